From an optimization exercise on the open Yosys and OpenROAD flow, aimed at a short achievable clock period and few clock cycles; shortcuts taken in it are not production practice.
At most, simulation tests tie the RTL to the original design; equivalence was not proved.
Order is by start time. A run may have started before the one above it ended, and the first run may already hold edits.
Not every run is shown, and edits may drop behaviour that the tests do not exercise.
Function not checked in runs 4 to 9, 11 to 15, 17, 18, 20, 22, 23, 26 to 29, 31, 33 to 43 and 45 to 49: the RTL went through the layout flow alone.
No activity file was given, so power comes from the tool's default toggle rates.

### flow/design.v
package lc3b_pkg;
    typedef logic [15:0] lc3b_word;
    typedef logic [2:0] lc3b_reg;
    typedef logic [1:0] lc3b_mem_wmask;
    typedef logic [2:0] lc3b_nzp;
    typedef enum logic [3:0] {
        op_br  = 4'b0000,
        op_add = 4'b0001,
        op_ldb = 4'b0010,
        op_stb = 4'b0011,
        op_and = 4'b0101,
        op_ldr = 4'b0110,
        op_str = 4'b0111,
        op_not = 4'b1001
    } lc3b_opcode;
    typedef enum logic [1:0] {
        alu_add,
        alu_and,
        alu_not,
        alu_pass
    } lc3b_aluop;
endpackage
module lc3b_pipeline
#(
    parameter logic [15:0] RESET_PC = 16'h0000
)
(
    input  logic        clk,
    input  logic        rst,
    output logic        imem_read,
    output logic [15:0] imem_address,
    input  logic        imem_resp,
    input  logic [15:0] imem_rdata,
    output logic        dmem_read,
    output logic        dmem_write,
    output logic [15:0] dmem_address,
    output logic [15:0] dmem_wdata,
    output logic [1:0]  dmem_byte_enable,
    input  logic        dmem_resp,
    input  logic [15:0] dmem_rdata
);
    logic [15:0] pc_f;
    logic        ird;
    logic        btb_v;
    logic [15:0] btb_tag;
    logic [15:0] btb_tgt;
    logic [15:0] btb_ir;
    logic        d_v;
    logic [15:0] d_ir;
    logic [15:0] d_pcn;
    logic        d_pred;
    logic [15:0] d_pir;
    logic        e_v;
    logic        e_add, e_and, e_not;
    logic [15:0] e_a, e_b, e_sd;
    logic        e_fa, e_fb, e_fsd;
    logic        e_wen, e_load, e_store, e_byte, e_br, e_pred;
    logic [2:0]  e_dest;
    logic [2:0]  e_nzp;
    logic [15:0] e_alt;
    logic        m_wen, m_load, m_store, m_byte;
    logic [2:0]  m_dest;
    logic [15:0] m_res;
    logic [15:0] m_wdata;
    logic [1:0]  m_be;
    logic [15:0] rf [8];
    logic [2:0]  cc;
    logic        stall_m;
    logic [15:0] ld_data;
    logic [15:0] m_val;
    assign dmem_read        = m_load;
    assign dmem_write       = m_store;
    assign dmem_address     = m_res;
    assign dmem_wdata       = m_wdata;
    assign dmem_byte_enable = m_be;
    assign stall_m = (m_load | m_store) & ~dmem_resp;
    assign ld_data = !m_byte ? dmem_rdata :
                     m_res[0] ? {8'h00, dmem_rdata[15:8]} : {8'h00, dmem_rdata[7:0]};
    assign m_val   = m_load ? ld_data : m_res;
    function automatic logic [2:0] flags(input logic [15:0] v);
        flags = v[15] ? 3'b100 : (v == 16'h0000) ? 3'b010 : 3'b001;
    endfunction
    logic [15:0] op_a, op_b, sum, alu;
    logic [15:0] sd;
    logic [2:0]  cc_e;
    logic        taken_e;
    logic        e_redirect;
    assign op_a = e_fa ? m_res : e_a;
    assign op_b = e_fb ? m_res : e_b;
    assign sum  = op_a + op_b;
    assign alu  = ({16{e_add}} & sum) | ({16{e_and}} & (op_a & op_b)) | ({16{e_not}} & ~op_a);
    assign sd   = e_fsd ? m_val : e_sd;
    assign cc_e       = m_wen ? flags(m_res) : cc;
    assign taken_e    = |(e_nzp & cc_e);
    assign e_redirect = e_v & e_br & (taken_e != e_pred) & ~stall_m;
    logic [3:0]  opc;
    logic [2:0]  s1, s2, s3, dd;
    logic        is_add, is_and, is_not, is_ldr, is_ldb, is_str, is_stb, is_br;
    logic        use1, use2, wen_d, load_d, store_d, byte_d;
    logic [15:0] imm;
    logic [15:0] r1, r2, r3;
    logic [15:0] tgt_d;
    logic        pred_d;
    logic        lu_stall, d_go, d_free, d_redirect;
    logic [15:0] d_next;
    assign opc    = d_ir[15:12];
    assign s1     = d_ir[8:6];
    assign s2     = d_ir[2:0];
    assign s3     = d_ir[11:9];
    assign dd     = d_ir[11:9];
    assign is_add = (opc == 4'b0001);
    assign is_and = (opc == 4'b0101);
    assign is_not = (opc == 4'b1001);
    assign is_ldr = (opc == 4'b0110);
    assign is_ldb = (opc == 4'b0010);
    assign is_str = (opc == 4'b0111);
    assign is_stb = (opc == 4'b0011);
    assign is_br  = (opc == 4'b0000);
    assign load_d  = is_ldr | is_ldb;
    assign store_d = is_str | is_stb;
    assign byte_d  = is_ldb | is_stb;
    assign wen_d   = is_add | is_and | is_not | load_d;
    assign use1    = wen_d | store_d;
    assign use2    = (is_add | is_and) & ~d_ir[5];
    always_comb
    begin
        if (is_add | is_and)
            imm = {{11{d_ir[4]}}, d_ir[4:0]};
        else if (is_ldr | is_str)
            imm = {{9{d_ir[5]}}, d_ir[5:0], 1'b0};
        else
            imm = {{10{d_ir[5]}}, d_ir[5:0]};
    end
    assign r1 = (m_wen && m_dest == s1) ? m_val : rf[s1];
    assign r2 = (m_wen && m_dest == s2) ? m_val : rf[s2];
    assign r3 = (m_wen && m_dest == s3) ? m_val : rf[s3];
    assign tgt_d  = d_pcn + {d_ir[8], d_ir[8], d_ir[8], d_ir[8], d_ir[8], d_ir[8], d_ir[8:0], 1'b0};
    assign pred_d = is_br & (d_ir[11:9] != 3'b000) & (d_ir[8] | (d_ir[11:9] == 3'b111));
    assign d_next = pred_d ? tgt_d : d_pcn;
    assign lu_stall = e_v & e_load &
                      ((use1 & (e_dest == s1)) | (use2 & (e_dest == s2)) | is_br);
    assign d_go     = d_v & ~stall_m & ~lu_stall;
    assign d_free   = ~d_v | d_go;
    assign d_redirect = d_go & ~e_redirect &
                        ((pred_d != d_pred) | (d_pred & (d_ir != d_pir)));
    logic        btb_hit;
    logic [15:0] pcn_f;
    logic        f_take;
    assign imem_read    = ird;
    assign imem_address = pc_f;
    assign btb_hit      = btb_v & (btb_tag == pc_f);
    assign pcn_f        = pc_f + 16'd2;
    assign f_take       = imem_resp & d_free & ~e_redirect & ~d_redirect;
    always_ff @(posedge clk)
    begin
        if (rst)
        begin
            pc_f  <= RESET_PC;
            btb_v <= 1'b0;
            d_v   <= 1'b0;
        end
        else
        begin
            if (e_redirect)
                pc_f <= e_alt;
            else if (d_redirect)
                pc_f <= d_next;
            else if (f_take)
                pc_f <= btb_hit ? btb_tgt : pcn_f;
            if (d_redirect & pred_d)
            begin
                btb_v   <= 1'b1;
                btb_tag <= d_pcn - 16'd2;
                btb_tgt <= tgt_d;
                btb_ir  <= d_ir;
            end
            if (d_free | e_redirect)
                d_v <= f_take;
        end
    end
    always_ff @(posedge clk)
    begin
        ird <= ~rst;
    end
    always_ff @(posedge clk)
    begin
        if (f_take)
        begin
            d_ir   <= imem_rdata;
            d_pcn  <= pcn_f;
            d_pred <= btb_hit;
            d_pir  <= btb_ir;
        end
    end
    always_ff @(posedge clk)
    begin
        if (rst)
        begin
            e_v     <= 1'b0;
            e_wen   <= 1'b0;
            e_load  <= 1'b0;
            e_store <= 1'b0;
            e_br    <= 1'b0;
        end
        else if (!stall_m)
        begin
            if (d_go & ~e_redirect)
            begin
                e_v     <= 1'b1;
                e_wen   <= wen_d;
                e_load  <= load_d;
                e_store <= store_d;
                e_br    <= is_br;
            end
            else
            begin
                e_v     <= 1'b0;
                e_wen   <= 1'b0;
                e_load  <= 1'b0;
                e_store <= 1'b0;
                e_br    <= 1'b0;
            end
        end
    end
    always_ff @(posedge clk)
    begin
        if (d_go)
        begin
            e_add  <= is_add | load_d | store_d;
            e_and  <= is_and;
            e_not  <= is_not;
            e_a    <= r1;
            e_b    <= use2 ? r2 : imm;
            e_sd   <= r3;
            e_fa   <= e_wen & (e_dest == s1);
            e_fb   <= use2 & e_wen & (e_dest == s2);
            e_fsd  <= e_wen & (e_dest == s3);
            e_byte <= byte_d;
            e_dest <= dd;
            e_nzp  <= d_ir[11:9];
            e_pred <= pred_d;
            e_alt  <= pred_d ? d_pcn : tgt_d;
        end
    end
    always_ff @(posedge clk)
    begin
        if (rst)
        begin
            m_wen   <= 1'b0;
            m_load  <= 1'b0;
            m_store <= 1'b0;
        end
        else if (!stall_m)
        begin
            m_wen   <= e_wen;
            m_load  <= e_load;
            m_store <= e_store;
        end
    end
    always_ff @(posedge clk)
    begin
        if (!stall_m)
        begin
            m_byte  <= e_byte;
            m_dest  <= e_dest;
            m_res   <= alu;
            m_wdata <= e_byte ? {sd[7:0], sd[7:0]} : sd;
            m_be    <= e_byte ? ((op_a[0] ^ op_b[0]) ? 2'b10 : 2'b01) : 2'b11;
        end
    end
    always_ff @(posedge clk)
    begin
        if (rst)
        begin
            for (int i = 0; i < 8; i++)
                rf[i] <= 16'h0000;
            cc <= 3'b000;
        end
        else if (m_wen)
        begin
            rf[m_dest] <= m_val;
            cc         <= flags(m_val);
        end
    end
endmodule
### flow/run.sh
#!/bin/bash
# synth_recipe.tcl (not shown) runs the flow's synth.tcl, then flattens the netlist and writes it again
# the make line also repeats each setting of config.mk as NAME=value (left out here)
make -C /OpenROAD-flow-scripts/flow DESIGN_CONFIG=/design/flow/config.mk WORK_HOME=/design/flow/orfs CLKGATE_MAP_FILE= SYNTH_SCRIPT=/design/flow/synth_recipe.tcl finish
### flow/config.mk
export PLATFORM = sky130hd
export DESIGN_NAME = lc3b_pipeline
export DESIGN_NICKNAME = lc3b_pipeline
export VERILOG_FILES = /design/flow/design.v
export SDC_FILE = /design/flow/constraint.sdc
export NUM_CORES = 4
export LEC_CHECK = 0
export CAP_MARGIN = 20
export CORE_MARGIN = 2
export CORE_UTILIZATION = 40
export SLEW_MARGIN = 20
### flow/constraint.sdc
create_clock -name core_clock -period 4.5 [get_ports {clk}]
set_input_delay 0.9000 -clock core_clock [delete_from_list [all_inputs] [get_ports {clk}]]
set_output_delay 0.9000 -clock core_clock [all_outputs]
set_load 0.01 [all_outputs]
==> out/qor.yml, run 1 <==
final_layout:
  nets: 1826
  area_growth_pct: 15.4
  final_cells: 2460
  diodes: 0
  final_util: 0.469
  design_area_um2: 23600
  drive_gt1_frac: 0.181
logic_synthesis:
  synthMuxAreaShare: 0.175
  synth_edf_count: 337
  ys_seq_area_frac: 0.532
  synth_xor_area_frac: 0.0415
  synthCells: 1676
  synth_area_um2: 20500
  synthSimpleGateAreaFrac: 0.110
  avgSynthCellArea_um2: 12.2
  synth_ff_type: "edfxtp_1"
  synth_cell_types: 77
  synth-compound-area-share: 0.0910
  synth_comb_area_leader: "multiplexers"
  ys_ff_latch: 376
  synth_adder_area_share: 0.0215
  synth-warning-count: 1
  postSynth.asyncResetShare: 0
worst_setup_path:
  setup.worst_path.start: "m_res[10]$_DFFE_PN_"
  cp_num_buf_inv: 0
  cp_top_family: "compound AO/OA/AOI/OAI gates"
  reg2reg_from: "m_res[10]$_DFFE_PN_"
  crit_required_ns: 4.92
  cpMostUsedCell: "o211a_1"
  crit_chain: "nor4_1 > nand4_1 > o311ai_0 > o211a_1 > o211a_1 > nand2b_1 > o21ai_0"
  cpPeakStageDelay_ns: 0.70
  criticalPathCategory: "reg -> reg"
  cp-start-kind: "flop"
  arrival_ns: 4.11
  crit_slowest_cell: "nor4_1"
  critPathMaxFanout: 21
  cp-end-kind: "flop"
clock_network:
  path_clk_slew_ns: 0.06
  cts-root-buf: "clkbuf_16"
  cts-resized-gates: 0
  cts_tree: "built"
  clk-insertion-delay-late_ns: 0.56
  clk_path_buf_depth: 3
  cts_made_buffers: 42
  htreeDepth: 2
  cts_sinks: 376
  holdBufCountCts: 0
  post-cts-setup-buffer-count: 0
detailed_routing:
  antenna_left: 0
  post_drt_wl_per_cell_um: 23.7
  drc: 0
  postRouteWirelength_um: 58400
  first_pass_iters: 5
  drtIter0Drc: 1466
  vias_per_cell: 5.90
  num_vias: 14500
timing:
  worstMarginPinSlew_ns: 1.02
  hold_viol: 0
  grt_setup_unrepaired: "false"
  fin_crit_ns: 3.69
  setup_violations: 0
  slew_violations: 0
  setup_tns_ns: 0
  max_clock_freq_mhz: 271
  period_share: 0.819
  relSlewSlack: 0.318
  fin_worst_skew_ns: 0.0203
  holdWs_ns: 0.414
  setup_ws_ns: 0.813
run_status:
  status: "complete, no violations"
power:
  switching_share: 0.304
  total_power_mw: 10.7
  power_leakage_nw: 8.57
  p_per_area_nw_per_um2: 453
  power.share.sequential: 0.415
  p_clk_frac: 0.326
  p_int_mw: 7.44
  p_comb_frac: 0.259
  p_switching_mw: 3.26
  ir_drop_mv: 0.261
placed_design:
  dp_hpwl_um: 40100
  post-place-cells: 2384
  io_buffers: 88
  place_congestion: 0.858
  postPlaceCellArea_um2: 22200
  pre_cts_ws_ns: 0.424
worst_hold_path:
  hp-start: "btb_ir[11]$_DFFE_PP_"
  hold_path.class: "reg -> reg"
floorplan:
  core_um2: 50400
  initial_core_util: 0.406
  fp.dieH_um: 230
  dieArea_um2: 53000
  die_w_um: 230
  num_rows: 82
  boundaryPins: 89
global_routing:
  grt_pass1_vias: 14200
  grt_pass1_wl_um: 88000
  grt_usage: 0.219
  grt_antenna_before_repair: 0
  grt_max_degree: 61
  grt_overflow: 0
flow_run:
  cap_violations: 0
state kept, by name (all words and copies together) (netlist names), 3 cells and up, named ones only:
register	cells
rf	128
btb_ir	16
btb_tgt	16
d_ir	16
d_pcn	16
d_pir	16
e_a	16
e_alt	16
e_b	16
e_sd	16
m_res	16
m_wdata	16
pc_f	16
btb_tag	15
cc	3
e_nzp	3
m_dest	3
worst reg2reg max path, stage by stage (launching register included):
cell and delay (ns):
edfxtp_1 0.46, nor4_1 0.70, nand4_1 0.30, o311ai_0 0.51
o211a_1 0.45, o211a_1 0.66, nand2b_1 0.33, o21ai_0 0.15
synthesized netlist by cell type, drive strengths merged, types with 39 or more instances:
library cell	n	area, µm²
mux4	96	2160
a21oi	76	380
dfxtp	39	781
clkbuf	79	297
mux2i	41	410
inv	41	156
nor2	222	833
mux2	89	1000
xnor2	71	622
edfxtp	337	10100
nand2	136	510
o21ai	75	387
layout by cell type, fill, tap and decap left out, types with 16 or more instances in the layout:
cell type        Yosys  layout
edfxtp_1           337     337
nor2_1             222     221
nand2_1            136     136
mux4_2              96      96
mux2_2              89      89
clkdlybuf4s50_1      0      88
a21oi_1             76      76
o21ai_0             74      74
xnor2_1             71      71
buf_4                2      57
clkbuf_16            0      45
mux2i_1             41      41
inv_1               40      39
dfxtp_1             39      36
ha_1                32      32
xor2_1              26      26
nand3_1             26      26
nor3_1              23      23
a21o_1              18      18
nand4_1             16      16
nor4_1              16      16
worst paths after layout:
kind | cells after the start | slack, ns | endpoint
worst max-delay path | 7 | 0.81 | pc_f[3]$_SDFFE_PP0P_
worst min register to register | 0 | 0.41 | d_pir[11]$_DFFE_PN_
worst max register to register | 7 | 0.81 | pc_f[3]$_SDFFE_PP0P_
worst min-delay path | 0 | 0.41 | d_pir[11]$_DFFE_PN_
cell families (layout without fill, tap and decap cells):
logic type      count (synthesis)  count (layout)
simple gates                  505             505
flops                         376             376
compound gates                285             285
mux                           226             226
buf+inv                       153             265
xor+xnor                       97              97
fa+ha+maj                      34              34
area by class of cell:
class,instances,area (µm²)
clock buffer,59,1200
clock inverter,17,193
fill,4415,26700
inverter,42,164
multi-input combinational,1147,8980
sequential,376,10900
tap,672,841
timing repair buffer,147,1350
metal layers:
| metal | wire (µm) | GRT usage | part of all wire | vias up |
|---|---|---|---|---|
| met2 | 28300 | 0.365 | 0.49 | 588 |
| met1 | 24400 | 0.296 | 0.42 | 7313 |
| met3 | 4130 | 0.0345 | 0.071 | 104 |
| met5 | 0 | 0 | 0 | - |
| met4 | 1540 | 0.0659 | 0.026 | 0 |
| li1 | - | - | - | 6510 |
power groups by stage:
stage / clock network (mW) / registers (mW) / logic [mW]
after floorplan: 0 / 4.42 / 1.76
final: 3.49 / 4.44 / 2.77
after detailed placement: 0 / 4.51 / 2.74
after global placement: 0 / 4.50 / 2.71
after CTS: 3.54 / 4.44 / 2.76
after global routing: 3.66 / 4.48 / 3.01
Testbench counts, summed over its fixed seeds: cycles 74,271.
==> run 2, diff against run 1 <==
--- a/flow/config.mk
+++ b/flow/config.mk
@@ -6,6 +6,8 @@
 export NUM_CORES = 4
 export LEC_CHECK = 0
+export ABC_CLOCK_PERIOD_IN_PS = 2000
 export CAP_MARGIN = 20
 export CORE_MARGIN = 2
 export CORE_UTILIZATION = 40
+export SETUP_SLACK_MARGIN = 2.5
 export SLEW_MARGIN = 20
==> run 2 against run 1 <==
  * Critical endpoint is now m_res[10]$_DFFE_PN_
  * Critical path type unchanged
  * Largest power group unchanged
  * Total power increased by 15%
  * Die area unchanged
  * Sequential share of layout area decreased by 8.3 points
  * Combinational power increased by 56%
  * Design area increased by 23%
  * Final cell count increased by 11%
  * Routed wire length increased by 22%
==> out/qor.yml, run 2 <==
run_status:
  status: "complete, no violations"  # unchanged
worst_setup_path:
  critPathMaxFanout: 11  # was 21
  setup.worst_path.start: "e_fa$_DFFE_PP_"  # was m_res[10]$_DFFE_PN_
  arrival_ns: 3.17  # was 4.11 ns
  cp-end-kind: "flop"  # unchanged
  cp-start-kind: "flop"  # unchanged
  reg2reg_from: "e_fa$_DFFE_PP_"  # was m_res[10]$_DFFE_PN_
  criticalPathCategory: "reg -> reg"  # unchanged
  crit_required_ns: 4.77  # was 4.92 ns
final_layout:
  nets: 2091  # was 1826
  multi_input_area_um2: 11000  # was 8980 µm²
  regMostFlops: "rf"  # unchanged
  area_growth_pct: 41.7  # was 15.4%
  largest_reg_flops: 128  # unchanged
  diodes: 0  # unchanged
  num-fill-cells: 3796  # was 4415
  final_common_cell: "edfxtp_1"  # unchanged
  layout_common_cells: "337 x edfxtp_1, 198 x nor2_1, 171 x buf_4"  # was 337 x edfxtp_1, 221 x nor2_1, 136 x nand2_1
  final_util: 0.576  # was 0.469
  final_cells: 2725  # was 2460
  seq_area_um2: 11000  # was 10900 µm²
  drive_gt1_frac: 0.446  # was 0.181
floorplan:
  boundaryPins: 89  # unchanged
  dieArea_um2: 53000  # unchanged
  die_w_um: 230  # unchanged
  initial_core_util: 0.406  # unchanged
  core_um2: 50400  # unchanged
  num_rows: 82  # unchanged
  fp.dieH_um: 230  # unchanged
clock_network:
  cts_made_buffers: 42  # unchanged
  htreeDepth: 2  # unchanged
  cts-root-buf: "clkbuf_16"  # unchanged
  clk_path_buf_depth: 3  # unchanged
  clk-insertion-delay-late_ns: 0.56  # about the same
  cts_tree: "built"  # unchanged
  path_clk_slew_ns: 0.06  # about the same
  holdBufCountCts: 0  # unchanged
  cts_sinks: 376  # unchanged
detailed_routing:
  antenna_left: 0  # unchanged
  first_pass_iters: 5  # unchanged
  postRouteWirelength_um: 71400  # was 58400 µm
  vias_per_cell: 6.00  # was 5.90
  post_drt_wl_per_cell_um: 26.2  # was 23.7 µm
  drc: 0  # unchanged
  num_vias: 16300  # was 14500
  drtIter0Drc: 1632  # was 1466
logic_synthesis:
  postSynth.asyncResetShare: 0  # unchanged
  avgSynthCellArea_um2: 12.2  # unchanged
  synth_edf_count: 337  # unchanged
  ys_ff_latch: 376  # unchanged
  ys_seq_area_frac: 0.532  # unchanged
  yosysTopAreaCell: "edfxtp_1"  # unchanged
  synth-warning-count: 1  # unchanged
  netlist.area_leader.share: 0.494  # unchanged
  synth_ff_type: "edfxtp_1"  # unchanged
  synth_area_um2: 20500  # unchanged
  synthCells: 1676  # unchanged
  yosysMostFrequentCell: "edfxtp_1"  # unchanged
  synth_cell_types: 77  # unchanged
  synthTopCellsByArea: "edfxtp_1 49%, mux4_2 11%, mux2_2 4.9%, nor2_1 4.1%, dfxtp_1 3.8%"  # unchanged
  synth_commonest_cells: "337 x edfxtp_1, 222 x nor2_1, 136 x nand2_1"  # unchanged
power:
  p_per_area_nw_per_um2: 423  # was 453 nW/µm²
  ir_drop_mv: 0.250  # was 0.261 mV
  power_leakage_nw: 10.9  # was 8.57 nW
  total_power_mw: 12.3  # was 10.7 mW
timing:
  slew_violations: 0  # unchanged
  max_clock_freq_mhz: 345  # was 271 MHz
  relSlewSlack: 0.336  # was 0.318
  hold_viol: 0  # unchanged
  setup_tns_ns: 0  # unchanged
  fin_crit_ns: 2.90  # was 3.69 ns
  setup_ws_ns: 1.60  # was 0.813 ns
  worstMarginPinSlew_ns: 0.996  # was 1.02 ns
  fin_worst_skew_ns: 0.0195  # was 0.0203 ns
  setup_violations: 0  # unchanged
  grt_setup_unrepaired: "true"  # was false
  period_share: 0.643  # was 0.819
global_routing:
  grt_max_degree: 41  # was 61
  grt_pass1_vias: 16200  # was 14200
  grt_antenna_before_repair: 0  # unchanged
  grt_pass1_wl_um: 103000  # was 88000 µm
  grt_overflow: 0  # unchanged
  grt_usage: 0.260  # was 0.219
worst_hold_path:
  hold_path.class: "reg -> reg"  # unchanged
  hp-start: "btb_ir[3]$_DFFE_PP_"  # was btb_ir[11]$_DFFE_PP_
placed_design:
  post-place-cells: 2369  # was 2384
  io_buffers: 88  # unchanged
  place_congestion: 0.887  # was 0.858
  pre_cts_ws_ns: 0.775  # was 0.424 ns
  dp_hpwl_um: 40700  # was 40100 µm
flow_run:
  cap_violations: 0  # unchanged
## run 2: cell counts after synthesis
No cell type changed its count.
## run 2: routing by layer
metal | vias to the layer above | share of wire | track usage
met4 | 0 | 0.051 | 0.113
met3 | 227 | 0.087 | 0.0408
met2 | 899 | 0.48 | 0.429
li1 | 7080 | - | -
met1 | 8143 | 0.39 | 0.341
met5 | - | 0 | 0
## run 2: final timing paths
kind	end	slack, ns	cells past startpoint
min	d_pir[3]$_DFFE_PN_	0.42	0
max reg2reg	m_res[10]$_DFFE_PN_	1.60	11
max	m_res[10]$_DFFE_PN_	1.60	11
min reg2reg	d_pir[3]$_DFFE_PN_	0.42	0
## run 2: worst max-delay path, cell delays in order (launching register included)
cell and delay, ns:
edfxtp_1 0.42, buf_12 0.17, mux2_4 0.32, ha_4 0.18, fa_2 0.35, a21oi_2 0.18, o21a_1 0.20, o21ai_2 0.10
a31o_2 0.23, a21oi_2 0.16, xor2_1 0.18, o221ai_2 0.11
## run 2: where the power goes
part	leakage, nW	internal [mW]	switching, mW
sequential	3.67	4.13	0.265
clock	0.687	2.10	1.45
combinational	6.52	2.12	2.21
## run 2: layout make-up
cell class / count / area share
Sequential cell: 376 / 0.379
Inverter: 42 / 0.00742
Multi-Input combinational cell: 1153 / 0.378
Tap cell: 672 / 0.0290
Timing Repair Buffer: 405 / 0.158
Clock inverter: 24 / 0.00863
Timing Repair inverter: 1 / 0.000388
Clock buffer: 52 / 0.0396
## run 2: kinds of logic after synthesis
logic type / share of synthesized area
muxes: 0.175
xor gates and xnor gates: 0.0415
and+or+nand+nor: 0.110
DFF: 0.532
buffers and inverters: 0.0291
AOI/OAI and AO/OA: 0.0910
adders and majority gates: 0.0215
## run 2: through the flow
stage                     hold WS (ns)  instance area, µm²
after floorplan                  0.400               21200
after global placement           0.402               22600
after detailed placement         0.405               22600
after CTS                        0.419               27700
after global routing             0.428               29000
final                            0.419               29000
## run 2: what timing repair did
| action | 4_1_cts | 5_1_grt |
|---|---|---|
| endpoints found under the setup margin | 623 | 431 |
| endpoints found under the hold margin | 0 | 0 |
| gates resized for setup | 567 | 204 |
| pin swaps | 67 | 59 |
| cloned | 33 | 4 |
| setup buffers | 193 | 50 |
==> run 3, diff against run 2 <==
--- a/flow/config.mk
+++ b/flow/config.mk
@@ -6,8 +6,9 @@
 export NUM_CORES = 4
 export LEC_CHECK = 0
-export ABC_CLOCK_PERIOD_IN_PS = 2000
+export ABC_CLOCK_PERIOD_IN_PS = 2300
 export CAP_MARGIN = 20
 export CORE_MARGIN = 2
 export CORE_UTILIZATION = 40
-export SETUP_SLACK_MARGIN = 2.5
+export SETUP_SLACK_MARGIN = 2.2
 export SLEW_MARGIN = 20
+export TNS_END_PERCENT = 100
==> run 3 against run 2 <==
  * Clock-buffer cell count increased by 1
  * Hold slack improved by 0.00051 ns
  * Combinational power decreased by 14%
  * Critical path depth increased by 1
  * Flip-flop and latch count unchanged
  * Non-clock buffer count decreased by 51
  * Synthesized cell count unchanged
  * Maximum frequency decreased by 4.9%
  * Design area decreased by 6.2%
  * Via count decreased by 4.2%
  * Clock power decreased by 8.7%
  * Sequential power about the same
  * Critical path type unchanged
==> out/qor.yml, run 3 <==
power:
  power.share.sequential: 0.388  # was 0.358
  switching_share: 0.324  # was 0.320
  p_per_area_nw_per_um2: 419  # was 423 nW/µm²
  p_switching_mw: 3.69  # was 3.92 mW
  p_int_mw: 7.72  # was 8.35 mW
  p_clk_frac: 0.284  # was 0.289
  p_comb_frac: 0.328  # was 0.353
  power_leakage_nw: 10.3  # was 10.9 nW
  total_power_mw: 11.4  # was 12.3 mW
  ir_drop_mv: 0.217  # was 0.250 mV
worst_setup_path:
  crit_slowest_cell: "edfxtp_1"  # unchanged
  cpPeakStageDelay_ns: 0.45  # was 0.42 ns
  reg2reg_from: "d_ir[6]$_DFFE_PN_"  # was e_fa$_DFFE_PP_
  criticalPathCategory: "reg -> reg"  # unchanged
  cp-start-kind: "flop"  # unchanged
  setup.worst_path.start: "d_ir[6]$_DFFE_PN_"  # was e_fa$_DFFE_PP_
  cp_num_buf_inv: 7  # was 1
  r2r_setup_slack_ns: 1.45  # was 1.60 ns
  crit_required_ns: 4.78  # was 4.77 ns
  cp_top_family: "buffers and inverters"  # was compound AO/OA/AOI/OAI gates
  critPathMaxFanout: 6  # was 11
  crit_chain: "buf_4 > buf_4 > xnor2_1 > nand2_1 > nor4b_4 > a21oi_4 > a211oi_4 > buf_6 > buf_12 > buf_8 > buf_12 > buf_16"  # was buf_12 > mux2_4 > ha_4 > fa_2 > a21oi_2 > o21a_1 > o21ai_2 > a31o_2 > a21oi_2 > xor2_1 > o221ai_2
  cp-end-kind: "flop"  # unchanged
  arrival_ns: 3.32  # was 3.17 ns
timing:
  hold_viol: 0  # unchanged
  slew_violations: 0  # unchanged
  setup_violations: 0  # unchanged
  fin_crit_ns: 3.05  # was 2.90 ns
  period_share: 0.677  # was 0.643
  grt_setup_unrepaired: "true"  # unchanged
  worstMarginPinSlew_ns: 0.974  # was 0.996 ns
  setup_tns_ns: 0  # unchanged
  relSlewSlack: 0.351  # was 0.336
  max_clock_freq_mhz: 328  # was 345 MHz
  fin_worst_skew_ns: 0.0260  # was 0.0195 ns
placed_design:
  dp_hpwl_um: 40700  # about the same
  place_congestion: 0.871  # was 0.887
  post-place-cells: 2371  # was 2369
  io_buffers: 88  # unchanged
logic_synthesis:
  synth_commonest_cells: "337 x edfxtp_1, 222 x nor2_1, 136 x nand2_1"  # unchanged
  synth_edf_count: 337  # unchanged
  yosysTopAreaCell: "edfxtp_1"  # unchanged
  netlist.area_leader.share: 0.494  # unchanged
  synth_area_um2: 20500  # unchanged
  ys_ff_latch: 376  # unchanged
  synth_ff_type: "edfxtp_1"  # unchanged
  synth-warning-count: 1  # unchanged
  avgSynthCellArea_um2: 12.2  # unchanged
  synthTopCellsByArea: "edfxtp_1 49%, mux4_2 11%, mux2_2 4.9%, nor2_1 4.1%, dfxtp_1 3.8%"  # unchanged
  postSynth.asyncResetShare: 0  # unchanged
  yosysMostFrequentCell: "edfxtp_1"  # unchanged
  synthCells: 1676  # unchanged
  synth_cell_types: 77  # unchanged
  ys_seq_area_frac: 0.532  # unchanged
final_layout:
  final_cells: 2667  # was 2725
  final_util: 0.540  # was 0.576
  regMostFlops: "rf"  # unchanged
  num-fill-cells: 3970  # was 3796
  largest_reg_flops: 128  # unchanged
  multi_input_area_um2: 10100  # was 11000 µm²
  seq_area_um2: 11000  # about the same
  drive_gt1_frac: 0.355  # was 0.446
  layout_common_cells: "337 x edfxtp_1, 216 x nor2_1, 151 x buf_4"  # was 337 x edfxtp_1, 198 x nor2_1, 171 x buf_4
  final_common_cell: "edfxtp_1"  # unchanged
  diodes: 0  # unchanged
  area_growth_pct: 32.9  # was 41.7%
  nets: 2035  # was 2091
global_routing:
  grt_usage: 0.239  # was 0.260
  grt_antenna_before_repair: 0  # unchanged
  grt_max_degree: 41  # unchanged
  grt_pass1_vias: 15200  # was 16200
  grt_pass1_wl_um: 95800  # was 103000 µm
  grt_overflow: 0  # unchanged
worst_hold_path:
  hold_path.class: "reg -> reg"  # unchanged
  hp-start: "btb_ir[9]$_DFFE_PP_"  # was btb_ir[3]$_DFFE_PP_
clock_network:
  path_clk_slew_ns: 0.06  # about the same
  htreeDepth: 2  # unchanged
  cts_sinks: 376  # unchanged
  cts-root-buf: "clkbuf_16"  # unchanged
  clk_path_buf_depth: 3  # unchanged
  cts_tree: "built"  # unchanged
  clk-insertion-delay-late_ns: 0.56  # about the same
  cts_made_buffers: 42  # unchanged
  holdBufCountCts: 0  # unchanged
floorplan:
  boundaryPins: 89  # unchanged
  dieArea_um2: 53000  # unchanged
  num_rows: 82  # unchanged
  initial_core_util: 0.406  # unchanged
  fp.dieH_um: 230  # unchanged
  core_um2: 50400  # unchanged
  die_w_um: 230  # unchanged
detailed_routing:
  drc: 0  # unchanged
  antenna_left: 0  # unchanged
  drtIter0Drc: 1469  # was 1632
  first_pass_iters: 5  # unchanged
  post_drt_wl_per_cell_um: 24.7  # was 26.2 µm
  vias_per_cell: 5.87  # was 6.00
  postRouteWirelength_um: 65800  # was 71400 µm
  num_vias: 15700  # was 16300
run_status:
  status: "complete, no violations"  # unchanged
flow_run:
  cap_violations: 0  # unchanged
==> run 3: what timing repair did <==
action | CTS | global route
gates cloned | 24 | 2
pin swaps | 63 | 63
endpoints found under the setup margin | 382 | 259
setup buffers | 144 | 52
gates resized for setup | 329 | 73
==> run 3: final timing paths <==
kind / to / cells past startpoint
worst min-delay path: d_pir[9]$_DFFE_PN_ / 0
worst max register to register: d_pir[5]$_DFFE_PN_ / 12
worst max-delay path: d_pir[5]$_DFFE_PN_ / 12
worst min register to register: d_pir[9]$_DFFE_PN_ / 0
==> run 3: per-stage QoR <==
step                cell area, µm²  hold WS (ns)  setup slack, ns
CTS                          26300         0.415             1.57
floorplan                    20800         0.400            0.568
global route                 27200         0.424             1.40
global placement             22400         0.401            0.776
finish                       27200         0.419             1.45
detailed placement           22400         0.406            0.707
==> run 3: power by group through the flow <==
| stage | combinational (mW) | sequential [mW] | clock, mW |
|---|---|---|---|
| after detailed placement | 2.84 | 4.55 | 0 |
| after global placement | 2.81 | 4.53 | 0 |
| after floorplan | 1.88 | 4.42 | 0 |
| final | 3.74 | 4.43 | 3.24 |
| after global routing | 3.98 | 4.46 | 3.39 |
| after CTS | 3.42 | 4.43 | 3.25 |
==> run 3: logic make-up after synthesis <==
family | Yosys count | share of synthesized area
simple gates | 505 | 0.110
fa+ha+maj | 34 | 0.0215
flops | 376 | 0.532
xor+xnor | 97 | 0.0415
mux | 226 | 0.175
buf+inv | 153 | 0.0291
compound gates | 285 | 0.0910
==> run 3: layout make-up <==
| type | instances | share of cell area |
|---|---|---|
| repair inverters | 1 | 0.000322 |
| multi-input cells | 1148 | 0.371 |
| flip-flops and latches | 376 | 0.403 |
| clock buffers | 53 | 0.0424 |
| well taps | 672 | 0.0309 |
| inverters | 42 | 0.00694 |
| repair buffers | 354 | 0.141 |
| clock inverters | 21 | 0.00386 |
==> run 3: worst register-to-register path, stage by stage (launching register included) <==
cell and delay [ns]:
edfxtp_1 0.45, buf_4 0.20, buf_4 0.18, xnor2_1 0.28
nand2_1 0.16, nor4b_4 0.34, a21oi_4 0.21, a211oi_4 0.35
buf_6 0.16, buf_12 0.12, buf_8 0.12, buf_12 0.10
buf_16 0.10
==> run 3: per-layer routing <==
| metal | global-route usage | vias up | wire length, µm |
|---|---|---|---|
| met3 | 0.0344 | 118 | 4570 |
| met4 | 0.0663 | 0 | 1810 |
| met5 | 0 | - | 0 |
| li1 | - | 6935 | - |
| met2 | 0.394 | 661 | 31800 |
| met1 | 0.329 | 7953 | 27700 |
## Run 4: large edit since run 3, in outline
flow/design.v: 285 -> 300 lines; modules unchanged: 0
  lc3b_pipeline: edited, 263 -> 278 lines, shown in part
==> module lc3b_pipeline, changes in run 4, first 14 of 338 lines <==
@@ -18,26 +18,48 @@
     input  logic [15:0] dmem_rdata
 );
+    function automatic logic [15:0] ks_add(input logic [15:0] a, input logic [15:0] b);
+        logic [15:0] g, p, t;
+        g = a & b;
+        p = a ^ b;
+        t = p;
+        for (int d = 1; d < 16; d = d * 2)
+        begin
+            for (int i = 15; i >= d; i--)
+            begin
+                g[i] = g[i] | (p[i] & g[i-d]);
+                p[i] = p[i] & p[i-d];
--- a/flow/config.mk
+++ b/flow/config.mk
@@ -6,9 +6,8 @@
 export NUM_CORES = 4
 export LEC_CHECK = 0
-export ABC_CLOCK_PERIOD_IN_PS = 2300
+export ABC_CLOCK_PERIOD_IN_PS = 2000
 export CAP_MARGIN = 20
 export CORE_MARGIN = 2
 export CORE_UTILIZATION = 40
-export SETUP_SLACK_MARGIN = 2.2
+export SETUP_SLACK_MARGIN = 2.5
 export SLEW_MARGIN = 20
-export TNS_END_PERCENT = 100
==> run 4 against run 3 <==
  * Utilization increased by 2.3 points
  * Sequential share of layout area down 2.7 points
  * Flip-flop and latch count down 21
  * Sequential power is 7.7% lower
  * Still clean on timing, DRC and antenna
==> out/qor.yml, run 4 <==
final_layout:
  final_cells: 2591  # was 2667
  multi_input_area_um2: 11300  # was 10100 µm²
  nets: 1981  # was 2035
  num-fill-cells: 3927  # was 3970
  design_area_um2: 27500  # was 27200 µm²
  final_common_cell: "edfxtp_1"  # unchanged
  seq_area_um2: 10400  # was 11000 µm²
  drive_gt1_frac: 0.458  # was 0.355
  area_growth_pct: 39.5  # was 32.9%
logic_synthesis:
  synthCells: 1617  # was 1676
  synth-warning-count: 1  # unchanged
  yosysMostFrequentCell: "edfxtp_1"  # unchanged
  synthTopCellsByArea: "edfxtp_1 48%, mux4_2 11%, dfxtp_1 4.0%, mux2i_1 3.9%, nor2_1 3.4%"  # was edfxtp_1 49%, mux4_2 11%, mux2_2 4.9%, nor2_1 4.1%, dfxtp_1 3.8%
  netlist.area_leader.share: 0.481  # was 0.494
  yosysTopAreaCell: "edfxtp_1"  # unchanged
timing:
  grt_setup_unrepaired: "true"  # unchanged
  worstMarginPinSlew_ns: 0.978  # was 0.974 ns
  slew_violations: 0  # unchanged
  setup_violations: 0  # unchanged
  setup_tns_ns: 0  # unchanged
  hold_viol: 0  # unchanged
  setup_ws_ns: 1.57  # was 1.45 ns
  holdWs_ns: 0.422  # was 0.419 ns
  fin_crit_ns: 2.93  # was 3.05 ns
floorplan:
  core_um2: 48800  # was 50400 µm²
  die_w_um: 226  # was 230 µm
  num_rows: 81  # was 82
  initial_core_util: 0.404  # was 0.406
  dieArea_um2: 51100  # was 53000 µm²
detailed_routing:
  antenna_left: 0  # unchanged
  first_pass_iters: 5  # unchanged
  num_vias: 15300  # was 15700
  post_drt_wl_per_cell_um: 25.8  # was 24.7 µm
  postRouteWirelength_um: 66900  # was 65800 µm
worst_setup_path:
  crit_slowest_cell: "fa_2"  # was edfxtp_1
  crit_chain: "buf_6 > mux2i_2 > inv_1 > fa_2 > a211oi_2 > o21a_1 > o211ai_1 > a311oi_1 > xnor2_1 > a222oi_1 > inv_1"  # was buf_4 > buf_4 > xnor2_1 > nand2_1 > nor4b_4 > a21oi_4 > a211oi_4 > buf_6 > buf_12 > buf_8 > buf_12 > buf_16
  reg2reg_from: "e_fa$_SDFFCE_PN0P_"  # was d_ir[6]$_DFFE_PN_
  cpMostUsedCell: "inv_1"
  r2r-end: "m_addr[14]$_DFFE_PP_"  # was d_pir[5]$_DFFE_PN_
  cp_top_family: "compound AO/OA/AOI/OAI gates"  # was buffers and inverters
  cp_num_buf_inv: 3  # was 7
global_routing:
  grt_pass1_wl_um: 97200  # was 95800 µm
  globalRoute.busiestLayer: "met2"  # unchanged
  met1_usage: 0.345  # was 0.329
  gr-usage-met2: 0.428  # was 0.394
  grt_pass1_vias: 15100  # was 15200
  use_met3: 0.0370  # was 0.0344
  grt_overflow: 0  # unchanged
  grt_usage: 0.258  # was 0.239
placed_design:
  place_congestion: 0.903  # was 0.871
  pre_cts_ws_ns: 0.680  # was 0.707 ns
  dp_hpwl_um: 40800  # was 40700 µm
  post-place-cells: 2285  # was 2371
  postPlaceCellArea_um2: 21900  # was 22400 µm²
power:
  power.share.sequential: 0.423  # was 0.388
  p_per_area_nw_per_um2: 352  # was 419 nW/µm²
  power_leakage_nw: 10.4  # was 10.3 nW
  ir_drop_mv: 0.260  # was 0.217 mV
  p_clk_frac: 0.363  # was 0.284
  total_power_mw: 9.69  # was 11.4 mW
  p_comb_frac: 0.215  # was 0.328
  switching_share: 0.287  # was 0.324
worst_hold_path:
  hp-start: "d_and$_DFFE_PN_"  # was btb_ir[9]$_DFFE_PP_
  hold_end: "e_and$_DFFE_PP_"  # was d_pir[9]$_DFFE_PN_
  hold_depth: 0  # unchanged
clock_network:
  clk_path_buf_depth: 3  # unchanged
  cts_sinks: 355  # was 376
  holdBufCountCts: 0  # unchanged
  htreeDepth: 2  # unchanged
flow_run:
  cap_violations: 0  # unchanged
run_status:
  status: "complete, no violations"  # unchanged
==> run 4: cell count changes after synthesis, moves of 18 or more <==
cell      change
mux2_2       -43
nor2_1       -43
mux2i_1      +36
inv_1        +32
o21ai_0      -31
nand2_1      -30
o21ai_1      +30
buf_2        +27
xnor2_1      -27
edfxtp_1     -21
o211ai_1     +19
o22ai_1      +19
ha_1         +18
==> run 4: how the worst max path moves through the flow <==
stage | start | to | slack, ns | depth (start not counted)
after floorplan | e_fb$_SDFFCE_PN0P_ | m_addr[14]$_DFFE_PP_ | 1.58 | 13
after global placement | imem_rdata[8] | pc_f[6]$_SDFFE_PP0P_ | 0.75 | 9
after detailed placement | imem_rdata[8] | pc_f[6]$_SDFFE_PP0P_ | 0.68 | 9
after CTS | e_fb$_SDFFCE_PN0P_ | m_addr[14]$_DFFE_PP_ | 1.57 | 12
after global routing | e_fa$_SDFFCE_PN0P_ | m_addr[14]$_DFFE_PP_ | 1.38 | 11
final | e_fa$_SDFFCE_PN0P_ | m_addr[14]$_DFFE_PP_ | 1.57 | 11
==> run 4: cells by family after synthesis <==
logic type	synth area share
AO/OA/AOI/OAI	0.0983
XOR/XNOR	0.0315
adder cells (fa/ha/maj)	0.0337
buffers and inverters	0.0393
flip-flops	0.521
multiplexers	0.177
AND/OR/NAND/NOR	0.0999
==> run 4: worst reg2reg max path, stage by stage (launching register included) <==
cell	delay, ns
edfxtp_1	0.38
buf_6	0.16
mux2i_2	0.26
inv_1	0.16
fa_2	0.47
a211oi_2	0.25
o21a_1	0.16
o211ai_1	0.13
a311oi_1	0.29
xnor2_1	0.10
a222oi_1	0.22
inv_1	0.10
==> run 4: power groups by stage <==
stage	registers, mW	logic, mW	clock network [mW]
floorplan	4.03	1.05	0
global placement	4.14	1.47	0
detailed placement	4.15	1.48	0
CTS	4.09	1.83	3.55
global route	4.11	2.21	3.66
finish	4.09	2.08	3.51
==> run 4: repair_timing <==
item / 4_1_cts / 5_1_grt
setup buffers: 137 / 73
endpoints found under the hold margin: 0 / 0
setup endpoints to repair: 610 / 275
cloned: 11 / 7
pin swaps: 86 / 92
resized for setup: 589 / 189
==> run 4: area by class of cell <==
cell class                      instances  share of cell area
Clock inverter                         21             0.00846
Tap cell                              664              0.0302
Timing Repair inverter                  4             0.00168
Timing Repair Buffer                  335               0.118
Inverter                               76              0.0129
Sequential cell                       355               0.376
Clock buffer                           57              0.0425
Multi-Input combinational cell       1079               0.410
==> run 4: routing by layer <==
layer | up-vias | wire [µm]
li1 | 6707 | -
met1 | 7910 | 27500
met2 | 590 | 33100
met3 | 112 | 4050
met4 | 0 | 2250
met5 | - | 0
==> run 5, diff against run 4 <==
==> flow/flow/run.sh (new file) <==
#!/bin/bash
# Standard layout, with the resizer free to change cell footprints.
set -euo pipefail
bash standard.sh MATCH_CELL_FOOTPRINT=0 finish > make_finish.log 2>&1
==> flow/standard.sh (new file) <==
#!/bin/bash
# synth_recipe.tcl (not shown) runs the flow's synth.tcl, then flattens the netlist and writes it again
# the make line also repeats each setting of config.mk as NAME=value (left out here)
make -C /OpenROAD-flow-scripts/flow DESIGN_CONFIG=/design/flow/config.mk WORK_HOME=/design/flow/orfs CLKGATE_MAP_FILE= SYNTH_SCRIPT=/design/flow/synth_recipe.tcl "${@:-finish}"
removed: flow/run.sh
==> run 5 against run 4 <==
  * Still clean
  * Utilization down 0.079 points
  * Routed wire length shrank 2.2%
  * Global-route usage decreased by 1.2 points
  * Sequential power about the same
  * Critical path type unchanged
  * Largest power group unchanged
==> out/qor.yml, run 5 <==
worst_setup_path:
  cp_num_buf_inv: 3  # unchanged
  crit_chain: "buf_12 > mux2i_4 > inv_2 > ha_4 > fa_2 > a211oi_4 > o21a_1 > o211ai_1 > a31oi_1 > xnor2_1 > a222oi_1 > inv_1"  # was buf_6 > mux2i_2 > inv_1 > fa_2 > a211oi_2 > o21a_1 > o211ai_1 > a311oi_1 > xnor2_1 > a222oi_1 > inv_1
  crit_required_ns: 4.79  # was 4.82 ns
  criticalPathCategory: "reg -> reg"  # unchanged
  cp-end-kind: "flop"  # unchanged
  critPathMaxFanout: 6  # was 5
  cp_top_family: "compound AO/OA/AOI/OAI gates"  # unchanged
  crit_slowest_cell: "edfxtp_1"  # was fa_2
  cpPeakStageDelay_ns: 0.37  # was 0.47 ns
  cp-start-kind: "flop"  # unchanged
  arrival_ns: 3.31  # was 3.25 ns
logic_synthesis:
  synth_comb_area_leader: "multiplexers"  # unchanged
  avgSynthCellArea_um2: 12.2  # unchanged
  synth_adder_area_share: 0.0337  # unchanged
  synth_commonest_cells: "316 x edfxtp_1, 179 x nor2_1, 106 x nand2_1"  # unchanged
  synth_xor_area_frac: 0.0315  # unchanged
  synth-warning-count: 1  # unchanged
  postSynth.asyncResetShare: 0  # unchanged
  synthTopCellsByArea: "edfxtp_1 48%, mux4_2 11%, dfxtp_1 4.0%, mux2i_1 3.9%, nor2_1 3.4%"  # unchanged
  synthMuxAreaShare: 0.177  # unchanged
  synthCells: 1617  # unchanged
  synthSimpleGateAreaFrac: 0.0999  # unchanged
  synth_cell_types: 75  # unchanged
  synth_edf_count: 316  # unchanged
  yosysMostFrequentCell: "edfxtp_1"  # unchanged
  ys_ff_latch: 355  # unchanged
  ys_seq_area_frac: 0.521  # unchanged
  synth-compound-area-share: 0.0983  # unchanged
  yosysTopAreaCell: "edfxtp_1"  # unchanged
  synth_area_um2: 19700  # unchanged
  synth_ff_type: "edfxtp_1"  # unchanged
  netlist.area_leader.share: 0.481  # unchanged
power:
  p_clk_frac: 0.353  # was 0.363
  p_int_mw: 6.89  # was 6.91 mW
  power_leakage_nw: 10.4  # about the same
  power.share.sequential: 0.423  # about the same
  p_per_area_nw_per_um2: 351  # was 352 nW/µm²
  p_switching_mw: 2.75  # was 2.78 mW
  p_comb_frac: 0.224  # was 0.215
  ir_drop_mv: 0.242  # was 0.260 mV
  switching_share: 0.285  # was 0.287
detailed_routing:
  first_pass_iters: 6  # was 5
  wl_met2_um: 32300  # was 33100 µm
  postRouteWirelength_um: 65400  # was 66900 µm
  vias_per_cell: 5.85  # was 5.91
  wl_met1_um: 26100  # was 27500 µm
  route.met3.wl_um: 4420  # was 4050 µm
  top_layer: "met4"  # unchanged
  drtIter0Drc: 1554  # was 1488
  drc: 0  # unchanged
  num_vias: 15100  # was 15300
  post_drt_wl_per_cell_um: 25.3  # was 25.8 µm
  antenna_left: 0  # unchanged
final_layout:
  drive_gt1_frac: 0.457  # was 0.458
  diodes: 0  # unchanged
  layout_common_cells: "316 x edfxtp_1, 165 x nor2_1, 163 x buf_4"  # was 316 x edfxtp_1, 169 x nor2_1, 153 x buf_4
  regMostFlops: "rf"  # unchanged
  nets: 1978  # was 1981
  final_common_cell: "edfxtp_1"  # unchanged
  largest_reg_flops: 128  # unchanged
  num-fill-cells: 3893  # was 3927
  area_growth_pct: 39.3  # was 39.5%
clock_network:
  cts_tree: "built"  # unchanged
  clk_path_buf_depth: 3  # unchanged
  path_clk_slew_ns: 0.06  # about the same
  htreeDepth: 2  # unchanged
  cts-root-buf: "clkbuf_16"  # unchanged
  cts_sinks: 355  # unchanged
  clk-insertion-delay-late_ns: 0.57  # was 0.59 ns
  cts_made_buffers: 40  # was 42
global_routing:
  grt_overflow: 0  # unchanged
  grt_pass1_wl_um: 93400  # was 97200 µm
  grt_max_degree: 68  # unchanged
  grt_usage: 0.246  # was 0.258
  grt_antenna_before_repair: 0  # unchanged
  grt_pass1_vias: 14800  # was 15100
floorplan:
  initial_core_util: 0.404  # unchanged
  boundaryPins: 89  # unchanged
  fp.dieH_um: 226  # unchanged
  die_w_um: 226  # unchanged
  core_um2: 48800  # unchanged
  num_rows: 81  # unchanged
  dieArea_um2: 51100  # unchanged
worst_hold_path:
  hold_path.class: "reg -> reg"  # unchanged
timing:
  hold_viol: 0  # unchanged
  worstMarginPinSlew_ns: 0.959  # was 0.978 ns
  slew_violations: 0  # unchanged
  setup_tns_ns: 0  # unchanged
  fin_crit_ns: 3.02  # was 2.93 ns
  setup_ws_ns: 1.48  # was 1.57 ns
  period_share: 0.670  # was 0.652
  relSlewSlack: 0.361  # was 0.348
  fin_worst_skew_ns: 0.0217  # was 0.0149 ns
  setup_violations: 0  # unchanged
  max_clock_freq_mhz: 332  # was 341 MHz
  grt_setup_unrepaired: "true"  # unchanged
placed_design:
  io_buffers: 88  # unchanged
  pre_cts_ws_ns: 0.732  # was 0.680 ns
  place_congestion: 0.915  # was 0.903
  dp_hpwl_um: 39200  # was 40800 µm
flow_run:
  cap_violations: 0  # unchanged
run_status:
  status: "complete, no violations"  # unchanged
## run 5: cell types whose count changed in the layout (fill, tap and decap cells not counted), moves of 6 or more
cell            before  now
buf_2               40    1
clkbuf_2             2   41
buf_6               73   61
buf_4              153  163
dlymetal6s2s_1      12   22
dlygate4sd2_1        7    0
mux2_2              31   25
mux2_4              18   24
## run 5: path summary, 6_finish.rpt
check	from	end	slack, ns	depth (start not counted)
max	e_fa$_SDFFCE_PN0P_	m_addr[12]$_DFFE_PP_	1.48	12
min	d_not$_DFFE_PN_	e_not$_DFFE_PP_	0.42	0
min reg2reg	d_not$_DFFE_PN_	e_not$_DFFE_PP_	0.42	0
max reg2reg	e_fa$_SDFFCE_PN0P_	m_addr[12]$_DFFE_PP_	1.48	12
## run 5: power by group through the flow
stage                     Clock [mW]  Sequential (mW)  Combinational (mW)
after floorplan                    0             4.03                1.04
after global placement             0             4.12                1.45
after detailed placement           0             4.13                1.46
after CTS                       3.43             4.06                1.78
after global routing            3.56             4.09                2.28
final                           3.40             4.07                2.16
## run 5: what timing repair did
action	4_1_cts	5_1_grt
endpoints found under the setup margin	566	197
pin swaps	69	103
hold buffers	0	0
resized for setup	432	239
setup buffers	134	73
gates cloned	10	5
## run 5: metal layers
metal / up-vias / track usage
met1: 7640 / 0.320
met5: - / 0
met2: 651 / 0.413
met4: 0 / 0.0862
li1: 6672 / -
met3: 142 / 0.0458
## run 5: cell type report
| cell class | count | area [µm²] | area share |
|---|---|---|---|
| flip-flops and latches | 355 | 10400 | 0.377 |
| well taps | 664 | 831 | 0.0302 |
| multi-input cells | 1075 | 11300 | 0.409 |
| repair inverters | 4 | 50.0 | 0.00182 |
| clock buffers | 48 | 1060 | 0.0387 |
| clock inverters | 24 | 268 | 0.00974 |
| repair buffers | 338 | 3300 | 0.120 |
| inverters | 76 | 363 | 0.0132 |
## run 5: cells by family after synthesis
logic type | count (synthesis)
xor gates and xnor gates | 70
adders and majority gates | 52
buffers and inverters | 190
DFF | 355
AOI/OAI and AO/OA | 300
muxes | 222
and+or+nand+nor | 428
## run 5: through the flow
stage	total power [mW]	hold WS [ns]	utilization	instance area, µm²	std cells
after floorplan	5.07	0.400	-	20600	1617
after global placement	5.57	0.407	0.448	21900	2288
after detailed placement	5.59	0.405	0.448	21900	2290
after CTS	9.28	0.418	0.525	25600	2506
after global routing	9.94	0.437	0.563	27500	2584
final	9.63	0.419	0.563	27500	2584
==> run 6, diff against run 5 <==
==> flow/run.sh (new file) <==
#!/bin/bash
# synth_recipe.tcl (not shown) runs the flow's synth.tcl, then flattens the netlist and writes it again
# the make line also repeats each setting of config.mk as NAME=value (left out here)
make -C /OpenROAD-flow-scripts/flow DESIGN_CONFIG=/design/flow/config.mk WORK_HOME=/design/flow/orfs CLKGATE_MAP_FILE= SYNTH_SCRIPT=/design/flow/synth_recipe.tcl finish
--- a/flow/config.mk
+++ b/flow/config.mk
@@ -6,5 +6,5 @@
 export NUM_CORES = 4
 export LEC_CHECK = 0
-export ABC_CLOCK_PERIOD_IN_PS = 2000
+export ABC_CLOCK_PERIOD_IN_PS = 1000
 export CAP_MARGIN = 20
 export CORE_MARGIN = 2
removed: flow/flow/run.sh
removed: flow/standard.sh
==> run 6 against run 5 <==
  * Global-route usage rose by 1.2 points
  * Critical path type unchanged
  * First-iteration DRC count shrank 4.2%
  * Routed wire length is 2.3% higher
  * Maximum frequency rose by 2.8%
  * Clock-buffer cell count grew 9
  * Worst setup slack improved by 0.083 ns
  * Sequential power is essentially flat
  * Die area unchanged
  * Design area is 0.14% higher
==> out/qor.yml, run 6 <==
run_status:
  status: "complete, no violations"  # unchanged
timing:
  relSlewSlack: 0.348  # was 0.361
  fin_worst_skew_ns: 0.0149  # was 0.0217 ns
  max_clock_freq_mhz: 341  # was 332 MHz
  fin_crit_ns: 2.93  # was 3.02 ns
  worstMarginPinSlew_ns: 0.978  # was 0.959 ns
  holdWs_ns: 0.422  # was 0.419 ns
  setup_violations: 0  # unchanged
  hold_viol: 0  # unchanged
  setup_ws_ns: 1.57  # was 1.48 ns
  setup_tns_ns: 0  # unchanged
  period_share: 0.652  # was 0.670
  grt_setup_unrepaired: "true"  # unchanged
  slew_violations: 0  # unchanged
detailed_routing:
  postRouteWirelength_um: 66900  # was 65400 µm
  drc: 0  # unchanged
  antenna_left: 0  # unchanged
  vias_per_cell: 5.91  # was 5.85
  num_vias: 15300  # was 15100
  first_pass_iters: 5  # was 6
  drtIter0Drc: 1488  # was 1554
  post_drt_wl_per_cell_um: 25.8  # was 25.3 µm
final_layout:
  design_area_um2: 27500  # about the same
  area_growth_pct: 39.5  # was 39.3%
  layout_common_cells: "316 x edfxtp_1, 169 x nor2_1, 153 x buf_4"  # was 316 x edfxtp_1, 165 x nor2_1, 163 x buf_4
  final_common_cell: "edfxtp_1"  # unchanged
  regMostFlops: "rf"  # unchanged
  nets: 1981  # was 1978
  diodes: 0  # unchanged
  num-fill-cells: 3927  # was 3893
  drive_gt1_frac: 0.458  # was 0.457
  largest_reg_flops: 128  # unchanged
clock_network:
  cts_tree: "built"  # unchanged
  path_clk_slew_ns: 0.06  # about the same
  cts-root-buf: "clkbuf_16"  # unchanged
  holdBufCountCts: 0  # unchanged
  clk-insertion-delay-late_ns: 0.59  # was 0.57 ns
  cts_made_buffers: 42  # was 40
  clk_path_buf_depth: 3  # unchanged
  cts_sinks: 355  # unchanged
  htreeDepth: 2  # unchanged
logic_synthesis:
  synth_area_um2: 19700  # unchanged
  postSynth.asyncResetShare: 0  # unchanged
  yosysTopAreaCell: "edfxtp_1"  # unchanged
  synth_cell_types: 75  # unchanged
  ys_seq_area_frac: 0.521  # unchanged
  ys_ff_latch: 355  # unchanged
  netlist.area_leader.share: 0.481  # unchanged
  yosysMostFrequentCell: "edfxtp_1"  # unchanged
  synth_commonest_cells: "316 x edfxtp_1, 179 x nor2_1, 106 x nand2_1"  # unchanged
  synth_edf_count: 316  # unchanged
  avgSynthCellArea_um2: 12.2  # unchanged
  synthTopCellsByArea: "edfxtp_1 48%, mux4_2 11%, dfxtp_1 4.0%, mux2i_1 3.9%, nor2_1 3.4%"  # unchanged
  synth-warning-count: 1  # unchanged
  synthCells: 1617  # unchanged
  synth_ff_type: "edfxtp_1"  # unchanged
global_routing:
  grt_overflow: 0  # unchanged
  grt_pass1_vias: 15100  # was 14800
  grt_antenna_before_repair: 0  # unchanged
  grt_usage: 0.258  # was 0.246
  grt_max_degree: 68  # unchanged
  grt_pass1_wl_um: 97200  # was 93400 µm
placed_design:
  io_buffers: 88  # unchanged
  pre_cts_ws_ns: 0.680  # was 0.732 ns
  dp_hpwl_um: 40800  # was 39200 µm
  postPlaceCellArea_um2: 21900  # about the same
  place_congestion: 0.903  # was 0.915
flow_run:
  cap_violations: 0  # unchanged
floorplan:
  dieArea_um2: 51100  # unchanged
  initial_core_util: 0.404  # unchanged
  boundaryPins: 89  # unchanged
  die_w_um: 226  # unchanged
  fp.dieH_um: 226  # unchanged
  num_rows: 81  # unchanged
  core_um2: 48800  # unchanged
worst_setup_path:
  arrival_ns: 3.25  # was 3.31 ns
  cp-start-kind: "flop"  # unchanged
  crit_required_ns: 4.82  # was 4.79 ns
  critPathMaxFanout: 5  # was 6
  criticalPathCategory: "reg -> reg"  # unchanged
  cp-end-kind: "flop"  # unchanged
power:
  p_per_area_nw_per_um2: 352  # was 351 nW/µm²
  power_leakage_nw: 10.4  # about the same
  total_power_mw: 9.69  # was 9.63 mW
  ir_drop_mv: 0.260  # was 0.242 mV
worst_hold_path:
  hold_path.class: "reg -> reg"  # unchanged
[run 6: metal layers]
metal | global-route usage | routed length [µm] | up-vias
li1 | - | - | 6707
met1 | 0.345 | 27500 | 7910
met2 | 0.428 | 33100 | 590
met3 | 0.0370 | 4050 | 112
met4 | 0.0961 | 2250 | 0
met5 | 0 | 0 | -
[run 6: path summary, 6_finish.rpt]
path | startpoint | to | slack (ns) | cells after the start
max | e_fa$_SDFFCE_PN0P_ | m_addr[14]$_DFFE_PP_ | 1.57 | 11
min | d_and$_DFFE_PN_ | e_and$_DFFE_PP_ | 0.42 | 0
max reg2reg | e_fa$_SDFFCE_PN0P_ | m_addr[14]$_DFFE_PP_ | 1.57 | 11
min reg2reg | d_and$_DFFE_PN_ | e_and$_DFFE_PP_ | 0.42 | 0
[run 6: final cells by class]
type	count	area (µm²)	share of cell area
inverter	76	355	0.0129
clock buffer	57	1170	0.0425
tap	664	831	0.0302
multi-input combinational	1079	11300	0.410
timing repair inverter	4	46.3	0.00168
timing repair buffer	335	3240	0.118
sequential	355	10400	0.376
clock inverter	21	233	0.00846
[run 6: critical path, stage by stage, from the launching register on]
cell	delay, ns
edfxtp_1	0.38
buf_6	0.16
mux2i_2	0.26
inv_1	0.16
fa_2	0.47
a211oi_2	0.25
o21a_1	0.16
o211ai_1	0.13
a311oi_1	0.29
xnor2_1	0.10
a222oi_1	0.22
inv_1	0.10
[run 6: report_power, final]
part / switching [mW] / leakage (nW) / internal, mW / total (mW)
Clock: 1.45 / 0.677 / 2.06 / 3.51
Sequential: 0.233 / 3.72 / 3.86 / 4.09
Combinational: 1.09 / 6.00 / 0.990 / 2.08
[run 6: repair_timing]
action,CTS,global route
endpoints found under the hold margin,0,0
pin swaps,86,92
endpoints found under the setup margin,610,275
setup buffers,137,73
resized for setup,589,189
gates cloned,11,7
[run 6: cell families after synthesis]
| group | count (synthesis) | synth area share |
|---|---|---|
| buffers and inverters | 190 | 0.0393 |
| adder cells (fa/ha/maj) | 52 | 0.0337 |
| XOR/XNOR | 70 | 0.0315 |
| multiplexers | 222 | 0.177 |
| flip-flops | 355 | 0.521 |
| AO/OA/AOI/OAI | 300 | 0.0983 |
| AND/OR/NAND/NOR | 428 | 0.0999 |
[run 6: metrics by stage]
step                instances   util
floorplan                1617      -
global placement         2285  0.448
detailed placement       2285  0.448
CTS                      2511  0.532
global route             2591  0.563
finish                   2591  0.563
--- run 7: outline of the changes from run 6 ---
flow/design.v: 300 -> 313 lines; modules unchanged: 0
  lc3b_pipeline: edited, 278 -> 291 lines, shown in part
==> module lc3b_pipeline, changes in run 7, first 19 of 119 lines <==
@@ -18,9 +18,8 @@
     input  logic [15:0] dmem_rdata
 );
-    function automatic logic [15:0] ks_add(input logic [15:0] a, input logic [15:0] b);
-        logic [15:0] g, p, t;
+    function automatic logic [15:0] carries(input logic [15:0] a, input logic [15:0] b);
+        logic [15:0] g, p;
         g = a & b;
-        p = a ^ b;
-        t = p;
+        p = a | b;
         for (int d = 1; d < 16; d = d * 2)
         begin
@@ -31,5 +30,5 @@
             end
         end
-        ks_add = t ^ {g[14:0], 1'b0};
+        carries = {g[14:0], 1'b0};
     endfunction
--- a/flow/config.mk
+++ b/flow/config.mk
@@ -6,5 +6,5 @@
 export NUM_CORES = 4
 export LEC_CHECK = 0
-export ABC_CLOCK_PERIOD_IN_PS = 1000
+export ABC_CLOCK_PERIOD_IN_PS = 2000
 export CAP_MARGIN = 20
 export CORE_MARGIN = 2
==> run 7 against run 6 <==
  * First-iteration DRC count is 9.8% lower
  * Non-clock buffer count is 12 higher
  * Clock-buffer cell count is 1 lower
  * Global-route usage is 1.1 points lower
  * Utilization is 0.67 points lower
  * Critical endpoint is now pc_f[13]$_SDFFE_PP0P_
  * Largest power group unchanged
  * Highest routed layer unchanged
==> out/qor.yml, run 7 <==
floorplan:
  boundaryPins: 89  # unchanged
  die_w_um: 226  # about the same
  fp.dieH_um: 226  # about the same
  dieArea_um2: 50900  # was 51100 µm²
  core_um2: 48700  # was 48800 µm²
  num_rows: 81  # unchanged
  initial_core_util: 0.403  # was 0.404
logic_synthesis:
  synth_commonest_cells: "287 x edfxtp_1, 204 x nor2_1, 135 x nand2_1"  # was 316 x edfxtp_1, 179 x nor2_1, 106 x nand2_1
  synth_area_um2: 19700  # about the same
  ys_ff_latch: 343  # was 355
  synthTopCellsByArea: "edfxtp_1 44%, mux4_2 11%, dfxtp_1 5.7%, ha_1 4.0%, nor2_1 3.9%"  # was edfxtp_1 48%, mux4_2 11%, dfxtp_1 4.0%, mux2i_1 3.9%, nor2_1 3.4%
  yosysTopAreaCell: "edfxtp_1"  # unchanged
  netlist.area_leader.share: 0.438  # was 0.481
  synthCells: 1713  # was 1617
  synth_cell_types: 72  # was 75
  avgSynthCellArea_um2: 11.5  # was 12.2 µm²
  synth_edf_count: 287  # was 316
  ys_seq_area_frac: 0.495  # was 0.521
  synth_ff_type: "edfxtp_1"  # unchanged
  yosysMostFrequentCell: "edfxtp_1"  # unchanged
  synth-warning-count: 1  # unchanged
  postSynth.asyncResetShare: 0  # unchanged
worst_setup_path:
  crit_chain: "buf_4 > nand3_1 > xor2_2 > inv_1 > ha_4 > nor3_4 > a221oi_4 > o311a_4 > a21oi_4 > ha_4 > a21o_1 > a41o_1 > buf_6 > nor3_4 > xnor2_2 > a21oi_1 > o221ai_1 > nor4_1 > nor4_1"  # was buf_6 > mux2i_2 > inv_1 > fa_2 > a211oi_2 > o21a_1 > o211ai_1 > a311oi_1 > xnor2_1 > a222oi_1 > inv_1
  cp_top_family: "compound AO/OA/AOI/OAI gates"  # unchanged
  cp_num_buf_inv: 3  # unchanged
  cpPeakStageDelay_ns: 0.36  # was 0.47 ns
  crit_required_ns: 4.96  # was 4.82 ns
  arrival_ns: 4.30  # was 3.25 ns
  criticalPathCategory: "reg -> reg"  # unchanged
  crit_slowest_cell: "dfxtp_4"  # was fa_2
  cp-start-kind: "flop"  # unchanged
  cp-end-kind: "flop"  # unchanged
  critPathMaxFanout: 7  # was 5
detailed_routing:
  drtIter0Drc: 1342  # was 1488
  drc: 0  # unchanged
  num_vias: 15500  # was 15300
  postRouteWirelength_um: 63700  # was 66900 µm
  vias_per_cell: 5.73  # was 5.91
  post_drt_wl_per_cell_um: 23.6  # was 25.8 µm
  first_pass_iters: 5  # unchanged
  antenna_left: 0  # unchanged
clock_network:
  path_clk_slew_ns: 0.06  # about the same
  cts_made_buffers: 41  # was 42
  cts_tree: "built"  # unchanged
  htreeDepth: 2  # unchanged
  clk_path_buf_depth: 3  # unchanged
  cts_sinks: 343  # was 355
  cts-root-buf: "clkbuf_16"  # unchanged
  clk-insertion-delay-late_ns: 0.58  # was 0.59 ns
timing:
  holdWs_ns: 0.421  # was 0.422 ns
  hold_viol: 0  # unchanged
  setup_tns_ns: 0  # unchanged
  worstMarginPinSlew_ns: 0.884  # was 0.978 ns
  period_share: 0.853  # was 0.652
  fin_crit_ns: 3.84  # was 2.93 ns
  fin_worst_skew_ns: 0.0148  # was 0.0149 ns
  grt_setup_unrepaired: "true"  # unchanged
  max_clock_freq_mhz: 260  # was 341 MHz
  slew_violations: 0  # unchanged
  relSlewSlack: 0.410  # was 0.348
  setup_ws_ns: 0.660  # was 1.57 ns
  setup_violations: 0  # unchanged
final_layout:
  regMostFlops: "rf"  # unchanged
  largest_reg_flops: 128  # unchanged
  layout_common_cells: "287 x edfxtp_1, 188 x nor2_1, 173 x buf_4"  # was 316 x edfxtp_1, 169 x nor2_1, 153 x buf_4
  area_growth_pct: 38.1  # was 39.5%
  diodes: 0  # unchanged
  num-fill-cells: 3988  # was 3927
  final_common_cell: "edfxtp_1"  # unchanged
  drive_gt1_frac: 0.422  # was 0.458
  nets: 2102  # was 1981
power:
  total_power_mw: 9.52  # was 9.69 mW
  p_per_area_nw_per_um2: 351  # was 352 nW/µm²
  power_leakage_nw: 10.5  # was 10.4 nW
  ir_drop_mv: 0.255  # was 0.260 mV
placed_design:
  dp_hpwl_um: 39200  # was 40800 µm
  place_congestion: 0.892  # was 0.903
  io_buffers: 88  # unchanged
  pre_cts_ws_ns: -0.105  # was 0.680 ns
flow_run:
  cap_violations: 0  # unchanged
run_status:
  status: "complete, no violations"  # unchanged
global_routing:
  grt_usage: 0.247  # was 0.258
  grt_max_degree: 36  # was 68
  grt_pass1_wl_um: 93900  # was 97200 µm
  grt_antenna_before_repair: 0  # unchanged
  grt_pass1_vias: 15200  # was 15100
  grt_overflow: 0  # unchanged
worst_hold_path:
  hold_path.class: "reg -> reg"  # unchanged
run 7: cell types whose count changed after synthesis, sizes merged, moves of 10 or more:
cell    change
edfxtp     -29
nand2      +29
nor2       +25
buf        -22
clkbuf     +18
dfxtp      +17
xor2       +16
ha         +13
inv        +13
mux2       -13
a21oi      +12
a222oi     -11
nor3       +10
run 7: metrics by stage:
stage / instance area [µm²] / util / instances
floorplan: 20800 / - / 1713
global placement: 22100 / 0.454 / 2413
detailed placement: 22100 / 0.454 / 2413
CTS: 25900 / 0.532 / 2645
global route: 27100 / 0.557 / 2697
finish: 27100 / 0.557 / 2697
run 7: report_power, final:
| group | leakage (nW) | internal [mW] | switching (mW) |
|---|---|---|---|
| registers | 3.53 | 3.70 | 0.195 |
| logic | 6.26 | 1.03 | 1.17 |
| clock network | 0.670 | 2.05 | 1.37 |
| total | 10.5 | 6.78 | 2.74 |
run 7: cell type report:
class                   count  area [µm²]  area share
clock buffers              56        1170      0.0433
clock inverters            20         195     0.00719
inverters                  90         388      0.0143
multi-input cells        1173       11500       0.423
flip-flops and latches    343        9820       0.362
well taps                 664         831      0.0306
repair buffers            347        3230       0.119
repair inverters            4        30.0     0.00111
run 7: timing repair:
item / 4_1_cts / 5_1_grt
endpoints found under the setup margin: 501 / 234
hold buffers: 0 / 0
resized for setup: 522 / 181
setup buffers: 144 / 49
gates cloned: 12 / 3
pin swaps: 99 / 68
run 7: kinds of logic (layout without fill, tap and decap cells):
| kind of cell | count (synthesis) | count (layout) | synth area share |
|---|---|---|---|
| compound gates | 326 | 326 | 0.105 |
| xor+xnor | 81 | 81 | 0.0361 |
| fa+ha+maj | 66 | 66 | 0.0432 |
| buf+inv | 200 | 517 | 0.0391 |
| flops | 343 | 343 | 0.495 |
| mux | 208 | 208 | 0.170 |
| simple gates | 489 | 492 | 0.111 |
run 7: final timing paths:
check	from	end	slack (ns)	cells past startpoint
setup / recovery	pc_f[1]$_SDFFE_PP0P_	pc_f[13]$_SDFFE_PP0P_	0.66	19
hold reg to reg	d_add$_DFFE_PN_	e_add$_DFFE_PP_	0.42	0
hold / removal	d_add$_DFFE_PN_	e_add$_DFFE_PP_	0.42	0
setup reg to reg	pc_f[1]$_SDFFE_PP0P_	pc_f[13]$_SDFFE_PP0P_	0.66	19
run 7: metal layers:
metal  vias up  share of wire  GRT usage
met5         -              0          0
met3       129          0.060     0.0341
li1       6991              -          -
met4         0          0.038      0.100
met1      7730           0.41      0.319
met2       616           0.49      0.420
==> run 8, diff against run 7 <==
==> flow/flow/run.sh (new file) <==
#!/bin/bash
# Standard layout; ports buffered with buf_4 instead of the smallest buffer.
set -euo pipefail
bash standard.sh "BUFFER_PORTS_ARGS=-buffer_cell sky130_fd_sc_hd__buf_4" finish > make_finish.log 2>&1
==> flow/standard.sh (new file) <==
#!/bin/bash
# synth_recipe.tcl (not shown) runs the flow's synth.tcl, then flattens the netlist and writes it again
# the make line also repeats each setting of config.mk as NAME=value (left out here)
make -C /OpenROAD-flow-scripts/flow DESIGN_CONFIG=/design/flow/config.mk WORK_HOME=/design/flow/orfs CLKGATE_MAP_FILE= SYNTH_SCRIPT=/design/flow/synth_recipe.tcl "${@:-finish}"
removed: flow/run.sh
==> run 8 against run 7 <==
  * Largest power group unchanged
  * Critical endpoint is now pc_f[15]$_SDFFE_PP0P_
  * Synthesized cell count is the same
  * Maximum frequency increased by 0.48%
  * Clock skew increased by 0.0045 ns
  * Global-route usage fell by 0.20 points
  * Largest cell class unchanged
  * Design area shrank 0.82%
  * Clock-buffer cell count up 1
  * Die area stayed put
==> out/qor.yml, run 8 <==
run_status:
  status: "complete, no violations"  # unchanged
floorplan:
  core_um2: 48700  # unchanged
  fp.dieH_um: 226  # unchanged
  num_rows: 81  # unchanged
  dieArea_um2: 50900  # unchanged
  initial_core_util: 0.403  # unchanged
  boundaryPins: 89  # unchanged
  die_w_um: 226  # unchanged
global_routing:
  grt_usage: 0.245  # was 0.247
  use_met3: 0.0399  # was 0.0341
  globalRoute.busiestLayer: "met2"  # unchanged
  grt_overflow: 0  # unchanged
  met1_usage: 0.317  # was 0.319
  grt_pass1_wl_um: 92100  # was 93900 µm
  grt_pass1_vias: 14900  # was 15200
  grt_max_degree: 36  # unchanged
  grt_antenna_before_repair: 0  # unchanged
  gr-usage-met2: 0.415  # was 0.420
logic_synthesis:
  synth_ff_type: "edfxtp_1"  # unchanged
  synth_cell_types: 72  # unchanged
  netlist.area_leader.share: 0.438  # unchanged
  synth_edf_count: 287  # unchanged
  avgSynthCellArea_um2: 11.5  # unchanged
  synth-warning-count: 1  # unchanged
  synthTopCellsByArea: "edfxtp_1 44%, mux4_2 11%, dfxtp_1 5.7%, ha_1 4.0%, nor2_1 3.9%"  # unchanged
  ys_ff_latch: 343  # unchanged
  synthCells: 1713  # unchanged
  yosysTopAreaCell: "edfxtp_1"  # unchanged
  postSynth.asyncResetShare: 0  # unchanged
  yosysMostFrequentCell: "edfxtp_1"  # unchanged
  ys_seq_area_frac: 0.495  # unchanged
  synth_area_um2: 19700  # unchanged
  synth_commonest_cells: "287 x edfxtp_1, 204 x nor2_1, 135 x nand2_1"  # unchanged
power:
  p_switching_mw: 2.74  # about the same
  switching_share: 0.290  # was 0.288
  p_clk_frac: 0.356  # was 0.360
  total_power_mw: 9.45  # was 9.52 mW
  power_leakage_nw: 10.2  # was 10.5 nW
  power.share.sequential: 0.414  # was 0.409
  p_comb_frac: 0.230  # was 0.231
  ir_drop_mv: 0.236  # was 0.255 mV
  p_per_area_nw_per_um2: 351  # about the same
  p_int_mw: 6.71  # was 6.78 mW
timing:
  setup_tns_ns: 0  # unchanged
  period_share: 0.849  # was 0.853
  grt_setup_unrepaired: "true"  # unchanged
  slew_violations: 0  # unchanged
  max_clock_freq_mhz: 262  # was 260 MHz
  worstMarginPinSlew_ns: 0.904  # was 0.884 ns
  hold_viol: 0  # unchanged
  relSlewSlack: 0.397  # was 0.410
  fin_worst_skew_ns: 0.0192  # was 0.0148 ns
  fin_crit_ns: 3.82  # was 3.84 ns
  holdWs_ns: 0.423  # was 0.421 ns
  setup_violations: 0  # unchanged
clock_network:
  cts_sinks: 343  # unchanged
  cts_made_buffers: 41  # unchanged
  htreeDepth: 2  # unchanged
  cts-root-buf: "clkbuf_16"  # unchanged
  clk_path_buf_depth: 3  # unchanged
  cts_tree: "built"  # unchanged
  clk-insertion-delay-late_ns: 0.57  # was 0.58 ns
  path_clk_slew_ns: 0.07  # was 0.06 ns
placed_design:
  place_congestion: 0.898  # was 0.892
  dp_hpwl_um: 39200  # about the same
  io_buffers: 88  # unchanged
worst_hold_path:
  hold_path.class: "reg -> reg"  # unchanged
final_layout:
  area_growth_pct: 37.0  # was 38.1%
  nets: 2062  # was 2102
  drive_gt1_frac: 0.426  # was 0.422
  layout_common_cells: "287 x edfxtp_1, 189 x nor2_1, 185 x buf_4"  # was 287 x edfxtp_1, 188 x nor2_1, 173 x buf_4
  diodes: 0  # unchanged
  regMostFlops: "rf"  # unchanged
  num-fill-cells: 3961  # was 3988
  largest_reg_flops: 128  # unchanged
  final_util: 0.552  # was 0.557
  final_common_cell: "edfxtp_1"  # unchanged
detailed_routing:
  route.met3.wl_um: 5070  # was 3820 µm
  first_pass_iters: 5  # unchanged
  vias_per_cell: 5.77  # was 5.73
  drtIter0Drc: 1413  # was 1342
  drc: 0  # unchanged
  postRouteWirelength_um: 64100  # was 63700 µm
  wl_met1_um: 24900  # was 25900 µm
  antenna_left: 0  # unchanged
  post_drt_wl_per_cell_um: 24.2  # was 23.6 µm
  wl_met2_um: 31400  # was 31500 µm
  top_layer: "met4"  # unchanged
  num_vias: 15300  # was 15500
worst_setup_path:
  cp-end-kind: "flop"  # unchanged
  crit_required_ns: 4.97  # was 4.96 ns
  critPathMaxFanout: 4  # was 7
  cp-start-kind: "flop"  # unchanged
  arrival_ns: 4.29  # was 4.30 ns
  criticalPathCategory: "reg -> reg"  # unchanged
flow_run:
  cap_violations: 0  # unchanged
-- run 8: cell count changes in the layout (fill, tap and decap cells not counted), sizes merged --
cell	change
clkdlybuf4s15	-3
clkbuf	-2
clkinv	-7
bufbuf	-2
dlymetal6s2s	-5
dlygate4sd2	-14
nand2	-1
inv	+1
clkinvlp	+2
clkdlybuf4s50	-12
-- run 8: kinds of logic after synthesis --
logic type,after synthesis,share of synthesized area
simple gates,489,0.111
fa+ha+maj,66,0.0432
mux,208,0.170
buf+inv,200,0.0391
compound gates,326,0.105
flops,343,0.495
xor+xnor,81,0.0361
-- run 8: repair_timing --
item	in CTS	in global routing
hold buffers	0	0
pin swaps	84	69
resized for setup	272	179
gates cloned	10	4
setup buffers	112	65
endpoints found under the setup margin	431	268
-- run 8: worst max-delay path, stage by stage (launching register included) --
cell and delay (ns):
dfxtp_4 0.36, ha_4 0.20, xor2_4 0.17, inv_2 0.08, ha_4 0.15, inv_2 0.04, a221oi_4 0.33, a221oi_4 0.12
o311a_4 0.35, a21oi_4 0.26, buf_4 0.17, buf_6 0.10, ha_4 0.20, or2_2 0.28, a21oi_2 0.13, a21oi_1 0.06
or2_4 0.23, mux2i_1 0.16, xnor2_1 0.08, o41ai_1 0.23
-- run 8: worst paths after layout --
kind / from / slack (ns) / endpoint / cells past startpoint
min: d_add$_DFFE_PN_ / 0.42 / e_add$_DFFE_PP_ / 0
max: pc_f[1]$_SDFFE_PP0P_ / 0.68 / pc_f[15]$_SDFFE_PP0P_ / 19
max reg2reg: pc_f[1]$_SDFFE_PP0P_ / 0.68 / pc_f[15]$_SDFFE_PP0P_ / 19
min reg2reg: d_add$_DFFE_PN_ / 0.42 / e_add$_DFFE_PP_ / 0
-- run 8: power groups by stage --
stage          Clock (mW)  Sequential (mW)  Combinational (mW)
2_1_floorplan           0             3.87                1.11
3_5_place_dp            0             3.96                1.53
4_1_cts              3.40             3.91                1.86
6_report             3.37             3.91                2.17
3_3_place_gp            0             3.95                1.51
5_1_grt              3.51             3.94                2.31
-- run 8: area by class of cell --
class | instances | area (µm²) | share of cell area
multi-input cells | 1172 | 11400 | 0.423
clock inverters | 16 | 204 | 0.00758
well taps | 664 | 831 | 0.0309
clock buffers | 57 | 1120 | 0.0415
inverters | 90 | 397 | 0.0147
repair buffers | 308 | 3110 | 0.116
repair inverters | 4 | 46.3 | 0.00172
flip-flops and latches | 343 | 9810 | 0.365
-- run 8: through the flow --
stage / cells / area [µm²] / worst slack, ns
after global routing: 2654 / 26900 / 0.514
final: 2654 / 26900 / 0.679
after detailed placement: 2390 / 21800 / 0.131
after global placement: 2390 / 21800 / 0.201
after floorplan: 1713 / 20800 / 0.651
after CTS: 2585 / 25400 / 0.808
--- run 9: outline of the changes from run 8 ---
flow/design.v: 313 -> 327 lines; modules unchanged: 0
  lc3b_pipeline: edited, 291 -> 305 lines, shown in part
==> module lc3b_pipeline, changes in run 9, first 21 of 108 lines <==
@@ -80,6 +80,6 @@
     logic [2:0]  cc_e;
     logic        taken_e, e_redirect, e_hold, e_take;
-    assign op_a = e_fa ? m_res : e_a;
-    assign op_b = e_fb ? m_res : e_b;
+    assign op_a = e_a;
+    assign op_b = e_b;
     assign cy   = carries(op_a, op_b);
     assign t    = op_a ^ op_b;
@@ -89,5 +89,5 @@
     assign alu  = (cy & x1) | (~cy & x0);
     assign z_e  = (e_add & sum_zero(op_a, op_b)) | (e_and & ~|(op_a & op_b)) | (e_not & (&op_a));
-    assign sd   = e_fsd ? m_val : e_sd;
+    assign sd   = e_fsd ? ld_data : e_sd;
     assign cc_e       = m_wen ? {m_res[15], m_z, ~m_res[15] & ~m_z} : cc;
     assign taken_e    = |(e_nzp & cc_e);
@@ -96,5 +96,6 @@
     assign e_take = ~e_hold;
     logic [2:0]  s1, s2, s3, dd;
-    logic [15:0] r1, r2, r3, tgt_d;
+    logic [15:0] r1, r3, ra1, ra2, ra3, b_d, tgt_d;
==> run 9 against run 8 <==
  * Maximum frequency grew 17%
  * Sequential share of layout area is 0.43 points lower
  * First-iteration DRC count grew 18%
  * Highest routed layer unchanged
==> out/qor.yml, run 9 <==
timing:
  hold_viol: 0  # unchanged
  period_share: 0.724  # was 0.849
  setup_violations: 0  # unchanged
  slew_violations: 0  # unchanged
  setup_tns_ns: 0  # unchanged
  relSlewSlack: 0.259  # was 0.397
  grt_setup_unrepaired: "true"  # unchanged
  worstMarginPinSlew_ns: 1.11  # was 0.904 ns
  max_clock_freq_mhz: 307  # was 262 MHz
  fin_crit_ns: 3.26  # was 3.82 ns
  holdWs_ns: 0.421  # was 0.423 ns
  fin_worst_skew_ns: 0.0180  # was 0.0192 ns
detailed_routing:
  vias_per_cell: 5.87  # was 5.77
  drc: 0  # unchanged
  antenna_left: 0  # unchanged
  post_drt_wl_per_cell_um: 24.7  # was 24.2 µm
  drtIter0Drc: 1674  # was 1413
  first_pass_iters: 7  # was 5
  num_vias: 16100  # was 15300
  postRouteWirelength_um: 67700  # was 64100 µm
floorplan:
  initial_core_util: 0.407  # was 0.403
  dieArea_um2: 51900  # was 50900 µm²
  boundaryPins: 89  # unchanged
  fp.dieH_um: 228  # was 226 µm
  core_um2: 49200  # was 48700 µm²
  num_rows: 81  # unchanged
  die_w_um: 228  # was 226 µm
logic_synthesis:
  synth_cell_types: 67  # was 72
  synth_commonest_cells: "287 x edfxtp_1, 233 x nor2_1, 148 x nand2_1"  # was 287 x edfxtp_1, 204 x nor2_1, 135 x nand2_1
  synth_area_um2: 20000  # was 19700 µm²
  avgSynthCellArea_um2: 11.2  # was 11.5 µm²
  synthTopCellsByArea: "edfxtp_1 43%, mux4_2 11%, dfxtp_1 5.6%, mux2i_1 4.6%, nor2_1 4.4%"  # was edfxtp_1 44%, mux4_2 11%, dfxtp_1 5.7%, ha_1 4.0%, nor2_1 3.9%
  netlist.area_leader.share: 0.430  # was 0.438
  synthCells: 1792  # was 1713
  yosysTopAreaCell: "edfxtp_1"  # unchanged
  synth-warning-count: 1  # unchanged
  ys_seq_area_frac: 0.486  # was 0.495
  ys_ff_latch: 343  # unchanged
  synth_edf_count: 287  # unchanged
  postSynth.asyncResetShare: 0  # unchanged
  synth_ff_type: "edfxtp_1"  # unchanged
  yosysMostFrequentCell: "edfxtp_1"  # unchanged
worst_setup_path:
  cpPeakStageDelay_ns: 0.48  # was 0.36 ns
  crit_required_ns: 4.98  # was 4.97 ns
  cp-start-kind: "flop"  # unchanged
  arrival_ns: 3.74  # was 4.29 ns
  cp-end-kind: "flop"  # unchanged
  criticalPathCategory: "reg -> reg"  # unchanged
  crit_slowest_cell: "or4_4"  # was dfxtp_4
  crit_chain: "nand2_4 > o21a_1 > or2_4 > ha_4 > or4_4 > a31o_4 > a41oi_4 > buf_6 > nor4_2 > o21a_1 > or4_4 > a311oi_2"  # was ha_4 > xor2_4 > inv_2 > ha_4 > inv_2 > a221oi_4 > a221oi_4 > o311a_4 > a21oi_4 > buf_4 > buf_6 > ha_4 > or2_2 > a21oi_2 > a21oi_1 > or2_4 > mux2i_1 > xnor2_1 > o41ai_1
  cp_top_family: "simple AND/OR/NAND/NOR gates"  # was compound AO/OA/AOI/OAI gates
  cp_num_buf_inv: 1  # was 4
  critPathMaxFanout: 5  # was 4
placed_design:
  dp_hpwl_um: 42100  # was 39200 µm
  place_congestion: 0.925  # was 0.898
  io_buffers: 88  # unchanged
  postPlaceCellArea_um2: 21800  # about the same
global_routing:
  grt_pass1_vias: 15500  # was 14900
  grt_pass1_wl_um: 96800  # was 92100 µm
  grt_overflow: 0  # unchanged
  grt_max_degree: 47  # was 36
  grt_antenna_before_repair: 0  # unchanged
  grt_usage: 0.246  # was 0.245
final_layout:
  nets: 2146  # was 2062
  design_area_um2: 27200  # was 26900 µm²
  largest_reg_flops: 128  # unchanged
  regMostFlops: "rf"  # unchanged
  layout_common_cells: "287 x edfxtp_1, 221 x nor2_1, 201 x buf_4"  # was 287 x edfxtp_1, 189 x nor2_1, 185 x buf_4
  final_common_cell: "edfxtp_1"  # unchanged
  diodes: 0  # unchanged
  area_growth_pct: 35.9  # was 37.0%
  final_util: 0.554  # was 0.552
  num-fill-cells: 3988  # was 3961
  drive_gt1_frac: 0.400  # was 0.426
clock_network:
  cts-root-buf: "clkbuf_16"  # unchanged
  clk_path_buf_depth: 3  # unchanged
  clk-insertion-delay-late_ns: 0.57  # about the same
  holdBufCountCts: 0  # unchanged
  cts_tree: "built"  # unchanged
  cts_sinks: 343  # unchanged
  htreeDepth: 2  # unchanged
  cts-resized-gates: 305  # was 272
  path_clk_slew_ns: 0.06  # was 0.07 ns
  cts_made_buffers: 38  # was 41
  post-cts-setup-buffer-count: 123  # was 112
power:
  p_int_mw: 6.45  # was 6.71 mW
  power.share.sequential: 0.426  # was 0.414
  ir_drop_mv: 0.261  # was 0.236 mV
  power_leakage_nw: 10.5  # was 10.2 nW
  p_clk_frac: 0.336  # was 0.356
  p_switching_mw: 2.67  # was 2.74 mW
  p_per_area_nw_per_um2: 335  # was 351 nW/µm²
  p_comb_frac: 0.238  # was 0.230
  switching_share: 0.292  # was 0.290
flow_run:
  cap_violations: 0  # unchanged
worst_hold_path:
  hold_path.class: "reg -> reg"  # unchanged
run_status:
  status: "complete, no violations"  # unchanged
## run 9: cell count changes in the layout (fill, tap and decap cells not counted), sizes merged, moves of 7 or more
cell	change
buf	+16
mux2	-15
o21ai	+14
nor2	+29
clkbuf	-7
nand3	-7
a21oi	+8
mux2i	+17
a22oi	+8
inv	-12
o211ai	+9
o22ai	-8
nand2	+16
## run 9: kinds of logic (layout without fill, tap and decap cells)
logic type	Yosys count	in the layout	share of synthesized area
and+or+nand+nor	540	545	0.122
buffers and inverters	194	472	0.0369
muxes	210	210	0.166
DFF	343	343	0.486
xor gates and xnor gates	79	79	0.0346
adders and majority gates	63	63	0.0397
AOI/OAI and AO/OA	363	364	0.115
## run 9: final cells by class
type | instances | area, µm² | share of cell area
Clock buffer | 52 | 1090 | 0.0399
Inverter | 77 | 322 | 0.0118
Sequential cell | 343 | 9810 | 0.360
Clock inverter | 17 | 110 | 0.00404
Multi-Input combinational cell | 1261 | 11700 | 0.430
Timing Repair Buffer | 326 | 3370 | 0.124
Tap cell | 664 | 831 | 0.0305
## run 9: per-layer routing
metal | vias to the layer above | global-route usage | share of wire
met2 | 673 | 0.409 | 0.49
met3 | 142 | 0.0343 | 0.067
met1 | 8018 | 0.325 | 0.41
li1 | 7241 | - | -
met5 | - | 0 | 0
met4 | 0 | 0.0997 | 0.036
## run 9: path summary, 6_finish.rpt
kind | startpoint | end | slack (ns) | cells after the start
worst max register to register | pc_f[1]$_SDFFE_PP0P_ | pc_f[14]$_SDFFE_PP0P_ | 1.24 | 12
worst max-delay path | pc_f[1]$_SDFFE_PP0P_ | pc_f[14]$_SDFFE_PP0P_ | 1.24 | 12
worst min register to register | d_add$_DFFE_PN_ | e_add$_DFFE_PP_ | 0.42 | 0
worst min-delay path | d_add$_DFFE_PN_ | e_add$_DFFE_PP_ | 0.42 | 0
## run 9: through the flow
| stage | std cells | power (mW) | setup slack, ns |
|---|---|---|---|
| 3_3_place_gp | 2460 | 5.37 | 0.897 |
| 3_5_place_dp | 2460 | 5.39 | 0.812 |
| 6_report | 2740 | 9.12 | 1.24 |
| 5_1_grt | 2740 | 9.42 | 1.14 |
| 2_1_floorplan | 1792 | 4.89 | 1.30 |
| 4_1_cts | 2664 | 8.85 | 1.26 |
## run 9: power by group through the flow
stage / logic [mW] / registers [mW] / clock network [mW]
2_1_floorplan: 1.02 / 3.87 / 0
3_3_place_gp: 1.43 / 3.94 / 0
3_5_place_dp: 1.44 / 3.95 / 0
4_1_cts: 1.89 / 3.87 / 3.09
5_1_grt: 2.29 / 3.91 / 3.22
6_report: 2.17 / 3.88 / 3.07
==> run 10, diff against run 9 <==
--- a/flow/design.v
+++ b/flow/design.v
@@ -102,6 +102,6 @@
     logic [2:0]  cc_e;
     logic        taken_e, e_redirect, e_hold, e_take;
-    assign op_a = e_a;
-    assign op_b = e_b;
+    assign op_a = e_fa ? m_res : e_a;
+    assign op_b = e_fb ? m_res : e_b;
     assign cy   = carries(op_a, op_b);
     assign t    = op_a ^ op_b;
@@ -111,5 +111,5 @@
     assign alu  = (cy & x1) | (~cy & x0);
     assign z_e  = (e_add & sum_zero(op_a, op_b)) | (e_and & ~|(op_a & op_b)) | (e_not & (&op_a));
-    assign sd   = e_fsd ? ld_data : e_sd;
+    assign sd   = e_fsd ? m_val : e_sd;
     assign cc_e       = m_wen ? {m_res[15], m_z, ~m_res[15] & ~m_z} : cc;
     assign taken_e    = |(e_nzp & cc_e);
@@ -119,5 +119,5 @@
     logic [2:0]  s1, s2, s3, dd;
     logic [15:0] r1, r3, ra1, ra2, ra3, b_d, tgt_d;
-    logic        wl1, wl2, wl3, fa_d, fb_d, fsd_d;
+    logic        wl1, wl2, wl3;
     logic        d_go, d_free;
     assign s1 = d_ir[8:6];
@@ -135,7 +135,4 @@
     assign b_d = (d_use2 & wl2) ? ld_data : d_use2 ? ra2 : d_imm;
     assign tgt_d  = d_pcn + {{6{d_ir[8]}}, d_ir[8:0], 1'b0};
-    assign fa_d   = e_wen & (e_dest == s1);
-    assign fb_d   = d_use2 & e_wen & (e_dest == s2);
-    assign fsd_d  = e_wen & (e_dest == s3);
     assign d_go   = d_v & e_take;
     assign d_free = ~d_v | e_take;
@@ -257,10 +254,10 @@
             e_and  <= d_and;
             e_not  <= d_not;
-            e_a    <= fa_d ? alu : r1;
-            e_b    <= fb_d ? alu : b_d;
-            e_sd   <= fsd_d ? alu : r3;
-            e_fa   <= fa_d & e_load;
-            e_fb   <= fb_d & e_load;
-            e_fsd  <= fsd_d & e_load;
+            e_a    <= r1;
+            e_b    <= b_d;
+            e_sd   <= r3;
+            e_fa   <= e_wen & (e_dest == s1);
+            e_fb   <= d_use2 & e_wen & (e_dest == s2);
+            e_fsd  <= e_wen & (e_dest == s3);
             e_byte <= d_byte;
             e_dest <= dd;
@@ -271,7 +268,7 @@
         else if (!stall_m)
         begin
-            if (e_fa)  e_a  <= ld_data;
-            if (e_fb)  e_b  <= ld_data;
-            if (e_fsd) e_sd <= ld_data;
+            if (e_fa)  e_a  <= m_val;
+            if (e_fb)  e_b  <= m_val;
+            if (e_fsd) e_sd <= m_val;
             e_fa  <= 1'b0;
             e_fb  <= 1'b0;
==> run 10 against run 9 <==
  * Combinational power about the same
  * Maximum frequency increased by 16%
  * Critical path depth fell by 1
  * Clock-buffer cell count is 3 higher
  * Hold slack worse by 0.0011 ns
  * Largest power group unchanged
  * Worst setup slack improved by 0.44 ns
  * Highest routed layer unchanged
  * Routed wire length up 1.0%
  * Critical path type unchanged
  * Non-clock buffer count rose by 6
  * Synthesized cell count is 0.28% lower
  * Die area increased by 0.22%
==> out/qor.yml, run 10 <==
run_status:
  status: "complete, no violations"  # unchanged
power:
  p_per_area_nw_per_um2: 344  # was 335 nW/µm²
  power.share.sequential: 0.412  # was 0.426
  p_comb_frac: 0.225  # was 0.238
  p_int_mw: 6.84  # was 6.45 mW
  power_leakage_nw: 10.7  # was 10.5 nW
  ir_drop_mv: 0.249  # was 0.261 mV
  switching_share: 0.291  # was 0.292
  p_switching_mw: 2.81  # was 2.67 mW
  p_clk_frac: 0.362  # was 0.336
worst_setup_path:
  critPathMaxFanout: 8  # was 5
  r2r_setup_slack_ns: 1.68  # was 1.24 ns
  criticalPathCategory: "reg -> reg"  # unchanged
  arrival_ns: 3.12  # was 3.74 ns
  cp-end-kind: "flop"  # unchanged
  crit_required_ns: 4.80  # was 4.98 ns
  reg2reg_from: "e_fa$_SDFFCE_PN0P_"  # was pc_f[1]$_SDFFE_PP0P_
  cp-start-kind: "flop"  # unchanged
  reg2reg_depth: 11  # was 12
  setup.worst_path.start: "e_fa$_SDFFCE_PN0P_"  # was pc_f[1]$_SDFFE_PP0P_
  r2r-end: "m_addr[15]$_DFFE_PP_"  # was pc_f[14]$_SDFFE_PP0P_
logic_synthesis:
  synth_cell_types: 71  # was 67
  synth_area_um2: 20100  # was 20000 µm²
  synth-warning-count: 1  # unchanged
  synth_commonest_cells: "287 x edfxtp_1, 252 x nor2_1, 125 x a21oi_1"  # was 287 x edfxtp_1, 233 x nor2_1, 148 x nand2_1
  synth_edf_count: 287  # unchanged
  yosysMostFrequentCell: "edfxtp_1"  # unchanged
  synthCells: 1787  # was 1792
  avgSynthCellArea_um2: 11.2  # about the same
  postSynth.asyncResetShare: 0  # unchanged
  ys_ff_latch: 343  # unchanged
  netlist.area_leader.share: 0.429  # was 0.430
  yosysTopAreaCell: "edfxtp_1"  # unchanged
  synth_ff_type: "edfxtp_1"  # unchanged
  ys_seq_area_frac: 0.485  # was 0.486
  synthTopCellsByArea: "edfxtp_1 43%, mux4_2 11%, dfxtp_1 5.6%, mux2i_1 5.0%, nor2_1 4.7%"  # was edfxtp_1 43%, mux4_2 11%, dfxtp_1 5.6%, mux2i_1 4.6%, nor2_1 4.4%
timing:
  slew_violations: 0  # unchanged
  hold_viol: 0  # unchanged
  setup_violations: 0  # unchanged
  period_share: 0.626  # was 0.724
  fin_crit_ns: 2.82  # was 3.26 ns
  worstMarginPinSlew_ns: 1.07  # was 1.11 ns
  setup_tns_ns: 0  # unchanged
  grt_setup_unrepaired: "true"  # unchanged
  holdWs_ns: 0.420  # was 0.421 ns
  relSlewSlack: 0.290  # was 0.259
  fin_worst_skew_ns: 0.0214  # was 0.0180 ns
  max_clock_freq_mhz: 355  # was 307 MHz
floorplan:
  boundaryPins: 89  # unchanged
  core_um2: 49900  # was 49200 µm²
  fp.dieH_um: 228  # about the same
  die_w_um: 228  # about the same
  num_rows: 82  # was 81
  dieArea_um2: 52000  # was 51900 µm²
  initial_core_util: 0.402  # was 0.407
detailed_routing:
  drc: 0  # unchanged
  antenna_left: 0  # unchanged
  drtIter0Drc: 1785  # was 1674
  postRouteWirelength_um: 68400  # was 67700 µm
  num_vias: 16300  # was 16100
  vias_per_cell: 5.92  # was 5.87
  first_pass_iters: 6  # was 7
  post_drt_wl_per_cell_um: 24.9  # was 24.7 µm
final_layout:
  final_common_cell: "edfxtp_1"  # unchanged
  area_growth_pct: 39.9  # was 35.9%
  regMostFlops: "rf"  # unchanged
  nets: 2149  # was 2146
  final_cells: 2753  # was 2740
  diodes: 0  # unchanged
  num-fill-cells: 3925  # was 3988
  layout_common_cells: "287 x edfxtp_1, 210 x nor2_1, 205 x buf_4"  # was 287 x edfxtp_1, 221 x nor2_1, 201 x buf_4
  largest_reg_flops: 128  # unchanged
  drive_gt1_frac: 0.450  # was 0.400
  design_area_um2: 28100  # was 27200 µm²
placed_design:
  postPlaceCellArea_um2: 21900  # was 21800 µm²
  io_buffers: 88  # unchanged
  dp_hpwl_um: 40300  # was 42100 µm
  post-place-cells: 2458  # was 2460
  place_congestion: 0.891  # was 0.925
clock_network:
  holdBufCountCts: 0  # unchanged
  cts_made_buffers: 41  # was 38
  clk_path_buf_depth: 3  # unchanged
  cts_tree: "built"  # unchanged
  path_clk_slew_ns: 0.06  # about the same
  cts_sinks: 343  # unchanged
  htreeDepth: 2  # unchanged
  clk-insertion-delay-late_ns: 0.58  # was 0.57 ns
  cts-root-buf: "clkbuf_16"  # unchanged
worst_hold_path:
  hold_end: "e_and$_DFFE_PP_"  # was e_add$_DFFE_PP_
  hp-start: "d_and$_DFFE_PN_"  # was d_add$_DFFE_PN_
  hold_depth: 0  # unchanged
  hold_path.class: "reg -> reg"  # unchanged
flow_run:
  cap_violations: 0  # unchanged
global_routing:
  grt_overflow: 0  # unchanged
  grt_max_degree: 62  # was 47
  grt_pass1_wl_um: 98200  # was 96800 µm
  grt_usage: 0.248  # was 0.246
  grt_antenna_before_repair: 0  # unchanged
  grt_pass1_vias: 16000  # was 15500
[run 10: cells by family after synthesis]
group                    count (synthesis)  synth area share
flip-flops                             343             0.485
XOR/XNOR                                80            0.0349
AO/OA/AOI/OAI                          347             0.109
AND/OR/NAND/NOR                        518             0.116
buffers and inverters                  208            0.0400
adder cells (fa/ha/maj)                 63            0.0397
multiplexers                           228             0.175
[run 10: worst max-delay path by stage]
stage	endpoint	slack, ns
final	m_addr[15]$_DFFE_PP_	1.68
after global routing	m_addr[15]$_DFFE_PP_	1.55
after CTS	pc_f[10]$_SDFFE_PP0P_	1.65
after detailed placement	m_addr[15]$_DFFE_PP_	0.99
after global placement	m_addr[15]$_DFFE_PP_	1.09
after floorplan	pc_f[10]$_SDFFE_PP0P_	1.63
[run 10: critical path, stage by stage (launching register included)]
cell       delay, ns
edfxtp_1        0.44
buf_12          0.19
mux2i_4         0.20
ha_2            0.21
nand2b_4        0.15
a21oi_4         0.18
o21bai_4        0.09
a2111oi_4       0.41
o21ai_4         0.14
o31ai_4         0.25
and4b_1         0.25
nor3_2          0.05
[run 10: final cells by class]
type / instances / area, µm² / area share
Inverter: 83 / 350 / 0.0125
Tap cell: 672 / 841 / 0.0300
Clock buffer: 55 / 1150 / 0.0410
Timing Repair Buffer: 332 / 3360 / 0.120
Sequential cell: 343 / 9820 / 0.350
Clock inverter: 19 / 248 / 0.00883
Multi-Input combinational cell: 1249 / 12300 / 0.438
[run 10: layer usage]
metal	vias to the layer above	part of all wire	global-route usage
li1	7193	-	-
met1	8043	0.39	0.318
met2	831	0.48	0.423
met3	237	0.072	0.0278
met4	0	0.056	0.115
met5	-	0	0
[run 10: timing repair]
| action | 4_1_cts | 5_1_grt |
|---|---|---|
| resized for setup | 425 | 187 |
| endpoints found under the setup margin | 409 | 234 |
| pin swaps | 120 | 112 |
| gates cloned | 15 | 6 |
| setup buffers | 149 | 50 |
[run 10: power groups by stage]
stage	Combinational (mW)	Clock (mW)	Sequential (mW)
after floorplan	1.07	0	3.88
after global placement	1.47	0	4.00
after detailed placement	1.48	0	4.00
after CTS	1.94	3.52	3.95
after global routing	2.30	3.64	4.00
final	2.17	3.49	3.98
[run 10: through the flow]
stage | utilization | total power, mW | setup slack [ns]
2_1_floorplan | - | 4.96 | 1.63
3_3_place_gp | 0.440 | 5.47 | 1.09
5_1_grt | 0.563 | 9.94 | 1.55
6_report | 0.563 | 9.65 | 1.68
3_5_place_dp | 0.440 | 5.48 | 0.991
4_1_cts | 0.536 | 9.42 | 1.65
Testbench counts for the RTL of run 10, summed over its fixed seeds: cycles 72,892.
--- run 11: outline of the changes from run 10 ---
flow/design.v: 324 -> 342 lines; modules unchanged: 0
  lc3b_pipeline: edited, 302 -> 320 lines, shown in part
==> module lc3b_pipeline, changes in run 11, first 25 of 115 lines <==
@@ -32,4 +32,19 @@
         carries = {g[14:0], 1'b0};
     endfunction
+    function automatic logic [9:0] carries_ci9(input logic [8:0] a, input logic [8:0] b);
+        logic [8:0] g, p;
+        g = a & b;
+        p = a | b;
+        g[0] = g[0] | p[0];
+        for (int d = 1; d < 9; d = d * 2)
+        begin
+            for (int i = 8; i >= d; i--)
+            begin
+                g[i] = g[i] | (p[i] & g[i-d]);
+                p[i] = p[i] & p[i-d];
+            end
+        end
+        carries_ci9 = {g, 1'b1};
+    endfunction
     function automatic logic sum_zero(input logic [15:0] a, input logic [15:0] b);
         logic [15:0] t, c;
@@ -80,6 +95,6 @@
     logic [2:0]  cc_e;
     logic        taken_e, e_redirect, e_hold, e_take;
-    assign op_a = e_fa ? m_res : e_a;
-    assign op_b = e_fb ? m_res : e_b;
==> run 11 against run 10 <==
  * Clock-buffer cell count is 8 lower
  * Combinational power is 3% higher
  * Largest cell class unchanged
  * Utilization down 0.75 points
  * Highest routed layer unchanged
  * Hold slack about the same
==> out/qor.yml, run 11 <==
timing:
  period_share: 0.718  # was 0.626
  grt_setup_unrepaired: "true"  # unchanged
  max_clock_freq_mhz: 310  # was 355 MHz
  fin_worst_skew_ns: 0.0240  # was 0.0214 ns
  relSlewSlack: 0.433  # was 0.290
  holdWs_ns: 0.420  # about the same
  worstMarginPinSlew_ns: 0.841  # was 1.07 ns
  fin_crit_ns: 3.23  # was 2.82 ns
  setup_violations: 0  # unchanged
  setup_tns_ns: 0  # unchanged
  slew_violations: 0  # unchanged
  hold_viol: 0  # unchanged
  setup_ws_ns: 1.27  # was 1.68 ns
logic_synthesis:
  synth-warning-count: 1  # unchanged
  synth_ff_type: "edfxtp_1"  # unchanged
  synth_area_um2: 20000  # was 20100 µm²
  ys_seq_area_frac: 0.487  # was 0.485
  avgSynthCellArea_um2: 11.2  # about the same
  synth_edf_count: 287  # unchanged
  postSynth.asyncResetShare: 0  # unchanged
  synthTopCellsByArea: "edfxtp_1 43%, mux4_2 11%, dfxtp_1 5.6%, nor2_1 5.0%, ha_1 4.3%"  # was edfxtp_1 43%, mux4_2 11%, dfxtp_1 5.6%, mux2i_1 5.0%, nor2_1 4.7%
  yosysTopAreaCell: "edfxtp_1"  # unchanged
  ys_ff_latch: 343  # unchanged
  netlist.area_leader.share: 0.431  # was 0.429
  synthCells: 1782  # was 1787
  yosysMostFrequentCell: "edfxtp_1"  # unchanged
  synth_commonest_cells: "287 x edfxtp_1, 268 x nor2_1, 129 x a21oi_1"  # was 287 x edfxtp_1, 252 x nor2_1, 125 x a21oi_1
  synth_cell_types: 76  # was 71
placed_design:
  place_congestion: 0.995  # was 0.891
  io_buffers: 88  # unchanged
  pre_cts_ws_ns: 0.376  # was 0.991 ns
  post-place-cells: 2463  # was 2458
  dp_hpwl_um: 43900  # was 40300 µm
flow_run:
  cap_violations: 0  # unchanged
detailed_routing:
  num_vias: 16500  # was 16300
  drtIter0Drc: 2025  # was 1785
  post_drt_wl_per_cell_um: 25.0  # was 24.9 µm
  wl_met2_um: 33100  # was 33200 µm
  first_pass_iters: 6  # unchanged
  wl_met1_um: 27700  # was 26500 µm
  top_layer: "met4"  # unchanged
  antenna_left: 0  # unchanged
  postRouteWirelength_um: 68900  # was 68400 µm
  vias_per_cell: 6.00  # was 5.92
  drc: 0  # unchanged
  route.met3.wl_um: 5120  # was 4900 µm
final_layout:
  regMostFlops: "rf"  # unchanged
  final_cells: 2752  # was 2753
  largest_reg_flops: 128  # unchanged
  final_common_cell: "edfxtp_1"  # unchanged
  area_growth_pct: 36.5  # was 39.9%
  nets: 2166  # was 2149
  diodes: 0  # unchanged
  layout_common_cells: "287 x edfxtp_1, 241 x nor2_1, 237 x buf_4"  # was 287 x edfxtp_1, 210 x nor2_1, 205 x buf_4
  drive_gt1_frac: 0.427  # was 0.450
  final_util: 0.555  # was 0.563
clock_network:
  cts_sinks: 343  # unchanged
  cts_tree: "built"  # unchanged
  clk-insertion-delay-late_ns: 0.55  # was 0.58 ns
  clk_path_buf_depth: 3  # unchanged
  holdBufCountCts: 0  # unchanged
  path_clk_slew_ns: 0.06  # about the same
  cts_made_buffers: 37  # was 41
  htreeDepth: 2  # unchanged
  cts-root-buf: "clkbuf_16"  # unchanged
floorplan:
  core_um2: 49200  # was 49900 µm²
  die_w_um: 228  # about the same
  dieArea_um2: 51800  # was 52000 µm²
  num_rows: 81  # was 82
  boundaryPins: 89  # unchanged
  initial_core_util: 0.407  # was 0.402
  fp.dieH_um: 228  # about the same
worst_setup_path:
  r2r-end: "pc_f[14]$_SDFFE_PP0P_"  # was m_addr[15]$_DFFE_PP_
  cp-start-kind: "input pin"  # was flop
  criticalPathCategory: "in -> reg"  # was reg -> reg
  reg2reg_from: "pc_f[1]$_SDFFE_PP0P_"  # was e_fa$_SDFFCE_PN0P_
  setup.worst_path.start: "imem_rdata[1]"  # was e_fa$_SDFFCE_PN0P_
  crit_end: "pc_f[15]$_SDFFE_PP0P_"  # was m_addr[15]$_DFFE_PP_
  cp-end-kind: "flop"  # unchanged
  crit_required_ns: 4.91  # was 4.80 ns
  r2r_setup_slack_ns: 1.29  # was 1.68 ns
  arrival_ns: 3.64  # was 3.12 ns
  reg2reg_depth: 18  # was 11
  critPathMaxFanout: 5  # was 8
global_routing:
  grt_antenna_before_repair: 0  # unchanged
  met1_usage: 0.346  # was 0.318
  grt_max_degree: 66  # was 62
  grt_pass1_wl_um: 101000  # was 98200 µm
  gr-usage-met2: 0.438  # was 0.423
  globalRoute.busiestLayer: "met2"  # unchanged
  grt_pass1_vias: 16200  # was 16000
  grt_overflow: 0  # unchanged
  use_met3: 0.0397  # was 0.0278
  grt_usage: 0.263  # was 0.248
power:
  power_leakage_nw: 10.3  # was 10.7 nW
  ir_drop_mv: 0.230  # was 0.249 mV
  p_per_area_nw_per_um2: 342  # was 344 nW/µm²
run_status:
  status: "complete, no violations"  # unchanged
worst_hold_path:
  hold_path.class: "reg -> reg"  # unchanged
  hp-start: "d_and$_DFFE_PN_"  # unchanged
## run 11: changes by cell type after synthesis, moves of 12 or more
cell      change
a221oi_1     +20
nor2_1       +16
clkbuf_1     -37
buf_2        +12
a211oi_1     -48
xnor2_1      +18
mux2i_1      -25
xor2_1       -14
o22ai_1      +16
o21ai_0      +12
## run 11: logic make-up (layout without fill, tap and decap cells)
kind of cell             after synthesis  after routing  share of synthesized area
AO/OA/AOI/OAI                        378            380                      0.119
XOR/XNOR                              84             84                     0.0368
adder cells (fa/ha/maj)               70             70                     0.0445
buffers and inverters                200            494                     0.0406
flip-flops                           343            343                      0.487
multiplexers                         199            199                      0.161
AND/OR/NAND/NOR                      508            518                      0.111
## run 11: stage by stage
| step | total power, mW | instance area, µm² |
|---|---|---|
| 3_3_place_gp | 5.50 | 22100 |
| 5_1_grt | 9.63 | 27300 |
| 4_1_cts | 9.11 | 26200 |
| 2_1_floorplan | 4.98 | 21100 |
| 3_5_place_dp | 5.52 | 22100 |
| 6_report | 9.35 | 27300 |
## run 11: layout make-up
| type | count | area [µm²] |
|---|---|---|
| Fill cell | 3963 | 21900 |
| Tap cell | 664 | 831 |
| Inverter | 94 | 395 |
| Clock buffer | 47 | 1010 |
| Multi-Input combinational cell | 1251 | 11900 |
| Sequential cell | 343 | 9820 |
| Timing Repair Buffer | 333 | 3130 |
| Clock inverter | 20 | 235 |
## run 11: worst max-delay path, stage by stage
cell      delay [ns]
buf_8           0.11
ha_4            0.14
o21bai_4        0.18
a221oi_4        0.26
o21ai_2         0.10
a21oi_2         0.21
o21ba_4         0.17
o21bai_1        0.07
ha_2            0.21
inv_4           0.11
buf_12          0.11
ha_4            0.18
a21o_1          0.16
a21oi_2         0.15
o21bai_1        0.09
a21oi_1         0.18
xnor2_1         0.08
a22oi_1         0.14
o22ai_1         0.09
## run 11: how the worst min path moves through the flow
stage                    endpoint  cells past startpoint  slack (ns)
2_1_floorplan     e_add$_DFFE_PP_                      0        0.40
3_3_place_gp   e_alt[0]$_DFFE_PP_                      0        0.40
3_5_place_dp     e_byte$_DFFE_PP_                      0        0.40
4_1_cts          e_byte$_DFFE_PP_                      0        0.42
5_1_grt           e_add$_DFFE_PP_                      0        0.43
6_report          e_and$_DFFE_PP_                      0        0.42
## run 11: power breakdown
group	internal (mW)	total, mW	switching [mW]
combinational	1.04	2.24	1.19
clock	1.89	3.19	1.30
sequential	3.70	3.92	0.230
## run 11: what timing repair did
action / CTS / global route
endpoints found under the setup margin: 380 / 285
pin swaps: 136 / 87
resized for setup: 338 / 148
setup buffers: 161 / 46
gates cloned: 13 / 2
==> run 12, diff against run 11 <==
--- a/flow/design.v
+++ b/flow/design.v
@@ -88,4 +88,5 @@
     logic        e_add, e_and, e_not;
     logic [15:0] e_a, e_b, e_sd;
+    logic [15:0] e_a_sh, e_b_sh;
     logic        e_fa, e_fb, e_fsd, e_lu;
     logic        e_wen, e_load, e_store, e_byte, e_br, e_pred;
@@ -135,4 +136,5 @@
     logic [15:0] r1, r3, ra1, ra2, ra3, b_d, tgt_d;
     logic        wl1, wl2, wl3, fa_d, fb_d, fsd_d;
+    logic [15:0] a_d, b_dn;
     logic        d_go, d_free;
     assign s1 = d_ir[8:6];
@@ -153,4 +155,6 @@
     assign fb_d   = d_use2 & e_wen & (e_dest == s2);
     assign fsd_d  = e_wen & (e_dest == s3);
+    assign a_d    = fa_d ? alu : r1;
+    assign b_dn   = fb_d ? alu : b_d;
     assign d_go   = d_v & e_take;
     assign d_free = ~d_v | e_take;
@@ -272,6 +276,6 @@
             e_and  <= d_and;
             e_not  <= d_not;
-            e_a    <= fa_d ? alu : r1;
-            e_b    <= fb_d ? alu : b_d;
+            e_a_sh <= a_d;
+            e_b_sh <= b_dn;
             e_sd   <= fsd_d ? alu : r3;
             e_fa   <= fa_d & e_load;
@@ -286,6 +290,4 @@
         else if (!stall_m)
         begin
-            if (e_fa)  e_a  <= ld_data;
-            if (e_fb)  e_b  <= ld_data;
             if (e_fsd) e_sd <= ld_data;
             e_fa  <= 1'b0;
@@ -295,4 +297,9 @@
     end
     always_ff @(posedge clk)
+    begin
+        e_a <= e_take ? a_d  : (~stall_m & e_fa) ? ld_data : e_a_sh;
+        e_b <= e_take ? b_dn : (~stall_m & e_fb) ? ld_data : e_b_sh;
+    end
+    always_ff @(posedge clk)
     begin
         if (rst)
==> flow/flow/run.sh (replaced) <==
#!/bin/bash
# Standard layout; ports buffered with buf_4 instead of the smallest buffer,
# and the resizer free to change a cell's footprint.
set -euo pipefail
bash standard.sh "BUFFER_PORTS_ARGS=-buffer_cell sky130_fd_sc_hd__buf_4" MATCH_CELL_FOOTPRINT=0 finish > make_finish.log 2>&1
==> run 12 against run 11 <==
  * Worst setup slack improved by 0.067 ns
  * Area after synthesis increased by 8.2%
  * Critical path depth decreased by 2
  * Sequential power increased by 7.4%
  * Flip-flop and latch count increased by 32
  * Clock power increased by 15%
  * Via count increased by 11%
  * Sequential share of layout area decreased by 1.3 points
  * Routed wire length increased by 10%
  * Final cell count increased by 11%
  * Critical path type unchanged
  * Critical endpoint unchanged
  * Highest routed layer unchanged
==> out/qor.yml, run 12 <==
timing:
  grt_setup_unrepaired: "true"  # unchanged
  setup_ws_ns: 1.34  # was 1.27 ns
  holdWs_ns: 0.422  # was 0.420 ns
  worstMarginPinSlew_ns: 0.957  # was 0.841 ns
  hold_viol: 0  # unchanged
  setup_tns_ns: 0  # unchanged
  max_clock_freq_mhz: 316  # was 310 MHz
  relSlewSlack: 0.358  # was 0.433
  period_share: 0.703  # was 0.718
  setup_violations: 0  # unchanged
  fin_crit_ns: 3.16  # was 3.23 ns
  slew_violations: 0  # unchanged
  fin_worst_skew_ns: 0.0214  # was 0.0240 ns
worst_setup_path:
  criticalPathCategory: "in -> reg"  # unchanged
  critPathMaxFanout: 5  # unchanged
  arrival_ns: 3.63  # was 3.64 ns
  cpPeakStageDelay_ns: 0.43  # was 0.26 ns
  crit_chain: "buf_8 > ha_4 > o21bai_4 > a2111o_1 > a21oi_4 > o31ai_4 > a21o_1 > ha_4 > clkinv_4 > ha_4 > a21o_1 > a21oi_2 > o21bai_1 > a21oi_1 > xnor2_1 > o311ai_1 > a21oi_1"  # was buf_8 > ha_4 > o21bai_4 > a221oi_4 > o21ai_2 > a21oi_2 > o21ba_4 > o21bai_1 > ha_2 > inv_4 > buf_12 > ha_4 > a21o_1 > a21oi_2 > o21bai_1 > a21oi_1 > xnor2_1 > a22oi_1 > o22ai_1
  crit_required_ns: 4.96  # was 4.91 ns
  crit_slowest_cell: "a2111o_1"  # was a221oi_4
  cp_top_family: "compound AO/OA/AOI/OAI gates"  # unchanged
  cpMostUsedCell: "ha_4"
  cp-start-kind: "input pin"  # unchanged
  cp-end-kind: "flop"  # unchanged
  cp_num_buf_inv: 2  # was 3
placed_design:
  pre_cts_ws_ns: 0.456  # was 0.376 ns
  dp_hpwl_um: 48000  # was 43900 µm
  postPlaceCellArea_um2: 23800  # was 22100 µm²
  io_buffers: 88  # unchanged
  place_congestion: 0.920  # was 0.995
floorplan:
  num_rows: 85  # was 81
  initial_core_util: 0.403  # was 0.407
  core_um2: 53700  # was 49200 µm²
  fp.dieH_um: 237  # was 228 µm
  boundaryPins: 89  # unchanged
  die_w_um: 237  # was 228 µm
  dieArea_um2: 56000  # was 51800 µm²
final_layout:
  drive_gt1_frac: 0.440  # was 0.427
  largest_reg_flops: 128  # unchanged
  design_area_um2: 30300  # was 27300 µm²
  nets: 2424  # was 2166
  multi_input_area_um2: 13100  # was 11900 µm²
  diodes: 0  # unchanged
  regMostFlops: "rf"  # unchanged
  seq_area_um2: 10500  # was 9820 µm²
  final_common_cell: "edfxtp_1"  # unchanged
  layout_common_cells: "287 x edfxtp_1, 247 x nor2_1, 240 x buf_4"  # was 287 x edfxtp_1, 241 x nor2_1, 237 x buf_4
  num-fill-cells: 4255  # was 3963
  area_growth_pct: 40.0  # was 36.5%
  final_util: 0.564  # was 0.555
global_routing:
  grt_usage: 0.267  # was 0.263
  grt_overflow: 0  # unchanged
  grt_pass1_vias: 18100  # was 16200
  grt_pass1_wl_um: 113000  # was 101000 µm
  grt_antenna_before_repair: 0  # unchanged
  grt_max_degree: 61  # was 66
clock_network:
  cts-root-buf: "clkbuf_16"  # unchanged
  htreeDepth: 2  # unchanged
  clk-insertion-delay-late_ns: 0.59  # was 0.55 ns
  path_clk_slew_ns: 0.06  # about the same
  clk_path_buf_depth: 3  # unchanged
  cts_tree: "built"  # unchanged
  cts_sinks: 375  # was 343
  holdBufCountCts: 0  # unchanged
  cts_made_buffers: 43  # was 37
detailed_routing:
  vias_per_cell: 5.99  # was 6.00
  post_drt_wl_per_cell_um: 24.9  # was 25.0 µm
  num_vias: 18300  # was 16500
  antenna_left: 0  # unchanged
  drtIter0Drc: 1952  # was 2025
  first_pass_iters: 5  # was 6
  drc: 0  # unchanged
  postRouteWirelength_um: 76000  # was 68900 µm
logic_synthesis:
  netlist.area_leader.share: 0.398  # was 0.431
  avgSynthCellArea_um2: 10.9  # was 11.2 µm²
  postSynth.asyncResetShare: 0  # unchanged
  yosysMostFrequentCell: "edfxtp_1"  # unchanged
  synth_ff_type: "edfxtp_1"  # unchanged
  synth_commonest_cells: "287 x edfxtp_1, 271 x nor2_1, 140 x nand2_1"  # was 287 x edfxtp_1, 268 x nor2_1, 129 x a21oi_1
  synth_area_um2: 21600  # was 20000 µm²
  synth-warning-count: 1  # unchanged
  yosysTopAreaCell: "edfxtp_1"  # unchanged
  synth_cell_types: 84  # was 76
  synthCells: 1986  # was 1782
  synth_edf_count: 287  # unchanged
  ys_seq_area_frac: 0.480  # was 0.487
  synthTopCellsByArea: "edfxtp_1 40%, mux4_2 10%, dfxtp_1 8.1%, nor2_1 4.7%, ha_1 3.9%"  # was edfxtp_1 43%, mux4_2 11%, dfxtp_1 5.6%, nor2_1 5.0%, ha_1 4.3%
  ys_ff_latch: 375  # was 343
power:
  ir_drop_mv: 0.263  # was 0.230 mV
  power_leakage_nw: 11.5  # was 10.3 nW
  p_per_area_nw_per_um2: 340  # was 342 nW/µm²
run_status:
  status: "complete, no violations"  # unchanged
flow_run:
  cap_violations: 0  # unchanged
worst_hold_path:
  hold_path.class: "reg -> reg"  # unchanged
==> run 12: changes by cell type in the layout (fill, tap and decap cells not counted), moves of 14 or more <==
| cell | delta |
|---|---|
| buf_6 | +52 |
| mux2i_1 | -19 |
| a211oi_2 | +20 |
| nand2_1 | +23 |
| nor2b_1 | +16 |
| nand2b_1 | +14 |
| a21oi_1 | +20 |
==> run 12: what timing repair did <==
item,4_1_cts,5_1_grt
endpoints found under the setup margin,438,321
pin swaps,171,105
setup buffers,210,54
gates cloned,9,0
gates resized for setup,489,143
==> run 12: cells by family after synthesis <==
family	Yosys count	share of synthesized area
AO/OA/AOI/OAI	455	0.136
XOR/XNOR	73	0.0295
adder cells (fa/ha/maj)	70	0.0412
buffers and inverters	204	0.0375
flip-flops	375	0.480
multiplexers	193	0.146
AND/OR/NAND/NOR	616	0.130
==> run 12: cell type report <==
class	count	share of cell area
Multi-Input combinational cell	1409	0.433
Sequential cell	375	0.347
Tap cell	696	0.0287
Clock inverter	25	0.00867
Timing Repair Buffer	397	0.130
Timing Repair inverter	1	0.000372
Clock buffer	55	0.0393
Inverter	91	0.0134
==> run 12: power by group <==
part | internal [mW] | switching (mW)
clock | 2.16 | 1.51
sequential | 4.00 | 0.213
combinational | 1.14 | 1.28
==> run 12: path summary, 6_finish.rpt <==
kind,depth (start not counted),slack [ns],start,endpoint
worst max-delay path,17,1.34,imem_rdata[1],pc_f[15]$_SDFFE_PP0P_
worst min register to register,0,0.42,d_not$_DFFE_PN_,e_not$_DFFE_PP_
worst max register to register,18,1.37,pc_f[3]$_SDFFE_PP0P_,pc_f[14]$_SDFFE_PP0P_
worst min-delay path,0,0.42,d_not$_DFFE_PN_,e_not$_DFFE_PP_
==> run 12: routing by layer <==
layer | vias up | track usage | part of all wire
met5 | - | 0 | 0
met4 | 0 | 0.114 | 0.046
met3 | 187 | 0.0360 | 0.068
met2 | 865 | 0.450 | 0.49
met1 | 9087 | 0.345 | 0.40
li1 | 8120 | - | -
==> run 12: metrics by stage <==
stage,total power [mW],cells
floorplan,5.31,1986
global placement,5.85,2696
detailed placement,5.88,2696
CTS,10.1,2995
global route,10.6,3049
finish,10.3,3049
==> run 13, diff against run 12 <==
--- a/flow/design.v
+++ b/flow/design.v
@@ -69,4 +69,22 @@
         carries_ci9 = {g, 1'b1};
     endfunction
+    function automatic logic [5:0] inc6(input logic [5:0] x);
+        logic c;
+        c = 1'b1;
+        for (int i = 0; i < 6; i++)
+        begin
+            inc6[i] = x[i] ^ c;
+            c = c & x[i];
+        end
+    endfunction
+    function automatic logic [5:0] dec6(input logic [5:0] x);
+        logic b;
+        b = 1'b1;
+        for (int i = 0; i < 6; i++)
+        begin
+            dec6[i] = x[i] ^ b;
+            b = b & ~x[i];
+        end
+    endfunction
     function automatic logic sum_zero(input logic [15:0] a, input logic [15:0] b);
         logic [15:0] t, c;
@@ -173,6 +191,6 @@
     assign cy_f         = carries_ci9(pc_f[9:1], imem_rdata[8:0]);
     assign t_f          = pc_f[9:1] ^ imem_rdata[8:0];
-    assign hi_inc       = pc_f[15:10] + 6'd1;
-    assign hi_dec       = pc_f[15:10] - 6'd1;
+    assign hi_inc       = inc6(pc_f[15:10]);
+    assign hi_dec       = dec6(pc_f[15:10]);
     assign hi_f         = ~pred_f ? pcn_f[15:10] :
                           (cy_f[9] & ~imem_rdata[8]) ? hi_inc :
==> run 13 against run 12 <==
  * Still clean on timing, DRC and antenna
  * Synthesized cell count is 0.50% higher
  * Die area is 0.15% lower
  * Register-to-register slack better by 0.35 ns
  * Clock power is 7.9% lower
  * Routed wire length is 0.23% lower
  * First-iteration DRC count is 2.5% higher
  * Design area is 2.5% lower
  * Global-route usage is 0.14 points lower
  * Critical path type unchanged
  * Highest routed layer unchanged
==> out/qor.yml, run 13 <==
floorplan:
  fp.dieH_um: 236  # was 237 µm
  die_w_um: 236  # was 237 µm
  num_rows: 85  # unchanged
  dieArea_um2: 55900  # was 56000 µm²
  initial_core_util: 0.403  # about the same
  boundaryPins: 89  # unchanged
  core_um2: 53600  # was 53700 µm²
final_layout:
  diodes: 0  # unchanged
  largest_reg_flops: 128  # unchanged
  final_common_cell: "edfxtp_1"  # unchanged
  nets: 2373  # was 2424
  num-fill-cells: 4381  # was 4255
  regMostFlops: "rf"  # unchanged
  layout_common_cells: "287 x edfxtp_1, 268 x nor2_1, 196 x buf_4"  # was 287 x edfxtp_1, 247 x nor2_1, 240 x buf_4
  drive_gt1_frac: 0.400  # was 0.440
  area_growth_pct: 36.7  # was 40.0%
power:
  p_switching_mw: 2.93  # was 3.00 mW
  total_power_mw: 9.92  # was 10.3 mW
  power.share.sequential: 0.425  # was 0.409
  power_leakage_nw: 11.1  # was 11.5 nW
  p_int_mw: 6.98  # was 7.30 mW
  ir_drop_mv: 0.253  # was 0.263 mV
  switching_share: 0.296  # was 0.291
  p_per_area_nw_per_um2: 336  # was 340 nW/µm²
  p_comb_frac: 0.234  # about the same
  p_clk_frac: 0.341  # was 0.356
global_routing:
  met1_usage: 0.346  # was 0.345
  grt_pass1_wl_um: 113000  # about the same
  grt_max_degree: 125  # was 61
  gr-usage-met2: 0.447  # was 0.450
  grt_usage: 0.265  # was 0.267
  grt_antenna_before_repair: 2  # was 0
  use_met3: 0.0338  # was 0.0360
  grt_pass1_vias: 17700  # was 18100
  globalRoute.busiestLayer: "met2"  # unchanged
  grt_overflow: 0  # unchanged
timing:
  setup_tns_ns: 0  # unchanged
  max_clock_freq_mhz: 357  # was 316 MHz
  fin_worst_skew_ns: 0.0311  # was 0.0214 ns
  hold_viol: 0  # unchanged
  setup_violations: 0  # unchanged
  period_share: 0.623  # was 0.703
  setup_ws_ns: 1.70  # was 1.34 ns
  slew_violations: 0  # unchanged
  worstMarginPinSlew_ns: 1.08  # was 0.957 ns
  holdWs_ns: 0.423  # was 0.422 ns
  grt_setup_unrepaired: "true"  # unchanged
  relSlewSlack: 0.279  # was 0.358
  fin_crit_ns: 2.80  # was 3.16 ns
detailed_routing:
  drc: 0  # unchanged
  post_drt_wl_per_cell_um: 25.3  # was 24.9 µm
  first_pass_iters: 8  # was 5
  num_vias: 18300  # about the same
  drtIter0Drc: 2000  # was 1952
  vias_per_cell: 6.10  # was 5.99
  postRouteWirelength_um: 75800  # was 76000 µm
  antenna_left: 0  # unchanged
logic_synthesis:
  avgSynthCellArea_um2: 10.8  # was 10.9 µm²
  synth_area_um2: 21600  # about the same
  synth_ff_type: "edfxtp_1"  # unchanged
  synth_cell_types: 85  # was 84
  synthSimpleGateAreaFrac: 0.126  # was 0.130
  postSynth.asyncResetShare: 0  # unchanged
  synthTopCellsByArea: "edfxtp_1 40%, mux4_2 10%, dfxtp_1 8.2%, nor2_1 5.2%, ha_1 3.8%"  # was edfxtp_1 40%, mux4_2 10%, dfxtp_1 8.1%, nor2_1 4.7%, ha_1 3.9%
  yosysTopAreaCell: "edfxtp_1"  # unchanged
  synth_comb_area_leader: "multiplexers"  # unchanged
  yosysMostFrequentCell: "nor2_1"  # was edfxtp_1
  synth-warning-count: 1  # unchanged
  synthMuxAreaShare: 0.149  # was 0.146
  ys_seq_area_frac: 0.480  # about the same
  synth_commonest_cells: "297 x nor2_1, 287 x edfxtp_1, 152 x nand2_1"  # was 287 x edfxtp_1, 271 x nor2_1, 140 x nand2_1
  ys_ff_latch: 375  # unchanged
  synthCells: 1996  # was 1986
  synth-compound-area-share: 0.136  # about the same
  synth_xor_area_frac: 0.0300  # was 0.0295
  netlist.area_leader.share: 0.399  # was 0.398
  synth_edf_count: 287  # unchanged
  synth_adder_area_share: 0.0386  # was 0.0412
worst_setup_path:
  arrival_ns: 3.27  # was 3.63 ns
  cp-start-kind: "input pin"  # unchanged
  r2r_setup_slack_ns: 1.72  # was 1.37 ns
  criticalPathCategory: "in -> reg"  # unchanged
  critPathMaxFanout: 4  # was 5
  cp-end-kind: "flop"  # unchanged
  crit_required_ns: 4.97  # was 4.96 ns
clock_network:
  htreeDepth: 2  # unchanged
  cts_sinks: 375  # unchanged
  cts_tree: "built"  # unchanged
  clk-insertion-delay-late_ns: 0.58  # was 0.59 ns
  clk_path_buf_depth: 3  # unchanged
  path_clk_slew_ns: 0.06  # about the same
  cts_made_buffers: 42  # was 43
  cts-root-buf: "clkbuf_16"  # unchanged
placed_design:
  io_buffers: 88  # unchanged
  dp_hpwl_um: 48700  # was 48000 µm
  place_congestion: 0.914  # was 0.920
  pre_cts_ws_ns: 1.03  # was 0.456 ns
run_status:
  status: "complete, no violations"  # unchanged
flow_run:
  cap_violations: 0  # unchanged
worst_hold_path:
  hold_path.class: "reg -> reg"  # unchanged
==> run 13: power groups by stage <==
stage	clock [mW]	combinational (mW)	sequential [mW]
after floorplan	0	1.07	4.19
after global placement	0	1.51	4.28
after detailed placement	0	1.53	4.29
after CTS	3.40	2.03	4.20
after global routing	3.54	2.44	4.24
final	3.38	2.32	4.21
==> run 13: layout make-up <==
class | instances | area, µm² | area share
clock buffer | 55 | 1150 | 0.0390
clock inverter | 22 | 165 | 0.00559
inverter | 95 | 462 | 0.0156
multi-input combinational | 1412 | 12900 | 0.437
sequential | 375 | 10500 | 0.355
tap | 696 | 871 | 0.0295
timing repair buffer | 342 | 3490 | 0.118
timing repair inverter | 3 | 28.8 | 0.000974
==> run 13: per-layer routing <==
layer | up-vias | routed length, µm
met4 | 0 | 3290
met3 | 211 | 5780
met1 | 9131 | 29600
met5 | - | 0
met2 | 946 | 37200
li1 | 8025 | -
==> run 13: logic make-up after synthesis <==
logic type      count (synthesis)
compound gates                450
xor+xnor                       74
fa+ha+maj                      66
buf+inv                       214
flops                         375
mux                           196
simple gates                  621
==> run 13: path summary, 6_finish.rpt <==
check | startpoint | endpoint | depth (start not counted)
worst max-delay path | imem_rdata[1] | pc_f[11]$_SDFFE_PP0P_ | 18
worst max register to register | pc_f[2]$_SDFFE_PP0P_ | pc_f[11]$_SDFFE_PP0P_ | 17
worst min-delay path | d_pcn[0]$_DFFE_PN_ | e_alt[0]$_DFFE_PP_ | 0
worst min register to register | d_pcn[0]$_DFFE_PN_ | e_alt[0]$_DFFE_PP_ | 0
==> run 13: critical path, stage by stage <==
cell,delay [ns]
buf_8,0.09
inv_4,0.04
ha_4,0.16
o21bai_4,0.16
a21oi_4,0.08
o21ai_2,0.16
a21oi_2,0.10
nor2_1,0.15
nor2_1,0.07
o21bai_1,0.20
ha_2,0.26
xor2_1,0.15
a21oi_1,0.08
o22ai_1,0.21
a22oi_1,0.11
nor2_1,0.10
a21oi_1,0.05
a211oi_1,0.20
==> run 13: through the flow <==
step | utilization | std cells | instance area, µm²
global route | 0.551 | 3000 | 29500
detailed placement | 0.440 | 2690 | 23600
floorplan | - | 1996 | 22600
finish | 0.551 | 3000 | 29500
global placement | 0.440 | 2690 | 23600
CTS | 0.529 | 2957 | 28300
==> run 13: repair_timing <==
item / CTS / global route
gates resized for setup: 414 / 172
hold buffers: 0 / 0
endpoints found under the setup margin: 478 / 300
setup buffers: 179 / 41
cloned: 11 / 2
pin swaps: 129 / 73
--- run 14: outline of the changes from run 13 ---
flow/design.v: 367 -> 382 lines; modules unchanged: 0
  lc3b_pipeline: edited, 345 -> 360 lines, shown in part
==> module lc3b_pipeline, changes in run 14, first 22 of 90 lines <==
@@ -79,4 +79,6 @@
     logic [15:0] d_ir;
     logic [15:0] d_pcn;
+    logic [15:0] d_tgt;
+    logic        d_cross;
     logic [15:0] d_imm;
     logic        d_add, d_and, d_not, d_ld, d_st, d_byte, d_br, d_wen, d_use1, d_use2, d_pred;
@@ -85,4 +87,5 @@
     logic [15:0] e_a, e_b, e_sd;
     logic [15:0] e_a_sh, e_b_sh;
+    logic [15:0] hold_a, hold_b, ya0, ya1, yb0, yb1;
     logic        e_fa, e_fb, e_fsd, e_lu;
     logic        e_wen, e_load, e_store, e_byte, e_br, e_pred;
@@ -130,5 +133,6 @@
     assign e_take = ~e_hold;
     logic [2:0]  s1, s2, s3, dd;
-    logic [15:0] r1, r3, ra1, ra2, ra3, b_d, tgt_d;
+    logic [15:0] r1, r3, ra1, ra2, ra3, b_d;
+    logic        d_redirect;
     logic        wl1, wl2, wl3, fa_d, fb_d, fsd_d;
     logic [15:0] a_d, b_dn;
@@ -147,5 +151,5 @@
==> run 14 against run 13 <==
  * Worst setup slack improved by 0.25 ns
  * Register-to-register slack improved by 0.23 ns
  * Synthesized cell count decreased by 2.7%
  * Combinational power increased by 4%
  * First-iteration DRC count decreased by 16%
  * Clock power increased by 4%
  * Maximum frequency increased by 9.9%
  * Critical endpoint is now e_sd[15]$_DFFE_PP_
  * Largest power group unchanged
==> out/qor.yml, run 14 <==
worst_setup_path:
  crit_chain: "inv_2 > ha_4 > nand2b_4 > a211o_4 > buf_4 > buf_6 > a21boi_4 > o21ai_2 > mux2i_1 > o211ai_1 > buf_4 > a21oi_2"  # was buf_8 > inv_4 > ha_4 > o21bai_4 > a21oi_4 > o21ai_2 > a21oi_2 > nor2_1 > nor2_1 > o21bai_1 > ha_2 > xor2_1 > a21oi_1 > o22ai_1 > a22oi_1 > nor2_1 > a21oi_1 > a211oi_1
  cpPeakStageDelay_ns: 0.35  # was 0.26 ns
  cpMostUsedCell: "buf_4"  # was nor2_1
  cp-end-kind: "flop"  # unchanged
  cp-start-kind: "flop"  # was input pin
  arrival_ns: 2.87  # was 3.27 ns
  crit_slowest_cell: "dfxtp_2"  # was ha_2
  cp_top_family: "compound AO/OA/AOI/OAI gates"  # unchanged
  critPathMaxFanout: 4  # unchanged
  cp_num_buf_inv: 4  # was 2
  crit_required_ns: 4.82  # was 4.97 ns
  criticalPathCategory: "reg -> reg"  # was in -> reg
logic_synthesis:
  synth_cell_types: 94  # was 85
  postSynth.asyncResetShare: 0  # unchanged
  ys_ff_latch: 388  # was 375
  synth-warning-count: 1  # unchanged
  ys_seq_area_frac: 0.490  # was 0.480
  synth_edf_count: 300  # was 287
  synth_commonest_cells: "300 x edfxtp_1, 263 x nor2_1, 145 x nand2_1"  # was 297 x nor2_1, 287 x edfxtp_1, 152 x nand2_1
  avgSynthCellArea_um2: 11.3  # was 10.8 µm²
  netlist.area_leader.share: 0.410  # was 0.399
  synthTopCellsByArea: "edfxtp_1 41%, mux4_2 9.8%, dfxtp_1 8.0%, nor2_1 4.5%, mux2i_1 3.3%"  # was edfxtp_1 40%, mux4_2 10%, dfxtp_1 8.2%, nor2_1 5.2%, ha_1 3.8%
  yosysTopAreaCell: "edfxtp_1"  # unchanged
  yosysMostFrequentCell: "edfxtp_1"  # was nor2_1
  synthCells: 1942  # was 1996
  synth_area_um2: 22000  # was 21600 µm²
  synth_ff_type: "edfxtp_1"  # unchanged
power:
  p_per_area_nw_per_um2: 349  # was 336 nW/µm²
  power_leakage_nw: 11.2  # was 11.1 nW
  total_power_mw: 10.4  # was 9.92 mW
  ir_drop_mv: 0.263  # was 0.253 mV
final_layout:
  regMostFlops: "rf"  # unchanged
  design_area_um2: 29800  # was 29500 µm²
  layout_common_cells: "300 x edfxtp_1, 248 x nor2_1, 191 x buf_4"  # was 287 x edfxtp_1, 268 x nor2_1, 196 x buf_4
  drive_gt1_frac: 0.432  # was 0.400
  diodes: 0  # unchanged
  largest_reg_flops: 128  # unchanged
  nets: 2299  # was 2373
  final_util: 0.551  # about the same
  final_common_cell: "edfxtp_1"  # unchanged
  area_growth_pct: 35.5  # was 36.7%
timing:
  fin_worst_skew_ns: 0.0172  # was 0.0311 ns
  slew_violations: 0  # unchanged
  fin_crit_ns: 2.55  # was 2.80 ns
  relSlewSlack: 0.426  # was 0.279
  period_share: 0.567  # was 0.623
  setup_tns_ns: 0  # unchanged
  setup_violations: 0  # unchanged
  hold_viol: 0  # unchanged
  worstMarginPinSlew_ns: 0.837  # was 1.08 ns
  grt_setup_unrepaired: "true"  # unchanged
  max_clock_freq_mhz: 392  # was 357 MHz
floorplan:
  dieArea_um2: 56800  # was 55900 µm²
  num_rows: 85  # unchanged
  fp.dieH_um: 238  # was 236 µm
  boundaryPins: 89  # unchanged
  die_w_um: 238  # was 236 µm
  core_um2: 54000  # was 53600 µm²
  initial_core_util: 0.407  # was 0.403
placed_design:
  io_buffers: 88  # unchanged
  dp_hpwl_um: 48300  # was 48700 µm
  place_congestion: 0.914  # about the same
  postPlaceCellArea_um2: 23900  # was 23600 µm²
detailed_routing:
  post_drt_wl_per_cell_um: 25.9  # was 25.3 µm
  vias_per_cell: 6.11  # was 6.10
  drc: 0  # unchanged
  antenna_left: 0  # unchanged
  num_vias: 18000  # was 18300
  postRouteWirelength_um: 76300  # was 75800 µm
  first_pass_iters: 7  # was 8
  drtIter0Drc: 1676  # was 2000
clock_network:
  cts_made_buffers: 43  # was 42
  cts_tree: "built"  # unchanged
  path_clk_slew_ns: 0.06  # about the same
  htreeDepth: 2  # unchanged
  cts-root-buf: "clkbuf_16"  # unchanged
  clk-insertion-delay-late_ns: 0.58  # about the same
  clk_path_buf_depth: 3  # unchanged
  cts_sinks: 388  # was 375
worst_hold_path:
  hold_path.class: "reg -> reg"  # unchanged
flow_run:
  cap_violations: 0  # unchanged
global_routing:
  grt_antenna_before_repair: 0  # was 2
  grt_usage: 0.262  # was 0.265
  grt_pass1_wl_um: 112000  # was 113000 µm
  grt_max_degree: 62  # was 125
  grt_pass1_vias: 17200  # was 17700
  grt_overflow: 0  # unchanged
run_status:
  status: "complete, no violations"  # unchanged
## run 14: changes by cell type after synthesis, moves of 9 or more
cell,before,now
o21ai_0,76,57
clkbuf_1,92,68
nor2_1,297,263
inv_1,93,81
mux2_2,20,40
ha_1,65,50
edfxtp_1,287,300
xor2_1,31,21
o211ai_2,0,9
buf_2,13,33
nor2b_1,16,25
## run 14: cells by family after synthesis
kind of cell             synth area share
adder cells (fa/ha/maj)            0.0294
flip-flops                          0.490
buffers and inverters              0.0418
multiplexers                        0.162
AND/OR/NAND/NOR                     0.121
AO/OA/AOI/OAI                       0.129
XOR/XNOR                           0.0271
## run 14: stage by stage
stage               instances  worst slack (ns)  hold WS (ns)
CTS                      2883              2.08         0.422
global placement         2626              1.34         0.423
finish                   2939              1.95         0.420
global route             2939              1.89         0.438
floorplan                1942              1.93         0.400
detailed placement       2627              1.28         0.408
## run 14: final timing paths
| path | startpoint | end | slack [ns] | cells after the start |
|---|---|---|---|---|
| worst max-delay path | e_a[1]$_DFF_P_ | e_sd[15]$_DFFE_PP_ | 1.95 | 12 |
| worst min-delay path | d_add$_DFFE_PN_ | e_add$_DFFE_PP_ | 0.42 | 0 |
| worst max register to register | e_a[1]$_DFF_P_ | e_sd[15]$_DFFE_PP_ | 1.95 | 12 |
| worst min register to register | d_add$_DFFE_PN_ | e_add$_DFFE_PP_ | 0.42 | 0 |
## run 14: routing by layer
layer,share of wire,track usage,vias to the layer above
met3,0.075,0.0421,210
met2,0.47,0.427,919
met4,0.052,0.118,0
li1,-,-,7841
met5,0,0,-
met1,0.40,0.345,8993
## run 14: timing repair
action                     4_1_cts  5_1_grt
setup endpoints to repair      554      349
hold buffers                     0        0
resized for setup              399      168
pin swaps                      111       75
setup buffers                  165       54
cloned                          15        2
## run 14: cell type report
type	instances	area, µm²
fillers	4423	24200
multi-input cells	1349	12800
flip-flops and latches	388	10900
repair buffers	342	3430
clock buffers	60	1220
well taps	696	871
inverters	86	430
clock inverters	16	135
repair inverters	2	18.8
## run 14: report_power, final
group	total, mW	switching, mW	internal, mW
combinational	2.42	1.29	1.13
sequential	4.46	0.265	4.20
clock	3.50	1.49	2.02
## run 14: worst reg2reg max path: cells and delay by family, from the launching register on
family	cells	cell delay [ns]
AOI/OAI and AO/OA	5	0.97
buffers and inverters	4	0.55
DFF	1	0.35
adders and majority gates	1	0.15
and+or+nand+nor	1	0.15
muxes	1	0.13
==> run 15, diff against run 14 <==
--- a/flow/design.v
+++ b/flow/design.v
@@ -118,7 +118,7 @@
     logic [2:0]  m_dest;
     logic [15:0] m_res;
-    logic [15:0] m_addr;
-    logic [15:0] m_wdata;
-    logic [1:0]  m_be;
+    logic [15:0] m_addr, m_addr_sh;
+    logic [15:0] m_wdata, m_wdata_sh, wd_e;
+    logic [1:0]  m_be, m_be_sh, be_e;
     logic [15:0] rf [8];
     logic [2:0]  cc;
@@ -133,5 +133,5 @@
     assign stall_m = (m_load | m_store) & ~dmem_resp;
     assign ld_data = !m_byte ? dmem_rdata :
-                     m_addr[0] ? {8'h00, dmem_rdata[15:8]} : {8'h00, dmem_rdata[7:0]};
+                     m_addr_sh[0] ? {8'h00, dmem_rdata[15:8]} : {8'h00, dmem_rdata[7:0]};
     assign m_val   = m_load ? ld_data : m_res;
     logic [15:0] op_a, op_b, cy, t, oth, x0, x1, alu, sd;
@@ -355,9 +355,17 @@
             m_byte  <= e_byte;
             m_dest  <= e_dest;
-            m_wdata <= e_byte ? {sd[7:0], sd[7:0]} : sd;
-            m_be    <= e_byte ? ((op_a[0] ^ op_b[0]) ? 2'b10 : 2'b01) : 2'b11;
+            m_wdata_sh <= wd_e;
+            m_be_sh    <= be_e;
         end
         if (!stall_m & (e_load | e_store))
-            m_addr <= alu;
+            m_addr_sh <= alu;
+    end
+    assign wd_e = e_byte ? {sd[7:0], sd[7:0]} : sd;
+    assign be_e = e_byte ? ((op_a[0] ^ op_b[0]) ? 2'b10 : 2'b01) : 2'b11;
+    always_ff @(posedge clk)
+    begin
+        m_wdata <= ~stall_m ? wd_e : m_wdata_sh;
+        m_be    <= ~stall_m ? be_e : m_be_sh;
+        m_addr  <= (~stall_m & (e_load | e_store)) ? alu : m_addr_sh;
     end
     always_ff @(posedge clk)
==> run 15 against run 14 <==
  * Still clean
  * Global-route usage increased by 1.6 points
  * Utilization up 1.6 points
  * Clock-buffer cell count is 5 higher
  * Combinational power rose by 18%
  * Sequential share of layout area down 0.64 points
  * Sequential power up 4%
  * Total power grew 9.2%
  * Flip-flop and latch count rose by 16
  * Highest routed layer unchanged
==> out/qor.yml, run 15 <==
timing:
  setup_ws_ns: 1.94  # was 1.95 ns
  fin_worst_skew_ns: 0.0293  # was 0.0172 ns
  period_share: 0.568  # was 0.567
  setup_violations: 0  # unchanged
  holdWs_ns: 0.418  # was 0.420 ns
  grt_setup_unrepaired: "true"  # unchanged
  slew_violations: 0  # unchanged
  fin_crit_ns: 2.56  # was 2.55 ns
  max_clock_freq_mhz: 391  # was 392 MHz
  worstMarginPinSlew_ns: 1.12  # was 0.837 ns
  setup_tns_ns: 0  # unchanged
  relSlewSlack: 0.253  # was 0.426
  hold_viol: 0  # unchanged
power:
  power_leakage_nw: 11.7  # was 11.2 nW
  total_power_mw: 11.3  # was 10.4 mW
  p_per_area_nw_per_um2: 362  # was 349 nW/µm²
  ir_drop_mv: 0.259  # was 0.263 mV
worst_setup_path:
  cp-start-kind: "flop"  # unchanged
  criticalPathCategory: "reg -> reg"  # unchanged
  critPathMaxFanout: 7  # was 4
  crit_required_ns: 4.89  # was 4.82 ns
  r2r-end: "e_sd[15]$_DFFE_PP_"  # unchanged
  arrival_ns: 2.95  # was 2.87 ns
  reg2reg_depth: 9  # was 12
  r2r_setup_slack_ns: 1.94  # was 1.95 ns
  reg2reg_from: "e_a[10]$_DFF_P_"  # was e_a[1]$_DFF_P_
  cp-end-kind: "flop"  # unchanged
final_layout:
  final_common_cell: "edfxtp_1"  # unchanged
  multi_input_area_um2: 13200  # was 12800 µm²
  largest_reg_flops: 128  # unchanged
  num-fill-cells: 4383  # was 4423
  regMostFlops: "rf"  # unchanged
  seq_area_um2: 11200  # was 10900 µm²
  design_area_um2: 31300  # was 29800 µm²
  layout_common_cells: "300 x edfxtp_1, 274 x buf_4, 259 x nor2_1"  # was 300 x edfxtp_1, 248 x nor2_1, 191 x buf_4
  drive_gt1_frac: 0.445  # was 0.432
  final_util: 0.567  # was 0.551
  nets: 2471  # was 2299
  final_cells: 3170  # was 2939
  area_growth_pct: 40.1  # was 35.5%
logic_synthesis:
  synth_ff_type: "edfxtp_1"  # unchanged
  synthTopCellsByArea: "edfxtp_1 40%, mux4_2 9.7%, dfxtp_1 9.3%, nor2_1 4.6%, mux2i_1 3.6%"  # was edfxtp_1 41%, mux4_2 9.8%, dfxtp_1 8.0%, nor2_1 4.5%, mux2i_1 3.3%
  ys_seq_area_frac: 0.496  # was 0.490
  yosysMostFrequentCell: "edfxtp_1"  # unchanged
  netlist.area_leader.share: 0.403  # was 0.410
  avgSynthCellArea_um2: 10.9  # was 11.3 µm²
  synth-warning-count: 1  # unchanged
  synth_commonest_cells: "300 x edfxtp_1, 274 x nor2_1, 145 x nand2_1"  # was 300 x edfxtp_1, 263 x nor2_1, 145 x nand2_1
  synth_area_um2: 22400  # was 22000 µm²
  synth_cell_types: 80  # was 94
  postSynth.asyncResetShare: 0  # unchanged
  yosysTopAreaCell: "edfxtp_1"  # unchanged
  synth_edf_count: 300  # unchanged
  synthCells: 2043  # was 1942
  ys_ff_latch: 404  # was 388
clock_network:
  htreeDepth: 2  # unchanged
  clk-insertion-delay-late_ns: 0.60  # was 0.58 ns
  cts_made_buffers: 46  # was 43
  cts_sinks: 404  # was 388
  holdBufCountCts: 0  # unchanged
  path_clk_slew_ns: 0.06  # about the same
  cts-root-buf: "clkbuf_16"  # unchanged
  cts_tree: "built"  # unchanged
  clk_path_buf_depth: 3  # unchanged
worst_hold_path:
  hold_end: "e_and$_DFFE_PP_"  # was e_add$_DFFE_PP_
  hold_path.class: "reg -> reg"  # unchanged
  hp-start: "d_and$_DFFE_PN_"  # was d_add$_DFFE_PN_
  hold_depth: 0  # unchanged
global_routing:
  grt_pass1_wl_um: 119000  # was 112000 µm
  grt_overflow: 0  # unchanged
  grt_pass1_vias: 18300  # was 17200
  grt_usage: 0.278  # was 0.262
  grt_antenna_before_repair: 2  # was 0
  grt_max_degree: 70  # was 62
placed_design:
  postPlaceCellArea_um2: 24600  # was 23900 µm²
  pre_cts_ws_ns: 1.48  # was 1.28 ns
  io_buffers: 88  # unchanged
  post-place-cells: 2785  # was 2627
  dp_hpwl_um: 50800  # was 48300 µm
  place_congestion: 0.972  # was 0.914
detailed_routing:
  first_pass_iters: 9  # was 7
  postRouteWirelength_um: 83700  # was 76300 µm
  num_vias: 19400  # was 18000
  antenna_left: 0  # unchanged
  vias_per_cell: 6.12  # was 6.11
  drtIter0Drc: 2444  # was 1676
  post_drt_wl_per_cell_um: 26.4  # was 25.9 µm
  drc: 0  # unchanged
floorplan:
  num_rows: 86  # was 85
  initial_core_util: 0.405  # was 0.407
  die_w_um: 240  # was 238 µm
  dieArea_um2: 57800  # was 56800 µm²
  boundaryPins: 89  # unchanged
  fp.dieH_um: 240  # was 238 µm
  core_um2: 55200  # was 54000 µm²
run_status:
  status: "complete, no violations"  # unchanged
flow_run:
  cap_violations: 0  # unchanged
[run 15: cell types whose count changed after synthesis, moves of 12 or more]
cell,delta
o211ai_1,-13
xnor2_1,-12
o21ai_0,+70
o21ai_1,-25
nand3_1,+15
a21oi_1,+20
clkbuf_1,+17
inv_1,+13
dfxtp_1,+16
[run 15: what timing repair did]
action | 4_1_cts | 5_1_grt
gates cloned | 10 | 4
setup buffers | 193 | 92
gates resized for setup | 386 | 233
setup endpoints to repair | 434 | 325
pin swaps | 97 | 140
[run 15: worst max path at each step]
stage | from | end | slack, ns | cells after the start
after detailed placement | m_dest[1]$_DFFE_PN_ | e_a[10]$_DFF_P_ | 1.48 | 7
final | e_a[10]$_DFF_P_ | e_sd[15]$_DFFE_PP_ | 1.94 | 9
after CTS | e_a[12]$_DFF_P_ | e_sd[15]$_DFFE_PP_ | 1.92 | 9
after floorplan | imem_rdata[1] | d_tgt[11]$_DFFE_PN_ | 1.94 | 8
after global routing | e_a[10]$_DFF_P_ | e_sd[15]$_DFFE_PP_ | 1.86 | 9
after global placement | dmem_resp | e_sd[1]$_DFFE_PP_ | 1.50 | 9
[run 15: worst max-delay path, cell delays in order (launching register included)]
cell      delay, ns
dfxtp_2        0.35
inv_4          0.06
ha_4           0.16
or4_4          0.53
or4b_4         0.51
a21oi_4        0.15
or4_4          0.15
a31oi_4        0.09
buf_12         0.16
a222oi_1       0.21
[run 15: kinds of logic (layout without fill, tap and decap cells)]
kind of cell	Yosys count	count (layout)	synth area share
buffers and inverters	224	594	0.0398
AND/OR/NAND/NOR	629	635	0.129
multiplexers	220	220	0.155
XOR/XNOR	66	66	0.0259
other	0	3	0
adder cells (fa/ha/maj)	51	51	0.0289
flip-flops	404	404	0.496
AO/OA/AOI/OAI	449	449	0.125
[run 15: cell type report]
class                      instances  area share
multi-input combinational       1421       0.422
sequential                       404       0.359
timing repair buffer             410       0.124
clock buffer                      65      0.0430
tap                              748      0.0299
inverter                          96      0.0146
clock inverter                    18     0.00560
timing repair inverter             5     0.00140
antenna                            3    0.000240
[run 15: layer usage]
layer | up-vias | track usage | wire length [µm] | share of wire
li1 | 8352 | - | - | -
met2 | 1128 | 0.457 | 39300 | 0.47
met5 | - | 0 | 0 | 0
met3 | 308 | 0.0525 | 7370 | 0.088
met1 | 9608 | 0.352 | 31500 | 0.38
met4 | 0 | 0.138 | 5400 | 0.064
[run 15: where the power goes]
part	switching, mW	internal (mW)	leakage (nW)	total [mW]
Clock	1.59	2.25	0.735	3.84
Sequential	0.293	4.35	4.09	4.64
Combinational	1.52	1.34	6.92	2.86
Total	3.40	7.94	11.7	11.3
==> run 16, diff against run 15 <==
--- a/flow/design.v
+++ b/flow/design.v
@@ -109,5 +109,4 @@
     logic [15:0] e_a, e_b, e_sd;
     logic [15:0] e_a_sh, e_b_sh;
-    logic [15:0] hold_a, hold_b, ya0, ya1, yb0, yb1;
     logic        e_fa, e_fb, e_fsd, e_lu;
     logic        e_wen, e_load, e_store, e_byte, e_br, e_pred;
@@ -118,7 +117,7 @@
     logic [2:0]  m_dest;
     logic [15:0] m_res;
-    logic [15:0] m_addr, m_addr_sh;
-    logic [15:0] m_wdata, m_wdata_sh, wd_e;
-    logic [1:0]  m_be, m_be_sh, be_e;
+    logic [15:0] m_addr;
+    logic [15:0] m_wdata;
+    logic [1:0]  m_be;
     logic [15:0] rf [8];
     logic [2:0]  cc;
@@ -133,5 +132,5 @@
     assign stall_m = (m_load | m_store) & ~dmem_resp;
     assign ld_data = !m_byte ? dmem_rdata :
-                     m_addr_sh[0] ? {8'h00, dmem_rdata[15:8]} : {8'h00, dmem_rdata[7:0]};
+                     m_addr[0] ? {8'h00, dmem_rdata[15:8]} : {8'h00, dmem_rdata[7:0]};
     assign m_val   = m_load ? ld_data : m_res;
     logic [15:0] op_a, op_b, cy, t, oth, x0, x1, alu, sd;
@@ -323,14 +322,8 @@
         end
     end
-    assign hold_a = (~stall_m & e_fa) ? ld_data : e_a_sh;
-    assign hold_b = (~stall_m & e_fb) ? ld_data : e_b_sh;
-    assign ya0    = e_take ? (fa_d ? x0 : r1)  : hold_a;
-    assign ya1    = e_take ? (fa_d ? x1 : r1)  : hold_a;
-    assign yb0    = e_take ? (fb_d ? x0 : b_d) : hold_b;
-    assign yb1    = e_take ? (fb_d ? x1 : b_d) : hold_b;
     always_ff @(posedge clk)
     begin
-        e_a <= (cy & ya1) | (~cy & ya0);
-        e_b <= (cy & yb1) | (~cy & yb0);
+        e_a <= e_take ? a_d  : (~stall_m & e_fa) ? ld_data : e_a_sh;
+        e_b <= e_take ? b_dn : (~stall_m & e_fb) ? ld_data : e_b_sh;
     end
     always_ff @(posedge clk)
@@ -355,17 +348,9 @@
             m_byte  <= e_byte;
             m_dest  <= e_dest;
-            m_wdata_sh <= wd_e;
-            m_be_sh    <= be_e;
+            m_wdata <= e_byte ? {sd[7:0], sd[7:0]} : sd;
+            m_be    <= e_byte ? ((op_a[0] ^ op_b[0]) ? 2'b10 : 2'b01) : 2'b11;
         end
         if (!stall_m & (e_load | e_store))
-            m_addr_sh <= alu;
-    end
-    assign wd_e = e_byte ? {sd[7:0], sd[7:0]} : sd;
-    assign be_e = e_byte ? ((op_a[0] ^ op_b[0]) ? 2'b10 : 2'b01) : 2'b11;
-    always_ff @(posedge clk)
-    begin
-        m_wdata <= ~stall_m ? wd_e : m_wdata_sh;
-        m_be    <= ~stall_m ? be_e : m_be_sh;
-        m_addr  <= (~stall_m & (e_load | e_store)) ? alu : m_addr_sh;
+            m_addr <= alu;
     end
     always_ff @(posedge clk)
--- a/flow/config.mk
+++ b/flow/config.mk
@@ -9,5 +9,7 @@
 export CAP_MARGIN = 20
 export CORE_MARGIN = 2
-export CORE_UTILIZATION = 40
+export CORE_UTILIZATION = 55
+export PLACE_DENSITY = 0.65
 export SETUP_SLACK_MARGIN = 2.5
 export SLEW_MARGIN = 20
+export TNS_END_PERCENT = 100
==> run 16 against run 15 <==
  * Still clean on timing, DRC and antenna
  * Die area shrank 29%
  * Final cell count shrank 11%
  * Critical path depth grew 1
  * Largest cell class unchanged
==> out/qor.yml, run 16 <==
worst_setup_path:
  r2r-end: "e_sd[11]$_DFFE_PP_"  # was e_sd[15]$_DFFE_PP_
  reg2reg_depth: 10  # was 9
  criticalPathCategory: "reg -> reg"  # unchanged
  arrival_ns: 2.82  # was 2.95 ns
  reg2reg_from: "e_a[4]$_DFF_P_"  # was e_a[10]$_DFF_P_
  r2r_setup_slack_ns: 1.99  # was 1.94 ns
  crit_chain: "inv_4 > ha_4 > and2b_4 > nor3_4 > a211oi_4 > o21ai_1 > or4b_1 > o211ai_1 > clkbuf_16 > a221oi_2"  # was inv_4 > ha_4 > or4_4 > or4b_4 > a21oi_4 > or4_4 > a31oi_4 > buf_12 > a222oi_1
  crit_end: "e_sd[11]$_DFFE_PP_"  # was e_sd[15]$_DFFE_PP_
  crit_required_ns: 4.81  # was 4.89 ns
  setup.worst_path.start: "e_a[4]$_DFF_P_"  # was e_a[10]$_DFF_P_
  cp-start-kind: "flop"  # unchanged
logic_synthesis:
  synthTopCellsByArea: "edfxtp_1 42%, mux4_2 10%, dfxtp_1 8.1%, nor2_1 4.9%, mux2i_1 3.9%"  # was edfxtp_1 40%, mux4_2 9.7%, dfxtp_1 9.3%, nor2_1 4.6%, mux2i_1 3.6%
  synth-warning-count: 1  # unchanged
  postSynth.asyncResetShare: 0  # unchanged
  yosysMostFrequentCell: "edfxtp_1"  # unchanged
  netlist.area_leader.share: 0.416  # was 0.403
  yosysTopAreaCell: "edfxtp_1"  # unchanged
  ys_seq_area_frac: 0.497  # was 0.496
  ys_ff_latch: 388  # was 404
  synth_ff_type: "edfxtp_1"  # unchanged
  synth_cell_types: 83  # was 80
  avgSynthCellArea_um2: 11.1  # was 10.9 µm²
  synth_commonest_cells: "300 x edfxtp_1, 283 x nor2_1, 138 x nand2_1"  # was 300 x edfxtp_1, 274 x nor2_1, 145 x nand2_1
detailed_routing:
  first_pass_iters: 7  # was 9
  drtIter0Drc: 2498  # was 2444
  num_vias: 18900  # was 19400
  antenna_left: 0  # unchanged
  vias_per_cell: 6.66  # was 6.12
  drc: 0  # unchanged
clock_network:
  path_clk_slew_ns: 0.06  # about the same
  cts_sinks: 388  # was 404
  clk_path_buf_depth: 3  # unchanged
  htreeDepth: 2  # unchanged
  clk-insertion-delay-late_ns: 0.58  # was 0.60 ns
  cts-root-buf: "clkbuf_16"  # unchanged
  cts_tree: "built"  # unchanged
power:
  ir_drop_mv: 0.343  # was 0.259 mV
  p_per_area_nw_per_um2: 341  # was 362 nW/µm²
timing:
  fin_worst_skew_ns: 0.0237  # was 0.0293 ns
  setup_ws_ns: 1.99  # was 1.94 ns
  period_share: 0.557  # was 0.568
  worstMarginPinSlew_ns: 0.947  # was 1.12 ns
  grt_setup_unrepaired: "true"  # unchanged
  hold_viol: 0  # unchanged
floorplan:
  boundaryPins: 89  # unchanged
  num_rows: 72  # was 86
  initial_core_util: 0.560  # was 0.405
  core_um2: 38700  # was 55200 µm²
final_layout:
  drive_gt1_frac: 0.450  # was 0.445
  layout_common_cells: "300 x edfxtp_1, 265 x nor2_1, 261 x buf_4"  # was 300 x edfxtp_1, 274 x buf_4, 259 x nor2_1
  final_common_cell: "edfxtp_1"  # unchanged
  design_area_um2: 29900  # was 31300 µm²
  num-fill-cells: 2381  # was 4383
  nets: 2372  # was 2471
  area_growth_pct: 38.0  # was 40.1%
  final_util: 0.772  # was 0.567
  diodes: 0  # was 3
  multi_input_area_um2: 12600  # was 13200 µm²
placed_design:
  postPlaceCellArea_um2: 23400  # was 24600 µm²
  post-place-cells: 2472  # was 2785
  pre_cts_ws_ns: 1.13  # was 1.48 ns
  dp_hpwl_um: 47200  # was 50800 µm
  place_congestion: 0.931  # was 0.972
  io_buffers: 88  # unchanged
global_routing:
  grt_antenna_before_repair: 0  # was 2
  grt_usage: 0.371  # was 0.278
  grt_pass1_vias: 17900  # was 18300
  grt_max_degree: 59  # was 70
  grt_overflow: 0  # unchanged
flow_run:
  cap_violations: 0  # unchanged
run_status:
  status: "complete, no violations"  # unchanged
[run 16: cell count changes after synthesis, sizes merged, moves of 8 or more]
cell | previous run | this run
o211ai | 10 | 26
o22ai | 20 | 12
nand3 | 38 | 29
nor2 | 274 | 283
dfxtp | 104 | 88
a21oi | 133 | 114
a211oi | 34 | 45
mux2 | 44 | 36
o21ai | 133 | 89
[run 16: layer usage]
layer	routed length, µm	part of all wire	global-route usage	vias to the layer above
met5	0	0	0	-
met1	28800	0.37	0.498	9246
li1	-	-	-	7983
met2	35900	0.46	0.574	1341
met4	4810	0.061	0.190	0
met3	9220	0.12	0.0770	308
[run 16: critical path, delay by kind of cell, from the launching register on]
| family | cells | cell delay (ns) |
|---|---|---|
| buf+inv | 2 | 0.30 |
| simple gates | 3 | 0.91 |
| flops | 1 | 0.37 |
| fa+ha+maj | 1 | 0.14 |
| compound gates | 4 | 0.53 |
[run 16: area by class of cell]
| cell class | count | share of cell area |
|---|---|---|
| clock buffer | 57 | 0.0384 |
| clock inverter | 20 | 0.00523 |
| inverter | 100 | 0.0164 |
| multi-input combinational | 1347 | 0.422 |
| sequential | 388 | 0.364 |
| tap | 518 | 0.0217 |
| timing repair buffer | 400 | 0.130 |
| timing repair inverter | 6 | 0.00192 |
[run 16: worst min path at each step]
stage                           from               end  slack, ns  depth (start not counted)
global placement    d_byte$_DFFE_PN_  e_byte$_DFFE_PP_       0.41                          0
CTS                 d_byte$_DFFE_PN_  e_byte$_DFFE_PP_       0.44                          0
global route        d_byte$_DFFE_PN_  e_byte$_DFFE_PP_       0.46                          0
floorplan            d_add$_DFFE_PN_   e_add$_DFFE_PP_       0.40                          0
detailed placement   d_not$_DFFE_PN_   e_not$_DFFE_PP_       0.41                          0
finish              d_byte$_DFFE_PN_  e_byte$_DFFE_PP_       0.44                          0
[run 16: what timing repair did]
item,4_1_cts,5_1_grt
endpoints found under the hold margin,0,0
hold buffers,0,0
setup buffers,171,97
gates resized for setup,476,175
setup endpoints to repair,402,335
cloned,14,5
pin swaps,113,96
[run 16: kinds of logic (layout without fill, tap and decap cells)]
family / after synthesis / count (layout) / share of synthesized area
compound gates: 410 / 411 / 0.124
xor+xnor: 68 / 68 / 0.0275
fa+ha+maj: 51 / 51 / 0.0298
buf+inv: 226 / 583 / 0.0421
flops: 388 / 388 / 0.497
mux: 217 / 217 / 0.158
simple gates: 595 / 600 / 0.122
[run 16: where the power goes]
| part | internal (mW) | switching, mW | leakage (nW) | total (mW) |
|---|---|---|---|---|
| Combinational | 1.13 | 1.30 | 6.79 | 2.43 |
| Clock | 1.91 | 1.45 | 0.639 | 3.36 |
| Sequential | 4.15 | 0.253 | 3.95 | 4.41 |
Testbench counts for the RTL of run 16, summed over its fixed seeds: cycles 72,892.
==> run 17: too many edits to list; what changed since run 16 <==
flow/design.v: 375 -> 445 lines; modules unchanged: 0
  lc3b_pipeline: edited, 353 -> 423 lines, shown in part
==> module lc3b_pipeline, changes in run 17, first 14 of 459 lines <==
@@ -18,11 +18,12 @@
     input  logic [15:0] dmem_rdata
 );
-    function automatic logic [15:0] carries(input logic [15:0] a, input logic [15:0] b);
-        logic [15:0] g, p;
+    function automatic logic [8:0] carries8(input logic [7:0] a, input logic [7:0] b, input logic ci);
+        logic [7:0] g, p;
         g = a & b;
         p = a | b;
-        for (int d = 1; d < 16; d = d * 2)
+        g[0] = g[0] | (p[0] & ci);
+        for (int d = 1; d < 8; d = d * 2)
         begin
-            for (int i = 15; i >= d; i--)
--- a/flow/config.mk
+++ b/flow/config.mk
@@ -9,7 +9,5 @@
 export CAP_MARGIN = 20
 export CORE_MARGIN = 2
-export CORE_UTILIZATION = 55
-export PLACE_DENSITY = 0.65
+export CORE_UTILIZATION = 40
 export SETUP_SLACK_MARGIN = 2.5
 export SLEW_MARGIN = 20
-export TNS_END_PERCENT = 100
==> run 17 against run 16 <==
  * Area after synthesis is 7.3% higher
  * Worst setup slack got worse by 0.14 ns
  * Via count decreased by 7.2%
  * Clock skew grew 0.012 ns
  * Clock-buffer cell count grew 6
  * Sequential share of layout area grew 2.4 points
  * Total power rose by 9.0%
  * Largest power group unchanged
==> out/qor.yml, run 17 <==
run_status:
  status: "complete, no violations"  # unchanged
worst_setup_path:
  cp-start-kind: "flop"  # unchanged
  crit_cells: 14  # was 10
  setup.worst_path.start: "m_addr_sh[0]$_DFFE_PP_"  # was e_a[4]$_DFF_P_
  critPathMaxFanout: 4  # was 6
  cp_num_buf_inv: 2  # unchanged
  r2r_setup_slack_ns: 1.85  # was 1.99 ns
  crit_chain: "nand2_8 > mux2i_4 > a21o_1 > inv_2 > ha_4 > inv_4 > fa_2 > o21bai_1 > a21oi_2 > o21bai_1 > a21oi_2 > xnor2_1 > nor2_1 > a21oi_1"  # was inv_4 > ha_4 > and2b_4 > nor3_4 > a211oi_4 > o21ai_1 > or4b_1 > o211ai_1 > clkbuf_16 > a221oi_2
  crit_end: "b_lo[6]$_DFFE_PN_"  # was e_sd[11]$_DFFE_PP_
  criticalPathCategory: "reg -> reg"  # unchanged
flow_run:
  cap_violations: 0  # unchanged
detailed_routing:
  antenna_left: 0  # unchanged
  num_vias: 17500  # was 18900
  post_drt_wl_per_cell_um: 22.9  # was 27.7 µm
  drtIter0Drc: 1377  # was 2498
  first_pass_iters: 5  # was 7
  drc: 0  # unchanged
  postRouteWirelength_um: 71300  # was 78700 µm
global_routing:
  grt_overflow: 0  # unchanged
  grt_pass1_vias: 17100  # was 17900
  grt_usage: 0.229  # was 0.371
  grt_max_degree: 88  # was 59
logic_synthesis:
  avgSynthCellArea_um2: 11.7  # was 11.1 µm²
  synth_area_um2: 23300  # was 21700 µm²
  synthCells: 1991  # was 1955
  ys_ff_latch: 429  # was 388
  ys_seq_area_frac: 0.528  # was 0.497
  synth_ff_type: "edfxtp_1"  # unchanged
  synthTopCellsByArea: "edfxtp_1 48%, mux4_2 9.3%, dfxtp_1 5.2%, mux2_2 3.8%, nor2_1 3.7%"  # was edfxtp_1 42%, mux4_2 10%, dfxtp_1 8.1%, nor2_1 4.9%, mux2i_1 3.9%
  synth_commonest_cells: "369 x edfxtp_1, 228 x nor2_1, 175 x nand2_1"  # was 300 x edfxtp_1, 283 x nor2_1, 138 x nand2_1
  yosysTopAreaCell: "edfxtp_1"  # unchanged
  yosysMostFrequentCell: "edfxtp_1"  # unchanged
  synth-warning-count: 1  # unchanged
  synth_edf_count: 369  # was 300
floorplan:
  fp.dieH_um: 245  # was 203 µm
  core_um2: 57600  # was 38700 µm²
  die_w_um: 245  # was 203 µm
  boundaryPins: 89  # unchanged
  num_rows: 88  # was 72
  dieArea_um2: 60100  # was 41000 µm²
final_layout:
  drive_gt1_frac: 0.440  # was 0.450
  final_cells: 3112  # was 2836
  final_common_cell: "edfxtp_1"  # unchanged
  largest_reg_flops: 128  # unchanged
  diodes: 0  # unchanged
  nets: 2412  # was 2372
timing:
  period_share: 0.588  # was 0.557
  worstMarginPinSlew_ns: 0.952  # was 0.947 ns
  hold_viol: 0  # unchanged
  grt_setup_unrepaired: "true"  # unchanged
  slew_violations: 0  # unchanged
  max_clock_freq_mhz: 378  # was 399 MHz
  setup_violations: 0  # unchanged
  fin_worst_skew_ns: 0.0356  # was 0.0237 ns
  fin_crit_ns: 2.65  # was 2.51 ns
power:
  powerClk_mw: 3.99  # was 3.36 mW
  p_comb_frac: 0.198  # was 0.238
  p_int_mw: 8.05  # was 7.19 mW
  p_switching_mw: 3.07  # was 3.00 mW
  powerComb_mw: 2.20  # was 2.43 mW
  p_per_area_nw_per_um2: 349  # was 341 nW/µm²
  ir_drop_mv: 0.290  # was 0.343 mV
  power_leakage_nw: 12.5  # was 11.4 nW
clock_network:
  clk_path_buf_depth: 3  # unchanged
  cts_tree: "built"  # unchanged
  clk-insertion-delay-late_ns: 0.61  # was 0.58 ns
  htreeDepth: 2  # unchanged
  cts_made_buffers: 49  # was 42
placed_design:
  io_buffers: 88  # unchanged
  dp_hpwl_um: 42900  # was 47200 µm
worst_hold_path:
  hold_path.class: "reg -> reg"  # unchanged
## run 17: cell types whose count changed after synthesis, sizes merged, moves of 13 or more
cell    delta
buf       -19
edfxtp    +69
mux2      +43
o21ai     +60
o211ai    -22
a221oi    -13
nand2     +36
a211oi    -18
nor2      -54
clkbuf    +30
a21oi     -19
dfxtp     -28
## run 17: area by class of cell
| type | instances | area [µm²] | area share |
|---|---|---|---|
| Clock buffer | 63 | 1300 | 0.0408 |
| Clock inverter | 26 | 289 | 0.00907 |
| Inverter | 111 | 467 | 0.0147 |
| Multi-Input combinational cell | 1317 | 12200 | 0.384 |
| Sequential cell | 429 | 12400 | 0.389 |
| Tap cell | 765 | 957 | 0.0300 |
| Timing Repair Buffer | 400 | 4240 | 0.133 |
| Timing Repair inverter | 1 | 5.00 | 0.000157 |
## run 17: per-stage QoR
step	total power, mW	cell area (µm²)	worst slack [ns]	TNS, ns
6_report	11.1	31900	1.85	0
5_1_grt	11.5	31900	1.73	0
4_1_cts	10.9	30100	1.86	0
3_5_place_dp	6.43	25100	1.32	0
3_3_place_gp	6.39	25100	1.35	0
2_1_floorplan	5.93	24000	-0.173	-4.10
## run 17: what timing repair did
| action | CTS | global route |
|---|---|---|
| cloned | 16 | 7 |
| gates resized for setup | 443 | 216 |
| setup endpoints to repair | 654 | 378 |
| setup buffers | 166 | 98 |
| pin swaps | 111 | 114 |
## run 17: logic make-up (layout without fill, tap and decap cells)
group / count (synthesis) / in the layout / synth area share
compound gates: 368 / 368 / 0.0954
xor+xnor: 74 / 74 / 0.0279
fa+ha+maj: 67 / 67 / 0.0376
buf+inv: 248 / 601 / 0.0414
flops: 429 / 429 / 0.528
mux: 255 / 255 / 0.166
simple gates: 550 / 553 / 0.104
## run 17: worst min-delay path by stage
stage	startpoint	cells after the start	slack, ns	end
4_1_cts	d_add$_DFFE_PP_	0	0.42	a_add$_DFFE_PN_
2_1_floorplan	b_lo[2]$_DFFE_PN_	0	0.39	m_res[2]$_DFF_P_
3_3_place_gp	a_alt[7]$_DFFE_PN_	0	0.40	b_alt[7]$_DFFE_PN_
5_1_grt	a_pred$_DFFE_PN_	0	0.43	b_pred$_DFFE_PN_
3_5_place_dp	a_alt[12]$_DFFE_PN_	0	0.40	b_alt[12]$_DFFE_PN_
6_report	a_alt[12]$_DFFE_PN_	0	0.42	b_alt[12]$_DFFE_PN_
## run 17: routing by layer
layer	GRT usage	vias to the layer above	routed length [µm]
met2	0.390	661	35900
met4	0.0936	0	2490
li1	-	7939	-
met5	0	-	0
met1	0.294	8783	28900
met3	0.0329	127	3990
==> run 18, diff against run 17 <==
==> flow/flow/run.sh (replaced) <==
#!/bin/bash
# Standard layout; ports buffered with buf_4 instead of the smallest buffer,
# the resizer free to change a cell's footprint, and adders left to ABC as
# plain logic instead of full/half-adder cells.
set -euo pipefail
bash standard.sh "BUFFER_PORTS_ARGS=-buffer_cell sky130_fd_sc_hd__buf_4" MATCH_CELL_FOOTPRINT=0 ADDER_MAP_FILE= finish > make_finish.log 2>&1
==> run 18 against run 17 <==
  * Hold slack better by 0.0030 ns
  * Utilization about the same
  * Final cell count about the same
  * Design area fell by 1.8%
  * Highest routed layer is now met5
==> out/qor.yml, run 18 <==
detailed_routing:
  antenna_left: 0  # unchanged
  vias_per_cell: 5.68  # was 5.63
  drtIter0Drc: 1573  # was 1377
  post_drt_wl_per_cell_um: 22.6  # was 22.9 µm
  num_vias: 17700  # was 17500
  first_pass_iters: 5  # unchanged
  postRouteWirelength_um: 70500  # was 71300 µm
  drc: 0  # unchanged
floorplan:
  die_w_um: 244  # was 245 µm
  fp.dieH_um: 244  # was 245 µm
  core_um2: 56600  # was 57600 µm²
  num_rows: 87  # was 88
  dieArea_um2: 59400  # was 60100 µm²
  initial_core_util: 0.406  # was 0.404
  boundaryPins: 89  # unchanged
clock_network:
  path_clk_slew_ns: 0.06  # about the same
  cts-root-buf: "clkbuf_16"  # unchanged
  holdBufCountCts: 0  # unchanged
  htreeDepth: 2  # unchanged
  clk-insertion-delay-late_ns: 0.60  # was 0.61 ns
  clk_path_buf_depth: 3  # unchanged
  cts_tree: "built"  # unchanged
  cts_made_buffers: 47  # was 49
  cts_sinks: 429  # unchanged
logic_synthesis:
  yosysTopAreaCell: "edfxtp_1"  # unchanged
  netlist.area_leader.share: 0.482  # was 0.476
  synth_area_um2: 23000  # was 23300 µm²
  synth_commonest_cells: "369 x edfxtp_1, 286 x nor2_1, 210 x nand2_1"  # was 369 x edfxtp_1, 228 x nor2_1, 175 x nand2_1
  synthCells: 2032  # was 1991
  yosysMostFrequentCell: "edfxtp_1"  # unchanged
  synthTopCellsByArea: "edfxtp_1 48%, mux4_2 9.4%, dfxtp_1 5.2%, nor2_1 4.7%, mux2_2 4.1%"  # was edfxtp_1 48%, mux4_2 9.3%, dfxtp_1 5.2%, mux2_2 3.8%, nor2_1 3.7%
  synth_cell_types: 72  # was 73
  ys_seq_area_frac: 0.535  # was 0.528
  synth_edf_count: 369  # unchanged
  ys_ff_latch: 429  # unchanged
  postSynth.asyncResetShare: 0  # unchanged
  avgSynthCellArea_um2: 11.3  # was 11.7 µm²
  synth-warning-count: 1  # unchanged
  synth_ff_type: "edfxtp_1"  # unchanged
global_routing:
  grt_pass1_wl_um: 105000  # about the same
  grt_max_degree: 174  # was 88
  grt_usage: 0.230  # was 0.229
  grt_antenna_before_repair: 3  # was 0
  grt_overflow: 0  # unchanged
  grt_pass1_vias: 17400  # was 17100
power:
  p_int_mw: 7.90  # was 8.05 mW
  switching_share: 0.272  # was 0.276
  ir_drop_mv: 0.331  # was 0.290 mV
  power_leakage_nw: 11.7  # was 12.5 nW
  power.share.sequential: 0.452  # was 0.443
  p_switching_mw: 2.94  # was 3.07 mW
  p_clk_frac: 0.355  # was 0.359
  p_per_area_nw_per_um2: 346  # was 349 nW/µm²
  p_comb_frac: 0.193  # was 0.198
final_layout:
  layout_common_cells: "369 x edfxtp_1, 257 x nor2_1, 211 x buf_4"  # was 369 x edfxtp_1, 222 x nor2_1, 209 x buf_4
  regMostFlops: "rf"  # unchanged
  drive_gt1_frac: 0.425  # was 0.440
  nets: 2355  # was 2412
  num-fill-cells: 4574  # was 4654
  diodes: 0  # unchanged
  seq_area_um2: 12400  # about the same
  final_common_cell: "edfxtp_1"  # unchanged
  area_growth_pct: 36.2  # was 36.9%
  final_cells: 3114  # was 3112
  design_area_um2: 31300  # was 31900 µm²
  final_util: 0.553  # about the same
  largest_reg_flops: 128  # unchanged
  multi_input_area_um2: 12100  # was 12200 µm²
placed_design:
  post-place-cells: 2766  # was 2736
  postPlaceCellArea_um2: 24800  # was 25100 µm²
  io_buffers: 88  # unchanged
  pre_cts_ws_ns: 0.859  # was 1.32 ns
  dp_hpwl_um: 42400  # was 42900 µm
  place_congestion: 0.846  # was 0.896
worst_setup_path:
  crit_end: "m_z$_DFF_P_"  # was b_lo[6]$_DFFE_PN_
  reg2reg_depth: 9  # was 14
  r2r_setup_slack_ns: 1.56  # was 1.85 ns
  crit_required_ns: 5.01  # was 4.85 ns
  setup.worst_path.start: "b_c8$_DFFE_PN_"  # was m_addr_sh[0]$_DFFE_PP_
  cp-end-kind: "flop"  # unchanged
  criticalPathCategory: "reg -> reg"  # unchanged
  critPathMaxFanout: 3  # was 4
  arrival_ns: 3.45  # was 2.99 ns
  reg2reg_from: "b_c8$_DFFE_PN_"  # was m_addr_sh[0]$_DFFE_PP_
  r2r-end: "m_z$_DFF_P_"  # was b_lo[6]$_DFFE_PN_
  cp-start-kind: "flop"  # unchanged
worst_hold_path:
  hold_path.class: "reg -> reg"  # unchanged
timing:
  fin_crit_ns: 2.94  # was 2.65 ns
  slew_violations: 0  # unchanged
  worstMarginPinSlew_ns: 1.11  # was 0.952 ns
  period_share: 0.653  # was 0.588
  max_clock_freq_mhz: 340  # was 378 MHz
  relSlewSlack: 0.259  # was 0.365
  setup_ws_ns: 1.56  # was 1.85 ns
  setup_tns_ns: 0  # unchanged
  hold_viol: 0  # unchanged
  setup_violations: 0  # unchanged
  grt_setup_unrepaired: "true"  # unchanged
  fin_worst_skew_ns: 0.0322  # was 0.0356 ns
run_status:
  status: "complete, no violations"  # unchanged
flow_run:
  cap_violations: 0  # unchanged
## run 18: cell families (layout without fill, tap and decap cells)
family          after synthesis  after routing  synth area share
flops                       429            429             0.535
mux                         239            239             0.161
compound gates              386            386            0.0985
fa+ha+maj                    12             12           0.00556
simple gates                662            663             0.125
xor+xnor                    113            113            0.0431
buf+inv                     191            516            0.0322
## run 18: timing repair
action	4_1_cts	5_1_grt
cloned	13	1
gates resized for setup	360	286
setup buffers	149	97
setup endpoints to repair	442	478
pin swaps	104	110
endpoints found under the hold margin	0	0
## run 18: layout make-up
| cell class | instances | share of cell area |
|---|---|---|
| multi-input combinational | 1413 | 0.386 |
| inverter | 30 | 0.00496 |
| clock inverter | 26 | 0.00720 |
| clock buffer | 62 | 0.0420 |
| sequential | 429 | 0.395 |
| tap | 756 | 0.0302 |
| timing repair buffer | 398 | 0.135 |
## run 18: power by group through the flow
stage                     Combinational, mW  Sequential [mW]  Clock, mW
after global routing                   2.23             4.93       4.07
after detailed placement               1.35             5.00          0
final                                  2.09             4.90       3.85
after floorplan                        1.03             4.86          0
after CTS                              1.71             4.89       3.91
after global placement                 1.33             4.99          0
## run 18: worst min-delay path by stage
| stage | from | to | slack [ns] | cells past startpoint |
|---|---|---|---|---|
| after CTS | d_byte$_DFFE_PP_ | a_byte$_DFFE_PN_ | 0.42 | 0 |
| after global routing | a_alt[4]$_DFFE_PN_ | b_alt[4]$_DFFE_PN_ | 0.42 | 0 |
| final | a_alt[2]$_DFFE_PN_ | b_alt[2]$_DFFE_PN_ | 0.42 | 0 |
| after global placement | a_alt[6]$_DFFE_PN_ | b_alt[6]$_DFFE_PN_ | 0.40 | 0 |
| after detailed placement | a_alt[7]$_DFFE_PN_ | b_alt[7]$_DFFE_PN_ | 0.40 | 0 |
| after floorplan | d_add$_DFFE_PP_ | a_add$_DFFE_PN_ | 0.40 | 0 |
## run 18: metal layers
metal  up-vias  track usage  wire length [µm]
li1       8079            -                 -
met2       626        0.396             35800
met3       131       0.0393              4230
met1      8838        0.292             28300
met5         -            0                35
met4         6       0.0786              2090
## run 18: critical path: stages (launching register included)
cell and delay (ns):
edfxtp_1 0.47, maj3_2 0.36, maj3_2 0.36, o221a_4 0.14
or2_4 0.23, maj3_2 0.35, xnor2_4 0.19, a21oi_4 0.10
or4_4 0.46, nor3_4 0.21
## run 18: per-stage QoR
| step | hold WS, ns | power, mW |
|---|---|---|
| detailed placement | 0.405 | 6.35 |
| CTS | 0.416 | 10.5 |
| finish | 0.419 | 10.8 |
| global route | 0.423 | 11.2 |
| floorplan | 0.400 | 5.89 |
| global placement | 0.401 | 6.32 |
==> run 19, diff against run 18 <==
==> flow/design.v: back to that of run 16 <==
==> run 19 against run 18 <==
  * Utilization decreased by 1.3 points
  * Combinational power about the same
  * Final cell count down 5.7%
  * Via count grew 2.1%
  * Sequential power fell by 9.4%
  * Area after synthesis down 6.1%
  * Total power shrank 4.3%
  * Still clean on timing, DRC and antenna
  * Clock-buffer cell count is 4 lower
  * Highest routed layer is now met4
==> out/qor.yml, run 19 <==
run_status:
  status: "complete, no violations"  # unchanged
clock_network:
  cts-root-buf: "clkbuf_16"  # unchanged
  cts_tree: "built"  # unchanged
  htreeDepth: 2  # unchanged
  cts_sinks: 388  # was 429
  path_clk_slew_ns: 0.07  # was 0.06 ns
  clk-insertion-delay-late_ns: 0.61  # was 0.60 ns
  cts_made_buffers: 44  # was 47
  clk_path_buf_depth: 3  # unchanged
logic_synthesis:
  postSynth.asyncResetShare: 0  # unchanged
  synth_ff_type: "edfxtp_1"  # unchanged
  yosysMostFrequentCell: "edfxtp_1"  # unchanged
  synthTopCellsByArea: "edfxtp_1 42%, mux4_2 10%, dfxtp_1 8.2%, nor2_1 4.1%, mux2i_1 4.1%"  # was edfxtp_1 48%, mux4_2 9.4%, dfxtp_1 5.2%, nor2_1 4.7%, mux2_2 4.1%
  yosysTopAreaCell: "edfxtp_1"  # unchanged
  synth_edf_count: 300  # was 369
  synthCells: 1969  # was 2032
  synth_commonest_cells: "300 x edfxtp_1, 237 x nor2_1, 213 x nand2_1"  # was 369 x edfxtp_1, 286 x nor2_1, 210 x nand2_1
  synth_cell_types: 90  # was 72
  synth_area_um2: 21600  # was 23000 µm²
  synth-warning-count: 1  # unchanged
  ys_ff_latch: 388  # was 429
  ys_seq_area_frac: 0.499  # was 0.535
  avgSynthCellArea_um2: 11.0  # was 11.3 µm²
  netlist.area_leader.share: 0.418  # was 0.482
global_routing:
  grt_antenna_before_repair: 0  # was 3
  grt_pass1_wl_um: 108000  # was 105000 µm
  grt_usage: 0.254  # was 0.230
  grt_overflow: 0  # unchanged
  grt_max_degree: 71  # was 174
  grt_pass1_vias: 17900  # was 17400
floorplan:
  boundaryPins: 89  # unchanged
  dieArea_um2: 55800  # was 59400 µm²
  num_rows: 85  # was 87
  initial_core_util: 0.402  # was 0.406
  die_w_um: 236  # was 244 µm
  fp.dieH_um: 236  # was 244 µm
  core_um2: 53600  # was 56600 µm²
timing:
  setup_tns_ns: 0  # unchanged
  hold_viol: 0  # unchanged
  grt_setup_unrepaired: "true"  # unchanged
  fin_crit_ns: 2.52  # was 2.94 ns
  setup_ws_ns: 1.98  # was 1.56 ns
  fin_worst_skew_ns: 0.0264  # was 0.0322 ns
  max_clock_freq_mhz: 397  # was 340 MHz
  slew_violations: 0  # unchanged
  relSlewSlack: 0.275  # was 0.259
  period_share: 0.560  # was 0.653
  setup_violations: 0  # unchanged
  worstMarginPinSlew_ns: 1.09  # was 1.11 ns
final_layout:
  seq_area_um2: 10900  # was 12400 µm²
  design_area_um2: 28900  # was 31300 µm²
  area_growth_pct: 34.1  # was 36.2%
  final_common_cell: "edfxtp_1"  # unchanged
  final_util: 0.540  # was 0.553
  largest_reg_flops: 128  # unchanged
  multi_input_area_um2: 12200  # was 12100 µm²
  drive_gt1_frac: 0.412  # was 0.425
  regMostFlops: "rf"  # unchanged
  num-fill-cells: 4460  # was 4574
  diodes: 0  # unchanged
  nets: 2240  # was 2355
  layout_common_cells: "300 x edfxtp_1, 223 x nor2_1, 212 x buf_4"  # was 369 x edfxtp_1, 257 x nor2_1, 211 x buf_4
power:
  total_power_mw: 10.4  # was 10.8 mW
  ir_drop_mv: 0.247  # was 0.331 mV
  p_per_area_nw_per_um2: 359  # was 346 nW/µm²
  power_leakage_nw: 10.8  # was 11.7 nW
placed_design:
  io_buffers: 88  # unchanged
  place_congestion: 0.944  # was 0.846
  dp_hpwl_um: 44100  # was 42400 µm
  pre_cts_ws_ns: 1.38  # was 0.859 ns
  postPlaceCellArea_um2: 23200  # was 24800 µm²
worst_setup_path:
  r2r-end: "pc_f[9]$_SDFFE_PP0P_"  # was m_z$_DFF_P_
  arrival_ns: 3.05  # was 3.45 ns
  crit_slowest_cell: "or3_4"  # was edfxtp_1
  criticalPathCategory: "reg -> reg"  # unchanged
  cpMostUsedCell: "buf_4"  # was maj3_2
  reg2reg_depth: 11  # was 9
  reg2reg_from: "m_wen$_SDFFE_PP0N_"  # was b_c8$_DFFE_PN_
  crit_required_ns: 5.03  # was 5.01 ns
  r2r_setup_slack_ns: 1.98  # was 1.56 ns
  cpPeakStageDelay_ns: 0.42  # was 0.47 ns
  cp-start-kind: "flop"  # unchanged
  cp-end-kind: "flop"  # unchanged
  critPathMaxFanout: 4  # was 3
  crit_chain: "buf_4 > buf_4 > nor2b_1 > o21a_2 > or3_4 > a31oi_4 > a21boi_2 > buf_6 > nor3_1 > a2111o_1 > nor3_2"  # was maj3_2 > maj3_2 > o221a_4 > or2_4 > maj3_2 > xnor2_4 > a21oi_4 > or4_4 > nor3_4
detailed_routing:
  drc: 0  # unchanged
  drtIter0Drc: 2141  # was 1573
  vias_per_cell: 6.15  # was 5.68
  num_vias: 18100  # was 17700
  postRouteWirelength_um: 73100  # was 70500 µm
  post_drt_wl_per_cell_um: 24.9  # was 22.6 µm
  antenna_left: 0  # unchanged
  first_pass_iters: 7  # was 5
worst_hold_path:
  hold_path.class: "reg -> reg"  # unchanged
  hold_depth: 0  # unchanged
  hold_end: "e_not$_DFFE_PP_"  # was b_alt[2]$_DFFE_PN_
  hp-start: "d_not$_DFFE_PN_"  # was a_alt[2]$_DFFE_PN_
flow_run:
  cap_violations: 0  # unchanged
## run 19: through the flow
step	hold WS (ns)	instances
3_5_place_dp	0.405	2618
2_1_floorplan	0.400	1969
5_1_grt	0.423	2936
3_3_place_gp	0.403	2618
4_1_cts	0.421	2877
6_report	0.421	2936
## run 19: critical path, delay by kind of cell, from the launching register on
family | cells | cell delay [ns]
buffers and inverters | 3 | 0.37
AO/OA/AOI/OAI | 4 | 1.07
AND/OR/NAND/NOR | 4 | 0.63
flip-flops | 1 | 0.38
## run 19: worst max path at each step
| stage | startpoint | end | slack, ns | depth (start not counted) |
|---|---|---|---|---|
| 6_report | m_wen$_SDFFE_PP0N_ | pc_f[9]$_SDFFE_PP0P_ | 1.98 | 11 |
| 4_1_cts | m_wen$_SDFFE_PP0N_ | pc_f[9]$_SDFFE_PP0P_ | 2.01 | 9 |
| 3_3_place_gp | imem_rdata[1] | d_tgt[15]$_DFFE_PN_ | 1.39 | 9 |
| 5_1_grt | m_dest[0]$_DFFE_PN_ | e_b[5]$_DFF_P_ | 1.91 | 8 |
| 2_1_floorplan | imem_rdata[0] | d_tgt[15]$_DFFE_PN_ | 1.64 | 9 |
| 3_5_place_dp | imem_rdata[1] | d_tgt[15]$_DFFE_PN_ | 1.38 | 9 |
## run 19: power breakdown
part           internal, mW  switching, mW  total, mW
clock network          2.21           1.62       3.82
logic                 0.961           1.15       2.11
registers              4.16          0.280       4.44
total                  7.33           3.05       10.4
## run 19: cells by family after synthesis
group	share of synthesized area
xor gates and xnor gates	0.0333
buffers and inverters	0.0367
adders and majority gates	0.00278
and+or+nand+nor	0.132
DFF	0.499
muxes	0.161
AOI/OAI and AO/OA	0.135
## run 19: layout make-up
| class | count | share of cell area |
|---|---|---|
| clock buffer | 58 | 0.0426 |
| clock inverter | 24 | 0.0105 |
| inverter | 30 | 0.00458 |
| multi-input combinational | 1397 | 0.421 |
| sequential | 388 | 0.378 |
| tap | 696 | 0.0301 |
| timing repair buffer | 343 | 0.114 |
## run 19: per-layer routing
layer  track usage  up-vias  share of wire  wire [µm]
li1              -     7892              -          -
met1         0.336     9018           0.40      29000
met2         0.417      952           0.48      35100
met3        0.0460      197          0.087       6370
met4        0.0957        0          0.037       2710
met5             0        -              0          0
## run 19: what timing repair did
item,CTS,global route
setup buffers,163,57
hold endpoints to repair,0,0
gates resized for setup,380,150
hold buffers,0,0
endpoints found under the setup margin,439,367
gates cloned,14,2
pin swaps,110,98
Testbench counts for the RTL of run 19, summed over its fixed seeds: cycles 72,892.
==> run 20, diff against run 19 <==
==> flow/design.v: back to that of run 17 <==
--- a/flow/config.mk
+++ b/flow/config.mk
@@ -6,5 +6,5 @@
 export NUM_CORES = 4
 export LEC_CHECK = 0
-export ABC_CLOCK_PERIOD_IN_PS = 2000
+export ABC_CLOCK_PERIOD_IN_PS = 300
 export CAP_MARGIN = 20
 export CORE_MARGIN = 2
==> run 20 against run 19 <==
  * Synthesized cell count is 3.2% higher
  * Largest cell class is now flip-flops and latches
  * First-iteration DRC count is 27% lower
  * Clock power hardly changed
  * Sequential share of layout area is 1.7 points higher
  * Critical path depth is 2 lower
==> out/qor.yml, run 20 <==
run_status:
  status: "complete, no violations"  # unchanged
global_routing:
  use_met3: 0.0393  # was 0.0460
  grt_usage: 0.230  # was 0.254
  grt_antenna_before_repair: 3  # was 0
  grt_overflow: 0  # unchanged
  gr-usage-met2: 0.396  # was 0.417
  met1_usage: 0.292  # was 0.336
  globalRoute.busiestLayer: "met2"  # unchanged
  grt_pass1_vias: 17400  # was 17900
  grt_max_degree: 174  # was 71
  grt_pass1_wl_um: 105000  # was 108000 µm
worst_setup_path:
  cp-start-kind: "flop"  # unchanged
  reg2reg_from: "b_c8$_DFFE_PN_"  # was m_wen$_SDFFE_PP0N_
  setup.worst_path.start: "b_c8$_DFFE_PN_"  # was m_wen$_SDFFE_PP0N_
  arrival_ns: 3.45  # was 3.05 ns
  crit_required_ns: 5.01  # was 5.03 ns
  cp-end-kind: "flop"  # unchanged
  criticalPathCategory: "reg -> reg"  # unchanged
  critPathMaxFanout: 3  # was 4
power:
  p_int_mw: 7.90  # was 7.33 mW
  total_power_mw: 10.8  # was 10.4 mW
  p_per_area_nw_per_um2: 346  # was 359 nW/µm²
  p_clk_frac: 0.355  # was 0.368
  power_leakage_nw: 11.7  # was 10.8 nW
  p_switching_mw: 2.94  # was 3.05 mW
  power.share.sequential: 0.452  # was 0.428
  switching_share: 0.272  # was 0.294
  ir_drop_mv: 0.331  # was 0.247 mV
  p_comb_frac: 0.193  # was 0.204
final_layout:
  final_util: 0.553  # was 0.540
  drive_gt1_frac: 0.425  # was 0.412
  final_cells: 3114  # was 2936
  diodes: 0  # unchanged
  final_common_cell: "edfxtp_1"  # unchanged
  area_growth_pct: 36.2  # was 34.1%
  layout_common_cells: "369 x edfxtp_1, 257 x nor2_1, 211 x buf_4"  # was 300 x edfxtp_1, 223 x nor2_1, 212 x buf_4
  largest_reg_flops: 128  # unchanged
  regMostFlops: "rf"  # unchanged
  nets: 2355  # was 2240
  design_area_um2: 31300  # was 28900 µm²
logic_synthesis:
  netlist.area_leader.share: 0.482  # was 0.418
  avgSynthCellArea_um2: 11.3  # was 11.0 µm²
  synth-warning-count: 1  # unchanged
  synth_area_um2: 23000  # was 21600 µm²
  synth_ff_type: "edfxtp_1"  # unchanged
  synth_edf_count: 369  # was 300
  yosysMostFrequentCell: "edfxtp_1"  # unchanged
  synthTopCellsByArea: "edfxtp_1 48%, mux4_2 9.4%, dfxtp_1 5.2%, nor2_1 4.7%, mux2_2 4.1%"  # was edfxtp_1 42%, mux4_2 10%, dfxtp_1 8.2%, nor2_1 4.1%, mux2i_1 4.1%
  yosysTopAreaCell: "edfxtp_1"  # unchanged
  synthCells: 2032  # was 1969
  ys_seq_area_frac: 0.535  # was 0.499
  synth_commonest_cells: "369 x edfxtp_1, 286 x nor2_1, 210 x nand2_1"  # was 300 x edfxtp_1, 237 x nor2_1, 213 x nand2_1
  ys_ff_latch: 429  # was 388
  postSynth.asyncResetShare: 0  # unchanged
  synth_cell_types: 72  # was 90
timing:
  holdWs_ns: 0.419  # was 0.421 ns
  setup_tns_ns: 0  # unchanged
  fin_worst_skew_ns: 0.0322  # was 0.0264 ns
  setup_violations: 0  # unchanged
  worstMarginPinSlew_ns: 1.11  # was 1.09 ns
  max_clock_freq_mhz: 340  # was 397 MHz
  relSlewSlack: 0.259  # was 0.275
  setup_ws_ns: 1.56  # was 1.98 ns
  period_share: 0.653  # was 0.560
  slew_violations: 0  # unchanged
  grt_setup_unrepaired: "true"  # unchanged
  fin_crit_ns: 2.94  # was 2.52 ns
  hold_viol: 0  # unchanged
floorplan:
  die_w_um: 244  # was 236 µm
  dieArea_um2: 59400  # was 55800 µm²
  num_rows: 87  # was 85
  initial_core_util: 0.406  # was 0.402
  boundaryPins: 89  # unchanged
  fp.dieH_um: 244  # was 236 µm
  core_um2: 56600  # was 53600 µm²
worst_hold_path:
  hp-start: "a_alt[2]$_DFFE_PN_"  # was d_not$_DFFE_PN_
  hold_path.class: "reg -> reg"  # unchanged
clock_network:
  cts_tree: "built"  # unchanged
  cts_made_buffers: 47  # was 44
  clk_path_buf_depth: 3  # unchanged
  holdBufCountCts: 0  # unchanged
  cts-root-buf: "clkbuf_16"  # unchanged
  cts_sinks: 429  # was 388
  path_clk_slew_ns: 0.06  # was 0.07 ns
  htreeDepth: 2  # unchanged
  clk-insertion-delay-late_ns: 0.60  # was 0.61 ns
detailed_routing:
  post_drt_wl_per_cell_um: 22.6  # was 24.9 µm
  drtIter0Drc: 1573  # was 2141
  drc: 0  # unchanged
  num_vias: 17700  # was 18100
  first_pass_iters: 5  # was 7
  postRouteWirelength_um: 70500  # was 73100 µm
  antenna_left: 0  # unchanged
  vias_per_cell: 5.68  # was 6.15
placed_design:
  place_congestion: 0.846  # was 0.944
  post-place-cells: 2766  # was 2618
  io_buffers: 88  # unchanged
  postPlaceCellArea_um2: 24800  # was 23200 µm²
  dp_hpwl_um: 42400  # was 44100 µm
  pre_cts_ws_ns: 0.859  # was 1.38 ns
flow_run:
  cap_violations: 0  # unchanged
==> run 20: cell types whose count changed after synthesis, sizes merged, moves of 24 or more <==
cell / previous run / this run
xnor2: 49 / 73
a21oi: 75 / 138
mux2: 37 / 84
dfxtp: 88 / 60
o211ai: 87 / 11
mux2i: 88 / 59
nor2: 237 / 286
edfxtp: 300 / 369
==> run 20: timing repair <==
action,CTS,global route
setup endpoints to repair,442,478
setup buffers,149,97
gates resized for setup,360,286
cloned,13,1
pin swaps,104,110
==> run 20: cell type report <==
type | instances | area [µm²]
Fill cell | 4574 | 25300
Multi-Input combinational cell | 1413 | 12100
Clock inverter | 26 | 225
Timing Repair Buffer | 398 | 4220
Inverter | 30 | 155
Tap cell | 756 | 946
Clock buffer | 62 | 1320
Sequential cell | 429 | 12400
==> run 20: path summary, 6_finish.rpt <==
check / cells after the start / slack [ns] / endpoint
hold / removal: 0 / 0.42 / b_alt[2]$_DFFE_PN_
hold reg to reg: 0 / 0.42 / b_alt[2]$_DFFE_PN_
setup / recovery: 9 / 1.56 / m_z$_DFF_P_
setup reg to reg: 9 / 1.56 / m_z$_DFF_P_
==> run 20: metal layers <==
metal	wire length, µm	up-vias
met3	4230	131
met5	35	-
met4	2090	6
li1	-	8079
met2	35800	626
met1	28300	8838
==> run 20: power groups by stage <==
stage / registers [mW] / clock network (mW) / logic [mW]
floorplan: 4.86 / 0 / 1.03
global placement: 4.99 / 0 / 1.33
detailed placement: 5.00 / 0 / 1.35
CTS: 4.89 / 3.91 / 1.71
global route: 4.93 / 4.07 / 2.23
finish: 4.90 / 3.85 / 2.09
==> run 20: cell families after synthesis <==
kind of cell               after synthesis  synth area share
AOI/OAI and AO/OA                      386            0.0985
xor gates and xnor gates               113            0.0431
adders and majority gates               12           0.00556
buffers and inverters                  191            0.0322
DFF                                    429             0.535
muxes                                  239             0.161
and+or+nand+nor                        662             0.125
==> run 20: worst max-delay path, cell delays in order, from the launching register on <==
cell	delay, ns
edfxtp_1	0.47
maj3_2	0.36
maj3_2	0.36
o221a_4	0.14
or2_4	0.23
maj3_2	0.35
xnor2_4	0.19
a21oi_4	0.10
or4_4	0.46
nor3_4	0.21
==> run 21, diff against run 20 <==
==> flow/design.v: back to that of run 16 <==
==> run 21 against run 20 <==
  * Global-route usage is 2.4 points higher
  * Combinational power hardly changed
  * Critical path depth is 2 higher
  * Routed wire length is 3.8% higher
  * Sequential power is 9.4% lower
==> out/qor.yml, run 21 <==
timing:
  hold_viol: 0  # unchanged
  setup_tns_ns: 0  # unchanged
  worstMarginPinSlew_ns: 1.09  # was 1.11 ns
  fin_worst_skew_ns: 0.0264  # was 0.0322 ns
  fin_crit_ns: 2.52  # was 2.94 ns
  period_share: 0.560  # was 0.653
  setup_violations: 0  # unchanged
  slew_violations: 0  # unchanged
  relSlewSlack: 0.275  # was 0.259
  max_clock_freq_mhz: 397  # was 340 MHz
  grt_setup_unrepaired: "true"  # unchanged
power:
  p_comb_frac: 0.204  # was 0.193
  ir_drop_mv: 0.247  # was 0.331 mV
  p_per_area_nw_per_um2: 359  # was 346 nW/µm²
  total_power_mw: 10.4  # was 10.8 mW
  p_switching_mw: 3.05  # was 2.94 mW
  pg_seq_mw: 4.44  # was 4.90 mW
  p_clk_frac: 0.368  # was 0.355
  powerComb_mw: 2.11  # was 2.09 mW
  powerClk_mw: 3.82  # was 3.85 mW
  power_leakage_nw: 10.8  # was 11.7 nW
  maxPowerGroup: "registers"  # unchanged
  p_int_mw: 7.33  # was 7.90 mW
  power.share.sequential: 0.428  # was 0.452
  switching_share: 0.294  # was 0.272
logic_synthesis:
  synth_commonest_cells: "300 x edfxtp_1, 237 x nor2_1, 213 x nand2_1"  # was 369 x edfxtp_1, 286 x nor2_1, 210 x nand2_1
  postSynth.asyncResetShare: 0  # unchanged
  synthTopCellsByArea: "edfxtp_1 42%, mux4_2 10%, dfxtp_1 8.2%, nor2_1 4.1%, mux2i_1 4.1%"  # was edfxtp_1 48%, mux4_2 9.4%, dfxtp_1 5.2%, nor2_1 4.7%, mux2_2 4.1%
  ys_ff_latch: 388  # was 429
  synthCells: 1969  # was 2032
  synth_cell_types: 90  # was 72
  avgSynthCellArea_um2: 11.0  # was 11.3 µm²
  yosysTopAreaCell: "edfxtp_1"  # unchanged
  netlist.area_leader.share: 0.418  # was 0.482
  synth_area_um2: 21600  # was 23000 µm²
  synth_ff_type: "edfxtp_1"  # unchanged
  synth-warning-count: 1  # unchanged
  ys_seq_area_frac: 0.499  # was 0.535
  yosysMostFrequentCell: "edfxtp_1"  # unchanged
  synth_edf_count: 300  # was 369
worst_hold_path:
  hold_end: "e_not$_DFFE_PP_"  # was b_alt[2]$_DFFE_PN_
  hold_depth: 0  # unchanged
  hp-start: "d_not$_DFFE_PN_"  # was a_alt[2]$_DFFE_PN_
  hold_path.class: "reg -> reg"  # unchanged
global_routing:
  grt_antenna_before_repair: 0  # was 3
  grt_pass1_vias: 17900  # was 17400
  grt_pass1_wl_um: 108000  # was 105000 µm
  grt_usage: 0.254  # was 0.230
  grt_max_degree: 71  # was 174
  grt_overflow: 0  # unchanged
final_layout:
  largest_reg_flops: 128  # unchanged
  nets: 2240  # was 2355
  num-fill-cells: 4460  # was 4574
  design_area_um2: 28900  # was 31300 µm²
  layout_common_cells: "300 x edfxtp_1, 223 x nor2_1, 212 x buf_4"  # was 369 x edfxtp_1, 257 x nor2_1, 211 x buf_4
  drive_gt1_frac: 0.412  # was 0.425
  diodes: 0  # unchanged
  area_growth_pct: 34.1  # was 36.2%
  final_common_cell: "edfxtp_1"  # unchanged
  regMostFlops: "rf"  # unchanged
run_status:
  status: "complete, no violations"  # unchanged
floorplan:
  boundaryPins: 89  # unchanged
  die_w_um: 236  # was 244 µm
  initial_core_util: 0.402  # was 0.406
  fp.dieH_um: 236  # was 244 µm
  core_um2: 53600  # was 56600 µm²
  num_rows: 85  # was 87
  dieArea_um2: 55800  # was 59400 µm²
worst_setup_path:
  reg2reg_depth: 11  # was 9
  cp-start-kind: "flop"  # unchanged
  cp-end-kind: "flop"  # unchanged
  r2r-end: "pc_f[9]$_SDFFE_PP0P_"  # was m_z$_DFF_P_
  criticalPathCategory: "reg -> reg"  # unchanged
  arrival_ns: 3.05  # was 3.45 ns
  reg2reg_from: "m_wen$_SDFFE_PP0N_"  # was b_c8$_DFFE_PN_
  setup.worst_path.start: "m_wen$_SDFFE_PP0N_"  # was b_c8$_DFFE_PN_
  crit_required_ns: 5.03  # was 5.01 ns
  r2r_setup_slack_ns: 1.98  # was 1.56 ns
  critPathMaxFanout: 4  # was 3
detailed_routing:
  first_pass_iters: 7  # was 5
  drc: 0  # unchanged
  drtIter0Drc: 2141  # was 1573
  antenna_left: 0  # unchanged
  num_vias: 18100  # was 17700
  vias_per_cell: 6.15  # was 5.68
  post_drt_wl_per_cell_um: 24.9  # was 22.6 µm
  postRouteWirelength_um: 73100  # was 70500 µm
placed_design:
  postPlaceCellArea_um2: 23200  # was 24800 µm²
  io_buffers: 88  # unchanged
  dp_hpwl_um: 44100  # was 42400 µm
  place_congestion: 0.944  # was 0.846
clock_network:
  path_clk_slew_ns: 0.07  # was 0.06 ns
  cts_sinks: 388  # was 429
  cts_tree: "built"  # unchanged
  clk_path_buf_depth: 3  # unchanged
  cts-root-buf: "clkbuf_16"  # unchanged
  cts_made_buffers: 44  # was 47
  htreeDepth: 2  # unchanged
  holdBufCountCts: 0  # unchanged
  clk-insertion-delay-late_ns: 0.61  # was 0.60 ns
flow_run:
  cap_violations: 0  # unchanged
-- run 21: cell types whose count changed after synthesis, sizes merged, moves of 16 or more --
| cell | delta |
|---|---|
| nor2 | -49 |
| mux2i | +29 |
| mux2 | -47 |
| a21oi | -63 |
| xnor2 | -24 |
| dfxtp | +28 |
| o21ai | -16 |
| o211ai | +76 |
| edfxtp | -69 |
-- run 21: cell type report --
class                           instances  area (µm²)  area share
Inverter                               30         133     0.00458
Timing Repair Buffer                  343        3290       0.114
Clock buffer                           58        1230      0.0426
Tap cell                              696         871      0.0301
Clock inverter                         24         304      0.0105
Sequential cell                       388       10900       0.378
Multi-Input combinational cell       1397       12200       0.421
-- run 21: per-layer routing --
layer / global-route usage / part of all wire / vias to the layer above
li1: - / - / 7892
met1: 0.336 / 0.40 / 9018
met2: 0.417 / 0.48 / 952
met3: 0.0460 / 0.087 / 197
met4: 0.0957 / 0.037 / 0
met5: 0 / 0 / -
-- run 21: kinds of logic (layout without fill, tap and decap cells) --
family | count (synthesis) | in the layout | share of synthesized area
simple gates | 641 | 654 | 0.132
buf+inv | 197 | 455 | 0.0367
xor+xnor | 82 | 82 | 0.0333
flops | 388 | 388 | 0.499
compound gates | 434 | 434 | 0.135
mux | 221 | 221 | 0.161
fa+ha+maj | 6 | 6 | 0.00278
-- run 21: critical path, cell delays in order, from the launching register on --
cell      delay [ns]
dfxtp_4         0.38
buf_4           0.12
buf_4           0.12
nor2b_1         0.06
o21a_2          0.24
or3_4           0.42
a31oi_4         0.26
a21boi_2        0.22
buf_6           0.13
nor3_1          0.05
a2111o_1        0.35
nor3_2          0.10
-- run 21: repair_timing --
item / CTS / global route
setup buffers: 163 / 57
gates resized for setup: 380 / 150
endpoints found under the setup margin: 439 / 367
endpoints found under the hold margin: 0 / 0
pin swaps: 110 / 98
cloned: 14 / 2
-- run 21: worst max path at each step --
stage,endpoint,slack [ns],cells past startpoint
after floorplan,d_tgt[15]$_DFFE_PN_,1.64,9
after global placement,d_tgt[15]$_DFFE_PN_,1.39,9
after detailed placement,d_tgt[15]$_DFFE_PN_,1.38,9
after CTS,pc_f[9]$_SDFFE_PP0P_,2.01,9
after global routing,e_b[5]$_DFF_P_,1.91,8
final,pc_f[9]$_SDFFE_PP0P_,1.98,11
-- run 21: metrics by stage --
step | instances | utilization | hold WS (ns) | setup slack, ns
after floorplan | 1969 | - | 0.400 | 1.64
after global placement | 2618 | 0.434 | 0.403 | 1.39
after detailed placement | 2618 | 0.434 | 0.405 | 1.38
after CTS | 2877 | 0.519 | 0.421 | 2.01
after global routing | 2936 | 0.540 | 0.423 | 1.91
final | 2936 | 0.540 | 0.421 | 1.98
Testbench counts for the RTL of run 21, summed over its fixed seeds: cycles 72,892.
--- run 22: outline of the changes from run 21 ---
flow/design.v: 375 -> 472 lines; modules unchanged: 0
  lc3b_carry9: new, 28 lines, not shown
  lc3b_carry8: new, 29 lines, not shown
  lc3b_pipeline: edited, 353 -> 393 lines, shown in part
==> module lc3b_pipeline, changes in run 22, first 11 of 476 lines <==
@@ -18,33 +18,4 @@
     input  logic [15:0] dmem_rdata
 );
-    function automatic logic [15:0] carries(input logic [15:0] a, input logic [15:0] b);
-        logic [15:0] g, p;
-        g = a & b;
-        p = a | b;
-        for (int d = 1; d < 16; d = d * 2)
-        begin
-            for (int i = 15; i >= d; i--)
-            begin
--- a/flow/config.mk
+++ b/flow/config.mk
@@ -6,5 +6,5 @@
 export NUM_CORES = 4
 export LEC_CHECK = 0
-export ABC_CLOCK_PERIOD_IN_PS = 300
+export ABC_CLOCK_PERIOD_IN_PS = 2000
 export CAP_MARGIN = 20
 export CORE_MARGIN = 2
@@ -12,2 +12,4 @@
 export SETUP_SLACK_MARGIN = 2.5
 export SLEW_MARGIN = 20
+export SYNTH_HIERARCHICAL = 1
+export SYNTH_MINIMUM_KEEP_SIZE = 0
==> run 22 against run 21 <==
  * Critical path depth fell by 1
  * Worst setup slack got worse by 0.28 ns
  * Largest power group unchanged
  * First-iteration DRC count fell by 35%
  * Clock skew rose by 0.032 ns
  * Clock power rose by 4%
  * Hold slack got worse by 0.0018 ns
  * Global-route usage fell by 2.7 points
  * Still clean
  * Combinational power barely moved
  * Utilization rose by 1.4 points
  * Design area rose by 8.5%
  * Highest routed layer is now met5
  * Sequential share of layout area rose by 1.6 points
==> out/qor.yml, run 22 <==
global_routing:
  grt_antenna_before_repair: 2  # was 0
  use_met3: 0.0336  # was 0.0460
  gr-usage-met2: 0.391  # was 0.417
  grt_pass1_vias: 17300  # was 17900
  grt_pass1_wl_um: 104000  # was 108000 µm
  globalRoute.busiestLayer: "met2"  # unchanged
  met1_usage: 0.294  # was 0.336
  grt_usage: 0.228  # was 0.254
  grt_max_degree: 78  # was 71
  grt_overflow: 0  # unchanged
floorplan:
  die_w_um: 244  # was 236 µm
  fp.dieH_um: 244  # was 236 µm
  num_rows: 87  # was 85
  core_um2: 56700  # was 53600 µm²
  dieArea_um2: 59500  # was 55800 µm²
  initial_core_util: 0.406  # was 0.402
  boundaryPins: 89  # unchanged
timing:
  fin_crit_ns: 2.80  # was 2.52 ns
  setup_tns_ns: 0  # unchanged
  relSlewSlack: 0.336  # was 0.275
  period_share: 0.623  # was 0.560
  fin_worst_skew_ns: 0.0582  # was 0.0264 ns
  worstMarginPinSlew_ns: 0.996  # was 1.09 ns
  setup_violations: 0  # unchanged
  hold_viol: 0  # unchanged
  setup_ws_ns: 1.70  # was 1.98 ns
  grt_setup_unrepaired: "true"  # unchanged
  max_clock_freq_mhz: 357  # was 397 MHz
  slew_violations: 0  # unchanged
worst_hold_path:
  hold_depth: 0  # unchanged
  hold_path.class: "reg -> reg"  # unchanged
placed_design:
  dp_hpwl_um: 42100  # was 44100 µm
  place_congestion: 0.894  # was 0.944
  io_buffers: 88  # unchanged
  pre_cts_ws_ns: 0.672  # was 1.38 ns
power:
  p_int_mw: 7.98  # was 7.33 mW
  p_per_area_nw_per_um2: 350  # was 359 nW/µm²
  p_clk_frac: 0.363  # was 0.368
  power_leakage_nw: 12.0  # was 10.8 nW
  p_switching_mw: 2.99  # was 3.05 mW
  switching_share: 0.272  # was 0.294
  ir_drop_mv: 0.328  # was 0.247 mV
  p_comb_frac: 0.191  # was 0.204
  power.share.sequential: 0.445  # was 0.428
worst_setup_path:
  r2r_setup_slack_ns: 1.70  # was 1.98 ns
  cp-start-kind: "flop"  # unchanged
  crit_required_ns: 4.83  # was 5.03 ns
  critPathMaxFanout: 5  # was 4
  arrival_ns: 3.14  # was 3.05 ns
  reg2reg_depth: 10  # was 11
  cp-end-kind: "flop"  # unchanged
  criticalPathCategory: "reg -> reg"  # unchanged
logic_synthesis:
  synth-warning-count: 13  # was 1
  synthCells: 2002  # was 1969
  avgSynthCellArea_um2: 11.5  # was 11.0 µm²
  synth_area_um2: 23000  # was 21600 µm²
detailed_routing:
  post_drt_wl_per_cell_um: 22.3  # was 24.9 µm
  num_vias: 17600  # was 18100
  drc: 0  # unchanged
  postRouteWirelength_um: 70000  # was 73100 µm
  first_pass_iters: 5  # was 7
  antenna_left: 0  # unchanged
  drtIter0Drc: 1386  # was 2141
  vias_per_cell: 5.61  # was 6.15
final_layout:
  drive_gt1_frac: 0.429  # was 0.412
  largest_reg_flops: 128  # unchanged
  final_util: 0.553  # was 0.540
  num-fill-cells: 4582  # was 4460
  nets: 2381  # was 2240
  diodes: 0  # unchanged
  layout_common_cells: "369 x edfxtp_1, 253 x buf_4, 221 x nor2_1"  # was 300 x edfxtp_1, 223 x nor2_1, 212 x buf_4
  final_common_cell: "edfxtp_1"  # unchanged
  regMostFlops: "rf"  # unchanged
  area_growth_pct: 36.2  # was 34.1%
clock_network:
  cts_tree: "built"  # unchanged
  htreeDepth: 2  # unchanged
  clk-insertion-delay-late_ns: 0.64  # was 0.61 ns
  cts_made_buffers: 50  # was 44
  cts_sinks: 429  # was 388
  clk_path_buf_depth: 3  # unchanged
  cts-root-buf: "clkbuf_16"  # unchanged
  path_clk_slew_ns: 0.06  # was 0.07 ns
flow_run:
  cap_violations: 0  # unchanged
run_status:
  status: "complete, no violations"  # unchanged
[run 22: area by class of cell]
type	count	area (µm²)	area share
tap	756	946	0.0301
clock buffer	76	1410	0.0449
multi-input combinational	1408	12000	0.383
sequential	429	12400	0.394
timing repair buffer	424	4240	0.135
timing repair inverter	2	20.0	0.000638
inverter	30	190	0.00606
clock inverter	17	188	0.00598
[run 22: per-stage QoR]
stage	hold slack (ns)	cell area, µm²	total power, mW	std cells
finish	0.420	31400	11.0	3142
global route	0.423	31400	11.3	3142
CTS	0.420	29800	10.7	3058
detailed placement	0.405	24900	6.37	2741
global placement	0.401	24900	6.34	2741
floorplan	0.365	23900	5.94	2009
[run 22: per-layer routing]
layer / wire, µm / vias up / part of all wire
li1: - / 8105 / -
met1: 28300 / 8780 / 0.41
met2: 35100 / 606 / 0.50
met3: 4150 / 137 / 0.059
met4: 2350 / 4 / 0.034
met5: 29 / - / 0.00041
[run 22: timing repair]
| item | in CTS | in global routing |
|---|---|---|
| gates cloned | 10 | 4 |
| endpoints found under the setup margin | 605 | 353 |
| hold buffers | 0 | 0 |
| hold endpoints to repair | 0 | 0 |
| gates resized for setup | 355 | 215 |
| setup buffers | 214 | 80 |
| pin swaps | 88 | 101 |
[run 22: power groups by stage]
stage / logic (mW) / registers, mW / clock network [mW]
after floorplan: 1.06 / 4.87 / 0
after global placement: 1.36 / 4.99 / 0
after detailed placement: 1.37 / 5.00 / 0
after CTS: 1.84 / 4.87 / 4.03
after global routing: 2.24 / 4.92 / 4.19
final: 2.10 / 4.88 / 3.99
[run 22: path summary, 6_finish.rpt]
kind / from / to
setup / recovery: m_byte$_DFFE_PN_ / b_lo[5]$_DFFE_PN_
hold / removal: a_alt[11]$_DFFE_PN_ / b_alt[11]$_DFFE_PN_
setup reg to reg: m_byte$_DFFE_PN_ / b_lo[5]$_DFFE_PN_
hold reg to reg: a_alt[11]$_DFFE_PN_ / b_alt[11]$_DFFE_PN_
[run 22: worst max-delay path, stage by stage (launching register included)]
cell      delay (ns)
edfxtp_1        0.51
nand2_4         0.14
mux2i_4         0.25
buf_12          0.15
a21oi_4         0.06
a222oi_1        0.39
o21ai_1         0.23
a21boi_2        0.22
maj3_2          0.33
xnor2_2         0.15
a21oi_1         0.07
==> run 23: too many edits to list; what changed since run 22 <==
flow/design.v: 472 -> 434 lines; modules unchanged: 1
  lc3b_carry16: new, 29 lines, not shown
  lc3b_pipeline: edited, 393 -> 355 lines, shown in part
  removed: lc3b_carry8
==> module lc3b_pipeline, changes in run 23, first 25 of 471 lines <==
@@ -18,4 +18,33 @@
     input  logic [15:0] dmem_rdata
 );
+    function automatic logic [15:0] carries(input logic [15:0] a, input logic [15:0] b);
+        logic [15:0] g, p;
+        g = a & b;
+        p = a | b;
+        for (int d = 1; d < 16; d = d * 2)
+        begin
+            for (int i = 15; i >= d; i--)
+            begin
+                g[i] = g[i] | (p[i] & g[i-d]);
+                p[i] = p[i] & p[i-d];
+            end
+        end
+        carries = {g[14:0], 1'b0};
+    endfunction
+    function automatic logic [9:0] carries_ci9(input logic [8:0] a, input logic [8:0] b);
+        logic [8:0] g, p;
+        g = a & b;
+        p = a | b;
+        g[0] = g[0] | p[0];
+        for (int d = 1; d < 9; d = d * 2)
+        begin
+            for (int i = 8; i >= d; i--)
==> run 23 against run 22 <==
  * Register-to-register slack got worse by 0.32 ns
  * Largest cell class is now multi-input gates
  * Still clean
  * Largest power group unchanged
  * Design area fell by 12%
  * Flip-flop and latch count fell by 41
==> out/qor.yml, run 23 <==
worst_setup_path:
  crit_chain: "maj3_2 > o21ai_4 > a311oi_4 > o311ai_4 > nand3_2 > maj3_2 > maj3_2 > xnor2_2 > a21oi_2 > buf_4 > a222oi_1"  # was nand2_4 > mux2i_4 > buf_12 > a21oi_4 > a222oi_1 > o21ai_1 > a21boi_2 > maj3_2 > xnor2_2 > a21oi_1
  cp-end-kind: "flop"  # unchanged
  cp-start-kind: "flop"  # unchanged
  criticalPathCategory: "reg -> reg"  # unchanged
  cp_top_family: "compound AO/OA/AOI/OAI gates"  # unchanged
  arrival_ns: 3.46  # was 3.14 ns
  critPathMaxFanout: 4  # was 5
  setup.worst_path.start: "e_b[0]$_DFF_P_"  # was m_byte$_DFFE_PN_
  cpPeakStageDelay_ns: 0.36  # was 0.51 ns
  reg2reg_depth: 11  # was 10
  r2r_setup_slack_ns: 1.37  # was 1.70 ns
  crit_cells: 11  # was 10
  cpMostUsedCell: "maj3_2"
  cp_num_buf_inv: 1  # unchanged
  crit_required_ns: 4.83  # about the same
  r2r-end: "e_sd[13]$_DFFE_PP_"  # was b_lo[5]$_DFFE_PN_
  crit_slowest_cell: "a222oi_1"  # was edfxtp_1
  reg2reg_from: "e_b[0]$_DFF_P_"  # was m_byte$_DFFE_PN_
  crit_end: "e_sd[13]$_DFFE_PP_"  # was b_lo[5]$_DFFE_PN_
floorplan:
  fp.dieH_um: 236  # was 244 µm
  core_um2: 52800  # was 56700 µm²
  die_w_um: 236  # was 244 µm
  num_rows: 84  # was 87
  dieArea_um2: 55500  # was 59500 µm²
  initial_core_util: 0.407  # was 0.406
  boundaryPins: 89  # unchanged
logic_synthesis:
  synth-warning-count: 13  # unchanged
  synth_area_um2: 21500  # was 23000 µm²
  synthCells: 1913  # was 2002
  avgSynthCellArea_um2: 11.2  # was 11.5 µm²
placed_design:
  place_congestion: 0.948  # was 0.894
  dp_hpwl_um: 45000  # was 42100 µm
  io_buffers: 88  # unchanged
  pre_cts_ws_ns: 1.24  # was 0.672 ns
final_layout:
  layout_common_cells: "300 x edfxtp_1, 239 x nor2_1, 191 x buf_4"  # was 369 x edfxtp_1, 253 x buf_4, 221 x nor2_1
  diodes: 0  # unchanged
  drive_gt1_frac: 0.375  # was 0.429
  area_growth_pct: 29.2  # was 36.2%
  multi_input_area_um2: 11700  # was 12000 µm²
  regMostFlops: "rf"  # unchanged
  nets: 2139  # was 2381
  largest_reg_flops: 128  # unchanged
  seq_area_um2: 10900  # was 12400 µm²
  num-fill-cells: 4431  # was 4582
  final_common_cell: "edfxtp_1"  # unchanged
detailed_routing:
  num_vias: 17500  # was 17600
  first_pass_iters: 6  # was 5
  postRouteWirelength_um: 72800  # was 70000 µm
  vias_per_cell: 6.19  # was 5.61
  drtIter0Drc: 2141  # was 1386
  post_drt_wl_per_cell_um: 25.8  # was 22.3 µm
  drc: 0  # unchanged
  antenna_left: 0  # unchanged
clock_network:
  cts_sinks: 388  # was 429
  htreeDepth: 2  # unchanged
  clk_path_buf_depth: 3  # unchanged
  cts_tree: "built"  # unchanged
  cts_made_buffers: 40  # was 50
  holdBufCountCts: 0  # unchanged
  clk-insertion-delay-late_ns: 0.57  # was 0.64 ns
  path_clk_slew_ns: 0.06  # about the same
  cts-root-buf: "clkbuf_16"  # unchanged
worst_hold_path:
  hold_depth: 0  # unchanged
  hold_path.class: "reg -> reg"  # unchanged
timing:
  setup_violations: 0  # unchanged
  fin_crit_ns: 3.13  # was 2.80 ns
  hold_viol: 0  # unchanged
  setup_tns_ns: 0  # unchanged
  fin_worst_skew_ns: 0.0392  # was 0.0582 ns
  relSlewSlack: 0.383  # was 0.336
  setup_ws_ns: 1.37  # was 1.70 ns
  period_share: 0.695  # was 0.623
  slew_violations: 0  # unchanged
  grt_setup_unrepaired: "true"  # unchanged
  max_clock_freq_mhz: 320  # was 357 MHz
  worstMarginPinSlew_ns: 0.920  # was 0.996 ns
global_routing:
  grt_pass1_wl_um: 108000  # was 104000 µm
  grt_max_degree: 44  # was 78
  grt_antenna_before_repair: 0  # was 2
  grt_overflow: 0  # unchanged
  grt_pass1_vias: 16800  # was 17300
  grt_usage: 0.255  # was 0.228
flow_run:
  cap_violations: 0  # unchanged
run_status:
  status: "complete, no violations"  # unchanged
power:
  power_leakage_nw: 9.97  # was 12.0 nW
  ir_drop_mv: 0.235  # was 0.328 mV
  p_per_area_nw_per_um2: 352  # was 350 nW/µm²
run 23: layout make-up:
cell class,count,area share
flip-flops and latches,388,0.393
multi-input cells,1355,0.422
clock inverters,21,0.00821
clock buffers,52,0.0403
well taps,688,0.0310
inverters,35,0.00645
repair buffers,283,0.0992
run 23: metal layers:
| metal | up-vias | track usage | share of wire |
|---|---|---|---|
| li1 | 7628 | - | - |
| met1 | 8697 | 0.354 | 0.41 |
| met2 | 967 | 0.406 | 0.47 |
| met3 | 163 | 0.0313 | 0.083 |
| met4 | 0 | 0.102 | 0.041 |
| met5 | - | 0 | 0 |
run 23: worst min-delay path by stage:
stage | startpoint | endpoint
after floorplan | d_add$_DFFE_PN_ | e_add$_DFFE_PP_
after global placement | d_and$_DFFE_PN_ | e_and$_DFFE_PP_
after detailed placement | d_byte$_DFFE_PN_ | e_byte$_DFFE_PP_
after CTS | d_byte$_DFFE_PN_ | e_byte$_DFFE_PP_
after global routing | d_byte$_DFFE_PN_ | e_byte$_DFFE_PP_
final | d_byte$_DFFE_PN_ | e_byte$_DFFE_PP_
run 23: where the power goes:
part | total [mW] | leakage, nW | internal (mW) | switching [mW]
Combinational | 1.87 | 5.36 | 0.852 | 1.02
Sequential | 4.42 | 3.95 | 4.14 | 0.278
Clock | 3.47 | 0.656 | 2.00 | 1.48
run 23: what timing repair did:
action / 4_1_cts / 5_1_grt
setup buffers: 109 / 51
setup endpoints to repair: 505 / 286
pin swaps: 90 / 53
resized for setup: 286 / 117
gates cloned: 17 / 0
run 23: through the flow:
stage	util	total power, mW	hold slack [ns]	instance area [µm²]	std cells
2_1_floorplan	-	5.36	0.400	22200	1914
3_3_place_gp	0.437	5.85	0.402	23000	2572
3_5_place_dp	0.437	5.87	0.405	23000	2572
4_1_cts	0.507	9.54	0.420	26800	2771
5_1_grt	0.526	10.0	0.436	27700	2822
6_report	0.526	9.76	0.423	27700	2822
==> run 24, diff against run 23 <==
--- a/flow/design.v
+++ b/flow/design.v
@@ -21,61 +21,4 @@
     } lc3b_aluop;
 endpackage
-module lc3b_carry9
-(
-    input  logic [8:0] a,
-    input  logic [8:0] b,
-    output logic [9:0] cy
-);
-    logic [8:0] g [5];
-    logic [8:0] p [5];
-    assign g[0] = (a & b) | {8'd0, a[0] | b[0]};
-    assign p[0] = a | b;
-    for (genvar l = 1; l < 5; l++)
-    begin : level
-        for (genvar i = 0; i < 9; i++)
-        begin : bit_
-            if (i >= (1 << (l - 1)))
-            begin : merge
-                assign g[l][i] = g[l-1][i] | (p[l-1][i] & g[l-1][i - (1 << (l - 1))]);
-                assign p[l][i] = p[l-1][i] & p[l-1][i - (1 << (l - 1))];
-            end
-            else
-            begin : pass
-                assign g[l][i] = g[l-1][i];
-                assign p[l][i] = p[l-1][i];
-            end
-        end
-    end
-    assign cy = {g[4], 1'b1};
-endmodule
-module lc3b_carry16
-(
-    input  logic [15:0] a,
-    input  logic [15:0] b,
-    input  logic       ci,
-    output logic [16:0] cy
-);
-    logic [15:0] g [5];
-    logic [15:0] p [5];
-    assign g[0] = (a & b) | {15'd0, (a[0] | b[0]) & ci};
-    assign p[0] = a | b;
-    for (genvar l = 1; l < 5; l++)
-    begin : level
-        for (genvar i = 0; i < 16; i++)
-        begin : bit_
-            if (i >= (1 << (l - 1)))
-            begin : merge
-                assign g[l][i] = g[l-1][i] | (p[l-1][i] & g[l-1][i - (1 << (l - 1))]);
-                assign p[l][i] = p[l-1][i] & p[l-1][i - (1 << (l - 1))];
-            end
-            else
-            begin : pass
-                assign g[l][i] = g[l-1][i];
-                assign p[l][i] = p[l-1][i];
-            end
-        end
-    end
-    assign cy = {g[4], ci};
-endmodule
 module lc3b_pipeline
 #(
@@ -197,7 +140,5 @@
     assign op_a = e_a;
     assign op_b = e_b;
-    logic [16:0] cy17;
-    lc3b_carry16 u_cy (.a(op_a), .b(op_b), .ci(1'b0), .cy(cy17));
-    assign cy   = cy17[15:0];
+    assign cy   = carries(op_a, op_b);
     assign t    = op_a ^ op_b;
     assign oth  = e_and ? (op_a & op_b) : ~op_a;
@@ -253,5 +194,5 @@
     assign f_op         = imem_rdata[15:12];
     assign pcn_f        = pc_f + 16'd2;
-    lc3b_carry9 u_cy_f (.a(pc_f[9:1]), .b(imem_rdata[8:0]), .cy(cy_f));
+    assign cy_f         = carries_ci9(pc_f[9:1], imem_rdata[8:0]);
     assign t_f          = pc_f[9:1] ^ imem_rdata[8:0];
     assign cross_f      = cy_f[9] ^ imem_rdata[8];
==> flow/flow/run.sh (replaced) <==
#!/bin/bash
# Standard layout; ports buffered with buf_4 instead of the smallest buffer,
# and the resizer free to change a cell's footprint.
set -euo pipefail
bash standard.sh "BUFFER_PORTS_ARGS=-buffer_cell sky130_fd_sc_hd__buf_4" MATCH_CELL_FOOTPRINT=0 finish > make_finish.log 2>&1
--- a/flow/config.mk
+++ b/flow/config.mk
@@ -12,4 +12,2 @@
 export SETUP_SLACK_MARGIN = 2.5
 export SLEW_MARGIN = 20
-export SYNTH_HIERARCHICAL = 1
-export SYNTH_MINIMUM_KEEP_SIZE = 0
==> run 24 against run 23 <==
  * Still clean on timing, DRC and antenna
  * Clock skew fell by 0.023 ns
  * Critical path depth fell by 1
  * Final cell count rose by 8.1%
  * Sequential power barely moved
  * Total power rose by 8.4%
  * Synthesized cell count rose by 2.2%
  * Clock-buffer cell count rose by 6
  * Via count rose by 7.8%
  * Area after synthesis rose by 1.0%
  * Hold slack got worse by 0.0051 ns
  * Routed wire length rose by 13%
  * Worst setup slack improved by 0.61 ns
==> out/qor.yml, run 24 <==
run_status:
  status: "complete, no violations"  # unchanged
logic_synthesis:
  yosysMostFrequentCell: "edfxtp_1"
  synth-warning-count: 1  # was 13
  synth_edf_count: 300
  synth_area_um2: 21700  # was 21500 µm²
  postSynth.asyncResetShare: 0
  ys_seq_area_frac: 0.497
  netlist.area_leader.share: 0.416
  avgSynthCellArea_um2: 11.1  # was 11.2 µm²
  yosysTopAreaCell: "edfxtp_1"
  synth_cell_types: 83
  synthTopCellsByArea: "edfxtp_1 42%, mux4_2 10%, dfxtp_1 8.1%, nor2_1 4.9%, mux2i_1 3.9%"
  synth_commonest_cells: "300 x edfxtp_1, 283 x nor2_1, 138 x nand2_1"
  synthCells: 1955  # was 1913
  synth_ff_type: "edfxtp_1"
  ys_ff_latch: 388
power:
  total_power_mw: 10.6  # was 9.76 mW
  power_leakage_nw: 11.8  # was 9.97 nW
  p_per_area_nw_per_um2: 342  # was 352 nW/µm²
  ir_drop_mv: 0.228  # was 0.235 mV
placed_design:
  dp_hpwl_um: 49400  # was 45000 µm
  place_congestion: 0.930  # was 0.948
  pre_cts_ws_ns: 1.14  # was 1.24 ns
  io_buffers: 88  # unchanged
global_routing:
  grt_max_degree: 59  # was 44
  grt_pass1_wl_um: 115000  # was 108000 µm
  grt_overflow: 0  # unchanged
  grt_antenna_before_repair: 0  # unchanged
  grt_usage: 0.274  # was 0.255
  grt_pass1_vias: 17700  # was 16800
timing:
  setup_tns_ns: 0  # unchanged
  worstMarginPinSlew_ns: 0.977  # was 0.920 ns
  fin_crit_ns: 2.52  # was 3.13 ns
  fin_worst_skew_ns: 0.0164  # was 0.0392 ns
  holdWs_ns: 0.418  # was 0.423 ns
  setup_ws_ns: 1.98  # was 1.37 ns
  hold_viol: 0  # unchanged
  relSlewSlack: 0.349  # was 0.383
  max_clock_freq_mhz: 397  # was 320 MHz
  slew_violations: 0  # unchanged
  setup_violations: 0  # unchanged
  period_share: 0.560  # was 0.695
  grt_setup_unrepaired: "true"  # unchanged
worst_setup_path:
  cp-start-kind: "flop"  # unchanged
  cp-end-kind: "flop"  # unchanged
  crit_required_ns: 4.81  # was 4.83 ns
  criticalPathCategory: "reg -> reg"  # unchanged
  critPathMaxFanout: 5  # was 4
  arrival_ns: 2.83  # was 3.46 ns
floorplan:
  dieArea_um2: 56100  # was 55500 µm²
  die_w_um: 237  # was 236 µm
  fp.dieH_um: 237  # was 236 µm
  core_um2: 53700  # was 52800 µm²
  num_rows: 85  # was 84
  initial_core_util: 0.404  # was 0.407
  boundaryPins: 89  # unchanged
final_layout:
  layout_common_cells: "300 x edfxtp_1, 262 x buf_4, 255 x nor2_1"  # was 300 x edfxtp_1, 239 x nor2_1, 191 x buf_4
  diodes: 0  # unchanged
  final_util: 0.576  # was 0.526
  regMostFlops: "rf"  # unchanged
  nets: 2408  # was 2139
  final_common_cell: "edfxtp_1"  # unchanged
  num-fill-cells: 4166  # was 4431
  drive_gt1_frac: 0.462  # was 0.375
  largest_reg_flops: 128  # unchanged
  area_growth_pct: 42.6  # was 29.2%
detailed_routing:
  drtIter0Drc: 2339  # was 2141
  postRouteWirelength_um: 82000  # was 72800 µm
  drc: 0  # unchanged
  post_drt_wl_per_cell_um: 26.9  # was 25.8 µm
  num_vias: 18800  # was 17500
  first_pass_iters: 6  # unchanged
  antenna_left: 0  # unchanged
  vias_per_cell: 6.16  # was 6.19
flow_run:
  cap_violations: 0  # unchanged
clock_network:
  cts_sinks: 388  # unchanged
  clk_path_buf_depth: 3  # unchanged
  cts_tree: "built"  # unchanged
  holdBufCountCts: 0  # unchanged
  path_clk_slew_ns: 0.06  # about the same
  cts-root-buf: "clkbuf_16"  # unchanged
  clk-insertion-delay-late_ns: 0.58  # was 0.57 ns
  cts_made_buffers: 44  # was 40
  htreeDepth: 2  # unchanged
worst_hold_path:
  hold_path.class: "reg -> reg"  # unchanged
==> run 24: timing repair <==
action                                  in CTS  in global routing
gates resized for setup                    435                275
gates cloned                                17                  7
setup buffers                              164                131
endpoints found under the setup margin     417                319
pin swaps                                  117                136
==> run 24: where the power goes <==
part / switching (mW) / total [mW] / leakage, nW / internal (mW)
Clock: 1.54 / 3.79 / 0.717 / 2.26
Combinational: 1.27 / 2.39 / 7.11 / 1.12
Sequential: 0.241 / 4.40 / 3.95 / 4.16
==> run 24: per-stage QoR <==
step / instance area, µm² / std cells
2_1_floorplan: 22600 / 1955
3_3_place_gp: 23600 / 2652
3_5_place_dp: 23600 / 2652
4_1_cts: 28500 / 2913
5_1_grt: 30900 / 3051
6_report: 30900 / 3051
==> run 24: cell families (layout without fill, tap and decap cells) <==
logic type,Yosys count,count (layout),synth area share
simple gates,595,601,0.122
compound gates,410,411,0.124
flops,388,388,0.497
buf+inv,226,619,0.0421
mux,217,217,0.158
xor+xnor,68,68,0.0275
fa+ha+maj,51,51,0.0298
==> run 24: worst paths after layout <==
kind / startpoint / endpoint / slack, ns / cells after the start
hold reg to reg: d_byte$_DFFE_PN_ / e_byte$_DFFE_PP_ / 0.42 / 0
hold / removal: d_byte$_DFFE_PN_ / e_byte$_DFFE_PP_ / 0.42 / 0
setup reg to reg: e_b[4]$_DFF_P_ / e_sd[5]$_DFFE_PP_ / 1.98 / 10
setup / recovery: e_b[4]$_DFF_P_ / e_sd[5]$_DFFE_PP_ / 1.98 / 10
==> run 24: area by class of cell <==
class	count	area, µm²	share of cell area
clock buffer	58	1180	0.0383
multi-input combinational	1348	12700	0.410
timing repair inverter	6	57.6	0.00186
timing repair buffer	433	4450	0.144
inverter	100	495	0.0160
clock inverter	22	293	0.00947
tap	696	871	0.0282
sequential	388	10900	0.352
==> run 24: layer usage <==
metal | GRT usage | routed length (µm) | part of all wire
met1 | 0.359 | 31200 | 0.38
met2 | 0.438 | 38600 | 0.47
met3 | 0.0484 | 7750 | 0.094
met4 | 0.137 | 4570 | 0.056
met5 | 0 | 0 | 0
==> run 24: worst max-delay path: stages, from the launching register on <==
cell and delay [ns]:
dfxtp_4 0.36, inv_4 0.06, ha_4 0.15, and2b_4 0.19
nor3_4 0.27, nand2_1 0.11, xor2_1 0.17, a21oi_2 0.28
inv_2 0.06, o211ai_1 0.48, nand2_1 0.11
Testbench counts for the RTL of run 24, summed over its fixed seeds: cycles 72,892.
==> run 25, diff against run 24 <==
==> flow/flow/run.sh (replaced) <==
#!/bin/bash
# Standard layout; ports buffered with buf_4 instead of the smallest buffer,
# the resizer free to change a cell's footprint, and adders left to ABC as
# plain logic instead of full/half-adder cells.
set -euo pipefail
bash standard.sh "BUFFER_PORTS_ARGS=-buffer_cell sky130_fd_sc_hd__buf_4" MATCH_CELL_FOOTPRINT=0 ADDER_MAP_FILE= finish > make_finish.log 2>&1
--- a/flow/config.mk
+++ b/flow/config.mk
@@ -10,4 +10,4 @@
 export CORE_MARGIN = 2
 export CORE_UTILIZATION = 40
-export SETUP_SLACK_MARGIN = 2.5
+export SETUP_SLACK_MARGIN = 3.0
 export SLEW_MARGIN = 20
==> run 25 against run 24 <==
  * Non-clock buffer count grew 54
  * Clock power fell by 5.3%
  * Register-to-register slack worse by 0.16 ns
  * Maximum frequency shrank 6.0%
  * Die area is 0.48% lower
  * First-iteration DRC count down 10%
  * Worst setup slack got worse by 0.16 ns
  * Critical path type unchanged
==> out/qor.yml, run 25 <==
placed_design:
  dp_hpwl_um: 44800  # was 49400 µm
  place_congestion: 0.927  # was 0.930
  io_buffers: 88  # unchanged
detailed_routing:
  antenna_left: 0  # unchanged
  drtIter0Drc: 2098  # was 2339
  drc: 0  # unchanged
  postRouteWirelength_um: 83400  # was 82000 µm
  vias_per_cell: 6.26  # was 6.16
  num_vias: 19300  # was 18800
  post_drt_wl_per_cell_um: 27.0  # was 26.9 µm
  first_pass_iters: 5  # was 6
timing:
  fin_worst_skew_ns: 0.0245  # was 0.0164 ns
  period_share: 0.596  # was 0.560
  slew_violations: 0  # unchanged
  max_clock_freq_mhz: 373  # was 397 MHz
  holdWs_ns: 0.424  # was 0.418 ns
  setup_violations: 0  # unchanged
  hold_viol: 0  # unchanged
  fin_crit_ns: 2.68  # was 2.52 ns
  setup_tns_ns: 0  # unchanged
  worstMarginPinSlew_ns: 0.951  # was 0.977 ns
  relSlewSlack: 0.366  # was 0.349
  grt_setup_unrepaired: "true"  # unchanged
floorplan:
  fp.dieH_um: 236  # was 237 µm
  die_w_um: 236  # was 237 µm
  initial_core_util: 0.402  # was 0.404
  boundaryPins: 89  # unchanged
  dieArea_um2: 55800  # was 56100 µm²
  core_um2: 53600  # was 53700 µm²
  num_rows: 85  # unchanged
clock_network:
  path_clk_slew_ns: 0.06  # about the same
  cts_made_buffers: 43  # was 44
  clk-insertion-delay-late_ns: 0.60  # was 0.58 ns
  htreeDepth: 2  # unchanged
  cts_tree: "built"  # unchanged
  holdBufCountCts: 0  # unchanged
  clk_path_buf_depth: 3  # unchanged
  cts-root-buf: "clkbuf_16"  # unchanged
  cts_sinks: 388  # unchanged
global_routing:
  grt_antenna_before_repair: 0  # unchanged
  grt_max_degree: 44  # was 59
  grt_overflow: 0  # unchanged
  grt_pass1_wl_um: 119000  # was 115000 µm
  grt_pass1_vias: 18500  # was 17700
  grt_usage: 0.281  # was 0.274
logic_synthesis:
  postSynth.asyncResetShare: 0  # unchanged
  synth_edf_count: 300  # unchanged
  netlist.area_leader.share: 0.418  # was 0.416
  ys_ff_latch: 388  # unchanged
  synth_cell_types: 90  # was 83
  synth_area_um2: 21600  # was 21700 µm²
  ys_seq_area_frac: 0.499  # was 0.497
  yosysMostFrequentCell: "edfxtp_1"  # unchanged
  avgSynthCellArea_um2: 11.0  # was 11.1 µm²
  yosysTopAreaCell: "edfxtp_1"  # unchanged
  synth_ff_type: "edfxtp_1"  # unchanged
  synth_commonest_cells: "300 x edfxtp_1, 237 x nor2_1, 213 x nand2_1"  # was 300 x edfxtp_1, 283 x nor2_1, 138 x nand2_1
  synthTopCellsByArea: "edfxtp_1 42%, mux4_2 10%, dfxtp_1 8.2%, nor2_1 4.1%, mux2i_1 4.1%"  # was edfxtp_1 42%, mux4_2 10%, dfxtp_1 8.1%, nor2_1 4.9%, mux2i_1 3.9%
  synth-warning-count: 1  # unchanged
  synthCells: 1969  # was 1955
final_layout:
  largest_reg_flops: 128  # unchanged
  regMostFlops: "rf"  # unchanged
  layout_common_cells: "300 x edfxtp_1, 221 x buf_4, 166 x nand2_1"  # was 300 x edfxtp_1, 262 x buf_4, 255 x nor2_1
  diodes: 0  # unchanged
  final_common_cell: "edfxtp_1"  # unchanged
  nets: 2394  # was 2408
  multi_input_area_um2: 13500  # was 12700 µm²
  num-fill-cells: 3993  # was 4166
  drive_gt1_frac: 0.507  # was 0.462
  area_growth_pct: 50.4  # was 42.6%
  seq_area_um2: 10900  # about the same
power:
  p_per_area_nw_per_um2: 326  # was 342 nW/µm²
  ir_drop_mv: 0.264  # was 0.228 mV
  power_leakage_nw: 12.3  # was 11.8 nW
run_status:
  status: "complete, no violations"  # unchanged
worst_setup_path:
  critPathMaxFanout: 8  # was 5
  cp-start-kind: "flop"  # unchanged
  arrival_ns: 3.15  # was 2.83 ns
  cp-end-kind: "flop"  # unchanged
  crit_required_ns: 4.97  # was 4.81 ns
  criticalPathCategory: "reg -> reg"  # unchanged
worst_hold_path:
  hold_path.class: "reg -> reg"  # unchanged
flow_run:
  cap_violations: 0  # unchanged
run 25: where the power goes:
part	internal, mW	leakage, nW	switching, mW
sequential	4.16	3.96	0.298
combinational	1.18	7.64	1.35
clock	2.05	0.675	1.54
run 25: worst max-delay path, cell delays in order, from the launching register on:
cell,delay (ns)
edfxtp_1,0.53
xor2_2,0.29
or4b_4,0.68
o211ai_1,0.43
o211ai_1,0.17
o21ai_1,0.14
o21ai_1,0.11
a21o_1,0.19
run 25: what timing repair did:
item | CTS | global route
cloned | 42 | 9
setup buffers | 266 | 76
pin swaps | 133 | 142
endpoints found under the setup margin | 669 | 617
gates resized for setup | 514 | 311
run 25: final timing paths:
check	startpoint	end	slack, ns	depth (start not counted)
max	m_dest[2]$_DFFE_PN_	e_b[2]$_DFF_P_	1.82	7
min	d_and$_DFFE_PN_	e_and$_DFFE_PP_	0.42	0
max reg2reg	m_dest[2]$_DFFE_PN_	e_b[2]$_DFF_P_	1.82	7
min reg2reg	d_and$_DFFE_PN_	e_and$_DFFE_PP_	0.42	0
run 25: cell type report:
cell class                 instances  share of cell area
clock buffer                      54              0.0354
sequential                       388               0.337
clock inverter                    24             0.00740
multi-input combinational       1406               0.415
timing repair inverter             2            0.000501
tap                              696              0.0268
timing repair buffer             487               0.172
inverter                          30             0.00555
run 25: metal layers:
layer,track usage,up-vias,part of all wire
met4,0.130,0,0.057
met1,0.368,9648,0.38
li1,-,8258,-
met5,0,-,0
met2,0.459,1148,0.48
met3,0.0468,270,0.086
run 25: per-stage QoR:
stage	worst slack, ns	power [mW]	utilization	instance area (µm²)	cells
2_1_floorplan	1.64	5.58	-	23300	1969
3_3_place_gp	1.26	6.06	0.445	23800	2616
3_5_place_dp	1.26	6.08	0.445	23800	2616
4_1_cts	2.03	10.2	0.567	30400	3002
5_1_grt	1.73	10.9	0.605	32400	3087
6_report	1.82	10.6	0.605	32400	3087
run 25: cells by family after synthesis:
logic type,after synthesis,synth area share
AO/OA/AOI/OAI,434,0.135
XOR/XNOR,82,0.0333
adder cells (fa/ha/maj),6,0.00278
buffers and inverters,197,0.0367
flip-flops,388,0.499
multiplexers,221,0.161
AND/OR/NAND/NOR,641,0.132
## Run 26: large edit since run 25, in outline
flow/design.v: 375 -> 373 lines; modules unchanged: 0
  lc3b_pipeline: edited, 353 -> 351 lines, shown in part
==> module lc3b_pipeline, changes in run 26, first 18 of 303 lines <==
@@ -78,7 +78,9 @@
     logic        d_v;
     logic [15:0] d_ir;
-    logic [15:0] d_pcn;
+    logic [15:0] d_pc, d_pcn;
     logic [15:0] d_tgt;
-    logic        d_cross;
+    logic [8:0]  d_tlo;
+    logic        d_c9, d_xr, d_cross;
+    logic [5:0]  hi_inc, hi_dec;
     logic [15:0] d_imm;
     logic        d_add, d_and, d_not, d_ld, d_st, d_byte, d_br, d_wen, d_use1, d_use2, d_pred;
@@ -86,16 +88,16 @@
     logic        e_add, e_and, e_not;
     logic [15:0] e_a, e_b, e_sd;
-    logic [15:0] e_a_sh, e_b_sh;
-    logic        e_fa, e_fb, e_fsd, e_lu;
+    logic        e_fsd;
--- a/flow/config.mk
+++ b/flow/config.mk
@@ -10,4 +10,4 @@
 export CORE_MARGIN = 2
 export CORE_UTILIZATION = 40
-export SETUP_SLACK_MARGIN = 3.0
+export SETUP_SLACK_MARGIN = 2.5
 export SLEW_MARGIN = 20
==> run 26 against run 25 <==
  * Still clean
  * Total power fell by 5.3%
  * Worst setup slack got worse by 0.35 ns
  * First-iteration DRC count fell by 16%
  * Non-clock buffer count fell by 197
  * Register-to-register slack got worse by 0.35 ns
  * Critical path depth rose by 4
  * Critical path type unchanged
  * Critical endpoint is now pc_f[14]$_SDFFE_PP0P_
  * Largest cell class unchanged
==> out/qor.yml, run 26 <==
run_status:
  status: "complete, no violations"  # unchanged
timing:
  setup_tns_ns: 0  # unchanged
  period_share: 0.674  # was 0.596
  relSlewSlack: 0.410  # was 0.366
  fin_crit_ns: 3.03  # was 2.68 ns
  slew_violations: 0  # unchanged
  setup_violations: 0  # unchanged
  worstMarginPinSlew_ns: 0.885  # was 0.951 ns
  max_clock_freq_mhz: 330  # was 373 MHz
  hold_viol: 0  # unchanged
  grt_setup_unrepaired: "true"  # unchanged
  holdWs_ns: 0.343  # was 0.424 ns
  fin_worst_skew_ns: 0.0278  # was 0.0245 ns
logic_synthesis:
  synth_edf_count: 236  # was 300
  avgSynthCellArea_um2: 10.9  # was 11.0 µm²
  yosysTopAreaCell: "edfxtp_1"  # unchanged
  synthCells: 1869  # was 1969
  synth_cell_types: 73  # was 90
  synth-warning-count: 1  # unchanged
  netlist.area_leader.share: 0.349  # was 0.418
  synth_area_um2: 20300  # was 21600 µm²
  synthTopCellsByArea: "edfxtp_1 35%, dfxtp_1 16%, mux4_2 11%, mux2i_1 4.7%, nand2_1 4.2%"  # was edfxtp_1 42%, mux4_2 10%, dfxtp_1 8.2%, nor2_1 4.1%, mux2i_1 4.1%
  yosysMostFrequentCell: "edfxtp_1"  # unchanged
  ys_seq_area_frac: 0.508  # was 0.499
  synth_commonest_cells: "236 x edfxtp_1, 227 x nand2_1, 213 x nor2_1"  # was 300 x edfxtp_1, 237 x nor2_1, 213 x nand2_1
  ys_ff_latch: 397  # was 388
  synth_ff_type: "edfxtp_1"  # unchanged
  postSynth.asyncResetShare: 0  # unchanged
worst_setup_path:
  cp-end-kind: "flop"  # unchanged
  arrival_ns: 3.51  # was 3.15 ns
  critPathMaxFanout: 8  # unchanged
  crit_required_ns: 4.97  # about the same
  criticalPathCategory: "reg -> reg"  # unchanged
  r2r_setup_slack_ns: 1.47  # was 1.82 ns
  cp-start-kind: "flop"  # unchanged
clock_network:
  cts_tree: "built"  # unchanged
  cts_sinks: 397  # was 388
  clk-insertion-delay-late_ns: 0.60  # about the same
  cts-root-buf: "clkbuf_16"  # unchanged
  htreeDepth: 2  # unchanged
  clk_path_buf_depth: 3  # unchanged
  holdBufCountCts: 0  # unchanged
  cts_made_buffers: 44  # was 43
  path_clk_slew_ns: 0.06  # about the same
power:
  ir_drop_mv: 0.270  # was 0.264 mV
  total_power_mw: 10.0  # was 10.6 mW
  p_per_area_nw_per_um2: 375  # was 326 nW/µm²
  power_leakage_nw: 10.2  # was 12.3 nW
floorplan:
  fp.dieH_um: 229  # was 236 µm
  core_um2: 50200  # was 53600 µm²
  dieArea_um2: 52600  # was 55800 µm²
  die_w_um: 229  # was 236 µm
  num_rows: 82  # was 85
  boundaryPins: 89  # unchanged
  initial_core_util: 0.405  # was 0.402
final_layout:
  largest_reg_flops: 128  # unchanged
  layout_common_cells: "236 x edfxtp_1, 202 x nor2_1, 199 x nand2_1"  # was 300 x edfxtp_1, 221 x buf_4, 166 x nand2_1
  num-fill-cells: 4198  # was 3993
  final_util: 0.533  # was 0.605
  drive_gt1_frac: 0.369  # was 0.507
  diodes: 0  # unchanged
  design_area_um2: 26700  # was 32400 µm²
  multi_input_area_um2: 10900  # was 13500 µm²
  area_growth_pct: 31.6  # was 50.4%
  final_common_cell: "edfxtp_1"  # unchanged
  nets: 2104  # was 2394
  seq_area_um2: 10500  # was 10900 µm²
  regMostFlops: "rf"  # unchanged
detailed_routing:
  drc: 0  # unchanged
  post_drt_wl_per_cell_um: 23.0  # was 27.0 µm
  first_pass_iters: 5  # unchanged
  drtIter0Drc: 1752  # was 2098
  postRouteWirelength_um: 63900  # was 83400 µm
  antenna_left: 0  # unchanged
  vias_per_cell: 5.80  # was 6.26
  num_vias: 16100  # was 19300
global_routing:
  grt_overflow: 0  # unchanged
  grt_pass1_vias: 15600  # was 18500
  grt_antenna_before_repair: 0  # unchanged
  grt_max_degree: 41  # was 44
  grt_usage: 0.239  # was 0.281
  grt_pass1_wl_um: 95700  # was 119000 µm
placed_design:
  io_buffers: 88  # unchanged
  postPlaceCellArea_um2: 21900  # was 23800 µm²
  dp_hpwl_um: 39000  # was 44800 µm
  place_congestion: 0.911  # was 0.927
flow_run:
  cap_violations: 0  # unchanged
worst_hold_path:
  hold_path.class: "reg -> reg"  # unchanged
## run 26: cell types whose count changed after synthesis, sizes merged, moves of 10 or more
cell,previous run,this run
dfxtp,88,161
o22ai,12,2
a21oi,75,57
a31oi,19,8
a211oi,28,18
buf,45,32
a21o,17,3
nand2,213,228
o211ai,87,58
nor2,237,213
clkbuf,122,111
xnor2,49,60
o21ai,123,169
edfxtp,300,236
## run 26: kinds of logic after synthesis
group	Yosys count	share of synthesized area
multiplexers	231	0.175
AO/OA/AOI/OAI	363	0.110
AND/OR/NAND/NOR	600	0.129
XOR/XNOR	90	0.0388
buffers and inverters	178	0.0339
flip-flops	397	0.508
adder cells (fa/ha/maj)	10	0.00512
## run 26: repair_timing
item | in CTS | in global routing
resized for setup | 301 | 171
hold endpoints to repair | 0 | 0
setup endpoints to repair | 409 | 438
pin swaps | 53 | 65
gates cloned | 13 | 1
setup buffers | 107 | 50
## run 26: stage by stage
| step | setup WS, ns | instances |
|---|---|---|
| after global placement | 1.02 | 2523 |
| after CTS | 1.55 | 2724 |
| after floorplan | 1.69 | 1869 |
| final | 1.47 | 2775 |
| after detailed placement | 1.02 | 2523 |
| after global routing | 1.38 | 2775 |
## run 26: power breakdown
group,total (mW),internal [mW],switching (mW)
Combinational,1.94,0.930,1.01
Sequential,4.42,4.14,0.289
Clock,3.65,2.12,1.53
Total,10.0,7.19,2.83
## run 26: layout make-up
type | count | share of cell area
Multi-Input combinational cell | 1299 | 0.410
Sequential cell | 397 | 0.392
Timing Repair Buffer | 290 | 0.106
Clock buffer | 60 | 0.0465
Tap cell | 672 | 0.0315
Clock inverter | 21 | 0.00829
Inverter | 35 | 0.00670
Timing Repair inverter | 1 | 0.000281
## run 26: final timing paths
kind | cells past startpoint | startpoint | to
worst max register to register | 11 | m_wen$_SDFFE_PP0N_ | pc_f[14]$_SDFFE_PP0P_
worst max-delay path | 11 | m_wen$_SDFFE_PP0N_ | pc_f[14]$_SDFFE_PP0P_
worst min-delay path | 0 | d_add$_DFFE_PP_ | e_add$_DFF_P_
worst min register to register | 0 | d_add$_DFFE_PP_ | e_add$_DFF_P_
## run 26: critical path: stages, from the launching register on
cell      delay (ns)
dfxtp_4         0.37
mux2_4          0.30
a222oi_1        0.57
mux2i_4         0.38
buf_6           0.14
a21oi_4         0.06
o21ai_4         0.20
buf_12          0.16
mux2_4          0.29
mux2i_1         0.14
nand2_1         0.07
a32o_1          0.25
## run 26: metal layers
metal	GRT usage	part of all wire	vias to the layer above
met2	0.387	0.47	716
met1	0.332	0.43	7978
met3	0.0354	0.068	126
li1	-	-	7278
met4	0.0733	0.031	0
met5	0	0	-
==> run 27, diff against run 26 <==
==> flow/flow/run.sh (replaced) <==
#!/bin/bash
# Standard layout with these changes: ports buffered with buf_4 instead of the
# smallest buffer; the resizer free to change a cell's footprint; adders left
# to ABC as plain logic instead of full/half-adder cells; and a few slow
# gates (majority, and the 3x2 AND-OR-invert that comes in one size) kept out of the
# combinational logic, on top of the platform's own don't-use list.
set -euo pipefail
PLATFORM_DONT_USE="sky130_fd_sc_hd__probe_p_8 sky130_fd_sc_hd__probec_p_8 sky130_fd_sc_hd__lpflow_bleeder_1 sky130_fd_sc_hd__lpflow_clkbufkapwr_1 sky130_fd_sc_hd__lpflow_clkbufkapwr_16 sky130_fd_sc_hd__lpflow_clkbufkapwr_2 sky130_fd_sc_hd__lpflow_clkbufkapwr_4 sky130_fd_sc_hd__lpflow_clkbufkapwr_8 sky130_fd_sc_hd__lpflow_clkinvkapwr_1 sky130_fd_sc_hd__lpflow_clkinvkapwr_16 sky130_fd_sc_hd__lpflow_clkinvkapwr_2 sky130_fd_sc_hd__lpflow_clkinvkapwr_4 sky130_fd_sc_hd__lpflow_clkinvkapwr_8 sky130_fd_sc_hd__lpflow_decapkapwr_12 sky130_fd_sc_hd__lpflow_decapkapwr_3 sky130_fd_sc_hd__lpflow_decapkapwr_4 sky130_fd_sc_hd__lpflow_decapkapwr_6 sky130_fd_sc_hd__lpflow_decapkapwr_8 sky130_fd_sc_hd__lpflow_inputiso0n_1 sky130_fd_sc_hd__lpflow_inputiso0p_1 sky130_fd_sc_hd__lpflow_inputiso1n_1 sky130_fd_sc_hd__lpflow_inputiso1p_1 sky130_fd_sc_hd__lpflow_inputisolatch_1 sky130_fd_sc_hd__lpflow_isobufsrc_1 sky130_fd_sc_hd__lpflow_isobufsrc_16 sky130_fd_sc_hd__lpflow_isobufsrc_2 sky130_fd_sc_hd__lpflow_isobufsrc_4 sky130_fd_sc_hd__lpflow_isobufsrc_8 sky130_fd_sc_hd__lpflow_isobufsrckapwr_16 sky130_fd_sc_hd__lpflow_lsbuf_lh_hl_isowell_tap_1 sky130_fd_sc_hd__lpflow_lsbuf_lh_hl_isowell_tap_2 sky130_fd_sc_hd__lpflow_lsbuf_lh_hl_isowell_tap_4 sky130_fd_sc_hd__lpflow_lsbuf_lh_isowell_4 sky130_fd_sc_hd__lpflow_lsbuf_lh_isowell_tap_1 sky130_fd_sc_hd__lpflow_lsbuf_lh_isowell_tap_2 sky130_fd_sc_hd__lpflow_lsbuf_lh_isowell_tap_4"
SLOW="sky130_fd_sc_hd__maj3_1 sky130_fd_sc_hd__maj3_2 sky130_fd_sc_hd__maj3_4 sky130_fd_sc_hd__a222oi_1"
bash standard.sh "BUFFER_PORTS_ARGS=-buffer_cell sky130_fd_sc_hd__buf_4" MATCH_CELL_FOOTPRINT=0 ADDER_MAP_FILE= \
    "DONT_USE_CELLS=$PLATFORM_DONT_USE $SLOW" finish > make_finish.log 2>&1
==> run 27 against run 26 <==
  * Hold slack worse by 0.0016 ns
  * Maximum frequency is 17% higher
  * Highest routed layer unchanged
  * Clock skew is 0.0095 ns lower
  * Flip-flop and latch count stayed put
  * Area after synthesis is 0.69% higher
  * Clock-buffer cell count is 4 lower
  * Non-clock buffer count is 34 higher
==> out/qor.yml, run 27 <==
detailed_routing:
  drc: 0  # unchanged
  num_vias: 16300  # was 16100
  first_pass_iters: 5  # unchanged
  post_drt_wl_per_cell_um: 23.3  # was 23.0 µm
  antenna_left: 0  # unchanged
  vias_per_cell: 5.78  # was 5.80
  postRouteWirelength_um: 65800  # was 63900 µm
  drtIter0Drc: 1634  # was 1752
power:
  power_leakage_nw: 10.6  # was 10.2 nW
  p_int_mw: 7.23  # was 7.19 mW
  power.share.sequential: 0.441  # was 0.442
  p_comb_frac: 0.200  # was 0.194
  p_switching_mw: 2.80  # was 2.83 mW
  total_power_mw: 10.0  # about the same
  p_per_area_nw_per_um2: 365  # was 375 nW/µm²
  p_clk_frac: 0.360  # was 0.364
  switching_share: 0.279  # was 0.282
  ir_drop_mv: 0.246  # was 0.270 mV
logic_synthesis:
  synth_ff_type: "edfxtp_1"  # unchanged
  synth-compound-area-share: 0.116  # was 0.110
  synth_edf_count: 236  # unchanged
  synthTopCellsByArea: "edfxtp_1 35%, dfxtp_1 16%, mux4_2 11%, mux2i_1 5.4%, nor2_1 4.1%"  # was edfxtp_1 35%, dfxtp_1 16%, mux4_2 11%, mux2i_1 4.7%, nand2_1 4.2%
  synth-warning-count: 1  # unchanged
  yosysMostFrequentCell: "edfxtp_1"  # unchanged
  synth_xor_area_frac: 0.0377  # was 0.0388
  synth_adder_area_share: 0  # was 0.00512
  synth_area_um2: 20400  # was 20300 µm²
  netlist.area_leader.share: 0.347  # was 0.349
  synthMuxAreaShare: 0.179  # was 0.175
  synth_comb_area_leader: "multiplexers"  # unchanged
  avgSynthCellArea_um2: 10.8  # was 10.9 µm²
  synth_commonest_cells: "236 x edfxtp_1, 222 x nor2_1, 195 x nand2_1"  # was 236 x edfxtp_1, 227 x nand2_1, 213 x nor2_1
  synth_cell_types: 72  # was 73
  synthCells: 1892  # was 1869
  ys_ff_latch: 397  # unchanged
  ys_seq_area_frac: 0.504  # was 0.508
  postSynth.asyncResetShare: 0  # unchanged
  synthSimpleGateAreaFrac: 0.125  # was 0.129
  yosysTopAreaCell: "edfxtp_1"  # unchanged
clock_network:
  clk-insertion-delay-late_ns: 0.56  # was 0.60 ns
  path_clk_slew_ns: 0.07  # was 0.06 ns
  htreeDepth: 2  # unchanged
  cts_tree: "built"  # unchanged
  clk_path_buf_depth: 3  # unchanged
  cts-root-buf: "clkbuf_16"  # unchanged
  cts_made_buffers: 42  # was 44
  cts_sinks: 397  # unchanged
timing:
  grt_setup_unrepaired: "true"  # unchanged
  slew_violations: 0  # unchanged
  period_share: 0.576  # was 0.674
  setup_tns_ns: 0  # unchanged
  relSlewSlack: 0.343  # was 0.410
  max_clock_freq_mhz: 386  # was 330 MHz
  fin_crit_ns: 2.59  # was 3.03 ns
  fin_worst_skew_ns: 0.0183  # was 0.0278 ns
  hold_viol: 0  # unchanged
  holdWs_ns: 0.342  # was 0.343 ns
  setup_violations: 0  # unchanged
  setup_ws_ns: 1.91  # was 1.47 ns
  worstMarginPinSlew_ns: 0.986  # was 0.885 ns
placed_design:
  place_congestion: 0.930  # was 0.911
  dp_hpwl_um: 40400  # was 39000 µm
  pre_cts_ws_ns: 1.10  # was 1.02 ns
  io_buffers: 88  # unchanged
flow_run:
  cap_violations: 0  # unchanged
final_layout:
  nets: 2154  # was 2104
  diodes: 0  # unchanged
  layout_common_cells: "236 x edfxtp_1, 212 x buf_4, 209 x nor2_1"  # was 236 x edfxtp_1, 202 x nor2_1, 199 x nand2_1
  drive_gt1_frac: 0.390  # was 0.369
  final_common_cell: "edfxtp_1"  # unchanged
  regMostFlops: "rf"  # unchanged
  largest_reg_flops: 128  # unchanged
  area_growth_pct: 34.3  # was 31.6%
global_routing:
  grt_max_degree: 34  # was 41
  grt_antenna_before_repair: 0  # unchanged
  grt_usage: 0.236  # was 0.239
  grt_overflow: 0  # unchanged
  grt_pass1_wl_um: 95500  # was 95700 µm
  grt_pass1_vias: 15700  # was 15600
worst_setup_path:
  cpMostUsedCell: "buf_6"  # was mux2_4
  arrival_ns: 2.90  # was 3.51 ns
  criticalPathCategory: "reg -> reg"  # unchanged
  critPathMaxFanout: 5  # was 8
  crit_required_ns: 4.81  # was 4.97 ns
  cp-start-kind: "flop"  # unchanged
  cpPeakStageDelay_ns: 0.37  # was 0.57 ns
  crit_slowest_cell: "dfxtp_4"  # was a222oi_1
  cp-end-kind: "flop"  # unchanged
  crit_chain: "a22oi_2 > o41ai_4 > buf_4 > a221oi_4 > buf_6 > nor2_4 > o21ai_4 > a31oi_4 > buf_6 > xnor2_2 > mux2i_2 > buf_6 > inv_2"  # was mux2_4 > a222oi_1 > mux2i_4 > buf_6 > a21oi_4 > o21ai_4 > buf_12 > mux2_4 > mux2i_1 > nand2_1 > a32o_1
floorplan:
  dieArea_um2: 52900  # was 52600 µm²
  initial_core_util: 0.407  # was 0.405
  num_rows: 82  # unchanged
  die_w_um: 230  # was 229 µm
  core_um2: 50300  # was 50200 µm²
  fp.dieH_um: 230  # was 229 µm
  boundaryPins: 89  # unchanged
worst_hold_path:
  hold_path.class: "reg -> reg"  # unchanged
run_status:
  status: "complete, no violations"  # unchanged
==> run 27: what timing repair did <==
action	CTS	global route
setup buffers	121	72
hold buffers	0	0
cloned	17	9
resized for setup	390	179
endpoints found under the setup margin	456	352
pin swaps	80	90
==> run 27: power by group through the flow <==
stage                     Sequential, mW  Clock, mW  Combinational (mW)
after CTS                           4.40       3.64                1.76
after floorplan                     4.33          0                1.05
after global placement              4.48          0                1.34
after detailed placement            4.49          0                1.36
after global routing                4.45       3.78                2.12
final                               4.42       3.61                2.00
==> run 27: critical path, delay by kind of cell (launching register included) <==
family                 cells  cell delay [ns]
AO/OA/AOI/OAI              5             0.90
AND/OR/NAND/NOR            1             0.06
flip-flops                 1             0.37
XOR/XNOR                   1             0.12
multiplexers               1             0.21
buffers and inverters      5             0.69
==> run 27: area by class of cell <==
cell class	instances	area (µm²)
well taps	672	841
multi-input cells	1303	11200
fillers	4130	22800
inverters	47	218
repair buffers	324	3250
flip-flops and latches	397	10500
repair inverters	3	23.8
clock buffers	56	1200
clock inverters	21	229
==> run 27: metal layers <==
metal	routed length, µm	GRT usage	vias up
li1	-	-	7403
met1	27400	0.324	8026
met2	31500	0.387	752
met3	4820	0.0314	130
met4	2160	0.0766	0
met5	0	0	-
==> run 27: cells by family after synthesis <==
family,count (synthesis)
xor gates and xnor gates,88
AOI/OAI and AO/OA,386
muxes,241
buffers and inverters,199
DFF,397
and+or+nand+nor,581
==> run 27: stage by stage <==
stage | cell area [µm²] | cells | utilization
2_1_floorplan | 21000 | 1892 | -
3_3_place_gp | 21900 | 2527 | 0.436
3_5_place_dp | 21900 | 2527 | 0.436
4_1_cts | 26000 | 2742 | 0.517
5_1_grt | 27500 | 2823 | 0.546
6_report | 27500 | 2823 | 0.546
==> run 27: path summary, 6_finish.rpt <==
kind | start | endpoint | slack [ns] | cells past startpoint
setup / recovery | e_a[1]$_DFF_P_ | m_addr_sh[8]$_DFFE_PP_ | 1.91 | 13
hold reg to reg | d_and$_DFFE_PP_ | e_and$_DFF_P_ | 0.34 | 0
setup reg to reg | e_a[1]$_DFF_P_ | m_addr_sh[8]$_DFFE_PP_ | 1.91 | 13
hold / removal | d_and$_DFFE_PP_ | e_and$_DFF_P_ | 0.34 | 0
--- run 28: outline of the changes from run 27 ---
flow/design.v: 373 -> 352 lines; modules unchanged: 0
  lc3b_pipeline: edited, 351 -> 330 lines, shown in part
==> module lc3b_pipeline, changes in run 28, first 14 of 141 lines <==
@@ -80,7 +80,5 @@
     logic [15:0] d_pc, d_pcn;
     logic [15:0] d_tgt;
-    logic [8:0]  d_tlo;
-    logic        d_c9, d_xr, d_cross;
-    logic [5:0]  hi_inc, hi_dec;
+    logic        d_cross;
     logic [15:0] d_imm;
     logic        d_add, d_and, d_not, d_ld, d_st, d_byte, d_br, d_wen, d_use1, d_use2, d_pred;
@@ -93,6 +91,5 @@
     logic [2:0]  e_nzp;
     logic [15:0] e_alt, e_pc;
-    logic        m_wen, m_load, m_store, m_byte, m_z, m_p, m_rd, m_wr;
-    logic        e_brt, e_brn;
==> flow/flow/run.sh (replaced) <==
#!/bin/bash
# Standard layout; ports buffered with buf_4 instead of the smallest buffer,
# the resizer free to change a cell's footprint, and adders left to ABC as
# plain logic instead of full/half-adder cells.
set -euo pipefail
bash standard.sh "BUFFER_PORTS_ARGS=-buffer_cell sky130_fd_sc_hd__buf_4" MATCH_CELL_FOOTPRINT=0 ADDER_MAP_FILE= finish > make_finish.log 2>&1
==> run 28 against run 27 <==
  * Still clean
  * Maximum frequency fell by 0.29%
  * Clock skew increased by 0.0078 ns
  * Synthesized cell count rose by 8.1%
  * Total power is 12% lower
  * Final cell count up 4.0%
  * First-iteration DRC count rose by 23%
  * Critical endpoint is now pc_f[4]$_SDFFE_PP0P_
  * Largest power group unchanged
==> out/qor.yml, run 28 <==
run_status:
  status: "complete, no violations"  # unchanged
timing:
  relSlewSlack: 0.342  # was 0.343
  fin_crit_ns: 2.60  # was 2.59 ns
  setup_tns_ns: 0  # unchanged
  fin_worst_skew_ns: 0.0261  # was 0.0183 ns
  holdWs_ns: 0.341  # was 0.342 ns
  max_clock_freq_mhz: 385  # was 386 MHz
  slew_violations: 0  # unchanged
  period_share: 0.578  # was 0.576
  worstMarginPinSlew_ns: 0.986  # about the same
  hold_viol: 0  # unchanged
  setup_violations: 0  # unchanged
  grt_setup_unrepaired: "true"  # unchanged
power:
  p_comb_frac: 0.132  # was 0.200
  ir_drop_mv: 0.227  # was 0.246 mV
  total_power_mw: 8.80  # was 10.0 mW
  p_switching_mw: 2.29  # was 2.80 mW
  p_per_area_nw_per_um2: 328  # was 365 nW/µm²
  p_clk_frac: 0.420  # was 0.360
  power_leakage_nw: 9.85  # was 10.6 nW
  switching_share: 0.260  # was 0.279
  p_int_mw: 6.51  # was 7.23 mW
  power.share.sequential: 0.449  # was 0.441
logic_synthesis:
  ys_seq_area_frac: 0.448  # was 0.504
  synth_area_um2: 20000  # was 20400 µm²
  synth-warning-count: 1  # unchanged
  yosysTopAreaCell: "dfxtp_1"  # was edfxtp_1
  synth_edf_count: 112  # was 236
  synth_ff_type: "dfxtp_1"  # was edfxtp_1
  postSynth.asyncResetShare: 0  # unchanged
  synthTopCellsByArea: "dfxtp_1 28%, edfxtp_1 17%, mux4_2 11%, nand2_1 6.0%, mux2i_1 5.0%"  # was edfxtp_1 35%, dfxtp_1 16%, mux4_2 11%, mux2i_1 5.4%, nor2_1 4.1%
  avgSynthCellArea_um2: 9.77  # was 10.8 µm²
  synthCells: 2045  # was 1892
  netlist.area_leader.share: 0.279  # was 0.347
  synth_cell_types: 84  # was 72
  yosysMostFrequentCell: "nand2_1"  # was edfxtp_1
  ys_ff_latch: 391  # was 397
  synth_commonest_cells: "318 x nand2_1, 279 x dfxtp_1, 166 x nor2_1"  # was 236 x edfxtp_1, 222 x nor2_1, 195 x nand2_1
global_routing:
  grt_overflow: 0  # unchanged
  grt_pass1_wl_um: 99400  # was 95500 µm
  grt_pass1_vias: 16400  # was 15700
  grt_antenna_before_repair: 1  # was 0
  grt_usage: 0.252  # was 0.236
  grt_max_degree: 97  # was 34
detailed_routing:
  num_vias: 17300  # was 16300
  postRouteWirelength_um: 68200  # was 65800 µm
  drtIter0Drc: 2008  # was 1634
  antenna_left: 0  # unchanged
  first_pass_iters: 7  # was 5
  post_drt_wl_per_cell_um: 23.2  # was 23.3 µm
  drc: 0  # unchanged
  vias_per_cell: 5.91  # was 5.78
worst_setup_path:
  arrival_ns: 3.08  # was 2.90 ns
  cp-end-kind: "flop"  # unchanged
  cp-start-kind: "flop"  # unchanged
  crit_chain: "xor2_2 > nor4b_2 > buf_4 > o311ai_4 > buf_4 > buf_6 > a211oi_4 > o21ba_4 > buf_6 > a2111oi_2 > a31o_1"  # was a22oi_2 > o41ai_4 > buf_4 > a221oi_4 > buf_6 > nor2_4 > o21ai_4 > a31oi_4 > buf_6 > xnor2_2 > mux2i_2 > buf_6 > inv_2
  criticalPathCategory: "reg -> reg"  # unchanged
  critPathMaxFanout: 8  # was 5
  r2r_setup_slack_ns: 1.90  # was 1.91 ns
  cpPeakStageDelay_ns: 0.49  # was 0.37 ns
  crit_required_ns: 4.98  # was 4.81 ns
  crit_slowest_cell: "edfxtp_1"  # was dfxtp_4
floorplan:
  boundaryPins: 89  # unchanged
  fp.dieH_um: 228  # was 230 µm
  die_w_um: 228  # was 230 µm
  num_rows: 81  # was 82
  dieArea_um2: 51800  # was 52900 µm²
  core_um2: 49200  # was 50300 µm²
  initial_core_util: 0.407  # about the same
placed_design:
  place_congestion: 0.969  # was 0.930
  postPlaceCellArea_um2: 21100  # was 21900 µm²
  dp_hpwl_um: 40300  # was 40400 µm
  io_buffers: 88  # unchanged
final_layout:
  layout_common_cells: "291 x nand2_1, 234 x dfxtp_1, 170 x buf_4"  # was 236 x edfxtp_1, 212 x buf_4, 209 x nor2_1
  final_common_cell: "nand2_1"  # was edfxtp_1
  drive_gt1_frac: 0.363  # was 0.390
  largest_reg_flops: 128  # unchanged
  area_growth_pct: 34.3  # about the same
  num-fill-cells: 4049  # was 4130
  nets: 2272  # was 2154
  design_area_um2: 26800  # was 27500 µm²
  final_util: 0.546  # about the same
  regMostFlops: "rf"  # unchanged
clock_network:
  path_clk_slew_ns: 0.07  # about the same
  clk-insertion-delay-late_ns: 0.59  # was 0.56 ns
  htreeDepth: 2  # unchanged
  cts_sinks: 391  # was 397
  cts_made_buffers: 42  # unchanged
  cts_tree: "built"  # unchanged
  clk_path_buf_depth: 3  # unchanged
  cts-root-buf: "clkbuf_16"  # unchanged
flow_run:
  cap_violations: 0  # unchanged
worst_hold_path:
  hold_path.class: "reg -> reg"  # unchanged
run 28: final timing paths:
| check | depth (start not counted) | start | to |
|---|---|---|---|
| hold reg to reg | 0 | d_and$_DFFE_PN_ | e_and$_DFF_P_ |
| setup / recovery | 11 | d_ir[8]$_DFFE_PN_ | pc_f[4]$_SDFFE_PP0P_ |
| setup reg to reg | 11 | d_ir[8]$_DFFE_PN_ | pc_f[4]$_SDFFE_PP0P_ |
| hold / removal | 0 | d_and$_DFFE_PN_ | e_and$_DFF_P_ |
run 28: power groups by stage:
stage | combinational [mW] | sequential (mW) | clock, mW
after floorplan | 0.565 | 3.96 | 0
after global placement | 0.753 | 4.03 | 0
after detailed placement | 0.759 | 4.03 | 0
after CTS | 1.03 | 3.93 | 3.72
after global routing | 1.22 | 3.96 | 3.85
final | 1.16 | 3.95 | 3.69
run 28: kinds of logic after synthesis:
kind of cell,share of synthesized area
compound gates,0.155
xor+xnor,0.0403
fa+ha+maj,0.00313
buf+inv,0.0416
flops,0.448
mux,0.174
simple gates,0.138
run 28: metal layers:
metal / GRT usage / wire length [µm]
met3: 0.0358 / 5270
met1: 0.335 / 27400
met2: 0.412 / 32800
met4: 0.111 / 2750
met5: 0 / 0
run 28: layout make-up:
type | instances | area (µm²) | area share
tap | 664 | 831 | 0.0309
timing repair buffer | 314 | 3500 | 0.130
sequential | 391 | 9070 | 0.338
antenna | 1 | 2.50 | 0.0000932
clock inverter | 28 | 344 | 0.0128
inverter | 29 | 126 | 0.00471
clock buffer | 50 | 1110 | 0.0414
multi-input combinational | 1458 | 11900 | 0.442
run 28: worst max-delay path, delay by kind of cell (launching register included):
kind / cells / cell delay (ns)
AO/OA/AOI/OAI: 5 / 0.96
XOR/XNOR: 1 / 0.20
buffers and inverters: 4 / 0.61
flip-flops: 1 / 0.49
AND/OR/NAND/NOR: 1 / 0.26
run 28: what timing repair did:
action	4_1_cts	5_1_grt
endpoints found under the setup margin	399	317
gates resized for setup	442	206
cloned	25	6
hold buffers	0	0
pin swaps	87	81
setup buffers	115	51
run 28: metrics by stage:
step	setup slack (ns)	std cells
6_report	1.90	2935
5_1_grt	1.82	2934
4_1_cts	1.90	2877
3_5_place_dp	0.791	2659
3_3_place_gp	0.892	2659
2_1_floorplan	0.332	2045
--- run 29: outline of the changes from run 28 ---
flow/design.v: 352 -> 373 lines; modules unchanged: 0
  lc3b_pipeline: edited, 330 -> 351 lines, shown in part
==> module lc3b_pipeline, changes in run 29, first 24 of 135 lines <==
@@ -80,5 +80,7 @@
     logic [15:0] d_pc, d_pcn;
     logic [15:0] d_tgt;
-    logic        d_cross;
+    logic [8:0]  d_tlo;
+    logic        d_c9, d_xr, d_cross;
+    logic [5:0]  hi_inc, hi_dec;
     logic [15:0] d_imm;
     logic        d_add, d_and, d_not, d_ld, d_st, d_byte, d_br, d_wen, d_use1, d_use2, d_pred;
@@ -91,5 +93,6 @@
     logic [2:0]  e_nzp;
     logic [15:0] e_alt, e_pc;
-    logic        m_wen, m_load, m_store, m_byte, m_z;
+    logic        m_wen, m_load, m_store, m_byte, m_z, m_p, m_rd, m_wr;
+    logic        e_brt, e_brn;
     logic [2:0]  m_dest;
     logic [15:0] m_res;
@@ -102,6 +105,6 @@
     logic [15:0] ld_data;
     logic [15:0] m_val;
-    assign dmem_read        = m_load;
-    assign dmem_write       = m_store;
+    assign dmem_read        = m_rd;
+    assign dmem_write       = m_wr;
changed, not shown: flow/flow/run.sh
==> run 29 against run 28 <==
  * Still clean
  * Flip-flop and latch count shrank 3
  * Sequential share of layout area up 0.59 points
  * Hold slack got worse by 0.0019 ns
  * Largest cell class unchanged
  * Highest routed layer unchanged
==> out/qor.yml, run 29 <==
timing:
  fin_worst_skew_ns: 0.0366  # was 0.0261 ns
  slew_violations: 0  # unchanged
  worstMarginPinSlew_ns: 0.939  # was 0.986 ns
  relSlewSlack: 0.374  # was 0.342
  setup_tns_ns: 0  # unchanged
  setup_violations: 0  # unchanged
  fin_crit_ns: 2.48  # was 2.60 ns
  period_share: 0.552  # was 0.578
  grt_setup_unrepaired: "true"  # unchanged
  hold_viol: 0  # unchanged
  max_clock_freq_mhz: 403  # was 385 MHz
global_routing:
  grt_overflow: 0  # unchanged
  grt_antenna_before_repair: 0  # was 1
  grt_pass1_wl_um: 98600  # was 99400 µm
  grt_pass1_vias: 16200  # was 16400
  grt_max_degree: 105  # was 97
  grt_usage: 0.250  # was 0.252
logic_synthesis:
  netlist.area_leader.share: 0.281  # was 0.279
  postSynth.asyncResetShare: 0  # unchanged
  synth-warning-count: 1  # unchanged
  ys_seq_area_frac: 0.444  # was 0.448
  avgSynthCellArea_um2: 9.75  # was 9.77 µm²
  synth_area_um2: 19900  # was 20000 µm²
  yosysMostFrequentCell: "nand2_1"  # unchanged
  synth_ff_type: "dfxtp_1"  # unchanged
  synth_edf_count: 108  # was 112
  synth_commonest_cells: "310 x nand2_1, 280 x dfxtp_1, 159 x nor2_1"  # was 318 x nand2_1, 279 x dfxtp_1, 166 x nor2_1
  synthCells: 2045  # unchanged
  yosysTopAreaCell: "dfxtp_1"  # unchanged
  synth_cell_types: 74  # was 84
  synthTopCellsByArea: "dfxtp_1 28%, edfxtp_1 16%, mux4_2 11%, nand2_1 5.8%, mux2i_1 5.0%"  # was dfxtp_1 28%, edfxtp_1 17%, mux4_2 11%, nand2_1 6.0%, mux2i_1 5.0%
  ys_ff_latch: 388  # was 391
final_layout:
  final_cells: 2919  # was 2935
  largest_reg_flops: 128  # unchanged
  design_area_um2: 26100  # was 26800 µm²
  diodes: 0  # was 1
  drive_gt1_frac: 0.340  # was 0.363
  regMostFlops: "rf"  # unchanged
  area_growth_pct: 31.0  # was 34.3%
  layout_common_cells: "294 x nand2_1, 235 x dfxtp_1, 207 x buf_4"  # was 291 x nand2_1, 234 x dfxtp_1, 170 x buf_4
  final_common_cell: "nand2_1"  # unchanged
  nets: 2258  # was 2272
detailed_routing:
  antenna_left: 0  # unchanged
  drtIter0Drc: 1944  # was 2008
  postRouteWirelength_um: 68400  # was 68200 µm
  post_drt_wl_per_cell_um: 23.4  # was 23.2 µm
  vias_per_cell: 5.97  # was 5.91
  first_pass_iters: 7  # unchanged
  num_vias: 17400  # was 17300
  drc: 0  # unchanged
clock_network:
  cts_made_buffers: 42  # unchanged
  htreeDepth: 2  # unchanged
  cts-root-buf: "clkbuf_16"  # unchanged
  clk-insertion-delay-late_ns: 0.57  # was 0.59 ns
  holdBufCountCts: 0  # unchanged
  path_clk_slew_ns: 0.06  # was 0.07 ns
  cts_tree: "built"  # unchanged
  cts_sinks: 388  # was 391
  clk_path_buf_depth: 3  # unchanged
run_status:
  status: "complete, no violations"  # unchanged
power:
  ir_drop_mv: 0.202  # was 0.227 mV
  p_clk_frac: 0.400  # was 0.420
  power_leakage_nw: 9.63  # was 9.85 nW
  switching_share: 0.265  # was 0.260
  power.share.sequential: 0.464  # was 0.449
  p_comb_frac: 0.136  # was 0.132
  p_int_mw: 6.21  # was 6.51 mW
  p_switching_mw: 2.24  # was 2.29 mW
  p_per_area_nw_per_um2: 324  # was 328 nW/µm²
placed_design:
  io_buffers: 88  # unchanged
  dp_hpwl_um: 40700  # was 40300 µm
  postPlaceCellArea_um2: 21200  # was 21100 µm²
  place_congestion: 0.910  # was 0.969
  post-place-cells: 2662  # was 2659
worst_setup_path:
  criticalPathCategory: "reg -> reg"  # unchanged
  cpPeakStageDelay_ns: 0.42  # was 0.49 ns
  crit_chain: "buf_12 > xnor2_4 > and4_4 > o311ai_4 > o211ai_1 > buf_4 > mux2i_1 > a21o_1 > a2111oi_4"  # was xor2_2 > nor4b_2 > buf_4 > o311ai_4 > buf_4 > buf_6 > a211oi_4 > o21ba_4 > buf_6 > a2111oi_2 > a31o_1
  critPathMaxFanout: 7  # was 8
  arrival_ns: 2.94  # was 3.08 ns
  crit_required_ns: 4.95  # was 4.98 ns
  crit_slowest_cell: "edfxtp_1"  # unchanged
  cp-end-kind: "flop"  # unchanged
  cp-start-kind: "flop"  # unchanged
  r2r_setup_slack_ns: 2.02  # was 1.90 ns
floorplan:
  die_w_um: 227  # was 228 µm
  dieArea_um2: 51700  # was 51800 µm²
  boundaryPins: 89  # unchanged
  fp.dieH_um: 227  # was 228 µm
  initial_core_util: 0.407  # about the same
  num_rows: 81  # unchanged
  core_um2: 49100  # was 49200 µm²
worst_hold_path:
  hold_path.class: "reg -> reg"  # unchanged
flow_run:
  cap_violations: 0  # unchanged
==> run 29: path summary, 6_finish.rpt <==
kind	startpoint	end	cells after the start
min reg2reg	d_add$_DFFE_PP_	e_add$_DFF_P_	0
max	d_ir[2]$_DFFE_PP_	pc_f[14]$_SDFFE_PP0P_	9
max reg2reg	d_ir[2]$_DFFE_PP_	pc_f[14]$_SDFFE_PP0P_	9
min	d_add$_DFFE_PP_	e_add$_DFF_P_	0
==> run 29: area by class of cell <==
| class | instances | area (µm²) |
|---|---|---|
| Clock buffer | 58 | 1200 |
| Fill cell | 4229 | 22900 |
| Clock inverter | 19 | 123 |
| Multi-Input combinational cell | 1457 | 11700 |
| Tap cell | 664 | 831 |
| Inverter | 34 | 145 |
| Sequential cell | 388 | 8980 |
| Timing Repair Buffer | 299 | 3100 |
==> run 29: through the flow <==
step	hold slack [ns]	util	setup slack [ns]	power, mW
after floorplan	0.323	-	0.470	4.52
after global placement	0.328	0.432	1.14	4.79
after detailed placement	0.327	0.432	0.956	4.80
after CTS	0.340	0.507	2.06	8.35
after global routing	0.354	0.533	1.92	8.71
final	0.339	0.533	2.02	8.46
==> run 29: worst max-delay path, delay by kind of cell (launching register included) <==
family | cells | cell delay (ns)
AND/OR/NAND/NOR | 1 | 0.18
XOR/XNOR | 1 | 0.11
AO/OA/AOI/OAI | 4 | 1.14
flip-flops | 1 | 0.42
multiplexers | 1 | 0.13
buffers and inverters | 2 | 0.41
==> run 29: metal layers <==
layer / routed length [µm] / GRT usage / vias up / part of all wire
met3: 5690 / 0.0361 / 190 / 0.083
met1: 27900 / 0.340 / 8460 / 0.41
met4: 2830 / 0.107 / 0 / 0.041
met2: 31900 / 0.399 / 954 / 0.47
li1: - / - / 7826 / -
met5: 0 / 0 / - / 0
==> run 29: cell families after synthesis <==
| family | synth area share |
|---|---|
| simple gates | 0.135 |
| xor+xnor | 0.0426 |
| flops | 0.444 |
| mux | 0.177 |
| buf+inv | 0.0428 |
| compound gates | 0.159 |
==> run 29: power by group through the flow <==
stage | Combinational [mW] | Sequential (mW) | Clock, mW
after floorplan | 0.600 | 3.92 | 0
after global placement | 0.796 | 3.99 | 0
after detailed placement | 0.805 | 3.99 | 0
after CTS | 1.03 | 3.91 | 3.41
after global routing | 1.21 | 3.94 | 3.56
final | 1.15 | 3.92 | 3.38
==> run 29: repair_timing <==
item                                    in CTS  in global routing
hold endpoints to repair                     0                  0
resized for setup                          375                145
setup buffers                               93                 52
pin swaps                                   70                 52
gates cloned                                21                 14
endpoints found under the setup margin     369                303
==> run 30, diff against run 29 <==
--- a/flow/design.v
+++ b/flow/design.v
@@ -116,5 +116,6 @@
     logic [15:0] e_alt, e_pc;
     logic        m_wen, m_load, m_store, m_byte, m_z, m_p, m_rd, m_wr;
-    logic        e_brt, e_brn;
+    logic        e_brt, e_brn, e_tk;
+    logic        tk_old, tk_alu, tk_d;
     logic [2:0]  m_dest;
     logic [15:0] m_res;
@@ -138,6 +139,5 @@
     logic [15:0] op_a, op_b, cy, t, oth, x0, x1, alu, sd;
     logic        z_e;
-    logic [2:0]  cc_e;
-    logic        taken_e, e_redirect;
+    logic        e_redirect;
     assign op_a = e_a;
     assign op_b = e_b;
@@ -150,7 +150,5 @@
     assign z_e  = (e_add & sum_zero(op_a, op_b)) | (e_and & ~|(op_a & op_b)) | (e_not & (&op_a));
     assign sd   = e_fsd ? ld_data : e_sd;
-    assign cc_e       = m_wen ? {m_res[15], m_z, m_p} : cc;
-    assign taken_e    = |(e_nzp & cc_e);
-    assign e_redirect = taken_e ? e_brn : e_brt;
+    assign e_redirect = e_tk ? e_brn : e_brt;
     logic [2:0]  s1, s2, s3, dd;
     logic [15:0] r1, r3, ra1, ra2, ra3, b_d;
@@ -175,4 +173,8 @@
     assign hi_dec = dec6(d_pc[15:10]);
     assign d_tgt  = {~d_xr ? d_pc[15:10] : d_c9 ? hi_inc : hi_dec, d_tlo, d_pc[0]};
+    assign tk_old = ~m_wen ? |(d_ir[11:9] & cc) :
+                    m_load ? |(d_ir[11:9] & flags(ld_data)) : |(d_ir[11:9] & {m_res[15], m_z, m_p});
+    assign tk_alu = alu[15] ? d_ir[11] : z_e ? d_ir[10] : d_ir[9];
+    assign tk_d   = e_wen ? tk_alu : tk_old;
     assign d_redirect = d_v & d_cross & ~e_redirect;
     assign fa_d   = e_wen & (e_dest == s1);
@@ -300,4 +302,5 @@
         e_nzp  <= d_ir[11:9];
         e_pred <= d_pred;
+        e_tk   <= tk_d;
         e_alt  <= d_pred ? d_pcn : d_tgt;
         e_pc   <= d_pc;
==> run 30 against run 29 <==
  * Still clean
  * Clock-buffer cell count decreased by 3
  * Non-clock buffer count increased by 38
  * Via count increased by 0.95%
  * Die area increased by 0.64%
  * Clock skew decreased by 0.018 ns
  * Critical path type unchanged
==> out/qor.yml, run 30 <==
logic_synthesis:
  synthTopCellsByArea: "dfxtp_1 28%, edfxtp_1 16%, mux4_2 11%, nand2_1 6.2%, mux2i_1 5.2%"  # was dfxtp_1 28%, edfxtp_1 16%, mux4_2 11%, nand2_1 5.8%, mux2i_1 5.0%
  synth_edf_count: 108  # unchanged
  synth_area_um2: 20100  # was 19900 µm²
  postSynth.asyncResetShare: 0  # unchanged
  ys_seq_area_frac: 0.442  # was 0.444
  synth_commonest_cells: "329 x nand2_1, 281 x dfxtp_1, 160 x o21ai_0"  # was 310 x nand2_1, 280 x dfxtp_1, 159 x nor2_1
  yosysTopAreaCell: "dfxtp_1"  # unchanged
  ys_ff_latch: 389  # was 388
  synth-warning-count: 1  # unchanged
  synth_ff_type: "dfxtp_1"  # unchanged
  netlist.area_leader.share: 0.280  # was 0.281
  yosysMostFrequentCell: "nand2_1"  # unchanged
  synthCells: 2064  # was 2045
  synth_cell_types: 80  # was 74
  avgSynthCellArea_um2: 9.72  # was 9.75 µm²
timing:
  fin_crit_ns: 2.36  # was 2.48 ns
  period_share: 0.524  # was 0.552
  slew_violations: 0  # unchanged
  setup_tns_ns: 0  # unchanged
  worstMarginPinSlew_ns: 1.07  # was 0.939 ns
  grt_setup_unrepaired: "true"  # unchanged
  fin_worst_skew_ns: 0.0185  # was 0.0366 ns
  hold_viol: 0  # unchanged
  max_clock_freq_mhz: 424  # was 403 MHz
  relSlewSlack: 0.289  # was 0.374
  setup_violations: 0  # unchanged
worst_setup_path:
  cpPeakStageDelay_ns: 0.42  # about the same
  cpMostUsedCell: "buf_6"
  critPathMaxFanout: 6  # was 7
  arrival_ns: 2.79  # was 2.94 ns
  cp-end-kind: "flop"  # unchanged
  cp-start-kind: "flop"  # unchanged
  crit_chain: "buf_12 > xnor2_4 > a41oi_2 > a21oi_4 > clkinvlp_4 > buf_6 > nand3_4 > buf_6 > a2111oi_4 > o21ba_2 > mux2i_1 > nor2_1"  # was buf_12 > xnor2_4 > and4_4 > o311ai_4 > o211ai_1 > buf_4 > mux2i_1 > a21o_1 > a2111oi_4
  crit_required_ns: 4.93  # was 4.95 ns
  cp_top_family: "compound AO/OA/AOI/OAI gates"  # unchanged
  reg2reg_from: "d_ir[2]$_DFFE_PP_"  # unchanged
  cp_num_buf_inv: 4  # was 2
  criticalPathCategory: "reg -> reg"  # unchanged
  crit_slowest_cell: "edfxtp_1"  # unchanged
  setup.worst_path.start: "d_ir[2]$_DFFE_PP_"  # unchanged
floorplan:
  boundaryPins: 89  # unchanged
  num_rows: 82  # was 81
  initial_core_util: 0.403  # was 0.407
  core_um2: 49900  # was 49100 µm²
  die_w_um: 228  # was 227 µm
  dieArea_um2: 52000  # was 51700 µm²
  fp.dieH_um: 228  # was 227 µm
final_layout:
  area_growth_pct: 34.2  # was 31.0%
  num-fill-cells: 4243  # was 4229
  design_area_um2: 26900  # was 26100 µm²
  final_common_cell: "nand2_1"  # unchanged
  largest_reg_flops: 128  # unchanged
  regMostFlops: "rf"  # unchanged
  diodes: 0  # unchanged
  layout_common_cells: "315 x nand2_1, 229 x dfxtp_1, 198 x buf_4"  # was 294 x nand2_1, 235 x dfxtp_1, 207 x buf_4
  drive_gt1_frac: 0.353  # was 0.340
  nets: 2316  # was 2258
worst_hold_path:
  hold_path.class: "reg -> reg"  # unchanged
  hp-start: "d_add$_DFFE_PP_"  # unchanged
global_routing:
  grt_pass1_wl_um: 104000  # was 98600 µm
  grt_usage: 0.257  # was 0.250
  grt_antenna_before_repair: 0  # unchanged
  grt_overflow: 0  # unchanged
  grt_pass1_vias: 17000  # was 16200
  grt_max_degree: 115  # was 105
clock_network:
  path_clk_slew_ns: 0.06  # about the same
  cts_made_buffers: 43  # was 42
  clk-insertion-delay-late_ns: 0.58  # was 0.57 ns
  cts_tree: "built"  # unchanged
  htreeDepth: 2  # unchanged
  cts_sinks: 389  # was 388
  clk_path_buf_depth: 3  # unchanged
  holdBufCountCts: 0  # unchanged
  cts-root-buf: "clkbuf_16"  # unchanged
placed_design:
  io_buffers: 88  # unchanged
  dp_hpwl_um: 40900  # was 40700 µm
  postPlaceCellArea_um2: 21300  # was 21200 µm²
  place_congestion: 0.931  # was 0.910
power:
  ir_drop_mv: 0.281  # was 0.202 mV
  p_switching_mw: 2.28  # was 2.24 mW
  p_int_mw: 6.41  # was 6.21 mW
  p_clk_frac: 0.413  # was 0.400
  switching_share: 0.262  # was 0.265
  p_comb_frac: 0.136  # about the same
  p_per_area_nw_per_um2: 323  # was 324 nW/µm²
  power_leakage_nw: 10.0  # was 9.63 nW
  power.share.sequential: 0.452  # was 0.464
detailed_routing:
  drc: 0  # unchanged
  antenna_left: 0  # unchanged
  drtIter0Drc: 2059  # was 1944
  postRouteWirelength_um: 70200  # was 68400 µm
  vias_per_cell: 5.90  # was 5.97
  post_drt_wl_per_cell_um: 23.5  # was 23.4 µm
  num_vias: 17600  # was 17400
  first_pass_iters: 6  # was 7
flow_run:
  cap_violations: 0  # unchanged
run_status:
  status: "complete, no violations"  # unchanged
run 30: layer usage:
metal  vias up  track usage  wire length [µm]
met1      8584        0.336             28600
li1       7989            -                 -
met4         0        0.124              3410
met3       198       0.0436              5260
met2       824        0.416             32900
met5         -            0                 0
run 30: cell type report:
cell class,instances,area (µm²),share of cell area
multi-input combinational,1471,11900,0.440
sequential,389,9020,0.335
timing repair buffer,337,3610,0.134
clock buffer,55,1230,0.0455
tap,672,841,0.0312
clock inverter,22,193,0.00715
inverter,37,188,0.00697
timing repair inverter,1,11.3,0.000418
run 30: through the flow:
step	hold slack, ns	power [mW]	worst slack [ns]	utilization	cells
CTS	0.345	8.60	2.17	0.517	2928
global route	0.359	8.94	2.02	0.540	2984
finish	0.341	8.69	2.14	0.540	2984
global placement	0.329	4.79	0.964	0.428	2687
floorplan	0.323	4.52	1.41	-	2064
detailed placement	0.331	4.80	0.821	0.428	2688
run 30: kinds of logic (layout without fill, tap and decap cells):
logic type / count (synthesis) / after routing / share of synthesized area
xor gates and xnor gates: 81 / 81 / 0.0361
DFF: 389 / 389 / 0.442
muxes: 230 / 231 / 0.176
and+or+nand+nor: 631 / 635 / 0.135
buffers and inverters: 210 / 452 / 0.0429
AOI/OAI and AO/OA: 523 / 524 / 0.167
run 30: final timing paths:
path,end,slack [ns],cells after the start
worst max register to register,pc_f[5]$_SDFFE_PP0P_,2.14,12
worst max-delay path,pc_f[5]$_SDFFE_PP0P_,2.14,12
worst min-delay path,e_add$_DFF_P_,0.34,0
worst min register to register,e_add$_DFF_P_,0.34,0
run 30: power groups by stage:
stage	registers [mW]	logic, mW	clock network (mW)
global route	3.94	1.24	3.75
detailed placement	4.00	0.799	0
floorplan	3.93	0.596	0
finish	3.93	1.18	3.59
CTS	3.91	1.05	3.63
global placement	4.00	0.791	0
run 30: timing repair:
action / in CTS / in global routing
pin swaps: 88 / 90
gates cloned: 29 / 5
endpoints found under the setup margin: 361 / 293
endpoints found under the hold margin: 0 / 0
gates resized for setup: 416 / 182
setup buffers: 134 / 51
Testbench counts for the RTL of run 30, summed over its fixed seeds: cycles 72,892.
==> run 31, diff against run 30 <==
--- a/flow/design.v
+++ b/flow/design.v
@@ -110,5 +110,5 @@
     logic        e_add, e_and, e_not;
     logic [15:0] e_a, e_b, e_sd;
-    logic        e_fsd;
+    logic        e_fsd, e_fsm;
     logic        e_wen, e_load, e_store, e_byte, e_br, e_pred;
     logic [2:0]  e_dest;
@@ -137,5 +137,5 @@
                      m_addr_sh[0] ? {8'h00, dmem_rdata[15:8]} : {8'h00, dmem_rdata[7:0]};
     assign m_val   = m_load ? ld_data : m_res;
-    logic [15:0] op_a, op_b, cy, t, oth, x0, x1, alu, sd;
+    logic [15:0] op_a, op_b, cy, t, oth, x0, x1, alu, agu, sd;
     logic        z_e;
     logic        e_redirect;
@@ -148,6 +148,7 @@
     assign x1   = e_add ? ~t : oth;
     assign alu  = (cy & x1) | (~cy & x0);
+    assign agu  = t ^ cy;
     assign z_e  = (e_add & sum_zero(op_a, op_b)) | (e_and & ~|(op_a & op_b)) | (e_not & (&op_a));
-    assign sd   = e_fsd ? ld_data : e_sd;
+    assign sd   = e_fsm ? m_res : e_fsd ? ld_data : e_sd;
     assign e_redirect = e_tk ? e_brn : e_brt;
     logic [2:0]  s1, s2, s3, dd;
@@ -156,5 +157,5 @@
     logic        wl1, wl2, wl3, fa_d, fb_d, fsd_d;
     logic [15:0] a_d, b_dn;
-    logic        lu_stall, d_go, d_free;
+    logic        lu_stall, d_go, d_free, d_lu, lu_f;
     assign s1 = d_ir[8:6];
     assign s2 = d_ir[2:0];
@@ -183,5 +184,5 @@
     assign a_d    = fa_d ? alu : r1;
     assign b_dn   = fb_d ? alu : b_d;
-    assign lu_stall = e_load & ((d_use1 & (e_dest == s1)) | (d_use2 & (e_dest == s2)) | d_br);
+    assign lu_stall = d_lu;
     assign d_go     = d_v & ~lu_stall;
     assign d_free   = ~d_v | d_go;
@@ -231,4 +232,16 @@
         ird <= ~rst;
     end
+    assign lu_f = d_ld & ~stall_m & d_go & ~e_redirect &
+                  ((((f_op == 4'b0001) | (f_op == 4'b0101) | (f_op == 4'b1001) | (f_op == 4'b0110) |
+                     (f_op == 4'b0010) | (f_op == 4'b0111) | (f_op == 4'b0011)) & (imem_rdata[8:6] == dd)) |
+                   (((f_op == 4'b0001) | (f_op == 4'b0101)) & ~imem_rdata[5] & (imem_rdata[2:0] == dd)) |
+                   (f_op == 4'b0000));
+    always_ff @(posedge clk)
+    begin
+        if (rst)
+            d_lu <= 1'b0;
+        else
+            d_lu <= d_free & lu_f;
+    end
     always_ff @(posedge clk)
     begin
@@ -296,5 +309,6 @@
         e_a    <= a_d;
         e_b    <= b_dn;
-        e_sd   <= fsd_d ? alu : r3;
+        e_sd   <= r3;
+        e_fsm  <= fsd_d & ~e_load;
         e_fsd  <= fsd_d & e_load;
         e_byte <= d_byte;
@@ -331,5 +345,5 @@
         end
         if (!stall_m & (e_load | e_store))
-            m_addr_sh <= alu;
+            m_addr_sh <= agu;
     end
     assign wd_e = e_byte ? {sd[7:0], sd[7:0]} : sd;
@@ -339,5 +353,5 @@
         m_wdata <= ~stall_m ? wd_e : m_wdata_sh;
         m_be    <= ~stall_m ? be_e : m_be_sh;
-        m_addr  <= (~stall_m & (e_load | e_store)) ? alu : m_addr_sh;
+        m_addr  <= (~stall_m & (e_load | e_store)) ? agu : m_addr_sh;
     end
     always_ff @(posedge clk)
==> run 31 against run 30 <==
  * First-iteration DRC count is 23% lower
  * Maximum frequency decreased by 4.2%
  * Non-clock buffer count grew 19
  * Synthesized cell count is 2.7% higher
  * Routed wire length down 2.7%
  * Global-route usage down 1.5 points
  * Final cell count grew 2.4%
  * Highest routed layer is now met5
  * Largest power group unchanged
  * Die area up 1.3%
  * Still clean on timing, DRC and antenna
  * Critical path type is now in -> reg
  * Design area grew 1.5%
==> out/qor.yml, run 31 <==
placed_design:
  dp_hpwl_um: 40100  # was 40900 µm
  postPlaceCellArea_um2: 21800  # was 21300 µm²
  place_congestion: 0.925  # was 0.931
floorplan:
  die_w_um: 229  # was 228 µm
  initial_core_util: 0.405  # was 0.403
  dieArea_um2: 52700  # was 52000 µm²
  num_rows: 82  # unchanged
  core_um2: 50200  # was 49900 µm²
detailed_routing:
  vias_per_cell: 5.84  # was 5.90
  postRouteWirelength_um: 68300  # was 70200 µm
  num_vias: 17800  # was 17600
global_routing:
  grt_overflow: 0  # unchanged
  grt_pass1_wl_um: 99100  # was 104000 µm
  globalRoute.busiestLayer: "met2"  # unchanged
  grt_antenna_before_repair: 1  # was 0
  gr-usage-met2: 0.397  # was 0.416
  met1_usage: 0.313  # was 0.336
  grt_usage: 0.242  # was 0.257
worst_setup_path:
  crit_end: "pc_f[8]$_SDFFE_PP0P_"  # was pc_f[5]$_SDFFE_PP0P_
  cp-start-kind: "input pin"  # was flop
  cp-end-kind: "flop"  # unchanged
  critPathMaxFanout: 5  # was 6
  reg2reg_depth: 11  # was 12
  arrival_ns: 2.95  # was 2.79 ns
  r2r-end: "pc_f[8]$_SDFFE_PP0P_"  # was pc_f[5]$_SDFFE_PP0P_
  setup.worst_path.start: "imem_rdata[1]"  # was d_ir[2]$_DFFE_PP_
  crit_required_ns: 4.98  # was 4.93 ns
final_layout:
  area_growth_pct: 34.4  # was 34.2%
  nets: 2385  # was 2316
  seq_area_um2: 9020  # about the same
  regMostFlops: "rf"  # unchanged
  design_area_um2: 27300  # was 26900 µm²
  largest_reg_flops: 128  # unchanged
  multi_input_area_um2: 12300  # was 11900 µm²
  drive_gt1_frac: 0.362  # was 0.353
clock_network:
  clk-insertion-delay-late_ns: 0.59  # was 0.58 ns
  cts_tree: "built"  # unchanged
  path_clk_slew_ns: 0.06  # about the same
  cts-root-buf: "clkbuf_16"  # unchanged
  cts_sinks: 390  # was 389
  clk_path_buf_depth: 3  # unchanged
  htreeDepth: 2  # unchanged
timing:
  fin_worst_skew_ns: 0.0255  # was 0.0185 ns
  relSlewSlack: 0.308  # was 0.289
  grt_setup_unrepaired: "true"  # unchanged
  period_share: 0.547  # was 0.524
  setup_tns_ns: 0  # unchanged
  setup_violations: 0  # unchanged
  worstMarginPinSlew_ns: 1.04  # was 1.07 ns
  hold_viol: 0  # unchanged
  max_clock_freq_mhz: 406  # was 424 MHz
  fin_crit_ns: 2.46  # was 2.36 ns
  slew_violations: 0  # unchanged
logic_synthesis:
  ys_ff_latch: 390  # was 389
  synth_edf_count: 107  # was 108
  synthTopCellsByArea: "dfxtp_1 28%, edfxtp_1 16%, mux4_2 11%, nand2_1 6.1%, mux2i_1 5.4%"  # was dfxtp_1 28%, edfxtp_1 16%, mux4_2 11%, nand2_1 6.2%, mux2i_1 5.2%
  synthCells: 2120  # was 2064
  yosysMostFrequentCell: "nand2_1"  # unchanged
  yosysTopAreaCell: "dfxtp_1"  # unchanged
  avgSynthCellArea_um2: 9.59  # was 9.72 µm²
  synth_commonest_cells: "329 x nand2_1, 283 x dfxtp_1, 182 x nor2_1"  # was 329 x nand2_1, 281 x dfxtp_1, 160 x o21ai_0
  postSynth.asyncResetShare: 0  # unchanged
  synth_area_um2: 20300  # was 20100 µm²
flow_run:
  cap_violations: 0  # unchanged
power:
  ir_drop_mv: 0.248  # was 0.281 mV
  p_comb_frac: 0.146  # was 0.136
  p_int_mw: 6.56  # was 6.41 mW
  switching_share: 0.265  # was 0.262
  p_per_area_nw_per_um2: 326  # was 323 nW/µm²
  power_leakage_nw: 10.3  # was 10.0 nW
run_status:
  status: "complete, no violations"  # unchanged
## run 31: cell type report
type / count / share of cell area
multi-input cells: 1521 / 0.451
flip-flops and latches: 390 / 0.330
repair buffers: 356 / 0.129
clock buffers: 62 / 0.0468
well taps: 672 / 0.0308
clock inverters: 18 / 0.00650
inverters: 36 / 0.00536
repair inverters: 1 / 0.000183
diodes: 1 / 0.0000915
## run 31: power by group through the flow
stage	Combinational, mW	Sequential [mW]	Clock [mW]
3_3_place_gp	0.842	4.04	0
4_1_cts	1.12	3.94	3.72
6_report	1.31	3.95	3.67
3_5_place_dp	0.855	4.04	0
2_1_floorplan	0.670	3.95	0
5_1_grt	1.38	3.96	3.85
## run 31: cells by family (layout without fill, tap and decap cells)
logic type	Yosys count	after routing	share of synthesized area
compound gates	507	507	0.157
xor+xnor	96	96	0.0413
buf+inv	216	473	0.0431
flops	390	390	0.437
mux	243	243	0.181
other cells	0	1	0
simple gates	668	675	0.141
## run 31: worst min path at each step
| stage | end | cells after the start | slack [ns] | from |
|---|---|---|---|---|
| 3_5_place_dp | e_and$_DFF_P_ | 0 | 0.33 | d_and$_DFFE_PN_ |
| 2_1_floorplan | e_add$_DFF_P_ | 0 | 0.32 | d_add$_DFFE_PN_ |
| 3_3_place_gp | e_and$_DFF_P_ | 0 | 0.33 | d_and$_DFFE_PN_ |
| 6_report | e_and$_DFF_P_ | 0 | 0.34 | d_and$_DFFE_PN_ |
| 5_1_grt | e_not$_DFF_P_ | 0 | 0.37 | d_not$_DFFE_PN_ |
| 4_1_cts | e_and$_DFF_P_ | 0 | 0.34 | d_and$_DFFE_PN_ |
## run 31: metal layers
metal	part of all wire	routed length, µm	vias up
met5	0.00023	16	-
met4	0.045	3060	2
met3	0.076	5170	168
met2	0.48	32500	805
met1	0.40	27600	8727
li1	-	-	8138
## run 31: worst max-delay path, stage by stage
cell and delay, ns:
buf_12 0.11, a211oi_4 0.30, o21ai_4 0.14, o21ai_4 0.25, buf_6 0.14, a31oi_4 0.14
buf_6 0.17, o31ai_4 0.22, a21oi_2 0.09, nor3_2 0.20, mux2i_1 0.22, nand2_1 0.06
## run 31: timing repair
item | CTS | global route
endpoints found under the hold margin | 0 | 0
cloned | 15 | 6
resized for setup | 335 | 201
setup buffers | 141 | 81
setup endpoints to repair | 264 | 186
pin swaps | 70 | 92
hold buffers | 0 | 0
## run 31: stage by stage
step                setup WS (ns)  hold WS [ns]   util  power [mW]  std cells
global placement             1.38         0.330  0.434        4.88       2733
detailed placement           1.30         0.329  0.434        4.90       2733
CTS                          2.17         0.343  0.514        8.78       2969
global route                 1.99         0.366  0.545        9.19       3056
floorplan                    1.73         0.323      -        4.62       2120
finish                       2.04         0.344  0.545        8.92       3057
==> run 32, diff against run 31 <==
--- a/flow/design.v
+++ b/flow/design.v
@@ -110,5 +110,5 @@
     logic        e_add, e_and, e_not;
     logic [15:0] e_a, e_b, e_sd;
-    logic        e_fsd, e_fsm;
+    logic        e_fsd;
     logic        e_wen, e_load, e_store, e_byte, e_br, e_pred;
     logic [2:0]  e_dest;
@@ -137,5 +137,5 @@
                      m_addr_sh[0] ? {8'h00, dmem_rdata[15:8]} : {8'h00, dmem_rdata[7:0]};
     assign m_val   = m_load ? ld_data : m_res;
-    logic [15:0] op_a, op_b, cy, t, oth, x0, x1, alu, agu, sd;
+    logic [15:0] op_a, op_b, cy, t, oth, x0, x1, alu, sd;
     logic        z_e;
     logic        e_redirect;
@@ -148,7 +148,6 @@
     assign x1   = e_add ? ~t : oth;
     assign alu  = (cy & x1) | (~cy & x0);
-    assign agu  = t ^ cy;
     assign z_e  = (e_add & sum_zero(op_a, op_b)) | (e_and & ~|(op_a & op_b)) | (e_not & (&op_a));
-    assign sd   = e_fsm ? m_res : e_fsd ? ld_data : e_sd;
+    assign sd   = e_fsd ? ld_data : e_sd;
     assign e_redirect = e_tk ? e_brn : e_brt;
     logic [2:0]  s1, s2, s3, dd;
@@ -309,6 +308,5 @@
         e_a    <= a_d;
         e_b    <= b_dn;
-        e_sd   <= r3;
-        e_fsm  <= fsd_d & ~e_load;
+        e_sd   <= fsd_d ? alu : r3;
         e_fsd  <= fsd_d & e_load;
         e_byte <= d_byte;
@@ -345,5 +343,5 @@
         end
         if (!stall_m & (e_load | e_store))
-            m_addr_sh <= agu;
+            m_addr_sh <= alu;
     end
     assign wd_e = e_byte ? {sd[7:0], sd[7:0]} : sd;
@@ -353,5 +351,5 @@
         m_wdata <= ~stall_m ? wd_e : m_wdata_sh;
         m_be    <= ~stall_m ? be_e : m_be_sh;
-        m_addr  <= (~stall_m & (e_load | e_store)) ? agu : m_addr_sh;
+        m_addr  <= (~stall_m & (e_load | e_store)) ? alu : m_addr_sh;
     end
     always_ff @(posedge clk)
==> run 32 against run 31 <==
  * Still clean on timing, DRC and antenna
  * First-iteration DRC count is 54% higher
  * Synthesized cell count down 1.8%
  * Global-route usage rose by 2.1 points
  * Worst setup slack improved by 0.13 ns
  * Hold slack better by 0.00097 ns
  * Maximum frequency rose by 5.5%
  * Register-to-register slack improved by 0.08 ns
  * Largest power group unchanged
==> out/qor.yml, run 32 <==
logic_synthesis:
  ys_seq_area_frac: 0.437  # about the same
  netlist.area_leader.share: 0.279  # about the same
  ys_ff_latch: 389  # was 390
  synthTopCellsByArea: "dfxtp_1 28%, edfxtp_1 16%, mux4_2 11%, nand2_1 5.9%, mux2i_1 4.4%"  # was dfxtp_1 28%, edfxtp_1 16%, mux4_2 11%, nand2_1 6.1%, mux2i_1 5.4%
  synth_commonest_cells: "321 x nand2_1, 282 x dfxtp_1, 155 x nor2_1"  # was 329 x nand2_1, 283 x dfxtp_1, 182 x nor2_1
  yosysTopAreaCell: "dfxtp_1"  # unchanged
  synthCells: 2082  # was 2120
  synth-warning-count: 1  # unchanged
  synth_cell_types: 84  # was 73
  yosysMostFrequentCell: "nand2_1"  # unchanged
  avgSynthCellArea_um2: 9.73  # was 9.59 µm²
  synth_ff_type: "dfxtp_1"  # unchanged
  synth_area_um2: 20300  # about the same
  postSynth.asyncResetShare: 0  # unchanged
  synth_edf_count: 107  # unchanged
global_routing:
  grt_pass1_vias: 17100  # was 16900
  grt_usage: 0.263  # was 0.242
  grt_pass1_wl_um: 106000  # was 99100 µm
  grt_antenna_before_repair: 0  # was 1
  grt_overflow: 0  # unchanged
  grt_max_degree: 71  # was 133
worst_setup_path:
  arrival_ns: 2.79  # was 2.95 ns
  reg2reg_depth: 8  # was 11
  cp-start-kind: "flop"  # was input pin
  reg2reg_from: "e_a[5]$_DFF_P_"  # was pc_f[2]$_SDFFE_PP0P_
  r2r_setup_slack_ns: 2.17  # was 2.09 ns
  criticalPathCategory: "reg -> reg"  # was in -> reg
  r2r-end: "e_b[14]$_DFF_P_"  # was pc_f[8]$_SDFFE_PP0P_
  critPathMaxFanout: 7  # was 5
  crit_required_ns: 4.95  # was 4.98 ns
  cp-end-kind: "flop"  # unchanged
detailed_routing:
  drc: 0  # unchanged
  route.met3.wl_um: 6370  # was 5170 µm
  num_vias: 18200  # was 17800
  postRouteWirelength_um: 72900  # was 68300 µm
  post_drt_wl_per_cell_um: 24.0  # was 22.3 µm
  vias_per_cell: 5.99  # was 5.84
  top_layer: "met4"  # was met5
  first_pass_iters: 7  # was 6
  wl_met1_um: 29700  # was 27600 µm
  wl_met2_um: 32900  # was 32500 µm
  drtIter0Drc: 2451  # was 1590
  antenna_left: 0  # unchanged
timing:
  relSlewSlack: 0.322  # was 0.308
  period_share: 0.519  # was 0.547
  slew_violations: 0  # unchanged
  worstMarginPinSlew_ns: 1.02  # was 1.04 ns
  hold_viol: 0  # unchanged
  max_clock_freq_mhz: 428  # was 406 MHz
  fin_crit_ns: 2.33  # was 2.46 ns
  grt_setup_unrepaired: "true"  # unchanged
  fin_worst_skew_ns: 0.0151  # was 0.0255 ns
  setup_tns_ns: 0  # unchanged
  setup_violations: 0  # unchanged
final_layout:
  layout_common_cells: "307 x nand2_1, 253 x buf_4, 231 x dfxtp_1"  # was 300 x nand2_1, 239 x dfxtp_1, 235 x buf_4
  area_growth_pct: 34.3  # was 34.4%
  nets: 2370  # was 2385
  final_util: 0.544  # was 0.545
  diodes: 0  # was 1
  num-fill-cells: 4249  # was 4275
  multi_input_area_um2: 12100  # was 12300 µm²
  largest_reg_flops: 128  # unchanged
  final_common_cell: "nand2_1"  # unchanged
  seq_area_um2: 9010  # was 9020 µm²
  regMostFlops: "rf"  # unchanged
  drive_gt1_frac: 0.367  # was 0.362
worst_hold_path:
  hold_path.class: "reg -> reg"  # unchanged
  hp-start: "d_not$_DFFE_PN_"  # was d_and$_DFFE_PN_
  hold_end: "e_not$_DFF_P_"  # was e_and$_DFF_P_
  hold_depth: 0  # unchanged
floorplan:
  boundaryPins: 89  # unchanged
  fp.dieH_um: 229  # about the same
  dieArea_um2: 52500  # was 52700 µm²
  die_w_um: 229  # about the same
  core_um2: 50100  # was 50200 µm²
  initial_core_util: 0.405  # about the same
  num_rows: 82  # unchanged
flow_run:
  cap_violations: 0  # unchanged
clock_network:
  clk-insertion-delay-late_ns: 0.57  # was 0.59 ns
  htreeDepth: 2  # unchanged
  cts_sinks: 389  # was 390
  cts-root-buf: "clkbuf_16"  # unchanged
  path_clk_slew_ns: 0.06  # about the same
  cts_tree: "built"  # unchanged
  holdBufCountCts: 0  # unchanged
  clk_path_buf_depth: 3  # unchanged
  cts_made_buffers: 43  # unchanged
power:
  p_per_area_nw_per_um2: 323  # was 326 nW/µm²
  p_int_mw: 6.43  # was 6.56 mW
  p_comb_frac: 0.149  # was 0.146
  total_power_mw: 8.80  # was 8.92 mW
  p_clk_frac: 0.406  # was 0.411
  ir_drop_mv: 0.287  # was 0.248 mV
  p_switching_mw: 2.37  # about the same
  power.share.sequential: 0.445  # was 0.442
  power_leakage_nw: 10.1  # was 10.3 nW
  switching_share: 0.269  # was 0.265
run_status:
  status: "complete, no violations"  # unchanged
placed_design:
  io_buffers: 88  # unchanged
  place_congestion: 0.923  # was 0.925
  dp_hpwl_um: 42900  # was 40100 µm
[run 32: kinds of logic (layout without fill, tap and decap cells)]
logic type / after synthesis / after routing / synth area share
simple gates: 646 / 650 / 0.140
compound gates: 539 / 539 / 0.176
flops: 389 / 389 / 0.437
mux: 215 / 215 / 0.167
buf+inv: 205 / 487 / 0.0414
xor+xnor: 88 / 88 / 0.0391
[run 32: cell type report]
class	instances	share of cell area
clock inverter	19	0.00717
multi-input combinational	1492	0.445
sequential	389	0.331
tap	672	0.0309
timing repair buffer	375	0.136
clock buffer	60	0.0445
inverter	33	0.00506
[run 32: per-stage QoR]
step	std cells	hold WS, ns	setup slack, ns	area [µm²]
2_1_floorplan	2082	0.323	2.05	20700
3_3_place_gp	2709	0.327	1.32	21700
3_5_place_dp	2709	0.327	1.22	21700
4_1_cts	2933	0.342	2.17	25700
5_1_grt	3040	0.343	2.12	27200
6_report	3040	0.345	2.17	27200
[run 32: what timing repair did]
action | in CTS | in global routing
cloned | 18 | 4
setup buffers | 127 | 103
pin swaps | 67 | 73
gates resized for setup | 376 | 167
setup endpoints to repair | 284 | 200
[run 32: power by group through the flow]
stage          registers [mW]  clock network [mW]  logic, mW
6_report                 3.92                3.57       1.31
4_1_cts                  3.91                3.62       1.12
5_1_grt                  3.93                3.74       1.37
2_1_floorplan            3.93                   0      0.634
3_3_place_gp             4.00                   0      0.842
3_5_place_dp             4.00                   0      0.851
[run 32: how the worst max path moves through the flow]
| stage | cells after the start | slack [ns] | startpoint | endpoint |
|---|---|---|---|---|
| after floorplan | 9 | 2.05 | imem_rdata[0] | pc_f[8]$_SDFFE_PP0P_ |
| after global placement | 9 | 1.32 | dmem_resp | pc_f[7]$_SDFFE_PP0P_ |
| after detailed placement | 9 | 1.22 | dmem_resp | pc_f[7]$_SDFFE_PP0P_ |
| after CTS | 8 | 2.17 | e_b[1]$_DFF_P_ | e_sd[11]$_DFF_P_ |
| after global routing | 8 | 2.12 | e_a[4]$_DFF_P_ | e_b[14]$_DFF_P_ |
| final | 8 | 2.17 | e_a[5]$_DFF_P_ | e_b[14]$_DFF_P_ |
[run 32: worst max-delay path: stages, from the launching register on]
cell,delay (ns)
dfxtp_4,0.39
a31oi_1,0.08
or3_4,0.40
a31oi_4,0.29
a211o_4,0.23
mux2_4,0.32
nor2_4,0.10
o21ai_4,0.11
mux2_2,0.28
[run 32: per-layer routing]
layer,track usage,vias up
met5,0,-
met4,0.128,0
met3,0.0407,222
met2,0.405,1029
met1,0.362,8835
li1,-,8125
Testbench counts for the RTL of run 32, summed over its fixed seeds: cycles 72,892.
==> run 33, diff against run 32 <==
--- a/flow/design.v
+++ b/flow/design.v
@@ -101,4 +101,5 @@
     logic [15:0] d_ir;
     logic [15:0] d_pc, d_pcn;
+    logic [7:0]  d_oh1, d_oh2, d_oh3;    
     logic [15:0] d_tgt;
     logic [8:0]  d_tlo;
@@ -151,4 +152,9 @@
     assign sd   = e_fsd ? ld_data : e_sd;
     assign e_redirect = e_tk ? e_brn : e_brt;
+    function automatic logic [15:0] rd_oh(input logic [7:0] oh);
+        rd_oh = 16'h0000;
+        for (int k = 0; k < 8; k++)
+            rd_oh = rd_oh | (rf[k] & {16{oh[k]}});
+    endfunction
     logic [2:0]  s1, s2, s3, dd;
     logic [15:0] r1, r3, ra1, ra2, ra3, b_d;
@@ -164,7 +170,7 @@
     assign wl2 = m_load & (m_dest == s2);
     assign wl3 = m_load & (m_dest == s3);
-    assign ra1 = (m_wen && m_dest == s1) ? m_res : rf[s1];
-    assign ra2 = (m_wen && m_dest == s2) ? m_res : rf[s2];
-    assign ra3 = (m_wen && m_dest == s3) ? m_res : rf[s3];
+    assign ra1 = (m_wen && m_dest == s1) ? m_res : rd_oh(d_oh1);
+    assign ra2 = (m_wen && m_dest == s2) ? m_res : rd_oh(d_oh2);
+    assign ra3 = (m_wen && m_dest == s3) ? m_res : rd_oh(d_oh3);
     assign r1  = wl1 ? ld_data : ra1;
     assign r3  = wl3 ? ld_data : ra3;
@@ -192,4 +198,5 @@
     logic        cross_f;
     logic [8:0]  lo0_f, lo1_f;
+    logic [15:0] pcq0, pcq1, pc_n;
     logic [15:0] pc_alt, pc_replay;
     logic        pred_f, f_take0, f_take;
@@ -205,4 +212,9 @@
     assign f_next       = {pred_f ? pc_f[15:10] : pcn_f[15:10],
                            (cy_f[8:0] & lo1_f) | (~cy_f[8:0] & lo0_f), pc_f[0]};
+    assign pcq0 = rst ? RESET_PC : stall_m ? pc_replay : e_redirect ? e_alt :
+                  f_take0 ? {f_next[15:10], lo0_f, f_next[0]} : pc_alt;
+    assign pcq1 = rst ? RESET_PC : stall_m ? pc_replay : e_redirect ? e_alt :
+                  f_take0 ? {f_next[15:10], lo1_f, f_next[0]} : pc_alt;
+    assign pc_n = {pcq0[15:10], (cy_f[8:0] & pcq1[9:1]) | (~cy_f[8:0] & pcq0[9:1]), pcq0[0]};
     assign pc_alt       = d_redirect ? d_tgt : pc_f;
     assign pc_replay    = e_v ? e_pc : d_v ? d_pc : pc_f;
@@ -213,12 +225,11 @@
     always_ff @(posedge clk)
     begin
+        pc_f <= pc_n;
         if (rst)
         begin
-            pc_f <= RESET_PC;
             d_v  <= 1'b0;
         end
         else
         begin
-            pc_f <= stall_m ? pc_replay : e_redirect ? e_alt : f_take0 ? f_next : pc_alt;
             if (stall_m)
                 d_v <= 1'b0;
@@ -248,4 +259,7 @@
         begin
             d_ir   <= imem_rdata;
+            d_oh1  <= 8'd1 << imem_rdata[8:6];
+            d_oh2  <= 8'd1 << imem_rdata[2:0];
+            d_oh3  <= 8'd1 << imem_rdata[11:9];
             d_pc   <= pc_f;
             d_pcn  <= pcn_f;
==> run 33 against run 32 <==
  * Flip-flop and latch count increased by 23
  * Non-clock buffer count decreased by 14
  * Largest cell class unchanged
  * Critical path type unchanged
  * Utilization decreased by 0.55 points
  * Still clean on timing, DRC and antenna
  * Die area decreased by 0.40%
  * Clock skew increased by 0.0070 ns
  * Critical path depth increased by 3
  * First-iteration DRC count increased by 21%
  * Clock-buffer cell count increased by 7
  * Clock power increased by 12%
  * Sequential power increased by 4%
  * Via count increased by 7.1%
  * Final cell count increased by 2.6%
==> out/qor.yml, run 33 <==
run_status:
  status: "complete, no violations"  # unchanged
power:
  p_comb_frac: 0.108  # was 0.149
  power.share.sequential: 0.450  # was 0.445
  p_int_mw: 6.80  # was 6.43 mW
  p_clk_frac: 0.442  # was 0.406
  switching_share: 0.248  # was 0.269
  ir_drop_mv: 0.284  # was 0.287 mV
  power_leakage_nw: 9.96  # was 10.1 nW
  p_per_area_nw_per_um2: 336  # was 323 nW/µm²
  p_switching_mw: 2.24  # was 2.37 mW
clock_network:
  path_clk_slew_ns: 0.07  # was 0.06 ns
  clk_path_buf_depth: 3  # unchanged
  cts_made_buffers: 45  # was 43
  cts-root-buf: "clkbuf_16"  # unchanged
  cts_tree: "built"  # unchanged
  holdBufCountCts: 0  # unchanged
  cts_sinks: 412  # was 389
  htreeDepth: 2  # unchanged
  clk-insertion-delay-late_ns: 0.58  # was 0.57 ns
timing:
  hold_viol: 0  # unchanged
  setup_violations: 0  # unchanged
  fin_worst_skew_ns: 0.0221  # was 0.0151 ns
  max_clock_freq_mhz: 381  # was 428 MHz
  slew_violations: 0  # unchanged
  grt_setup_unrepaired: "true"  # unchanged
  relSlewSlack: 0.278  # was 0.322
  worstMarginPinSlew_ns: 1.08  # was 1.02 ns
  fin_crit_ns: 2.63  # was 2.33 ns
  period_share: 0.584  # was 0.519
  setup_tns_ns: 0  # unchanged
floorplan:
  die_w_um: 229  # about the same
  core_um2: 50000  # was 50100 µm²
  fp.dieH_um: 229  # about the same
  num_rows: 82  # unchanged
  boundaryPins: 89  # unchanged
  initial_core_util: 0.404  # was 0.405
  dieArea_um2: 52300  # was 52500 µm²
logic_synthesis:
  synth-warning-count: 1  # unchanged
  synth_area_um2: 20200  # was 20300 µm²
  synth_commonest_cells: "281 x dfxtp_1, 242 x nand2_1, 220 x nor2_1"  # was 321 x nand2_1, 282 x dfxtp_1, 155 x nor2_1
  yosysTopAreaCell: "dfxtp_1"  # unchanged
  synth_edf_count: 131  # was 107
  postSynth.asyncResetShare: 0  # unchanged
  ys_ff_latch: 412  # was 389
  synth_cell_types: 78  # was 84
  avgSynthCellArea_um2: 9.17  # was 9.73 µm²
  synthTopCellsByArea: "dfxtp_1 28%, edfxtp_1 19%, nand2_1 4.5%, a21oi_1 4.3%, nor2_1 4.1%"  # was dfxtp_1 28%, edfxtp_1 16%, mux4_2 11%, nand2_1 5.9%, mux2i_1 4.4%
  ys_seq_area_frac: 0.474  # was 0.437
  synthCells: 2202  # was 2082
  netlist.area_leader.share: 0.279  # about the same
  yosysMostFrequentCell: "dfxtp_1"  # was nand2_1
  synth_ff_type: "dfxtp_1"  # unchanged
worst_hold_path:
  hold_path.class: "reg -> reg"  # unchanged
final_layout:
  layout_common_cells: "263 x buf_4, 237 x dfxtp_1, 228 x nand2_1"  # was 307 x nand2_1, 253 x buf_4, 231 x dfxtp_1
  drive_gt1_frac: 0.301  # was 0.367
  nets: 2450  # was 2370
  num-fill-cells: 4261  # was 4249
  final_cells: 3120  # was 3040
  area_growth_pct: 33.2  # was 34.3%
  regMostFlops: "rf"  # unchanged
  largest_reg_flops: 128  # unchanged
  diodes: 0  # unchanged
  final_common_cell: "buf_4"  # was nand2_1
worst_setup_path:
  arrival_ns: 3.14  # was 2.79 ns
  cp-end-kind: "flop"  # unchanged
  crit_end: "e_sd[14]$_DFF_P_"  # was e_b[14]$_DFF_P_
  criticalPathCategory: "reg -> reg"  # unchanged
  cp-start-kind: "flop"  # unchanged
  r2r-end: "e_sd[14]$_DFF_P_"  # was e_b[14]$_DFF_P_
  setup.worst_path.start: "e_a[5]$_DFF_P_"  # unchanged
  critPathMaxFanout: 4  # was 7
  reg2reg_depth: 11  # was 8
  r2r_setup_slack_ns: 1.87  # was 2.17 ns
  crit_required_ns: 5.02  # was 4.95 ns
  reg2reg_from: "e_a[5]$_DFF_P_"  # unchanged
detailed_routing:
  post_drt_wl_per_cell_um: 24.7  # was 24.0 µm
  first_pass_iters: 9  # was 7
  vias_per_cell: 6.25  # was 5.99
  drtIter0Drc: 2955  # was 2451
  num_vias: 19500  # was 18200
  drc: 0  # unchanged
  postRouteWirelength_um: 77000  # was 72900 µm
  antenna_left: 0  # unchanged
global_routing:
  grt_max_degree: 154  # was 71
  grt_overflow: 0  # unchanged
  grt_pass1_vias: 18200  # was 17100
  grt_antenna_before_repair: 1  # was 0
  grt_usage: 0.275  # was 0.263
  grt_pass1_wl_um: 112000  # was 106000 µm
placed_design:
  place_congestion: 0.923  # about the same
  io_buffers: 88  # unchanged
  dp_hpwl_um: 44700  # was 42900 µm
  post-place-cells: 2796  # was 2709
flow_run:
  cap_violations: 0  # unchanged
==> run 33: worst min path at each step <==
stage	startpoint	end	slack, ns	cells past startpoint
3_5_place_dp	d_and$_DFFE_PN_	e_and$_DFF_P_	0.33	0
3_3_place_gp	d_and$_DFFE_PN_	e_and$_DFF_P_	0.33	0
4_1_cts	d_not$_DFFE_PN_	e_not$_DFF_P_	0.34	0
2_1_floorplan	d_add$_DFFE_PN_	e_add$_DFF_P_	0.32	0
6_report	d_not$_DFFE_PN_	e_not$_DFF_P_	0.33	0
5_1_grt	d_and$_DFFE_PN_	e_and$_DFF_P_	0.35	0
==> run 33: cell type report <==
cell class / count / area, µm² / share of cell area
Sequential cell: 412 / 9700 / 0.361
Timing Repair Buffer: 361 / 3430 / 0.128
Multi-Input combinational cell: 1569 / 11200 / 0.417
Inverter: 24 / 115 / 0.00428
Clock buffer: 67 / 1330 / 0.0495
Tap cell: 672 / 841 / 0.0313
Timing Repair inverter: 1 / 8.76 / 0.000326
Clock inverter: 14 / 253 / 0.00940
==> run 33: logic make-up after synthesis <==
| kind of cell | synth area share |
|---|---|
| muxes | 0.0492 |
| xor gates and xnor gates | 0.0412 |
| DFF | 0.474 |
| buffers and inverters | 0.0477 |
| AOI/OAI and AO/OA | 0.241 |
| and+or+nand+nor | 0.147 |
==> run 33: timing repair <==
action,in CTS,in global routing
setup buffers,149,84
pin swaps,84,100
endpoints found under the hold margin,0,0
gates resized for setup,263,151
setup endpoints to repair,305,304
cloned,5,5
==> run 33: through the flow <==
stage	power, mW	utilization	area [µm²]	worst slack (ns)	hold slack [ns]
3_5_place_dp	4.81	0.429	21400	1.38	0.327
2_1_floorplan	4.56	-	20600	1.78	0.323
6_report	9.05	0.538	26900	1.87	0.335
5_1_grt	9.28	0.538	26900	1.75	0.351
4_1_cts	8.95	0.511	25600	1.88	0.336
3_3_place_gp	4.80	0.429	21400	1.47	0.327
==> run 33: routing by layer <==
layer	GRT usage	vias to the layer above	wire length [µm]
li1	-	8556	-
met1	0.362	9294	30100
met2	0.428	1343	34000
met3	0.0546	318	8470
met4	0.145	0	4370
met5	0	-	0
==> run 33: power by group through the flow <==
stage	clock [mW]	sequential [mW]	combinational (mW)
after floorplan	0	4.09	0.467
after global placement	0	4.21	0.591
after detailed placement	0	4.21	0.598
after CTS	4.04	4.07	0.843
after global routing	4.18	4.08	1.02
final	4.00	4.07	0.974
==> run 33: worst max-delay path, stage by stage (launching register included) <==
cell and delay [ns]:
dfxtp_4 0.36, buf_4 0.13, nor2_1 0.24, nor3_2 0.11, o21a_2 0.17, o211ai_4 0.23, a31oi_4 0.14, o32a_1 0.38
or3_4 0.35, a31oi_4 0.19, buf_6 0.16, o21a_1 0.12
==> run 34, diff against run 33 <==
--- a/flow/design.v
+++ b/flow/design.v
@@ -187,6 +187,6 @@
     assign fb_d   = d_use2 & e_wen & (e_dest == s2);
     assign fsd_d  = e_wen & (e_dest == s3);
-    assign a_d    = fa_d ? alu : r1;
-    assign b_dn   = fb_d ? alu : b_d;
+    assign a_d    = (cy & (fa_d ? x1 : r1))  | (~cy & (fa_d ? x0 : r1));
+    assign b_dn   = (cy & (fb_d ? x1 : b_d)) | (~cy & (fb_d ? x0 : b_d));
     assign lu_stall = d_lu;
     assign d_go     = d_v & ~lu_stall;
==> run 34 against run 33 <==
  * Die area fell by 0.66%
  * Largest cell class unchanged
  * Clock skew rose by 0.0055 ns
  * Flip-flop and latch count did not move
  * First-iteration DRC count fell by 0.54%
  * Sequential power barely moved
  * Via count fell by 1.5%
  * Utilization fell by 0.75 points
  * Hold slack improved by 0.011 ns
  * Clock-buffer cell count fell by 6
  * Design area fell by 1.6%
==> out/qor.yml, run 34 <==
logic_synthesis:
  synthTopCellsByArea: "dfxtp_1 28%, edfxtp_1 20%, nand2_1 5.3%, a21oi_1 4.3%, nor2_1 3.9%"  # was dfxtp_1 28%, edfxtp_1 19%, nand2_1 4.5%, a21oi_1 4.3%, nor2_1 4.1%
  synth_area_um2: 20000  # was 20200 µm²
  postSynth.asyncResetShare: 0  # unchanged
  ys_seq_area_frac: 0.477  # was 0.474
  synth_cell_types: 69  # was 78
  synth_ff_type: "dfxtp_1"  # unchanged
  yosysMostFrequentCell: "nand2_1"  # was dfxtp_1
  yosysTopAreaCell: "dfxtp_1"  # unchanged
  synth_edf_count: 131  # unchanged
  synth-warning-count: 1  # unchanged
  netlist.area_leader.share: 0.281  # was 0.279
  ys_ff_latch: 412  # unchanged
  synthCells: 2202  # unchanged
  avgSynthCellArea_um2: 9.11  # was 9.17 µm²
  synth_commonest_cells: "283 x nand2_1, 281 x dfxtp_1, 208 x nor2_1"  # was 281 x dfxtp_1, 242 x nand2_1, 220 x nor2_1
worst_hold_path:
  hp-start: "d_byte$_DFFE_PN_"  # was d_not$_DFFE_PN_
  hold_path.class: "reg -> reg"  # unchanged
clock_network:
  cts_made_buffers: 45  # unchanged
  path_clk_slew_ns: 0.06  # was 0.07 ns
  cts_tree: "built"  # unchanged
  htreeDepth: 2  # unchanged
  cts-root-buf: "clkbuf_16"  # unchanged
  cts_sinks: 412  # unchanged
  clk-insertion-delay-late_ns: 0.61  # was 0.58 ns
  holdBufCountCts: 0  # unchanged
  clk_path_buf_depth: 3  # unchanged
flow_run:
  cap_violations: 0  # unchanged
floorplan:
  boundaryPins: 89  # unchanged
  dieArea_um2: 51900  # was 52300 µm²
  initial_core_util: 0.402  # was 0.404
  fp.dieH_um: 228  # was 229 µm
  core_um2: 49900  # was 50000 µm²
  die_w_um: 228  # was 229 µm
  num_rows: 82  # unchanged
placed_design:
  dp_hpwl_um: 44400  # was 44700 µm
  io_buffers: 88  # unchanged
  place_congestion: 0.942  # was 0.923
detailed_routing:
  antenna_left: 0  # unchanged
  postRouteWirelength_um: 76800  # was 77000 µm
  top_layer: "met5"  # was met4
  drtIter0Drc: 2939  # was 2955
  route.met3.wl_um: 8370  # was 8470 µm
  wl_met2_um: 33700  # was 34000 µm
  num_vias: 19200  # was 19500
  post_drt_wl_per_cell_um: 24.8  # was 24.7 µm
  vias_per_cell: 6.21  # was 6.25
  wl_met1_um: 29700  # was 30100 µm
  first_pass_iters: 13  # was 9
  drc: 0  # unchanged
power:
  ir_drop_mv: 0.314  # was 0.284 mV
  p_per_area_nw_per_um2: 332  # was 336 nW/µm²
  power_leakage_nw: 9.64  # was 9.96 nW
  total_power_mw: 8.79  # was 9.05 mW
global_routing:
  grt_overflow: 0  # unchanged
  grt_pass1_vias: 18300  # was 18200
  grt_usage: 0.278  # was 0.275
  grt_antenna_before_repair: 1  # unchanged
  grt_pass1_wl_um: 112000  # about the same
  grt_max_degree: 79  # was 154
timing:
  fin_crit_ns: 2.84  # was 2.63 ns
  max_clock_freq_mhz: 353  # was 381 MHz
  hold_viol: 0  # unchanged
  fin_worst_skew_ns: 0.0276  # was 0.0221 ns
  setup_tns_ns: 0  # unchanged
  period_share: 0.630  # was 0.584
  relSlewSlack: 0.231  # was 0.278
  worstMarginPinSlew_ns: 1.15  # was 1.08 ns
  grt_setup_unrepaired: "true"  # unchanged
  setup_violations: 0  # unchanged
  slew_violations: 0  # unchanged
final_layout:
  area_growth_pct: 32.0  # was 33.2%
  drive_gt1_frac: 0.287  # was 0.301
  layout_common_cells: "266 x nand2_1, 237 x dfxtp_1, 212 x buf_4"  # was 263 x buf_4, 237 x dfxtp_1, 228 x nand2_1
  largest_reg_flops: 128  # unchanged
  nets: 2423  # was 2450
  regMostFlops: "rf"  # unchanged
  final_common_cell: "nand2_1"  # was buf_4
worst_setup_path:
  critPathMaxFanout: 7  # was 4
  r2r_setup_slack_ns: 1.66  # was 1.87 ns
  crit_required_ns: 4.99  # was 5.02 ns
  arrival_ns: 3.33  # was 3.14 ns
  cp-start-kind: "flop"  # unchanged
  cp_num_buf_inv: 1  # was 2
  reg2reg_from: "e_b[5]$_DFF_P_"  # was e_a[5]$_DFF_P_
  cp_top_family: "compound AO/OA/AOI/OAI gates"  # unchanged
  criticalPathCategory: "reg -> reg"  # unchanged
  cp-end-kind: "flop"  # unchanged
  cpMostUsedCell: "a31oi_4"  # unchanged
  crit_slowest_cell: "dfxtp_1"  # was o32a_1
  cpPeakStageDelay_ns: 0.48  # was 0.38 ns
  setup.worst_path.start: "e_b[5]$_DFF_P_"  # was e_a[5]$_DFF_P_
  crit_chain: "inv_1 > a21oi_1 > o21ai_0 > a31oi_4 > nor2_4 > o41ai_4 > o21ai_2 > a31oi_4 > o2111ai_4 > and3_4 > mux2_4"  # was buf_4 > nor2_1 > nor3_2 > o21a_2 > o211ai_4 > a31oi_4 > o32a_1 > or3_4 > a31oi_4 > buf_6 > o21a_1
run_status:
  status: "complete, no violations"  # unchanged
run 34: cell types whose count changed in the layout (fill, tap and decap cells not counted), moves of 11 or more:
cell and delta:
inv_1 +13, buf_4 -51, nand2_1 +38, mux2i_1 -11, buf_6 +20, a211oi_1 -14
run 34: cell type report:
type / instances / area (µm²)
flip-flops and latches: 412 / 9680
clock buffers: 61 / 1250
fillers: 4401 / 23400
diodes: 1 / 2.50
repair inverters: 1 / 8.76
well taps: 672 / 841
multi-input cells: 1567 / 11100
repair buffers: 328 / 3240
inverters: 32 / 138
clock inverters: 21 / 214
run 34: worst paths after layout:
check        cells past startpoint            endpoint
max                             11  m_addr[15]$_DFF_P_
min reg2reg                      0      e_byte$_DFF_P_
min                              0      e_byte$_DFF_P_
max reg2reg                     11  m_addr[15]$_DFF_P_
run 34: routing by layer:
| metal | GRT usage | vias to the layer above |
|---|---|---|
| met5 | 0 | - |
| met4 | 0.145 | 2 |
| met3 | 0.0686 | 354 |
| met2 | 0.432 | 1253 |
| met1 | 0.359 | 9174 |
| li1 | - | 8435 |
run 34: cells by family after synthesis:
logic type      count (synthesis)  synth area share
simple gates                  692             0.153
compound gates                674             0.230
flops                         412             0.477
buf+inv                       228            0.0450
xor+xnor                       99            0.0432
mux                            97            0.0516
run 34: timing repair:
action                                  4_1_cts  5_1_grt
setup buffers                               145       53
endpoints found under the setup margin      368      274
cloned                                        8        3
gates resized for setup                     242      159
pin swaps                                    61       77
run 34: through the flow:
| stage | std cells | util | hold WS [ns] | area [µm²] | worst slack, ns |
|---|---|---|---|---|---|
| floorplan | 2202 | - | 0.323 | 20400 | 1.68 |
| global placement | 2803 | 0.428 | 0.328 | 21300 | 1.27 |
| detailed placement | 2803 | 0.428 | 0.329 | 21300 | 1.26 |
| CTS | 3038 | 0.506 | 0.346 | 25200 | 1.72 |
| global route | 3094 | 0.531 | 0.369 | 26500 | 1.55 |
| finish | 3095 | 0.531 | 0.346 | 26500 | 1.66 |
run 34: power by group:
part / internal [mW] / switching (mW) / total, mW
Combinational: 0.413 / 0.545 / 0.958
Sequential: 3.96 / 0.141 / 4.10
Clock: 2.13 / 1.61 / 3.73
Total: 6.49 / 2.29 / 8.79
==> run 35, diff against run 34 <==
--- a/flow/design.v
+++ b/flow/design.v
@@ -101,5 +101,4 @@
     logic [15:0] d_ir;
     logic [15:0] d_pc, d_pcn;
-    logic [7:0]  d_oh1, d_oh2, d_oh3;    
     logic [15:0] d_tgt;
     logic [8:0]  d_tlo;
@@ -152,9 +151,4 @@
     assign sd   = e_fsd ? ld_data : e_sd;
     assign e_redirect = e_tk ? e_brn : e_brt;
-    function automatic logic [15:0] rd_oh(input logic [7:0] oh);
-        rd_oh = 16'h0000;
-        for (int k = 0; k < 8; k++)
-            rd_oh = rd_oh | (rf[k] & {16{oh[k]}});
-    endfunction
     logic [2:0]  s1, s2, s3, dd;
     logic [15:0] r1, r3, ra1, ra2, ra3, b_d;
@@ -170,7 +164,7 @@
     assign wl2 = m_load & (m_dest == s2);
     assign wl3 = m_load & (m_dest == s3);
-    assign ra1 = (m_wen && m_dest == s1) ? m_res : rd_oh(d_oh1);
-    assign ra2 = (m_wen && m_dest == s2) ? m_res : rd_oh(d_oh2);
-    assign ra3 = (m_wen && m_dest == s3) ? m_res : rd_oh(d_oh3);
+    assign ra1 = (m_wen && m_dest == s1) ? m_res : rf[s1];
+    assign ra2 = (m_wen && m_dest == s2) ? m_res : rf[s2];
+    assign ra3 = (m_wen && m_dest == s3) ? m_res : rf[s3];
     assign r1  = wl1 ? ld_data : ra1;
     assign r3  = wl3 ? ld_data : ra3;
@@ -187,6 +181,6 @@
     assign fb_d   = d_use2 & e_wen & (e_dest == s2);
     assign fsd_d  = e_wen & (e_dest == s3);
-    assign a_d    = (cy & (fa_d ? x1 : r1))  | (~cy & (fa_d ? x0 : r1));
-    assign b_dn   = (cy & (fb_d ? x1 : b_d)) | (~cy & (fb_d ? x0 : b_d));
+    assign a_d    = fa_d ? alu : r1;
+    assign b_dn   = fb_d ? alu : b_d;
     assign lu_stall = d_lu;
     assign d_go     = d_v & ~lu_stall;
@@ -212,9 +206,9 @@
     assign f_next       = {pred_f ? pc_f[15:10] : pcn_f[15:10],
                            (cy_f[8:0] & lo1_f) | (~cy_f[8:0] & lo0_f), pc_f[0]};
-    assign pcq0 = rst ? RESET_PC : stall_m ? pc_replay : e_redirect ? e_alt :
+    assign pcq0 = stall_m ? pc_replay : e_redirect ? e_alt :
                   f_take0 ? {f_next[15:10], lo0_f, f_next[0]} : pc_alt;
-    assign pcq1 = rst ? RESET_PC : stall_m ? pc_replay : e_redirect ? e_alt :
+    assign pcq1 = stall_m ? pc_replay : e_redirect ? e_alt :
                   f_take0 ? {f_next[15:10], lo1_f, f_next[0]} : pc_alt;
-    assign pc_n = {pcq0[15:10], (cy_f[8:0] & pcq1[9:1]) | (~cy_f[8:0] & pcq0[9:1]), pcq0[0]};
+    assign pc_n = {pcq0[15:10], (cy_f[8:1] & pcq1[9:2]) | (~cy_f[8:1] & pcq0[9:2]), pcq1[1], pcq0[0]};
     assign pc_alt       = d_redirect ? d_tgt : pc_f;
     assign pc_replay    = e_v ? e_pc : d_v ? d_pc : pc_f;
@@ -225,11 +219,12 @@
     always_ff @(posedge clk)
     begin
-        pc_f <= pc_n;
         if (rst)
         begin
+            pc_f <= RESET_PC;
             d_v  <= 1'b0;
         end
         else
         begin
+            pc_f <= pc_n;
             if (stall_m)
                 d_v <= 1'b0;
@@ -259,7 +254,4 @@
         begin
             d_ir   <= imem_rdata;
-            d_oh1  <= 8'd1 << imem_rdata[8:6];
-            d_oh2  <= 8'd1 << imem_rdata[2:0];
-            d_oh3  <= 8'd1 << imem_rdata[11:9];
             d_pc   <= pc_f;
             d_pcn  <= pcn_f;
==> flow/flow/run.sh (replaced) <==
#!/bin/bash
# Standard layout; ports buffered with buf_4 instead of the smallest buffer,
# and the resizer free to change a cell's footprint.
set -euo pipefail
bash standard.sh "BUFFER_PORTS_ARGS=-buffer_cell sky130_fd_sc_hd__buf_4" MATCH_CELL_FOOTPRINT=0 finish > make_finish.log 2>&1
==> run 35 against run 34 <==
  * Maximum frequency up 7.7%
  * Utilization increased by 5.2 points
  * Clock power about the same
  * Still clean on timing, DRC and antenna
  * Area after synthesis increased by 1.9%
  * First-iteration DRC count fell by 34%
  * Final cell count is 0.36% lower
  * Largest cell class unchanged
  * Non-clock buffer count up 98
==> out/qor.yml, run 35 <==
run_status:
  status: "complete, no violations"  # unchanged
final_layout:
  drive_gt1_frac: 0.416  # was 0.287
  final_util: 0.583  # was 0.531
  num-fill-cells: 3973  # was 4401
  largest_reg_flops: 128  # unchanged
  diodes: 0  # was 1
  final_common_cell: "dfxtp_1"  # was nand2_1
  regMostFlops: "rf"  # unchanged
  nets: 2471  # was 2423
  layout_common_cells: "245 x dfxtp_1, 238 x buf_4, 213 x nor2_1"  # was 266 x nand2_1, 237 x dfxtp_1, 212 x buf_4
  area_growth_pct: 43.4  # was 32.0%
logic_synthesis:
  synth_comb_area_leader: "multiplexers"  # was compound AO/OA/AOI/OAI gates
  synth-warning-count: 1  # unchanged
  ys_seq_area_frac: 0.433  # was 0.477
  synth_edf_count: 107  # was 131
  synthTopCellsByArea: "dfxtp_1 28%, edfxtp_1 16%, mux4_2 11%, mux2i_1 5.1%, a22oi_1 4.7%"  # was dfxtp_1 28%, edfxtp_1 20%, nand2_1 5.3%, a21oi_1 4.3%, nor2_1 3.9%
  synth_cell_types: 73  # was 69
  yosysMostFrequentCell: "dfxtp_1"  # was nand2_1
  synth-compound-area-share: 0.162  # was 0.230
  synth_adder_area_share: 0.0353  # was 0
  netlist.area_leader.share: 0.276  # was 0.281
  synthSimpleGateAreaFrac: 0.119  # was 0.153
  postSynth.asyncResetShare: 0  # unchanged
  yosysTopAreaCell: "dfxtp_1"  # unchanged
  synth_commonest_cells: "282 x dfxtp_1, 232 x nor2_1, 167 x nand2_1"  # was 283 x nand2_1, 281 x dfxtp_1, 208 x nor2_1
  avgSynthCellArea_um2: 9.96  # was 9.11 µm²
  synth_ff_type: "dfxtp_1"  # unchanged
  synthCells: 2052  # was 2202
  synth_area_um2: 20400  # was 20000 µm²
  ys_ff_latch: 389  # was 412
  synth_xor_area_frac: 0.0356  # was 0.0432
  synthMuxAreaShare: 0.167  # was 0.0516
timing:
  hold_viol: 0  # unchanged
  grt_setup_unrepaired: "true"  # unchanged
  period_share: 0.585  # was 0.630
  setup_violations: 0  # unchanged
  slew_violations: 0  # unchanged
  setup_ws_ns: 1.87  # was 1.66 ns
  max_clock_freq_mhz: 380  # was 353 MHz
  relSlewSlack: 0.328  # was 0.231
  setup_tns_ns: 0  # unchanged
  worstMarginPinSlew_ns: 1.01  # was 1.15 ns
  fin_crit_ns: 2.63  # was 2.84 ns
  fin_worst_skew_ns: 0.0284  # was 0.0276 ns
clock_network:
  cts_tree: "built"  # unchanged
  clk-insertion-delay-late_ns: 0.60  # was 0.61 ns
  htreeDepth: 2  # unchanged
  clk_path_buf_depth: 3  # unchanged
  cts-resized-gates: 461  # was 242
  cts_sinks: 389  # was 412
  cts-root-buf: "clkbuf_16"  # unchanged
  post-cts-setup-buffer-count: 207  # was 145
  cts_made_buffers: 43  # was 45
  holdBufCountCts: 0  # unchanged
  path_clk_slew_ns: 0.06  # about the same
power:
  p_per_area_nw_per_um2: 304  # was 332 nW/µm²
  power_leakage_nw: 11.4  # was 9.64 nW
  ir_drop_mv: 0.204  # was 0.314 mV
  total_power_mw: 8.92  # was 8.79 mW
detailed_routing:
  vias_per_cell: 6.13  # was 6.21
  num_vias: 18900  # was 19200
  post_drt_wl_per_cell_um: 25.9  # was 24.8 µm
  drc: 0  # unchanged
  first_pass_iters: 7  # was 13
  antenna_left: 0  # unchanged
  drtIter0Drc: 1947  # was 2939
  postRouteWirelength_um: 79800  # was 76800 µm
placed_design:
  place_congestion: 1.03  # was 0.942
  dp_hpwl_um: 46900  # was 44400 µm
  io_buffers: 88  # unchanged
  pre_cts_ws_ns: 1.01  # was 1.26 ns
worst_setup_path:
  reg2reg_depth: 15  # was 11
  criticalPathCategory: "reg -> reg"  # unchanged
  r2r-end: "rf[116]$_SDFFE_PP0P_"  # was m_addr[15]$_DFF_P_
  arrival_ns: 3.14  # was 3.33 ns
  cp-end-kind: "flop"  # unchanged
  reg2reg_from: "m_dest[1]$_DFFE_PN_"  # was e_b[5]$_DFF_P_
  crit_required_ns: 5.01  # was 4.99 ns
  critPathMaxFanout: 4  # was 7
  r2r_setup_slack_ns: 1.87  # was 1.66 ns
  cp-start-kind: "flop"  # unchanged
global_routing:
  grt_antenna_before_repair: 0  # was 1
  grt_usage: 0.284  # was 0.278
  grt_pass1_wl_um: 114000  # was 112000 µm
  grt_overflow: 0  # unchanged
  grt_max_degree: 133  # was 79
  grt_pass1_vias: 18300  # about the same
worst_hold_path:
  hold_end: "e_byte$_DFF_P_"  # unchanged
  hold_depth: 0  # unchanged
  hp-start: "d_byte$_DFFE_PN_"  # unchanged
  hold_path.class: "reg -> reg"  # unchanged
floorplan:
  boundaryPins: 89  # unchanged
  die_w_um: 230  # was 228 µm
  dieArea_um2: 52900  # was 51900 µm²
  num_rows: 82  # unchanged
  initial_core_util: 0.407  # was 0.402
  fp.dieH_um: 230  # was 228 µm
  core_um2: 50300  # was 49900 µm²
flow_run:
  cap_violations: 0  # unchanged
[run 35: cell types whose count changed after synthesis, sizes merged, moves of 42 or more]
cell    change
mux4       +96
a22oi      +42
a22o       -55
nand2     -117
ha         +56
clkbuf     -44
a211oi     -52
a21oi     -110
a221oi     -44
mux2i      +55
inv        +65
[run 35: where the power goes]
part	total (mW)	internal (mW)	switching [mW]	leakage (nW)
combinational	1.42	0.646	0.770	7.15
clock	3.70	2.17	1.53	0.705
sequential	3.80	3.71	0.0985	3.51
total	8.92	6.53	2.40	11.4
[run 35: critical path, cell delays in order, from the launching register on]
cell	delay [ns]
edfxtp_1	0.41
buf_6	0.14
buf_6	0.12
inv_4	0.06
ha_4	0.13
ha_4	0.16
clkinv_4	0.05
ha_4	0.23
buf_12	0.13
buf_12	0.12
a211oi_4	0.29
buf_6	0.15
inv_4	0.03
nor3_4	0.26
a22oi_1	0.14
nor2_1	0.11
[run 35: logic make-up after synthesis]
group | after synthesis
compound gates | 499
xor+xnor | 83
simple gates | 555
flops | 389
fa+ha+maj | 57
buf+inv | 250
mux | 219
[run 35: per-layer routing]
| metal | vias up | track usage | part of all wire |
|---|---|---|---|
| met2 | 1178 | 0.437 | 0.45 |
| met3 | 321 | 0.0728 | 0.10 |
| li1 | 8185 | - | - |
| met4 | 0 | 0.175 | 0.071 |
| met1 | 9209 | 0.359 | 0.38 |
| met5 | - | 0 | 0 |
[run 35: area by class of cell]
class | instances | area (µm²) | area share
clock buffers | 64 | 1260 | 0.0429
clock inverters | 15 | 196 | 0.00670
repair buffers | 426 | 4580 | 0.156
inverters | 97 | 440 | 0.0150
flip-flops and latches | 389 | 8960 | 0.306
multi-input cells | 1420 | 13000 | 0.444
well taps | 672 | 841 | 0.0287
repair inverters | 1 | 8.76 | 0.000299
[run 35: how the worst max path moves through the flow]
stage                        start                   end  slack [ns]  cells past startpoint
3_5_place_dp             dmem_resp    m_addr[11]$_DFF_P_        1.01                      8
5_1_grt        m_dest[1]$_DFFE_PN_   rf[84]$_SDFFE_PP0P_        1.79                     15
4_1_cts             e_a[8]$_DFF_P_          e_tk$_DFF_P_        1.87                     10
6_report       m_dest[1]$_DFFE_PN_  rf[116]$_SDFFE_PP0P_        1.87                     15
3_3_place_gp             dmem_resp    m_addr[11]$_DFF_P_        1.08                      8
2_1_floorplan  m_dest[0]$_DFFE_PN_   rf[22]$_SDFFE_PP0P_        1.85                     16
[run 35: through the flow]
stage | area [µm²] | hold slack, ns | cells
global placement | 22200 | 0.333 | 2696
finish | 29300 | 0.342 | 3084
detailed placement | 22200 | 0.327 | 2696
global route | 29300 | 0.357 | 3084
CTS | 27600 | 0.342 | 2996
floorplan | 21200 | 0.323 | 2052
==> run 36, diff against run 35 <==
--- a/flow/design.v
+++ b/flow/design.v
@@ -97,4 +97,6 @@
     endfunction
     logic [15:0] pc_f;
+    logic [15:2] pc_hi;
+    logic [1:0]  pc_lo;
     logic        ird;
     logic        d_v;
@@ -195,4 +197,5 @@
     logic [15:0] pc_alt, pc_replay;
     logic        pred_f, f_take0, f_take;
+    assign pc_f         = {pc_hi, pc_lo};
     assign imem_read    = ird;
     assign imem_address = pc_f;
@@ -221,10 +224,10 @@
         if (rst)
         begin
-            pc_f <= RESET_PC;
-            d_v  <= 1'b0;
+            pc_hi <= RESET_PC[15:2];
+            d_v   <= 1'b0;
         end
         else
         begin
-            pc_f <= pc_n;
+            pc_hi <= pc_n[15:2];
             if (stall_m)
                 d_v <= 1'b0;
@@ -234,4 +237,11 @@
     end
     always_ff @(posedge clk)
+    begin
+        if (rst)
+            pc_lo <= RESET_PC[1:0];
+        else
+            pc_lo <= pc_n[1:0];
+    end
+    always_ff @(posedge clk)
     begin
         ird <= ~rst;
==> flow/flow/run.sh (replaced) <==
#!/bin/bash
# Standard layout with these changes: ports buffered with buf_4 instead of the
# smallest buffer; the resizer free to change a cell's footprint; adders left
# to ABC as plain logic instead of full/half-adder cells; and a few slow
# gates (majority, and the 3x2 AND-OR-invert that comes in one size) kept out of the
# combinational logic, on top of the platform's own don't-use list.
set -euo pipefail
PLATFORM_DONT_USE="sky130_fd_sc_hd__probe_p_8 sky130_fd_sc_hd__probec_p_8 sky130_fd_sc_hd__lpflow_bleeder_1 sky130_fd_sc_hd__lpflow_clkbufkapwr_1 sky130_fd_sc_hd__lpflow_clkbufkapwr_16 sky130_fd_sc_hd__lpflow_clkbufkapwr_2 sky130_fd_sc_hd__lpflow_clkbufkapwr_4 sky130_fd_sc_hd__lpflow_clkbufkapwr_8 sky130_fd_sc_hd__lpflow_clkinvkapwr_1 sky130_fd_sc_hd__lpflow_clkinvkapwr_16 sky130_fd_sc_hd__lpflow_clkinvkapwr_2 sky130_fd_sc_hd__lpflow_clkinvkapwr_4 sky130_fd_sc_hd__lpflow_clkinvkapwr_8 sky130_fd_sc_hd__lpflow_decapkapwr_12 sky130_fd_sc_hd__lpflow_decapkapwr_3 sky130_fd_sc_hd__lpflow_decapkapwr_4 sky130_fd_sc_hd__lpflow_decapkapwr_6 sky130_fd_sc_hd__lpflow_decapkapwr_8 sky130_fd_sc_hd__lpflow_inputiso0n_1 sky130_fd_sc_hd__lpflow_inputiso0p_1 sky130_fd_sc_hd__lpflow_inputiso1n_1 sky130_fd_sc_hd__lpflow_inputiso1p_1 sky130_fd_sc_hd__lpflow_inputisolatch_1 sky130_fd_sc_hd__lpflow_isobufsrc_1 sky130_fd_sc_hd__lpflow_isobufsrc_16 sky130_fd_sc_hd__lpflow_isobufsrc_2 sky130_fd_sc_hd__lpflow_isobufsrc_4 sky130_fd_sc_hd__lpflow_isobufsrc_8 sky130_fd_sc_hd__lpflow_isobufsrckapwr_16 sky130_fd_sc_hd__lpflow_lsbuf_lh_hl_isowell_tap_1 sky130_fd_sc_hd__lpflow_lsbuf_lh_hl_isowell_tap_2 sky130_fd_sc_hd__lpflow_lsbuf_lh_hl_isowell_tap_4 sky130_fd_sc_hd__lpflow_lsbuf_lh_isowell_4 sky130_fd_sc_hd__lpflow_lsbuf_lh_isowell_tap_1 sky130_fd_sc_hd__lpflow_lsbuf_lh_isowell_tap_2 sky130_fd_sc_hd__lpflow_lsbuf_lh_isowell_tap_4"
SLOW="sky130_fd_sc_hd__maj3_1 sky130_fd_sc_hd__maj3_2 sky130_fd_sc_hd__maj3_4 sky130_fd_sc_hd__a222oi_1"
bash standard.sh "BUFFER_PORTS_ARGS=-buffer_cell sky130_fd_sc_hd__buf_4" MATCH_CELL_FOOTPRINT=0 ADDER_MAP_FILE= \
    "DONT_USE_CELLS=$PLATFORM_DONT_USE $SLOW" finish > make_finish.log 2>&1
==> run 36 against run 35 <==
  * Via count is 7.5% lower
  * Synthesized cell count is 1.7% higher
  * Clock power is 2% higher
  * Hold slack worse by 0.0017 ns
  * Maximum frequency is 1.9% lower
  * Register-to-register slack worse by 0.05 ns
  * Clock skew is 0.0019 ns lower
  * Final cell count is 4.1% lower
  * Highest routed layer unchanged
  * Still clean on timing, DRC and antenna
  * Flip-flop and latch count stayed put
==> out/qor.yml, run 36 <==
run_status:
  status: "complete, no violations"  # unchanged
timing:
  grt_setup_unrepaired: "true"  # unchanged
  period_share: 0.596  # was 0.585
  setup_tns_ns: 0  # unchanged
  holdWs_ns: 0.340  # was 0.342 ns
  hold_viol: 0  # unchanged
  worstMarginPinSlew_ns: 1.01  # about the same
  fin_worst_skew_ns: 0.0265  # was 0.0284 ns
  fin_crit_ns: 2.68  # was 2.63 ns
  max_clock_freq_mhz: 373  # was 380 MHz
  relSlewSlack: 0.328  # about the same
  setup_violations: 0  # unchanged
  slew_violations: 0  # unchanged
clock_network:
  htreeDepth: 2  # unchanged
  path_clk_slew_ns: 0.06  # about the same
  cts-root-buf: "clkbuf_16"  # unchanged
  cts_made_buffers: 43  # unchanged
  clk_path_buf_depth: 3  # unchanged
  cts_tree: "built"  # unchanged
  clk-insertion-delay-late_ns: 0.59  # was 0.60 ns
  cts_sinks: 389  # unchanged
worst_setup_path:
  cp-start-kind: "flop"  # unchanged
  reg2reg_depth: 11  # was 15
  criticalPathCategory: "reg -> reg"  # unchanged
  reg2reg_from: "e_a[3]$_DFF_P_"  # was m_dest[1]$_DFFE_PN_
  crit_required_ns: 4.95  # was 5.01 ns
  r2r-end: "e_tk$_DFF_P_"  # was rf[116]$_SDFFE_PP0P_
  cp-end-kind: "flop"  # unchanged
  arrival_ns: 3.14  # about the same
  critPathMaxFanout: 6  # was 4
  r2r_setup_slack_ns: 1.82  # was 1.87 ns
logic_synthesis:
  synth_commonest_cells: "317 x nand2_1, 282 x dfxtp_1, 183 x nor2_1"  # was 282 x dfxtp_1, 232 x nor2_1, 167 x nand2_1
  synth_area_um2: 19900  # was 20400 µm²
  yosysTopAreaCell: "dfxtp_1"  # unchanged
  avgSynthCellArea_um2: 9.56  # was 9.96 µm²
  synthTopCellsByArea: "dfxtp_1 28%, edfxtp_1 16%, mux4_2 11%, nand2_1 6.0%, mux2i_1 4.7%"  # was dfxtp_1 28%, edfxtp_1 16%, mux4_2 11%, mux2i_1 5.1%, a22oi_1 4.7%
  synth-warning-count: 1  # unchanged
  yosysMostFrequentCell: "nand2_1"  # was dfxtp_1
  synth_ff_type: "dfxtp_1"  # unchanged
  postSynth.asyncResetShare: 0  # unchanged
  ys_seq_area_frac: 0.444  # was 0.433
  ys_ff_latch: 389  # unchanged
  synth_edf_count: 107  # unchanged
  synth_cell_types: 70  # was 73
  synthCells: 2086  # was 2052
  netlist.area_leader.share: 0.283  # was 0.276
detailed_routing:
  num_vias: 17500  # was 18900
  drc: 0  # unchanged
  post_drt_wl_per_cell_um: 23.1  # was 25.9 µm
  first_pass_iters: 8  # was 7
  vias_per_cell: 5.91  # was 6.13
  postRouteWirelength_um: 68300  # was 79800 µm
  drtIter0Drc: 2320  # was 1947
  antenna_left: 0  # unchanged
floorplan:
  fp.dieH_um: 227  # was 230 µm
  die_w_um: 227  # was 230 µm
  dieArea_um2: 51600  # was 52900 µm²
  initial_core_util: 0.406  # was 0.407
  num_rows: 81  # was 82
  boundaryPins: 89  # unchanged
  core_um2: 49100  # was 50300 µm²
power:
  power_leakage_nw: 9.79  # was 11.4 nW
  ir_drop_mv: 0.228  # was 0.204 mV
  p_per_area_nw_per_um2: 328  # was 304 nW/µm²
final_layout:
  area_growth_pct: 31.6  # was 43.4%
  regMostFlops: "rf"  # unchanged
  largest_reg_flops: 128  # unchanged
  layout_common_cells: "294 x nand2_1, 249 x dfxtp_1, 202 x buf_4"  # was 245 x dfxtp_1, 238 x buf_4, 213 x nor2_1
  nets: 2296  # was 2471
  diodes: 0  # unchanged
  final_cells: 2959  # was 3084
  final_common_cell: "nand2_1"  # was dfxtp_1
  drive_gt1_frac: 0.333  # was 0.416
  design_area_um2: 26200  # was 29300 µm²
placed_design:
  postPlaceCellArea_um2: 21200  # was 22200 µm²
  dp_hpwl_um: 41600  # was 46900 µm
  place_congestion: 0.926  # was 1.03
  io_buffers: 88  # unchanged
  post-place-cells: 2692  # was 2696
global_routing:
  grt_usage: 0.252  # was 0.284
  grt_max_degree: 105  # was 133
  grt_overflow: 0  # unchanged
  grt_pass1_wl_um: 98400  # was 114000 µm
  grt_pass1_vias: 16000  # was 18300
  grt_antenna_before_repair: 0  # unchanged
worst_hold_path:
  hold_end: "e_and$_DFF_P_"  # was e_byte$_DFF_P_
  hold_path.class: "reg -> reg"  # unchanged
  hp-start: "d_and$_DFFE_PN_"  # was d_byte$_DFFE_PN_
  hold_depth: 0  # unchanged
flow_run:
  cap_violations: 0  # unchanged
-- run 36: report_power, final --
group	internal [mW]	switching [mW]	total [mW]
Sequential	3.71	0.123	3.83
Combinational	0.454	0.571	1.03
Clock	2.28	1.48	3.76
Total	6.44	2.17	8.61
-- run 36: timing repair --
| action | 4_1_cts | 5_1_grt |
|---|---|---|
| pin swaps | 52 | 70 |
| cloned | 7 | 6 |
| resized for setup | 248 | 220 |
| setup endpoints to repair | 335 | 205 |
| setup buffers | 98 | 76 |
| hold buffers | 0 | 0 |
-- run 36: final cells by class --
type / instances / area (µm²)
fillers: 4202 / 22800
multi-input cells: 1493 / 11800
flip-flops and latches: 389 / 8960
repair buffers: 304 / 2980
clock buffers: 62 / 1250
well taps: 664 / 831
clock inverters: 18 / 254
inverters: 29 / 131
-- run 36: worst max-delay path, stage by stage (launching register included) --
cell and delay (ns):
dfxtp_1 0.48, nand2_2 0.20, a211o_1 0.38, a22oi_2 0.21, buf_4 0.16, o21ai_4 0.06
a22o_1 0.26, a21o_1 0.19, a31oi_4 0.20, buf_12 0.15, mux2i_1 0.19, a21oi_1 0.09
-- run 36: stage by stage --
step                total power [mW]   util  worst slack, ns
global route                    8.85  0.535             1.75
detailed placement              4.60  0.433             1.28
global placement                4.59  0.433             1.28
floorplan                       4.35      -             1.70
CTS                             8.49  0.502             1.81
finish                          8.61  0.535             1.82
-- run 36: how the worst max path moves through the flow --
stage                           from                      end  slack (ns)  cells past startpoint
floorplan              imem_rdata[0]        d_cross$_DFFE_PN_        1.70                     10
global placement    m_byte$_DFFE_PN_             e_tk$_DFF_P_        1.28                      9
detailed placement  m_byte$_DFFE_PN_             e_tk$_DFF_P_        1.28                      9
CTS                   e_a[1]$_DFF_P_  m_addr_sh[14]$_DFFE_PP_        1.81                     10
global route          e_a[3]$_DFF_P_  m_addr_sh[14]$_DFFE_PP_        1.75                      9
finish                e_a[3]$_DFF_P_             e_tk$_DFF_P_        1.82                     11
-- run 36: metal layers --
| layer | wire length [µm] | vias up | global-route usage | share of wire |
|---|---|---|---|---|
| met5 | 0 | - | 0 | 0 |
| met4 | 2300 | 0 | 0.0972 | 0.034 |
| met3 | 6090 | 142 | 0.0489 | 0.089 |
| met2 | 31400 | 906 | 0.392 | 0.46 |
| met1 | 28500 | 8501 | 0.346 | 0.42 |
| li1 | - | 7926 | - | - |
-- run 36: logic make-up after synthesis --
family | synth area share
compound gates | 0.162
xor+xnor | 0.0409
buf+inv | 0.0406
flops | 0.444
mux | 0.171
simple gates | 0.142
==> run 37, diff against run 36 <==
--- a/flow/design.v
+++ b/flow/design.v
@@ -98,5 +98,5 @@
     logic [15:0] pc_f;
     logic [15:2] pc_hi;
-    logic [1:0]  pc_lo;
+    logic        pc_1, pc1_en;
     logic        ird;
     logic        d_v;
@@ -197,5 +197,5 @@
     logic [15:0] pc_alt, pc_replay;
     logic        pred_f, f_take0, f_take;
-    assign pc_f         = {pc_hi, pc_lo};
+    assign pc_f         = {pc_hi, pc_1, RESET_PC[0]};
     assign imem_read    = ird;
     assign imem_address = pc_f;
@@ -236,10 +236,12 @@
         end
     end
+    assign pc1_en = stall_m ? (e_v | d_v) : (e_redirect | f_take0 | d_redirect);
     always_ff @(posedge clk)
     begin
         if (rst)
-            pc_lo <= RESET_PC[1:0];
-        else
-            pc_lo <= pc_n[1:0];
+            pc_1 <= RESET_PC[1];
+        else if (pc1_en)
+            pc_1 <= stall_m ? (e_v ? e_pc[1] : d_pc[1]) : e_redirect ? e_alt[1] :
+                    f_take0 ? f_next[1] : d_tgt[1];
     end
     always_ff @(posedge clk)
==> run 37 against run 36 <==
  * Still clean
  * Total power decreased by 2.4%
  * Clock-buffer cell count increased by 1
  * Non-clock buffer count increased by 13
==> out/qor.yml, run 37 <==
timing:
  hold_viol: 0  # unchanged
  max_clock_freq_mhz: 358  # was 373 MHz
  worstMarginPinSlew_ns: 0.923  # was 1.01 ns
  period_share: 0.620  # was 0.596
  setup_violations: 0  # unchanged
  slew_violations: 0  # unchanged
  setup_tns_ns: 0  # unchanged
  fin_crit_ns: 2.79  # was 2.68 ns
  grt_setup_unrepaired: "true"  # unchanged
  relSlewSlack: 0.385  # was 0.328
  fin_worst_skew_ns: 0.0203  # was 0.0265 ns
detailed_routing:
  num_vias: 17200  # was 17500
  vias_per_cell: 5.84  # was 5.91
  antenna_left: 0  # unchanged
  wl_met2_um: 31100  # was 31400 µm
  top_layer: "met5"  # was met4
  drc: 0  # unchanged
  wl_met1_um: 27800  # was 28500 µm
  first_pass_iters: 6  # was 8
  postRouteWirelength_um: 66000  # was 68300 µm
  post_drt_wl_per_cell_um: 22.4  # was 23.1 µm
  drtIter0Drc: 1961  # was 2320
  route.met3.wl_um: 4230  # was 6090 µm
floorplan:
  core_um2: 48800  # was 49100 µm²
  num_rows: 81  # unchanged
  dieArea_um2: 51300  # was 51600 µm²
  initial_core_util: 0.405  # was 0.406
  boundaryPins: 89  # unchanged
  die_w_um: 226  # was 227 µm
  fp.dieH_um: 226  # was 227 µm
final_layout:
  regMostFlops: "rf"  # unchanged
  final_util: 0.533  # was 0.535
  layout_common_cells: "302 x nand2_1, 238 x dfxtp_1, 222 x buf_4"  # was 294 x nand2_1, 249 x dfxtp_1, 202 x buf_4
  diodes: 0  # unchanged
  seq_area_um2: 8880  # was 8960 µm²
  num-fill-cells: 4196  # was 4202
  final_common_cell: "nand2_1"  # unchanged
  nets: 2288  # was 2296
  multi_input_area_um2: 11600  # was 11800 µm²
  largest_reg_flops: 128  # unchanged
  final_cells: 2950  # was 2959
  drive_gt1_frac: 0.331  # was 0.333
  area_growth_pct: 31.5  # was 31.6%
clock_network:
  clk-insertion-delay-late_ns: 0.57  # was 0.59 ns
  clk_path_buf_depth: 3  # unchanged
  path_clk_slew_ns: 0.06  # about the same
  htreeDepth: 2  # unchanged
  holdBufCountCts: 0  # unchanged
  cts_tree: "built"  # unchanged
  cts-root-buf: "clkbuf_16"  # unchanged
  cts_made_buffers: 43  # unchanged
  cts_sinks: 385  # was 389
worst_setup_path:
  cp-end-kind: "flop"  # unchanged
  critPathMaxFanout: 3  # was 6
  cp-start-kind: "flop"  # unchanged
  crit_required_ns: 4.95  # about the same
  arrival_ns: 3.24  # was 3.14 ns
  criticalPathCategory: "reg -> reg"  # unchanged
flow_run:
  cap_violations: 0  # unchanged
placed_design:
  dp_hpwl_um: 39800  # was 41600 µm
  post-place-cells: 2677  # was 2692
  place_congestion: 0.930  # was 0.926
  io_buffers: 87  # was 88
global_routing:
  grt_usage: 0.245  # was 0.252
  grt_overflow: 0  # unchanged
  grt_antenna_before_repair: 1  # was 0
  grt_pass1_wl_um: 96000  # was 98400 µm
  grt_max_degree: 152  # was 105
  grt_pass1_vias: 16300  # was 16000
logic_synthesis:
  synthTopCellsByArea: "dfxtp_1 28%, edfxtp_1 16%, mux4_2 11%, nand2_1 6.1%, mux2i_1 5.4%"  # was dfxtp_1 28%, edfxtp_1 16%, mux4_2 11%, nand2_1 6.0%, mux2i_1 4.7%
  synth_area_um2: 19800  # was 19900 µm²
  netlist.area_leader.share: 0.282  # was 0.283
  synth_cell_types: 69  # was 70
  ys_ff_latch: 385  # was 389
  yosysMostFrequentCell: "nand2_1"  # unchanged
  synthCells: 2059  # was 2086
  avgSynthCellArea_um2: 9.62  # was 9.56 µm²
  synth_commonest_cells: "320 x nand2_1, 279 x dfxtp_1, 177 x nor2_1"  # was 317 x nand2_1, 282 x dfxtp_1, 183 x nor2_1
  ys_seq_area_frac: 0.443  # was 0.444
  synth_ff_type: "dfxtp_1"  # unchanged
  yosysTopAreaCell: "dfxtp_1"  # unchanged
  postSynth.asyncResetShare: 0  # unchanged
  synth_edf_count: 106  # was 107
  synth-warning-count: 1  # unchanged
run_status:
  status: "complete, no violations"  # unchanged
power:
  p_int_mw: 6.30  # was 6.44 mW
  p_switching_mw: 2.11  # was 2.17 mW
  ir_drop_mv: 0.233  # was 0.228 mV
  switching_share: 0.251  # was 0.252
  p_comb_frac: 0.118  # was 0.119
  power.share.sequential: 0.449  # was 0.445
  p_per_area_nw_per_um2: 323  # was 328 nW/µm²
  power_leakage_nw: 9.78  # was 9.79 nW
  p_clk_frac: 0.433  # was 0.436
worst_hold_path:
  hold_path.class: "reg -> reg"  # unchanged
==> run 37: changes by cell type in the layout (fill, tap and decap cells not counted), sizes merged, moves of 6 or more <==
cell    delta
buf        +7
a21oi      +6
nand4      -8
o31ai      -9
o21ai     -11
nand3      -8
clkbuf     +7
xor2      +10
nand2b     -9
mux2i     +14
==> run 37: kinds of logic after synthesis <==
logic type / after synthesis / synth area share
DFF: 385 / 0.443
and+or+nand+nor: 637 / 0.136
AOI/OAI and AO/OA: 504 / 0.158
xor gates and xnor gates: 98 / 0.0434
other: 1 / 0.000189
buffers and inverters: 204 / 0.0401
muxes: 230 / 0.179
==> run 37: worst paths after layout <==
kind              startpoint             to  slack [ns]  depth (start not counted)
max           e_a[2]$_DFF_P_   e_tk$_DFF_P_        1.71                         10
min          d_not$_DFFE_PN_  e_not$_DFF_P_        0.34                          0
max reg2reg   e_a[2]$_DFF_P_   e_tk$_DFF_P_        1.71                         10
min reg2reg  d_not$_DFFE_PN_  e_not$_DFF_P_        0.34                          0
==> run 37: worst max-delay path, cell delays in order (launching register included) <==
cell,delay [ns]
dfxtp_4,0.34
and2_4,0.15
a221o_1,0.32
o311ai_4,0.40
a31oi_4,0.16
o31ai_4,0.28
buf_4,0.18
a22o_1,0.18
nand3_4,0.11
mux2_4,0.32
a311o_1,0.25
==> run 37: repair_timing <==
item,CTS,global route
endpoints found under the setup margin,269,210
setup buffers,113,65
resized for setup,259,183
pin swaps,52,58
cloned,5,11
==> run 37: metrics by stage <==
| stage | area [µm²] | setup WS, ns | power [mW] | hold WS [ns] |
|---|---|---|---|---|
| global placement | 21100 | 1.27 | 4.52 | 0.331 |
| floorplan | 20100 | 1.81 | 4.30 | 0.323 |
| finish | 26000 | 1.71 | 8.41 | 0.342 |
| global route | 26000 | 1.62 | 8.67 | 0.353 |
| CTS | 24500 | 1.84 | 8.30 | 0.343 |
| detailed placement | 21100 | 1.26 | 4.54 | 0.328 |
==> run 37: layout make-up <==
cell class / count / share of cell area
clock inverter: 16 / 0.00716
clock buffer: 63 / 0.0489
tap: 664 / 0.0319
multi-input combinational: 1472 / 0.444
inverter: 33 / 0.00562
timing repair buffer: 317 / 0.121
sequential: 385 / 0.341
==> run 37: layer usage <==
layer / GRT usage / up-vias
met3: 0.0407 / 180
met1: 0.326 / 8512
met4: 0.0976 / 2
met5: 0 / -
met2: 0.400 / 711
li1: - / 7829
==> run 37: power groups by stage <==
stage | Sequential [mW] | Combinational (mW) | Clock (mW)
after detailed placement | 3.85 | 0.685 | 0
after CTS | 3.77 | 0.848 | 3.68
after floorplan | 3.81 | 0.487 | 0
final | 3.77 | 0.993 | 3.64
after global placement | 3.85 | 0.674 | 0
after global routing | 3.78 | 1.05 | 3.84
==> run 38, diff against run 37 <==
--- a/flow/design.v
+++ b/flow/design.v
@@ -21,4 +21,33 @@
     } lc3b_aluop;
 endpackage
+module lc3b_carry16
+(
+    input  logic [15:0] a,
+    input  logic [15:0] b,
+    input  logic       ci,
+    output logic [16:0] cy
+);
+    logic [15:0] g [5];
+    logic [15:0] p [5];
+    assign g[0] = (a & b) | {15'd0, (a[0] | b[0]) & ci};
+    assign p[0] = a | b;
+    for (genvar l = 1; l < 5; l++)
+    begin : level
+        for (genvar i = 0; i < 16; i++)
+        begin : bit_
+            if (i >= (1 << (l - 1)))
+            begin : merge
+                assign g[l][i] = g[l-1][i] | (p[l-1][i] & g[l-1][i - (1 << (l - 1))]);
+                assign p[l][i] = p[l-1][i] & p[l-1][i - (1 << (l - 1))];
+            end
+            else
+            begin : pass
+                assign g[l][i] = g[l-1][i];
+                assign p[l][i] = p[l-1][i];
+            end
+        end
+    end
+    assign cy = {g[4], ci};
+endmodule
 module lc3b_pipeline
 #(
@@ -144,5 +173,7 @@
     assign op_a = e_a;
     assign op_b = e_b;
-    assign cy   = carries(op_a, op_b);
+    logic [16:0] cy17;
+    lc3b_carry16 u_cy (.a(op_a), .b(op_b), .ci(1'b0), .cy(cy17));
+    assign cy   = cy17[15:0];
     assign t    = op_a ^ op_b;
     assign oth  = e_and ? (op_a & op_b) : ~op_a;
--- a/flow/config.mk
+++ b/flow/config.mk
@@ -12,2 +12,4 @@
 export SETUP_SLACK_MARGIN = 2.5
 export SLEW_MARGIN = 20
+export SYNTH_HIERARCHICAL = 1
+export SYNTH_MINIMUM_KEEP_SIZE = 0
==> run 38 against run 37 <==
  * Still clean on timing, DRC and antenna
  * Flip-flop and latch count is the same
  * Hold slack got worse by 0.0013 ns
  * Sequential share of layout area fell by 0.31 points
  * Clock skew is 0.011 ns higher
  * Clock-buffer cell count up 3
  * Final cell count rose by 2.7%
  * Sequential power about the same
  * Critical path depth is 1 higher
  * Critical path type unchanged
  * Critical endpoint is now m_addr_sh[13]$_DFFE_PP_
==> out/qor.yml, run 38 <==
run_status:
  status: "complete, no violations"  # unchanged
worst_setup_path:
  cp-end-kind: "flop"  # unchanged
  criticalPathCategory: "reg -> reg"  # unchanged
  critPathMaxFanout: 4  # was 3
  arrival_ns: 2.77  # was 3.24 ns
  setup.worst_path.start: "e_b[1]$_DFF_P_"  # was e_a[2]$_DFF_P_
  reg2reg_from: "e_b[1]$_DFF_P_"  # was e_a[2]$_DFF_P_
  crit_required_ns: 4.79  # was 4.95 ns
  cp-start-kind: "flop"  # unchanged
final_layout:
  final_common_cell: "nand2_1"  # unchanged
  layout_common_cells: "336 x nand2_1, 237 x dfxtp_1, 203 x buf_4"  # was 302 x nand2_1, 238 x dfxtp_1, 222 x buf_4
  nets: 2363  # was 2288
  final_util: 0.526  # was 0.533
  area_growth_pct: 30.3  # was 31.5%
  largest_reg_flops: 128  # unchanged
  drive_gt1_frac: 0.328  # was 0.331
  regMostFlops: "rf"  # unchanged
power:
  ir_drop_mv: 0.262  # was 0.233 mV
  p_per_area_nw_per_um2: 311  # was 323 nW/µm²
  total_power_mw: 8.18  # was 8.41 mW
  power_leakage_nw: 9.66  # was 9.78 nW
detailed_routing:
  postRouteWirelength_um: 69500  # was 66000 µm
  drc: 0  # unchanged
  num_vias: 17800  # was 17200
  drtIter0Drc: 2084  # was 1961
  vias_per_cell: 5.87  # was 5.84
  first_pass_iters: 6  # unchanged
  post_drt_wl_per_cell_um: 22.9  # was 22.4 µm
  antenna_left: 0  # unchanged
timing:
  period_share: 0.551  # was 0.620
  setup_ws_ns: 2.02  # was 1.71 ns
  slew_violations: 0  # unchanged
  fin_crit_ns: 2.48  # was 2.79 ns
  max_clock_freq_mhz: 403  # was 358 MHz
  relSlewSlack: 0.340  # was 0.385
  setup_violations: 0  # unchanged
  worstMarginPinSlew_ns: 0.990  # was 0.923 ns
  fin_worst_skew_ns: 0.0310  # was 0.0203 ns
  grt_setup_unrepaired: "true"  # unchanged
  setup_tns_ns: 0  # unchanged
  hold_viol: 0  # unchanged
global_routing:
  grt_usage: 0.245  # about the same
  grt_max_degree: 89  # was 152
  grt_pass1_wl_um: 99900  # was 96000 µm
  grt_overflow: 0  # unchanged
  grt_antenna_before_repair: 0  # was 1
  grt_pass1_vias: 16500  # was 16300
logic_synthesis:
  synthCells: 2145  # was 2059
  avgSynthCellArea_um2: 9.40  # was 9.62 µm²
  synth_area_um2: 20200  # was 19800 µm²
  synth-warning-count: 10  # was 1
clock_network:
  holdBufCountCts: 0  # unchanged
  path_clk_slew_ns: 0.06  # about the same
  htreeDepth: 2  # unchanged
  cts_sinks: 385  # unchanged
  cts_tree: "built"  # unchanged
  cts_made_buffers: 42  # was 43
  clk-insertion-delay-late_ns: 0.56  # was 0.57 ns
  clk_path_buf_depth: 3  # unchanged
  cts-root-buf: "clkbuf_16"  # unchanged
floorplan:
  dieArea_um2: 52200  # was 51300 µm²
  core_um2: 50000  # was 48800 µm²
  fp.dieH_um: 229  # was 226 µm
  die_w_um: 229  # was 226 µm
  initial_core_util: 0.404  # was 0.405
  num_rows: 82  # was 81
  boundaryPins: 89  # unchanged
worst_hold_path:
  hp-start: "d_not$_DFFE_PN_"  # unchanged
  hold_path.class: "reg -> reg"  # unchanged
placed_design:
  io_buffers: 87  # unchanged
  place_congestion: 0.941  # was 0.930
  dp_hpwl_um: 41700  # was 39800 µm
  pre_cts_ws_ns: 1.55  # was 1.26 ns
flow_run:
  cap_violations: 0  # unchanged
==> run 38: worst paths after layout <==
| path | depth (start not counted) | slack (ns) | to |
|---|---|---|---|
| hold reg to reg | 0 | 0.34 | e_not$_DFF_P_ |
| setup / recovery | 11 | 2.02 | m_addr_sh[13]$_DFFE_PP_ |
| hold / removal | 0 | 0.34 | e_not$_DFF_P_ |
| setup reg to reg | 11 | 2.02 | m_addr_sh[13]$_DFFE_PP_ |
==> run 38: report_power, final <==
part	switching (mW)	total [mW]	internal, mW
registers	0.117	3.78	3.67
logic	0.587	1.03	0.445
clock network	1.44	3.36	1.93
total	2.14	8.18	6.04
==> run 38: metrics by stage <==
step / area (µm²) / hold slack [ns] / std cells
6_report: 26300 / 0.340 / 3030
4_1_cts: 24600 / 0.343 / 2945
5_1_grt: 26300 / 0.347 / 3029
3_3_place_gp: 21500 / 0.330 / 2775
2_1_floorplan: 20500 / 0.323 / 2148
3_5_place_dp: 21500 / 0.329 / 2775
==> run 38: cell type report <==
cell class / instances / area, µm²
sequential: 385 / 8890
timing repair buffer: 294 / 2930
fill: 4288 / 23700
tap: 672 / 841
antenna: 1 / 2.50
clock inverter: 8 / 52.6
clock buffer: 66 / 1260
inverter: 34 / 151
multi-input combinational: 1569 / 12100
timing repair inverter: 1 / 8.76
==> run 38: worst max-delay path: stages, from the launching register on <==
cell and delay [ns]:
dfxtp_4 0.37, nand2_2 0.05, a311o_2 0.42, a311oi_4 0.38, o31ai_2 0.10, nand3_2 0.12
a21oi_2 0.08, o31ai_2 0.26, xnor2_1 0.15, nand2_1 0.08, o21ai_2 0.11, inv_1 0.09
==> run 38: what timing repair did <==
item,in CTS,in global routing
resized for setup,256,217
setup buffers,85,70
endpoints found under the setup margin,301,238
cloned,11,14
pin swaps,60,95
==> run 38: routing by layer <==
| metal | wire (µm) | GRT usage |
|---|---|---|
| met1 | 28300 | 0.333 |
| met2 | 32400 | 0.386 |
| met3 | 5810 | 0.0417 |
| met4 | 2970 | 0.105 |
| met5 | 0 | 0 |
==> run 39, diff against run 38 <==
==> flow/flow/run.sh (replaced) <==
#!/bin/bash
# Standard layout with these changes: ports buffered with buf_4 instead of the
# smallest buffer; the resizer free to change a cell's footprint; adders left
# to ABC as plain logic instead of full/half-adder cells; and a few slow
# gates (majority, 3x2 AND-OR, and the 3- and 4-high stacks) kept out of the
# combinational logic, on top of the platform's own don't-use list.
set -euo pipefail
PLATFORM_DONT_USE="sky130_fd_sc_hd__probe_p_8 sky130_fd_sc_hd__probec_p_8 sky130_fd_sc_hd__lpflow_bleeder_1 sky130_fd_sc_hd__lpflow_clkbufkapwr_1 sky130_fd_sc_hd__lpflow_clkbufkapwr_16 sky130_fd_sc_hd__lpflow_clkbufkapwr_2 sky130_fd_sc_hd__lpflow_clkbufkapwr_4 sky130_fd_sc_hd__lpflow_clkbufkapwr_8 sky130_fd_sc_hd__lpflow_clkinvkapwr_1 sky130_fd_sc_hd__lpflow_clkinvkapwr_16 sky130_fd_sc_hd__lpflow_clkinvkapwr_2 sky130_fd_sc_hd__lpflow_clkinvkapwr_4 sky130_fd_sc_hd__lpflow_clkinvkapwr_8 sky130_fd_sc_hd__lpflow_decapkapwr_12 sky130_fd_sc_hd__lpflow_decapkapwr_3 sky130_fd_sc_hd__lpflow_decapkapwr_4 sky130_fd_sc_hd__lpflow_decapkapwr_6 sky130_fd_sc_hd__lpflow_decapkapwr_8 sky130_fd_sc_hd__lpflow_inputiso0n_1 sky130_fd_sc_hd__lpflow_inputiso0p_1 sky130_fd_sc_hd__lpflow_inputiso1n_1 sky130_fd_sc_hd__lpflow_inputiso1p_1 sky130_fd_sc_hd__lpflow_inputisolatch_1 sky130_fd_sc_hd__lpflow_isobufsrc_1 sky130_fd_sc_hd__lpflow_isobufsrc_16 sky130_fd_sc_hd__lpflow_isobufsrc_2 sky130_fd_sc_hd__lpflow_isobufsrc_4 sky130_fd_sc_hd__lpflow_isobufsrc_8 sky130_fd_sc_hd__lpflow_isobufsrckapwr_16 sky130_fd_sc_hd__lpflow_lsbuf_lh_hl_isowell_tap_1 sky130_fd_sc_hd__lpflow_lsbuf_lh_hl_isowell_tap_2 sky130_fd_sc_hd__lpflow_lsbuf_lh_hl_isowell_tap_4 sky130_fd_sc_hd__lpflow_lsbuf_lh_isowell_4 sky130_fd_sc_hd__lpflow_lsbuf_lh_isowell_tap_1 sky130_fd_sc_hd__lpflow_lsbuf_lh_isowell_tap_2 sky130_fd_sc_hd__lpflow_lsbuf_lh_isowell_tap_4"
SLOW="sky130_fd_sc_hd__a2111o_1 sky130_fd_sc_hd__a2111o_2 sky130_fd_sc_hd__a2111o_4 sky130_fd_sc_hd__a2111oi_0 sky130_fd_sc_hd__a2111oi_1 sky130_fd_sc_hd__a2111oi_2 sky130_fd_sc_hd__a2111oi_4 sky130_fd_sc_hd__a222oi_1 sky130_fd_sc_hd__a311o_1 sky130_fd_sc_hd__a311o_2 sky130_fd_sc_hd__a311o_4 sky130_fd_sc_hd__a311oi_1 sky130_fd_sc_hd__a311oi_2 sky130_fd_sc_hd__a311oi_4 sky130_fd_sc_hd__a41o_1 sky130_fd_sc_hd__a41o_2 sky130_fd_sc_hd__a41o_4 sky130_fd_sc_hd__a41oi_1 sky130_fd_sc_hd__a41oi_2 sky130_fd_sc_hd__a41oi_4 sky130_fd_sc_hd__maj3_1 sky130_fd_sc_hd__maj3_2 sky130_fd_sc_hd__maj3_4 sky130_fd_sc_hd__o2111a_1 sky130_fd_sc_hd__o2111a_2 sky130_fd_sc_hd__o2111a_4 sky130_fd_sc_hd__o2111ai_1 sky130_fd_sc_hd__o2111ai_2 sky130_fd_sc_hd__o2111ai_4 sky130_fd_sc_hd__o311a_1 sky130_fd_sc_hd__o311a_2 sky130_fd_sc_hd__o311a_4 sky130_fd_sc_hd__o311ai_0 sky130_fd_sc_hd__o311ai_1 sky130_fd_sc_hd__o311ai_2 sky130_fd_sc_hd__o311ai_4 sky130_fd_sc_hd__o41a_1 sky130_fd_sc_hd__o41a_2 sky130_fd_sc_hd__o41a_4 sky130_fd_sc_hd__o41ai_1 sky130_fd_sc_hd__o41ai_2 sky130_fd_sc_hd__o41ai_4 "
bash standard.sh "BUFFER_PORTS_ARGS=-buffer_cell sky130_fd_sc_hd__buf_4" MATCH_CELL_FOOTPRINT=0 ADDER_MAP_FILE= \
    "DONT_USE_CELLS=$PLATFORM_DONT_USE $SLOW" finish > make_finish.log 2>&1
==> run 39 against run 38 <==
  * Maximum frequency decreased by 4.3%
  * Design area decreased by 0.29%
  * Flip-flop and latch count unchanged
  * Die area decreased by 0.39%
  * Final cell count decreased by 0.36%
  * First-iteration DRC count decreased by 19%
  * Sequential power about the same
  * Critical path depth increased by 3
  * Total power increased by 2.0%
  * Critical path type unchanged
  * Highest routed layer unchanged
==> out/qor.yml, run 39 <==
timing:
  setup_tns_ns: 0  # unchanged
  period_share: 0.576  # was 0.551
  max_clock_freq_mhz: 386  # was 403 MHz
  grt_setup_unrepaired: "true"  # unchanged
  worstMarginPinSlew_ns: 0.952  # was 0.990 ns
  relSlewSlack: 0.365  # was 0.340
  fin_crit_ns: 2.59  # was 2.48 ns
  slew_violations: 0  # unchanged
  holdWs_ns: 0.340  # about the same
  fin_worst_skew_ns: 0.0326  # was 0.0310 ns
  hold_viol: 0  # unchanged
  setup_violations: 0  # unchanged
worst_setup_path:
  crit_required_ns: 4.96  # was 4.79 ns
  r2r_setup_slack_ns: 1.91  # was 2.02 ns
  cp-start-kind: "flop"  # unchanged
  arrival_ns: 3.05  # was 2.77 ns
  criticalPathCategory: "reg -> reg"  # unchanged
  setup.worst_path.start: "e_a[4]$_DFF_P_"  # was e_b[1]$_DFF_P_
  cp-end-kind: "flop"  # unchanged
  critPathMaxFanout: 6  # was 4
  reg2reg_from: "e_a[4]$_DFF_P_"  # was e_b[1]$_DFF_P_
placed_design:
  dp_hpwl_um: 42000  # was 41700 µm
  place_congestion: 0.909  # was 0.941
  io_buffers: 87  # unchanged
final_layout:
  layout_common_cells: "332 x nand2_1, 242 x dfxtp_1, 221 x buf_4"  # was 336 x nand2_1, 237 x dfxtp_1, 203 x buf_4
  drive_gt1_frac: 0.330  # was 0.328
  final_common_cell: "nand2_1"  # unchanged
  regMostFlops: "rf"  # unchanged
  largest_reg_flops: 128  # unchanged
  diodes: 0  # was 1
  area_growth_pct: 30.4  # was 30.3%
  nets: 2350  # was 2363
global_routing:
  grt_antenna_before_repair: 0  # unchanged
  grt_pass1_wl_um: 104000  # was 99900 µm
  grt_usage: 0.258  # was 0.245
  grt_max_degree: 75  # was 89
  grt_pass1_vias: 16900  # was 16500
  grt_overflow: 0  # unchanged
detailed_routing:
  drtIter0Drc: 1687  # was 2084
  post_drt_wl_per_cell_um: 23.1  # was 22.9 µm
  vias_per_cell: 5.84  # was 5.87
  num_vias: 17600  # was 17800
  drc: 0  # unchanged
  postRouteWirelength_um: 69600  # was 69500 µm
  first_pass_iters: 5  # was 6
  antenna_left: 0  # unchanged
floorplan:
  boundaryPins: 89  # unchanged
  core_um2: 49900  # was 50000 µm²
  die_w_um: 228  # was 229 µm
  dieArea_um2: 52000  # was 52200 µm²
  initial_core_util: 0.403  # was 0.404
  fp.dieH_um: 228  # was 229 µm
  num_rows: 82  # unchanged
power:
  power_leakage_nw: 9.79  # was 9.66 nW
  ir_drop_mv: 0.336  # was 0.262 mV
  p_per_area_nw_per_um2: 318  # was 311 nW/µm²
logic_synthesis:
  synthCells: 2112  # was 2145
  synth_area_um2: 20100  # was 20200 µm²
  avgSynthCellArea_um2: 9.51  # was 9.40 µm²
  synth-warning-count: 10  # unchanged
clock_network:
  path_clk_slew_ns: 0.06  # about the same
  cts_made_buffers: 42  # unchanged
  clk-insertion-delay-late_ns: 0.57  # was 0.56 ns
  cts-root-buf: "clkbuf_16"  # unchanged
  clk_path_buf_depth: 3  # unchanged
  cts_tree: "built"  # unchanged
  htreeDepth: 2  # unchanged
  cts_sinks: 385  # unchanged
worst_hold_path:
  hp-start: "d_byte$_DFFE_PN_"  # was d_not$_DFFE_PN_
  hold_path.class: "reg -> reg"  # unchanged
run_status:
  status: "complete, no violations"  # unchanged
flow_run:
  cap_violations: 0  # unchanged
run 39: cell count changes in the layout (fill, tap and decap cells not counted), moves of 6 or more:
cell      change
o21ai_2       +7
nor2_1       -11
mux2i_4       -6
o21ai_0       +6
buf_4        +18
clkbuf_8      -6
a21oi_2      -10
o211ai_1     +10
a21oi_1      -26
mux2i_1      +14
o21ai_1      -18
run 39: area by class of cell:
class	count	area (µm²)
clock buffer	56	1160
clock inverter	21	234
fill	4297	23700
inverter	36	155
multi-input combinational	1535	11900
sequential	385	8880
tap	672	841
timing repair buffer	314	3030
run 39: per-stage QoR:
stage                     setup slack [ns]  std cells  utilization  area [µm²]  power (mW)
after global routing                  1.79       3019        0.526       26200        8.59
final                                 1.91       3019        0.526       26200        8.35
after detailed placement              1.51       2749        0.430       21500        4.57
after floorplan                       2.05       2115            -       20400        4.32
after global placement                1.53       2748        0.430       21400        4.57
after CTS                             1.94       2973        0.508       25300        8.27
run 39: routing by layer:
| metal | vias up | GRT usage | routed length [µm] |
|---|---|---|---|
| met5 | - | 0 | 0 |
| li1 | 8046 | - | - |
| met1 | 8574 | 0.346 | 28600 |
| met3 | 172 | 0.0455 | 5770 |
| met4 | 0 | 0.103 | 3050 |
| met2 | 851 | 0.415 | 32200 |
run 39: what timing repair did:
item / in CTS / in global routing
setup buffers: 131 / 44
hold buffers: 0 / 0
pin swaps: 74 / 86
setup endpoints to repair: 294 / 261
gates resized for setup: 310 / 122
cloned: 16 / 2
run 39: worst paths after layout:
check / to / cells past startpoint
hold / removal: e_byte$_DFF_P_ / 0
setup / recovery: e_tk$_DFF_P_ / 14
hold reg to reg: e_byte$_DFF_P_ / 0
setup reg to reg: e_tk$_DFF_P_ / 14
run 39: power breakdown:
group | internal (mW) | switching, mW
clock | 2.06 | 1.46
combinational | 0.453 | 0.593
sequential | 3.67 | 0.109
run 39: critical path: stages, from the launching register on:
cell,delay (ns)
dfxtp_4,0.39
a31o_4,0.20
a31oi_4,0.09
o31ai_4,0.33
a221oi_2,0.12
nor3_2,0.28
o21ai_1,0.12
a21oi_2,0.22
xnor2_2,0.16
nand2_1,0.10
o21ai_2,0.10
inv_2,0.10
nand2_2,0.08
o211ai_2,0.08
o21a_1,0.12
==> run 40, diff against run 39 <==
--- a/flow/design.v
+++ b/flow/design.v
@@ -21,33 +21,4 @@
     } lc3b_aluop;
 endpackage
-module lc3b_carry16
-(
-    input  logic [15:0] a,
-    input  logic [15:0] b,
-    input  logic       ci,
-    output logic [16:0] cy
-);
-    logic [15:0] g [5];
-    logic [15:0] p [5];
-    assign g[0] = (a & b) | {15'd0, (a[0] | b[0]) & ci};
-    assign p[0] = a | b;
-    for (genvar l = 1; l < 5; l++)
-    begin : level
-        for (genvar i = 0; i < 16; i++)
-        begin : bit_
-            if (i >= (1 << (l - 1)))
-            begin : merge
-                assign g[l][i] = g[l-1][i] | (p[l-1][i] & g[l-1][i - (1 << (l - 1))]);
-                assign p[l][i] = p[l-1][i] & p[l-1][i - (1 << (l - 1))];
-            end
-            else
-            begin : pass
-                assign g[l][i] = g[l-1][i];
-                assign p[l][i] = p[l-1][i];
-            end
-        end
-    end
-    assign cy = {g[4], ci};
-endmodule
 module lc3b_pipeline
 #(
@@ -173,7 +144,5 @@
     assign op_a = e_a;
     assign op_b = e_b;
-    logic [16:0] cy17;
-    lc3b_carry16 u_cy (.a(op_a), .b(op_b), .ci(1'b0), .cy(cy17));
-    assign cy   = cy17[15:0];
+    assign cy   = carries(op_a, op_b);
     assign t    = op_a ^ op_b;
     assign oth  = e_and ? (op_a & op_b) : ~op_a;
--- a/flow/config.mk
+++ b/flow/config.mk
@@ -12,4 +12,2 @@
 export SETUP_SLACK_MARGIN = 2.5
 export SLEW_MARGIN = 20
-export SYNTH_HIERARCHICAL = 1
-export SYNTH_MINIMUM_KEEP_SIZE = 0
==> run 40 against run 39 <==
  * Flip-flop and latch count stayed put
  * Via count increased by 1.0%
  * Sequential power about the same
  * Clock power is 5% lower
  * Routed wire length up 2.0%
  * Worst setup slack got worse by 0.017 ns
  * Clock-buffer cell count is 3 higher
  * Area after synthesis is 0.22% higher
  * Combinational power about the same
  * Highest routed layer is now met5
==> out/qor.yml, run 40 <==
run_status:
  status: "complete, no violations"  # unchanged
detailed_routing:
  num_vias: 17800  # was 17600
  drc: 0  # unchanged
  vias_per_cell: 5.92  # was 5.84
  first_pass_iters: 7  # was 5
  drtIter0Drc: 2098  # was 1687
  post_drt_wl_per_cell_um: 23.6  # was 23.1 µm
  antenna_left: 0  # unchanged
  postRouteWirelength_um: 71100  # was 69600 µm
timing:
  setup_ws_ns: 1.89  # was 1.91 ns
  fin_worst_skew_ns: 0.0274  # was 0.0326 ns
  relSlewSlack: 0.330  # was 0.365
  setup_tns_ns: 0  # unchanged
  period_share: 0.580  # was 0.576
  slew_violations: 0  # unchanged
  worstMarginPinSlew_ns: 1.01  # was 0.952 ns
  hold_viol: 0  # unchanged
  setup_violations: 0  # unchanged
  grt_setup_unrepaired: "true"  # unchanged
  fin_crit_ns: 2.61  # was 2.59 ns
  holdWs_ns: 0.344  # was 0.340 ns
  max_clock_freq_mhz: 383  # was 386 MHz
floorplan:
  boundaryPins: 89  # unchanged
  initial_core_util: 0.403  # about the same
  fp.dieH_um: 228  # about the same
  num_rows: 82  # unchanged
  core_um2: 50000  # was 49900 µm²
  die_w_um: 228  # about the same
  dieArea_um2: 52100  # was 52000 µm²
final_layout:
  drive_gt1_frac: 0.344  # was 0.330
  diodes: 0  # unchanged
  design_area_um2: 26600  # was 26200 µm²
  final_common_cell: "nand2_1"  # unchanged
  layout_common_cells: "313 x nand2_1, 239 x dfxtp_1, 229 x buf_4"  # was 332 x nand2_1, 242 x dfxtp_1, 221 x buf_4
  largest_reg_flops: 128  # unchanged
  final_cells: 3009  # was 3019
  area_growth_pct: 32.1  # was 30.4%
  regMostFlops: "rf"  # unchanged
  nets: 2340  # was 2350
global_routing:
  grt_antenna_before_repair: 1  # was 0
  grt_pass1_wl_um: 103000  # was 104000 µm
  grt_overflow: 0  # unchanged
  grt_pass1_vias: 16500  # was 16900
  grt_max_degree: 77  # was 75
  grt_usage: 0.255  # was 0.258
worst_setup_path:
  arrival_ns: 3.02  # was 3.05 ns
  r2r_setup_slack_ns: 1.89  # was 1.91 ns
  cp-start-kind: "flop"  # unchanged
  cp-end-kind: "flop"  # unchanged
  critPathMaxFanout: 5  # was 6
  crit_required_ns: 4.92  # was 4.96 ns
  criticalPathCategory: "reg -> reg"  # unchanged
logic_synthesis:
  ys_seq_area_frac: 0.435
  synth-warning-count: 1  # was 10
  synthTopCellsByArea: "dfxtp_1 28%, edfxtp_1 16%, mux4_2 11%, nand2_1 6.2%, mux2i_1 5.3%"
  synth_area_um2: 20100  # about the same
  synth_commonest_cells: "335 x nand2_1, 279 x dfxtp_1, 163 x nor2_1"
  synth_cell_types: 83
  yosysMostFrequentCell: "nand2_1"
  synth_edf_count: 106
  postSynth.asyncResetShare: 0
  netlist.area_leader.share: 0.277
  avgSynthCellArea_um2: 9.65  # was 9.51 µm²
  yosysTopAreaCell: "dfxtp_1"
  ys_ff_latch: 385
  synthCells: 2087  # was 2112
  synth_ff_type: "dfxtp_1"
clock_network:
  clk-insertion-delay-late_ns: 0.56  # was 0.57 ns
  path_clk_slew_ns: 0.06  # about the same
  clk_path_buf_depth: 3  # unchanged
  cts_made_buffers: 41  # was 42
  cts_sinks: 385  # unchanged
  holdBufCountCts: 0  # unchanged
  cts_tree: "built"  # unchanged
  cts-root-buf: "clkbuf_16"  # unchanged
  htreeDepth: 2  # unchanged
power:
  p_clk_frac: 0.407  # was 0.422
  power.share.sequential: 0.461  # was 0.452
  p_int_mw: 6.06  # was 6.18 mW
  ir_drop_mv: 0.219  # was 0.336 mV
  p_per_area_nw_per_um2: 308  # was 318 nW/µm²
  p_comb_frac: 0.132  # was 0.125
  switching_share: 0.261  # was 0.259
  power_leakage_nw: 9.95  # was 9.79 nW
  p_switching_mw: 2.14  # was 2.16 mW
placed_design:
  pre_cts_ws_ns: 1.18  # was 1.51 ns
  post-place-cells: 2706  # was 2749
  place_congestion: 0.889  # was 0.909
  io_buffers: 87  # unchanged
  dp_hpwl_um: 41000  # was 42000 µm
  postPlaceCellArea_um2: 21500  # about the same
flow_run:
  cap_violations: 0  # unchanged
worst_hold_path:
  hold_path.class: "reg -> reg"  # unchanged
==> run 40: cell count changes in the layout (fill, tap and decap cells not counted), sizes merged, moves of 6 or more <==
cell,delta
a211oi,+9
nand2,-11
o32ai,-6
a22oi,-7
o21ai,-10
nor2,-19
clkbuf,+8
buf,+21
mux2i,+11
a21oi,-10
o211ai,+20
nand3,-8
==> run 40: area by class of cell <==
cell class | count | area (µm²)
Fill cell | 4295 | 23400
Multi-Input combinational cell | 1501 | 12000
Sequential cell | 385 | 8880
Timing Repair Buffer | 340 | 3370
Clock buffer | 59 | 1200
Tap cell | 672 | 841
Inverter | 34 | 149
Clock inverter | 17 | 115
Timing Repair inverter | 1 | 6.26
==> run 40: final timing paths <==
path                    start  cells past startpoint         endpoint
max            e_a[0]$_DFF_P_                     11  e_a[15]$_DFF_P_
min reg2reg  d_byte$_DFFE_PN_                      0   e_byte$_DFF_P_
min          d_byte$_DFFE_PN_                      0   e_byte$_DFF_P_
max reg2reg    e_a[0]$_DFF_P_                     11  e_a[15]$_DFF_P_
==> run 40: cell families (layout without fill, tap and decap cells) <==
family,after synthesis,after routing,share of synthesized area
xor gates and xnor gates,96,96,0.0425
other,1,1,0.000186
and+or+nand+nor,654,660,0.142
muxes,229,229,0.176
AOI/OAI and AO/OA,515,515,0.162
buffers and inverters,207,451,0.0428
DFF,385,385,0.435
==> run 40: layer usage <==
metal  vias up  global-route usage  wire [µm]
met5         -                   0         13
met4         2               0.107       3630
met3       235              0.0410       5610
met2       924               0.420      33500
met1      8648               0.334      28300
li1       8015                   -          -
==> run 40: critical path, stage by stage (launching register included) <==
cell and delay (ns):
dfxtp_4 0.36, a22oi_4 0.25, o211ai_2 0.12, o211ai_2 0.30, a21oi_2 0.14, o31a_1 0.37
a211oi_2 0.23, nor3_4 0.07, buf_6 0.14, mux2i_4 0.27, buf_4 0.17, o21ai_2 0.05
==> run 40: repair_timing <==
item / CTS / global route
pin swaps: 78 / 90
endpoints found under the setup margin: 362 / 221
setup buffers: 157 / 42
gates cloned: 21 / 7
resized for setup: 296 / 157
==> run 40: power by group through the flow <==
stage,Combinational (mW),Sequential [mW],Clock [mW]
after floorplan,0.519,3.81,0
after global placement,0.701,3.87,0
after detailed placement,0.708,3.87,0
after CTS,0.962,3.77,3.35
after global routing,1.13,3.79,3.50
final,1.08,3.78,3.34
==> run 40: stage by stage <==
| stage | total power, mW | util |
|---|---|---|
| 2_1_floorplan | 4.33 | - |
| 3_3_place_gp | 4.57 | 0.430 |
| 3_5_place_dp | 4.58 | 0.431 |
| 4_1_cts | 8.09 | 0.510 |
| 5_1_grt | 8.42 | 0.532 |
| 6_report | 8.20 | 0.532 |
--- run 41: outline of the changes from run 40 ---
flow/design.v: 406 -> 419 lines; modules unchanged: 0
  lc3b_carry16: new, 29 lines, not shown
  lc3b_pipeline: edited, 384 -> 368 lines, shown in part
==> module lc3b_pipeline, changes in run 41, first 20 of 63 lines <==
@@ -75,6 +75,4 @@
     endfunction
     logic [15:0] pc_f;
-    logic [15:2] pc_hi;
-    logic        pc_1, pc1_en;
     logic        ird;
     logic        d_v;
@@ -122,5 +120,7 @@
     assign op_a = e_a;
     assign op_b = e_b;
-    assign cy   = carries(op_a, op_b);
+    logic [16:0] cy17;
+    lc3b_carry16 u_cy (.a(op_a), .b(op_b), .ci(1'b0), .cy(cy17));
+    assign cy   = cy17[15:0];
     assign t    = op_a ^ op_b;
     assign oth  = e_and ? (op_a & op_b) : ~op_a;
@@ -172,8 +172,6 @@
     logic        cross_f;
     logic [8:0]  lo0_f, lo1_f;
-    logic [15:0] pcq0, pcq1, pc_n;
changed, not shown: flow/flow/run.sh
--- a/flow/config.mk
+++ b/flow/config.mk
@@ -12,2 +12,4 @@
 export SETUP_SLACK_MARGIN = 2.5
 export SLEW_MARGIN = 20
+export SYNTH_HIERARCHICAL = 1
+export SYNTH_MINIMUM_KEEP_SIZE = 0
==> run 41 against run 40 <==
  * Still clean on timing, DRC and antenna
  * Die area grew 0.75%
  * Clock power increased by about 10%
  * Worst setup slack better by 0.064 ns
  * First-iteration DRC count is 14% lower
  * Critical path depth rose by 2
  * Design area down 0.89%
  * Area after synthesis is 0.76% higher
  * Critical path type unchanged
  * Critical endpoint is now e_tk$_DFF_P_
  * Largest cell class unchanged
==> out/qor.yml, run 41 <==
clock_network:
  cts_tree: "built"  # unchanged
  htreeDepth: 2  # unchanged
  holdBufCountCts: 0  # unchanged
  cts_made_buffers: 43  # was 41
  cts-root-buf: "clkbuf_16"  # unchanged
  clk-insertion-delay-late_ns: 0.57  # was 0.56 ns
  path_clk_slew_ns: 0.06  # about the same
  cts_sinks: 389  # was 385
  clk_path_buf_depth: 3  # unchanged
final_layout:
  final_util: 0.526  # was 0.532
  layout_common_cells: "290 x nand2_1, 242 x dfxtp_1, 205 x buf_4"  # was 313 x nand2_1, 239 x dfxtp_1, 229 x buf_4
  final_common_cell: "nand2_1"  # unchanged
  final_cells: 3004  # was 3009
  design_area_um2: 26400  # was 26600 µm²
  diodes: 0  # unchanged
  drive_gt1_frac: 0.325  # was 0.344
  largest_reg_flops: 128  # unchanged
  area_growth_pct: 29.9  # was 32.1%
  regMostFlops: "rf"  # unchanged
  nets: 2334  # was 2340
detailed_routing:
  postRouteWirelength_um: 68200  # was 71100 µm
  antenna_left: 0  # unchanged
  vias_per_cell: 5.80  # was 5.92
  drc: 0  # unchanged
  post_drt_wl_per_cell_um: 22.7  # was 23.6 µm
  first_pass_iters: 7  # unchanged
  num_vias: 17400  # was 17800
  drtIter0Drc: 1806  # was 2098
placed_design:
  io_buffers: 88  # was 87
  postPlaceCellArea_um2: 21600  # was 21500 µm²
  pre_cts_ws_ns: 1.45  # was 1.18 ns
  dp_hpwl_um: 41300  # was 41000 µm
  place_congestion: 0.898  # was 0.889
  post-place-cells: 2740  # was 2706
power:
  ir_drop_mv: 0.256  # was 0.219 mV
  p_per_area_nw_per_um2: 333  # was 308 nW/µm²
  total_power_mw: 8.79  # was 8.20 mW
  power_leakage_nw: 9.82  # was 9.95 nW
timing:
  relSlewSlack: 0.357  # was 0.330
  hold_viol: 0  # unchanged
  holdWs_ns: 0.341  # was 0.344 ns
  slew_violations: 0  # unchanged
  grt_setup_unrepaired: "true"  # unchanged
  fin_worst_skew_ns: 0.0255  # was 0.0274 ns
  worstMarginPinSlew_ns: 0.965  # was 1.01 ns
  max_clock_freq_mhz: 393  # was 383 MHz
  fin_crit_ns: 2.54  # was 2.61 ns
  period_share: 0.566  # was 0.580
  setup_violations: 0  # unchanged
  setup_ws_ns: 1.96  # was 1.89 ns
  setup_tns_ns: 0  # unchanged
logic_synthesis:
  avgSynthCellArea_um2: 9.66  # was 9.65 µm²
  synth_area_um2: 20300  # was 20100 µm²
  synth-warning-count: 10  # was 1
  synthCells: 2101  # was 2087
global_routing:
  grt_usage: 0.250  # was 0.255
  grt_max_degree: 134  # was 77
  grt_overflow: 0  # unchanged
  grt_antenna_before_repair: 0  # was 1
  grt_pass1_vias: 16600  # was 16500
  grt_pass1_wl_um: 102000  # was 103000 µm
worst_setup_path:
  critPathMaxFanout: 4  # was 5
  crit_slowest_cell: "a311o_2"  # was o31a_1
  cp-start-kind: "flop"  # unchanged
  arrival_ns: 2.97  # was 3.02 ns
  crit_required_ns: 4.93  # was 4.92 ns
  crit_chain: "nand2_2 > a311o_2 > a31oi_4 > a22oi_2 > a21oi_2 > o21ai_1 > a21oi_1 > xnor2_1 > nand2_1 > o21ai_4 > inv_2 > a211oi_2 > o22ai_1"  # was a22oi_4 > o211ai_2 > o211ai_2 > a21oi_2 > o31a_1 > a211oi_2 > nor3_4 > buf_6 > mux2i_4 > buf_4 > o21ai_2
  reg2reg_from: "e_a[1]$_DFF_P_"  # was e_a[0]$_DFF_P_
  cpPeakStageDelay_ns: 0.42  # was 0.37 ns
  r2r_setup_slack_ns: 1.96  # was 1.89 ns
  r2r-end: "e_tk$_DFF_P_"  # was e_a[15]$_DFF_P_
  cp-end-kind: "flop"  # unchanged
  reg2reg_depth: 13  # was 11
  criticalPathCategory: "reg -> reg"  # unchanged
floorplan:
  num_rows: 82  # unchanged
  die_w_um: 229  # was 228 µm
  initial_core_util: 0.405  # was 0.403
  core_um2: 50100  # was 50000 µm²
  fp.dieH_um: 229  # was 228 µm
  boundaryPins: 89  # unchanged
  dieArea_um2: 52500  # was 52100 µm²
worst_hold_path:
  hold_depth: 0  # unchanged
  hp-start: "d_add$_DFFE_PN_"  # was d_byte$_DFFE_PN_
  hold_path.class: "reg -> reg"  # unchanged
  hold_end: "e_add$_DFF_P_"  # was e_byte$_DFF_P_
flow_run:
  cap_violations: 0  # unchanged
run_status:
  status: "complete, no violations"  # unchanged
-- run 41: how the worst max path moves through the flow --
stage | startpoint | endpoint | slack (ns) | cells past startpoint
final | e_a[1]$_DFF_P_ | e_tk$_DFF_P_ | 1.96 | 13
after global routing | e_a[1]$_DFF_P_ | e_b[9]$_DFF_P_ | 1.83 | 12
after CTS | e_a[1]$_DFF_P_ | e_b[13]$_DFF_P_ | 2.00 | 12
after detailed placement | dmem_resp | pc_f[9]$_SDFFE_PP0P_ | 1.45 | 9
after global placement | dmem_resp | pc_f[9]$_SDFFE_PP0P_ | 1.46 | 9
after floorplan | imem_rdata[1] | d_cross$_DFFE_PN_ | 1.89 | 8
-- run 41: where the power goes --
| part | switching (mW) | internal [mW] | total [mW] | leakage, nW |
|---|---|---|---|---|
| clock network | 1.48 | 2.21 | 3.68 | 0.724 |
| registers | 0.142 | 3.76 | 3.90 | 3.51 |
| logic | 0.649 | 0.553 | 1.20 | 5.58 |
| total | 2.27 | 6.52 | 8.79 | 9.82 |
-- run 41: area by class of cell --
type	instances	area, µm²
fillers	4380	23700
repair buffers	310	3060
flip-flops and latches	389	8970
clock buffers	65	1290
inverters	49	200
clock inverters	14	171
well taps	672	841
multi-input cells	1505	11800
-- run 41: per-layer routing --
layer,vias to the layer above,track usage,share of wire
met5,-,0,0
met4,0,0.101,0.041
met3,158,0.0397,0.073
met2,804,0.400,0.47
met1,8459,0.338,0.42
li1,8016,-,-
-- run 41: timing repair --
action,4_1_cts,5_1_grt
cloned,19,3
setup buffers,118,45
setup endpoints to repair,299,191
resized for setup,276,155
pin swaps,64,78
-- run 41: worst max-delay path, delay by kind of cell (launching register included) --
family | cells | cell delay [ns]
xor gates and xnor gates | 1 | 0.14
and+or+nand+nor | 2 | 0.17
DFF | 1 | 0.36
buffers and inverters | 1 | 0.10
AOI/OAI and AO/OA | 9 | 1.63
==> run 42, diff against run 41 <==
--- a/flow/design.v
+++ b/flow/design.v
@@ -21,15 +21,28 @@
     } lc3b_aluop;
 endpackage
-module lc3b_carry16
+module lc3b_alu
 (
-    input  logic [15:0] a,
-    input  logic [15:0] b,
-    input  logic       ci,
-    output logic [16:0] cy
+    input  logic [15:0] op_a,      
+    input  logic [15:0] op_b,
+    input  logic        e_add,
+    input  logic        e_and,
+    input  logic        e_not,
+    input  logic        fa_d,      
+    input  logic        fb_d,
+    input  logic [15:0] r1,        
+    input  logic [15:0] b_d,
+    input  logic [2:0]  nzp,       
+    output logic [15:0] alu,
+    output logic [15:0] a_d,
+    output logic [15:0] b_dn,
+    output logic        z_e,
+    output logic        p_e,
+    output logic        tk_alu
 );
     logic [15:0] g [5];
     logic [15:0] p [5];
-    assign g[0] = (a & b) | {15'd0, (a[0] | b[0]) & ci};
-    assign p[0] = a | b;
+    logic [15:0] cy, t, oth, x0, x1, tz, cz;
+    assign g[0] = op_a & op_b;
+    assign p[0] = op_a | op_b;
     for (genvar l = 1; l < 5; l++)
     begin : level
@@ -48,5 +61,17 @@
         end
     end
-    assign cy = {g[4], ci};
+    assign cy   = {g[4][14:0], 1'b0};
+    assign t    = op_a ^ op_b;
+    assign oth  = e_and ? (op_a & op_b) : ~op_a;
+    assign x0   = e_add ? t : oth;
+    assign x1   = e_add ? ~t : oth;
+    assign alu  = (cy & x1) | (~cy & x0);
+    assign tz   = op_a ^ op_b;
+    assign cz   = {op_a[14:0] | op_b[14:0], 1'b0};
+    assign z_e  = (e_add & ~|(tz ^ cz)) | (e_and & ~|(op_a & op_b)) | (e_not & (&op_a));
+    assign p_e  = ~alu[15] & ~z_e;
+    assign a_d    = fa_d ? alu : r1;
+    assign b_dn   = fb_d ? alu : b_d;
+    assign tk_alu = alu[15] ? nzp[2] : z_e ? nzp[1] : nzp[0];
 endmodule
 module lc3b_pipeline
@@ -166,18 +191,9 @@
                      m_addr_sh[0] ? {8'h00, dmem_rdata[15:8]} : {8'h00, dmem_rdata[7:0]};
     assign m_val   = m_load ? ld_data : m_res;
-    logic [15:0] op_a, op_b, cy, t, oth, x0, x1, alu, sd;
+    logic [15:0] op_a, op_b, alu, sd;
     logic        z_e;
     logic        e_redirect;
     assign op_a = e_a;
     assign op_b = e_b;
-    logic [16:0] cy17;
-    lc3b_carry16 u_cy (.a(op_a), .b(op_b), .ci(1'b0), .cy(cy17));
-    assign cy   = cy17[15:0];
-    assign t    = op_a ^ op_b;
-    assign oth  = e_and ? (op_a & op_b) : ~op_a;
-    assign x0   = e_add ? t : oth;
-    assign x1   = e_add ? ~t : oth;
-    assign alu  = (cy & x1) | (~cy & x0);
-    assign z_e  = (e_add & sum_zero(op_a, op_b)) | (e_and & ~|(op_a & op_b)) | (e_not & (&op_a));
     assign sd   = e_fsd ? ld_data : e_sd;
     assign e_redirect = e_tk ? e_brn : e_brt;
@@ -206,5 +222,4 @@
     assign tk_old = ~m_wen ? |(d_ir[11:9] & cc) :
                     m_load ? |(d_ir[11:9] & flags(ld_data)) : |(d_ir[11:9] & {m_res[15], m_z, m_p});
-    assign tk_alu = alu[15] ? d_ir[11] : z_e ? d_ir[10] : d_ir[9];
     assign tk_d   = e_wen ? tk_alu : tk_old;
     assign d_redirect = d_v & d_cross & ~e_redirect;
@@ -212,9 +227,13 @@
     assign fb_d   = d_use2 & e_wen & (e_dest == s2);
     assign fsd_d  = e_wen & (e_dest == s3);
-    assign a_d    = fa_d ? alu : r1;
-    assign b_dn   = fb_d ? alu : b_d;
     assign lu_stall = d_lu;
     assign d_go     = d_v & ~lu_stall;
     assign d_free   = ~d_v | d_go;
+    logic        p_e;
+    lc3b_alu u_alu
+    (
+        .op_a, .op_b, .e_add, .e_and, .e_not, .fa_d, .fb_d, .r1, .b_d,
+        .nzp(d_ir[11:9]), .alu, .a_d, .b_dn, .z_e, .p_e, .tk_alu
+    );
     logic [3:0]  f_op;
     logic [15:0] pcn_f, f_next;
@@ -401,5 +420,5 @@
         m_res <= alu;
         m_z   <= z_e;
-        m_p   <= ~alu[15] & ~z_e;
+        m_p   <= p_e;
     end
     always_ff @(posedge clk)
==> run 42 against run 41 <==
  * Still clean
  * Sequential power barely moved
  * Non-clock buffer count fell by 32
  * Final cell count fell by 1.0%
  * Clock power rose by 4%
  * Maximum frequency fell by 1.8%
  * Combinational power fell by 7%
  * Utilization fell by 0.97 points
  * Global-route usage rose by 0.76 points
  * Critical path type unchanged
  * Largest power group unchanged
==> out/qor.yml, run 42 <==
timing:
  fin_crit_ns: 2.59  # was 2.54 ns
  relSlewSlack: 0.275  # was 0.357
  worstMarginPinSlew_ns: 1.09  # was 0.965 ns
  grt_setup_unrepaired: "true"  # unchanged
  setup_ws_ns: 1.91  # was 1.96 ns
  hold_viol: 0  # unchanged
  slew_violations: 0  # unchanged
  holdWs_ns: 0.341  # about the same
  setup_violations: 0  # unchanged
  setup_tns_ns: 0  # unchanged
  max_clock_freq_mhz: 386  # was 393 MHz
  period_share: 0.576  # was 0.566
  fin_worst_skew_ns: 0.0225  # was 0.0255 ns
logic_synthesis:
  synth_area_um2: 20500  # was 20300 µm²
  synthTopCellsByArea: "dfxtp_1 27%, edfxtp_1 16%, mux4_2 11%, mux2i_1 4.7%, nand2_1 4.6%"
  synthCells: 2103  # was 2101
  synth-compound-area-share: 0.154
  synth_cell_types: 85
  ys_ff_latch: 389
  synth_ff_type: "dfxtp_1"
  synth_xor_area_frac: 0.0392
  synth-warning-count: 10  # unchanged
  synthSimpleGateAreaFrac: 0.142
  postSynth.asyncResetShare: 0
  avgSynthCellArea_um2: 9.77  # was 9.66 µm²
  synthMuxAreaShare: 0.186
  synth_commonest_cells: "282 x dfxtp_1, 250 x nand2_1, 216 x nor2_1"
  synth_adder_area_share: 0
  synth_edf_count: 107
  yosysTopAreaCell: "dfxtp_1"
  netlist.area_leader.share: 0.275
  ys_seq_area_frac: 0.431
  synth_comb_area_leader: "multiplexers"
  yosysMostFrequentCell: "dfxtp_1"
detailed_routing:
  wl_met2_um: 32000  # was 31700 µm
  antenna_left: 0  # unchanged
  top_layer: "met4"  # unchanged
  post_drt_wl_per_cell_um: 23.5  # was 22.7 µm
  vias_per_cell: 6.02  # was 5.80
  wl_met1_um: 28700  # was 28600 µm
  drtIter0Drc: 1832  # was 1806
  drc: 0  # unchanged
  postRouteWirelength_um: 70000  # was 68200 µm
  num_vias: 17900  # was 17400
  first_pass_iters: 6  # was 7
  route.met3.wl_um: 5640  # was 4970 µm
floorplan:
  initial_core_util: 0.402  # was 0.405
  num_rows: 83  # was 82
  dieArea_um2: 53200  # was 52500 µm²
  core_um2: 51100  # was 50100 µm²
  die_w_um: 231  # was 229 µm
  fp.dieH_um: 231  # was 229 µm
  boundaryPins: 89  # unchanged
worst_setup_path:
  cp-start-kind: "flop"  # unchanged
  criticalPathCategory: "reg -> reg"  # unchanged
  crit_required_ns: 4.94  # was 4.93 ns
  arrival_ns: 3.03  # was 2.97 ns
  critPathMaxFanout: 3  # was 4
  cp-end-kind: "flop"  # unchanged
placed_design:
  io_buffers: 88  # unchanged
  pre_cts_ws_ns: 1.46  # was 1.45 ns
  dp_hpwl_um: 42100  # was 41300 µm
  place_congestion: 0.932  # was 0.898
clock_network:
  cts_sinks: 389  # unchanged
  cts_tree: "built"  # unchanged
  path_clk_slew_ns: 0.06  # about the same
  cts_made_buffers: 44  # was 43
  clk-insertion-delay-late_ns: 0.59  # was 0.57 ns
  cts-root-buf: "clkbuf_16"  # unchanged
  holdBufCountCts: 0  # unchanged
  htreeDepth: 2  # unchanged
  clk_path_buf_depth: 3  # unchanged
global_routing:
  grt_overflow: 0  # unchanged
  grt_max_degree: 141  # was 134
  grt_usage: 0.257  # was 0.250
  grt_antenna_before_repair: 1  # was 0
  grt_pass1_vias: 17400  # was 16600
  grt_pass1_wl_um: 105000  # was 102000 µm
final_layout:
  area_growth_pct: 28.5  # was 29.9%
  drive_gt1_frac: 0.334  # was 0.325
  final_common_cell: "nand2_1"  # unchanged
  layout_common_cells: "243 x nand2_1, 235 x dfxtp_1, 195 x nor2_1, 195 x buf_4, 153 x a21oi_1"  # was 290 x nand2_1, 242 x dfxtp_1, 205 x buf_4
  regMostFlops: "rf"  # unchanged
  num-fill-cells: 4558  # was 4380
  diodes: 0  # unchanged
  nets: 2293  # was 2334
  largest_reg_flops: 128  # unchanged
power:
  p_int_mw: 6.54  # was 6.52 mW
  power_leakage_nw: 9.57  # was 9.82 nW
  p_clk_frac: 0.434  # was 0.419
  p_comb_frac: 0.126  # was 0.137
  p_per_area_nw_per_um2: 335  # was 333 nW/µm²
  ir_drop_mv: 0.269  # was 0.256 mV
  power.share.sequential: 0.440  # was 0.444
  p_switching_mw: 2.31  # was 2.27 mW
  switching_share: 0.261  # was 0.258
run_status:
  status: "complete, no violations"  # unchanged
flow_run:
  cap_violations: 0  # unchanged
worst_hold_path:
  hold_path.class: "reg -> reg"  # unchanged
## run 42: cell types whose count changed in the layout (fill, tap and decap cells not counted), sizes merged, moves of 9 or more
| cell | before | now |
|---|---|---|
| buf | 298 | 270 |
| a21oi | 140 | 187 |
| o31ai | 13 | 4 |
| mux2 | 27 | 62 |
| nor2 | 193 | 217 |
| inv | 48 | 39 |
| nand2 | 303 | 251 |
| o211ai | 47 | 28 |
| o21ai | 155 | 91 |
| a211oi | 77 | 89 |
| nor2b | 9 | 20 |
## run 42: through the flow
step | utilization | power [mW] | area, µm² | instances
after floorplan | - | 4.52 | 21100 | 2103
after CTS | 0.501 | 8.81 | 25600 | 2935
final | 0.517 | 8.85 | 26400 | 2973
after detailed placement | 0.429 | 4.80 | 21900 | 2729
after global routing | 0.517 | 9.13 | 26400 | 2973
after global placement | 0.429 | 4.79 | 21900 | 2728
## run 42: repair_timing
action / 4_1_cts / 5_1_grt
setup buffers: 110 / 36
cloned: 14 / 1
pin swaps: 27 / 41
endpoints found under the setup margin: 270 / 191
gates resized for setup: 276 / 109
## run 42: worst max-delay path, stage by stage, from the launching register on
cell      delay [ns]
dfxtp_4         0.38
xor2_4          0.19
xnor2_2         0.16
a2111o_1        0.39
or4_4           0.46
o21ai_4         0.18
mux2_4          0.33
nor2_4          0.12
a221oi_2        0.07
nand2_1         0.07
o311ai_1        0.10
## run 42: area by class of cell
cell class / instances / area (µm²) / area share
clock buffer: 61 / 1200 / 0.0456
timing repair buffer: 278 / 2630 / 0.0995
tap: 680 / 851 / 0.0322
timing repair inverter: 2 / 22.5 / 0.000853
sequential: 389 / 9000 / 0.341
clock inverter: 21 / 318 / 0.0120
inverter: 35 / 160 / 0.00607
multi-input combinational: 1507 / 12200 / 0.463
## run 42: power by group through the flow
stage,logic (mW),registers [mW],clock network [mW]
after floorplan,0.617,3.91,0
after global placement,0.805,3.98,0
after detailed placement,0.813,3.99,0
after CTS,1.03,3.89,3.89
after global routing,1.18,3.91,4.04
final,1.12,3.89,3.84
## run 42: metal layers
metal / track usage / up-vias
met3: 0.0483 / 207
met5: 0 / -
met2: 0.410 / 900
met4: 0.122 / 0
met1: 0.338 / 8778
li1: - / 8005
## run 42: final timing paths
kind / startpoint / to / slack, ns / cells past startpoint
worst max-delay path: e_a[3]$_DFF_P_ / e_tk$_DFF_P_ / 1.91 / 10
worst min-delay path: d_not$_DFFE_PN_ / e_not$_DFF_P_ / 0.34 / 0
worst max register to register: e_a[3]$_DFF_P_ / e_tk$_DFF_P_ / 1.91 / 10
worst min register to register: d_not$_DFFE_PN_ / e_not$_DFF_P_ / 0.34 / 0
==> run 43, diff against run 42 <==
==> flow/flow/run.sh (replaced) <==
#!/bin/bash
# Standard layout with these changes: ports buffered with buf_4 instead of the
# smallest buffer; the resizer free to change a cell's footprint; adders left
# to ABC as plain logic instead of full/half-adder cells; and a few slow
# gates (majority, the 3x2 AND-OR-invert that comes in one size, and the
# 4-high OR and AND-OR stacks) kept out of the
# combinational logic, on top of the platform's own don't-use list.
set -euo pipefail
PLATFORM_DONT_USE="sky130_fd_sc_hd__probe_p_8 sky130_fd_sc_hd__probec_p_8 sky130_fd_sc_hd__lpflow_bleeder_1 sky130_fd_sc_hd__lpflow_clkbufkapwr_1 sky130_fd_sc_hd__lpflow_clkbufkapwr_16 sky130_fd_sc_hd__lpflow_clkbufkapwr_2 sky130_fd_sc_hd__lpflow_clkbufkapwr_4 sky130_fd_sc_hd__lpflow_clkbufkapwr_8 sky130_fd_sc_hd__lpflow_clkinvkapwr_1 sky130_fd_sc_hd__lpflow_clkinvkapwr_16 sky130_fd_sc_hd__lpflow_clkinvkapwr_2 sky130_fd_sc_hd__lpflow_clkinvkapwr_4 sky130_fd_sc_hd__lpflow_clkinvkapwr_8 sky130_fd_sc_hd__lpflow_decapkapwr_12 sky130_fd_sc_hd__lpflow_decapkapwr_3 sky130_fd_sc_hd__lpflow_decapkapwr_4 sky130_fd_sc_hd__lpflow_decapkapwr_6 sky130_fd_sc_hd__lpflow_decapkapwr_8 sky130_fd_sc_hd__lpflow_inputiso0n_1 sky130_fd_sc_hd__lpflow_inputiso0p_1 sky130_fd_sc_hd__lpflow_inputiso1n_1 sky130_fd_sc_hd__lpflow_inputiso1p_1 sky130_fd_sc_hd__lpflow_inputisolatch_1 sky130_fd_sc_hd__lpflow_isobufsrc_1 sky130_fd_sc_hd__lpflow_isobufsrc_16 sky130_fd_sc_hd__lpflow_isobufsrc_2 sky130_fd_sc_hd__lpflow_isobufsrc_4 sky130_fd_sc_hd__lpflow_isobufsrc_8 sky130_fd_sc_hd__lpflow_isobufsrckapwr_16 sky130_fd_sc_hd__lpflow_lsbuf_lh_hl_isowell_tap_1 sky130_fd_sc_hd__lpflow_lsbuf_lh_hl_isowell_tap_2 sky130_fd_sc_hd__lpflow_lsbuf_lh_hl_isowell_tap_4 sky130_fd_sc_hd__lpflow_lsbuf_lh_isowell_4 sky130_fd_sc_hd__lpflow_lsbuf_lh_isowell_tap_1 sky130_fd_sc_hd__lpflow_lsbuf_lh_isowell_tap_2 sky130_fd_sc_hd__lpflow_lsbuf_lh_isowell_tap_4"
SLOW="sky130_fd_sc_hd__a2111o_1 sky130_fd_sc_hd__a2111o_2 sky130_fd_sc_hd__a2111o_4 sky130_fd_sc_hd__a2111oi_0 sky130_fd_sc_hd__a2111oi_1 sky130_fd_sc_hd__a2111oi_2 sky130_fd_sc_hd__a2111oi_4 sky130_fd_sc_hd__a222oi_1 sky130_fd_sc_hd__maj3_1 sky130_fd_sc_hd__maj3_2 sky130_fd_sc_hd__maj3_4 sky130_fd_sc_hd__nor4_1 sky130_fd_sc_hd__nor4_2 sky130_fd_sc_hd__nor4_4 sky130_fd_sc_hd__nor4b_1 sky130_fd_sc_hd__nor4b_2 sky130_fd_sc_hd__nor4b_4 sky130_fd_sc_hd__nor4bb_1 sky130_fd_sc_hd__nor4bb_2 sky130_fd_sc_hd__nor4bb_4 sky130_fd_sc_hd__o2111a_1 sky130_fd_sc_hd__o2111a_2 sky130_fd_sc_hd__o2111a_4 sky130_fd_sc_hd__o2111ai_1 sky130_fd_sc_hd__o2111ai_2 sky130_fd_sc_hd__o2111ai_4 sky130_fd_sc_hd__or4_1 sky130_fd_sc_hd__or4_2 sky130_fd_sc_hd__or4_4 sky130_fd_sc_hd__or4b_1 sky130_fd_sc_hd__or4b_2 sky130_fd_sc_hd__or4b_4 sky130_fd_sc_hd__or4bb_1 sky130_fd_sc_hd__or4bb_2 sky130_fd_sc_hd__or4bb_4 "
bash standard.sh "BUFFER_PORTS_ARGS=-buffer_cell sky130_fd_sc_hd__buf_4" MATCH_CELL_FOOTPRINT=0 ADDER_MAP_FILE= \
    "DONT_USE_CELLS=$PLATFORM_DONT_USE $SLOW" finish > make_finish.log 2>&1
==> run 43 against run 42 <==
  * Clock-buffer cell count decreased by 3
  * Worst setup slack improved by 0.14 ns
  * Die area decreased by 0.36%
  * Total power decreased by 1.2%
  * Critical endpoint is now e_a[14]$_DFF_P_
==> out/qor.yml, run 43 <==
run_status:
  status: "complete, no violations"  # unchanged
worst_setup_path:
  cp-end-kind: "flop"  # unchanged
  critPathMaxFanout: 6  # was 3
  arrival_ns: 2.92  # was 3.03 ns
  cp-start-kind: "flop"  # unchanged
  criticalPathCategory: "reg -> reg"  # unchanged
  crit_required_ns: 4.97  # was 4.94 ns
logic_synthesis:
  synth_ff_type: "dfxtp_1"  # unchanged
  synth-compound-area-share: 0.159  # was 0.154
  synth_comb_area_leader: "multiplexers"  # unchanged
  netlist.area_leader.share: 0.276  # was 0.275
  synth_area_um2: 20500  # about the same
  synthCells: 2105  # was 2103
  postSynth.asyncResetShare: 0  # unchanged
  yosysTopAreaCell: "dfxtp_1"  # unchanged
  synthTopCellsByArea: "dfxtp_1 28%, edfxtp_1 16%, mux4_2 11%, a21oi_1 4.9%, mux2i_1 4.8%"  # was dfxtp_1 27%, edfxtp_1 16%, mux4_2 11%, mux2i_1 4.7%, nand2_1 4.6%
  ys_seq_area_frac: 0.433  # was 0.431
  yosysMostFrequentCell: "dfxtp_1"  # unchanged
  ys_ff_latch: 389  # unchanged
  synth_cell_types: 79  # was 85
  synthSimpleGateAreaFrac: 0.142  # about the same
  synth-warning-count: 10  # unchanged
  synthMuxAreaShare: 0.186  # about the same
  synth_commonest_cells: "282 x dfxtp_1, 250 x nand2_1, 220 x nor2_1"  # was 282 x dfxtp_1, 250 x nand2_1, 216 x nor2_1
  synth_edf_count: 107  # unchanged
  avgSynthCellArea_um2: 9.73  # was 9.77 µm²
  synth_adder_area_share: 0  # unchanged
  synth_xor_area_frac: 0.0389  # was 0.0392
detailed_routing:
  num_vias: 17700  # was 17900
  drc: 0  # unchanged
  antenna_left: 0  # unchanged
  postRouteWirelength_um: 68600  # was 70000 µm
  post_drt_wl_per_cell_um: 22.9  # was 23.5 µm
  drtIter0Drc: 1764  # was 1832
  first_pass_iters: 5  # was 6
  vias_per_cell: 5.93  # was 6.02
clock_network:
  htreeDepth: 2  # unchanged
  clk-insertion-delay-late_ns: 0.59  # about the same
  cts-root-buf: "clkbuf_16"  # unchanged
  clk_path_buf_depth: 3  # unchanged
  cts_sinks: 389  # unchanged
  holdBufCountCts: 0  # unchanged
  path_clk_slew_ns: 0.06  # about the same
  cts_made_buffers: 44  # unchanged
  cts_tree: "built"  # unchanged
timing:
  relSlewSlack: 0.260  # was 0.275
  worstMarginPinSlew_ns: 1.11  # was 1.09 ns
  setup_tns_ns: 0  # unchanged
  period_share: 0.545  # was 0.576
  setup_violations: 0  # unchanged
  fin_worst_skew_ns: 0.0231  # was 0.0225 ns
  fin_crit_ns: 2.45  # was 2.59 ns
  grt_setup_unrepaired: "true"  # unchanged
  max_clock_freq_mhz: 408  # was 386 MHz
  hold_viol: 0  # unchanged
  slew_violations: 0  # unchanged
global_routing:
  grt_pass1_vias: 16500  # was 17400
  grt_usage: 0.242  # was 0.257
  grt_max_degree: 149  # was 141
  grt_pass1_wl_um: 98900  # was 105000 µm
  grt_antenna_before_repair: 1  # unchanged
  grt_overflow: 0  # unchanged
placed_design:
  post-place-cells: 2732  # was 2729
  io_buffers: 88  # unchanged
  place_congestion: 0.926  # was 0.932
  dp_hpwl_um: 41900  # was 42100 µm
final_layout:
  final_common_cell: "nand2_1"  # unchanged
  regMostFlops: "rf"  # unchanged
  largest_reg_flops: 128  # unchanged
  final_cells: 2992  # was 2973
  nets: 2320  # was 2293
  num-fill-cells: 4289  # was 4558
  area_growth_pct: 30.2  # was 28.5%
  diodes: 0  # unchanged
  layout_common_cells: "240 x nand2_1, 238 x dfxtp_1, 199 x nor2_1"  # was 243 x nand2_1, 235 x dfxtp_1, 195 x nor2_1, 195 x buf_4, 153 x a21oi_1
  drive_gt1_frac: 0.342  # was 0.334
power:
  p_per_area_nw_per_um2: 328  # was 335 nW/µm²
  ir_drop_mv: 0.239  # was 0.269 mV
  power_leakage_nw: 9.83  # was 9.57 nW
floorplan:
  num_rows: 82  # was 83
  core_um2: 50400  # was 51100 µm²
  initial_core_util: 0.406  # was 0.402
  dieArea_um2: 53000  # was 53200 µm²
  die_w_um: 230  # was 231 µm
  fp.dieH_um: 230  # was 231 µm
  boundaryPins: 89  # unchanged
worst_hold_path:
  hold_path.class: "reg -> reg"  # unchanged
flow_run:
  cap_violations: 0  # unchanged
[run 43: cell count changes after synthesis, sizes merged, moves of 6 or more]
cell / change
a221oi: +7
o2111ai: -6
a21oi: +17
or4: -7
buf: -12
o21ai: +9
nor4: -11
[run 43: worst max-delay path, stage by stage, from the launching register on]
cell	delay, ns
dfxtp_4	0.37
a22oi_2	0.21
a311oi_2	0.11
buf_4	0.16
a21oi_4	0.20
nor3_4	0.07
or3_4	0.41
buf_6	0.14
xor2_2	0.16
a21oi_2	0.08
buf_6	0.15
mux2_4	0.26
[run 43: layer usage]
metal  routed length, µm  part of all wire  global-route usage
met1               27100              0.39               0.316
met2               32800              0.48               0.397
met3                5380             0.078              0.0365
met4                3280             0.048               0.107
met5                  13           0.00019                   0
[run 43: area by class of cell]
type,count,area [µm²],area share
clock buffer,58,1230,0.0463
clock inverter,24,262,0.00981
inverter,32,158,0.00591
multi-input combinational,1517,12200,0.456
sequential,389,9000,0.338
tap,672,841,0.0315
timing repair buffer,298,2990,0.112
timing repair inverter,2,17.5,0.000657
[run 43: through the flow]
step | util | hold WS [ns] | area (µm²) | total power, mW | worst slack [ns]
global route | 0.529 | 0.362 | 26700 | 9.01 | 1.96
CTS | 0.495 | 0.347 | 25000 | 8.62 | 2.05
global placement | 0.431 | 0.330 | 21700 | 4.76 | 1.42
detailed placement | 0.431 | 0.329 | 21700 | 4.77 | 1.36
finish | 0.529 | 0.343 | 26700 | 8.74 | 2.05
floorplan | - | 0.323 | 20800 | 4.50 | 2.17
[run 43: final timing paths]
| path | startpoint | end | slack (ns) | cells after the start |
|---|---|---|---|---|
| setup reg to reg | e_a[2]$_DFF_P_ | e_a[14]$_DFF_P_ | 2.05 | 11 |
| setup / recovery | e_a[2]$_DFF_P_ | e_a[14]$_DFF_P_ | 2.05 | 11 |
| hold reg to reg | d_add$_DFFE_PN_ | e_add$_DFF_P_ | 0.34 | 0 |
| hold / removal | d_add$_DFFE_PN_ | e_add$_DFF_P_ | 0.34 | 0 |
[run 43: per-module statistics from Yosys, one instance, submodules excluded]
module	cell area (µm²)	times used	cells
lc3b_alu	2090	1	343
lc3b_pipeline	18400	1	1762
[run 43: timing repair]
item,CTS,global route
gates resized for setup,264,209
gates cloned,9,9
pin swaps,36,68
endpoints found under the setup margin,270,242
setup buffers,81,79
[run 43: power breakdown]
part	switching, mW	total [mW]	internal [mW]
sequential	0.144	3.90	3.75
clock	1.53	3.71	2.18
combinational	0.621	1.14	0.520
total	2.29	8.74	6.45
==> run 44, diff against run 43 <==
==> flow/design.v: back to that of run 32 <==
--- a/flow/config.mk
+++ b/flow/config.mk
@@ -12,4 +12,2 @@
 export SETUP_SLACK_MARGIN = 2.5
 export SLEW_MARGIN = 20
-export SYNTH_HIERARCHICAL = 1
-export SYNTH_MINIMUM_KEEP_SIZE = 0
==> run 44 against run 43 <==
  * Hold slack improved by 0.0079 ns
  * Non-clock buffer count did not move
  * Area after synthesis is 0.59% lower
  * Critical endpoint is now e_b[14]$_DFF_P_
  * Largest power group unchanged
  * Highest routed layer is now met4
==> out/qor.yml, run 44 <==
global_routing:
  use_met3: 0.0514  # was 0.0365
  grt_antenna_before_repair: 1  # unchanged
  grt_max_degree: 77  # was 149
  grt_pass1_vias: 17500  # was 16500
  gr-usage-met2: 0.418  # was 0.397
  met1_usage: 0.345  # was 0.316
final_layout:
  num-fill-cells: 4327  # was 4289
  diodes: 0  # unchanged
  nets: 2334  # was 2320
  design_area_um2: 26600  # was 26700 µm²
  drive_gt1_frac: 0.332  # was 0.342
  largest_reg_flops: 128  # unchanged
  area_growth_pct: 30.7  # was 30.2%
  final_common_cell: "nand2_1"  # unchanged
  regMostFlops: "rf"  # unchanged
  layout_common_cells: "286 x nand2_1, 232 x dfxtp_1, 191 x buf_4"  # was 240 x nand2_1, 238 x dfxtp_1, 199 x nor2_1
power:
  p_per_area_nw_per_um2: 329  # was 328 nW/µm²
  p_clk_frac: 0.409  # was 0.424
  power.share.sequential: 0.448  # was 0.446
  p_switching_mw: 2.34  # was 2.29 mW
  p_int_mw: 6.42  # was 6.45 mW
  switching_share: 0.267  # was 0.262
  ir_drop_mv: 0.302  # was 0.239 mV
  power_leakage_nw: 9.79  # was 9.83 nW
worst_hold_path:
  hp-start: "d_and$_DFFE_PN_"  # was d_add$_DFFE_PN_
  hold_path.class: "reg -> reg"  # unchanged
  hold_depth: 0  # unchanged
  hold_end: "e_and$_DFF_P_"  # was e_add$_DFF_P_
detailed_routing:
  wl_met1_um: 28700  # was 27100 µm
  first_pass_iters: 6  # was 5
  vias_per_cell: 6.04  # was 5.93
  post_drt_wl_per_cell_um: 24.0  # was 22.9 µm
  num_vias: 18100  # was 17700
  postRouteWirelength_um: 72200  # was 68600 µm
  route.met3.wl_um: 6840  # was 5380 µm
  wl_met2_um: 33000  # was 32800 µm
  antenna_left: 0  # unchanged
worst_setup_path:
  cp-end-kind: "flop"  # unchanged
  reg2reg_from: "e_b[1]$_DFF_P_"  # was e_a[2]$_DFF_P_
  reg2reg_depth: 10  # was 11
  crit_slowest_cell: "dfxtp_4"  # was or3_4
  r2r-end: "e_b[14]$_DFF_P_"  # was e_a[14]$_DFF_P_
  cp-start-kind: "flop"  # unchanged
  criticalPathCategory: "reg -> reg"  # unchanged
  cp_num_buf_inv: 2  # was 3
clock_network:
  path_clk_slew_ns: 0.06  # about the same
  holdBufCountCts: 0  # unchanged
  clk_path_buf_depth: 3  # unchanged
  clk-insertion-delay-late_ns: 0.59  # about the same
  cts_tree: "built"  # unchanged
  cts_sinks: 389  # unchanged
placed_design:
  place_congestion: 0.898  # was 0.926
  dp_hpwl_um: 41300  # was 41900 µm
  postPlaceCellArea_um2: 21500  # was 21700 µm²
logic_synthesis:
  yosysMostFrequentCell: "nand2_1"  # was dfxtp_1
  synth_cell_types: 82  # was 79
  synth-warning-count: 1  # was 10
  synthCells: 2123  # was 2105
  synth_edf_count: 107  # unchanged
  netlist.area_leader.share: 0.277  # was 0.276
  ys_ff_latch: 389  # unchanged
  yosysTopAreaCell: "dfxtp_1"  # unchanged
  postSynth.asyncResetShare: 0  # unchanged
timing:
  grt_setup_unrepaired: "true"  # unchanged
  slew_violations: 0  # unchanged
  setup_violations: 0  # unchanged
  fin_crit_ns: 2.40  # was 2.45 ns
run_status:
  status: "complete, no violations"  # unchanged
floorplan:
  initial_core_util: 0.406  # about the same
  boundaryPins: 89  # unchanged
  num_rows: 82  # unchanged
## run 44: cell types whose count changed after synthesis, sizes merged, moves of 12 or more
cell,previous run,this run
mux2,59,32
nor2,221,196
nand2,251,308
a21oi,204,130
o21ai,100,160
o211ai,23,49
a211oi,87,99
## run 44: power groups by stage
stage,combinational [mW],clock (mW),sequential [mW]
final,1.25,3.59,3.93
after global routing,1.32,3.76,3.95
after CTS,1.12,3.62,3.92
after detailed placement,0.836,0,4.01
after global placement,0.831,0,4.01
after floorplan,0.640,0,3.93
## run 44: cell families (layout without fill, tap and decap cells)
logic type	Yosys count	in the layout	synth area share
AO/OA/AOI/OAI	528	529	0.166
flip-flops	389	389	0.435
XOR/XNOR	90	90	0.0391
multiplexers	219	219	0.169
buffers and inverters	209	413	0.0431
AND/OR/NAND/NOR	688	694	0.147
## run 44: worst max path at each step
stage	depth (start not counted)	start	endpoint
finish	10	e_b[1]$_DFF_P_	e_b[14]$_DFF_P_
global route	10	e_b[1]$_DFF_P_	e_b[14]$_DFF_P_
CTS	9	e_b[1]$_DFF_P_	e_b[14]$_DFF_P_
detailed placement	9	dmem_resp	pc_f[13]$_SDFFE_PP0P_
global placement	9	dmem_resp	pc_f[13]$_SDFFE_PP0P_
floorplan	9	imem_rdata[0]	pc_f[8]$_SDFFE_PP0P_
## run 44: layout make-up
type / instances / area, µm² / area share
timing repair buffer: 298 / 3070 / 0.115
clock buffer: 73 / 1290 / 0.0485
sequential: 389 / 9000 / 0.338
clock inverter: 9 / 123 / 0.00461
inverter: 32 / 145 / 0.00545
tap: 672 / 841 / 0.0316
multi-input combinational: 1532 / 12100 / 0.456
timing repair inverter: 1 / 8.76 / 0.000329
## run 44: repair_timing
item	in CTS	in global routing
gates resized for setup	335	174
gates cloned	17	5
endpoints found under the hold margin	0	0
setup buffers	123	40
pin swaps	66	60
endpoints found under the setup margin	264	181
## run 44: stage by stage
step | worst slack (ns) | total power [mW] | hold WS [ns] | util | std cells
2_1_floorplan | 2.14 | 4.57 | 0.323 | - | 2123
3_3_place_gp | 1.47 | 4.84 | 0.343 | 0.429 | 2739
3_5_place_dp | 1.42 | 4.85 | 0.347 | 0.429 | 2739
4_1_cts | 2.06 | 8.66 | 0.341 | 0.509 | 2961
5_1_grt | 2.01 | 9.02 | 0.354 | 0.530 | 3006
6_report | 2.10 | 8.77 | 0.351 | 0.530 | 3006
## run 44: worst register-to-register path: stages (launching register included)
cell	delay (ns)
dfxtp_4	0.35
buf_6	0.11
and2_4	0.17
o31ai_4	0.30
a21oi_4	0.11
a211oi_4	0.33
mux2_4	0.34
nor2_4	0.10
o31ai_4	0.07
buf_6	0.15
mux2_4	0.26
Testbench counts for the RTL of run 44, summed over its fixed seeds: cycles 72,892.
--- run 45: outline of the changes from run 44 ---
flow/design.v: 388 -> 385 lines; modules unchanged: 0
  lc3b_pipeline: edited, 366 -> 363 lines, shown in part
==> module lc3b_pipeline, changes in run 45, first 21 of 40 lines <==
@@ -94,6 +94,5 @@
     logic [15:0] e_alt, e_pc;
     logic        m_wen, m_load, m_store, m_byte, m_z, m_p, m_rd, m_wr;
-    logic        e_brt, e_brn, e_tk;
-    logic        tk_old, tk_alu, tk_d;
+    logic        e_brt, e_brn;
     logic [2:0]  m_dest;
     logic [15:0] m_res;
@@ -117,5 +116,6 @@
     logic [15:0] op_a, op_b, cy, t, oth, x0, x1, alu, sd;
     logic        z_e;
-    logic        e_redirect;
+    logic        e_redirect, taken_e;
+    logic [2:0]  cc_e;
     assign op_a = e_a;
     assign op_b = e_b;
@@ -128,5 +128,7 @@
     assign z_e  = (e_add & sum_zero(op_a, op_b)) | (e_and & ~|(op_a & op_b)) | (e_not & (&op_a));
     assign sd   = e_fsd ? ld_data : e_sd;
-    assign e_redirect = e_tk ? e_brn : e_brt;
+    assign cc_e       = m_wen ? {m_res[15], m_z, m_p} : cc;
changed, not shown: flow/flow/run.sh
==> run 45 against run 44 <==
  * Routed wire length up 2.8%
  * Area after synthesis up 0.66%
  * Register-to-register slack better by 0.03 ns
  * Utilization up 1.5 points
  * First-iteration DRC count down 1.3%
  * Sequential share of layout area down 1.1 points
  * Hold slack worse by 0.0086 ns
  * Design area up 3.2%
  * Flip-flop and latch count down 1
  * Critical path type unchanged
==> out/qor.yml, run 45 <==
floorplan:
  die_w_um: 230  # about the same
  dieArea_um2: 53000  # was 52700 µm²
  core_um2: 50400  # was 50200 µm²
  fp.dieH_um: 230  # about the same
  num_rows: 82  # unchanged
  initial_core_util: 0.407  # was 0.406
  boundaryPins: 89  # unchanged
logic_synthesis:
  synth_comb_area_leader: "multiplexers"  # unchanged
  ys_ff_latch: 388  # was 389
  synth_area_um2: 20500  # was 20400 µm²
  synthSimpleGateAreaFrac: 0.143  # was 0.147
  avgSynthCellArea_um2: 9.67  # was 9.59 µm²
  synthTopCellsByArea: "dfxtp_1 27%, edfxtp_1 16%, mux4_2 11%, nand2_1 5.6%, mux2i_1 5.3%"  # was dfxtp_1 28%, edfxtp_1 16%, mux4_2 11%, nand2_1 5.7%, mux2i_1 4.4%
  synth_xor_area_frac: 0.0389  # was 0.0391
  yosysMostFrequentCell: "nand2_1"  # unchanged
  synth_adder_area_share: 0  # unchanged
  synthCells: 2119  # was 2123
  synthMuxAreaShare: 0.173  # was 0.169
  netlist.area_leader.share: 0.275  # was 0.277
  synth_ff_type: "dfxtp_1"  # unchanged
  synth-compound-area-share: 0.169  # was 0.166
  yosysTopAreaCell: "dfxtp_1"  # unchanged
  synth_commonest_cells: "306 x nand2_1, 281 x dfxtp_1, 177 x nor2_1"  # was 307 x nand2_1, 282 x dfxtp_1, 195 x nor2_1
  postSynth.asyncResetShare: 0  # unchanged
  synth_cell_types: 81  # was 82
  synth_edf_count: 107  # unchanged
  synth-warning-count: 1  # unchanged
  ys_seq_area_frac: 0.431  # was 0.435
global_routing:
  use_met3: 0.0567  # was 0.0514
  grt_overflow: 0  # unchanged
  grt_pass1_wl_um: 110000  # was 106000 µm
  grt_usage: 0.270  # was 0.263
  grt_max_degree: 76  # was 77
  met1_usage: 0.348  # was 0.345
  globalRoute.busiestLayer: "met2"  # unchanged
  gr-usage-met2: 0.427  # was 0.418
  grt_pass1_vias: 18000  # was 17500
  grt_antenna_before_repair: 0  # was 1
worst_setup_path:
  cp-end-kind: "flop"  # unchanged
  crit_slowest_cell: "dfxtp_4"  # unchanged
  crit_required_ns: 4.96  # was 4.98 ns
  cp_top_family: "compound AO/OA/AOI/OAI gates"  # unchanged
  cp-start-kind: "flop"  # unchanged
  crit_cells: 11  # was 10
  arrival_ns: 2.83  # was 2.88 ns
  cp_num_buf_inv: 4  # was 2
  cpPeakStageDelay_ns: 0.36  # was 0.35 ns
  reg2reg_depth: 11  # was 10
  critPathMaxFanout: 4  # unchanged
  crit_chain: "a22oi_2 > buf_4 > a41oi_4 > a211oi_4 > buf_6 > buf_6 > a211oi_2 > or3_4 > nand3_4 > buf_12 > o21ai_2"  # was buf_6 > and2_4 > o31ai_4 > a21oi_4 > a211oi_4 > mux2_4 > nor2_4 > o31ai_4 > buf_6 > mux2_4
  cpMostUsedCell: "buf_6"
  criticalPathCategory: "reg -> reg"  # unchanged
final_layout:
  regMostFlops: "rf"  # unchanged
  nets: 2402  # was 2334
  largest_reg_flops: 128  # unchanged
  final_common_cell: "nand2_1"  # unchanged
  final_util: 0.545  # was 0.530
  num-fill-cells: 4262  # was 4327
  drive_gt1_frac: 0.348  # was 0.332
  layout_common_cells: "298 x nand2_1, 230 x dfxtp_1, 224 x buf_4"  # was 286 x nand2_1, 232 x dfxtp_1, 191 x buf_4
  diodes: 0  # unchanged
  area_growth_pct: 34.0  # was 30.7%
  final_cells: 3073  # was 3006
placed_design:
  io_buffers: 88  # unchanged
  place_congestion: 0.933  # was 0.898
  dp_hpwl_um: 43200  # was 41300 µm
  post-place-cells: 2749  # was 2739
detailed_routing:
  first_pass_iters: 6  # unchanged
  vias_per_cell: 6.08  # was 6.04
  num_vias: 18700  # was 18100
  drtIter0Drc: 2074  # was 2101
  post_drt_wl_per_cell_um: 24.1  # was 24.0 µm
  drc: 0  # unchanged
  antenna_left: 0  # unchanged
  postRouteWirelength_um: 74200  # was 72200 µm
power:
  power_leakage_nw: 10.3  # was 9.79 nW
  p_per_area_nw_per_um2: 320  # was 329 nW/µm²
  ir_drop_mv: 0.355  # was 0.302 mV
clock_network:
  holdBufCountCts: 0  # unchanged
  clk_path_buf_depth: 3  # unchanged
  cts_sinks: 388  # was 389
  path_clk_slew_ns: 0.06  # about the same
  cts-root-buf: "clkbuf_16"  # unchanged
  cts_made_buffers: 43  # was 44
  cts_tree: "built"  # unchanged
  clk-insertion-delay-late_ns: 0.60  # was 0.59 ns
  htreeDepth: 2  # unchanged
timing:
  relSlewSlack: 0.340  # was 0.323
  setup_tns_ns: 0  # unchanged
  max_clock_freq_mhz: 421  # was 417 MHz
  period_share: 0.527  # was 0.534
  grt_setup_unrepaired: "true"  # unchanged
  setup_violations: 0  # unchanged
  slew_violations: 0  # unchanged
  fin_worst_skew_ns: 0.0340  # was 0.0176 ns
  worstMarginPinSlew_ns: 0.991  # was 1.02 ns
  hold_viol: 0  # unchanged
  fin_crit_ns: 2.37  # was 2.40 ns
run_status:
  status: "complete, no violations"  # unchanged
worst_hold_path:
  hold_depth: 0  # unchanged
  hold_path.class: "reg -> reg"  # unchanged
flow_run:
  cap_violations: 0  # unchanged
[run 45: cell families (layout without fill, tap and decap cells)]
| group | Yosys count | in the layout |
|---|---|---|
| and+or+nand+nor | 661 | 666 |
| AOI/OAI and AO/OA | 536 | 536 |
| DFF | 388 | 388 |
| muxes | 230 | 230 |
| buffers and inverters | 213 | 490 |
| xor gates and xnor gates | 91 | 91 |
[run 45: area by class of cell]
| type | instances | area (µm²) | area share |
|---|---|---|---|
| clock buffers | 57 | 1200 | 0.0437 |
| clock inverters | 23 | 228 | 0.00830 |
| inverters | 39 | 164 | 0.00597 |
| multi-input cells | 1523 | 12200 | 0.445 |
| flip-flops and latches | 388 | 8990 | 0.327 |
| well taps | 672 | 841 | 0.0306 |
| repair buffers | 371 | 3820 | 0.139 |
[run 45: metal layers]
layer	wire length, µm	vias to the layer above
met1	28900	9116
met5	0	-
met2	33900	1014
li1	-	8291
met4	4340	0
met3	7000	258
[run 45: worst register-to-register path: stages (launching register included)]
cell,delay [ns]
dfxtp_4,0.36
a22oi_2,0.23
buf_4,0.16
a41oi_4,0.16
a211oi_4,0.34
buf_6,0.16
buf_6,0.10
a211oi_2,0.05
or3_4,0.35
nand3_4,0.17
buf_12,0.14
o21ai_2,0.05
[run 45: report_power, final]
part | total (mW) | internal (mW) | switching (mW)
sequential | 3.90 | 3.75 | 0.148
combinational | 1.29 | 0.586 | 0.702
clock | 3.60 | 2.07 | 1.53
[run 45: path summary, 6_finish.rpt]
| kind | from | end | slack (ns) |
|---|---|---|---|
| hold / removal | d_add$_DFFE_PN_ | e_add$_DFF_P_ | 0.34 |
| setup reg to reg | e_b[3]$_DFF_P_ | e_a[14]$_DFF_P_ | 2.13 |
| hold reg to reg | d_add$_DFFE_PN_ | e_add$_DFF_P_ | 0.34 |
| setup / recovery | e_b[3]$_DFF_P_ | e_a[14]$_DFF_P_ | 2.13 |
[run 45: stage by stage]
stage               hold WS, ns  instance area, µm²  power [mW]  setup WS (ns)
floorplan                 0.323               20800        4.54           1.83
global placement          0.325               21800        4.82           1.17
finish                    0.342               27500        8.79           2.13
global route              0.354               27500        9.04           2.06
CTS                       0.344               26300        8.68           2.10
detailed placement        0.328               21800        4.83           1.13
[run 45: repair_timing]
item,4_1_cts,5_1_grt
pin swaps,91,76
gates cloned,22,3
setup endpoints to repair,311,212
gates resized for setup,382,157
setup buffers,172,47
--- run 46: outline of the changes from run 45 ---
flow/design.v: 385 -> 403 lines; modules unchanged: 0
  lc3b_pipeline: edited, 363 -> 381 lines, shown in part
==> module lc3b_pipeline, changes in run 46, first 25 of 96 lines <==
@@ -84,4 +84,7 @@
     logic [5:0]  hi_inc, hi_dec;
     logic [15:0] d_imm;
+    logic        d_dec;
+    logic        e_decv;
+    logic [2:0]  e_decf;
     logic        d_add, d_and, d_not, d_ld, d_st, d_byte, d_br, d_wen, d_use1, d_use2, d_pred;
     logic        e_v;
@@ -94,5 +97,6 @@
     logic [15:0] e_alt, e_pc;
     logic        m_wen, m_load, m_store, m_byte, m_z, m_p, m_rd, m_wr;
-    logic        e_brt, e_brn;
+    logic        e_brt, e_brn, e_tk;
+    logic        tk_old, tk_alu, tk_d;
     logic [2:0]  m_dest;
     logic [15:0] m_res;
@@ -116,6 +120,5 @@
     logic [15:0] op_a, op_b, cy, t, oth, x0, x1, alu, sd;
     logic        z_e;
-    logic        e_redirect, taken_e;
-    logic [2:0]  cc_e;
+    logic        e_redirect;
     assign op_a = e_a;
     assign op_b = e_b;
@@ -128,10 +131,9 @@
==> run 46 against run 45 <==
  * First-iteration DRC count shrank 9.4%
  * Global-route usage shrank 0.40 points
  * Total power grew 1.6%
  * Critical path type unchanged
  * Highest routed layer unchanged
  * Register-to-register slack lost 0.80 ns
  * Hold slack gained 0.0088 ns
  * Utilization grew 1.5 points
  * Still clean
  * Clock-buffer cell count grew 5
  * Routed wire length shrank 0.20%
  * Synthesized cell count grew 2.2%
  * Critical endpoint is now e_decf[0]$_DFF_P_
==> out/qor.yml, run 46 <==
global_routing:
  grt_max_degree: 133  # was 76
  globalRoute.busiestLayer: "met2"  # unchanged
  grt_usage: 0.266  # was 0.270
  grt_pass1_wl_um: 108000  # was 110000 µm
  grt_overflow: 0  # unchanged
  grt_antenna_before_repair: 0  # unchanged
  grt_pass1_vias: 18000  # about the same
logic_synthesis:
  ys_seq_area_frac: 0.438  # was 0.431
  postSynth.asyncResetShare: 0  # unchanged
  synth_commonest_cells: "302 x nand2_1, 286 x dfxtp_1, 238 x nor2_1"  # was 306 x nand2_1, 281 x dfxtp_1, 177 x nor2_1
  synth_area_um2: 20500  # about the same
  avgSynthCellArea_um2: 9.46  # was 9.67 µm²
  synth_cell_types: 70  # was 81
  ys_ff_latch: 394  # was 388
  synth_edf_count: 108  # was 107
floorplan:
  num_rows: 82  # unchanged
  boundaryPins: 89  # unchanged
  fp.dieH_um: 230  # about the same
  die_w_um: 230  # about the same
  core_um2: 50400  # unchanged
  initial_core_util: 0.407  # about the same
timing:
  fin_worst_skew_ns: 0.0189  # was 0.0340 ns
  slew_violations: 0  # unchanged
  relSlewSlack: 0.302  # was 0.340
  setup_violations: 0  # unchanged
  max_clock_freq_mhz: 315  # was 421 MHz
  worstMarginPinSlew_ns: 1.05  # was 0.991 ns
  setup_tns_ns: 0  # unchanged
  grt_setup_unrepaired: "true"  # unchanged
  fin_crit_ns: 3.18  # was 2.37 ns
  period_share: 0.706  # was 0.527
worst_setup_path:
  reg2reg_from: "d_ir[6]$_DFFE_PN_"  # was e_b[3]$_DFF_P_
  critPathMaxFanout: 5  # was 4
  crit_required_ns: 4.97  # was 4.96 ns
  reg2reg_depth: 9  # was 11
  setup.worst_path.start: "d_ir[6]$_DFFE_PN_"  # was e_b[3]$_DFF_P_
  cp-end-kind: "flop"  # unchanged
  criticalPathCategory: "reg -> reg"  # unchanged
power:
  p_clk_frac: 0.419  # was 0.409
  total_power_mw: 8.93  # was 8.79 mW
  power.share.sequential: 0.441  # was 0.444
  p_per_area_nw_per_um2: 317  # was 320 nW/µm²
  switching_share: 0.263  # was 0.271
  p_comb_frac: 0.140  # was 0.147
  p_switching_mw: 2.35  # was 2.38 mW
  p_int_mw: 6.58  # was 6.41 mW
worst_hold_path:
  hold_depth: 0  # unchanged
  hold_path.class: "reg -> reg"  # unchanged
final_layout:
  nets: 2454  # was 2402
  final_common_cell: "nand2_1"  # unchanged
  num-fill-cells: 4183  # was 4262
  diodes: 0  # unchanged
  multi_input_area_um2: 12700  # was 12200 µm²
  largest_reg_flops: 128  # unchanged
  seq_area_um2: 9110  # was 8990 µm²
  design_area_um2: 28200  # was 27500 µm²
  drive_gt1_frac: 0.374  # was 0.348
run_status:
  status: "complete, no violations"  # unchanged
detailed_routing:
  vias_per_cell: 6.01  # was 6.08
  drc: 0  # unchanged
  num_vias: 18800  # was 18700
clock_network:
  path_clk_slew_ns: 0.06  # about the same
  holdBufCountCts: 0  # unchanged
  clk-insertion-delay-late_ns: 0.59  # was 0.60 ns
  htreeDepth: 2  # unchanged
  cts-root-buf: "clkbuf_16"  # unchanged
placed_design:
  io_buffers: 88  # unchanged
  dp_hpwl_um: 42200  # was 43200 µm
  place_congestion: 0.969  # was 0.933
  pre_cts_ws_ns: 1.09  # was 1.13 ns
flow_run:
  cap_violations: 0  # unchanged
==> run 46: cell count changes after synthesis, moves of 8 or more <==
cell / before / now
buf_2: 35 / 10
a211oi_1: 80 / 96
o211ai_1: 70 / 23
nand3_1: 31 / 43
nor2_1: 177 / 238
inv_1: 37 / 26
buf_1: 18 / 26
a32o_1: 8 / 0
o21ai_0: 152 / 115
mux2_2: 24 / 41
xor2_1: 29 / 41
clkbuf_1: 108 / 139
a21oi_1: 123 / 190
xnor2_1: 62 / 51
==> run 46: critical path, cell delays in order (launching register included) <==
cell and delay [ns]:
edfxtp_1 0.46, buf_8 0.17, buf_4 0.14, mux4_2 0.49, mux2i_1 0.46, a211oi_1 0.16, nor2_1 0.21, nand4_1 0.15
or4_4 0.53, mux2_4 0.28
==> run 46: power by group through the flow <==
stage,clock [mW],combinational (mW),sequential [mW]
finish,3.74,1.25,3.94
detailed placement,0,0.783,4.03
floorplan,0,0.597,3.95
global placement,0,0.770,4.02
CTS,3.78,1.11,3.93
global route,3.93,1.32,3.95
==> run 46: cell families (layout without fill, tap and decap cells) <==
kind of cell,count (synthesis),after routing,synth area share
compound gates,512,516,0.152
flops,394,394,0.438
mux,246,246,0.181
xor+xnor,92,92,0.0393
buf+inv,209,489,0.0405
simple gates,712,717,0.149
==> run 46: what timing repair did <==
item                                    in CTS  in global routing
setup buffers                              174                 62
cloned                                      16                  4
gates resized for setup                    448                165
endpoints found under the setup margin     336                249
pin swaps                                  115                 91
hold endpoints to repair                     0                  0
==> run 46: layer usage <==
metal | wire length, µm | share of wire
met3 | 6720 | 0.091
met5 | 0 | 0
met4 | 4220 | 0.057
met1 | 28700 | 0.39
met2 | 34300 | 0.46
==> run 46: worst max path at each step <==
| stage | endpoint | slack, ns | cells past startpoint |
|---|---|---|---|
| finish | e_decf[0]$_DFF_P_ | 1.32 | 9 |
| global route | e_decf[0]$_DFF_P_ | 1.33 | 9 |
| CTS | e_decf[0]$_DFF_P_ | 1.45 | 9 |
| detailed placement | e_decf[0]$_DFF_P_ | 1.09 | 9 |
| global placement | e_decf[0]$_DFF_P_ | 1.12 | 9 |
| floorplan | e_decf[0]$_DFF_P_ | 1.69 | 9 |
==> run 46: cell type report <==
| cell class | instances | share of cell area |
|---|---|---|
| multi-input cells | 1571 | 0.451 |
| flip-flops and latches | 394 | 0.323 |
| repair buffers | 379 | 0.138 |
| clock buffers | 62 | 0.0451 |
| well taps | 672 | 0.0298 |
| clock inverters | 20 | 0.00803 |
| inverters | 27 | 0.00444 |
| repair inverters | 1 | 0.000311 |
==> run 47, diff against run 46 <==
--- a/flow/design.v
+++ b/flow/design.v
@@ -107,4 +107,5 @@
     logic [15:0] d_imm;
     logic        d_dec;
+    logic [7:0]  d_oh1;
     logic        e_decv;
     logic [2:0]  e_decf;
@@ -127,4 +128,5 @@
     logic [1:0]  m_be, m_be_sh, be_e;
     logic [7:0][15:0] rf;
+    logic [7:0]  rf_decz, rf_decn;       
     logic [2:0]  cc;
     logic        stall_m;
@@ -187,6 +189,6 @@
     assign d_redirect = d_v & ~e_redirect &
                         (d_res ? ((tk_early ^ d_pred) | (tk_early & d_cross)) : d_cross);
-    assign dec_z  = (r1 == 16'h0001);
-    assign dec_n  = (r1 == 16'h0000) | (r1[15] & (r1 != 16'h8000));
+    assign dec_z  = |(rf_decz & d_oh1);
+    assign dec_n  = |(rf_decn & d_oh1);
     assign fa_d   = e_wen & (e_dest == s1);
     assign fb_d   = d_use2 & e_wen & (e_dest == s2);
@@ -259,4 +261,5 @@
         begin
             d_ir   <= imem_rdata;
+            d_oh1  <= 8'd1 << imem_rdata[8:6];
             d_pc   <= pc_f;
             d_pcn  <= pcn_f;
@@ -312,5 +315,5 @@
             e_brt   <= e_new & d_br & d_want;
             e_brn   <= e_new & d_br & ~d_want;
-            e_decv  <= e_new & d_dec & ~fa_d;
+            e_decv  <= e_new & d_dec & ~fa_d & ~(m_wen & (m_dest == s1));
         end
     end
@@ -393,4 +396,6 @@
             for (int i = 0; i < 8; i++)
                 rf[i] <= 16'h0000;
+            rf_decz <= 8'h00;
+            rf_decn <= 8'hff;
             cc <= 3'b000;
         end
@@ -398,4 +403,6 @@
         begin
             rf[m_dest] <= m_val;
+            rf_decz[m_dest] <= (m_val == 16'h0001);
+            rf_decn[m_dest] <= (m_val == 16'h0000) | (m_val[15] & (m_val != 16'h8000));
             cc         <= m_load ? flags(ld_data) : {m_res[15], m_z, m_p};
         end
==> run 47 against run 46 <==
  * Register-to-register slack better by 0.56 ns
  * Critical endpoint is now d_cross$_DFFE_PN_
  * Combinational power is 6% higher
  * Synthesized cell count is 3.2% higher
  * Total power is 7.5% higher
  * Final cell count is 2.8% higher
  * Clock skew is 0.024 ns higher
  * Largest power group unchanged
  * Largest cell class unchanged
  * Die area is 3.8% higher
  * Area after synthesis is 3.8% higher
  * Worst setup slack better by 0.55 ns
  * Design area is 3.2% higher
  * Flip-flop and latch count is 23 higher
  * Sequential power is 5.8% higher
==> out/qor.yml, run 47 <==
flow_run:
  cap_violations: 0  # unchanged
floorplan:
  num_rows: 84  # was 82
  die_w_um: 235  # was 230 µm
  fp.dieH_um: 235  # was 230 µm
  boundaryPins: 89  # unchanged
  dieArea_um2: 55000  # was 53000 µm²
  initial_core_util: 0.405  # was 0.407
worst_setup_path:
  cp_num_buf_inv: 2  # unchanged
  crit_required_ns: 4.86  # was 4.97 ns
  cp-end-kind: "flop"  # unchanged
  cp-start-kind: "input pin"  # was flop
  cp_top_family: "compound AO/OA/AOI/OAI gates"  # was multiplexers
  crit_chain: "buf_12 > o22ai_4 > a31oi_4 > o31ai_4 > buf_6 > a31oi_4 > o41ai_2 > o21a_1 > o21ai_4 > mux2_2 > and2_1"  # was buf_8 > buf_4 > mux4_2 > mux2i_1 > a211oi_1 > nor2_1 > nand4_1 > or4_4 > mux2_4
  cpPeakStageDelay_ns: 0.33  # was 0.53 ns
  reg2reg_depth: 10  # was 9
  r2r-end: "d_cross$_DFFE_PN_"  # was e_decf[0]$_DFF_P_
logic_synthesis:
  synthCells: 2234  # was 2165
  synth_ff_type: "dfxtp_1"  # unchanged
  synthMuxAreaShare: 0.156  # was 0.181
  ys_ff_latch: 417  # was 394
  synth_adder_area_share: 0  # unchanged
  synth_cell_types: 79  # was 70
  avgSynthCellArea_um2: 9.52  # was 9.46 µm²
  netlist.area_leader.share: 0.283  # was 0.280
  synth_edf_count: 116  # was 108
  yosysTopAreaCell: "dfxtp_1"  # unchanged
  synth_area_um2: 21300  # was 20500 µm²
global_routing:
  grt_pass1_wl_um: 117000  # was 108000 µm
  grt_pass1_vias: 19000  # was 18000
  grt_max_degree: 144  # was 133
  grt_usage: 0.273  # was 0.266
  grt_antenna_before_repair: 1  # was 0
timing:
  max_clock_freq_mhz: 380  # was 315 MHz
  fin_crit_ns: 2.63  # was 3.18 ns
  hold_viol: 0  # unchanged
  period_share: 0.584  # was 0.706
  relSlewSlack: 0.351  # was 0.302
  setup_violations: 0  # unchanged
  setup_tns_ns: 0  # unchanged
  worstMarginPinSlew_ns: 0.947  # was 1.05 ns
  slew_violations: 0  # unchanged
  fin_worst_skew_ns: 0.0427  # was 0.0189 ns
  grt_setup_unrepaired: "true"  # unchanged
  holdWs_ns: 0.339  # was 0.351 ns
final_layout:
  largest_reg_flops: 128  # unchanged
  multi_input_area_um2: 12900  # was 12700 µm²
  diodes: 0  # unchanged
  final_common_cell: "nand2_1"  # unchanged
  seq_area_um2: 9640  # was 9110 µm²
  regMostFlops: "rf"  # unchanged
  nets: 2523  # was 2454
  drive_gt1_frac: 0.359  # was 0.374
  area_growth_pct: 36.8  # was 37.6%
  num-fill-cells: 4370  # was 4183
clock_network:
  clk_path_buf_depth: 3  # unchanged
  cts-root-buf: "clkbuf_16"  # unchanged
  htreeDepth: 2  # unchanged
  cts_tree: "built"  # unchanged
detailed_routing:
  vias_per_cell: 6.15  # was 6.01
  postRouteWirelength_um: 79600  # was 74000 µm
  antenna_left: 0  # unchanged
  post_drt_wl_per_cell_um: 24.8  # was 23.7 µm
  num_vias: 19800  # was 18800
worst_hold_path:
  hold_end: "e_and$_DFF_P_"  # unchanged
  hold_depth: 0  # unchanged
  hold_path.class: "reg -> reg"  # unchanged
placed_design:
  place_congestion: 0.869  # was 0.969
  io_buffers: 88  # unchanged
power:
  p_per_area_nw_per_um2: 330  # was 317 nW/µm²
  ir_drop_mv: 0.333  # was 0.277 mV
run_status:
  status: "complete, no violations"  # unchanged
==> run 47: worst max-delay path by stage <==
stage                              start                 endpoint  slack [ns]
finish                     imem_rdata[1]        d_cross$_DFFE_PN_        1.87
global route              e_a[9]$_DFF_P_             e_tk$_DFF_P_        1.80
CTS                 pc_f[2]$_SDFFE_PP0P_        d_cross$_DFFE_PN_        1.96
detailed placement      m_byte$_DFFE_PN_  rf_decn[1]$_SDFFE_PP1P_        1.21
global placement          dmem_rdata[14]  rf_decn[1]$_SDFFE_PP1P_        1.28
floorplan                  imem_rdata[1]        d_cross$_DFFE_PN_        1.49
==> run 47: through the flow <==
stage	utilization	instances	cell area [µm²]	power, mW	worst slack (ns)
floorplan	-	2234	21700	4.79	1.49
global placement	0.431	2862	22700	5.05	1.28
detailed placement	0.431	2863	22700	5.07	1.21
CTS	0.527	3144	27700	9.43	1.96
global route	0.554	3215	29100	9.84	1.80
finish	0.554	3215	29100	9.59	1.87
==> run 47: where the power goes <==
group	internal [mW]	switching (mW)	leakage, nW	total [mW]
Sequential	4.02	0.152	3.77	4.17
Combinational	0.591	0.727	6.23	1.32
Clock	2.43	1.68	0.808	4.10
==> run 47: per-layer routing <==
| layer | GRT usage | vias to the layer above | wire length (µm) |
|---|---|---|---|
| li1 | - | 8651 | - |
| met1 | 0.333 | 9655 | 29500 |
| met2 | 0.445 | 1174 | 37000 |
| met3 | 0.0579 | 305 | 7990 |
| met4 | 0.158 | 0 | 5120 |
| met5 | 0 | - | 0 |
==> run 47: repair_timing <==
action / CTS / global route
setup endpoints to repair: 346 / 237
gates cloned: 30 / 6
setup buffers: 161 / 65
pin swaps: 97 / 105
resized for setup: 402 / 203
==> run 47: cells by family (layout without fill, tap and decap cells) <==
group	count (synthesis)	in the layout
buffers and inverters	223	500
and+or+nand+nor	722	735
muxes	209	209
DFF	417	417
AOI/OAI and AO/OA	567	570
xor gates and xnor gates	96	96
==> run 47: area by class of cell <==
class                           instances  share of cell area
Clock buffer                           73              0.0490
Clock inverter                         17             0.00787
Inverter                               36             0.00589
Multi-Input combinational cell       1610               0.444
Sequential cell                       417               0.331
Tap cell                              688              0.0296
Timing Repair Buffer                  374               0.132
==> run 48: too many edits to list; what changed since run 47 <==
flow/design.v: 410 -> 466 lines; modules unchanged: 0
  lc3b_carry9: new, 28 lines, not shown
  lc3b_alu: new, 54 lines, not shown
  lc3b_pipeline: edited, 388 -> 362 lines, shown in part
==> module lc3b_pipeline, changes in run 48, first 16 of 144 lines <==
@@ -84,8 +84,4 @@
     logic [5:0]  hi_inc, hi_dec;
     logic [15:0] d_imm;
-    logic        d_dec;
-    logic [7:0]  d_oh1;
-    logic        e_decv;
-    logic [2:0]  e_decf;
     logic        d_add, d_and, d_not, d_ld, d_st, d_byte, d_br, d_wen, d_use1, d_use2, d_pred;
     logic        e_v;
@@ -106,5 +102,4 @@
     logic [1:0]  m_be, m_be_sh, be_e;
     logic [7:0][15:0] rf;
-    logic [7:0]  rf_decz, rf_decn;       
     logic [2:0]  cc;
     logic        stall_m;
@@ -120,22 +115,14 @@
--- a/flow/config.mk
+++ b/flow/config.mk
@@ -12,2 +12,4 @@
 export SETUP_SLACK_MARGIN = 2.5
 export SLEW_MARGIN = 20
+export SYNTH_HIERARCHICAL = 1
+export SYNTH_MINIMUM_KEEP_SIZE = 0
==> run 48 against run 47 <==
  * Still clean
  * Routed wire length is 10% lower
  * Sequential power down 6.0%
  * First-iteration DRC count shrank 19%
  * Die area fell by 3.0%
  * Global-route usage down 1.5 points
  * Worst setup slack better by 0.022 ns
  * Flip-flop and latch count fell by 28
  * Register-to-register slack about the same
  * Via count fell by 8.5%
  * Area after synthesis decreased by 3.1%
  * Final cell count shrank 7.1%
  * Critical endpoint is now e_tk$_DFF_P_
  * Largest cell class unchanged
  * Largest power group unchanged
==> out/qor.yml, run 48 <==
worst_setup_path:
  critPathMaxFanout: 5  # was 8
  arrival_ns: 3.04  # was 2.99 ns
  r2r-end: "e_tk$_DFF_P_"  # was d_cross$_DFFE_PN_
  cp_num_buf_inv: 1  # was 2
  cp_top_family: "compound AO/OA/AOI/OAI gates"  # unchanged
  crit_slowest_cell: "or4_4"  # was o31ai_4
  cpPeakStageDelay_ns: 0.44  # was 0.33 ns
  reg2reg_from: "e_a[9]$_DFF_P_"  # was pc_f[2]$_SDFFE_PP0P_
  crit_chain: "buf_4 > o31ai_1 > and2_0 > o32a_1 > or4_4 > o21ai_4 > mux2_4 > nor2_4 > a221oi_2 > a21oi_1 > o21ai_1"  # was buf_12 > o22ai_4 > a31oi_4 > o31ai_4 > buf_6 > a31oi_4 > o41ai_2 > o21a_1 > o21ai_4 > mux2_2 > and2_1
  r2r_setup_slack_ns: 1.89  # was 1.88 ns
logic_synthesis:
  ys_ff_latch: 389  # was 417
  synthSimpleGateAreaFrac: 0.132  # was 0.147
  netlist.area_leader.share: 0.274  # was 0.283
  synth_cell_types: 95  # was 79
  yosysTopAreaCell: "dfxtp_1"  # unchanged
  synth_adder_area_share: 0  # unchanged
  synth_edf_count: 107  # was 116
  synth_xor_area_frac: 0.0407  # was 0.0399
  synthMuxAreaShare: 0.187  # was 0.156
  synthCells: 2083  # was 2234
  synthTopCellsByArea: "dfxtp_1 27%, edfxtp_1 16%, mux4_2 10%, mux2i_1 4.9%, nand2_1 4.7%"  # was dfxtp_1 28%, edfxtp_1 16%, mux4_2 10%, nand2_1 6.4%, mux2i_1 4.8%
  postSynth.asyncResetShare: 0  # unchanged
  ys_seq_area_frac: 0.430  # was 0.447
  synth_area_um2: 20600  # was 21300 µm²
  avgSynthCellArea_um2: 9.90  # was 9.52 µm²
timing:
  setup_tns_ns: 0  # unchanged
  slew_violations: 0  # unchanged
  grt_setup_unrepaired: "true"  # unchanged
  holdWs_ns: 0.342  # was 0.339 ns
  worstMarginPinSlew_ns: 1.01  # was 0.947 ns
  setup_violations: 0  # unchanged
  fin_crit_ns: 2.61  # was 2.63 ns
clock_network:
  clk_path_buf_depth: 3  # unchanged
  cts_tree: "built"  # unchanged
  htreeDepth: 2  # unchanged
  cts-root-buf: "clkbuf_16"  # unchanged
  cts_sinks: 389  # was 417
  path_clk_slew_ns: 0.06  # about the same
global_routing:
  met1_usage: 0.340  # was 0.333
  grt_pass1_wl_um: 105000  # was 117000 µm
  grt_antenna_before_repair: 0  # was 1
  use_met3: 0.0527  # was 0.0579
detailed_routing:
  vias_per_cell: 6.06  # was 6.15
  postRouteWirelength_um: 71400  # was 79600 µm
  num_vias: 18100  # was 19800
  first_pass_iters: 5  # was 6
  drtIter0Drc: 2115  # was 2608
final_layout:
  largest_reg_flops: 128  # unchanged
  seq_area_um2: 9000  # was 9640 µm²
  final_util: 0.529  # was 0.554
  final_cells: 2986  # was 3215
  nets: 2306  # was 2523
run_status:
  status: "complete, no violations"  # unchanged
worst_hold_path:
  hold_end: "e_and$_DFF_P_"  # unchanged
  hp-start: "d_and$_DFFE_PN_"  # unchanged
  hold_depth: 0  # unchanged
floorplan:
  fp.dieH_um: 231  # was 235 µm
  num_rows: 83  # was 84
  die_w_um: 231  # was 235 µm
  initial_core_util: 0.404  # was 0.405
power:
  powerComb_mw: 1.22  # was 1.32 mW
  pg_seq_mw: 3.92  # was 4.17 mW
  p_per_area_nw_per_um2: 328  # was 330 nW/µm²
  p_int_mw: 6.55  # was 7.04 mW
  power_leakage_nw: 9.77  # was 10.8 nW
  ir_drop_mv: 0.301  # was 0.333 mV
  p_switching_mw: 2.33  # was 2.56 mW
  maxPowerGroup: "registers"  # unchanged
placed_design:
  post-place-cells: 2708  # was 2863
  dp_hpwl_um: 40000  # was 44000 µm
  io_buffers: 88  # unchanged
## run 48: how the worst max path moves through the flow
stage / from / to / slack (ns) / depth (start not counted)
finish: e_a[9]$_DFF_P_ / e_tk$_DFF_P_ / 1.89 / 11
detailed placement: dmem_resp / pc_f[15]$_SDFFE_PP0P_ / 1.35 / 8
floorplan: imem_rdata[1] / pc_f[9]$_SDFFE_PP0P_ / 1.78 / 11
CTS: e_a[9]$_DFF_P_ / e_tk$_DFF_P_ / 1.90 / 10
global placement: imem_rdata[1] / pc_f[9]$_SDFFE_PP0P_ / 1.39 / 12
global route: e_b[5]$_DFF_P_ / e_tk$_DFF_P_ / 1.79 / 10
## run 48: layer usage
layer	wire, µm	vias to the layer above	share of wire
met2	32600	972	0.46
met5	0	-	0
met3	6380	261	0.089
met1	28700	8830	0.40
li1	-	8043	-
met4	3760	0	0.053
## run 48: kinds of logic after synthesis
kind of cell              Yosys count
xor gates and xnor gates           95
DFF                               389
muxes                             258
AOI/OAI and AO/OA                 530
buffers and inverters             201
and+or+nand+nor                   609
other                               1
## run 48: what timing repair did
| action | CTS | global route |
|---|---|---|
| gates resized for setup | 308 | 175 |
| hold buffers | 0 | 0 |
| setup buffers | 116 | 56 |
| endpoints found under the setup margin | 268 | 239 |
| cloned | 18 | 6 |
| pin swaps | 65 | 79 |
## run 48: worst register-to-register path, cell delays in order (launching register included)
cell and delay (ns):
dfxtp_4 0.39, buf_4 0.16, o31ai_1 0.06, and2_0 0.15, o32a_1 0.33, or4_4 0.44, o21ai_4 0.21, mux2_4 0.33
nor2_4 0.11, a221oi_2 0.06, a21oi_1 0.13, o21ai_1 0.11
## run 48: final cells by class
cell class / count / share of cell area
Clock inverter: 15 / 0.00703
Tap cell: 680 / 0.0315
Clock buffer: 66 / 0.0479
Timing Repair Buffer: 304 / 0.115
Timing Repair inverter: 1 / 0.000324
Multi-Input combinational cell: 1500 / 0.461
Antenna cell: 1 / 0.0000925
Inverter: 30 / 0.00490
Sequential cell: 389 / 0.333
## run 48: per-stage QoR
step	area (µm²)	power, mW	setup WS (ns)
final	27100	8.87	1.89
after CTS	25700	8.76	1.90
after detailed placement	21800	4.83	1.35
after floorplan	21000	4.56	1.78
after global routing	27000	9.14	1.79
after global placement	21800	4.81	1.39
## run 48: per-module statistics from Yosys (local to each module, per instance)
| module | flops+latches | copies in the design | cells | area, µm² |
|---|---|---|---|---|
| lc3b_pipeline | 389 | 1 | 1693 | 18200 |
| lc3b_alu | 0 | 1 | 347 | 2130 |
| lc3b_carry9 | 0 | 1 | 43 | 265 |
==> run 49, diff against run 48 <==
--- a/flow/design.v
+++ b/flow/design.v
@@ -188,4 +188,8 @@
     logic [5:0]  hi_inc, hi_dec;
     logic [15:0] d_imm;
+    logic        d_dec;
+    logic [7:0]  d_oh1;
+    logic        e_decv;
+    logic [2:0]  e_decf;
     logic        d_add, d_and, d_not, d_ld, d_st, d_byte, d_br, d_wen, d_use1, d_use2, d_pred;
     logic        e_v;
@@ -206,4 +210,5 @@
     logic [1:0]  m_be, m_be_sh, be_e;
     logic [7:0][15:0] rf;
+    logic [7:0]  rf_decz, rf_decn;       
     logic [2:0]  cc;
     logic        stall_m;
@@ -228,5 +233,6 @@
     logic [2:0]  s1, s2, s3, dd;
     logic [15:0] r1, r3, ra1, ra2, ra3, b_d;
-    logic        d_redirect;
+    logic        d_redirect, d_res, tk_early, d_want, dec_z, dec_n;
+    logic [15:0] d_rtgt;
     logic        wl1, wl2, wl3, fa_d, fb_d, fsd_d;
     logic [15:0] a_d, b_dn;
@@ -251,5 +257,12 @@
                     m_load ? |(d_ir[11:9] & flags(ld_data)) : |(d_ir[11:9] & {m_res[15], m_z, m_p});
     assign tk_d   = e_wen ? tk_alu : tk_old;
-    assign d_redirect = d_v & d_cross & ~e_redirect;
+    assign d_res      = d_br & e_decv;
+    assign tk_early   = |(d_ir[11:9] & e_decf);
+    assign d_want     = d_res ? tk_early : d_pred;
+    assign d_rtgt     = d_want ? d_tgt : d_pcn;
+    assign d_redirect = d_v & ~e_redirect &
+                        (d_res ? ((tk_early ^ d_pred) | (tk_early & d_cross)) : d_cross);
+    assign dec_z  = |(rf_decz & d_oh1);
+    assign dec_n  = |(rf_decn & d_oh1);
     assign fa_d   = e_wen & (e_dest == s1);
     assign fb_d   = d_use2 & e_wen & (e_dest == s2);
@@ -283,5 +296,5 @@
     assign f_next       = {pred_f ? pc_f[15:10] : pcn_f[15:10],
                            (cy_f[8:0] & lo1_f) | (~cy_f[8:0] & lo0_f), pc_f[0]};
-    assign pc_alt       = d_redirect ? d_tgt : pc_f;
+    assign pc_alt       = d_redirect ? d_rtgt : pc_f;
     assign pc_replay    = e_v ? e_pc : d_v ? d_pc : pc_f;
     assign pred_f       = (f_op == 4'b0000) & (imem_rdata[11:9] != 3'b000) &
@@ -326,4 +339,5 @@
         begin
             d_ir   <= imem_rdata;
+            d_oh1  <= 8'd1 << imem_rdata[8:6];
             d_pc   <= pc_f;
             d_pcn  <= pcn_f;
@@ -333,4 +347,5 @@
             d_cross <= pred_f & cross_f;
             d_pred <= pred_f;
+            d_dec  <= (f_op == 4'b0001) & imem_rdata[5] & (imem_rdata[4:0] == 5'b11111);
             d_add  <= (f_op == 4'b0001) | (f_op == 4'b0110) | (f_op == 4'b0010) |
                       (f_op == 4'b0111) | (f_op == 4'b0011);
@@ -367,4 +382,5 @@
             e_brt   <= 1'b0;
             e_brn   <= 1'b0;
+            e_decv  <= 1'b0;
         end
         else
@@ -375,6 +391,7 @@
             e_store <= e_new & d_st;
             e_br    <= e_new & d_br;
-            e_brt   <= e_new & d_br & d_pred;
-            e_brn   <= e_new & d_br & ~d_pred;
+            e_brt   <= e_new & d_br & d_want;
+            e_brn   <= e_new & d_br & ~d_want;
+            e_decv  <= e_new & d_dec & ~fa_d & ~(m_wen & (m_dest == s1));
         end
     end
@@ -391,7 +408,8 @@
         e_dest <= dd;
         e_nzp  <= d_ir[11:9];
-        e_pred <= d_pred;
+        e_pred <= d_want;
+        e_decf <= {dec_n, dec_z, ~dec_n & ~dec_z};
         e_tk   <= tk_d;
-        e_alt  <= d_pred ? d_pcn : d_tgt;
+        e_alt  <= d_want ? d_pcn : d_tgt;
         e_pc   <= d_pc;
     end
@@ -456,4 +474,6 @@
             for (int i = 0; i < 8; i++)
                 rf[i] <= 16'h0000;
+            rf_decz <= 8'h00;
+            rf_decn <= 8'hff;
             cc <= 3'b000;
         end
@@ -461,4 +481,6 @@
         begin
             rf[m_dest] <= m_val;
+            rf_decz[m_dest] <= (m_val == 16'h0001);
+            rf_decn[m_dest] <= (m_val == 16'h0000) | (m_val[15] & (m_val != 16'h8000));
             cc         <= m_load ? flags(ld_data) : {m_res[15], m_z, m_p};
         end
==> run 49 against run 48 <==
  * Sequential share of layout area fell by 0.56 points
  * Final cell count is 9.3% higher
  * Non-clock buffer count rose by 66
  * Critical endpoint unchanged
  * First-iteration DRC count up 2.6%
  * Clock-buffer cell count is 7 higher
==> out/qor.yml, run 49 <==
logic_synthesis:
  synth_edf_count: 116  # was 107
  synth_area_um2: 22000  # was 20600 µm²
  synth_cell_types: 101  # was 95
  synthCells: 2279  # was 2083
  synth_ff_type: "dfxtp_1"  # unchanged
  synthTopCellsByArea: "dfxtp_1 27%, edfxtp_1 16%, mux4_2 9.8%, nand2_1 4.9%, a21oi_1 4.3%"  # was dfxtp_1 27%, edfxtp_1 16%, mux4_2 10%, mux2i_1 4.9%, nand2_1 4.7%
  synth_commonest_cells: "301 x dfxtp_1, 285 x nand2_1, 242 x nor2_1"  # was 282 x dfxtp_1, 259 x nand2_1, 178 x nor2_1
  synth-warning-count: 13  # unchanged
  avgSynthCellArea_um2: 9.68  # was 9.90 µm²
  ys_ff_latch: 417  # was 389
  postSynth.asyncResetShare: 0  # unchanged
  ys_seq_area_frac: 0.431  # was 0.430
  yosysMostFrequentCell: "dfxtp_1"  # unchanged
  netlist.area_leader.share: 0.273  # was 0.274
  yosysTopAreaCell: "dfxtp_1"  # unchanged
clock_network:
  htreeDepth: 2  # unchanged
  clk-insertion-delay-late_ns: 0.60  # was 0.59 ns
  path_clk_slew_ns: 0.06  # about the same
  cts_tree: "built"  # unchanged
  cts_made_buffers: 46  # was 44
  holdBufCountCts: 0  # unchanged
  cts_sinks: 417  # was 389
  cts-root-buf: "clkbuf_16"  # unchanged
  clk_path_buf_depth: 3  # unchanged
timing:
  max_clock_freq_mhz: 358  # was 384 MHz
  fin_crit_ns: 2.79  # was 2.61 ns
  fin_worst_skew_ns: 0.0386  # was 0.0286 ns
  period_share: 0.621  # was 0.579
  slew_violations: 0  # unchanged
  grt_setup_unrepaired: "true"  # unchanged
  relSlewSlack: 0.318  # was 0.325
  setup_violations: 0  # unchanged
  setup_ws_ns: 1.71  # was 1.89 ns
  hold_viol: 0  # unchanged
  worstMarginPinSlew_ns: 1.02  # was 1.01 ns
  setup_tns_ns: 0  # unchanged
worst_setup_path:
  cp_top_family: "compound AO/OA/AOI/OAI gates"  # unchanged
  cp-end-kind: "flop"  # unchanged
  cp_num_buf_inv: 1  # unchanged
  criticalPathCategory: "reg -> reg"  # unchanged
  crit_chain: "xor2_4 > inv_2 > o32a_1 > or4_4 > o21ai_4 > mux2_4 > nor2_4 > a221oi_2 > a21oi_1 > o41ai_2"  # was buf_4 > o31ai_1 > and2_0 > o32a_1 > or4_4 > o21ai_4 > mux2_4 > nor2_4 > a221oi_2 > a21oi_1 > o21ai_1
  arrival_ns: 3.24  # was 3.04 ns
  cpPeakStageDelay_ns: 0.44  # about the same
  crit_slowest_cell: "or4_4"  # unchanged
  cp-start-kind: "flop"  # unchanged
  crit_required_ns: 4.94  # about the same
  critPathMaxFanout: 7  # was 5
power:
  power_leakage_nw: 10.8  # was 9.77 nW
  switching_share: 0.270  # was 0.262
  p_per_area_nw_per_um2: 315  # was 328 nW/µm²
  p_switching_mw: 2.51  # was 2.33 mW
  power.share.sequential: 0.448  # was 0.442
  p_comb_frac: 0.141  # was 0.137
  p_clk_frac: 0.411  # was 0.421
  total_power_mw: 9.32  # was 8.87 mW
  p_int_mw: 6.81  # was 6.55 mW
  ir_drop_mv: 0.273  # was 0.301 mV
final_layout:
  area_growth_pct: 34.0  # was 31.2%
  layout_common_cells: "269 x nand2_1, 247 x dfxtp_1, 234 x buf_4"  # was 247 x nand2_1, 233 x dfxtp_1, 192 x buf_4
  regMostFlops: "rf"  # unchanged
  largest_reg_flops: 128  # unchanged
  final_common_cell: "nand2_1"  # unchanged
  diodes: 0  # was 1
  final_util: 0.540  # was 0.529
  drive_gt1_frac: 0.374  # was 0.354
  design_area_um2: 29500  # was 27100 µm²
  nets: 2559  # was 2306
detailed_routing:
  drc: 0  # unchanged
  post_drt_wl_per_cell_um: 24.6  # was 23.9 µm
  first_pass_iters: 5  # unchanged
  drtIter0Drc: 2170  # was 2115
  postRouteWirelength_um: 80500  # was 71400 µm
  antenna_left: 0  # unchanged
  num_vias: 20100  # was 18100
  vias_per_cell: 6.16  # was 6.06
global_routing:
  grt_pass1_wl_um: 114000  # was 105000 µm
  grt_usage: 0.263  # was 0.257
  grt_pass1_vias: 18600  # was 17300
  grt_overflow: 0  # unchanged
  grt_antenna_before_repair: 1  # was 0
  grt_max_degree: 107  # was 133
placed_design:
  pre_cts_ws_ns: 1.24  # was 1.35 ns
  io_buffers: 88  # unchanged
  dp_hpwl_um: 46500  # was 40000 µm
  place_congestion: 0.902  # was 0.977
  postPlaceCellArea_um2: 23500  # was 21800 µm²
floorplan:
  boundaryPins: 89  # unchanged
  die_w_um: 239  # was 231 µm
  dieArea_um2: 57000  # was 53400 µm²
  num_rows: 86  # was 83
  fp.dieH_um: 239  # was 231 µm
  initial_core_util: 0.403  # was 0.404
  core_um2: 54800  # was 51100 µm²
flow_run:
  cap_violations: 0  # unchanged
worst_hold_path:
  hold_path.class: "reg -> reg"  # unchanged
run_status:
  status: "complete, no violations"  # unchanged
==> run 49: cell count changes after synthesis, moves of 11 or more <==
| cell | delta |
|---|---|
| nor2_1 | +64 |
| clkbuf_1 | +32 |
| nand2_1 | +26 |
| mux2i_1 | -22 |
| o21ai_0 | -21 |
| dfxtp_1 | +19 |
| nand3_1 | +19 |
| a211oi_1 | +18 |
| a21oi_1 | +16 |
| buf_4 | -11 |
==> run 49: what timing repair did <==
| item | 4_1_cts | 5_1_grt |
|---|---|---|
| pin swaps | 84 | 93 |
| resized for setup | 309 | 262 |
| setup buffers | 130 | 102 |
| hold endpoints to repair | 0 | 0 |
| cloned | 16 | 9 |
| endpoints found under the setup margin | 343 | 254 |
==> run 49: power groups by stage <==
stage                     Combinational [mW]  Clock, mW  Sequential [mW]
final                                   1.32       3.83             4.18
after global routing                    1.38       4.01             4.19
after CTS                               1.11       3.85             4.16
after detailed placement               0.852          0             4.27
after global placement                 0.843          0             4.27
after floorplan                        0.642          0             4.19
==> run 49: final timing paths <==
| path | from | end | slack [ns] | cells after the start |
|---|---|---|---|---|
| max | e_a[12]$_DFF_P_ | e_tk$_DFF_P_ | 1.71 | 10 |
| min | d_byte$_DFFE_PN_ | e_byte$_DFF_P_ | 0.34 | 0 |
| max reg2reg | e_a[12]$_DFF_P_ | e_tk$_DFF_P_ | 1.71 | 10 |
| min reg2reg | d_byte$_DFFE_PN_ | e_byte$_DFF_P_ | 0.34 | 0 |
==> run 49: metal layers <==
metal / global-route usage / part of all wire / vias to the layer above
met4: 0.114 / 0.053 / 2
met1: 0.345 / 0.39 / 9831
met5: 0 / 0.00016 / -
met3: 0.0424 / 0.089 / 302
li1: - / - / 8862
met2: 0.428 / 0.47 / 1102
==> run 49: layout make-up <==
class                      instances  area [µm²]
tap                              704         881
sequential                       417        9670
fill                            4583       25200
clock inverter                    13         145
timing repair buffer             370        3620
clock buffer                      73        1370
multi-input combinational       1654       13700
inverter                          34         151
==> run 49: logic make-up after synthesis <==
group                     after synthesis  synth area share
buffers and inverters                 220            0.0450
and+or+nand+nor                       742             0.152
xor gates and xnor gates               96            0.0385
AOI/OAI and AO/OA                     573             0.171
other                                   1          0.000170
DFF                                   417             0.431
muxes                                 230             0.163
==> run 49: metrics by stage <==
step | hold WS, ns | instances
floorplan | 0.323 | 2279
global placement | 0.328 | 2922
detailed placement | 0.328 | 2922
CTS | 0.342 | 3154
global route | 0.345 | 3265
finish | 0.343 | 3265
==> run 49: Yosys stat by module, one instance, submodules excluded <==
module / cells / times used
lc3b_carry9: 43 / 1
lc3b_pipeline: 1889 / 1
lc3b_alu: 347 / 1

what the ideal ports hide:
The results above use ideal ports. As a check the final layouts listed here were re-extracted and re-timed, cells and wires unchanged.
Step 1: set_driving_cell puts a clkbuf_16 on clk and a buf_2 on each other input, an assumption about the parent block.
Step 2 moves the port delays by t, midway between the first and last clock arrival at a register: inputs arrive t later, outputs are due t later. That takes back most of the time a late clock gives input paths.
Slacks: ideal / step 1 / step 2; pairs: ideal / step 1.
run	t (ns)	slack for setup (ns)	hold WS [ns]	worst setup path at the end	worst slew at a driven data input, ns
run 1	0.604	0.813 / 0.813 / 0.341	0.414 / 0.414 / 0.414	input to register	0.06
run 2	0.608	1.605 / 1.605 / 1.100	0.419 / 0.419 / 0.419	input to register	0.05
run 3	0.603	1.454 / 1.454 / 1.023	0.419 / 0.419 / 0.419	input to register	0.05
run 4	0.634	1.567 / 1.567 / 1.059	0.422 / 0.422 / 0.422	input to register	0.04
run 5	0.621	1.484 / 1.484 / 1.091	0.419 / 0.419 / 0.419	input to register	0.06
run 6	0.634	1.567 / 1.567 / 1.059	0.422 / 0.422 / 0.422	input to register	0.04
run 7	0.631	0.660 / 0.660 / 0.080	0.421 / 0.421 / 0.421	input to register	0.04
run 8	0.621	0.679 / 0.679 / 0.362	0.423 / 0.423 / 0.423	input to register	0.05
run 9	0.625	1.241 / 1.241 / 0.956	0.421 / 0.421 / 0.421	input to register	0.06
run 10	0.634	1.684 / 1.684 / 1.182	0.420 / 0.420 / 0.420	input to register	0.05
run 11	0.594	1.270 / 1.283 / 0.689	0.420 / 0.420 / 0.420	input to register	0.05
run 12	0.643	1.338 / 1.361 / 0.718	0.422 / 0.422 / 0.422	input to register	0.07
run 13	0.631	1.696 / 1.709 / 1.077	0.423 / 0.423 / 0.423	input to register	0.06
run 14	0.621	1.948 / 1.948 / 1.709	0.420 / 0.420 / 0.420	input to register	0.07
run 15	0.641	1.944 / 1.944 / 1.586	0.418 / 0.418 / 0.418	input to register	0.08
run 16	0.623	1.993 / 1.993 / 1.645	0.436 / 0.436 / 0.436	input to register	0.06
run 17	0.659	1.855 / 1.855 / 1.489	0.416 / 0.416 / 0.416	input to register	0.05
run 18	0.651	1.563 / 1.563 / 1.258	0.419 / 0.419 / 0.419	input to register	0.09
run 19	0.661	1.978 / 1.978 / 1.399	0.421 / 0.421 / 0.421	input to register	0.07
run 20	0.651	1.563 / 1.563 / 1.258	0.419 / 0.419 / 0.419	input to register	0.09
run 21	0.661	1.978 / 1.978 / 1.399	0.421 / 0.421 / 0.421	input to register	0.07
run 22	0.673	1.697 / 1.697 / 1.343	0.420 / 0.420 / 0.420	input to register	0.07
run 23	0.614	1.374 / 1.374 / 1.374	0.423 / 0.423 / 0.423	register to register	0.07
run 24	0.633	1.981 / 1.981 / 1.583	0.418 / 0.418 / 0.418	input to register	0.08
run 25	0.647	1.820 / 1.820 / 1.344	0.424 / 0.424 / 0.424	input to register	0.09
run 26	0.645	1.469 / 1.469 / 1.369	0.343 / 0.343 / 0.343	input to register	0.06
run 27	0.607	1.908 / 1.908 / 1.466	0.342 / 0.342 / 0.342	input to register	0.06
run 28	0.635	1.901 / 1.901 / 1.331	0.341 / 0.341 / 0.341	input to register	0.08
run 29	0.608	2.018 / 2.018 / 1.546	0.339 / 0.339 / 0.339	input to register	0.08
run 30	0.625	2.142 / 2.141 / 1.572	0.341 / 0.341 / 0.341	input to register	0.07
run 31	0.636	2.037 / 2.043 / 1.407	0.344 / 0.344 / 0.344	input to register	0.07
run 32	0.627	2.166 / 2.166 / 1.662	0.345 / 0.345 / 0.345	input to register	0.08
run 33	0.623	1.873 / 1.873 / 1.481	0.335 / 0.335 / 0.335	input to register	0.07
run 34	0.654	1.663 / 1.663 / 1.444	0.346 / 0.346 / 0.346	input to register	0.06
run 35	0.645	1.867 / 1.867 / 1.493	0.342 / 0.342 / 0.342	input to register	0.06
run 36	0.633	1.816 / 1.816 / 1.454	0.340 / 0.340 / 0.340	input to register	0.08
run 37	0.615	1.710 / 1.710 / 1.549	0.342 / 0.342 / 0.342	input to register	0.11
run 38	0.615	2.020 / 2.020 / 1.585	0.340 / 0.340 / 0.340	input to register	0.10
run 39	0.615	1.909 / 1.909 / 1.706	0.340 / 0.340 / 0.340	input to register	0.08
run 40	0.606	1.891 / 1.891 / 1.567	0.344 / 0.344 / 0.344	input to register	0.06
run 41	0.610	1.955 / 1.955 / 1.689	0.341 / 0.341 / 0.341	input to register	0.07
run 42	0.637	1.908 / 1.908 / 1.790	0.341 / 0.341 / 0.341	input to register	0.05
run 43	0.643	2.049 / 2.049 / 1.754	0.343 / 0.343 / 0.343	input to register	0.07
run 44	0.643	2.099 / 2.099 / 1.711	0.351 / 0.351 / 0.351	input to register	0.10
run 45	0.639	2.127 / 2.127 / 1.629	0.342 / 0.342 / 0.342	input to register	0.06
run 46	0.637	1.323 / 1.323 / 1.323	0.351 / 0.351 / 0.351	register to register	0.09
run 47	0.660	1.871 / 1.859 / 1.199	0.339 / 0.339 / 0.339	input to register	0.11
run 48	0.629	1.893 / 1.893 / 1.591	0.342 / 0.342 / 0.342	input to register	0.06
run 49	0.642	1.705 / 1.705 / 1.534	0.343 / 0.343 / 0.343	input to register	0.07
After both steps every run listed still meets setup and hold. For run 47, which loses most, drivers alone change the setup slack by -0.012 ns; drivers and shift together by -0.672 ns.
